Source: an optimization exercise on an open RTL-to-GDS flow (aim: small area). Production flows keep margins and buffers that such runs may drop. Where RTL was checked, it was by simulation tests only, not by an equivalence proof against the original. The runs stand in the order in which they began. Some may have run side by side, so a run need not build on the results above it, and the first need not be the original design. Not every run is shown, and edits may drop behaviour that the tests do not exercise. For runs 5 to 7, only the layout was checked, not whether the RTL still works. In runs 21 to 28 the design's own scripts or RTL, not TritonCTS, make the clock network. The flow treats the clock pin as an ideal source. Dropping or thinning the clock tree relies on that and would not hold on a real chip.

==> run.sh <==
#!/bin/bash
# synth_recipe.tcl (not shown) runs the flow's synth.tcl, then flattens the netlist and writes it again
# the make line also repeats each setting of config.mk as NAME=value (left out here)
make -C /OpenROAD-flow-scripts/flow DESIGN_CONFIG=/design/flow/config.mk WORK_HOME=/design/flow/orfs CLKGATE_MAP_FILE= SYNTH_SCRIPT=/design/flow/synth_recipe.tcl finish
==> constraint.sdc <==
create_clock -name core_clock -period 10.0 [get_ports {tx_clock}]
set_input_delay 2.0000 -clock core_clock [delete_from_list [all_inputs] [get_ports {tx_clock}]]
set_output_delay 2.0000 -clock core_clock [all_outputs]
set_load 0.01 [all_outputs]
==> config.mk <==
export PLATFORM = sky130hd
export DESIGN_NAME = network_tx
export DESIGN_NICKNAME = network_tx
export VERILOG_FILES = /design/flow/design.v
export SDC_FILE = /design/flow/constraint.sdc
export NUM_CORES = 4
export LEC_CHECK = 0
export CAP_MARGIN = 20
export CORE_MARGIN = 2
export CORE_UTILIZATION = 40
export SLEW_MARGIN = 20
==> design.v <==
package net_tx_pkg;
  typedef logic [7:0]  byte_t;       
  typedef logic [47:0] mac_addr_t;   
  typedef logic [31:0] ip_addr_t;    
  typedef logic [15:0] port_t;       
  typedef logic [15:0] length_t;     
  typedef enum logic [1:0] {SEQ_IDLE, SEQ_READY, SEQ_START, SEQ_BUSY} seq_state_t;
  typedef enum logic [2:0] {
    MAC_IDLE,
    MAC_PREAMBLE,
    MAC_HEADER,
    MAC_PAYLOAD,
    MAC_FCS
  } mac_state_t;
  typedef enum logic [1:0] {IP_IDLE, IP_HEADER, IP_PAYLOAD} ip_state_t;
  localparam byte_t       PREAMBLE_BYTE    = 8'h55;
  localparam byte_t       SFD_BYTE         = 8'hD5;
  localparam int          PREAMBLE_LEN     = 8;      
  localparam int          MAC_HEADER_LEN   = 14;     
  localparam logic [15:0] ETHERTYPE_IPV4   = 16'h0800;
  localparam int          FCS_LEN          = 4;
  localparam logic [31:0] CRC_POLY         = 32'hEDB88320;   
  localparam logic [31:0] CRC_RESIDUE_INIT = 32'hFFFFFFFF;
  localparam int          IFG_LEN          = 12;     
  localparam int          IP_HEADER_LEN  = 20;
  localparam byte_t       IP_TTL         = 8'd128;
  localparam byte_t       IP_PROTO_UDP   = 8'd17;
  localparam logic [15:0] IP_FLAGS_DF    = 16'h4000;   
  localparam int          UDP_HEADER_LEN = 8;
  localparam port_t       LOCAL_PORT     = 16'd1024;
  localparam int MIN_PAYLOAD = 18;
  localparam int MAX_PAYLOAD = 1472;
endpackage
`timescale 1ns/1ps
module tx_sequencer (
  input  logic      tx_clock,
  input  logic      rst,
  input  logic      udp_tx_request,
  input  logic [15:0]   udp_tx_length,
  input  logic      run,
  input  logic [47:0] dest_mac,
  input  logic [31:0]  dest_ip,
  input  logic [15:0]     dest_port,
  input  logic      gap_busy,
  output logic      frame_start,
  output logic      udp_tx_enable,
  output logic [15:0]   payload_length,
  output logic [47:0] tx_dest_mac,
  output logic [31:0]  tx_dest_ip,
  output logic [15:0]     tx_dest_port
);
  net_tx_pkg::seq_state_t state;
  logic       frame_seen;   
  always_ff @(posedge tx_clock) begin
    if (rst) begin
      state      <= net_tx_pkg::SEQ_IDLE;
      frame_seen <= 1'b0;
    end else begin
      case (state)
        net_tx_pkg::SEQ_IDLE:  if (udp_tx_request && !gap_busy) state <= net_tx_pkg::SEQ_READY;
        net_tx_pkg::SEQ_READY: state <= net_tx_pkg::SEQ_START;
        net_tx_pkg::SEQ_START: begin
          state      <= net_tx_pkg::SEQ_BUSY;
          frame_seen <= 1'b0;
        end
        net_tx_pkg::SEQ_BUSY: begin
          if (gap_busy) frame_seen <= 1'b1;          
          else if (frame_seen) state <= net_tx_pkg::SEQ_IDLE;   
        end
        default:   state <= net_tx_pkg::SEQ_IDLE;
      endcase
    end
  end
  always_ff @(posedge tx_clock) begin
    if (!run) begin
      tx_dest_mac  <= dest_mac;
      tx_dest_ip   <= dest_ip;
      tx_dest_port <= dest_port;
    end
    if (state == net_tx_pkg::SEQ_READY) payload_length <= udp_tx_length;
  end
  assign frame_start   = (state == net_tx_pkg::SEQ_START);   
  assign udp_tx_enable = (state == net_tx_pkg::SEQ_START);   
endmodule
`timescale 1ns/1ps
module udp_send (
  input  logic    tx_clock,
  input  logic    rst,
  input  logic    udp_start,
  input  logic [15:0] payload_length,
  input  logic [15:0]   tx_dest_port,
  input  logic [7:0]    udp_tx_data,
  output logic    udp_tx_active,
  output logic [15:0] udp_length,
  output logic [7:0]    udp_data,
  output logic    udp_active
);
  net_tx_pkg::length_t     cnt;     
  logic [63:0] hdr_q;   
  assign udp_length = payload_length + net_tx_pkg::length_t'(net_tx_pkg::UDP_HEADER_LEN);
  always_ff @(posedge tx_clock) begin
    if (rst) begin
      udp_active <= 1'b0;
      cnt        <= '0;
    end else if (udp_start) begin
      udp_active <= 1'b1;   
      cnt        <= '0;
    end else if (udp_active) begin
      cnt <= cnt + 16'd1;
      if (cnt == udp_length - 16'd1) udp_active <= 1'b0;   
    end
  end
  assign udp_tx_active = udp_active
                         && (cnt >= net_tx_pkg::length_t'(net_tx_pkg::UDP_HEADER_LEN - 1))
                         && (cnt < udp_length - 16'd1);
  always_ff @(posedge tx_clock) begin
    if (udp_start) begin
      udp_data <= net_tx_pkg::LOCAL_PORT[15:8];
      hdr_q    <= {net_tx_pkg::LOCAL_PORT[7:0], tx_dest_port, udp_length, 16'h0000, 8'h00};
    end else begin
      hdr_q    <= hdr_q << 8;
      udp_data <= udp_tx_active ? udp_tx_data : hdr_q[63:56];
    end
  end
endmodule
`timescale 1ns/1ps
module ip_send (
  input  logic     tx_clock,
  input  logic     rst,
  input  logic     ip_start,
  input  logic [15:0]  udp_length,
  input  logic [7:0]     udp_data,
  input  logic     udp_active,
  input  logic [31:0] local_ip,
  input  logic [31:0] tx_dest_ip,
  output logic     ip_start_udp,
  output logic [7:0]     ip_data,
  output logic     ip_active
);
  net_tx_pkg::ip_state_t    state;
  logic [4:0]   cnt;         
  net_tx_pkg::length_t      total_len;
  logic [159:0] hdr_d;       
  logic [15:0]  hdr_csum;
  logic [159:0] hdr_q;       
  function automatic logic [15:0] ip_checksum(input logic [159:0] hdr);
    logic [19:0] sum;
    sum = '0;
    for (int i = 0; i < 10; i++) begin
      sum = sum + {4'h0, hdr[16*i +: 16]};
    end
    sum = {4'h0, sum[15:0]} + {16'h0000, sum[19:16]};
    sum = {4'h0, sum[15:0]} + {16'h0000, sum[19:16]};
    ip_checksum = ~sum[15:0];
  endfunction
  assign total_len = udp_length + net_tx_pkg::length_t'(net_tx_pkg::IP_HEADER_LEN);
  assign hdr_d = {8'h45, 8'h00, total_len,    
                  16'h0000, net_tx_pkg::IP_FLAGS_DF,      
                  net_tx_pkg::IP_TTL, net_tx_pkg::IP_PROTO_UDP,
                  16'h0000,                   
                  local_ip, tx_dest_ip};
  assign hdr_csum = ip_checksum(hdr_d);
  always_ff @(posedge tx_clock) begin
    if (state == net_tx_pkg::IP_IDLE) hdr_q <= {hdr_d[159:80], hdr_csum, hdr_d[63:0]};
    else if (state == net_tx_pkg::IP_HEADER) hdr_q <= hdr_q << 8;
  end
  always_ff @(posedge tx_clock) begin
    if (rst) begin
      state <= net_tx_pkg::IP_IDLE;
      cnt   <= '0;
    end else begin
      case (state)
        net_tx_pkg::IP_IDLE: begin
          cnt <= '0;
          if (ip_start) state <= net_tx_pkg::IP_HEADER;
        end
        net_tx_pkg::IP_HEADER: begin
          cnt <= cnt + 5'd1;
          if (cnt == 5'(net_tx_pkg::IP_HEADER_LEN - 1)) state <= net_tx_pkg::IP_PAYLOAD;
        end
        net_tx_pkg::IP_PAYLOAD: if (!udp_active) state <= net_tx_pkg::IP_IDLE;   
        default:    state <= net_tx_pkg::IP_IDLE;
      endcase
    end
  end
  assign ip_start_udp = (state == net_tx_pkg::IP_HEADER) && (cnt == 5'(net_tx_pkg::IP_HEADER_LEN - 1));
  assign ip_data   = (state == net_tx_pkg::IP_PAYLOAD) ? udp_data : hdr_q[159:152];
  assign ip_active = (state == net_tx_pkg::IP_HEADER) || (state == net_tx_pkg::IP_PAYLOAD && udp_active);
endmodule
`timescale 1ns/1ps
module mac_send (
  input  logic      tx_clock,
  input  logic      rst,
  input  logic      frame_start,
  input  logic [47:0] tx_dest_mac,
  input  logic [47:0] local_mac,
  input  logic [7:0]      ip_data,
  input  logic      ip_active,
  output logic      ip_start,
  output logic [7:0]      mac_tx_data,
  output logic      mac_tx_active
);
  net_tx_pkg::mac_state_t   state;
  logic [3:0]   cnt;     
  logic [175:0] pre_q;   
  logic [31:0]  crc_q;
  function automatic logic [31:0] crc_byte(input logic [31:0] crc, input net_tx_pkg::byte_t data);
    logic [31:0] c;
    c = crc ^ {24'h000000, data};
    for (int i = 0; i < 8; i++) begin
      c = c[0] ? ((c >> 1) ^ net_tx_pkg::CRC_POLY) : (c >> 1);
    end
    crc_byte = c;
  endfunction
  always_ff @(posedge tx_clock) begin
    if (rst) begin
      state <= net_tx_pkg::MAC_IDLE;
      cnt   <= '0;
    end else begin
      case (state)
        net_tx_pkg::MAC_IDLE: begin
          cnt <= '0;
          if (frame_start) state <= net_tx_pkg::MAC_PREAMBLE;
        end
        net_tx_pkg::MAC_PREAMBLE: begin
          cnt <= cnt + 4'd1;
          if (cnt == 4'(net_tx_pkg::PREAMBLE_LEN - 1)) begin
            cnt   <= '0;
            state <= net_tx_pkg::MAC_HEADER;
          end
        end
        net_tx_pkg::MAC_HEADER: begin
          cnt <= cnt + 4'd1;
          if (cnt == 4'(net_tx_pkg::MAC_HEADER_LEN - 1)) state <= net_tx_pkg::MAC_PAYLOAD;
        end
        net_tx_pkg::MAC_PAYLOAD: begin
          if (!ip_active) begin
            cnt   <= 4'd1;
            state <= net_tx_pkg::MAC_FCS;
          end
        end
        net_tx_pkg::MAC_FCS: begin
          cnt <= cnt + 4'd1;
          if (cnt == 4'(net_tx_pkg::FCS_LEN - 1)) state <= net_tx_pkg::MAC_IDLE;
        end
        default: state <= net_tx_pkg::MAC_IDLE;
      endcase
    end
  end
  always_ff @(posedge tx_clock) begin
    case (state)
      net_tx_pkg::MAC_IDLE: begin
        pre_q <= {{7{net_tx_pkg::PREAMBLE_BYTE}}, net_tx_pkg::SFD_BYTE, tx_dest_mac, local_mac, net_tx_pkg::ETHERTYPE_IPV4};
        crc_q <= net_tx_pkg::CRC_RESIDUE_INIT;
      end
      net_tx_pkg::MAC_PREAMBLE: pre_q <= pre_q << 8;   
      net_tx_pkg::MAC_HEADER: begin
        pre_q <= pre_q << 8;
        crc_q <= crc_byte(crc_q, mac_tx_data);
      end
      net_tx_pkg::MAC_PAYLOAD: begin
        if (ip_active) crc_q <= crc_byte(crc_q, mac_tx_data);
        else crc_q <= crc_q >> 8;   
      end
      net_tx_pkg::MAC_FCS:  crc_q <= crc_q >> 8;
      default:  crc_q <= crc_q;
    endcase
  end
  always_comb begin
    case (state)
      net_tx_pkg::MAC_PREAMBLE, net_tx_pkg::MAC_HEADER: mac_tx_data = pre_q[175:168];
      net_tx_pkg::MAC_PAYLOAD: mac_tx_data = ip_active ? ip_data : ~crc_q[7:0];
      net_tx_pkg::MAC_FCS:     mac_tx_data = ~crc_q[7:0];   
      default:     mac_tx_data = 8'h00;
    endcase
  end
  assign mac_tx_active = (state != net_tx_pkg::MAC_IDLE);
  assign ip_start = (state == net_tx_pkg::MAC_HEADER) && (cnt == 4'(net_tx_pkg::MAC_HEADER_LEN - 1));
endmodule
`timescale 1ns/1ps
module gmii_send (
  input  logic  tx_clock,
  input  logic  rst,
  input  logic [7:0]  mac_tx_data,
  input  logic  mac_tx_active,
  output logic [7:0]  phy_txd,
  output logic  phy_tx_en,
  output logic  gap_busy
);
  logic [3:0] gap_cnt;   
  always_ff @(posedge tx_clock) begin
    phy_txd <= mac_tx_data;
  end
  always_ff @(posedge tx_clock) begin
    if (rst) begin
      phy_tx_en <= 1'b0;
      gap_cnt   <= '0;
    end else begin
      phy_tx_en <= mac_tx_active;
      if (phy_tx_en && !mac_tx_active) gap_cnt <= 4'(net_tx_pkg::IFG_LEN);   
      else if (gap_cnt != 4'd0) gap_cnt <= gap_cnt - 4'd1;
    end
  end
  assign gap_busy = phy_tx_en || (gap_cnt != 4'd0);
endmodule
`timescale 1ns/1ps
module network_tx (
  input  logic      tx_clock,
  input  logic      rst,
  input  logic      udp_tx_request,
  input  logic [15:0]   udp_tx_length,
  input  logic [7:0]      udp_tx_data,
  output logic      udp_tx_enable,
  output logic      udp_tx_active,
  input  logic      run,
  input  logic [47:0] local_mac,
  input  logic [31:0]  local_ip,
  input  logic [47:0] dest_mac,
  input  logic [31:0]  dest_ip,
  input  logic [15:0]     dest_port,
  output logic [7:0]      phy_txd,
  output logic      phy_tx_en
);
  logic      frame_start;
  net_tx_pkg::length_t   payload_length;
  net_tx_pkg::mac_addr_t tx_dest_mac;
  net_tx_pkg::ip_addr_t  tx_dest_ip;
  net_tx_pkg::port_t     tx_dest_port;
  logic      gap_busy;
  logic      ip_start;        
  logic      udp_start;       
  net_tx_pkg::length_t   udp_length;
  net_tx_pkg::byte_t     udp_data;
  logic      udp_active;
  net_tx_pkg::byte_t     ip_data;
  logic      ip_active;
  net_tx_pkg::byte_t     mac_tx_data;
  logic      mac_tx_active;
  tx_sequencer seq_inst (
    .tx_clock(tx_clock), .rst(rst),
    .udp_tx_request(udp_tx_request), .udp_tx_length(udp_tx_length),
    .run(run), .dest_mac(dest_mac), .dest_ip(dest_ip), .dest_port(dest_port),
    .gap_busy(gap_busy), .frame_start(frame_start), .udp_tx_enable(udp_tx_enable),
    .payload_length(payload_length), .tx_dest_mac(tx_dest_mac),
    .tx_dest_ip(tx_dest_ip), .tx_dest_port(tx_dest_port)
  );
  udp_send udp_send_inst (
    .tx_clock(tx_clock), .rst(rst), .udp_start(udp_start),
    .payload_length(payload_length), .tx_dest_port(tx_dest_port),
    .udp_tx_data(udp_tx_data), .udp_tx_active(udp_tx_active),
    .udp_length(udp_length), .udp_data(udp_data), .udp_active(udp_active)
  );
  ip_send ip_send_inst (
    .tx_clock(tx_clock), .rst(rst), .ip_start(ip_start), .udp_length(udp_length),
    .udp_data(udp_data), .udp_active(udp_active), .local_ip(local_ip),
    .tx_dest_ip(tx_dest_ip), .ip_start_udp(udp_start), .ip_data(ip_data),
    .ip_active(ip_active)
  );
  mac_send mac_send_inst (
    .tx_clock(tx_clock), .rst(rst), .frame_start(frame_start),
    .tx_dest_mac(tx_dest_mac), .local_mac(local_mac), .ip_data(ip_data),
    .ip_active(ip_active), .ip_start(ip_start), .mac_tx_data(mac_tx_data),
    .mac_tx_active(mac_tx_active)
  );
  gmii_send gmii_send_inst (
    .tx_clock(tx_clock), .rst(rst), .mac_tx_data(mac_tx_data),
    .mac_tx_active(mac_tx_active), .phy_txd(phy_txd), .phy_tx_en(phy_tx_en),
    .gap_busy(gap_busy)
  );
endmodule
==> summary.txt, run 1 <==
* H-tree levels at 3
* Antenna violations before repair at 1
* Sum Neg Setup Slack at 0 ns
* Fin. Hold Viols at 0
* Total CTS buffers at 66
* Top post-synthesis cells by area: edfxtp_1 46%, dfxtp_1 12%, nand2_1 6.5%
* Fin crit share at 0.8990
* Max-slew violation count at 0
* Syn_nets at between 2k and 3k
* CTS tree: built
* EDFF count, synth at about 400
* IO Port Bufs at between 200 and 250
* Fin crit period at 8.990 ns
* Pre-antenna DRT Iters at 5
* RSZ-0062 raised after global routing: no
* Std-Cell Rows at 94
* R2r startpoint: seq_inst.tx_dest_ip[16]$_DFFE_PN_
* Global-route wire length before repair at between 90 and 100 mm
* DR WL/cell at 17.51 um
* Post-synthesis sequential area ratio at 0.5778
* Crit path required time at ~10 ns
* Nets at around 3k
* Fraction of layout cells with a size suffix above 1 at 0.05507
* Hold_buf cts at 0
* Clock skew at approximately 0.025 ns
* Die W at roughly 260 um
* Clock Latency Late Sink at roughly 0.60 ns
* Die area at just under 0.07 sq mm
* Vias in the first global route at roughly 18k
* Post-synth top area cell: edfxtp_1
* Post-Syn Area per Cell at 10.93 sq um
* Cells after synthesis at 2410
* Largest net degree at the start of global routing at a little under 90
* Yosys cell types at 78
* Mapped cell area at ~0.026 sq mm
* CP Data Arrival Time at a little over 9 ns
* CP Buf/Inv Count at 3
* Worst Max-Slew Pin Slew at roughly 1 ns
* R2R Setup Slk at between 1 and 1.5 ns
* Crit path kind: reg2reg
* Max Cap Viol at 0
* Die H at between 200 and 300 um
* Count of antenna-violating nets left after detailed routing at 0
* Crit path to: ip_send_inst.hdr_q[78]$_DFFE_PP_
* Sink Count at 560
* Core area at approximately 0.066 sq mm
* Startpoint types: flop
* F_max at 111.2 MHz
* Main synth FF type: edfxtp_1
* Final Setup Violations at 0
* Reg2Reg Depth at 40
* Post-Route WL at about 62 mm
* Clk buf depth at 3
* Asr flop ratio synth at 0
* Status: finished clean
* Root buf cell: clkbuf_16
* Initial Util at 0.4022
* Worst min path class: reg2reg
* Setup crit start: seq_inst.tx_dest_ip[16]$_DFFE_PN_
* Levels on crit path at 40
* CP top delay family: adder cells
* Synth-to-layout area growth at 19.30%
* Post-synthesis register bit count at 560
* Synth top area share at 0.4570
* # DRC at 0
* First DRT Iteration DRCs at between 1k and 1.5k
* Grt ovf at 0
* Slowest stage delay, CP at around 0.5 ns
* Reg2reg end: ip_send_inst.hdr_q[78]$_DFFE_PP_
* Gr usage total at 0.1818
* Critical path peak fanout at 9
* Synthesis warning total at 5
* Max stage delay cell, worst path: fa_1
* GPL Wtd Cong at around 0.88
* CP endpoint kind: flop
* Via count at roughly 18k
* Reg clk slew, reported paths at about 0.060 ns
* Boundary Pins at ~220
* Hpwl dp at 43.01 mm
* Via density at 5.055
* Most used cell, CP: ha_1
* Rel. slew slack at 0.3347
==> through the flow <==
stage | cells | hold slack [ns] | instance area (sq um) | utilization | setup WS (ns)
floorplan | 2410 | 0.3989 | 26350 | - | 0.6253
global placement | 3398 | 0.4164 | 29350 | 0.4480 | 0.6016
detailed placement | 3399 | 0.4143 | 29360 | 0.4481 | 0.3914
CTS | 3515 | 0.4281 | 31420 | 0.4796 | 0.8269
global route | 3516 | 0.4408 | 31430 | 0.4798 | 0.1585
finish | 3516 | 0.4235 | 31430 | 0.4798 | 1.010
==> repair_timing <==
| action | in CTS | in global routing |
|---|---|---|
| resized for setup | 0 | 1 |
| setup buffers | 0 | 0 |
| setup endpoints to repair | 0 | 1 |
==> worst min-delay path by stage <==
| stage | cells past startpoint | slack (ns) | endpoint | startpoint |
|---|---|---|---|---|
| after detailed placement | 1 | 0.41 | udp_send_inst.hdr_q[62]$_SDFF_PP0_ | udp_send_inst.hdr_q[54]$_DFF_P_ |
| after global routing | 1 | 0.44 | udp_send_inst.hdr_q[58]$_SDFF_PP0_ | udp_send_inst.hdr_q[50]$_DFF_P_ |
| final | 1 | 0.42 | udp_send_inst.hdr_q[62]$_SDFF_PP0_ | udp_send_inst.hdr_q[54]$_DFF_P_ |
| after global placement | 1 | 0.42 | udp_send_inst.hdr_q[62]$_SDFF_PP0_ | udp_send_inst.hdr_q[54]$_DFF_P_ |
| after CTS | 1 | 0.43 | udp_send_inst.hdr_q[62]$_SDFF_PP0_ | udp_send_inst.hdr_q[54]$_DFF_P_ |
| after floorplan | 2 | 0.40 | udp_send_inst.hdr_q[40]$_DFF_P_ | udp_send_inst.hdr_q[32]$_DFF_P_ |
==> metal layers <==
metal / track usage / wire length, um
met1: 0.2361 / 27080
met2: 0.3030 / 29910
met3: 0.03429 / 2525
met4: 0.06635 / 2072
met5: 0 / 0
==> area by class of cell <==
type	instances	area, sq um
antenna	1	2.502
clock buffer	82	1764
clock inverter	34	297.8
fill	5922	34080
inverter	108	410.4
multi-input combinational	1630	10330
sequential	560	15230
tap	864	1081
timing repair buffer	237	2315
==> worst reg2reg max path, delay by kind of cell (launching register included) <==
family                   cells  cell delay, ns
AO/OA/AOI/OAI               14            2.77
adder cells (fa/ha/maj)      9            2.93
XOR/XNOR                     2            0.33
flip-flops                   1            0.40
buffers and inverters        3            0.18
AND/OR/NAND/NOR             12            2.07
==> placed cells by master, fill, tap and decap left out, drive strengths merged, types with 58 or more instances in the layout <==
cell type | netlist | final
nand2 | 459 | 459
clkdlybuf4s50 | 0 | 214
xor2 | 58 | 58
and2 | 62 | 62
dfxtp | 159 | 159
ha | 90 | 90
xnor2 | 82 | 82
edfxtp | 401 | 401
a21oi | 111 | 111
inv | 106 | 109
clkbuf | 100 | 82
mux2i | 69 | 69
nor2 | 212 | 212
o21ai | 83 | 83
==> cells by family (layout without fill, tap and decap cells) <==
logic type	Yosys count	after routing	share of synthesized area
xor+xnor	142	142	0.05000
compound gates	342	342	0.08372
fa+ha+maj	123	123	0.06781
simple gates	954	954	0.1624
buf+inv	220	461	0.03205
mux	69	69	0.02621
flops	560	560	0.5778
other cells	0	1	0
==> sequential cells by signal, indices dropped and copies added (netlist names) <==
register / cells
seq_inst.tx_dest_mac: 48
mac_send_inst.state: 3
mac_send_inst.pre_q: 161
gmii_send_inst.gap_cnt: 4
ip_send_inst.state: 2
udp_send_inst.udp_active: 1
ip_send_inst.cnt: 5
seq_inst.tx_dest_ip: 32
udp_send_inst.hdr_q: 40
gmii_send_inst.phy_txd: 8
mac_send_inst.cnt: 4
udp_send_inst.udp_data: 8
seq_inst.frame_seen: 1
seq_inst.payload_length: 16
seq_inst.tx_dest_port: 16
seq_inst.state: 2
gmii_send_inst.phy_tx_en: 1
ip_send_inst.hdr_q: 160
udp_send_inst.cnt: 16
mac_send_inst.crc_q: 32
==> cell usage after synthesis, types with 4 or more instances <==
| cell type | count |
|---|---|
| inv_1 | 105 |
| dfxtp_1 | 159 |
| clkbuf_1 | 100 |
| nor4bb_1 | 4 |
| o21bai_1 | 4 |
| fa_1 | 33 |
| or3_1 | 49 |
| a21oi_1 | 110 |
| a211oi_1 | 9 |
| o21ai_0 | 73 |
| and2_1 | 62 |
| xor2_1 | 53 |
| o22a_1 | 10 |
| o21ai_1 | 10 |
| a22o_1 | 33 |
| nor2_1 | 212 |
| and3_1 | 14 |
| nand3_1 | 32 |
| or2_2 | 6 |
| nor4_1 | 14 |
| a2111oi_0 | 6 |
| xor2_2 | 5 |
| nor3b_1 | 7 |
| buf_2 | 9 |
| a21o_1 | 14 |
| o32ai_1 | 5 |
| nor2b_1 | 16 |
| nand2_1 | 459 |
| xnor2_1 | 81 |
| nor3_1 | 38 |
| a31oi_1 | 17 |
| nand2b_1 | 11 |
| nand4_1 | 13 |
| mux2i_1 | 69 |
| ha_1 | 90 |
| edfxtp_1 | 401 |
| a22oi_1 | 4 |
| o31ai_1 | 5 |
| o21a_1 | 4 |
Power of run 1 is not shown: the default activity estimate is doubtful for this run.
==> run 2: changes to the inputs <==
==> design.v (replaced) <==
package net_tx_pkg;
  typedef logic [7:0]  byte_t;       
  typedef logic [47:0] mac_addr_t;   
  typedef logic [31:0] ip_addr_t;    
  typedef logic [15:0] port_t;       
  typedef logic [15:0] length_t;     
  typedef enum logic [1:0] {SEQ_IDLE, SEQ_READY, SEQ_START, SEQ_BUSY} seq_state_t;
  typedef enum logic [2:0] {
    MAC_IDLE,
    MAC_PREAMBLE,
    MAC_HEADER,
    MAC_PAYLOAD,
    MAC_FCS
  } mac_state_t;
  typedef enum logic [1:0] {IP_IDLE, IP_HEADER, IP_PAYLOAD} ip_state_t;
  localparam byte_t       PREAMBLE_BYTE    = 8'h55;
  localparam byte_t       SFD_BYTE         = 8'hD5;
  localparam int          PREAMBLE_LEN     = 8;      
  localparam int          MAC_HEADER_LEN   = 14;     
  localparam logic [15:0] ETHERTYPE_IPV4   = 16'h0800;
  localparam int          FCS_LEN          = 4;
  localparam logic [31:0] CRC_POLY         = 32'hEDB88320;   
  localparam logic [31:0] CRC_RESIDUE_INIT = 32'hFFFFFFFF;
  localparam int          IFG_LEN          = 12;     
  localparam int          IP_HEADER_LEN  = 20;
  localparam byte_t       IP_TTL         = 8'd128;
  localparam byte_t       IP_PROTO_UDP   = 8'd17;
  localparam logic [15:0] IP_FLAGS_DF    = 16'h4000;   
  localparam int          UDP_HEADER_LEN = 8;
  localparam port_t       LOCAL_PORT     = 16'd1024;
  localparam int MIN_PAYLOAD = 18;
  localparam int MAX_PAYLOAD = 1472;
endpackage
`timescale 1ns/1ps
module network_tx (
  input  logic        tx_clock,
  input  logic        rst,
  input  logic        udp_tx_request,
  input  logic [15:0] udp_tx_length,
  input  logic [7:0]  udp_tx_data,
  output logic        udp_tx_enable,
  output logic        udp_tx_active,
  input  logic        run,
  input  logic [47:0] local_mac,
  input  logic [31:0] local_ip,
  input  logic [47:0] dest_mac,
  input  logic [31:0] dest_ip,
  input  logic [15:0] dest_port,
  output logic [7:0]  phy_txd,
  output logic        phy_tx_en
);
  logic [6:0]  p;
  logic [10:0] pc;         
  logic [47:0] tx_dest_mac;
  logic [31:0] tx_dest_ip;
  logic [15:0] tx_dest_port;
  logic [7:0]  pay_q;      
  logic [31:0] crc_q;
  logic [15:0] acc;        
  logic        acc_c;      
  logic [7:0]  m;          
  logic [7:0]  cb;         
  logic [10:0] tl, ul;
  logic        fcs;
  function automatic logic [31:0] crc_byte(input logic [31:0] crc, input logic [7:0] data);
    logic [31:0] c;
    c = crc ^ {24'h000000, data};
    for (int i = 0; i < 8; i++) begin
      c = c[0] ? ((c >> 1) ^ 32'hEDB88320) : (c >> 1);
    end
    crc_byte = c;
  endfunction
  assign tl = pc + 11'd28;
  assign ul = pc + 11'd8;
  always_ff @(posedge tx_clock) begin
    if (rst) p <= '0;
    else if (p == 7'd0) p <= {6'd0, udp_tx_request};
    else if (p == 7'd53) p <= (pc == 11'd1) ? 7'd54 : 7'd53;
    else if (p == 7'd71) p <= '0;
    else p <= p + 7'd1;
  end
  always_ff @(posedge tx_clock) begin
    if (p == 7'd1) pc <= udp_tx_length[10:0];
    else if (p == 7'd53) pc <= pc - 11'd1;
  end
  assign udp_tx_enable = (p == 7'd2);
  assign udp_tx_active = (p == 7'd52) || (p == 7'd53 && pc != 11'd1);
  always_ff @(posedge tx_clock) begin
    if (!run) begin
      tx_dest_mac  <= dest_mac;
      tx_dest_ip   <= dest_ip;
      tx_dest_port <= dest_port;
    end
  end
  always_ff @(posedge tx_clock) pay_q <= udp_tx_data;
  always_comb begin
    case (p)
      7'd3:  cb = tl[7:0];
      7'd4:  cb = {5'd0, tl[10:8]};
      7'd5:  cb = local_ip[7:0];
      7'd6:  cb = local_ip[15:8];
      7'd7:  cb = local_ip[23:16];
      7'd8:  cb = local_ip[31:24];
      7'd9:  cb = tx_dest_ip[7:0];
      7'd10: cb = tx_dest_ip[15:8];
      7'd11: cb = tx_dest_ip[23:16];
      7'd12: cb = tx_dest_ip[31:24];
      default: cb = 8'h00;
    endcase
  end
  always_ff @(posedge tx_clock) begin
    if (p <= 7'd2) begin
      acc   <= 16'h0512;
      acc_c <= 1'b0;
    end else begin
      {acc_c, acc[15:8]} <= {1'b0, acc[7:0]} + {1'b0, cb} + {8'd0, acc_c};
      acc[7:0] <= acc[15:8];
    end
  end
  always_comb begin
    case (p)
      7'd3, 7'd4, 7'd5, 7'd6, 7'd7, 7'd8, 7'd9: m = 8'h55;
      7'd10: m = 8'hD5;
      7'd11: m = tx_dest_mac[47:40];
      7'd12: m = tx_dest_mac[39:32];
      7'd13: m = tx_dest_mac[31:24];
      7'd14: m = tx_dest_mac[23:16];
      7'd15: m = tx_dest_mac[15:8];
      7'd16: m = tx_dest_mac[7:0];
      7'd17: m = local_mac[47:40];
      7'd18: m = local_mac[39:32];
      7'd19: m = local_mac[31:24];
      7'd20: m = local_mac[23:16];
      7'd21: m = local_mac[15:8];
      7'd22: m = local_mac[7:0];
      7'd23: m = 8'h08;
      7'd25: m = 8'h45;
      7'd27: m = {5'd0, tl[10:8]};
      7'd28: m = tl[7:0];
      7'd31: m = 8'h40;
      7'd33: m = 8'h80;
      7'd34: m = 8'h11;
      7'd35, 7'd36: m = ~acc[15:8];
      7'd37: m = local_ip[31:24];
      7'd38: m = local_ip[23:16];
      7'd39: m = local_ip[15:8];
      7'd40: m = local_ip[7:0];
      7'd41: m = tx_dest_ip[31:24];
      7'd42: m = tx_dest_ip[23:16];
      7'd43: m = tx_dest_ip[15:8];
      7'd44: m = tx_dest_ip[7:0];
      7'd45: m = 8'h04;
      7'd47: m = tx_dest_port[15:8];
      7'd48: m = tx_dest_port[7:0];
      7'd49: m = {5'd0, ul[10:8]};
      7'd50: m = ul[7:0];
      7'd53: m = pay_q;
      7'd54, 7'd55, 7'd56, 7'd57: m = crc_q[7:0];
      default: m = 8'h00;
    endcase
  end
  assign fcs = (p >= 7'd54) && (p <= 7'd57);
  always_ff @(posedge tx_clock) begin
    if (p <= 7'd10) crc_q <= 32'hFFFFFFFF;
    else crc_q <= crc_byte(crc_q, m);
  end
  always_ff @(posedge tx_clock) begin
    phy_txd   <= m ^ {8{fcs}};
    phy_tx_en <= (p >= 7'd3) && (p <= 7'd57);
  end
endmodule
==> summary.txt, run 2 <==
* Status: finished clean
* Post-synth top area cell: edfxtp_1
* GR Util met3 at 0.06714 (+0.03285)
* Fillers at 2158 (-64%)
* Post-Syn Area per Cell at 10.73 sq um (-1.8%)
* Hpwl dp at 27.29 mm (-37%)
* Crit path kind: in2reg
* Syn_nets at 1117 (-59%)
* IO Port Bufs at 209 (-2.3%)
* Fin. Hold Viols at 0 (unchanged)
* Top post-synthesis cells by area: edfxtp_1 33%, dfxtp_1 15%, xnor2_1 5.1%
* Cells after synthesis at 894 (-63%)
* Synth-to-layout area growth at 30.37%
* DR WL/cell at 25.83 um (+47%)
* Count of antenna-violating nets left after detailed routing at 0 (unchanged)
* Worst min path class: reg2reg
* Most frequent cell after synthesis: edfxtp_1
* Synthesis warning total at 1 (-4)
* Sink Count at 180 (-68%)
* Via count at 8401 (-53%)
* Core area at 0.02354 sq mm (-64%)
* Die H at 158.9 um (-39%)
* GPL Wtd Cong at 0.9536 (+8.4%)
* Antenna violations before repair at 0 (-1)
* Max-slew violation count at 0 (unchanged)
* Commonest non-fill, non-tap cell in the layout: clkdlybuf4s50_1
* Yosys cell types at 81 (+3.8%)
* Fraction of layout cells with a size suffix above 1 at 0.07502 (+0.01995)
* Met1 GRT Util at 0.3950 (+0.1589)
* Fin crit share at 0.5645 (-0.3345)
* Post-CTS Resized at 0 (unchanged)
* Clk buf depth at 2 (-1)
* Sum Neg Setup Slack at 0 ns (unchanged)
* Boundary Pins at 215 (unchanged)
* Fin crit period at 5.645 ns (-3.345 ns)
* Commonest non-fill, non-tap cells in the layout: 209 x clkdlybuf4s50_1, 107 x edfxtp_1, 86 x nand2_1
* Startpoint types: input pin
* Synth top area share at 0.3349 (-0.1221)
* RSZ-0062 raised after global routing: no
* Gr usage total at 0.2870 (+0.1052)
* GRT Max-Usage Layer: met2
* Grt ovf at 0 (unchanged)
* Initial Util at 0.4075 (+0.005333)
* Rel. slew slack at 0.2887 (-0.04598)
* Max Cap Viol at 0 (unchanged)
* Fin util at 0.5313 (+0.05149)
* Die W at 158.9 um (-39%)
* First DRT Iteration DRCs at 1134 (-1.3%)
* Nets at 1303 (-56%)
* Post-synthesis sequential area ratio at 0.4872 (-0.09061)
* H-tree levels at 4 (+1)
* Post-Route WL at 36.47 mm (-41%)
* Global-route wire length before repair at 53.54 mm (-45%)
* Pre-antenna DRT Iters at 5 (unchanged)
* Total CTS buffers at 17 (-74%)
* Crit path required time at 10.40 ns (+0.10 ns)
* Largest net degree at the start of global routing at 65 (-27%)
* Synth top cells by count: 107 x edfxtp_1, 86 x nand2_1, 73 x dfxtp_1, 56 x xnor2_1
* Mapped cell area at 0.009594 sq mm (-64%)
* Via density at 5.950 (+18%)
* Reg clk slew, reported paths at 0.08 ns (+0.02 ns)
* CP Cell Sequence: clkdlybuf4s50_1 > and3_1 > a2111oi_0 > nand4_1 > nor4_1 > mux2i_1 > xor2_2 > xnor2_1 > xor3_1 > nand2_1
* Vias in the first global route at 8240 (-54%)
* Largest registers: tx_dest_mac: 48 flops, crc_q: 32 flops, tx_dest_ip: 32 flops
* Std-Cell Rows at 56 (-40%)
* CTS tree: built
* Number of flip-flops in the largest register at 48 (-70%)
* Final Cell Area at 0.01251 sq mm (-60%)
* Post-Place Cell Area at 0.01194 sq mm (-59%)
* Slowest stage delay, CP at 0.85 ns (+0.35 ns)
* Worst Max-Slew Pin Slew at 1.065 ns (+0.06973 ns)
* CP endpoint kind: flop
* Diodes inserted at 0 (-1)
* Final Setup Violations at 0 (unchanged)
* Max stage delay cell, worst path: a2111oi_0
* Asr flop ratio synth at 0 (unchanged)
* Root buf cell: clkbuf_16
* Clock skew at 0.01372 ns (-0.01093 ns)
* Critical path peak fanout at 5 (-4)
* EDFF count, synth at 107 (-73%)
* Worst hold slack at 0.4420 ns (+0.01853 ns)
* Largest Register: tx_dest_mac
* Main synth FF type: edfxtp_1
* # DRC at 0 (unchanged)
* Post-synthesis register bit count at 180 (-68%)
* Hold_buf cts at 0 (unchanged)
* CP Data Arrival Time at 6.04 ns (-3.25 ns)
* Clock Latency Late Sink at 0.45 ns (-0.15 ns)
* F_max at 177.1 MHz (+59%)
* Die area at 0.02524 sq mm (-63%)
* GR met2 Demand/Resource at 0.4470 (+0.1440)
* Postcts setup bufs at 0 (unchanged)
run 2: final timing paths:
path / slack, ns / cells after the start / to / from
worst min-delay path: 0.44 / 1 / acc[4]$_SDFF_PP1_ / acc[12]$_SDFF_PP0_
worst min register to register: 0.44 / 1 / acc[4]$_SDFF_PP1_ / acc[12]$_SDFF_PP0_
worst max-delay path: 4.36 / 10 / crc_q[26]$_SDFF_PP1_ / local_mac[25]
worst max register to register: 4.54 / 11 / crc_q[26]$_SDFF_PP1_ / p[4]$_SDFF_PP0_
run 2: critical path: cells and delay by family:
family | cells | cell delay (ns)
AOI/OAI and AO/OA | 1 | 0.85
buffers and inverters | 1 | 0.42
and+or+nand+nor | 4 | 0.96
xor gates and xnor gates | 3 | 1.10
muxes | 1 | 0.71
run 2: kinds of logic after synthesis:
family,Yosys count,share of synthesized area
adder cells (fa/ha/maj),19,0.02634
flip-flops,180,0.4872
multiplexers,16,0.02256
buffers and inverters,76,0.03691
XOR/XNOR,96,0.09950
AO/OA/AOI/OAI,178,0.1425
AND/OR/NAND/NOR,329,0.1849
run 2: layer usage:
layer | part of all wire | vias to the layer above
li1 | - | 3720
met1 | 0.42 | 4040
met2 | 0.45 | 570
met3 | 0.10 | 71
met4 | 0.030 | 0
met5 | 0 | -
run 2: cell type report:
class / instances / area, sq um / share of cell area
multi-input combinational: 638 / 4574 / 0.3657
sequential: 180 / 4674 / 0.3737
inverter: 18 / 68.82 / 0.005502
tap: 319 / 399.1 / 0.03191
clock buffer: 18 / 429.2 / 0.03431
clock inverter: 14 / 142.6 / 0.01140
timing repair buffer: 225 / 2220 / 0.1775
run 2: per-stage QoR:
stage,std cells,setup WS (ns)
floorplan,894,5.533
finish,1412,4.355
global placement,1379,3.912
CTS,1412,4.419
global route,1412,4.234
detailed placement,1380,3.945
Power of run 2 is not shown: the default activity estimate is doubtful for this run.
==> run 3: changes to the inputs <==
--- a/design.v
+++ b/design.v
@@ -58,10 +58,12 @@
   logic [31:0] crc_q;
   logic [15:0] acc;        
   logic        acc_c;      
+  logic        acc_g;      
   logic [7:0]  m;          
+  logic [7:0]  cd;         
   logic [7:0]  cb;         
-  logic [10:0] tl, ul;
-  logic        fcs;
+  logic [10:0] sl;         
+  logic        fcs, crc_g;
   function automatic logic [31:0] crc_byte(input logic [31:0] crc, input logic [7:0] data);
     logic [31:0] c;
     c = crc ^ {24'h000000, data};
@@ -70,8 +72,7 @@
     end
     crc_byte = c;
   endfunction
-  assign tl = pc + 11'd28;
-  assign ul = pc + 11'd8;
+  assign sl = pc + ((p < 7'd40) ? 11'd28 : 11'd8);
   always_ff @(posedge tx_clock) begin
     if (rst) p <= '0;
     else if (p == 7'd0) p <= {6'd0, udp_tx_request};
@@ -95,8 +96,10 @@
   always_ff @(posedge tx_clock) pay_q <= udp_tx_data;
   always_comb begin
     case (p)
-      7'd3:  cb = tl[7:0];
-      7'd4:  cb = {5'd0, tl[10:8]};
+      7'd1:  cb = 8'h2E;
+      7'd2:  cb = 8'h05;
+      7'd3:  cb = pc[7:0];
+      7'd4:  cb = {5'd0, pc[10:8]};
       7'd5:  cb = local_ip[7:0];
       7'd6:  cb = local_ip[15:8];
       7'd7:  cb = local_ip[23:16];
@@ -108,19 +111,13 @@
       default: cb = 8'h00;
     endcase
   end
+  assign acc_g = (p > 7'd2);
   always_ff @(posedge tx_clock) begin
-    if (p <= 7'd2) begin
-      acc   <= 16'h0512;
-      acc_c <= 1'b0;
-    end else begin
-      {acc_c, acc[15:8]} <= {1'b0, acc[7:0]} + {1'b0, cb} + {8'd0, acc_c};
-      acc[7:0] <= acc[15:8];
-    end
+    {acc_c, acc[15:8]} <= {1'b0, acc[7:0] & {8{acc_g}}} + {1'b0, cb} + {8'd0, acc_c & acc_g};
+    acc[7:0] <= acc[15:8];
   end
   always_comb begin
     case (p)
-      7'd3, 7'd4, 7'd5, 7'd6, 7'd7, 7'd8, 7'd9: m = 8'h55;
-      7'd10: m = 8'hD5;
       7'd11: m = tx_dest_mac[47:40];
       7'd12: m = tx_dest_mac[39:32];
       7'd13: m = tx_dest_mac[31:24];
@@ -135,8 +132,8 @@
       7'd22: m = local_mac[7:0];
       7'd23: m = 8'h08;
       7'd25: m = 8'h45;
-      7'd27: m = {5'd0, tl[10:8]};
-      7'd28: m = tl[7:0];
+      7'd27: m = {5'd0, sl[10:8]};
+      7'd28: m = sl[7:0];
       7'd31: m = 8'h40;
       7'd33: m = 8'h80;
       7'd34: m = 8'h11;
@@ -152,20 +149,31 @@
       7'd45: m = 8'h04;
       7'd47: m = tx_dest_port[15:8];
       7'd48: m = tx_dest_port[7:0];
-      7'd49: m = {5'd0, ul[10:8]};
-      7'd50: m = ul[7:0];
+      7'd49: m = {5'd0, sl[10:8]};
+      7'd50: m = sl[7:0];
       7'd53: m = pay_q;
-      7'd54, 7'd55, 7'd56, 7'd57: m = crc_q[7:0];
       default: m = 8'h00;
     endcase
   end
-  assign fcs = (p >= 7'd54) && (p <= 7'd57);
+  always_comb begin
+    case (p)
+      7'd7:  cd = 8'h62;
+      7'd8:  cd = 8'h81;
+      7'd9:  cd = 8'h90;
+      7'd10: cd = 8'hD9;
+      default: cd = m;
+    endcase
+  end
+  assign fcs   = (p >= 7'd54) && (p <= 7'd57);
+  assign crc_g = !fcs && !((p >= 7'd7) && (p <= 7'd10));
   always_ff @(posedge tx_clock) begin
-    if (p <= 7'd10) crc_q <= 32'hFFFFFFFF;
-    else crc_q <= crc_byte(crc_q, m);
+    crc_q <= crc_byte({crc_q[31:8], crc_q[7:0] & {8{crc_g}}}, cd);
   end
   always_ff @(posedge tx_clock) begin
-    phy_txd   <= m ^ {8{fcs}};
-    phy_tx_en <= (p >= 7'd3) && (p <= 7'd57);
+    if (p >= 7'd3 && p <= 7'd9) phy_txd <= 8'h55;
+    else if (p == 7'd10) phy_txd <= 8'hD5;
+    else if (fcs) phy_txd <= ~crc_q[7:0];
+    else phy_txd <= m;
   end
+  assign phy_tx_en = (p >= 7'd4) && (p <= 7'd58);
 endmodule
==> summary.txt, run 3 <==
* Post-CTS Resized at 0 (unchanged)
* Nets at 1286 (-1.3%)
* Worst min path class: reg2reg
* Commonest non-fill, non-tap cells in the layout: 209 x clkdlybuf4s50_1, 107 x edfxtp_1, 73 x nand3_1
* Worst hold path depth at 0 (-1)
* Reg2Reg Depth at 12 (+1)
* Gr usage total at 0.2915 (+0.004505)
* Fin crit share at 0.5115 (-0.05298)
* H-tree levels at 4 (unchanged)
* Cells after synthesis at 868 (-2.9%)
* Setup WS pre-CTS at 4.632 ns (+0.6870 ns)
* Reg2reg end: crc_q[5]$_DFF_P_
* Hold Path End: acc[7]$_DFF_P_
* Largest net degree at the start of global routing at 55 (-15%)
* Mapped cell area at 0.009340 sq mm (-2.6%)
* Largest Register: tx_dest_mac
* Die area at 0.02459 sq mm (-2.6%)
* Postcts setup bufs at 0 (unchanged)
* Status: finished clean
* Fin. Hold Viols at 0 (unchanged)
* RSZ-0062 raised after global routing: no
* Antenna violations before repair at 0 (unchanged)
* First DRT Iteration DRCs at 699 (-38%)
* Largest registers: tx_dest_mac: 48 flops, crc_q: 32 flops, tx_dest_ip: 32 flops
* Main synth FF type: edfxtp_1
* Yosys cell types at 79 (-2.5%)
* Post-synthesis register bit count at 179 (-0.56%)
* Fillers at 2087 (-3.3%)
* Count of antenna-violating nets left after detailed routing at 0 (unchanged)
* Post-synth top area cell: edfxtp_1
* Sink Count at 179 (-0.56%)
* Multi-input logic area at 0.004393 sq mm (-4.0%)
* CP Buf/Inv Count at 1 (unchanged)
* Crit path kind: reg2out
* Most used cell, CP: nand2_1
* Post-Syn Area per Cell at 10.76 sq um (+0.27%)
* Sum Neg Setup Slack at 0 ns (unchanged)
* Reg clk slew, reported paths at 0.07 ns (about the same)
* CP Data Arrival Time at 3.12 ns (-2.92 ns)
* Grt ovf at 0 (unchanged)
* FF/Latch Area at 0.004654 sq mm (-0.43%)
* Via density at 5.882 (-1.1%)
* GPL Wtd Cong at 0.9850 (+3.3%)
* Commonest non-fill, non-tap cell in the layout: clkdlybuf4s50_1
* CTS tree: built
* R2R Setup Slk at 5.16 ns (+0.62 ns)
* Via count at 8188 (-2.5%)
* DR WL/cell at 25.43 um (-1.6%)
* Max stage delay cell, worst path: ha_1
* EDFF count, synth at 107 (unchanged)
* Synth-to-layout area growth at 32.20%
* Worst hold slack at 0.3597 ns (-0.08227 ns)
* Rel. slew slack at 0.2193 (-0.06945)
* CP Cell Sequence: ha_1 > and4bb_4 > and2_1 > nand2_1 > nand2_1 > clkdlybuf4s50_1
* Max-slew violation count at 0 (unchanged)
* Slowest stage delay, CP at 0.74 ns (-0.11 ns)
* Top post-synthesis cells by area: edfxtp_1 34%, dfxtp_1 15%, xnor2_1 5.3%
* Fraction of layout cells with a size suffix above 1 at 0.08434 (+0.009314)
* Min-delay src: acc[15]$_DFF_P_
* Root buf cell: clkbuf_16
* Final Setup Violations at 0 (unchanged)
* Startpoint types: flop
* Post-Place Cell Area at 0.01178 sq mm (-1.3%)
* Crit path required time at 8.00 ns (-2.40 ns)
* Diodes inserted at 0 (unchanged)
* Total CTS buffers at 17 (unchanged)
* Std-Cell Rows at 55 (-1.8%)
* Post-synthesis sequential area ratio at 0.4983 (+0.01111)
* Hpwl dp at 26.28 mm (-3.7%)
* F_max at 195.5 MHz (+10%)
* Core area at 0.02278 sq mm (-3.2%)
* Boundary Pins at 215 (unchanged)
* Worst Max-Slew Pin Slew at 1.171 ns (+0.1056 ns)
* Max Cap Viol at 0 (unchanged)
* R2r startpoint: p[0]$_SDFF_PP0_
* Die H at 156.8 um (-1.3%)
* Synthesis warning total at 1 (unchanged)
* IO Port Bufs at 209 (unchanged)
* Final WS setup at 4.885 ns (+0.5298 ns)
* Pre-antenna DRT Iters at 8 (+3)
* Vias in the first global route at 8246 (+0.073%)
* Synth top cells by count: 107 x edfxtp_1, 73 x nand3_1, 72 x dfxtp_1, 58 x nand2_1, 57 x xnor2_1
* Post-Route WL at 35.40 mm (-3.0%)
* Synth top area share at 0.3440 (+0.009107)
* Number of flip-flops in the largest register at 48 (unchanged)
* CP top delay family: simple AND/OR/NAND/NOR gates
* Die W at 156.8 um (-1.3%)
* Final Cell Area at 0.01235 sq mm (-1.3%)
* Initial Util at 0.4101 (+0.002527)
* Hold_buf cts at 0 (unchanged)
* Most frequent cell after synthesis: edfxtp_1
* Critical path peak fanout at 14 (+9)
* Global-route wire length before repair at 51.65 mm (-3.5%)
* Asr flop ratio synth at 0 (unchanged)
* Fin crit period at 5.115 ns (-0.5298 ns)
* CP endpoint kind: primary output
* # DRC at 0 (unchanged)
* Clock skew at 0.01044 ns (-0.003278 ns)
* Syn_nets at 1088 (-2.6%)
* Clk buf depth at 2 (unchanged)
* Clock Latency Late Sink at 0.45 ns (about the same)
run 3: layer usage:
layer  wire (um)  up-vias  GRT usage
li1            -     3664          -
met2       16430      510     0.4787
met4        1485        0     0.1254
met5           0        -          0
met1       14200     3907     0.3676
met3        3272      107    0.06785
run 3: stage by stage:
step	cells	util
floorplan	868	-
global placement	1360	0.5172
detailed placement	1360	0.5172
CTS	1392	0.5421
global route	1392	0.5421
finish	1392	0.5421
run 3: worst register-to-register path: stages (launching register included):
cell	delay, ns
dfxtp_1	0.61
inv_1	0.18
ha_1	0.39
mux2i_1	0.45
nand2b_1	0.32
a2bb2oi_1	0.28
nand4_1	0.11
or4_1	0.69
nor3_2	0.18
xor2_1	0.62
xnor2_1	0.36
xor2_1	0.34
xor2_1	0.24
run 3: cells by family after synthesis:
family / share of synthesized area
compound gates: 0.1506
xor+xnor: 0.1023
fa+ha+maj: 0.02304
buf+inv: 0.03483
flops: 0.4983
mux: 0.01822
simple gates: 0.1727
run 3: worst max-delay path by stage:
| stage | start | to | cells past startpoint |
|---|---|---|---|
| after floorplan | run | tx_dest_ip[0]$_DFFE_PN_ | 1 |
| after global placement | local_mac[15] | crc_q[5]$_DFF_P_ | 9 |
| after detailed placement | local_mac[15] | crc_q[5]$_DFF_P_ | 9 |
| after CTS | p[0]$_SDFF_PP0_ | udp_tx_active | 6 |
| after global routing | p[0]$_SDFF_PP0_ | udp_tx_active | 6 |
| final | p[0]$_SDFF_PP0_ | udp_tx_active | 6 |
run 3: area by class of cell:
cell class,count,area share
clock inverter,14,0.01125
tap,313,0.03172
multi-input combinational,618,0.3558
inverter,16,0.004965
clock buffer,18,0.03476
timing repair buffer,234,0.1846
sequential,179,0.3769
Power of run 3 is not shown: the default activity estimate is doubtful for this run.
==> run 4: changes to the inputs <==
==> flow/run.sh (new file) <==
#!/bin/bash
# standard layout, with the smallest buffer on each port
set -euo pipefail
export BUFFER_PORTS_ARGS="-buffer_cell sky130_fd_sc_hd__buf_1"
bash standard.sh > standard.log 2>&1
==> standard.sh (new file) <==
#!/bin/bash
# synth_recipe.tcl (not shown) runs the flow's synth.tcl, then flattens the netlist and writes it again
# the make line also repeats each setting of config.mk as NAME=value (left out here)
make -C /OpenROAD-flow-scripts/flow DESIGN_CONFIG=/design/flow/config.mk WORK_HOME=/design/flow/orfs CLKGATE_MAP_FILE= SYNTH_SCRIPT=/design/flow/synth_recipe.tcl "${@:-finish}"
removed: run.sh
==> summary.txt, run 4 <==
* Global-route wire length before repair at 49.76 mm (-3.7%)
* Fin. Hold Viols at 0 (unchanged)
* Clock skew at 0.01502 ns (+0.004581 ns)
* Die H at 156.8 um (unchanged)
* Synth-to-layout area growth at 18.32%
* EDFF count, synth at 107 (unchanged)
* CP Data Arrival Time at 3.18 ns (+0.06 ns)
* Gr usage total at 0.2809 (-0.01057)
* Synth top area share at 0.3440 (unchanged)
* Worst min path class: reg2reg
* Via count at 8194 (+0.073%)
* Commonest non-fill, non-tap cells in the layout: 209 x buf_1, 107 x edfxtp_1, 73 x nand3_1
* H-tree levels at 4 (unchanged)
* Fin crit share at 0.5182 (+0.006690)
* Max-slew violation count at 0 (unchanged)
* Most frequent cell after synthesis: edfxtp_1
* Hpwl dp at 24.78 mm (-5.7%)
* Max Cap Viol at 0 (unchanged)
* Vias in the first global route at 8077 (-2.0%)
* Grt ovf at 0 (unchanged)
* Levels on crit path at 6 (unchanged)
* Max stage delay cell, worst path: ha_1
* Synth top cells by count: 107 x edfxtp_1, 73 x nand3_1, 72 x dfxtp_1, 58 x nand2_1, 57 x xnor2_1
* CP top delay family: simple AND/OR/NAND/NOR gates
* Largest net degree at the start of global routing at 56 (+1.8%)
* Nets at 1285 (-0.078%)
* Post-synthesis sequential area ratio at 0.4983 (unchanged)
* Synthesis warning total at 1 (unchanged)
* Worst hold path depth at 0 (unchanged)
* Hold Path End: acc[6]$_DFF_P_
* Crit path required time at 8.00 ns (about the same)
* # DRC at 0 (unchanged)
* CP Cell Sequence: ha_1 > and4bb_4 > and2_1 > nand2_1 > nand2_1 > buf_1
* Status: finished clean
* Sum Neg Setup Slack at 0 ns (unchanged)
* Mapped cell area at 0.009340 sq mm (unchanged)
* Min-delay src: acc[14]$_DFF_P_
* Clk buf depth at 2 (unchanged)
* Die W at 156.8 um (unchanged)
* Slowest stage delay, CP at 0.72 ns (-0.02 ns)
* Number of flip-flops in the largest register at 48 (unchanged)
* Startpoint types: flop
* Fillers at 2166 (+3.8%)
* Hold_buf cts at 0 (unchanged)
* Reg2reg end: crc_q[5]$_DFF_P_
* IO Port Bufs at 209 (unchanged)
* Main synth FF type: edfxtp_1
* Most used cell, CP: nand2_1
* Core area at 0.02278 sq mm (unchanged)
* Boundary Pins at 215 (unchanged)
* Initial Util at 0.4101 (unchanged)
* First DRT Iteration DRCs at 1067 (+53%)
* Die area at 0.02459 sq mm (unchanged)
* Total CTS buffers at 17 (unchanged)
* Yosys cell types at 79 (unchanged)
* GPL Wtd Cong at 0.9774 (-0.77%)
* Crit path kind: reg2out
* Syn_nets at 1088 (unchanged)
* R2r startpoint: p[1]$_SDFF_PP0_
* CP Buf/Inv Count at 1 (unchanged)
* Post-CTS Resized at 0 (unchanged)
* Std-Cell Rows at 55 (unchanged)
* CP endpoint kind: primary output
* Asr flop ratio synth at 0 (unchanged)
* Clock Latency Late Sink at 0.45 ns (about the same)
* Post-Route WL at 34.33 mm (-3.0%)
* Reg2Reg Depth at 12 (unchanged)
* Largest Register: tx_dest_mac
* Root buf cell: clkbuf_16
* Fin util at 0.4852 (-0.05691)
* RSZ-0062 raised after global routing: no
* Critical path peak fanout at 14 (unchanged)
* Post-synthesis register bit count at 179 (unchanged)
* Count of antenna-violating nets left after detailed routing at 0 (unchanged)
* Cells after synthesis at 868 (unchanged)
* Fin crit period at 5.182 ns (+0.06690 ns)
* Post-Syn Area per Cell at 10.76 sq um (unchanged)
* Sink Count at 179 (unchanged)
* Rel. slew slack at 0.2311 (+0.01182)
* Top post-synthesis cells by area: edfxtp_1 34%, dfxtp_1 15%, xnor2_1 5.3%
* Postcts setup bufs at 0 (unchanged)
* CTS tree: built
* Final Setup Violations at 0 (unchanged)
* Worst Max-Slew Pin Slew at 1.151 ns (-0.02022 ns)
* DR WL/cell at 24.68 um (-2.9%)
* Fraction of layout cells with a size suffix above 1 at 0.08442 (about the same)
* Pre-antenna DRT Iters at 7 (-1)
* Reg clk slew, reported paths at 0.08 ns (about the same)
* Commonest non-fill, non-tap cell in the layout: buf_1
* Largest registers: tx_dest_mac: 48 flops, crc_q: 32 flops, tx_dest_ip: 32 flops
* Antenna violations before repair at 0 (unchanged)
* Diodes inserted at 0 (unchanged)
* Post-synth top area cell: edfxtp_1
* F_max at 193.0 MHz (-1.3%)
* Via density at 5.891 (+0.15%)
* R2R Setup Slk at 5.06 ns (-0.10 ns)
==> run 4: cell types whose count changed in the layout (fill, tap and decap cells not counted), sizes merged <==
| cell | before | now |
|---|---|---|
| buf | 25 | 233 |
| clkinvlp | 2 | 0 |
| inv | 23 | 25 |
| clkdlybuf4s50 | 209 | 0 |
==> run 4: worst max path at each step <==
| stage | startpoint | slack (ns) | endpoint |
|---|---|---|---|
| finish | p[0]$_SDFF_PP0_ | 4.82 | udp_tx_active |
| floorplan | run | 5.69 | tx_dest_ip[0]$_DFFE_PN_ |
| global placement | local_ip[20] | 5.03 | crc_q[5]$_DFF_P_ |
| CTS | p[0]$_SDFF_PP0_ | 4.92 | udp_tx_active |
| detailed placement | local_ip[20] | 4.94 | crc_q[5]$_DFF_P_ |
| global route | p[0]$_SDFF_PP0_ | 4.74 | udp_tx_active |
==> run 4: cell families (layout without fill, tap and decap cells) <==
family	count (synthesis)	in the layout	share of synthesized area
adders and majority gates	16	16	0.02304
xor gates and xnor gates	98	98	0.1023
DFF	179	179	0.4983
buffers and inverters	71	281	0.03483
AOI/OAI and AO/OA	190	190	0.1506
muxes	16	16	0.01822
and+or+nand+nor	298	298	0.1727
==> run 4: worst register-to-register path: stages, from the launching register on <==
cell       delay, ns
dfxtp_1         0.52
inv_1           0.15
ha_1            0.48
and4bb_4        0.40
and2_1          0.42
a2111oi_0       0.69
o2111ai_1       0.29
nor4_1          0.66
o31ai_1         0.21
xnor2_2         0.23
xnor2_2         0.32
xor2_1          0.29
xor2_1          0.22
==> run 4: final cells by class <==
type,count,area (sq um),share of cell area
Clock inverter,14,157.7,0.01426
Timing Repair Buffer,233,964.7,0.08729
Inverter,16,62.56,0.005661
Tap cell,313,391.6,0.03544
Clock buffer,18,429.2,0.03883
Multi-Input combinational cell,618,4392,0.3974
Sequential cell,179,4654,0.4211
==> run 4: stage by stage <==
stage               cell area [sq um]  cells  setup slack (ns)  hold WS [ns]
finish                          11050   1391             4.818        0.3515
detailed placement              10460   1359             4.937        0.3405
global placement                10460   1359             5.025        0.3383
global route                    11050   1391             4.738        0.3586
CTS                             11050   1391             4.920        0.3507
floorplan                        9340    868             5.694        0.3312
==> run 4: metal layers <==
layer	up-vias	track usage	routed length [um]
met3	107	0.06868	3373
met2	544	0.4411	15570
met4	0	0.1464	1756
met1	3887	0.3591	13620
met5	-	0	0
li1	3656	-	-
Power of run 4 is not shown: the default activity estimate is doubtful for this run.
==> run 5: changes to the inputs <==
--- a/design.v
+++ b/design.v
@@ -64,14 +64,7 @@
   logic [7:0]  cb;         
   logic [10:0] sl;         
   logic        fcs, crc_g;
-  function automatic logic [31:0] crc_byte(input logic [31:0] crc, input logic [7:0] data);
-    logic [31:0] c;
-    c = crc ^ {24'h000000, data};
-    for (int i = 0; i < 8; i++) begin
-      c = c[0] ? ((c >> 1) ^ 32'hEDB88320) : (c >> 1);
-    end
-    crc_byte = c;
-  endfunction
+  logic [31:0] crc_n;
   assign sl = pc + ((p < 7'd40) ? 11'd28 : 11'd8);
   always_ff @(posedge tx_clock) begin
     if (rst) p <= '0;
@@ -166,9 +159,8 @@
   end
   assign fcs   = (p >= 7'd54) && (p <= 7'd57);
   assign crc_g = !fcs && !((p >= 7'd7) && (p <= 7'd10));
-  always_ff @(posedge tx_clock) begin
-    crc_q <= crc_byte({crc_q[31:8], crc_q[7:0] & {8{crc_g}}}, cd);
-  end
+  crc32_byte crc_inst (.c(crc_q), .g(crc_g), .d(cd), .n(crc_n));
+  always_ff @(posedge tx_clock) crc_q <= crc_n;
   always_ff @(posedge tx_clock) begin
     if (p >= 7'd3 && p <= 7'd9) phy_txd <= 8'h55;
     else if (p == 7'd10) phy_txd <= 8'hD5;
@@ -177,3 +169,59 @@
   end
   assign phy_tx_en = (p >= 7'd4) && (p <= 7'd58);
 endmodule
+module crc32_byte (
+  input  logic [31:0] c,
+  input  logic        g,
+  input  logic [7:0]  d,
+  output logic [31:0] n
+);
+  logic [7:0] x;
+  assign x = (c[7:0] & {8{g}}) ^ d;
+  wire s0 = x[0] ^ x[1];
+  wire s1 = x[2] ^ x[5];
+  wire s2 = x[3] ^ x[6];
+  wire s3 = x[4] ^ x[7];
+  wire s4 = x[4] ^ s0;
+  wire s5 = x[5] ^ x[6];
+  wire s6 = x[1] ^ x[7];
+  wire s7 = x[0] ^ x[4];
+  wire s8 = s1 ^ s2;
+  wire s9 = s2 ^ s3;
+  wire s10 = x[1] ^ x[3];
+  wire s11 = s3 ^ s10;
+  wire s12 = x[2] ^ x[3];
+  wire s13 = s1 ^ s3;
+  wire s14 = x[7] ^ s0;
+  assign n[0] = x[2] ^ c[8];
+  assign n[1] = x[0] ^ x[3] ^ c[9];
+  assign n[2] = c[10] ^ s4;
+  assign n[3] = x[1] ^ c[11] ^ s1;
+  assign n[4] = x[0] ^ x[2] ^ c[12] ^ s2;
+  assign n[5] = c[13] ^ s11;
+  assign n[6] = x[4] ^ x[5] ^ c[14];
+  assign n[7] = x[0] ^ c[15] ^ s5;
+  assign n[8] = x[6] ^ c[16] ^ s6;
+  assign n[9] = x[7] ^ c[17];
+  assign n[10] = x[2] ^ c[18];
+  assign n[11] = x[3] ^ c[19];
+  assign n[12] = c[20] ^ s7;
+  assign n[13] = x[5] ^ c[21] ^ s0;
+  assign n[14] = x[1] ^ x[2] ^ x[6] ^ c[22];
+  assign n[15] = x[7] ^ c[23] ^ s12;
+  assign n[16] = c[24] ^ s7 ^ s12;
+  assign n[17] = x[3] ^ x[5] ^ c[25] ^ s4;
+  assign n[18] = x[6] ^ c[26] ^ s1 ^ s4;
+  assign n[19] = c[27] ^ s6 ^ s8;
+  assign n[20] = c[28] ^ s9;
+  assign n[21] = c[29] ^ s13;
+  assign n[22] = c[30] ^ s8;
+  assign n[23] = c[31] ^ s9;
+  assign n[24] = x[0] ^ s13;
+  assign n[25] = s0 ^ s8;
+  assign n[26] = x[2] ^ s0 ^ s9;
+  assign n[27] = x[5] ^ s11;
+  assign n[28] = s5 ^ s7;
+  assign n[29] = s5 ^ s14;
+  assign n[30] = x[6] ^ s14;
+  assign n[31] = s6;
+endmodule
==> flow/run.sh (replaced) <==
#!/bin/bash
# standard layout with two changes: an area-oriented abc mapping script in
# synthesis (registers are mapped before abc, so they are unchanged), and the
# smallest buffer on each port
set -euo pipefail
rm -rf scripts
cp -r "$FLOW_HOME/scripts" scripts
cp flow/abc_area.script scripts/abc_speed.script
export SCRIPTS_DIR="$PWD/scripts"
export BUFFER_PORTS_ARGS="-buffer_cell sky130_fd_sc_hd__buf_1"
bash standard.sh > standard.log 2>&1
==> flow/abc_area.script (new file) <==
&get -n
&st
&dch
&nf -R 1000
&put
==> summary.txt, run 5 <==
* Post-synthesis sequential area ratio at 0.5658 (+0.06745)
* Fillers at 1853 (-14%)
* Total CTS buffers at 17 (unchanged)
* Max stage delay cell, worst path: dfxtp_1
* Worst min path class: reg2reg
* Startpoint types: flop
* Synthesis warning total at 1 (unchanged)
* Post-CTS Resized at 0 (unchanged)
* Commonest non-fill, non-tap cells in the layout: 209 x buf_1, 107 x edfxtp_1, 75 x nand2_1
* # DRC at 0 (unchanged)
* Diodes inserted at 0 (unchanged)
* Critical path peak fanout at 16 (+2)
* GPL Wtd Cong at 0.9361 (-4.2%)
* Grt ovf at 0 (unchanged)
* Max-slew violation count at 0 (unchanged)
* Slowest stage delay, CP at 0.70 ns (-0.02 ns)
* Clk buf depth at 2 (unchanged)
* Reg clk slew, reported paths at 0.07 ns (about the same)
* First DRT Iteration DRCs at 897 (-16%)
* Std-Cell Rows at 52 (-5.5%)
* Nets at 1186 (-7.7%)
* Gr usage total at 0.2437 (-0.03723)
* R2r startpoint: p[3]$_SDFF_PP0_
* Post-synthesis register bit count at 179 (unchanged)
* Synth-to-layout area growth at 22.49%
* Mapped cell area at 0.008227 sq mm (-12%)
* Initial Util at 0.4066 (-0.003485)
* Via count at 7186 (-12%)
* Final Setup Violations at 0 (unchanged)
* CP Cell Sequence: nor3_1 > or2_0 > ha_1 > nand2_1 > o21ai_0 > a21oi_1 > a22o_1 > a221oi_1 > nand4_1 > or4_1 > o22ai_1 > xor2_1 > xnor2_1 > xnor2_1 > xor2_1
* Hold_buf cts at 0 (unchanged)
* Via density at 5.763 (-2.2%)
* Asr flop ratio synth at 0 (unchanged)
* Synth top cells by count: 107 x edfxtp_1, 75 x nand2_1, 72 x dfxtp_1, 72 x nor2_1, 56 x xnor2_1
* Yosys cell types at 43 (-46%)
* Core area at 0.02023 sq mm (-11%)
* Cells after synthesis at 722 (-17%)
* Crit path required time at 10.36 ns (+2.36 ns)
* RSZ-0062 raised after global routing: no
* Syn_nets at 944 (-13%)
* Worst hold path depth at 0 (unchanged)
* Largest Register: tx_dest_mac
* Rel. slew slack at 0.3287 (+0.09759)
* Post-Route WL at 26.68 mm (-22%)
* Main synth FF type: edfxtp_1
* F_max at 188.5 MHz (-2.3%)
* Crit path kind: reg2reg
* Die area at 0.02173 sq mm (-12%)
* Synth top area share at 0.3906 (+0.04656)
* Worst Max-Slew Pin Slew at 0.9998 ns (-0.1511 ns)
* Pre-antenna DRT Iters at 8 (+1)
* Largest net degree at the start of global routing at 97 (+73%)
* Die H at 147.4 um (-6.0%)
* Reg2Reg Depth at 15 (+3)
* EDFF count, synth at 107 (unchanged)
* R2R Setup Slk at 4.69 ns (-0.37 ns)
* Reg2reg end: crc_q[2]$_DFF_P_
* Fin util at 0.4980 (+0.01282)
* Count of antenna-violating nets left after detailed routing at 0 (unchanged)
* Fin. Hold Viols at 0 (unchanged)
* Hold Path End: acc[1]$_DFF_P_
* Sink Count at 179 (unchanged)
* H-tree levels at 4 (unchanged)
* Most frequent cell after synthesis: edfxtp_1
* Die W at 147.4 um (-6.0%)
* IO Port Bufs at 209 (unchanged)
* Postcts setup bufs at 0 (unchanged)
* Min-delay src: acc[9]$_DFF_P_
* Root buf cell: clkbuf_16
* Top post-synthesis cells by area: edfxtp_1 39%, dfxtp_1 18%, xnor2_1 6.0%
* Largest registers: tx_dest_mac: 48 flops, crc_q: 32 flops, tx_dest_ip: 32 flops
* CP Data Arrival Time at 5.67 ns (+2.49 ns)
* Number of flip-flops in the largest register at 48 (unchanged)
* Vias in the first global route at 6844 (-15%)
* Clock Latency Late Sink at 0.44 ns (about the same)
* Hpwl dp at 19.54 mm (-21%)
* Boundary Pins at 215 (unchanged)
* Fraction of layout cells with a size suffix above 1 at 0.04811 (-0.03631)
* CP endpoint kind: flop
* CTS tree: built
* DR WL/cell at 21.40 um (-13%)
* Post-Syn Area per Cell at 11.39 sq um (+5.9%)
* Max Cap Viol at 0 (unchanged)
* Worst hold slack at 0.3532 ns (+0.001748 ns)
* Sum Neg Setup Slack at 0 ns (unchanged)
* Status: finished clean
* Commonest non-fill, non-tap cell in the layout: buf_1
* Fin crit period at 5.306 ns (+0.1239 ns)
* Antenna violations before repair at 0 (unchanged)
* Clock skew at 0.009657 ns (-0.005362 ns)
* Fin crit share at 0.5306 (+0.01239)
* Global-route wire length before repair at 39.74 mm (-20%)
* Post-synth top area cell: edfxtp_1
-- run 5: changes by cell type in the layout (fill, tap and decap cells not counted), moves of 15 or more --
cell	change
inv_1	-15
a22oi_1	+15
a222oi_1	+30
and2_1	-17
nand2_1	+17
nand3_1	-57
nor2_1	+25
-- run 5: worst max-delay path: cells and delay by family (launching register included) --
family,cells,cell delay [ns]
flops,1,0.70
simple gates,5,1.21
fa+ha+maj,1,0.35
xor+xnor,4,1.60
compound gates,5,1.37
-- run 5: final cells by class --
class                      instances  area, sq um  share of cell area
timing repair buffer             223        893.4             0.08865
sequential                       179         4654              0.4619
multi-input combinational        528         3521              0.3494
clock inverter                    14        183.9             0.01825
inverter                          15        57.56            0.005711
clock buffer                      18        429.2             0.04259
tap                              270        337.8             0.03352
-- run 5: worst max path at each step --
stage | start | endpoint | slack, ns | cells after the start
floorplan | run | tx_dest_ip[0]$_DFFE_PN_ | 5.27 | 1
global placement | local_ip[26] | crc_q[22]$_DFF_P_ | 4.67 | 10
detailed placement | local_ip[26] | crc_q[22]$_DFF_P_ | 4.67 | 10
CTS | p[3]$_SDFF_PP0_ | crc_q[2]$_DFF_P_ | 4.71 | 15
global route | p[3]$_SDFF_PP0_ | crc_q[2]$_DFF_P_ | 4.30 | 15
finish | p[3]$_SDFF_PP0_ | crc_q[2]$_DFF_P_ | 4.69 | 15
-- run 5: kinds of logic after synthesis --
logic type                 Yosys count  share of synthesized area
and+or+nand+nor                    237                     0.1341
xor gates and xnor gates            94                     0.1001
DFF                                179                     0.5658
AOI/OAI and AO/OA                  179                     0.1640
adders and majority gates           18                    0.02920
buffers and inverters               15                   0.006844
-- run 5: routing by layer --
layer	GRT usage	up-vias	routed length (um)
met2	0.3582	424	11600
li1	-	3289	-
met3	0.03951	87	2266
met4	0.1298	0	1280
met1	0.3470	3386	11540
met5	0	-	0
-- run 5: stage by stage --
stage               cells  instance area [sq um]  setup WS [ns]
floorplan             722                   8227          5.266
global placement     1215                   9460          4.668
detailed placement   1215                   9460          4.667
CTS                  1247                  10070          4.707
global route         1247                  10080          4.300
finish               1247                  10080          4.694
Power of run 5 is not shown: the default activity estimate is doubtful for this run.
==> run 6: changes to the inputs <==
==> flow/run.sh (replaced) <==
#!/bin/bash
# standard layout with these changes: an area-oriented abc mapping script in
# synthesis (registers are mapped before abc, so they are unchanged), the
# smallest buffer on each port, and a clock tree of small buffers in larger
# clusters without dummy loads
set -euo pipefail
rm -rf scripts
cp -r "$FLOW_HOME/scripts" scripts
cp flow/abc_area.script scripts/abc_speed.script
export SCRIPTS_DIR="$PWD/scripts"
export BUFFER_PORTS_ARGS="-buffer_cell sky130_fd_sc_hd__buf_1"
export CTS_ARGS="-sink_clustering_enable -repair_clock_nets -dont_use_dummy_load -buf_list \"sky130_fd_sc_hd__clkbuf_4 sky130_fd_sc_hd__clkbuf_8\" -sink_clustering_size 12 -sink_clustering_max_diameter 60"
bash standard.sh > standard.log 2>&1
==> summary.txt, run 6 <==
* Reg2Reg Depth at 15 (unchanged)
* Vias in the first global route at 6721 (-1.8%)
* Fraction of layout cells with a size suffix above 1 at 0.03430 (-0.01380)
* # DRC at 0 (unchanged)
* Fin crit period at 5.307 ns (+0.0009400 ns)
* Die W at 147.4 um (unchanged)
* Rel. slew slack at 0.3304 (+0.001714)
* Worst Max-Slew Pin Slew at 0.9997 ns (-0.00005209 ns)
* Max-slew violation count at 0 (unchanged)
* EDFF count, synth at 107 (unchanged)
* Std-Cell Rows at 52 (unchanged)
* Boundary Pins at 215 (unchanged)
* CP endpoint kind: flop
* Root buf cell: clkbuf_8
* Post-Route WL at 26.36 mm (-1.2%)
* Grt ovf at 0 (unchanged)
* Postcts setup bufs at 0 (unchanged)
* Post-CTS Resized at 0 (unchanged)
* Core area at 0.02023 sq mm (unchanged)
* Hpwl dp at 19.54 mm (unchanged)
* Final Setup Violations at 0 (unchanged)
* Post-synth top area cell: edfxtp_1
* CP Data Arrival Time at 5.69 ns (+0.02 ns)
* Synth-to-layout area growth at 17.89%
* Slowest stage delay, CP at 0.72 ns (+0.02 ns)
* CTS tree: built
* Syn_nets at 944 (unchanged)
* First DRT Iteration DRCs at 918 (+2.3%)
* Worst min path class: reg2reg
* Count of antenna-violating nets left after detailed routing at 0 (unchanged)
* Reg2reg end: crc_q[2]$_DFF_P_
* IO Port Bufs at 209 (unchanged)
* Main synth FF type: edfxtp_1
* Via density at 5.752 (-0.18%)
* Largest Register: tx_dest_mac
* Initial Util at 0.4066 (unchanged)
* Top post-synthesis cells by area: edfxtp_1 39%, dfxtp_1 18%, xnor2_1 6.0%
* Synthesis warning total at 1 (unchanged)
* DR WL/cell at 21.40 um (about the same)
* Diodes inserted at 0 (unchanged)
* Critical path peak fanout at 16 (unchanged)
* Startpoint types: flop
* Commonest non-fill, non-tap cell in the layout: buf_1
* Yosys cell types at 43 (unchanged)
* Fin. Hold Viols at 0 (unchanged)
* Crit path kind: reg2reg
* Hold_buf cts at 0 (unchanged)
* CP Cell Sequence: nor3_1 > or2_0 > ha_1 > nand2_1 > o21ai_0 > a21oi_1 > a22o_1 > a221oi_1 > nand4_1 > or4_1 > o22ai_1 > xor2_1 > xnor2_1 > xnor2_1 > xor2_1
* CP Buf/Inv Count at 0 (unchanged)
* Fin util at 0.4793 (-0.01874)
* GPL Wtd Cong at 0.9361 (unchanged)
* Die H at 147.4 um (unchanged)
* Sink Count at 179 (unchanged)
* Cells after synthesis at 722 (unchanged)
* Antenna violations before repair at 0 (unchanged)
* Die area at 0.02173 sq mm (unchanged)
* Gr usage total at 0.2419 (-0.001746)
* Clock Latency Late Sink at 0.47 ns (+0.03 ns)
* Largest registers: tx_dest_mac: 48 flops, crc_q: 32 flops, tx_dest_ip: 32 flops
* Clock skew at 0.03066 ns (+0.02100 ns)
* Largest net degree at the start of global routing at 97 (unchanged)
* F_max at 188.4 MHz (about the same)
* Crit path required time at 10.38 ns (+0.02 ns)
* Number of flip-flops in the largest register at 48 (unchanged)
* RSZ-0062 raised after global routing: no
* Global-route wire length before repair at 39.36 mm (-0.97%)
* Pre-antenna DRT Iters at 7 (-1)
* Status: finished clean
* Max stage delay cell, worst path: dfxtp_1
* Mapped cell area at 0.008227 sq mm (unchanged)
* Synth top cells by count: 107 x edfxtp_1, 75 x nand2_1, 72 x dfxtp_1, 72 x nor2_1, 56 x xnor2_1
* R2r startpoint: p[3]$_SDFF_PP0_
* Setup crit start: p[3]$_SDFF_PP0_
* Total CTS buffers at 17 (unchanged)
* CP top delay family: XOR/XNOR gates
* Post-synthesis sequential area ratio at 0.5658 (unchanged)
* Max Cap Viol at 0 (unchanged)
* Worst hold path depth at 0 (unchanged)
* Nets at 1186 (unchanged)
* Via count at 7087 (-1.4%)
* Post-synthesis register bit count at 179 (unchanged)
* Most frequent cell after synthesis: edfxtp_1
* Synth top area share at 0.3906 (unchanged)
* Crit path to: crc_q[2]$_DFF_P_
* Fin crit share at 0.5307 (about the same)
* Post-Syn Area per Cell at 11.39 sq um (unchanged)
* Levels on crit path at 15 (unchanged)
* Commonest non-fill, non-tap cells in the layout: 209 x buf_1, 107 x edfxtp_1, 75 x nand2_1
* Sum Neg Setup Slack at 0 ns (unchanged)
* Asr flop ratio synth at 0 (unchanged)
* R2R Setup Slk at 4.69 ns (about the same)
* H-tree levels at 4 (unchanged)
* Clk buf depth at 2 (unchanged)
* Reg clk slew, reported paths at 0.08 ns (about the same)
run 6: metal layers:
layer | part of all wire | global-route usage
met5 | 0 | 0
met4 | 0.039 | 0.1183
met3 | 0.083 | 0.04074
met2 | 0.44 | 0.3582
met1 | 0.44 | 0.3457
run 6: area by class of cell:
| cell class | count | area (sq um) |
|---|---|---|
| clock buffers | 17 | 234.0 |
| inverters | 15 | 57.56 |
| repair buffers | 223 | 893.4 |
| flip-flops and latches | 179 | 4654 |
| fillers | 1882 | 10540 |
| well taps | 270 | 337.8 |
| multi-input cells | 528 | 3521 |
run 6: per-stage QoR:
stage / cell area (sq um) / worst slack [ns] / hold WS (ns) / cells
CTS: 9694 / 4.715 / 0.3429 / 1232
global route: 9698 / 4.344 / 0.3439 / 1232
floorplan: 8227 / 5.266 / 0.3259 / 722
finish: 9698 / 4.693 / 0.3449 / 1232
detailed placement: 9460 / 4.667 / 0.3326 / 1215
global placement: 9460 / 4.668 / 0.3346 / 1215
run 6: how the worst min path moves through the flow:
stage                          startpoint  slack (ns)             end
after floorplan           acc[14]$_DFF_P_        0.33  acc[6]$_DFF_P_
after global placement     acc[9]$_DFF_P_        0.33  acc[1]$_DFF_P_
after detailed placement  acc[14]$_DFF_P_        0.33  acc[6]$_DFF_P_
after CTS                 acc[10]$_DFF_P_        0.34  acc[2]$_DFF_P_
after global routing      acc[10]$_DFF_P_        0.34  acc[2]$_DFF_P_
final                     acc[10]$_DFF_P_        0.34  acc[2]$_DFF_P_
run 6: kinds of logic after synthesis:
group,share of synthesized area
flip-flops,0.5658
AO/OA/AOI/OAI,0.1640
adder cells (fa/ha/maj),0.02920
AND/OR/NAND/NOR,0.1341
XOR/XNOR,0.1001
buffers and inverters,0.006844
Power of run 6 is not shown: the default activity estimate is doubtful for this run.
==> run 7: changes to the inputs <==
--- a/flow/run.sh
+++ b/flow/run.sh
@@ -9,5 +9,5 @@
 cp flow/abc_area.script scripts/abc_speed.script
 export SCRIPTS_DIR="$PWD/scripts"
 export BUFFER_PORTS_ARGS="-buffer_cell sky130_fd_sc_hd__buf_1"
-export CTS_ARGS="-sink_clustering_enable -repair_clock_nets -dont_use_dummy_load -buf_list \"sky130_fd_sc_hd__clkbuf_4 sky130_fd_sc_hd__clkbuf_8\" -sink_clustering_size 12 -sink_clustering_max_diameter 60"
+export CTS_ARGS="-sink_clustering_enable -repair_clock_nets -dont_use_dummy_load -buf_list sky130_fd_sc_hd__clkbuf_8"
 bash standard.sh > standard.log 2>&1
==> summary.txt, run 7 <==
* Boundary Pins at 215 (unchanged)
* Clock skew at 0.03066 ns (unchanged)
* F_max at 188.4 MHz (unchanged)
* DR WL/cell at 21.40 um (unchanged)
* R2R Setup Slk at 4.69 ns (about the same)
* Worst Max-Slew Pin Slew at 0.9997 ns (unchanged)
* Fillers at 1882 (unchanged)
* Mapped cell area at 0.008227 sq mm (unchanged)
* Sink Count at 179 (unchanged)
* Crit path required time at 10.38 ns (about the same)
* Slowest stage delay, CP at 0.72 ns (about the same)
* GPL Wtd Cong at 0.9361 (unchanged)
* Crit path kind: reg2reg
* Postcts setup bufs at 0 (unchanged)
* Commonest non-fill, non-tap cell in the layout: buf_1
* Hold_buf cts at 0 (unchanged)
* Die H at 147.4 um (unchanged)
* Hpwl dp at 19.54 mm (unchanged)
* Fin crit share at 0.5307 (unchanged)
* Reg clk slew, reported paths at 0.08 ns (about the same)
* Clk buf depth at 2 (unchanged)
* Largest net degree at the start of global routing at 97 (unchanged)
* Worst min path class: reg2reg
* Reg2Reg Depth at 15 (unchanged)
* Number of flip-flops in the largest register at 48 (unchanged)
* Post-synthesis sequential area ratio at 0.5658 (unchanged)
* Post-synth top area cell: edfxtp_1
* Post-CTS Resized at 0 (unchanged)
* Most frequent cell after synthesis: edfxtp_1
* Count of antenna-violating nets left after detailed routing at 0 (unchanged)
* Largest registers: tx_dest_mac: 48 flops, crc_q: 32 flops, tx_dest_ip: 32 flops
* Largest Register: tx_dest_mac
* # DRC at 0 (unchanged)
* CP Data Arrival Time at 5.69 ns (about the same)
* Main synth FF type: edfxtp_1
* R2r startpoint: p[3]$_SDFF_PP0_
* CP endpoint kind: flop
* Via count at 7087 (unchanged)
* Max stage delay cell, worst path: dfxtp_1
* Diodes inserted at 0 (unchanged)
* Worst hold path depth at 0 (unchanged)
* Synth-to-layout area growth at 17.89% (unchanged)
* Die area at 0.02173 sq mm (unchanged)
* Post-synthesis register bit count at 179 (unchanged)
* Synth top cells by count: 107 x edfxtp_1, 75 x nand2_1, 72 x dfxtp_1, 72 x nor2_1, 56 x xnor2_1
* Gr usage total at 0.2419 (unchanged)
* Startpoint types: flop
* Reg2reg end: crc_q[2]$_DFF_P_
* Final Setup Violations at 0 (unchanged)
* EDFF count, synth at 107 (unchanged)
* Yosys cell types at 43 (unchanged)
* Hold Path End: acc[2]$_DFF_P_
* IO Port Bufs at 209 (unchanged)
* Sum Neg Setup Slack at 0 ns (unchanged)
* Core area at 0.02023 sq mm (unchanged)
* Max-slew violation count at 0 (unchanged)
* Cells after synthesis at 722 (unchanged)
* Via density at 5.752 (unchanged)
* Commonest non-fill, non-tap cells in the layout: 209 x buf_1, 107 x edfxtp_1, 75 x nand2_1
* Max Cap Viol at 0 (unchanged)
* Antenna violations before repair at 0 (unchanged)
* Global-route wire length before repair at 39.36 mm (unchanged)
* Root buf cell: clkbuf_8
* Post-Syn Area per Cell at 11.39 sq um (unchanged)
* Status: finished clean
* RSZ-0062 raised after global routing: no
* Synthesis warning total at 1 (unchanged)
* Fraction of layout cells with a size suffix above 1 at 0.03430 (unchanged)
* Critical path peak fanout at 16 (unchanged)
* Std-Cell Rows at 52 (unchanged)
* Post-Route WL at 26.36 mm (unchanged)
* Fin. Hold Viols at 0 (unchanged)
* H-tree levels at 4 (unchanged)
* Rel. slew slack at 0.3304 (unchanged)
* Total CTS buffers at 17 (unchanged)
* Fin crit period at 5.307 ns (unchanged)
* Top post-synthesis cells by area: edfxtp_1 39%, dfxtp_1 18%, xnor2_1 6.0%
* Pre-antenna DRT Iters at 7 (unchanged)
* Synth top area share at 0.3906 (unchanged)
* Grt ovf at 0 (unchanged)
* Die W at 147.4 um (unchanged)
* Syn_nets at 944 (unchanged)
* CTS tree: built
* Min-delay src: acc[10]$_DFF_P_
* CP Cell Sequence: nor3_1 > or2_0 > ha_1 > nand2_1 > o21ai_0 > a21oi_1 > a22o_1 > a221oi_1 > nand4_1 > or4_1 > o22ai_1 > xor2_1 > xnor2_1 > xnor2_1 > xor2_1
* Initial Util at 0.4066 (unchanged)
* Clock Latency Late Sink at 0.47 ns (about the same)
* First DRT Iteration DRCs at 918 (unchanged)
* Nets at 1186 (unchanged)
* Vias in the first global route at 6721 (unchanged)
* Asr flop ratio synth at 0 (unchanged)
run 7: routing by layer:
metal,wire length [um],vias to the layer above,global-route usage
met3,2194,68,0.04074
met1,11500,3334,0.3457
met2,11630,412,0.3582
li1,-,3273,-
met5,0,-,0
met4,1041,0,0.1183
run 7: critical path, delay by kind of cell, from the launching register on:
kind	cells	cell delay, ns
XOR/XNOR	4	1.62
AO/OA/AOI/OAI	5	1.38
AND/OR/NAND/NOR	5	1.17
flip-flops	1	0.72
adder cells (fa/ha/maj)	1	0.34
run 7: cells by family after synthesis:
kind of cell | share of synthesized area
AO/OA/AOI/OAI | 0.1640
XOR/XNOR | 0.1001
adder cells (fa/ha/maj) | 0.02920
buffers and inverters | 0.006844
flip-flops | 0.5658
AND/OR/NAND/NOR | 0.1341
run 7: worst max-delay path by stage:
stage	startpoint	endpoint	slack, ns
after floorplan	run	tx_dest_ip[0]$_DFFE_PN_	5.27
after global placement	local_ip[26]	crc_q[22]$_DFF_P_	4.67
after detailed placement	local_ip[26]	crc_q[22]$_DFF_P_	4.67
after CTS	p[3]$_SDFF_PP0_	crc_q[17]$_DFF_P_	4.72
after global routing	p[3]$_SDFF_PP0_	crc_q[2]$_DFF_P_	4.34
final	p[3]$_SDFF_PP0_	crc_q[2]$_DFF_P_	4.69
run 7: stage by stage:
| step | hold slack [ns] | utilization | cell area, sq um | setup WS [ns] | instances |
|---|---|---|---|---|---|
| 2_1_floorplan | 0.3259 | - | 8227 | 5.266 | 722 |
| 3_3_place_gp | 0.3346 | 0.4675 | 9460 | 4.668 | 1215 |
| 3_5_place_dp | 0.3326 | 0.4675 | 9460 | 4.667 | 1215 |
| 4_1_cts | 0.3429 | 0.4791 | 9694 | 4.715 | 1232 |
| 5_1_grt | 0.3439 | 0.4793 | 9698 | 4.344 | 1232 |
| 6_report | 0.3449 | 0.4793 | 9698 | 4.693 | 1232 |
run 7: area by class of cell:
class,instances,area (sq um),share of cell area
Timing Repair Buffer,223,893.4,0.09212
Tap cell,270,337.8,0.03483
Clock buffer,17,234.0,0.02413
Inverter,15,57.56,0.005935
Sequential cell,179,4654,0.4799
Multi-Input combinational cell,528,3521,0.3631
Power of run 7 is not shown: the default activity estimate is doubtful for this run.
==> run 8: changes to the inputs <==
--- a/design.v
+++ b/design.v
@@ -56,6 +56,7 @@
   logic [15:0] tx_dest_port;
   logic [7:0]  pay_q;      
   logic [31:0] crc_q;
+  logic [31:0] crc_n;
   logic [15:0] acc;        
   logic        acc_c;      
   logic        acc_g;      
@@ -64,11 +65,10 @@
   logic [7:0]  cb;         
   logic [10:0] sl;         
   logic        fcs, crc_g;
-  logic [31:0] crc_n;
   assign sl = pc + ((p < 7'd40) ? 11'd28 : 11'd8);
   always_ff @(posedge tx_clock) begin
     if (rst) p <= '0;
-    else if (p == 7'd0) p <= {6'd0, udp_tx_request};
+    else if (p == 7'd0) p <= udp_tx_request ? 7'd1 : 7'd0;
     else if (p == 7'd53) p <= (pc == 11'd1) ? 7'd54 : 7'd53;
     else if (p == 7'd71) p <= '0;
     else p <= p + 7'd1;
@@ -89,15 +89,15 @@
   always_ff @(posedge tx_clock) pay_q <= udp_tx_data;
   always_comb begin
     case (p)
-      7'd1:  cb = 8'h2E;
-      7'd2:  cb = 8'h05;
-      7'd3:  cb = pc[7:0];
-      7'd4:  cb = {5'd0, pc[10:8]};
-      7'd5:  cb = local_ip[7:0];
-      7'd6:  cb = local_ip[15:8];
-      7'd7:  cb = local_ip[23:16];
-      7'd8:  cb = local_ip[31:24];
-      7'd9:  cb = tx_dest_ip[7:0];
+      7'd1: cb = 8'h2E;
+      7'd2: cb = 8'h05;
+      7'd3: cb = pc[7:0];
+      7'd4: cb = {5'd0, pc[10:8]};
+      7'd5: cb = local_ip[7:0];
+      7'd6: cb = local_ip[15:8];
+      7'd7: cb = local_ip[23:16];
+      7'd8: cb = local_ip[31:24];
+      7'd9: cb = tx_dest_ip[7:0];
       7'd10: cb = tx_dest_ip[15:8];
       7'd11: cb = tx_dest_ip[23:16];
       7'd12: cb = tx_dest_ip[31:24];
@@ -150,9 +150,9 @@
   end
   always_comb begin
     case (p)
-      7'd7:  cd = 8'h62;
-      7'd8:  cd = 8'h81;
-      7'd9:  cd = 8'h90;
+      7'd7: cd = 8'h62;
+      7'd8: cd = 8'h81;
+      7'd9: cd = 8'h90;
       7'd10: cd = 8'hD9;
       default: cd = m;
     endcase
@@ -177,51 +177,53 @@
 );
   logic [7:0] x;
   assign x = (c[7:0] & {8{g}}) ^ d;
-  wire s0 = x[0] ^ x[1];
-  wire s1 = x[2] ^ x[5];
-  wire s2 = x[3] ^ x[6];
-  wire s3 = x[4] ^ x[7];
-  wire s4 = x[4] ^ s0;
-  wire s5 = x[5] ^ x[6];
-  wire s6 = x[1] ^ x[7];
+  wire s0 = x[0] ^ x[5];
+  wire s1 = x[2] ^ x[3];
+  wire s2 = x[1] ^ x[7];
+  wire s3 = x[6] ^ s1;
+  wire s4 = x[4] ^ x[7];
+  wire s5 = x[6] ^ s0;
+  wire s6 = x[1] ^ x[2];
   wire s7 = x[0] ^ x[4];
-  wire s8 = s1 ^ s2;
-  wire s9 = s2 ^ s3;
-  wire s10 = x[1] ^ x[3];
-  wire s11 = s3 ^ s10;
-  wire s12 = x[2] ^ x[3];
-  wire s13 = s1 ^ s3;
-  wire s14 = x[7] ^ s0;
+  wire s8 = x[1] ^ s0;
+  wire s9 = x[6] ^ s2;
+  wire s10 = x[3] ^ x[4];
+  wire s11 = x[3] ^ s4;
+  wire s12 = x[6] ^ s11;
+  wire s13 = x[4] ^ s5;
+  wire s14 = x[2] ^ s4;
+  wire s15 = s2 ^ s10;
+  wire s16 = x[5] ^ s3;
   assign n[0] = x[2] ^ c[8];
   assign n[1] = x[0] ^ x[3] ^ c[9];
-  assign n[2] = c[10] ^ s4;
-  assign n[3] = x[1] ^ c[11] ^ s1;
-  assign n[4] = x[0] ^ x[2] ^ c[12] ^ s2;
-  assign n[5] = c[13] ^ s11;
+  assign n[2] = x[1] ^ c[10] ^ s7;
+  assign n[3] = x[5] ^ c[11] ^ s6;
+  assign n[4] = x[0] ^ c[12] ^ s3;
+  assign n[5] = c[13] ^ s15;
   assign n[6] = x[4] ^ x[5] ^ c[14];
-  assign n[7] = x[0] ^ c[15] ^ s5;
-  assign n[8] = x[6] ^ c[16] ^ s6;
+  assign n[7] = c[15] ^ s5;
+  assign n[8] = c[16] ^ s9;
   assign n[9] = x[7] ^ c[17];
   assign n[10] = x[2] ^ c[18];
   assign n[11] = x[3] ^ c[19];
   assign n[12] = c[20] ^ s7;
-  assign n[13] = x[5] ^ c[21] ^ s0;
-  assign n[14] = x[1] ^ x[2] ^ x[6] ^ c[22];
-  assign n[15] = x[7] ^ c[23] ^ s12;
-  assign n[16] = c[24] ^ s7 ^ s12;
-  assign n[17] = x[3] ^ x[5] ^ c[25] ^ s4;
-  assign n[18] = x[6] ^ c[26] ^ s1 ^ s4;
-  assign n[19] = c[27] ^ s6 ^ s8;
-  assign n[20] = c[28] ^ s9;
-  assign n[21] = c[29] ^ s13;
-  assign n[22] = c[30] ^ s8;
-  assign n[23] = c[31] ^ s9;
-  assign n[24] = x[0] ^ s13;
-  assign n[25] = s0 ^ s8;
-  assign n[26] = x[2] ^ s0 ^ s9;
-  assign n[27] = x[5] ^ s11;
-  assign n[28] = s5 ^ s7;
-  assign n[29] = s5 ^ s14;
-  assign n[30] = x[6] ^ s14;
-  assign n[31] = s6;
+  assign n[13] = c[21] ^ s8;
+  assign n[14] = x[6] ^ c[22] ^ s6;
+  assign n[15] = x[7] ^ c[23] ^ s1;
+  assign n[16] = c[24] ^ s1 ^ s7;
+  assign n[17] = c[25] ^ s8 ^ s10;
+  assign n[18] = c[26] ^ s6 ^ s13;
+  assign n[19] = c[27] ^ s2 ^ s16;
+  assign n[20] = c[28] ^ s12;
+  assign n[21] = x[5] ^ c[29] ^ s14;
+  assign n[22] = c[30] ^ s16;
+  assign n[23] = c[31] ^ s12;
+  assign n[24] = s0 ^ s14;
+  assign n[25] = s3 ^ s8;
+  assign n[26] = s2 ^ s3 ^ s7;
+  assign n[27] = x[5] ^ s15;
+  assign n[28] = s13;
+  assign n[29] = s2 ^ s5;
+  assign n[30] = x[0] ^ s9;
+  assign n[31] = s2;
 endmodule
==> flow/run.sh (replaced) <==
#!/bin/bash
# The standard layout (standard.sh) with these changes:
#  - synthesis maps the logic with an area-oriented abc script and leaves
#    adders to abc instead of half/full-adder cells (registers are mapped
#    before either step, so they are the standard synthesis's registers)
#  - each port gets the smallest buffer, sky130_fd_sc_hd__buf_1
#  - the clock tree uses clkbuf_8 and no dummy loads
set -euo pipefail
rm -rf scripts
cp -r "$FLOW_HOME/scripts" scripts
cp flow/abc_area.script scripts/abc_speed.script
export SCRIPTS_DIR="$PWD/scripts"
export ADDER_MAP_FILE=
export BUFFER_PORTS_ARGS="-buffer_cell sky130_fd_sc_hd__buf_1"
export CTS_ARGS="-sink_clustering_enable -repair_clock_nets -dont_use_dummy_load -buf_list sky130_fd_sc_hd__clkbuf_8"
bash standard.sh > standard.log 2>&1
==> summary.txt, run 8 <==
* F_max at 179.3 MHz (-4.9%)
* CP endpoint kind: flop
* Cells after synthesis at 685 (-5.1%)
* Final Cell Area at 0.009439 sq mm (-2.7%)
* Largest Register: tx_dest_mac
* Post-synth top area cell: edfxtp_1
* Crit path kind: reg2reg
* Post-Syn Area per Cell at 11.57 sq um (+1.6%)
* Fillers at 1823 (-3.1%)
* Commonest non-fill, non-tap cells in the layout: 209 x buf_1, 107 x edfxtp_1, 84 x nand2_1
* Total CTS buffers at 17 (unchanged)
* Initial Util at 0.4073 (+0.0007619)
* Hpwl dp at 20.06 mm (+2.7%)
* Status: finished clean
* Post-Place Cell Area at 0.009205 sq mm (-2.7%)
* Post-CTS Resized at 0 (unchanged)
* Post-synthesis sequential area ratio at 0.5871 (+0.02134)
* R2R Setup Slk at 4.42 ns (-0.27 ns)
* H-tree levels at 4 (unchanged)
* Largest registers: tx_dest_mac: 48 flops, crc_q: 32 flops, tx_dest_ip: 32 flops
* Global-route wire length before repair at 38.47 mm (-2.3%)
* Via count at 6876 (-3.0%)
* Root buf cell: clkbuf_8
* Max Cap Viol at 0 (unchanged)
* Diodes inserted at 0 (unchanged)
* Synth top area share at 0.4053 (+0.01473)
* GPL Wtd Cong at 0.9483 (+1.3%)
* Antenna violations before repair at 0 (unchanged)
* Crit path required time at 10.38 ns (about the same)
* Synth top cells by count: 107 x edfxtp_1, 84 x nand2_1, 72 x dfxtp_1, 59 x nor2_1, 57 x xnor2_1
* Hold_buf cts at 0 (unchanged)
* EDFF count, synth at 107 (unchanged)
* Asr flop ratio synth at 0 (unchanged)
* Sum Neg Setup Slack at 0 ns (unchanged)
* Count of antenna-violating nets left after detailed routing at 0 (unchanged)
* CP Data Arrival Time at 5.96 ns (+0.27 ns)
* Grt ovf at 0 (unchanged)
* Postcts setup bufs at 0 (unchanged)
* Fraction of layout cells with a size suffix above 1 at 0.04301 (+0.008707)
* Synthesis warning total at 1 (unchanged)
* DR WL/cell at 22.24 um (+3.9%)
* Std-Cell Rows at 51 (-1.9%)
* Most frequent cell after synthesis: edfxtp_1
* Post-Route WL at 26.58 mm (+0.82%)
* Clock Latency Late Sink at 0.48 ns (about the same)
* Largest net degree at the start of global routing at 81 (-16%)
* Die H at 144.8 um (-1.8%)
* Via density at 5.754 (about the same)
* Final Setup Violations at 0 (unchanged)
* Top post-synthesis cells by area: edfxtp_1 41%, dfxtp_1 18%, xnor2_1 6.3%
* Gr usage total at 0.2565 (+0.01457)
* Nets at 1136 (-4.2%)
* Mapped cell area at 0.007928 sq mm (-3.6%)
* Synth-to-layout area growth at 19.07%
* Critical path peak fanout at 17 (+1)
* Boundary Pins at 215 (unchanged)
* IO Port Bufs at 209 (unchanged)
* Pre-antenna DRT Iters at 9 (+2)
* Post-synthesis register bit count at 179 (unchanged)
* Core area at 0.01946 sq mm (-3.8%)
* Fin. Hold Viols at 0 (unchanged)
* Yosys cell types at 47 (+9.3%)
* Syn_nets at 889 (-5.8%)
* Reg clk slew, reported paths at 0.08 ns (about the same)
* Max-slew violation count at 0 (unchanged)
* Clock skew at 0.04909 ns (+0.01843 ns)
* Die area at 0.02096 sq mm (-3.5%)
* Startpoint types: flop
* Main synth FF type: edfxtp_1
* Clk buf depth at 2 (unchanged)
* Sink Count at 179 (unchanged)
* Die W at 144.8 um (-1.8%)
* Vias in the first global route at 6576 (-2.2%)
* Fin crit period at 5.578 ns (+0.2712 ns)
* RSZ-0062 raised after global routing: no
* # DRC at 0 (unchanged)
* CTS tree: built
* Commonest non-fill, non-tap cell in the layout: buf_1
* Rel. slew slack at 0.2649 (-0.06549)
* Number of flip-flops in the largest register at 48 (unchanged)
* Fin crit share at 0.5578 (+0.02712)
* First DRT Iteration DRCs at 831 (-9.5%)
* Worst min path class: reg2reg
* Worst Max-Slew Pin Slew at 1.103 ns (+0.1029 ns)
==> run 8: critical path, cell delays in order (launching register included) <==
cell and delay [ns]:
dfxtp_1 0.46, nor2_1 0.11, nand2_1 0.37, nand2_1 0.52
nor2_1 0.87, a222oi_1 0.24, nand3_1 0.16, a211oi_1 0.08
xnor2_1 0.20, o22a_1 0.21, nor2_1 0.11, a31o_1 0.15
nand2b_1 0.06, o21ai_0 0.15, a21oi_1 0.17, maj3_1 0.41
maj3_1 0.42, maj3_1 0.41, maj3_1 0.37, clkinv_1 0.05
==> run 8: cells by family after synthesis <==
group / after synthesis / share of synthesized area
AOI/OAI and AO/OA: 174 / 0.1668
xor gates and xnor gates: 94 / 0.1039
adders and majority gates: 5 / 0.006313
buffers and inverters: 2 / 0.0009473
DFF: 179 / 0.5871
muxes: 2 / 0.002525
and+or+nand+nor: 229 / 0.1324
==> run 8: final cells by class <==
type	count	area, sq um	area share
Tap cell	265	331.6	0.03513
Inverter	2	8.758	0.0009279
Timing Repair Buffer	228	927.1	0.09822
Clock buffer	17	234.0	0.02479
Multi-Input combinational cell	504	3283	0.3478
Sequential cell	179	4654	0.4931
==> run 8: path summary, 6_finish.rpt <==
check                                      from              to  cells past startpoint
worst max-delay path            p[6]$_SDFF_PP0_   acc_c$_DFF_P_                     19
worst min register to register  acc[12]$_DFF_P_  acc[4]$_DFF_P_                      0
worst min-delay path            acc[12]$_DFF_P_  acc[4]$_DFF_P_                      0
worst max register to register  p[6]$_SDFF_PP0_   acc_c$_DFF_P_                     19
==> run 8: stage by stage <==
step                      hold slack, ns  setup slack [ns]  cells  utilization
after global placement            0.3275             4.471   1178       0.4730
after detailed placement          0.3360             4.380   1178       0.4730
after floorplan                   0.3259             4.866    685            -
after global routing              0.3584             3.990   1195       0.4850
after CTS                         0.3533             4.534   1195       0.4850
final                             0.3538             4.422   1195       0.4850
==> run 8: per-layer routing <==
metal | GRT usage | up-vias | part of all wire
li1 | - | 3150 | -
met1 | 0.3402 | 3257 | 0.41
met2 | 0.3942 | 398 | 0.46
met3 | 0.06153 | 71 | 0.094
met4 | 0.1257 | 0 | 0.044
met5 | 0 | - | 0
Power of run 8 is not shown: the default activity estimate is doubtful for this run.
==> run 9: changes to the inputs <==
--- a/config.mk
+++ b/config.mk
@@ -5,7 +5,7 @@
 export SDC_FILE = /design/flow/constraint.sdc
 export NUM_CORES = 4
 export LEC_CHECK = 0
-export CAP_MARGIN = 20
+export CAP_MARGIN = 0
 export CORE_MARGIN = 2
 export CORE_UTILIZATION = 40
-export SLEW_MARGIN = 20
+export SLEW_MARGIN = 0
==> summary.txt, run 9 <==
* Post-synth top area cell: edfxtp_1
* Synth top cells by count: 107 x edfxtp_1, 84 x nand2_1, 72 x dfxtp_1, 59 x nor2_1, 57 x xnor2_1
* Final Setup Violations at 0 (unchanged)
* Setup crit start: p[6]$_SDFF_PP0_
* Worst min path class: reg2reg
* RSZ-0062 raised after global routing: no
* Status: finished clean
* Largest net degree at the start of global routing at 81 (unchanged)
* Commonest non-fill, non-tap cell in the layout: buf_1
* Gr usage total at 0.2565 (unchanged)
* Clk buf depth at 2 (unchanged)
* Fin crit share at 0.5578 (unchanged)
* Total CTS buffers at 17 (unchanged)
* Via count at 6876 (unchanged)
* Clock skew at 0.04909 ns (unchanged)
* Diodes inserted at 0 (unchanged)
* R2r startpoint: p[6]$_SDFF_PP0_
* DR WL/cell at 22.24 um (unchanged)
* Largest Register: tx_dest_mac
* Worst Max-Slew Pin Slew at 1.103 ns (unchanged)
* H-tree levels at 4 (unchanged)
* Synthesis warning total at 1 (unchanged)
* Post-CTS Resized at 0 (unchanged)
* CP Data Arrival Time at 5.96 ns (about the same)
* Pre-antenna DRT Iters at 9 (unchanged)
* Most frequent cell after synthesis: edfxtp_1
* Fin crit period at 5.578 ns (unchanged)
* Sum Neg Setup Slack at 0 ns (unchanged)
* Antenna violations before repair at 0 (unchanged)
* Clock Latency Late Sink at 0.48 ns (about the same)
* Asr flop ratio synth at 0 (unchanged)
* IO Port Bufs at 209 (unchanged)
* Global-route wire length before repair at 38.47 mm (unchanged)
* Count of antenna-violating nets left after detailed routing at 0 (unchanged)
* Commonest non-fill, non-tap cells in the layout: 209 x buf_1, 107 x edfxtp_1, 84 x nand2_1
* Max-slew violation count at 0 (unchanged)
* First DRT Iteration DRCs at 831 (unchanged)
* Syn_nets at 889 (unchanged)
* Die H at 144.8 um (unchanged)
* Reg clk slew, reported paths at 0.08 ns (about the same)
* CP endpoint kind: flop
* Boundary Pins at 215 (unchanged)
* Fin. Hold Viols at 0 (unchanged)
* Sink Count at 179 (unchanged)
* Synth-to-layout area growth at 19.07% (unchanged)
* Std-Cell Rows at 51 (unchanged)
* Root buf cell: clkbuf_8
* Fraction of layout cells with a size suffix above 1 at 0.04301 (unchanged)
* F_max at 179.3 MHz (unchanged)
* Post-Syn Area per Cell at 11.57 sq um (unchanged)
* Min-delay src: acc[12]$_DFF_P_
* Nets at 1136 (unchanged)
* Grt ovf at 0 (unchanged)
* Crit path kind: reg2reg
* Mapped cell area at 0.007928 sq mm (unchanged)
* Number of flip-flops in the largest register at 48 (unchanged)
* Startpoint types: flop
* Vias in the first global route at 6576 (unchanged)
* Hold_buf cts at 0 (unchanged)
* Cells after synthesis at 685 (unchanged)
* Die area at 0.02096 sq mm (unchanged)
* Die W at 144.8 um (unchanged)
* Main synth FF type: edfxtp_1
* Postcts setup bufs at 0 (unchanged)
* Top post-synthesis cells by area: edfxtp_1 41%, dfxtp_1 18%, xnor2_1 6.3%
* # DRC at 0 (unchanged)
* Initial Util at 0.4073 (unchanged)
* Core area at 0.01946 sq mm (unchanged)
* Max Cap Viol at 0 (unchanged)
* Crit path required time at 10.38 ns (about the same)
* Synth top area share at 0.4053 (unchanged)
* Critical path peak fanout at 17 (unchanged)
* EDFF count, synth at 107 (unchanged)
* GPL Wtd Cong at 0.9483 (unchanged)
* Post-synthesis sequential area ratio at 0.5871 (unchanged)
* Yosys cell types at 47 (unchanged)
* Post-synthesis register bit count at 179 (unchanged)
* CTS tree: built
* Via density at 5.754 (unchanged)
* Post-Route WL at 26.58 mm (unchanged)
* Hpwl dp at 20.06 mm (unchanged)
* Rel. slew slack at 0.2649 (unchanged)
* Largest registers: tx_dest_mac: 48 flops, crc_q: 32 flops, tx_dest_ip: 32 flops
==> run 9: metrics by stage <==
step | instances | util | worst slack (ns) | hold slack, ns | area [sq um]
finish | 1195 | 0.4850 | 4.422 | 0.3538 | 9439
global placement | 1178 | 0.4730 | 4.471 | 0.3275 | 9205
floorplan | 685 | - | 4.866 | 0.3259 | 7928
detailed placement | 1178 | 0.4730 | 4.380 | 0.3360 | 9205
global route | 1195 | 0.4850 | 3.990 | 0.3584 | 9439
CTS | 1195 | 0.4850 | 4.534 | 0.3533 | 9439
==> run 9: worst paths after layout <==
path | to | slack [ns] | cells past startpoint
hold reg to reg | acc[4]$_DFF_P_ | 0.35 | 0
setup / recovery | acc_c$_DFF_P_ | 4.42 | 19
hold / removal | acc[4]$_DFF_P_ | 0.35 | 0
setup reg to reg | acc_c$_DFF_P_ | 4.42 | 19
==> run 9: layout make-up <==
class	count	area, sq um
clock buffer	17	234.0
fill	1823	10020
inverter	2	8.758
multi-input combinational	504	3283
sequential	179	4654
tap	265	331.6
timing repair buffer	228	927.1
==> run 9: cells by family after synthesis <==
group / after synthesis / synth area share
compound gates: 174 / 0.1668
xor+xnor: 94 / 0.1039
fa+ha+maj: 5 / 0.006313
buf+inv: 2 / 0.0009473
flops: 179 / 0.5871
mux: 2 / 0.002525
simple gates: 229 / 0.1324
==> run 9: worst max-delay path: stages, from the launching register on <==
cell	delay (ns)
dfxtp_1	0.46
nor2_1	0.11
nand2_1	0.37
nand2_1	0.52
nor2_1	0.87
a222oi_1	0.24
nand3_1	0.16
a211oi_1	0.08
xnor2_1	0.20
o22a_1	0.21
nor2_1	0.11
a31o_1	0.15
nand2b_1	0.06
o21ai_0	0.15
a21oi_1	0.17
maj3_1	0.41
maj3_1	0.42
maj3_1	0.41
maj3_1	0.37
clkinv_1	0.05
==> run 9: metal layers <==
| metal | up-vias | routed length (um) | GRT usage |
|---|---|---|---|
| met4 | 0 | 1170 | 0.1257 |
| met5 | - | 0 | 0 |
| met1 | 3257 | 10820 | 0.3402 |
| li1 | 3150 | - | - |
| met2 | 398 | 12100 | 0.3942 |
| met3 | 71 | 2489 | 0.06153 |
Power of run 9 is not shown: the default activity estimate is doubtful for this run.
==> run 10: changes to the inputs <==
--- a/config.mk
+++ b/config.mk
@@ -5,7 +5,8 @@
 export SDC_FILE = /design/flow/constraint.sdc
 export NUM_CORES = 4
 export LEC_CHECK = 0
-export CAP_MARGIN = 0
+export CAP_MARGIN = 20
 export CORE_MARGIN = 2
-export CORE_UTILIZATION = 40
-export SLEW_MARGIN = 0
+export CORE_UTILIZATION = 65
+export PLACE_DENSITY = 0.75
+export SLEW_MARGIN = 20
==> summary.txt, run 10 <==
* Fin crit share at 0.5962 (+0.03844)
* Cells after synthesis at 685 (unchanged)
* Most frequent cell after synthesis: edfxtp_1
* CTS tree: built
* Max stage delay cell, worst path: a2111oi_0
* Root buf cell: clkbuf_8
* Grt ovf at 0 (unchanged)
* Count of antenna-violating nets left after detailed routing at 0 (unchanged)
* # DRC at 0 (unchanged)
* Via count at 7433 (+8.1%)
* Slowest stage delay, CP at 0.87 ns (about the same)
* Placed Cells incl. Taps at 1061 (-9.9%)
* Post-synthesis sequential area ratio at 0.5871 (unchanged)
* Clock skew at 0.03519 ns (-0.01389 ns)
* Hold_buf cts at 0 (unchanged)
* Worst Max-Slew Pin Slew at 1.098 ns (-0.004258 ns)
* Clk buf depth at 2 (unchanged)
* DR WL/cell at 25.49 um (+15%)
* Die area at 0.01310 sq mm (-38%)
* Hpwl dp at 19.96 mm (-0.51%)
* Clock Latency Late Sink at 0.46 ns (-0.02 ns)
* CP top delay family: simple AND/OR/NAND/NOR gates
* Asr flop ratio synth at 0 (unchanged)
* Fin. Hold Viols at 0 (unchanged)
* Synth top cells by count: 107 x edfxtp_1, 84 x nand2_1, 72 x dfxtp_1, 59 x nor2_1, 57 x xnor2_1
* Initial Util at 0.6628 (+0.2554)
* Synth top area share at 0.4053 (unchanged)
* Commonest non-fill, non-tap cell in the layout: buf_1
* Largest registers: tx_dest_mac: 48 flops, crc_q: 32 flops, tx_dest_ip: 32 flops
* Pre-antenna DRT Iters at 7 (-2)
* Post-Route WL at 27.51 mm (+3.5%)
* Synth-to-layout area growth at 17.28%
* Reg clk slew, reported paths at 0.09 ns (about the same)
* Std-Cell Rows at 40 (-22%)
* H-tree levels at 4 (unchanged)
* Core area at 0.01196 sq mm (-39%)
* Main synth FF type: edfxtp_1
* Fillers at 782 (-57%)
* Critical path peak fanout at 17 (unchanged)
* Largest net degree at the start of global routing at 60 (-26%)
* Post-CTS Resized at 0 (unchanged)
* Yosys cell types at 47 (unchanged)
* Total CTS buffers at 17 (unchanged)
* Sum Neg Setup Slack at 0 ns (unchanged)
* Post-Syn Area per Cell at 11.57 sq um (unchanged)
* Syn_nets at 889 (unchanged)
* Startpoint types: flop
* CP Buf/Inv Count at 1 (unchanged)
* CP Cell Sequence: nor2_1 > nand2_1 > nand2_1 > nor3_2 > buf_4 > a222oi_1 > nand4_1 > a2111oi_0 > nand4_1 > nor2_1 > nor2b_1 > xnor2_1 > xor2_1 > xor2_1 > xnor2_1
* Antenna violations before repair at 1 (+1)
* Worst hold slack at 0.3528 ns (-0.001071 ns)
* Die H at 114.4 um (-21%)
* Fin crit period at 5.962 ns (+0.3844 ns)
* Fraction of layout cells with a size suffix above 1 at 0.04404 (+0.001028)
* Commonest non-fill, non-tap cells in the layout: 209 x buf_1, 107 x edfxtp_1, 84 x nand2_1
* RSZ-0062 raised after global routing: no
* Global-route wire length before repair at 40.76 mm (+6.0%)
* Boundary Pins at 215 (unchanged)
* Number of flip-flops in the largest register at 48 (unchanged)
* Max Cap Viol at 0 (unchanged)
* Rel. slew slack at 0.2650 (about the same)
* Die W at 114.4 um (-21%)
* GPL Wtd Cong at 1.028 (+8.4%)
* Largest Register: tx_dest_mac
* F_max at 167.7 MHz (-6.4%)
* Status: finished clean
* Mapped cell area at 0.007928 sq mm (unchanged)
* Max-slew violation count at 0 (unchanged)
* IO Port Bufs at 209 (unchanged)
* First DRT Iteration DRCs at 1298 (+56%)
* Synthesis warning total at 1 (unchanged)
* Post-synthesis register bit count at 179 (unchanged)
* Crit path required time at 10.32 ns (-0.06 ns)
* EDFF count, synth at 107 (unchanged)
* Fin util at 0.7773 (+0.2923)
* Layout Cells excl Fill at 1079 (-9.7%)
* Post-synth top area cell: edfxtp_1
* CP Data Arrival Time at 6.29 ns (+0.33 ns)
* Worst min path class: reg2reg
* Gr usage total at 0.4284 (+0.1719)
* Nets at 1137 (+0.088%)
* Top post-synthesis cells by area: edfxtp_1 41%, dfxtp_1 18%, xnor2_1 6.3%
* Vias in the first global route at 7457 (+13%)
* Final Setup Violations at 0 (unchanged)
* Sink Count at 179 (unchanged)
* Postcts setup bufs at 0 (unchanged)
* Via density at 6.889 (+20%)
* CP endpoint kind: flop
* Crit path kind: reg2reg
run 10: cells by family (layout without fill, tap and decap cells):
logic type,count (synthesis),after routing,share of synthesized area
fa+ha+maj,5,5,0.006313
xor+xnor,94,94,0.1039
buf+inv,2,248,0.0009473
mux,2,2,0.002525
simple gates,229,229,0.1324
other cells,0,1,0
flops,179,179,0.5871
compound gates,174,174,0.1668
run 10: metal layers:
metal  share of wire  global-route usage  routed length, um
met5               0                   0                  0
met1            0.35              0.5325               9579
met4           0.068              0.2496               1882
met3            0.13              0.1170               3465
met2            0.46              0.6753              12580
run 10: per-stage QoR:
stage / setup slack [ns] / cell area [sq um]
2_1_floorplan: 4.866 / 7928
3_3_place_gp: 4.327 / 9059
3_5_place_dp: 4.265 / 9059
4_1_cts: 4.292 / 9293
5_1_grt: 3.867 / 9298
6_report: 4.038 / 9298
run 10: cell type report:
class,instances,area (sq um),area share
Multi-Input combinational cell,504,3279,0.3527
Clock buffer,17,234.0,0.02516
Sequential cell,179,4654,0.5006
Tap cell,147,183.9,0.01978
Inverter,2,8.758,0.0009420
Antenna cell,1,2.502,0.0002691
Timing Repair Buffer,229,934.6,0.1005
run 10: worst paths after layout:
path | from | endpoint | slack [ns] | depth (start not counted)
hold reg to reg | acc[14]$_DFF_P_ | acc[6]$_DFF_P_ | 0.35 | 0
hold / removal | acc[14]$_DFF_P_ | acc[6]$_DFF_P_ | 0.35 | 0
setup / recovery | p[6]$_SDFF_PP0_ | crc_q[30]$_DFF_P_ | 4.04 | 15
setup reg to reg | p[6]$_SDFF_PP0_ | crc_q[30]$_DFF_P_ | 4.04 | 15
Power of run 10 is not shown: the default activity estimate is doubtful for this run.
==> run 11: changes to the inputs <==
--- a/design.v
+++ b/design.v
@@ -63,22 +63,23 @@
   logic [7:0]  m;          
   logic [7:0]  cd;         
   logic [7:0]  cb;         
+  logic [7:0]  ipb;        
   logic [10:0] sl;         
   logic        fcs, crc_g;
-  assign sl = pc + ((p < 7'd40) ? 11'd28 : 11'd8);
+  assign sl = pc + 11'd53 + {9'd0, (p > 7'd35), 1'b0} + {10'd0, (p == 7'd31) || (p == 7'd53)};
   always_ff @(posedge tx_clock) begin
     if (rst) p <= '0;
-    else if (p == 7'd0) p <= udp_tx_request ? 7'd1 : 7'd0;
-    else if (p == 7'd53) p <= (pc == 11'd1) ? 7'd54 : 7'd53;
-    else if (p == 7'd71) p <= '0;
+    else if (p == 7'd0) p <= udp_tx_request ? 7'd4 : 7'd0;
+    else if (p == 7'd56) p <= (pc == 11'd1998) ? 7'd57 : 7'd56;
+    else if (p == 7'd74) p <= '0;
     else p <= p + 7'd1;
   end
   always_ff @(posedge tx_clock) begin
-    if (p == 7'd1) pc <= udp_tx_length[10:0];
-    else if (p == 7'd53) pc <= pc - 11'd1;
-  end
-  assign udp_tx_enable = (p == 7'd2);
-  assign udp_tx_active = (p == 7'd52) || (p == 7'd53 && pc != 11'd1);
+    if (p == 7'd4) pc <= udp_tx_length[10:0];
+    else pc <= pc - 11'd1;
+  end
+  assign udp_tx_enable = (p == 7'd5);
+  assign udp_tx_active = (p == 7'd55) || (p == 7'd56 && pc != 11'd1998);
   always_ff @(posedge tx_clock) begin
     if (!run) begin
       tx_dest_mac  <= dest_mac;
@@ -88,86 +89,82 @@
   end
   always_ff @(posedge tx_clock) pay_q <= udp_tx_data;
   always_comb begin
-    case (p)
-      7'd1: cb = 8'h2E;
-      7'd2: cb = 8'h05;
-      7'd3: cb = pc[7:0];
-      7'd4: cb = {5'd0, pc[10:8]};
-      7'd5: cb = local_ip[7:0];
-      7'd6: cb = local_ip[15:8];
-      7'd7: cb = local_ip[23:16];
-      7'd8: cb = local_ip[31:24];
-      7'd9: cb = tx_dest_ip[7:0];
-      7'd10: cb = tx_dest_ip[15:8];
-      7'd11: cb = tx_dest_ip[23:16];
-      7'd12: cb = tx_dest_ip[31:24];
-      default: cb = 8'h00;
+    case (p[4:0])
+      5'd8: ipb = local_ip[31:24];
+      5'd9: ipb = local_ip[23:16];
+      5'd10: ipb = local_ip[15:8];
+      5'd11: ipb = local_ip[7:0];
+      5'd12: ipb = tx_dest_ip[31:24];
+      5'd13: ipb = tx_dest_ip[23:16];
+      5'd14: ipb = tx_dest_ip[15:8];
+      5'd15: ipb = tx_dest_ip[7:0];
+      default: ipb = 8'h00;
     endcase
   end
-  assign acc_g = (p > 7'd2);
+  always_comb begin
+    if (p == 7'd4) cb = 8'h05;
+    else if (p == 7'd5) cb = 8'h12;
+    else if (p >= 7'd8 && p <= 7'd15) cb = ipb;
+    else if (p == 7'd30 || p == 7'd31) cb = m;
+    else cb = 8'h00;
+  end
+  assign acc_g = (p > 7'd5);
   always_ff @(posedge tx_clock) begin
     {acc_c, acc[15:8]} <= {1'b0, acc[7:0] & {8{acc_g}}} + {1'b0, cb} + {8'd0, acc_c & acc_g};
     acc[7:0] <= acc[15:8];
   end
   always_comb begin
     case (p)
-      7'd11: m = tx_dest_mac[47:40];
-      7'd12: m = tx_dest_mac[39:32];
-      7'd13: m = tx_dest_mac[31:24];
-      7'd14: m = tx_dest_mac[23:16];
-      7'd15: m = tx_dest_mac[15:8];
-      7'd16: m = tx_dest_mac[7:0];
-      7'd17: m = local_mac[47:40];
-      7'd18: m = local_mac[39:32];
-      7'd19: m = local_mac[31:24];
-      7'd20: m = local_mac[23:16];
-      7'd21: m = local_mac[15:8];
-      7'd22: m = local_mac[7:0];
-      7'd23: m = 8'h08;
-      7'd25: m = 8'h45;
-      7'd27: m = {5'd0, sl[10:8]};
-      7'd28: m = sl[7:0];
-      7'd31: m = 8'h40;
-      7'd33: m = 8'h80;
-      7'd34: m = 8'h11;
-      7'd35, 7'd36: m = ~acc[15:8];
-      7'd37: m = local_ip[31:24];
-      7'd38: m = local_ip[23:16];
-      7'd39: m = local_ip[15:8];
-      7'd40: m = local_ip[7:0];
-      7'd41: m = tx_dest_ip[31:24];
-      7'd42: m = tx_dest_ip[23:16];
-      7'd43: m = tx_dest_ip[15:8];
-      7'd44: m = tx_dest_ip[7:0];
-      7'd45: m = 8'h04;
-      7'd47: m = tx_dest_port[15:8];
-      7'd48: m = tx_dest_port[7:0];
-      7'd49: m = {5'd0, sl[10:8]};
-      7'd50: m = sl[7:0];
-      7'd53: m = pay_q;
+      7'd14: m = tx_dest_mac[47:40];
+      7'd15: m = tx_dest_mac[39:32];
+      7'd16: m = tx_dest_mac[31:24];
+      7'd17: m = tx_dest_mac[23:16];
+      7'd18: m = tx_dest_mac[15:8];
+      7'd19: m = tx_dest_mac[7:0];
+      7'd20: m = local_mac[47:40];
+      7'd21: m = local_mac[39:32];
+      7'd22: m = local_mac[31:24];
+      7'd23: m = local_mac[23:16];
+      7'd24: m = local_mac[15:8];
+      7'd25: m = local_mac[7:0];
+      7'd26: m = 8'h08;
+      7'd28: m = 8'h45;
+      7'd30: m = {5'd0, sl[10:8]};
+      7'd31: m = sl[7:0];
+      7'd34: m = 8'h40;
+      7'd36: m = 8'h80;
+      7'd37: m = 8'h11;
+      7'd38, 7'd39: m = ~acc[7:0];
+      7'd40, 7'd41, 7'd42, 7'd43, 7'd44, 7'd45, 7'd46, 7'd47: m = ipb;
+      7'd48: m = 8'h04;
+      7'd50: m = tx_dest_port[15:8];
+      7'd51: m = tx_dest_port[7:0];
+      7'd52: m = {5'd0, sl[10:8]};
+      7'd53: m = sl[7:0];
+      7'd56: m = pay_q;
       default: m = 8'h00;
     endcase
   end
   always_comb begin
     case (p)
-      7'd7: cd = 8'h62;
-      7'd8: cd = 8'h81;
-      7'd9: cd = 8'h90;
-      7'd10: cd = 8'hD9;
+      7'd10: cd = 8'h62;
+      7'd11: cd = 8'h81;
+      7'd12: cd = 8'h90;
+      7'd13: cd = 8'hD9;
       default: cd = m;
     endcase
   end
-  assign fcs   = (p >= 7'd54) && (p <= 7'd57);
-  assign crc_g = !fcs && !((p >= 7'd7) && (p <= 7'd10));
+  assign fcs   = (p >= 7'd57) && (p <= 7'd60);
+  assign crc_g = !fcs && !((p >= 7'd10) && (p <= 7'd13));
   crc32_byte crc_inst (.c(crc_q), .g(crc_g), .d(cd), .n(crc_n));
   always_ff @(posedge tx_clock) crc_q <= crc_n;
   always_ff @(posedge tx_clock) begin
-    if (p >= 7'd3 && p <= 7'd9) phy_txd <= 8'h55;
-    else if (p == 7'd10) phy_txd <= 8'hD5;
+    if (p >= 7'd6 && p <= 7'd12) phy_txd <= 8'h55;
+    else if (p == 7'd13) phy_txd <= 8'hD5;
     else if (fcs) phy_txd <= ~crc_q[7:0];
     else phy_txd <= m;
   end
-  assign phy_tx_en = (p >= 7'd4) && (p <= 7'd58);
+  assign phy_tx_en = (p >= 7'd7) && (p <= 7'd61);
 endmodule
 module crc32_byte (
   input  logic [31:0] c,
--- a/config.mk
+++ b/config.mk
@@ -7,6 +7,5 @@
 export LEC_CHECK = 0
 export CAP_MARGIN = 20
 export CORE_MARGIN = 2
-export CORE_UTILIZATION = 65
-export PLACE_DENSITY = 0.75
+export CORE_UTILIZATION = 40
 export SLEW_MARGIN = 20
==> summary.txt, run 11 <==
* IO Port Bufs at 209 (unchanged)
* Startpoint types: flop
* Worst Max-Slew Pin Slew at 1.001 ns (-0.09753 ns)
* Post-synthesis register bit count at 179 (unchanged)
* Clock Latency Late Sink at 0.46 ns (about the same)
* F_max at 163.3 MHz (-2.6%)
* Max-slew violation count at 0 (unchanged)
* Asr flop ratio synth at 0 (unchanged)
* Global-route wire length before repair at 33.51 mm (-18%)
* Boundary Pins at 215 (unchanged)
* CP Data Arrival Time at 6.50 ns (+0.21 ns)
* Sink Count at 179 (unchanged)
* H-tree levels at 4 (unchanged)
* Number of flip-flops in the largest register at 48 (unchanged)
* Synth top cells by count: 96 x edfxtp_1, 83 x dfxtp_1, 82 x nand2_1, 48 x nor2_1, 48 x xnor2_1
* Synthesis warning total at 1 (unchanged)
* Worst min path class: reg2reg
* Initial Util at 0.4077 (-0.2551)
* Synth top area share at 0.3768 (-0.02852)
* Die area at 0.02025 sq mm (+55%)
* First DRT Iteration DRCs at 473 (-64%)
* Nets at 1121 (-1.4%)
* Synth-to-layout area growth at 18.40%
* Max Cap Viol at 0 (unchanged)
* Post-Route WL at 22.18 mm (-19%)
* Multi-input logic area at 0.003097 sq mm (-5.6%)
* Largest net degree at the start of global routing at 60 (unchanged)
* Rel. slew slack at 0.3328 (+0.06772)
* Fillers at 1820 (+130%)
* GPL Wtd Cong at 0.9252 (-10%)
* FF/Latch Area at 0.004544 sq mm (-2.4%)
* Cells after synthesis at 677 (-1.2%)
* Crit path required time at 10.38 ns (+0.06 ns)
* Clock skew at 0.03926 ns (+0.004064 ns)
* Post-Syn Area per Cell at 11.30 sq um (-2.3%)
* Total CTS buffers at 17 (unchanged)
* Status: finished clean
* Die H at 142.3 um (+24%)
* Pre-antenna DRT Iters at 8 (+1)
* Clk buf depth at 2 (unchanged)
* Reg clk slew, reported paths at 0.08 ns (about the same)
* Fin. Hold Viols at 0 (unchanged)
* Count of antenna-violating nets left after detailed routing at 0 (unchanged)
* Core area at 0.01877 sq mm (+57%)
* EDFF count, synth at 96 (-10%)
* Hpwl dp at 16.81 mm (-16%)
* Setup WS pre-CTS at 3.958 ns (-0.3064 ns)
* Crit path kind: reg2reg
* Final Setup Violations at 0 (unchanged)
* Largest registers: tx_dest_mac: 48 flops, crc_q: 32 flops, tx_dest_ip: 32 flops
* Gr usage total at 0.2235 (-0.2049)
* Die W at 142.3 um (+24%)
* Grt ovf at 0 (unchanged)
* Std-Cell Rows at 50 (+25%)
* Root buf cell: clkbuf_8
* Via count at 6304 (-15%)
* # DRC at 0 (unchanged)
* CTS tree: built
* Most frequent cell after synthesis: edfxtp_1
* CP endpoint kind: flop
* Post-CTS Resized at 0 (unchanged)
* Mapped cell area at 0.007651 sq mm (-3.5%)
* Largest Register: tx_dest_mac
* Sum Neg Setup Slack at 0 ns (unchanged)
* Fraction of layout cells with a size suffix above 1 at 0.03388 (-0.01016)
* Antenna violations before repair at 0 (-1)
* Hold_buf cts at 0 (unchanged)
* Critical path peak fanout at 10 (-7)
* Post-synthesis sequential area ratio at 0.5939 (+0.006828)
* Main synth FF type: edfxtp_1
* Vias in the first global route at 6106 (-18%)
* Post-synth top area cell: edfxtp_1
* Syn_nets at 881 (-0.90%)
* Final WS setup at 3.878 ns (-0.1597 ns)
* Commonest non-fill, non-tap cell in the layout: buf_1
* Postcts setup bufs at 0 (unchanged)
* Yosys cell types at 42 (-11%)
* DR WL/cell at 19.30 um (-24%)
* Diodes inserted at 0 (-1)
* RSZ-0062 raised after global routing: no
* Fin crit share at 0.6122 (+0.01597)
* Top post-synthesis cells by area: edfxtp_1 38%, dfxtp_1 22%, xnor2_1 5.5%
* Via density at 5.487 (-20%)
* Commonest non-fill, non-tap cells in the layout: 209 x buf_1, 96 x edfxtp_1, 83 x dfxtp_1
* Fin crit period at 6.122 ns (+0.1597 ns)
-- run 11: cell types whose count changed in the layout (fill, tap and decap cells not counted), moves of 8 or more --
cell / delta
a22oi_1: -9
dfxtp_1: +11
a21oi_1: +17
xnor2_1: -9
buf_4: -8
a222oi_1: -13
nor2_1: -10
o21ai_0: +8
edfxtp_1: -11
-- run 11: cell families after synthesis --
family,synth area share
xor gates and xnor gates,0.1053
DFF,0.5939
buffers and inverters,0.001962
and+or+nand+nor,0.1333
muxes,0.001308
AOI/OAI and AO/OA,0.1642
-- run 11: path summary, 6_finish.rpt --
path	start	endpoint	slack, ns	cells after the start
worst max-delay path	p[6]$_SDFF_PP0_	crc_q[19]$_DFF_P_	3.88	21
worst min-delay path	acc[9]$_DFF_P_	acc[1]$_DFF_P_	0.31	0
worst max register to register	p[6]$_SDFF_PP0_	crc_q[19]$_DFF_P_	3.88	21
worst min register to register	acc[9]$_DFF_P_	acc[1]$_DFF_P_	0.31	0
-- run 11: per-layer routing --
| metal | global-route usage | vias up | routed length [um] |
|---|---|---|---|
| met3 | 0.04845 | 38 | 1629 |
| met5 | 0 | - | 0 |
| met1 | 0.2976 | 2943 | 9490 |
| met2 | 0.3593 | 293 | 10340 |
| met4 | 0.08390 | 0 | 716 |
| li1 | - | 3030 | - |
-- run 11: layout make-up --
type                    instances  area share
clock buffers                  17     0.02583
inverters                       4    0.001796
multi-input cells             494      0.3419
flip-flops and latches        179      0.5017
well taps                     234     0.03232
repair buffers                221     0.09655
-- run 11: per-stage QoR --
stage / util / instance area, sq um / std cells / hold slack [ns]
6_report: 0.4827 / 9059 / 1149 / 0.3078
5_1_grt: 0.4827 / 9059 / 1149 / 0.3160
2_1_floorplan: - / 7651 / 677 / 0.3096
4_1_cts: 0.4827 / 9059 / 1149 / 0.3080
3_3_place_gp: 0.4702 / 8825 / 1132 / 0.3099
3_5_place_dp: 0.4702 / 8825 / 1132 / 0.3128
-- run 11: worst max-delay path: stages, from the launching register on --
cell and delay, ns:
dfxtp_1 0.39, nor2_1 0.51, nand2_1 0.35, nor2_1 0.26
a21o_1 0.18, nor2_1 0.05, o21ai_0 0.18, or2_0 0.19
and2_0 0.25, or3_1 0.21, nor2b_1 0.35, nand3_1 0.14
xor2_1 0.14, o21ai_0 0.10, a211oi_1 0.28, nand4_1 0.13
nor2_1 0.34, xor2_1 0.64, xor2_1 0.43, xor2_1 0.47
xor2_1 0.30, xnor2_1 0.16
Power of run 11 is not shown: the default activity estimate is doubtful for this run.
==> run 12: changes to the inputs <==
--- a/flow/run.sh
+++ b/flow/run.sh
@@ -12,5 +12,5 @@
 export SCRIPTS_DIR="$PWD/scripts"
 export ADDER_MAP_FILE=
 export BUFFER_PORTS_ARGS="-buffer_cell sky130_fd_sc_hd__buf_1"
-export CTS_ARGS="-sink_clustering_enable -repair_clock_nets -dont_use_dummy_load -buf_list sky130_fd_sc_hd__clkbuf_8"
+export CTS_ARGS="-sink_clustering_enable -repair_clock_nets -dont_use_dummy_load -buf_list sky130_fd_sc_hd__clkbuf_8 -sink_clustering_size 30 -sink_clustering_max_diameter 100 -sink_buffer_max_cap_derate 1.0"
 bash standard.sh > standard.log 2>&1
==> summary.txt, run 12 <==
* Fin util at 0.4827 (unchanged)
* Fin. Hold Viols at 0 (unchanged)
* Synth-to-layout area growth at 18.40% (unchanged)
* F_max at 163.3 MHz (unchanged)
* GPL Wtd Cong at 0.9252 (unchanged)
* Critical path peak fanout at 10 (unchanged)
* Number of flip-flops in the largest register at 48 (unchanged)
* Most frequent cell after synthesis: edfxtp_1
* Synth top area share at 0.3768 (unchanged)
* Postcts setup bufs at 0 (unchanged)
* Global-route wire length before repair at 33.51 mm (unchanged)
* Std-Cell Rows at 50 (unchanged)
* Die W at 142.3 um (unchanged)
* Cells after synthesis at 677 (unchanged)
* Post-Syn Area per Cell at 11.30 sq um (unchanged)
* Setup WS pre-CTS at 3.958 ns (unchanged)
* Sink Count at 179 (unchanged)
* Initial Util at 0.4077 (unchanged)
* Crit path kind: reg2reg
* Syn_nets at 881 (unchanged)
* Root buf cell: clkbuf_8
* Worst min path class: reg2reg
* Reg clk slew, reported paths at 0.08 ns (about the same)
* Via density at 5.487 (unchanged)
* Commonest non-fill, non-tap cells in the layout: 209 x buf_1, 96 x edfxtp_1, 83 x dfxtp_1
* Largest net degree at the start of global routing at 60 (unchanged)
* Grt ovf at 0 (unchanged)
* Mapped cell area at 0.007651 sq mm (unchanged)
* Count of antenna-violating nets left after detailed routing at 0 (unchanged)
* Commonest non-fill, non-tap cell in the layout: buf_1
* Hpwl dp at 16.81 mm (unchanged)
* RSZ-0062 raised after global routing: no
* Yosys cell types at 42 (unchanged)
* Asr flop ratio synth at 0 (unchanged)
* Status: finished clean
* Rel. slew slack at 0.3328 (unchanged)
* Die area at 0.02025 sq mm (unchanged)
* Via count at 6304 (unchanged)
* Crit path required time at 10.38 ns (about the same)
* Final WS setup at 3.878 ns (unchanged)
* Max Cap Viol at 0 (unchanged)
* CP Data Arrival Time at 6.50 ns (about the same)
* CTS tree: built
* IO Port Bufs at 209 (unchanged)
* H-tree levels at 4 (unchanged)
* Main synth FF type: edfxtp_1
* DR WL/cell at 19.30 um (unchanged)
* Vias in the first global route at 6106 (unchanged)
* Die H at 142.3 um (unchanged)
* Clock skew at 0.03926 ns (unchanged)
* Pre-antenna DRT Iters at 8 (unchanged)
* Post-synth top area cell: edfxtp_1
* Synth top cells by count: 96 x edfxtp_1, 83 x dfxtp_1, 82 x nand2_1, 48 x nor2_1, 48 x xnor2_1
* Clk buf depth at 2 (unchanged)
* Max-slew violation count at 0 (unchanged)
* Final Setup Violations at 0 (unchanged)
* Post-CTS Resized at 0 (unchanged)
* First DRT Iteration DRCs at 473 (unchanged)
* Top post-synthesis cells by area: edfxtp_1 38%, dfxtp_1 22%, xnor2_1 5.5%
* Diodes inserted at 0 (unchanged)
* Core area at 0.01877 sq mm (unchanged)
* Hold_buf cts at 0 (unchanged)
* Sum Neg Setup Slack at 0 ns (unchanged)
* Synthesis warning total at 1 (unchanged)
* Antenna violations before repair at 0 (unchanged)
* Largest Register: tx_dest_mac
* Worst Max-Slew Pin Slew at 1.001 ns (unchanged)
* Post-synthesis register bit count at 179 (unchanged)
* # DRC at 0 (unchanged)
* Fraction of layout cells with a size suffix above 1 at 0.03388 (unchanged)
* Post-Route WL at 22.18 mm (unchanged)
* EDFF count, synth at 96 (unchanged)
* Total CTS buffers at 17 (unchanged)
* Clock Latency Late Sink at 0.46 ns (about the same)
* Startpoint types: flop
* Fin crit period at 6.122 ns (unchanged)
* Nets at 1121 (unchanged)
* Reg2Reg Depth at 21 (unchanged)
* Boundary Pins at 215 (unchanged)
* Post-synthesis sequential area ratio at 0.5939 (unchanged)
* Worst hold path depth at 0 (unchanged)
* Largest registers: tx_dest_mac: 48 flops, crc_q: 32 flops, tx_dest_ip: 32 flops
* CP endpoint kind: flop
* Gr usage total at 0.2235 (unchanged)
* Fin crit share at 0.6122 (unchanged)
-- run 12: cell counts in the layout (fill, tap and decap cells not counted) --
Identical to the previous run, type by type.
-- run 12: critical path, stage by stage (launching register included) --
cell and delay [ns]:
dfxtp_1 0.39, nor2_1 0.51, nand2_1 0.35, nor2_1 0.26, a21o_1 0.18, nor2_1 0.05
o21ai_0 0.18, or2_0 0.19, and2_0 0.25, or3_1 0.21, nor2b_1 0.35, nand3_1 0.14
xor2_1 0.14, o21ai_0 0.10, a211oi_1 0.28, nand4_1 0.13, nor2_1 0.34, xor2_1 0.64
xor2_1 0.43, xor2_1 0.47, xor2_1 0.30, xnor2_1 0.16
-- run 12: metrics by stage --
| step | cells | cell area [sq um] | hold WS (ns) |
|---|---|---|---|
| global route | 1149 | 9059 | 0.3160 |
| global placement | 1132 | 8825 | 0.3099 |
| floorplan | 677 | 7651 | 0.3096 |
| CTS | 1149 | 9059 | 0.3080 |
| detailed placement | 1132 | 8825 | 0.3128 |
| finish | 1149 | 9059 | 0.3078 |
-- run 12: layout make-up --
cell class              count  area [sq um]
well taps                 234         292.8
fillers                  1820          9709
clock buffers              17         234.0
inverters                   4         16.27
flip-flops and latches    179          4544
multi-input cells         494          3097
repair buffers            221         874.6
-- run 12: final timing paths --
| check | startpoint | endpoint | slack [ns] |
|---|---|---|---|
| max | p[6]$_SDFF_PP0_ | crc_q[19]$_DFF_P_ | 3.88 |
| min | acc[9]$_DFF_P_ | acc[1]$_DFF_P_ | 0.31 |
| max reg2reg | p[6]$_SDFF_PP0_ | crc_q[19]$_DFF_P_ | 3.88 |
| min reg2reg | acc[9]$_DFF_P_ | acc[1]$_DFF_P_ | 0.31 |
-- run 12: per-layer routing --
metal  GRT usage  part of all wire  vias to the layer above
met1      0.2976              0.43                     2943
li1            -                 -                     3030
met5           0                 0                        -
met4     0.08390             0.032                        0
met2      0.3593              0.47                      293
met3     0.04845             0.073                       38
-- run 12: cell families (layout without fill, tap and decap cells) --
| family | after synthesis | count (layout) | share of synthesized area |
|---|---|---|---|
| xor+xnor | 92 | 92 | 0.1053 |
| simple gates | 220 | 220 | 0.1333 |
| flops | 179 | 179 | 0.5939 |
| mux | 1 | 1 | 0.001308 |
| compound gates | 181 | 181 | 0.1642 |
| buf+inv | 4 | 242 | 0.001962 |
Power of run 12 is not shown: the default activity estimate is doubtful for this run.
==> run 13: changes to the inputs <==
--- a/design.v
+++ b/design.v
@@ -54,7 +54,6 @@
   logic [47:0] tx_dest_mac;
   logic [31:0] tx_dest_ip;
   logic [15:0] tx_dest_port;
-  logic [7:0]  pay_q;      
   logic [31:0] crc_q;
   logic [31:0] crc_n;
   logic [15:0] acc;        
@@ -64,6 +63,7 @@
   logic [7:0]  cd;         
   logic [7:0]  cb;         
   logic [7:0]  ipb;        
+  logic [7:0]  macb;       
   logic [10:0] sl;         
   logic        fcs, crc_g;
   assign sl = pc + 11'd53 + {9'd0, (p > 7'd35), 1'b0} + {10'd0, (p == 7'd31) || (p == 7'd53)};
@@ -87,7 +87,6 @@
       tx_dest_port <= dest_port;
     end
   end
-  always_ff @(posedge tx_clock) pay_q <= udp_tx_data;
   always_comb begin
     case (p[4:0])
       5'd8: ipb = local_ip[31:24];
@@ -102,31 +101,37 @@
     endcase
   end
   always_comb begin
+    case (p[3:0])
+      4'd14: macb = tx_dest_mac[47:40];
+      4'd15: macb = tx_dest_mac[39:32];
+      4'd0: macb = tx_dest_mac[31:24];
+      4'd1: macb = tx_dest_mac[23:16];
+      4'd2: macb = tx_dest_mac[15:8];
+      4'd3: macb = tx_dest_mac[7:0];
+      4'd4: macb = local_mac[47:40];
+      4'd5: macb = local_mac[39:32];
+      4'd6: macb = local_mac[31:24];
+      4'd7: macb = local_mac[23:16];
+      4'd8: macb = local_mac[15:8];
+      default: macb = local_mac[7:0];
+    endcase
+  end
+  always_comb begin
     if (p == 7'd4) cb = 8'h05;
     else if (p == 7'd5) cb = 8'h12;
     else if (p >= 7'd8 && p <= 7'd15) cb = ipb;
     else if (p == 7'd30 || p == 7'd31) cb = m;
+    else if (p >= 7'd55) cb = udp_tx_data;
     else cb = 8'h00;
   end
-  assign acc_g = (p > 7'd5);
+  assign acc_g = (p > 7'd5) && (p < 7'd55);
   always_ff @(posedge tx_clock) begin
     {acc_c, acc[15:8]} <= {1'b0, acc[7:0] & {8{acc_g}}} + {1'b0, cb} + {8'd0, acc_c & acc_g};
     acc[7:0] <= acc[15:8];
   end
   always_comb begin
     case (p)
-      7'd14: m = tx_dest_mac[47:40];
-      7'd15: m = tx_dest_mac[39:32];
-      7'd16: m = tx_dest_mac[31:24];
-      7'd17: m = tx_dest_mac[23:16];
-      7'd18: m = tx_dest_mac[15:8];
-      7'd19: m = tx_dest_mac[7:0];
-      7'd20: m = local_mac[47:40];
-      7'd21: m = local_mac[39:32];
-      7'd22: m = local_mac[31:24];
-      7'd23: m = local_mac[23:16];
-      7'd24: m = local_mac[15:8];
-      7'd25: m = local_mac[7:0];
+      7'd14, 7'd15, 7'd16, 7'd17, 7'd18, 7'd19, 7'd20, 7'd21, 7'd22, 7'd23, 7'd24, 7'd25: m = macb;
       7'd26: m = 8'h08;
       7'd28: m = 8'h45;
       7'd30: m = {5'd0, sl[10:8]};
@@ -141,7 +146,7 @@
       7'd51: m = tx_dest_port[7:0];
       7'd52: m = {5'd0, sl[10:8]};
       7'd53: m = sl[7:0];
-      7'd56: m = pay_q;
+      7'd56: m = acc[15:8];
       default: m = 8'h00;
     endcase
   end
--- a/flow/run.sh
+++ b/flow/run.sh
@@ -12,5 +12,5 @@
 export SCRIPTS_DIR="$PWD/scripts"
 export ADDER_MAP_FILE=
 export BUFFER_PORTS_ARGS="-buffer_cell sky130_fd_sc_hd__buf_1"
-export CTS_ARGS="-sink_clustering_enable -repair_clock_nets -dont_use_dummy_load -buf_list sky130_fd_sc_hd__clkbuf_8 -sink_clustering_size 30 -sink_clustering_max_diameter 100 -sink_buffer_max_cap_derate 1.0"
+export CTS_ARGS="-sink_clustering_enable -repair_clock_nets -dont_use_dummy_load -buf_list sky130_fd_sc_hd__clkbuf_8"
 bash standard.sh > standard.log 2>&1
==> summary.txt, run 13 <==
* Main synth FF type: edfxtp_1
* F_max at 185.3 MHz (+13%)
* Die area at 0.02001 sq mm (-1.2%)
* Status: finished clean
* Most used cell, CP: nor2_1
* Post-synthesis register bit count at 171 (-4.5%)
* Nets at 1132 (+0.98%)
* Min-delay src: acc[13]$_DFF_P_
* DR WL/cell at 19.66 um (+1.9%)
* Top post-synthesis cells by area: edfxtp_1 38%, dfxtp_1 20%, xnor2_1 7.2%
* Fillers at 1824 (+0.22%)
* Clock Latency Late Sink at 0.46 ns (about the same)
* Max stage delay cell, worst path: nor2_1
* Vias in the first global route at 6254 (+2.4%)
* Slowest stage delay, CP at 0.60 ns (-0.04 ns)
* Synthesis warning total at 1 (unchanged)
* Pre-antenna DRT Iters at 7 (-1)
* Post-CTS Resized at 0 (unchanged)
* Fin. Hold Viols at 0 (unchanged)
* Core area at 0.01864 sq mm (-0.67%)
* Number of flip-flops in the largest register at 48 (unchanged)
* Layout Cells excl Fill at 1160 (+0.96%)
* Reg2reg end: acc[15]$_DFF_P_
* Clock skew at 0.03532 ns (-0.003940 ns)
* Worst Max-Slew Pin Slew at 1.068 ns (+0.06696 ns)
* Final Setup Violations at 0 (unchanged)
* Boundary Pins at 215 (unchanged)
* H-tree levels at 4 (unchanged)
* Commonest non-fill, non-tap cell in the layout: buf_1
* Via count at 6381 (+1.2%)
* Grt ovf at 0 (unchanged)
* Synth top cells by count: 96 x edfxtp_1, 75 x dfxtp_1, 70 x nand2_1, 62 x xnor2_1, 57 x a21oi_1
* Gr usage total at 0.2292 (+0.005732)
* Yosys cell types at 40 (-4.8%)
* Initial Util at 0.4053 (-0.002365)
* CP Buf/Inv Count at 1 (+1)
* Postcts setup bufs at 0 (unchanged)
* Max-slew violation count at 0 (unchanged)
* Multi-input logic area at 0.003149 sq mm (+1.7%)
* CP top delay family: simple AND/OR/NAND/NOR gates
* FF/Latch Area at 0.004384 sq mm (-3.5%)
* Clk buf depth at 2 (unchanged)
* Hold Path End: acc[5]$_DFF_P_
* Hpwl dp at 17.18 mm (+2.2%)
* EDFF count, synth at 96 (unchanged)
* Antenna violations before repair at 0 (unchanged)
* Die W at 141.4 um (-0.61%)
* Most frequent cell after synthesis: edfxtp_1
* Mapped cell area at 0.007556 sq mm (-1.2%)
* Sum Neg Setup Slack at 0 ns (unchanged)
* GPL Wtd Cong at 0.9126 (-1.4%)
* Cells after synthesis at 685 (+1.2%)
* Worst hold path depth at 0 (unchanged)
* Fraction of layout cells with a size suffix above 1 at 0.03780 (+0.003917)
* # DRC at 0 (unchanged)
* Die H at 141.4 um (-0.61%)
* Post-synth top area cell: edfxtp_1
* Global-route wire length before repair at 34.38 mm (+2.6%)
* Syn_nets at 889 (+0.91%)
* R2r startpoint: p[6]$_SDFF_PP0_
* Synth-to-layout area growth at 19.01%
* First DRT Iteration DRCs at 598 (+26%)
* Post-synthesis sequential area ratio at 0.5802 (-0.01372)
* Commonest non-fill, non-tap cells in the layout: 209 x buf_1, 96 x edfxtp_1, 75 x dfxtp_1
* Total CTS buffers at 17 (unchanged)
* R2R Setup Slk at 4.60 ns (+0.73 ns)
* Diodes inserted at 0 (unchanged)
* Startpoint types: flop
* Critical path peak fanout at 9 (-1)
* Crit path required time at 10.30 ns (-0.08 ns)
* Largest net degree at the start of global routing at 97 (+62%)
* Reg clk slew, reported paths at 0.06 ns (-0.02 ns)
* Fin crit period at 5.396 ns (-0.7263 ns)
* Crit path kind: reg2reg
* Hold_buf cts at 0 (unchanged)
* Rel. slew slack at 0.2855 (-0.04727)
* Asr flop ratio synth at 0 (unchanged)
* Std-Cell Rows at 50 (unchanged)
* Max Cap Viol at 0 (unchanged)
* Placed Cells incl. Taps at 1143 (+0.97%)
* Sink Count at 171 (-4.5%)
* IO Port Bufs at 209 (unchanged)
* Synth top area share at 0.3815 (+0.004742)
* CP endpoint kind: flop
* Fin crit share at 0.5396 (-0.07263)
* Post-Syn Area per Cell at 11.03 sq um (-2.4%)
* Reg2Reg Depth at 23 (+9.5%)
* Setup crit start: p[6]$_SDFF_PP0_
* CP Data Arrival Time at 5.69 ns (-0.81 ns)
* CP Cell Sequence: nor2_1 > nor2_1 > xnor2_1 > or4b_1 > o21ai_0 > nor2_1 > nor2_1 > and3_1 > xnor2_1 > nor2_1 > a21oi_1 > nand3_1 > nor2_1 > nor2_1 > a211oi_1 > o21ai_0 > xor2_1 > clkinv_1 > a21oi_1 > o31ai_1 > nand3_1 > o211ai_1 > xor2_1
* CTS tree: built
* RSZ-0062 raised after global routing: no
* Largest Register: tx_dest_mac
* Root buf cell: clkbuf_8
* Worst min path class: reg2reg
* Count of antenna-violating nets left after detailed routing at 0 (unchanged)
* Via density at 5.501 (+0.26%)
* Post-Route WL at 22.81 mm (+2.8%)
* Largest registers: tx_dest_mac: 48 flops, crc_q: 32 flops, tx_dest_ip: 32 flops
## run 13: cell types whose count changed in the layout (fill, tap and decap cells not counted), moves of 5 or more
cell and delta:
a21oi_1 +22, nor2_1 +5, dfxtp_1 -8, a22oi_1 -11
xnor2_1 +14, xor2_1 -12, nor3_1 +10, a22o_1 +6
nand2_1 -12, o22ai_1 -5
## run 13: layer usage
layer  share of wire  GRT usage
met1            0.43     0.2984
met2            0.46     0.3592
met3           0.087    0.06851
met4           0.030    0.09316
met5               0          0
## run 13: stage by stage
step | setup WS [ns] | utilization | area (sq um) | hold WS [ns]
CTS | 4.655 | 0.4820 | 8986 | 0.3457
global placement | 4.423 | 0.4695 | 8752 | 0.3411
floorplan | 5.266 | - | 7556 | 0.3306
detailed placement | 4.450 | 0.4695 | 8752 | 0.3459
finish | 4.604 | 0.4823 | 8992 | 0.3485
global route | 4.020 | 0.4823 | 8992 | 0.3491
## run 13: worst max path at each step
| stage | to | slack [ns] | cells after the start |
|---|---|---|---|
| global route | acc[15]$_DFF_P_ | 4.02 | 25 |
| finish | acc[15]$_DFF_P_ | 4.60 | 23 |
| floorplan | tx_dest_ip[0]$_DFFE_PN_ | 5.27 | 1 |
| global placement | crc_q[18]$_DFF_P_ | 4.42 | 12 |
| detailed placement | crc_q[22]$_DFF_P_ | 4.45 | 15 |
| CTS | acc[14]$_DFF_P_ | 4.65 | 17 |
## run 13: cell type report
type                            instances  area share
Timing Repair Buffer                  224      0.1002
Tap cell                              234     0.03256
Sequential cell                       171      0.4875
Inverter                                8    0.003479
Multi-Input combinational cell        506      0.3502
Clock buffer                           17     0.02602
## run 13: cells by family after synthesis
logic type      Yosys count  synth area share
compound gates          191            0.1702
xor+xnor                 94            0.1090
fa+ha+maj                 1          0.001325
buf+inv                   8          0.003974
flops                   171            0.5802
simple gates            220            0.1353
## run 13: worst reg2reg max path: stages, from the launching register on
cell	delay (ns)
dfxtp_1	0.40
nor2_1	0.60
nor2_1	0.19
xnor2_1	0.20
or4b_1	0.46
o21ai_0	0.23
nor2_1	0.12
nor2_1	0.26
and3_1	0.24
xnor2_1	0.13
nor2_1	0.05
a21oi_1	0.14
nand3_1	0.09
nor2_1	0.32
nor2_1	0.07
a211oi_1	0.31
o21ai_0	0.19
xor2_1	0.34
clkinv_1	0.16
a21oi_1	0.19
o31ai_1	0.15
nand3_1	0.16
o211ai_1	0.12
xor2_1	0.16
Power of run 13 is not shown: the default activity estimate is doubtful for this run.
==> run 14: changes to the inputs <==
--- a/flow/run.sh
+++ b/flow/run.sh
@@ -12,5 +12,6 @@
 export SCRIPTS_DIR="$PWD/scripts"
 export ADDER_MAP_FILE=
 export BUFFER_PORTS_ARGS="-buffer_cell sky130_fd_sc_hd__buf_1"
+export DONT_USE_CELLS="sky130_fd_sc_hd__buf_4 sky130_fd_sc_hd__buf_6 sky130_fd_sc_hd__buf_8 sky130_fd_sc_hd__buf_12 sky130_fd_sc_hd__buf_16"
 export CTS_ARGS="-sink_clustering_enable -repair_clock_nets -dont_use_dummy_load -buf_list sky130_fd_sc_hd__clkbuf_8"
 bash standard.sh > standard.log 2>&1
==> summary.txt, run 14 <==
* Clock skew at 0.03532 ns (unchanged)
* Total CTS buffers at 17 (unchanged)
* Via density at 5.501 (unchanged)
* Post-Place Cell Area at 0.008752 sq mm (unchanged)
* Main synth FF type: edfxtp_1
* R2r startpoint: p[6]$_SDFF_PP0_
* Max Cap Viol at 0 (unchanged)
* Most used cell, CP: nor2_1
* CP Cell Sequence: nor2_1 > nor2_1 > xnor2_1 > or4b_1 > o21ai_0 > nor2_1 > nor2_1 > and3_1 > xnor2_1 > nor2_1 > a21oi_1 > nand3_1 > nor2_1 > nor2_1 > a211oi_1 > o21ai_0 > xor2_1 > clkinv_1 > a21oi_1 > o31ai_1 > nand3_1 > o211ai_1 > xor2_1
* Gr usage total at 0.2292 (unchanged)
* GPL Wtd Cong at 0.9126 (unchanged)
* Largest net degree at the start of global routing at 97 (unchanged)
* Global-route wire length before repair at 34.38 mm (unchanged)
* Cells after synthesis at 685 (unchanged)
* Top post-synthesis cells by area: edfxtp_1 38%, dfxtp_1 20%, xnor2_1 7.2%
* EDFF count, synth at 96 (unchanged)
* DR WL/cell at 19.66 um (unchanged)
* Die W at 141.4 um (unchanged)
* Slowest stage delay, CP at 0.60 ns (about the same)
* Antenna violations before repair at 0 (unchanged)
* Die area at 0.02001 sq mm (unchanged)
* Mapped cell area at 0.007556 sq mm (unchanged)
* Post-synthesis register bit count at 171 (unchanged)
* Synth top area share at 0.3815 (unchanged)
* H-tree levels at 4 (unchanged)
* Post-synth top area cell: edfxtp_1
* Sum Neg Setup Slack at 0 ns (unchanged)
* Status: finished clean
* Startpoint types: flop
* F_max at 185.3 MHz (unchanged)
* Hpwl dp at 17.18 mm (unchanged)
* Final Cell Area at 0.008992 sq mm (unchanged)
* Vias in the first global route at 6254 (unchanged)
* Fin crit share at 0.5396 (unchanged)
* Yosys cell types at 40 (unchanged)
* Post-Route WL at 22.81 mm (unchanged)
* Reg clk slew, reported paths at 0.06 ns (about the same)
* Most frequent cell after synthesis: edfxtp_1
* Critical path peak fanout at 9 (unchanged)
* Reg2reg end: acc[15]$_DFF_P_
* First DRT Iteration DRCs at 598 (unchanged)
* Via count at 6381 (unchanged)
* Worst Max-Slew Pin Slew at 1.068 ns (unchanged)
* Core area at 0.01864 sq mm (unchanged)
* Pre-antenna DRT Iters at 7 (unchanged)
* Fin crit period at 5.396 ns (unchanged)
* Post-synthesis sequential area ratio at 0.5802 (unchanged)
* IO Port Bufs at 209 (unchanged)
* Max-slew violation count at 0 (unchanged)
* Commonest non-fill, non-tap cell in the layout: buf_1
* Asr flop ratio synth at 0 (unchanged)
* Worst min path class: reg2reg
* CP endpoint kind: flop
* Synthesis warning total at 1 (unchanged)
* Syn_nets at 889 (unchanged)
* Largest registers: tx_dest_mac: 48 flops, crc_q: 32 flops, tx_dest_ip: 32 flops
* Fraction of layout cells with a size suffix above 1 at 0.03780 (unchanged)
* R2R Setup Slk at 4.60 ns (about the same)
* Grt ovf at 0 (unchanged)
* Post-Syn Area per Cell at 11.03 sq um (unchanged)
* Commonest non-fill, non-tap cells in the layout: 209 x buf_1, 96 x edfxtp_1, 75 x dfxtp_1
* # DRC at 0 (unchanged)
* Die H at 141.4 um (unchanged)
* Initial Util at 0.4053 (unchanged)
* Boundary Pins at 215 (unchanged)
* RSZ-0062 raised after global routing: no
* Count of antenna-violating nets left after detailed routing at 0 (unchanged)
* Diodes inserted at 0 (unchanged)
* Postcts setup bufs at 0 (unchanged)
* Worst hold path depth at 0 (unchanged)
* Std-Cell Rows at 50 (unchanged)
* Crit path kind: reg2reg
* Fin. Hold Viols at 0 (unchanged)
* Min-delay src: acc[13]$_DFF_P_
* Hold_buf cts at 0 (unchanged)
* Clk buf depth at 2 (unchanged)
* Max stage delay cell, worst path: nor2_1
* Largest Register: tx_dest_mac
* Crit path required time at 10.30 ns (about the same)
* Sink Count at 171 (unchanged)
* Number of flip-flops in the largest register at 48 (unchanged)
* Post-CTS Resized at 0 (unchanged)
* CTS tree: built
* Reg2Reg Depth at 23 (unchanged)
* Nets at 1132 (unchanged)
* Root buf cell: clkbuf_8
* Synth top cells by count: 96 x edfxtp_1, 75 x dfxtp_1, 70 x nand2_1, 62 x xnor2_1, 57 x a21oi_1
* Final Setup Violations at 0 (unchanged)
* Rel. slew slack at 0.2855 (unchanged)
* Synth-to-layout area growth at 19.01% (unchanged)
* CP Data Arrival Time at 5.69 ns (about the same)
* Hold Path End: acc[5]$_DFF_P_
* Clock Latency Late Sink at 0.46 ns (about the same)
## run 14: cell counts after synthesis
Identical to the previous run, type by type.
## run 14: area by class of cell
class / instances / area [sq um]
multi-input combinational: 506 / 3149
tap: 234 / 292.8
sequential: 171 / 4384
clock buffer: 17 / 234.0
fill: 1824 / 9651
inverter: 8 / 31.28
timing repair buffer: 224 / 900.9
## run 14: worst max-delay path by stage
| stage | start | end | slack [ns] | depth (start not counted) |
|---|---|---|---|---|
| after CTS | p[3]$_SDFF_PP0_ | acc[14]$_DFF_P_ | 4.65 | 17 |
| after detailed placement | local_mac[35] | crc_q[22]$_DFF_P_ | 4.45 | 15 |
| after floorplan | run | tx_dest_ip[0]$_DFFE_PN_ | 5.27 | 1 |
| after global routing | p[4]$_SDFF_PP0_ | acc[15]$_DFF_P_ | 4.02 | 25 |
| after global placement | local_ip[16] | crc_q[18]$_DFF_P_ | 4.42 | 12 |
| final | p[6]$_SDFF_PP0_ | acc[15]$_DFF_P_ | 4.60 | 23 |
## run 14: cells by family (layout without fill, tap and decap cells)
logic type      after synthesis  in the layout  share of synthesized area
compound gates              191            191                     0.1702
xor+xnor                     94             94                     0.1090
fa+ha+maj                     1              1                   0.001325
buf+inv                       8            249                   0.003974
flops                       171            171                     0.5802
simple gates                220            220                     0.1353
## run 14: stage by stage
| stage | hold slack (ns) | setup WS [ns] | util | cells |
|---|---|---|---|---|
| 4_1_cts | 0.3457 | 4.655 | 0.4820 | 1160 |
| 3_3_place_gp | 0.3411 | 4.423 | 0.4695 | 1143 |
| 5_1_grt | 0.3491 | 4.020 | 0.4823 | 1160 |
| 3_5_place_dp | 0.3459 | 4.450 | 0.4695 | 1143 |
| 6_report | 0.3485 | 4.604 | 0.4823 | 1160 |
| 2_1_floorplan | 0.3306 | 5.266 | - | 685 |
## run 14: worst max-delay path: cells and delay by family (launching register included)
family	cells	cell delay, ns
flops	1	0.40
simple gates	11	2.56
xor+xnor	4	0.83
buf+inv	1	0.16
compound gates	7	1.33
## run 14: per-layer routing
layer | share of wire | global-route usage
met3 | 0.087 | 0.06851
met1 | 0.43 | 0.2984
met4 | 0.030 | 0.09316
met2 | 0.46 | 0.3592
met5 | 0 | 0
Power of run 14 is not shown: the default activity estimate is doubtful for this run.
==> run 15: changes to the inputs <==
--- a/design.v
+++ b/design.v
@@ -66,20 +66,20 @@
   logic [7:0]  macb;       
   logic [10:0] sl;         
   logic        fcs, crc_g;
-  assign sl = pc + 11'd53 + {9'd0, (p > 7'd35), 1'b0} + {10'd0, (p == 7'd31) || (p == 7'd53)};
+  assign sl = pc + ((p > 7'd37) ? 11'd56 : 11'd54) + {10'd0, (p == 7'd34) || (p == 7'd56)};
   always_ff @(posedge tx_clock) begin
     if (rst) p <= '0;
-    else if (p == 7'd0) p <= udp_tx_request ? 7'd4 : 7'd0;
-    else if (p == 7'd56) p <= (pc == 11'd1998) ? 7'd57 : 7'd56;
-    else if (p == 7'd74) p <= '0;
+    else if (p == 7'd0) p <= udp_tx_request ? 7'd6 : 7'd0;
+    else if (p == 7'd58) p <= (pc == 11'd1998) ? 7'd59 : 7'd58;
+    else if (p == 7'd76) p <= '0;
     else p <= p + 7'd1;
   end
   always_ff @(posedge tx_clock) begin
-    if (p == 7'd4) pc <= udp_tx_length[10:0];
+    if (p == 7'd6) pc <= udp_tx_length[10:0];
     else pc <= pc - 11'd1;
   end
-  assign udp_tx_enable = (p == 7'd5);
-  assign udp_tx_active = (p == 7'd55) || (p == 7'd56 && pc != 11'd1998);
+  assign udp_tx_enable = (p == 7'd7);
+  assign udp_tx_active = (p == 7'd57) || (p == 7'd58 && pc != 11'd1998);
   always_ff @(posedge tx_clock) begin
     if (!run) begin
       tx_dest_mac  <= dest_mac;
@@ -89,87 +89,87 @@
   end
   always_comb begin
     case (p[4:0])
-      5'd8: ipb = local_ip[31:24];
-      5'd9: ipb = local_ip[23:16];
-      5'd10: ipb = local_ip[15:8];
-      5'd11: ipb = local_ip[7:0];
-      5'd12: ipb = tx_dest_ip[31:24];
-      5'd13: ipb = tx_dest_ip[23:16];
-      5'd14: ipb = tx_dest_ip[15:8];
-      5'd15: ipb = tx_dest_ip[7:0];
+      5'd11: ipb = local_ip[31:24];
+      5'd12: ipb = local_ip[23:16];
+      5'd13: ipb = local_ip[15:8];
+      5'd14: ipb = local_ip[7:0];
+      5'd15: ipb = tx_dest_ip[31:24];
+      5'd16: ipb = tx_dest_ip[23:16];
+      5'd17: ipb = tx_dest_ip[15:8];
+      5'd18: ipb = tx_dest_ip[7:0];
       default: ipb = 8'h00;
     endcase
   end
   always_comb begin
     case (p[3:0])
-      4'd14: macb = tx_dest_mac[47:40];
-      4'd15: macb = tx_dest_mac[39:32];
-      4'd0: macb = tx_dest_mac[31:24];
-      4'd1: macb = tx_dest_mac[23:16];
-      4'd2: macb = tx_dest_mac[15:8];
-      4'd3: macb = tx_dest_mac[7:0];
-      4'd4: macb = local_mac[47:40];
-      4'd5: macb = local_mac[39:32];
-      4'd6: macb = local_mac[31:24];
-      4'd7: macb = local_mac[23:16];
-      4'd8: macb = local_mac[15:8];
+      4'd1: macb = tx_dest_mac[47:40];
+      4'd2: macb = tx_dest_mac[39:32];
+      4'd3: macb = tx_dest_mac[31:24];
+      4'd4: macb = tx_dest_mac[23:16];
+      4'd5: macb = tx_dest_mac[15:8];
+      4'd6: macb = tx_dest_mac[7:0];
+      4'd7: macb = local_mac[47:40];
+      4'd8: macb = local_mac[39:32];
+      4'd9: macb = local_mac[31:24];
+      4'd10: macb = local_mac[23:16];
+      4'd11: macb = local_mac[15:8];
       default: macb = local_mac[7:0];
     endcase
   end
   always_comb begin
-    if (p == 7'd4) cb = 8'h05;
-    else if (p == 7'd5) cb = 8'h12;
-    else if (p >= 7'd8 && p <= 7'd15) cb = ipb;
-    else if (p == 7'd30 || p == 7'd31) cb = m;
-    else if (p >= 7'd55) cb = udp_tx_data;
+    if (p == 7'd6) cb = 8'h12;
+    else if (p == 7'd7) cb = 8'h05;
+    else if (p >= 7'd11 && p <= 7'd18) cb = ipb;
+    else if (p == 7'd33 || p == 7'd34) cb = m;
+    else if (p >= 7'd57) cb = udp_tx_data;
     else cb = 8'h00;
   end
-  assign acc_g = (p > 7'd5) && (p < 7'd55);
+  assign acc_g = (p > 7'd7) && (p < 7'd56);
   always_ff @(posedge tx_clock) begin
     {acc_c, acc[15:8]} <= {1'b0, acc[7:0] & {8{acc_g}}} + {1'b0, cb} + {8'd0, acc_c & acc_g};
     acc[7:0] <= acc[15:8];
   end
   always_comb begin
     case (p)
-      7'd14, 7'd15, 7'd16, 7'd17, 7'd18, 7'd19, 7'd20, 7'd21, 7'd22, 7'd23, 7'd24, 7'd25: m = macb;
-      7'd26: m = 8'h08;
-      7'd28: m = 8'h45;
-      7'd30: m = {5'd0, sl[10:8]};
-      7'd31: m = sl[7:0];
-      7'd34: m = 8'h40;
-      7'd36: m = 8'h80;
-      7'd37: m = 8'h11;
-      7'd38, 7'd39: m = ~acc[7:0];
-      7'd40, 7'd41, 7'd42, 7'd43, 7'd44, 7'd45, 7'd46, 7'd47: m = ipb;
-      7'd48: m = 8'h04;
-      7'd50: m = tx_dest_port[15:8];
-      7'd51: m = tx_dest_port[7:0];
-      7'd52: m = {5'd0, sl[10:8]};
-      7'd53: m = sl[7:0];
-      7'd56: m = acc[15:8];
+      7'd17, 7'd18, 7'd19, 7'd20, 7'd21, 7'd22, 7'd23, 7'd24, 7'd25, 7'd26, 7'd27, 7'd28: m = macb;
+      7'd29: m = 8'h08;
+      7'd31: m = 8'h45;
+      7'd33: m = {5'd0, sl[10:8]};
+      7'd34: m = sl[7:0];
+      7'd37: m = 8'h40;
+      7'd39: m = 8'h80;
+      7'd40: m = 8'h11;
+      7'd41, 7'd42: m = ~acc[7:0];
+      7'd43, 7'd44, 7'd45, 7'd46, 7'd47, 7'd48, 7'd49, 7'd50: m = ipb;
+      7'd51: m = 8'h04;
+      7'd53: m = tx_dest_port[15:8];
+      7'd54: m = tx_dest_port[7:0];
+      7'd55: m = {5'd0, sl[10:8]};
+      7'd56: m = sl[7:0];
+      7'd58, 7'd59: m = acc[7:0];
       default: m = 8'h00;
     endcase
   end
   always_comb begin
     case (p)
-      7'd10: cd = 8'h62;
-      7'd11: cd = 8'h81;
-      7'd12: cd = 8'h90;
-      7'd13: cd = 8'hD9;
+      7'd13: cd = 8'h62;
+      7'd14: cd = 8'h81;
+      7'd15: cd = 8'h90;
+      7'd16: cd = 8'hD9;
       default: cd = m;
     endcase
   end
-  assign fcs   = (p >= 7'd57) && (p <= 7'd60);
-  assign crc_g = !fcs && !((p >= 7'd10) && (p <= 7'd13));
+  assign fcs   = (p >= 7'd60) && (p <= 7'd63);
+  assign crc_g = !fcs && !((p >= 7'd13) && (p <= 7'd16));
   crc32_byte crc_inst (.c(crc_q), .g(crc_g), .d(cd), .n(crc_n));
   always_ff @(posedge tx_clock) crc_q <= crc_n;
-  always_ff @(posedge tx_clock) begin
-    if (p >= 7'd6 && p <= 7'd12) phy_txd <= 8'h55;
-    else if (p == 7'd13) phy_txd <= 8'hD5;
-    else if (fcs) phy_txd <= ~crc_q[7:0];
-    else phy_txd <= m;
-  end
-  assign phy_tx_en = (p >= 7'd7) && (p <= 7'd61);
+  always_comb begin
+    if (p >= 7'd9 && p <= 7'd15) phy_txd = 8'h55;
+    else if (p == 7'd16) phy_txd = 8'hD5;
+    else if (fcs) phy_txd = ~crc_q[7:0];
+    else phy_txd = m;
+  end
+  assign phy_tx_en = (p >= 7'd9) && (p <= 7'd63);
 endmodule
 module crc32_byte (
   input  logic [31:0] c,
--- a/flow/run.sh
+++ b/flow/run.sh
@@ -12,6 +12,5 @@
 export SCRIPTS_DIR="$PWD/scripts"
 export ADDER_MAP_FILE=
 export BUFFER_PORTS_ARGS="-buffer_cell sky130_fd_sc_hd__buf_1"
-export DONT_USE_CELLS="sky130_fd_sc_hd__buf_4 sky130_fd_sc_hd__buf_6 sky130_fd_sc_hd__buf_8 sky130_fd_sc_hd__buf_12 sky130_fd_sc_hd__buf_16"
 export CTS_ARGS="-sink_clustering_enable -repair_clock_nets -dont_use_dummy_load -buf_list sky130_fd_sc_hd__clkbuf_8"
 bash standard.sh > standard.log 2>&1
==> summary.txt, run 15 <==
* Diodes inserted at 0 (unchanged)
* Via count at 6412 (+0.49%)
* Core area at 0.01815 sq mm (-2.7%)
* FF/Latch Area at 0.004224 sq mm (-3.7%)
* Reg2Reg Depth at 19 (-17%)
* Most frequent cell after synthesis: edfxtp_1
* Via density at 5.615 (+2.1%)
* CP Data Arrival Time at 5.51 ns (-0.18 ns)
* Fin crit share at 0.7507 (+0.2111)
* Top post-synthesis cells by area: edfxtp_1 39%, dfxtp_1 18%, xnor2_1 6.3%
* First DRT Iteration DRCs at 707 (+18%)
* Commonest non-fill, non-tap cells in the layout: 209 x buf_1, 96 x edfxtp_1, 67 x dfxtp_1
* Boundary Pins at 215 (unchanged)
* Post-Route WL at 22.65 mm (-0.70%)
* Final Setup Violations at 0 (unchanged)
* Number of flip-flops in the largest register at 48 (unchanged)
* EDFF count, synth at 96 (unchanged)
* Rel. slew slack at 0.3007 (+0.01518)
* Setup WS pre-CTS at 3.150 ns (-1.300 ns)
* Gr usage total at 0.2313 (+0.002032)
* Fin crit period at 7.507 ns (+2.111 ns)
* GPL Wtd Cong at 0.8794 (-3.6%)
* Clk buf depth at 2 (unchanged)
* Startpoint types: flop
* Fillers at 1720 (-5.7%)
* Post-synth top area cell: edfxtp_1
* Final WS setup at 2.493 ns (-2.111 ns)
* Root buf cell: clkbuf_8
* Count of antenna-violating nets left after detailed routing at 0 (unchanged)
* Post-synthesis register bit count at 163 (-4.7%)
* Synth top area share at 0.3870 (+0.005512)
* Nets at 1119 (-1.1%)
* Worst hold slack at 0.3265 ns (-0.02202 ns)
* RSZ-0062 raised after global routing: no
* Synthesis warning total at 1 (unchanged)
* Crit path kind: reg2out
* Worst min path class: reg2reg
* H-tree levels at 4 (unchanged)
* Post-Syn Area per Cell at 11.12 sq um (+0.78%)
* Postcts setup bufs at 0 (unchanged)
* Post-synthesis sequential area ratio at 0.5671 (-0.01312)
* CP endpoint kind: primary output
* Largest registers: tx_dest_mac: 48 flops, crc_q: 32 flops, tx_dest_ip: 32 flops
* Die W at 140.5 um (-0.69%)
* Syn_nets at 874 (-1.7%)
* Post-CTS Resized at 0 (unchanged)
* Grt ovf at 0 (unchanged)
* Die area at 0.01973 sq mm (-1.4%)
* Initial Util at 0.4104 (+0.005136)
* Pre-antenna DRT Iters at 8 (+1)
* DR WL/cell at 19.83 um (+0.86%)
* Max Cap Viol at 0 (unchanged)
* Worst hold path depth at 0 (unchanged)
* Cells after synthesis at 670 (-2.2%)
* Simple-gate share of the synthesized area at 0.1315 (-0.003757)
* Commonest non-fill, non-tap cell in the layout: buf_1
* F_max at 133.2 MHz (-28%)
* Sum Neg Setup Slack at 0 ns (unchanged)
* Clock skew at 0.04335 ns (+0.008028 ns)
* Total CTS buffers at 17 (unchanged)
* Antenna violations before repair at 0 (unchanged)
* Mapped cell area at 0.007448 sq mm (-1.4%)
* IO Port Bufs at 209 (unchanged)
* Worst Max-Slew Pin Slew at 1.047 ns (-0.02109 ns)
* Synth top cells by count: 96 x edfxtp_1, 67 x dfxtp_1, 63 x nand2_1, 57 x nor2_1, 54 x xnor2_1
* Fraction of layout cells with a size suffix above 1 at 0.04162 (+0.003824)
* Yosys cell types at 44 (+10%)
* Largest net degree at the start of global routing at 57 (-41%)
* CTS tree: built
* Clock Latency Late Sink at 0.47 ns (about the same)
* Multi-input logic area at 0.003217 sq mm (+2.1%)
* Critical path peak fanout at 19 (+10)
* Largest Register: tx_dest_mac
* Reg clk slew, reported paths at 0.07 ns (about the same)
* # DRC at 0 (unchanged)
* Compound-gate portion of the synthesized area at 0.1801 (+0.009850)
* Global-route wire length before repair at 34.80 mm (+1.2%)
* Std-Cell Rows at 49 (-2.0%)
* Sink Count at 163 (-4.7%)
* Largest family of logic cells by synthesized area: compound AO/OA/AOI/OAI gates
* Max-slew violation count at 0 (unchanged)
* Synthesized-area fraction occupied by adder cells at 0.002688 (+0.001363)
* Status: finished clean
* Mux cell area share after synthesis at 0.002688 (+0.002688)
* Main synth FF type: edfxtp_1
* Asr flop ratio synth at 0 (unchanged)
* Fin. Hold Viols at 0 (unchanged)
* Vias in the first global route at 6425 (+2.7%)
* Crit path required time at 8.00 ns (-2.30 ns)
* Hpwl dp at 16.82 mm (-2.1%)
* Die H at 140.5 um (-0.69%)
* Post-synthesis xor/xnor area fraction at 0.1129 (+0.003926)
* Synth-to-layout area growth at 19.45%
* Hold_buf cts at 0 (unchanged)
[run 15: changes by cell type after synthesis, moves of 5 or more]
cell and change:
xnor2_1 -8, nand4_1 -13, nor3_1 -5, a222oi_1 +12
dfxtp_1 -8, xor2_1 +10, nor4_1 +5, and3_1 +5
a22o_1 -6, nand2_1 -7, a21oi_1 -15
[run 15: cell families (layout without fill, tap and decap cells)]
logic type,count (synthesis),after routing
simple gates,211,211
compound gates,190,190
flops,163,163
xor+xnor,96,96
buf+inv,6,249
fa+ha+maj,2,2
mux,2,2
[run 15: layout make-up]
| type | count | area share |
|---|---|---|
| clock buffers | 17 | 0.02630 |
| multi-input cells | 501 | 0.3616 |
| well taps | 229 | 0.03220 |
| repair buffers | 226 | 0.1025 |
| inverters | 6 | 0.002672 |
| flip-flops and latches | 163 | 0.4748 |
[run 15: path summary, 6_finish.rpt]
| path | start | to | slack [ns] |
|---|---|---|---|
| min | acc[14]$_DFF_P_ | acc[6]$_DFF_P_ | 0.33 |
| max | p[3]$_SDFF_PP0_ | phy_txd[2] | 2.49 |
| max reg2reg | p[3]$_SDFF_PP0_ | crc_q[22]$_DFF_P_ | 3.49 |
| min reg2reg | acc[14]$_DFF_P_ | acc[6]$_DFF_P_ | 0.33 |
[run 15: routing by layer]
metal  share of wire  up-vias  GRT usage
met5               0        -          0
li1                -     3060          -
met1            0.43     3031     0.2990
met2            0.46      278     0.3710
met4           0.027        0    0.08105
met3           0.087       43    0.06940
[run 15: metrics by stage]
stage | std cells | util | cell area [sq um]
2_1_floorplan | 670 | - | 7448
4_1_cts | 1142 | 0.4897 | 8887
3_5_place_dp | 1125 | 0.4768 | 8653
5_1_grt | 1142 | 0.4903 | 8897
6_report | 1142 | 0.4903 | 8897
3_3_place_gp | 1125 | 0.4768 | 8653
[run 15: worst max-delay path, stage by stage, from the launching register on]
cell      delay [ns]
dfxtp_1         0.71
nand2b_1        0.36
nor2_1          0.28
nand2_1         0.15
nor3b_1         0.85
xor2_1          0.19
or2_0           0.30
o21a_1          0.22
o21ai_0         0.22
nor2_1          0.11
nor2_1          0.18
and2_0          0.24
nand2_1         0.09
xor2_1          0.16
o21ai_0         0.53
nor2_1          0.10
o21ai_0         0.18
buf_1           0.20
Power of run 15 is not shown: the default activity estimate is doubtful for this run.
==> run 16: changes to the inputs <==
--- a/flow/run.sh
+++ b/flow/run.sh
@@ -1,6 +1,7 @@
 #!/bin/bash
 # The standard layout (standard.sh) with these changes:
-#  - synthesis maps the logic with an area-oriented abc script and leaves
+#  - synthesis maps the logic with an area-oriented abc script (deepsyn,
+#    then area-recovering mapping) and leaves
 #    adders to abc instead of half/full-adder cells (registers are mapped
 #    before either step, so they are the standard synthesis's registers)
 #  - each port gets the smallest buffer, sky130_fd_sc_hd__buf_1
==> flow/abc_area.script (replaced) <==
&get -n
&st
&deepsyn -T 60
&dch
&nf -R 1000
&put
==> summary.txt, run 16 <==
* Hpwl dp at 17.00 mm (+1.1%)
* Commonest non-fill, non-tap cells in the layout: 209 x buf_1, 96 x edfxtp_1, 67 x nor2_1, 67 x dfxtp_1, 55 x nand2_1
* Yosys cell types at 43 (-2.3%)
* Worst min path class: reg2reg
* Number of flip-flops in the largest register at 48 (unchanged)
* Post-synth top area cell: edfxtp_1
* # DRC at 0 (unchanged)
* Diodes inserted at 0 (unchanged)
* Top post-synthesis cells by area: edfxtp_1 40%, dfxtp_1 18%, xnor2_1 6.0%
* IO Port Bufs at 209 (unchanged)
* Root buf cell: clkbuf_8
* Main synth FF type: edfxtp_1
* Count of antenna-violating nets left after detailed routing at 0 (unchanged)
* CP top delay family: adder cells
* Levels on crit path at 24 (+7)
* Gr usage total at 0.2341 (+0.002863)
* Sink Count at 163 (unchanged)
* Max Cap Viol at 0 (unchanged)
* Postcts setup bufs at 0 (unchanged)
* Compound-gate portion of the synthesized area at 0.1733 (-0.006772)
* Vias in the first global route at 6073 (-5.5%)
* Final Setup Violations at 0 (unchanged)
* Commonest non-fill, non-tap cell in the layout: buf_1
* Most used cell, CP: maj3_1
* Max stage delay cell, worst path: dfxtp_1
* Status: finished clean
* Simple-gate share of the synthesized area at 0.1328 (+0.001251)
* Max-slew violation count at 0 (unchanged)
* Startpoint types: flop
* H-tree levels at 4 (unchanged)
* Syn_nets at 848 (-3.0%)
* Clk buf depth at 2 (unchanged)
* Mapped cell area at 0.007256 sq mm (-2.6%)
* Largest net degree at the start of global routing at 65 (+14%)
* Worst Max-Slew Pin Slew at 1.065 ns (+0.01854 ns)
* Met1 GRT Util at 0.3175 (+0.01857)
* Synth top area share at 0.3973 (+0.01028)
* Synthesis warning total at 1 (unchanged)
* Worst hold path depth at 0 (unchanged)
* Crit path kind: reg2reg
* Total CTS buffers at 17 (unchanged)
* Sum Neg Setup Slack at 0 ns (unchanged)
* Largest family of logic cells by synthesized area: compound AO/OA/AOI/OAI gates
* Fin. Hold Viols at 0 (unchanged)
* Post-Syn Area per Cell at 11.27 sq um (+1.3%)
* Pre-antenna DRT Iters at 7 (-1)
* Largest Register: tx_dest_mac
* Post-synthesis xor/xnor area fraction at 0.09898 (-0.01390)
* EDFF count, synth at 96 (unchanged)
* Antenna violations before repair at 0 (unchanged)
* Core area at 0.01790 sq mm (-1.4%)
* Std-Cell Rows at 49 (unchanged)
* Crit path required time at 10.38 ns (+2.38 ns)
* GRT Max-Usage Layer: met2
* CP endpoint kind: flop
* Reg clk slew, reported paths at 0.08 ns (about the same)
* Initial Util at 0.4053 (-0.005141)
* Die H at 138.7 um (-1.3%)
* Boundary Pins at 215 (unchanged)
* Largest registers: tx_dest_mac: 48 flops, crc_q: 32 flops, tx_dest_ip: 32 flops
* R2r startpoint: p[4]$_SDFF_PP0_
* Post-Route WL at 22.56 mm (-0.39%)
* GR met2 Demand/Resource at 0.3622 (-0.008833)
* Cells after synthesis at 644 (-3.9%)
* Synth-to-layout area growth at 19.87%
* Fin crit share at 0.7011 (-0.04964)
* Most frequent cell after synthesis: edfxtp_1
* Mux cell area share after synthesis at 0.001380 (-0.001308)
* RSZ-0062 raised after global routing: no
* Reg2Reg Depth at 24 (+5)
* Global-route wire length before repair at 34.42 mm (-1.1%)
* Asr flop ratio synth at 0 (unchanged)
* Via count at 6264 (-2.3%)
* Hold_buf cts at 0 (unchanged)
* GPL Wtd Cong at 0.9015 (+2.5%)
* Setup crit start: p[4]$_SDFF_PP0_
* Nets at 1094 (-2.2%)
* Slowest stage delay, CP at 0.80 ns (-0.05 ns)
* Clock Latency Late Sink at 0.46 ns (about the same)
* F_max at 142.6 MHz (+7.1%)
* Fraction of layout cells with a size suffix above 1 at 0.04054 (-0.001080)
* CP Data Arrival Time at 7.39 ns (+1.88 ns)
* Die area at 0.01923 sq mm (-2.5%)
* CP Buf/Inv Count at 2 (+1)
* Fin crit period at 7.011 ns (-0.4964 ns)
* Grt ovf at 0 (unchanged)
* GR Util met3 at 0.06457 (-0.004830)
* Post-synthesis register bit count at 163 (unchanged)
* Rel. slew slack at 0.2823 (-0.01836)
* DR WL/cell at 20.19 um (+1.8%)
* Post-CTS Resized at 0 (unchanged)
* CTS tree: built
* CP Cell Sequence: clkinv_1 > or2_0 > nor2_1 > a21oi_1 > a21oi_1 > a41o_1 > or3_1 > and3_1 > nor2_1 > o311a_1 > o211ai_1 > maj3_1 > o21ai_0 > a21oi_1 > a21oi_1 > maj3_1 > maj3_1 > xnor2_1 > nand3_1 > and2_0 > maj3_1 > maj3_1 > maj3_1 > clkinv_1
* Clock skew at 0.03307 ns (-0.01028 ns)
* First DRT Iteration DRCs at 620 (-12%)
* Min-delay src: acc[8]$_DFF_P_
* Synthesized-area fraction occupied by adder cells at 0.008277 (+0.005590)
* Via density at 5.608 (-0.12%)
* Synth top cells by count: 96 x edfxtp_1, 67 x dfxtp_1, 67 x nor2_1, 55 x nand2_1, 50 x xnor2_1
* Critical path peak fanout at 19 (unchanged)
* Post-synthesis sequential area ratio at 0.5822 (+0.01506)
* Die W at 138.7 um (-1.3%)
==> run 16: cell count changes in the layout (fill, tap and decap cells not counted), sizes merged, moves of 6 or more <==
cell / delta
xor2: -10
a22oi: +8
nand2: -8
nor4: -6
nor2: +10
a21oi: -12
==> run 16: final cells by class <==
cell class                 instances  area (sq um)
sequential                       163          4224
inverter                           6         23.77
tap                              229         286.5
timing repair buffer             227         919.6
multi-input combinational        475          3009
clock buffer                      17         234.0
fill                            1751          9205
==> run 16: through the flow <==
stage	util	std cells	worst slack, ns	hold WS, ns	area, sq um
global route	0.4858	1117	2.489	0.3278	8697
global placement	0.4727	1100	3.097	0.3101	8463
CTS	0.4858	1117	3.120	0.3231	8697
detailed placement	0.4727	1100	3.042	0.3143	8463
floorplan	-	644	3.608	0.3096	7256
finish	0.4858	1117	2.989	0.3196	8697
==> run 16: logic make-up (layout without fill, tap and decap cells) <==
| family | count (synthesis) | after routing |
|---|---|---|
| AND/OR/NAND/NOR | 209 | 209 |
| AO/OA/AOI/OAI | 177 | 177 |
| flip-flops | 163 | 163 |
| XOR/XNOR | 82 | 82 |
| adder cells (fa/ha/maj) | 6 | 6 |
| buffers and inverters | 6 | 250 |
| multiplexers | 1 | 1 |
==> run 16: final timing paths <==
check	slack, ns	end
worst max-delay path	2.99	acc_c$_DFF_P_
worst min register to register	0.32	acc[0]$_DFF_P_
worst max register to register	2.99	acc_c$_DFF_P_
worst min-delay path	0.32	acc[0]$_DFF_P_
==> run 16: metal layers <==
metal  vias to the layer above  share of wire
met5                         -              0
met4                         0          0.028
met3                        46          0.094
met2                       341           0.46
met1                      2910           0.42
li1                       2967              -
==> run 16: worst reg2reg max path, cell delays in order (launching register included) <==
cell and delay, ns:
dfxtp_1 0.80, clkinv_1 0.48, or2_0 0.39, nor2_1 0.29, a21oi_1 0.20, a21oi_1 0.22
a41o_1 0.16, or3_1 0.16, and3_1 0.22, nor2_1 0.05, o311a_1 0.36, o211ai_1 0.31
maj3_1 0.26, o21ai_0 0.11, a21oi_1 0.24, a21oi_1 0.14, maj3_1 0.41, maj3_1 0.39
xnor2_1 0.25, nand3_1 0.10, and2_0 0.20, maj3_1 0.41, maj3_1 0.40, maj3_1 0.36
clkinv_1 0.05
Power of run 16 is not shown: the default activity estimate is doubtful for this run.
==> run 17: changes to the inputs <==
--- a/design.v
+++ b/design.v
@@ -66,20 +66,20 @@
   logic [7:0]  macb;       
   logic [10:0] sl;         
   logic        fcs, crc_g;
-  assign sl = pc + ((p > 7'd37) ? 11'd56 : 11'd54) + {10'd0, (p == 7'd34) || (p == 7'd56)};
+  assign sl = pc + ((p > 7'd44) ? 11'd56 : 11'd54) + {10'd0, (p == 7'd41) || (p == 7'd63)};
   always_ff @(posedge tx_clock) begin
     if (rst) p <= '0;
-    else if (p == 7'd0) p <= udp_tx_request ? 7'd6 : 7'd0;
-    else if (p == 7'd58) p <= (pc == 11'd1998) ? 7'd59 : 7'd58;
-    else if (p == 7'd76) p <= '0;
+    else if (p == 7'd0) p <= udp_tx_request ? 7'd13 : 7'd0;
+    else if (p == 7'd65) p <= (pc == 11'd1998) ? 7'd66 : 7'd65;
+    else if (p == 7'd83) p <= '0;
     else p <= p + 7'd1;
   end
   always_ff @(posedge tx_clock) begin
-    if (p == 7'd6) pc <= udp_tx_length[10:0];
+    if (p == 7'd13) pc <= udp_tx_length[10:0];
     else pc <= pc - 11'd1;
   end
-  assign udp_tx_enable = (p == 7'd7);
-  assign udp_tx_active = (p == 7'd57) || (p == 7'd58 && pc != 11'd1998);
+  assign udp_tx_enable = (p == 7'd14);
+  assign udp_tx_active = (p == 7'd64) || (p == 7'd65 && pc != 11'd1998);
   always_ff @(posedge tx_clock) begin
     if (!run) begin
       tx_dest_mac  <= dest_mac;
@@ -89,87 +89,87 @@
   end
   always_comb begin
     case (p[4:0])
-      5'd11: ipb = local_ip[31:24];
-      5'd12: ipb = local_ip[23:16];
-      5'd13: ipb = local_ip[15:8];
-      5'd14: ipb = local_ip[7:0];
-      5'd15: ipb = tx_dest_ip[31:24];
-      5'd16: ipb = tx_dest_ip[23:16];
-      5'd17: ipb = tx_dest_ip[15:8];
-      5'd18: ipb = tx_dest_ip[7:0];
+      5'd18: ipb = local_ip[31:24];
+      5'd19: ipb = local_ip[23:16];
+      5'd20: ipb = local_ip[15:8];
+      5'd21: ipb = local_ip[7:0];
+      5'd22: ipb = tx_dest_ip[31:24];
+      5'd23: ipb = tx_dest_ip[23:16];
+      5'd24: ipb = tx_dest_ip[15:8];
+      5'd25: ipb = tx_dest_ip[7:0];
       default: ipb = 8'h00;
     endcase
   end
   always_comb begin
     case (p[3:0])
-      4'd1: macb = tx_dest_mac[47:40];
-      4'd2: macb = tx_dest_mac[39:32];
-      4'd3: macb = tx_dest_mac[31:24];
-      4'd4: macb = tx_dest_mac[23:16];
-      4'd5: macb = tx_dest_mac[15:8];
-      4'd6: macb = tx_dest_mac[7:0];
-      4'd7: macb = local_mac[47:40];
-      4'd8: macb = local_mac[39:32];
-      4'd9: macb = local_mac[31:24];
-      4'd10: macb = local_mac[23:16];
-      4'd11: macb = local_mac[15:8];
+      4'd8: macb = tx_dest_mac[47:40];
+      4'd9: macb = tx_dest_mac[39:32];
+      4'd10: macb = tx_dest_mac[31:24];
+      4'd11: macb = tx_dest_mac[23:16];
+      4'd12: macb = tx_dest_mac[15:8];
+      4'd13: macb = tx_dest_mac[7:0];
+      4'd14: macb = local_mac[47:40];
+      4'd15: macb = local_mac[39:32];
+      4'd0: macb = local_mac[31:24];
+      4'd1: macb = local_mac[23:16];
+      4'd2: macb = local_mac[15:8];
       default: macb = local_mac[7:0];
     endcase
   end
   always_comb begin
-    if (p == 7'd6) cb = 8'h12;
-    else if (p == 7'd7) cb = 8'h05;
-    else if (p >= 7'd11 && p <= 7'd18) cb = ipb;
-    else if (p == 7'd33 || p == 7'd34) cb = m;
-    else if (p >= 7'd57) cb = udp_tx_data;
+    if (p == 7'd13) cb = 8'h12;
+    else if (p == 7'd14) cb = 8'h05;
+    else if (p >= 7'd18 && p <= 7'd25) cb = ipb;
+    else if (p == 7'd40 || p == 7'd41) cb = m;
+    else if (p >= 7'd64) cb = udp_tx_data;
     else cb = 8'h00;
   end
-  assign acc_g = (p > 7'd7) && (p < 7'd56);
+  assign acc_g = (p > 7'd14) && (p < 7'd63);
   always_ff @(posedge tx_clock) begin
     {acc_c, acc[15:8]} <= {1'b0, acc[7:0] & {8{acc_g}}} + {1'b0, cb} + {8'd0, acc_c & acc_g};
     acc[7:0] <= acc[15:8];
   end
   always_comb begin
     case (p)
-      7'd17, 7'd18, 7'd19, 7'd20, 7'd21, 7'd22, 7'd23, 7'd24, 7'd25, 7'd26, 7'd27, 7'd28: m = macb;
-      7'd29: m = 8'h08;
-      7'd31: m = 8'h45;
-      7'd33: m = {5'd0, sl[10:8]};
-      7'd34: m = sl[7:0];
-      7'd37: m = 8'h40;
-      7'd39: m = 8'h80;
-      7'd40: m = 8'h11;
-      7'd41, 7'd42: m = ~acc[7:0];
-      7'd43, 7'd44, 7'd45, 7'd46, 7'd47, 7'd48, 7'd49, 7'd50: m = ipb;
-      7'd51: m = 8'h04;
-      7'd53: m = tx_dest_port[15:8];
-      7'd54: m = tx_dest_port[7:0];
-      7'd55: m = {5'd0, sl[10:8]};
-      7'd56: m = sl[7:0];
-      7'd58, 7'd59: m = acc[7:0];
+      7'd24, 7'd25, 7'd26, 7'd27, 7'd28, 7'd29, 7'd30, 7'd31, 7'd32, 7'd33, 7'd34, 7'd35: m = macb;
+      7'd36: m = 8'h08;
+      7'd38: m = 8'h45;
+      7'd40: m = {5'd0, sl[10:8]};
+      7'd41: m = sl[7:0];
+      7'd44: m = 8'h40;
+      7'd46: m = 8'h80;
+      7'd47: m = 8'h11;
+      7'd48, 7'd49: m = ~acc[7:0];
+      7'd50, 7'd51, 7'd52, 7'd53, 7'd54, 7'd55, 7'd56, 7'd57: m = ipb;
+      7'd58: m = 8'h04;
+      7'd60: m = tx_dest_port[15:8];
+      7'd61: m = tx_dest_port[7:0];
+      7'd62: m = {5'd0, sl[10:8]};
+      7'd63: m = sl[7:0];
+      7'd65, 7'd66: m = acc[7:0];
       default: m = 8'h00;
     endcase
   end
   always_comb begin
     case (p)
-      7'd13: cd = 8'h62;
-      7'd14: cd = 8'h81;
-      7'd15: cd = 8'h90;
-      7'd16: cd = 8'hD9;
+      7'd20: cd = 8'h62;
+      7'd21: cd = 8'h81;
+      7'd22: cd = 8'h90;
+      7'd23: cd = 8'hD9;
       default: cd = m;
     endcase
   end
-  assign fcs   = (p >= 7'd60) && (p <= 7'd63);
-  assign crc_g = !fcs && !((p >= 7'd13) && (p <= 7'd16));
+  assign fcs   = (p >= 7'd67) && (p <= 7'd70);
+  assign crc_g = !fcs && !((p >= 7'd20) && (p <= 7'd23));
   crc32_byte crc_inst (.c(crc_q), .g(crc_g), .d(cd), .n(crc_n));
   always_ff @(posedge tx_clock) crc_q <= crc_n;
   always_comb begin
-    if (p >= 7'd9 && p <= 7'd15) phy_txd = 8'h55;
-    else if (p == 7'd16) phy_txd = 8'hD5;
+    if (p >= 7'd16 && p <= 7'd22) phy_txd = 8'h55;
+    else if (p == 7'd23) phy_txd = 8'hD5;
     else if (fcs) phy_txd = ~crc_q[7:0];
     else phy_txd = m;
   end
-  assign phy_tx_en = (p >= 7'd9) && (p <= 7'd63);
+  assign phy_tx_en = (p >= 7'd16) && (p <= 7'd70);
 endmodule
 module crc32_byte (
   input  logic [31:0] c,
==> summary.txt, run 17 <==
* Status: finished clean
* Max layer used: met4
* Commonest non-fill, non-tap cells in the layout: 209 x buf_1, 96 x edfxtp_1, 67 x dfxtp_1
* Vias in the first global route at 6041 (-0.53%)
* CP endpoint kind: flop
* Wire length on met2 at 9.939 mm (-3.8%)
* Fin. Hold Viols at 0 (unchanged)
* Clk buf depth at 2 (unchanged)
* Fin crit share at 0.6762 (-0.02489)
* F_max at 147.9 MHz (+3.7%)
* Syn_nets at 849 (+0.12%)
* Synth top area share at 0.3965 (-0.0008205)
* Max Cap Viol at 0 (unchanged)
* Top post-synthesis cells by area: edfxtp_1 40%, dfxtp_1 18%, xnor2_1 6.6%
* GPL Wtd Cong at 0.9006 (about the same)
* Number of flip-flops in the largest register at 48 (unchanged)
* Nets at 1097 (+0.27%)
* Slowest stage delay, CP at 0.72 ns (-0.08 ns)
* First DRT Iteration DRCs at 568 (-8.4%)
* Std-Cell Rows at 49 (unchanged)
* Largest registers: tx_dest_mac: 48 flops, crc_q: 32 flops, tx_dest_ip: 32 flops
* Antenna violations before repair at 0 (unchanged)
* Largest net degree at the start of global routing at 65 (unchanged)
* Root buf cell: clkbuf_8
* Count of antenna-violating nets left after detailed routing at 0 (unchanged)
* Worst Max-Slew Pin Slew at 0.8578 ns (-0.2075 ns)
* Post-synthesis register bit count at 163 (unchanged)
* Yosys cell types at 46 (+7.0%)
* Total CTS buffers at 17 (unchanged)
* Max stage delay cell, worst path: dfxtp_1
* Post-synth top area cell: edfxtp_1
* CP top delay family: adder cells
* Clock skew at 0.04392 ns (+0.01085 ns)
* Pre-antenna DRT Iters at 5 (-2)
* Mapped cell area at 0.007271 sq mm (+0.21%)
* H-tree levels at 4 (unchanged)
* Diodes inserted at 0 (unchanged)
* DR WL/cell at 19.82 um (-1.9%)
* Fraction of layout cells with a size suffix above 1 at 0.04265 (+0.002108)
* Most frequent cell after synthesis: edfxtp_1
* Hold_buf cts at 0 (unchanged)
* CP Data Arrival Time at 7.15 ns (-0.24 ns)
* Die W at 138.8 um (+0.10%)
* IO Port Bufs at 209 (unchanged)
* Fillers at 1737 (-0.80%)
* Hpwl dp at 16.59 mm (-2.4%)
* RSZ-0062 raised after global routing: no
* Via count at 6204 (-0.96%)
* Max-slew violation count at 0 (unchanged)
* CTS tree: built
* CP Cell Sequence: nand2b_1 > nor4_1 > a2111oi_0 > clkinv_1 > a21oi_1 > a21boi_0 > and2_0 > o21ai_0 > a21oi_1 > nor3_1 > o211ai_1 > a21oi_1 > nor2_1 > maj3_1 > maj3_1 > maj3_1 > xnor2_1 > nand2_1 > o31ai_1 > maj3_1 > maj3_1 > maj3_1 > clkinv_1
* CP Buf/Inv Count at 2 (unchanged)
* Sum Neg Setup Slack at 0 ns (unchanged)
* EDFF count, synth at 96 (unchanged)
* Worst min path class: reg2reg
* R2R Setup Slk at 3.24 ns (+0.25 ns)
* Initial Util at 0.4061 (+0.0008387)
* Fin crit period at 6.762 ns (-0.2489 ns)
* Synth top cells by count: 96 x edfxtp_1, 67 x dfxtp_1, 62 x nor2_1, 61 x nand2_1, 55 x xnor2_1
* Sink Count at 163 (unchanged)
* Die H at 138.8 um (+0.10%)
* Rel. slew slack at 0.4221 (+0.1398)
* Crit path required time at 10.39 ns (about the same)
* Final Setup Violations at 0 (unchanged)
* Post-synthesis sequential area ratio at 0.5810 (-0.001202)
* Cells after synthesis at 645 (+0.16%)
* Critical path peak fanout at 17 (-2)
* Boundary Pins at 215 (unchanged)
* Global-route wire length before repair at 33.82 mm (-1.8%)
* Length of routed met3 wiring at 1.835 mm (-14%)
* # DRC at 0 (unchanged)
* Most used cell, CP: maj3_1
* Grt ovf at 0 (unchanged)
* Main synth FF type: edfxtp_1
* Reg clk slew, reported paths at 0.08 ns (about the same)
* Startpoint types: flop
* Largest Register: tx_dest_mac
* Via density at 5.539 (-1.2%)
* Asr flop ratio synth at 0 (unchanged)
* Synth-to-layout area growth at 20.03%
* Postcts setup bufs at 0 (unchanged)
* Post-Syn Area per Cell at 11.27 sq um (about the same)
* Core area at 0.01790 sq mm (unchanged)
* Die area at 0.01927 sq mm (+0.20%)
* Commonest non-fill, non-tap cell in the layout: buf_1
* Clock Latency Late Sink at 0.47 ns (about the same)
* Gr usage total at 0.2300 (-0.004082)
* Post-Route WL at 22.20 mm (-1.6%)
* Post-CTS Resized at 0 (unchanged)
* Met1 wire length at 9.866 mm (+4.3%)
* Crit path kind: reg2reg
* Synthesis warning total at 1 (unchanged)
## run 17: area by class of cell
class / instances / area (sq um) / area share
flip-flops and latches: 163 / 4224 / 0.4840
multi-input cells: 472 / 3009 / 0.3448
repair buffers: 229 / 934.6 / 0.1071
well taps: 229 / 286.5 / 0.03283
clock buffers: 17 / 234.0 / 0.02681
inverters: 10 / 38.79 / 0.004444
## run 17: path summary, 6_finish.rpt
| path | startpoint | endpoint | depth (start not counted) |
|---|---|---|---|
| setup / recovery | p[6]$_SDFF_PP0_ | acc_c$_DFF_P_ | 23 |
| hold / removal | acc[15]$_DFF_P_ | acc[7]$_DFF_P_ | 0 |
| setup reg to reg | p[6]$_SDFF_PP0_ | acc_c$_DFF_P_ | 23 |
| hold reg to reg | acc[15]$_DFF_P_ | acc[7]$_DFF_P_ | 0 |
## run 17: worst register-to-register path, cell delays in order, from the launching register on
cell	delay, ns
dfxtp_1	0.72
nand2b_1	0.48
nor4_1	0.17
a2111oi_0	0.64
clkinv_1	0.14
a21oi_1	0.25
a21boi_0	0.17
and2_0	0.26
o21ai_0	0.18
a21oi_1	0.06
nor3_1	0.39
o211ai_1	0.20
a21oi_1	0.15
nor2_1	0.08
maj3_1	0.41
maj3_1	0.42
maj3_1	0.40
xnor2_1	0.17
nand2_1	0.08
o31ai_1	0.10
maj3_1	0.40
maj3_1	0.40
maj3_1	0.37
clkinv_1	0.05
## run 17: logic make-up after synthesis
logic type               Yosys count  share of synthesized area
XOR/XNOR                          85                     0.1024
adder cells (fa/ha/maj)            6                   0.008261
multiplexers                       1                   0.001377
buffers and inverters             10                   0.005163
flip-flops                       163                     0.5810
AND/OR/NAND/NOR                  203                     0.1280
AO/OA/AOI/OAI                    177                     0.1738
## run 17: metrics by stage
step                      cells  utilization  instance area [sq um]  hold WS [ns]  worst slack (ns)
after global placement     1103       0.4744                   8493        0.3107             3.252
after detailed placement   1103       0.4744                   8493        0.3121             3.179
after floorplan             645            -                   7271        0.3096             4.105
after global routing       1120       0.4875                   8727        0.3318             2.614
final                      1120       0.4875                   8727        0.3225             3.238
after CTS                  1120       0.4875                   8727        0.3212             3.305
## run 17: routing by layer
metal	vias to the layer above	global-route usage
li1	2952	-
met1	2912	0.3180
met2	297	0.3521
met3	43	0.06285
met4	0	0.07656
met5	-	0
Power of run 17 is not shown: the default activity estimate is doubtful for this run.
==> run 18: changes to the inputs <==
--- a/config.mk
+++ b/config.mk
@@ -8,4 +8,5 @@
 export CAP_MARGIN = 20
 export CORE_MARGIN = 2
 export CORE_UTILIZATION = 40
+export GPL_TIMING_DRIVEN = 0
 export SLEW_MARGIN = 20
==> summary.txt, run 18 <==
* Status: finished clean
* Largest registers: tx_dest_mac: 48 flops, crc_q: 32 flops, tx_dest_ip: 32 flops
* Post-Syn Area per Cell at 11.27 sq um (unchanged)
* Largest net degree at the start of global routing at 69 (+6.2%)
* Fin crit share at 0.7353 (+0.05916)
* Die area at 0.01927 sq mm (unchanged)
* Nets at 1078 (-1.7%)
* Reg clk slew, reported paths at 0.09 ns (about the same)
* R2r startpoint: p[2]$_SDFF_PP0_
* Fin. Hold Viols at 0 (unchanged)
* CTS tree: built
* Syn_nets at 849 (unchanged)
* Sum Neg Setup Slack at 0 ns (unchanged)
* Synth top area share at 0.3965 (unchanged)
* Gr usage total at 0.2269 (-0.003166)
* Root buf cell: clkbuf_8
* Fin crit period at 7.353 ns (+0.5916 ns)
* Std-Cell Rows at 49 (unchanged)
* Boundary Pins at 215 (unchanged)
* Post-CTS Resized at 0 (unchanged)
* IO Port Bufs at 209 (unchanged)
* Post-synth top area cell: edfxtp_1
* Die W at 138.8 um (unchanged)
* Crit path required time at 10.42 ns (+0.03 ns)
* Reg2Reg Depth at 23 (unchanged)
* Worst min path class: reg2reg
* Synth top cells by count: 96 x edfxtp_1, 67 x dfxtp_1, 62 x nor2_1, 61 x nand2_1, 55 x xnor2_1
* GPL Wtd Cong at 0.9058 (+0.58%)
* Worst hold path depth at 0 (unchanged)
* Commonest non-fill, non-tap cell in the layout: buf_1
* Synthesis warning total at 1 (unchanged)
* EDFF count, synth at 96 (unchanged)
* Main synth FF type: edfxtp_1
* Total CTS buffers at 17 (unchanged)
* Hold_buf cts at 0 (unchanged)
* Synth-to-layout area growth at 18.81%
* Via density at 5.569 (+0.53%)
* Mapped cell area at 0.007271 sq mm (unchanged)
* Commonest non-fill, non-tap cells in the layout: 209 x buf_1, 96 x edfxtp_1, 67 x dfxtp_1
* Initial Util at 0.4061 (unchanged)
* Core area at 0.01790 sq mm (unchanged)
* Clk buf depth at 2 (unchanged)
* Rel. slew slack at 0.2357 (-0.1864)
* Asr flop ratio synth at 0 (unchanged)
* Critical path peak fanout at 16 (-1)
* Pre-antenna DRT Iters at 5 (unchanged)
* Most frequent cell after synthesis: edfxtp_1
* Startpoint types: flop
* Cells after synthesis at 645 (unchanged)
* Max stage delay cell, worst path: nor2_1
* Max-slew violation count at 0 (unchanged)
* F_max at 136.0 MHz (-8.0%)
* CP Cell Sequence: nand2_1 > nor2_1 > nand3_1 > nor2_1 > and4_1 > a21oi_1 > a21boi_0 > and2_0 > a21oi_1 > nor3_1 > o211ai_1 > a21oi_1 > nor2_1 > maj3_1 > maj3_1 > maj3_1 > xnor2_1 > nand2_1 > o31ai_1 > maj3_1 > maj3_1 > maj3_1 > clkinv_1
* Die H at 138.8 um (unchanged)
* Fraction of layout cells with a size suffix above 1 at 0.02867 (-0.01398)
* Global-route wire length before repair at 33.27 mm (-1.6%)
* Setup crit start: p[2]$_SDFF_PP0_
* Max Cap Viol at 0 (unchanged)
* Yosys cell types at 46 (unchanged)
* Count of antenna-violating nets left after detailed routing at 0 (unchanged)
* Top post-synthesis cells by area: edfxtp_1 40%, dfxtp_1 18%, xnor2_1 6.6%
* Reg2reg end: acc_c$_DFF_P_
* DR WL/cell at 20.18 um (+1.8%)
* Worst Max-Slew Pin Slew at 1.142 ns (+0.2844 ns)
* First DRT Iteration DRCs at 585 (+3.0%)
* Diodes inserted at 0 (unchanged)
* Slowest stage delay, CP at 0.88 ns (+0.16 ns)
* Most used cell, CP: maj3_1
* CP endpoint kind: flop
* Hpwl dp at 16.47 mm (-0.75%)
* Post-synthesis sequential area ratio at 0.5810 (unchanged)
* Clock skew at 0.04100 ns (-0.002920 ns)
* # DRC at 0 (unchanged)
* CP Data Arrival Time at 7.77 ns (+0.62 ns)
* H-tree levels at 4 (unchanged)
* Hold Path End: acc[6]$_DFF_P_
* Sink Count at 163 (unchanged)
* RSZ-0062 raised after global routing: no
* Vias in the first global route at 5855 (-3.1%)
* Min-delay src: acc[14]$_DFF_P_
* Final Setup Violations at 0 (unchanged)
* Clock Latency Late Sink at 0.47 ns (about the same)
* Number of flip-flops in the largest register at 48 (unchanged)
* Post-Route WL at 22.22 mm (about the same)
* Via count at 6131 (-1.2%)
* Largest Register: tx_dest_mac
* R2R Setup Slk at 2.65 ns (-0.59 ns)
* Grt ovf at 0 (unchanged)
* Antenna violations before repair at 0 (unchanged)
* Postcts setup bufs at 0 (unchanged)
* Crit path kind: reg2reg
* Post-synthesis register bit count at 163 (unchanged)
-- run 18: cell counts after synthesis --
Identical to the previous run, type by type.
-- run 18: cell type report --
class | instances | area, sq um
flip-flops and latches | 163 | 4224
repair buffers | 210 | 812.0
clock buffers | 17 | 234.0
fillers | 1732 | 9264
inverters | 10 | 42.54
well taps | 229 | 286.5
multi-input cells | 472 | 3039
-- run 18: worst max-delay path by stage --
stage	to	slack, ns	cells after the start
final	acc_c$_DFF_P_	2.65	23
after global routing	acc[15]$_DFF_P_	2.14	23
after CTS	acc_c$_DFF_P_	2.82	23
after detailed placement	acc_c$_DFF_P_	2.85	23
after global placement	acc_c$_DFF_P_	2.88	23
after floorplan	acc_c$_DFF_P_	4.10	18
-- run 18: worst max-delay path: cells and delay by family, from the launching register on --
kind | cells | cell delay, ns
flip-flops | 1 | 0.73
AO/OA/AOI/OAI | 6 | 0.96
AND/OR/NAND/NOR | 9 | 2.95
XOR/XNOR | 1 | 0.17
buffers and inverters | 1 | 0.05
adder cells (fa/ha/maj) | 6 | 2.46
-- run 18: cells by family after synthesis --
logic type / Yosys count / share of synthesized area
muxes: 1 / 0.001377
AOI/OAI and AO/OA: 177 / 0.1738
buffers and inverters: 10 / 0.005163
xor gates and xnor gates: 85 / 0.1024
and+or+nand+nor: 203 / 0.1280
adders and majority gates: 6 / 0.008261
DFF: 163 / 0.5810
-- run 18: per-layer routing --
metal  vias to the layer above  wire length, um  global-route usage  share of wire
met3                        36             1823             0.05663          0.082
li1                       2917                -                   -              -
met2                       325            10110              0.3461           0.46
met1                      2853             9782              0.3178           0.44
met5                         -                0                   0              0
met4                         0              499             0.07602          0.022
-- run 18: stage by stage --
stage                       util  setup WS [ns]  cell area (sq um)  hold slack (ns)  instances
after detailed placement  0.4689          2.852               8394           0.3136       1084
final                     0.4825          2.647               8638           0.3256       1101
after floorplan                -          4.105               7271           0.3096        645
after global placement    0.4660          2.884               8342           0.3106       1083
after CTS                 0.4820          2.820               8628           0.3285       1101
after global routing      0.4825          2.139               8638           0.3321       1101
Power of run 18 is not shown: the default activity estimate is doubtful for this run.
==> run 19: changes to the inputs <==
==> design.v: back to that of run 15 <==
--- a/flow/run.sh
+++ b/flow/run.sh
@@ -5,7 +5,6 @@
 #    adders to abc instead of half/full-adder cells (registers are mapped
 #    before either step, so they are the standard synthesis's registers)
 #  - each port gets the smallest buffer, sky130_fd_sc_hd__buf_1
-#  - the clock tree uses clkbuf_8 and no dummy loads
 set -euo pipefail
 rm -rf scripts
 cp -r "$FLOW_HOME/scripts" scripts
==> summary.txt, run 19 <==
* Post-CTS Resized at 0 (unchanged)
* Crit path required time at 10.39 ns (-0.03 ns)
* GR met2 Demand/Resource at 0.3544 (+0.008227)
* Fillers at 1732 (unchanged)
* F_max at 141.2 MHz (+3.8%)
* Met1 GRT Util at 0.3200 (+0.002180)
* Count of antenna-violating nets left after detailed routing at 0 (unchanged)
* Critical path peak fanout at 19 (+3)
* Worst Max-Slew Pin Slew at 1.095 ns (-0.04752 ns)
* Max Cap Viol at 0 (unchanged)
* Boundary Pins at 215 (unchanged)
* Die area at 0.01923 sq mm (-0.20%)
* Synth-to-layout area growth at 19.18%
* Fin crit share at 0.7084 (-0.02690)
* EDFF count, synth at 96 (unchanged)
* Synth top area share at 0.3973 (+0.0008205)
* Gr usage total at 0.2317 (+0.004795)
* GR Util met3 at 0.05456 (-0.002072)
* Layout Cells excl Fill at 1102 (+0.091%)
* Synth top cells by count: 96 x edfxtp_1, 67 x dfxtp_1, 67 x nor2_1, 55 x nand2_1, 50 x xnor2_1
* Max-slew violation count at 0 (unchanged)
* Top post-synthesis cells by area: edfxtp_1 40%, dfxtp_1 18%, xnor2_1 6.0%
* First DRT Iteration DRCs at 672 (+15%)
* Largest Register: tx_dest_mac
* Min-delay src: acc[11]$_DFF_P_
* Via count at 6273 (+2.3%)
* Vias in the first global route at 5896 (+0.70%)
* IO Port Bufs at 209 (unchanged)
* Clk buf depth at 2 (unchanged)
* Worst hold slack at 0.3242 ns (-0.001448 ns)
* RSZ-0062 raised after global routing: no
* Hold Path End: acc[3]$_DFF_P_
* Largest net degree at the start of global routing at 56 (-19%)
* R2r startpoint: p[4]$_SDFF_PP0_
* CTS tree: built
* Sum Neg Setup Slack at 0 ns (unchanged)
* Diodes inserted at 0 (unchanged)
* Pre-antenna DRT Iters at 8 (+3)
* Most frequent cell after synthesis: edfxtp_1
* Yosys cell types at 43 (-6.5%)
* Hpwl dp at 16.89 mm (+2.5%)
* Placed Cells incl. Taps at 1085 (+0.092%)
* CP Data Arrival Time at 7.47 ns (-0.30 ns)
* Mapped cell area at 0.007256 sq mm (-0.21%)
* DR WL/cell at 20.34 um (+0.79%)
* Post-synthesis sequential area ratio at 0.5822 (+0.001202)
* Post-Route WL at 22.41 mm (+0.88%)
* Commonest non-fill, non-tap cells in the layout: 209 x buf_1, 96 x edfxtp_1, 67 x nor2_1, 67 x dfxtp_1, 55 x nand2_1
* Sink Count at 163 (unchanged)
* Asr flop ratio synth at 0 (unchanged)
* Commonest non-fill, non-tap cell in the layout: buf_1
* CP endpoint kind: flop
* H-tree levels at 4 (unchanged)
* Multi-input logic area at 0.003050 sq mm (+0.37%)
* Post-Syn Area per Cell at 11.27 sq um (about the same)
* Rel. slew slack at 0.2675 (+0.03180)
* # DRC at 0 (unchanged)
* Total CTS buffers at 17 (unchanged)
* GRT Max-Usage Layer: met2
* Nets at 1079 (+0.093%)
* Postcts setup bufs at 0 (unchanged)
* Setup crit start: p[4]$_SDFF_PP0_
* Crit path kind: reg2reg
* Reg2Reg Depth at 24 (+4.3%)
* Initial Util at 0.4053 (-0.0008387)
* R2R Setup Slk at 2.92 ns (+0.27 ns)
* Grt ovf at 0 (unchanged)
* Die W at 138.7 um (-0.10%)
* Worst hold path depth at 0 (unchanged)
* Std-Cell Rows at 49 (unchanged)
* Final Setup Violations at 0 (unchanged)
* Hold_buf cts at 0 (unchanged)
* Synthesis warning total at 1 (unchanged)
* GPL Wtd Cong at 0.8909 (-1.6%)
* Root buf cell: clkbuf_8
* FF/Latch Area at 0.004224 sq mm (unchanged)
* Reg clk slew, reported paths at 0.07 ns (-0.02 ns)
* Clock Latency Late Sink at 0.46 ns (about the same)
* Post-synth top area cell: edfxtp_1
* Post-synthesis register bit count at 163 (unchanged)
* Fraction of layout cells with a size suffix above 1 at 0.03322 (+0.004549)
* Global-route wire length before repair at 33.89 mm (+1.9%)
* Syn_nets at 848 (-0.12%)
* Die H at 138.7 um (-0.10%)
* Main synth FF type: edfxtp_1
* Reg2reg end: acc_c$_DFF_P_
* Clock skew at 0.03655 ns (-0.004446 ns)
* Startpoint types: flop
* Fin crit period at 7.084 ns (-0.2690 ns)
* Fin. Hold Viols at 0 (unchanged)
* Worst min path class: reg2reg
* Cells after synthesis at 644 (-0.16%)
* Largest registers: tx_dest_mac: 48 flops, crc_q: 32 flops, tx_dest_ip: 32 flops
* Via density at 5.692 (+2.2%)
* Core area at 0.01790 sq mm (unchanged)
* Number of flip-flops in the largest register at 48 (unchanged)
* Antenna violations before repair at 0 (unchanged)
* Status: finished clean
-- run 19: cell families (layout without fill, tap and decap cells) --
| group | after synthesis | after routing | share of synthesized area |
|---|---|---|---|
| xor gates and xnor gates | 82 | 82 | 0.09898 |
| AOI/OAI and AO/OA | 177 | 177 | 0.1733 |
| buffers and inverters | 6 | 235 | 0.003104 |
| DFF | 163 | 163 | 0.5822 |
| adders and majority gates | 6 | 6 | 0.008278 |
| and+or+nand+nor | 209 | 209 | 0.1328 |
| muxes | 1 | 1 | 0.001380 |
-- run 19: cell type report --
type	count	share of cell area
sequential	163	0.4885
tap	229	0.03314
timing repair buffer	212	0.09536
inverter	6	0.003183
multi-input combinational	475	0.3528
clock buffer	17	0.02706
-- run 19: worst max-delay path, cell delays in order, from the launching register on --
cell,delay (ns)
dfxtp_1,0.82
clkinv_1,0.51
or2_0,0.42
nor2_1,0.30
a21oi_1,0.20
a21oi_1,0.21
a41o_1,0.16
or3_1,0.15
and3_1,0.22
nor2_1,0.05
o311a_1,0.39
o211ai_1,0.31
maj3_1,0.25
o21ai_0,0.10
a21oi_1,0.21
a21oi_1,0.14
maj3_1,0.42
maj3_1,0.40
xnor2_1,0.24
nand3_1,0.10
and2_0,0.20
maj3_1,0.41
maj3_1,0.40
maj3_1,0.36
clkinv_1,0.05
-- run 19: worst max path at each step --
stage               endpoint
2_1_floorplan  acc_c$_DFF_P_
3_3_place_gp   acc_c$_DFF_P_
3_5_place_dp   acc_c$_DFF_P_
4_1_cts        acc_c$_DFF_P_
5_1_grt        acc_c$_DFF_P_
6_report       acc_c$_DFF_P_
-- run 19: layer usage --
metal	wire, um	vias to the layer above	part of all wire
met1	9814	2973	0.44
met5	0	-	0
li1	-	2937	-
met4	667	0	0.030
met2	10150	320	0.45
met3	1782	43	0.080
-- run 19: through the flow --
stage / util / cell area, sq um / setup WS (ns)
final: 0.4830 / 8647 / 2.916
after global routing: 0.4830 / 8647 / 2.475
after CTS: 0.4827 / 8642 / 3.023
after detailed placement: 0.4697 / 8408 / 3.024
after global placement: 0.4651 / 8327 / 2.767
after floorplan: - / 7256 / 3.608
Power of run 19 is not shown: the default activity estimate is doubtful for this run.
==> run 20: changes to the inputs <==
--- a/design.v
+++ b/design.v
@@ -66,20 +66,20 @@
   logic [7:0]  macb;       
   logic [10:0] sl;         
   logic        fcs, crc_g;
-  assign sl = pc + ((p > 7'd37) ? 11'd56 : 11'd54) + {10'd0, (p == 7'd34) || (p == 7'd56)};
+  assign sl = pc + ((p > 7'd60) ? 11'd56 : 11'd54) + {10'd0, (p == 7'd57) || (p == 7'd79)};
   always_ff @(posedge tx_clock) begin
     if (rst) p <= '0;
-    else if (p == 7'd0) p <= udp_tx_request ? 7'd6 : 7'd0;
-    else if (p == 7'd58) p <= (pc == 11'd1998) ? 7'd59 : 7'd58;
-    else if (p == 7'd76) p <= '0;
+    else if (p == 7'd0) p <= udp_tx_request ? 7'd29 : 7'd0;
+    else if (p == 7'd81) p <= (pc == 11'd1998) ? 7'd82 : 7'd81;
+    else if (p == 7'd99) p <= '0;
     else p <= p + 7'd1;
   end
   always_ff @(posedge tx_clock) begin
-    if (p == 7'd6) pc <= udp_tx_length[10:0];
+    if (p == 7'd29) pc <= udp_tx_length[10:0];
     else pc <= pc - 11'd1;
   end
-  assign udp_tx_enable = (p == 7'd7);
-  assign udp_tx_active = (p == 7'd57) || (p == 7'd58 && pc != 11'd1998);
+  assign udp_tx_enable = (p == 7'd30);
+  assign udp_tx_active = (p == 7'd80) || (p == 7'd81 && pc != 11'd1998);
   always_ff @(posedge tx_clock) begin
     if (!run) begin
       tx_dest_mac  <= dest_mac;
@@ -89,87 +89,88 @@
   end
   always_comb begin
     case (p[4:0])
-      5'd11: ipb = local_ip[31:24];
-      5'd12: ipb = local_ip[23:16];
-      5'd13: ipb = local_ip[15:8];
-      5'd14: ipb = local_ip[7:0];
-      5'd15: ipb = tx_dest_ip[31:24];
-      5'd16: ipb = tx_dest_ip[23:16];
-      5'd17: ipb = tx_dest_ip[15:8];
-      5'd18: ipb = tx_dest_ip[7:0];
+      5'd2: ipb = local_ip[31:24];
+      5'd3: ipb = local_ip[23:16];
+      5'd4: ipb = local_ip[15:8];
+      5'd5: ipb = local_ip[7:0];
+      5'd6: ipb = tx_dest_ip[31:24];
+      5'd7: ipb = tx_dest_ip[23:16];
+      5'd8: ipb = tx_dest_ip[15:8];
+      5'd9: ipb = tx_dest_ip[7:0];
+      5'd12: ipb = tx_dest_port[15:8];
+      5'd13: ipb = tx_dest_port[7:0];
       default: ipb = 8'h00;
     endcase
   end
   always_comb begin
     case (p[3:0])
-      4'd1: macb = tx_dest_mac[47:40];
-      4'd2: macb = tx_dest_mac[39:32];
-      4'd3: macb = tx_dest_mac[31:24];
-      4'd4: macb = tx_dest_mac[23:16];
-      4'd5: macb = tx_dest_mac[15:8];
-      4'd6: macb = tx_dest_mac[7:0];
-      4'd7: macb = local_mac[47:40];
-      4'd8: macb = local_mac[39:32];
-      4'd9: macb = local_mac[31:24];
-      4'd10: macb = local_mac[23:16];
-      4'd11: macb = local_mac[15:8];
+      4'd8: macb = tx_dest_mac[47:40];
+      4'd9: macb = tx_dest_mac[39:32];
+      4'd10: macb = tx_dest_mac[31:24];
+      4'd11: macb = tx_dest_mac[23:16];
+      4'd12: macb = tx_dest_mac[15:8];
+      4'd13: macb = tx_dest_mac[7:0];
+      4'd14: macb = local_mac[47:40];
+      4'd15: macb = local_mac[39:32];
+      4'd0: macb = local_mac[31:24];
+      4'd1: macb = local_mac[23:16];
+      4'd2: macb = local_mac[15:8];
       default: macb = local_mac[7:0];
     endcase
   end
   always_comb begin
-    if (p == 7'd6) cb = 8'h12;
-    else if (p == 7'd7) cb = 8'h05;
-    else if (p >= 7'd11 && p <= 7'd18) cb = ipb;
-    else if (p == 7'd33 || p == 7'd34) cb = m;
-    else if (p >= 7'd57) cb = udp_tx_data;
+    if (p == 7'd29) cb = 8'h12;
+    else if (p == 7'd30) cb = 8'h05;
+    else if (p >= 7'd34 && p <= 7'd41) cb = ipb;
+    else if (p == 7'd56 || p == 7'd57) cb = m;
+    else if (p >= 7'd80) cb = udp_tx_data;
     else cb = 8'h00;
   end
-  assign acc_g = (p > 7'd7) && (p < 7'd56);
+  assign acc_g = (p > 7'd30) && (p < 7'd79);
   always_ff @(posedge tx_clock) begin
     {acc_c, acc[15:8]} <= {1'b0, acc[7:0] & {8{acc_g}}} + {1'b0, cb} + {8'd0, acc_c & acc_g};
     acc[7:0] <= acc[15:8];
   end
   always_comb begin
     case (p)
-      7'd17, 7'd18, 7'd19, 7'd20, 7'd21, 7'd22, 7'd23, 7'd24, 7'd25, 7'd26, 7'd27, 7'd28: m = macb;
-      7'd29: m = 8'h08;
-      7'd31: m = 8'h45;
-      7'd33: m = {5'd0, sl[10:8]};
-      7'd34: m = sl[7:0];
-      7'd37: m = 8'h40;
-      7'd39: m = 8'h80;
-      7'd40: m = 8'h11;
-      7'd41, 7'd42: m = ~acc[7:0];
-      7'd43, 7'd44, 7'd45, 7'd46, 7'd47, 7'd48, 7'd49, 7'd50: m = ipb;
-      7'd51: m = 8'h04;
-      7'd53: m = tx_dest_port[15:8];
-      7'd54: m = tx_dest_port[7:0];
-      7'd55: m = {5'd0, sl[10:8]};
-      7'd56: m = sl[7:0];
-      7'd58, 7'd59: m = acc[7:0];
+      7'd40, 7'd41, 7'd42, 7'd43, 7'd44, 7'd45, 7'd46, 7'd47, 7'd48, 7'd49, 7'd50, 7'd51: m = macb;
+      7'd52: m = 8'h08;
+      7'd54: m = 8'h45;
+      7'd56: m = {5'd0, sl[10:8]};
+      7'd57: m = sl[7:0];
+      7'd60: m = 8'h40;
+      7'd62: m = 8'h80;
+      7'd63: m = 8'h11;
+      7'd64, 7'd65: m = ~acc[7:0];
+      7'd66, 7'd67, 7'd68, 7'd69, 7'd70, 7'd71, 7'd72, 7'd73: m = ipb;
+      7'd74: m = 8'h04;
+      7'd76, 7'd77: m = ipb;
+      7'd78: m = {5'd0, sl[10:8]};
+      7'd79: m = sl[7:0];
+      7'd81, 7'd82: m = acc[7:0];
       default: m = 8'h00;
     endcase
   end
   always_comb begin
     case (p)
-      7'd13: cd = 8'h62;
-      7'd14: cd = 8'h81;
-      7'd15: cd = 8'h90;
-      7'd16: cd = 8'hD9;
+      7'd36: cd = 8'h62;
+      7'd37: cd = 8'h81;
+      7'd38: cd = 8'h90;
+      7'd39: cd = 8'hD9;
       default: cd = m;
     endcase
   end
-  assign fcs   = (p >= 7'd60) && (p <= 7'd63);
-  assign crc_g = !fcs && !((p >= 7'd13) && (p <= 7'd16));
+  assign fcs   = (p >= 7'd83) && (p <= 7'd86);
+  assign crc_g = !fcs && !((p >= 7'd36) && (p <= 7'd39));
   crc32_byte crc_inst (.c(crc_q), .g(crc_g), .d(cd), .n(crc_n));
   always_ff @(posedge tx_clock) crc_q <= crc_n;
   always_comb begin
-    if (p >= 7'd9 && p <= 7'd15) phy_txd = 8'h55;
-    else if (p == 7'd16) phy_txd = 8'hD5;
+    if (p >= 7'd32 && p <= 7'd38) phy_txd = 8'h55;
+    else if (p == 7'd39) phy_txd = 8'hD5;
     else if (fcs) phy_txd = ~crc_q[7:0];
     else phy_txd = m;
   end
-  assign phy_tx_en = (p >= 7'd9) && (p <= 7'd63);
+  assign phy_tx_en = (p >= 7'd32) && (p <= 7'd86);
 endmodule
 module crc32_byte (
   input  logic [31:0] c,
==> summary.txt, run 20 <==
* Commonest non-fill, non-tap cell in the layout: buf_1
* Commonest non-fill, non-tap cells in the layout: 209 x buf_1, 96 x edfxtp_1, 70 x nand2_1
* Fin util at 0.4939 (+0.01088)
* EDFF count, synth at 96 (unchanged)
* H-tree levels at 4 (unchanged)
* DR WL/cell at 19.77 um (-2.8%)
* CP endpoint kind: flop
* Post-Route WL at 21.51 mm (-4.0%)
* Die H at 137.8 um (-0.65%)
* # DRC at 0 (unchanged)
* Worst min path class: reg2reg
* Global-route wire length before repair at 32.04 mm (-5.5%)
* Max-slew violation count at 0 (unchanged)
* Boundary Pins at 215 (unchanged)
* CTS tree: built
* GPL Wtd Cong at 0.9154 (+2.8%)
* Total CTS buffers at 17 (unchanged)
* First DRT Iteration DRCs at 559 (-17%)
* Cells after synthesis at 629 (-2.3%)
* Post-CTS Resized at 0 (unchanged)
* Std-Cell Rows at 48 (-2.0%)
* Largest net degree at the start of global routing at 78 (+39%)
* F_max at 143.6 MHz (+1.7%)
* RSZ-0062 raised after global routing: no
* Fraction of layout cells with a size suffix above 1 at 0.03940 (+0.006179)
* Post-synthesis sequential area ratio at 0.5901 (+0.007937)
* Count of antenna-violating nets left after detailed routing at 0 (unchanged)
* Antenna violations before repair at 0 (unchanged)
* Synth-to-layout area growth at 20.17%
* Yosys cell types at 45 (+4.7%)
* Final Setup Violations at 0 (unchanged)
* Largest Register: tx_dest_mac
* Via density at 5.546 (-2.6%)
* Critical path peak fanout at 16 (-3)
* Pre-antenna DRT Iters at 7 (-1)
* Post-synthesis xor/xnor area fraction at 0.1028 (+0.003797)
* Synth top cells by count: 96 x edfxtp_1, 70 x nand2_1, 67 x dfxtp_1, 56 x nor2_1, 51 x xnor2_1
* Largest registers: tx_dest_mac: 48 flops, crc_q: 32 flops, tx_dest_ip: 32 flops
* Post-synthesis register bit count at 163 (unchanged)
* Fin. Hold Viols at 0 (unchanged)
* Gr usage total at 0.2325 (+0.0008577)
* Grt ovf at 0 (unchanged)
* IO Port Bufs at 209 (unchanged)
* Die area at 0.01898 sq mm (-1.3%)
* Fin crit period at 6.963 ns (-0.1212 ns)
* CP Data Arrival Time at 7.29 ns (-0.18 ns)
* Clk buf depth at 2 (unchanged)
* Status: finished clean
* Synthesis warning total at 1 (unchanged)
* Vias in the first global route at 5932 (+0.61%)
* Post-Syn Area per Cell at 11.38 sq um (+1.0%)
* Post-synth top area cell: edfxtp_1
* Hold_buf cts at 0 (unchanged)
* Startpoint types: flop
* Worst Max-Slew Pin Slew at 1.110 ns (+0.01567 ns)
* Sink Count at 163 (unchanged)
* Worst hold slack at 0.3218 ns (-0.002320 ns)
* Clock skew at 0.03012 ns (-0.006432 ns)
* Diodes inserted at 0 (unchanged)
* Root buf cell: clkbuf_8
* Crit path required time at 10.33 ns (-0.06 ns)
* Via count at 6034 (-3.8%)
* Nets at 1069 (-0.93%)
* Reg clk slew, reported paths at 0.06 ns (about the same)
* Synthesized-area fraction occupied by adder cells at 0.005593 (-0.002684)
* Mux cell area share after synthesis at 0 (-0.001380)
* Fin crit share at 0.6963 (-0.01212)
* Main synth FF type: edfxtp_1
* Die W at 137.8 um (-0.65%)
* Sum Neg Setup Slack at 0 ns (unchanged)
* Rel. slew slack at 0.2570 (-0.01048)
* Syn_nets at 833 (-1.8%)
* Mapped cell area at 0.007158 sq mm (-1.3%)
* Simple-gate share of the synthesized area at 0.1252 (-0.007629)
* Largest family of logic cells by synthesized area: compound AO/OA/AOI/OAI gates
* Core area at 0.01742 sq mm (-2.7%)
* Postcts setup bufs at 0 (unchanged)
* Clock Latency Late Sink at 0.46 ns (about the same)
* Compound-gate portion of the synthesized area at 0.1732 (about the same)
* Hpwl dp at 16.16 mm (-4.3%)
* Initial Util at 0.4110 (+0.005694)
* Asr flop ratio synth at 0 (unchanged)
* Number of flip-flops in the largest register at 48 (unchanged)
* Max Cap Viol at 0 (unchanged)
* Most frequent cell after synthesis: edfxtp_1
* Top post-synthesis cells by area: edfxtp_1 40%, dfxtp_1 19%, xnor2_1 6.2%
* Synth top area share at 0.4027 (+0.005417)
* Crit path kind: reg2reg
## run 20: changes by cell type after synthesis, sizes merged, moves of 6 or more
| cell | delta |
|---|---|
| nand2 | +15 |
| nor2 | -11 |
| and3 | -9 |
| nand3 | +8 |
| nor3 | -8 |
| o21ai | -8 |
| a22oi | -6 |
## run 20: metrics by stage
step	area, sq um	cells	worst slack (ns)
CTS	8602	1088	3.100
global placement	8224	1063	2.618
global route	8602	1088	2.356
detailed placement	8368	1071	2.757
floorplan	7158	629	3.959
finish	8602	1088	3.037
## run 20: path summary, 6_finish.rpt
check,from,to,slack (ns),cells after the start
max,p[3]$_SDFF_PP0_,acc_c$_DFF_P_,3.04,26
min,acc[12]$_DFF_P_,acc[4]$_DFF_P_,0.32,0
max reg2reg,p[3]$_SDFF_PP0_,acc_c$_DFF_P_,3.04,26
min reg2reg,acc[12]$_DFF_P_,acc[4]$_DFF_P_,0.32,0
## run 20: cells by family (layout without fill, tap and decap cells)
| family | Yosys count | in the layout |
|---|---|---|
| xor+xnor | 84 | 84 |
| flops | 163 | 163 |
| simple gates | 199 | 199 |
| compound gates | 173 | 173 |
| fa+ha+maj | 4 | 4 |
| buf+inv | 6 | 240 |
## run 20: final cells by class
| cell class | instances | area [sq um] |
|---|---|---|
| timing repair buffer | 217 | 894.6 |
| tap | 225 | 281.5 |
| inverter | 6 | 27.53 |
| sequential | 163 | 4224 |
| multi-input combinational | 460 | 2940 |
| fill | 1688 | 8815 |
| clock buffer | 17 | 234.0 |
## run 20: routing by layer
layer | track usage | vias to the layer above | wire length [um]
met5 | 0 | - | 0
met4 | 0.1032 | 0 | 593
met3 | 0.05887 | 41 | 1859
met2 | 0.3908 | 310 | 10300
met1 | 0.2820 | 2800 | 8758
li1 | - | 2883 | -
## run 20: critical path, cell delays in order (launching register included)
cell and delay [ns]:
dfxtp_1 0.69, nand2_1 0.39, nor2_2 0.70, nand2_1 0.22
a21oi_1 0.15, o21ai_0 0.11, nand2_1 0.08, a21oi_1 0.07
nand3_1 0.17, nand3_1 0.12, and2_0 0.23, and3_1 0.23
o31a_1 0.31, nor2_1 0.10, a2111oi_0 0.10, o21ai_0 0.35
o21ai_0 0.16, a21o_1 0.24, maj3_1 0.39, maj3_1 0.39
xnor2_1 0.16, a21oi_1 0.25, xor2_1 0.25, nand2_1 0.08
o21a_1 0.14, maj3_1 0.39, maj3_1 0.35
Power of run 20 is not shown: the default activity estimate is doubtful for this run.
==> run 21: changes to the inputs <==
--- a/flow/run.sh
+++ b/flow/run.sh
@@ -12,5 +12,7 @@
 export SCRIPTS_DIR="$PWD/scripts"
 export ADDER_MAP_FILE=
 export BUFFER_PORTS_ARGS="-buffer_cell sky130_fd_sc_hd__buf_1"
-export CTS_ARGS="-sink_clustering_enable -repair_clock_nets -dont_use_dummy_load -buf_list sky130_fd_sc_hd__clkbuf_8"
+export MY_CTS_TCL="$PWD/flow/my_cts.tcl"
+sed -i 's|^log_cmd clock_tree_synthesis {\*}\$cts_args$|source $::env(MY_CTS_TCL)\nmy_cts 2 3 sky130_fd_sc_hd__clkbuf_16 sky130_fd_sc_hd__clkbuf_8\nset_propagated_clock [all_clocks]|' scripts/cts.tcl
+grep -q "my_cts 2 3" scripts/cts.tcl
 bash standard.sh > standard.log 2>&1
==> flow/my_cts.tcl (new file) <==
# Two-level clock tree in place of clock_tree_synthesis: the flip-flops are
# split into balanced groups by position (rows by y, then columns by x), one
# leaf buffer drives each group from its centroid, and one root buffer,
# driven by the clock port, drives the leaves.
proc my_cts { rows cols leaf_cell root_cell } {
  set db [ord::get_db]
  set block [ord::get_db_block]
  set clk [$block findNet tx_clock]
  set leafm [$db findMaster $leaf_cell]
  set rootm [$db findMaster $root_cell]
  set sinks {}
  foreach it [$clk getITerms] {
    set inst [$it getInst]
    set box [$inst getBBox]
    set x [expr { ([$box xMin] + [$box xMax]) / 2 }]
    set y [expr { ([$box yMin] + [$box yMax]) / 2 }]
    lappend sinks [list $it $x $y]
  }
  set n [llength $sinks]
  set sinks [lsort -integer -index 2 $sinks]
  set groups {}
  for { set r 0 } { $r < $rows } { incr r } {
    set a [expr { $r * $n / $rows }]
    set b [expr { ($r + 1) * $n / $rows - 1 }]
    set row [lsort -integer -index 1 [lrange $sinks $a $b]]
    set m [llength $row]
    for { set c 0 } { $c < $cols } { incr c } {
      set a2 [expr { $c * $m / $cols }]
      set b2 [expr { ($c + 1) * $m / $cols - 1 }]
      lappend groups [lrange $row $a2 $b2]
    }
  }
  set rnet [odb::dbNet_create $block clk_root]
  $rnet setSigType CLOCK
  set sx 0
  set sy 0
  set k 0
  foreach g $groups {
    set gx 0
    set gy 0
    foreach s $g {
      set gx [expr { $gx + [lindex $s 1] }]
      set gy [expr { $gy + [lindex $s 2] }]
    }
    set gx [expr { $gx / [llength $g] }]
    set gy [expr { $gy / [llength $g] }]
    set inst [odb::dbInst_create $block $leafm clk_leaf_$k]
    $inst setLocation $gx $gy
    $inst setPlacementStatus PLACED
    set net [odb::dbNet_create $block clk_leaf_net_$k]
    $net setSigType CLOCK
    [$inst findITerm A] connect $rnet
    [$inst findITerm X] connect $net
    foreach s $g {
      set it [lindex $s 0]
      $it disconnect
      $it connect $net
    }
    set sx [expr { $sx + $gx }]
    set sy [expr { $sy + $gy }]
    puts "clock leaf $k: [llength $g] flip-flops at ($gx, $gy)"
    incr k
  }
  set root [odb::dbInst_create $block $rootm clk_root_buf]
  $root setLocation [expr { $sx / $k }] [expr { $sy / $k }]
  $root setPlacementStatus PLACED
  [$root findITerm A] connect $clk
  [$root findITerm X] connect $rnet
  $clk setSigType CLOCK
}
==> summary.txt, run 21 <==
* Worst hold slack at 0.3382 ns (+0.01633 ns)
* Max layer used: met4
* Met1 wire length at 8.554 mm (-2.3%)
* Number of flip-flops in the largest register at 48 (unchanged)
* Commonest non-fill, non-tap cells in the layout: 209 x buf_1, 96 x edfxtp_1, 70 x nand2_1
* Status: finished clean
* F_max at 143.2 MHz (-0.27%)
* Std-Cell Rows at 48 (unchanged)
* First DRT Iteration DRCs at 553 (-1.1%)
* Slowest stage delay, CP at 0.70 ns (about the same)
* Length of routed met3 wiring at 1.815 mm (-2.4%)
* Antenna violations before repair at 0 (unchanged)
* Initial Util at 0.4110 (unchanged)
* Largest registers: tx_dest_mac: 48 flops, crc_q: 32 flops, tx_dest_ip: 32 flops
* RSZ-0062 raised after global routing: no
* Mux cell area share after synthesis at 0 (unchanged)
* Via count at 5999 (-0.58%)
* Clock skew at 0.01625 ns (-0.01387 ns)
* Placed Cells incl. Taps at 1071 (unchanged)
* Post-synthesis xor/xnor area fraction at 0.1028 (unchanged)
* Fraction of layout cells with a size suffix above 1 at 0.02814 (-0.01126)
* Main synth FF type: edfxtp_1
* Worst min path class: reg2reg
* Synth top cells by count: 96 x edfxtp_1, 70 x nand2_1, 67 x dfxtp_1, 56 x nor2_1, 51 x xnor2_1
* Max stage delay cell, worst path: dfxtp_1
* Max-slew violation count at 0 (unchanged)
* Post-synth top area cell: edfxtp_1
* Most frequent cell after synthesis: edfxtp_1
* Startpoint types: flop
* Post-Route WL at 21.29 mm (-1.1%)
* Nets at 1059 (-0.94%)
* Setup WS pre-CTS at 2.757 ns (unchanged)
* Mapped cell area at 0.007158 sq mm (unchanged)
* Post-synthesis register bit count at 163 (unchanged)
* CP endpoint kind: flop
* Via density at 5.565 (+0.34%)
* Vias in the first global route at 5844 (-1.5%)
* Synth top area share at 0.4027 (unchanged)
* Boundary Pins at 215 (unchanged)
* Hold_buf cts at 0 (unchanged)
* Worst Max-Slew Pin Slew at 1.138 ns (+0.02778 ns)
* Synth-to-layout area growth at 19.19%
* Pre-antenna DRT Iters at 5 (-2)
* Postcts setup bufs at 0 (unchanged)
* Crit path required time at 10.33 ns (about the same)
* Syn_nets at 833 (unchanged)
* GPL Wtd Cong at 0.9154 (unchanged)
* Reg clk slew, reported paths at 0.11 ns (+0.05 ns)
* Synthesis warning total at 1 (unchanged)
* Max Cap Viol at 0 (unchanged)
* Largest net degree at the start of global routing at 78 (unchanged)
* Hpwl dp at 16.16 mm (unchanged)
* Largest Register: tx_dest_mac
* Diodes inserted at 0 (unchanged)
* # DRC at 0 (unchanged)
* Post-CTS Resized at 0 (unchanged)
* IO Port Bufs at 209 (unchanged)
* DR WL/cell at 19.75 um (-0.14%)
* Die H at 137.8 um (unchanged)
* Top post-synthesis cells by area: edfxtp_1 40%, dfxtp_1 19%, xnor2_1 6.2%
* Asr flop ratio synth at 0 (unchanged)
* Rel. slew slack at 0.2384 (-0.01859)
* Die W at 137.8 um (unchanged)
* Post-synthesis sequential area ratio at 0.5901 (unchanged)
* Fin crit share at 0.6982 (+0.001863)
* Critical path peak fanout at 16 (unchanged)
* Compound-gate portion of the synthesized area at 0.1732 (unchanged)
* Yosys cell types at 45 (unchanged)
* Gr usage total at 0.2200 (-0.01249)
* Global-route wire length before repair at 31.76 mm (-0.86%)
* Crit path kind: reg2reg
* Count of antenna-violating nets left after detailed routing at 0 (unchanged)
* Die area at 0.01898 sq mm (unchanged)
* Commonest non-fill, non-tap cell in the layout: buf_1
* Final Setup Violations at 0 (unchanged)
* Largest family of logic cells by synthesized area: compound AO/OA/AOI/OAI gates
* EDFF count, synth at 96 (unchanged)
* Cells after synthesis at 629 (unchanged)
* Fin. Hold Viols at 0 (unchanged)
* Simple-gate share of the synthesized area at 0.1252 (unchanged)
* Grt ovf at 0 (unchanged)
* Wire length on met2 at 10.18 mm (-1.2%)
* Synthesized-area fraction occupied by adder cells at 0.005593 (unchanged)
* Sum Neg Setup Slack at 0 ns (unchanged)
* CP Data Arrival Time at 7.31 ns (+0.02 ns)
* Core area at 0.01742 sq mm (unchanged)
* Clock Latency Late Sink at 0.43 ns (-0.03 ns)
* Layout Cells excl Fill at 1078 (-0.92%)
* Fin crit period at 6.982 ns (+0.01863 ns)
* Final WS setup at 3.018 ns (-0.01863 ns)
* Post-Syn Area per Cell at 11.38 sq um (unchanged)
[run 21: changes by cell type in the layout (fill, tap and decap cells not counted)]
cell	change
clkbuf_16	+6
clkbuf_8	-16
[run 21: final timing paths]
path	startpoint	endpoint	slack, ns	cells after the start
min	acc[10]$_DFF_P_	acc[2]$_DFF_P_	0.34	0
max reg2reg	p[3]$_SDFF_PP0_	acc_c$_DFF_P_	3.02	26
min reg2reg	acc[10]$_DFF_P_	acc[2]$_DFF_P_	0.34	0
max	p[3]$_SDFF_PP0_	acc_c$_DFF_P_	3.02	26
[run 21: metrics by stage]
step,utilization,instance area [sq um]
detailed placement,0.4805,8368
floorplan,-,7158
CTS,0.4899,8532
global placement,0.4722,8224
global route,0.4899,8532
finish,0.4899,8532
[run 21: area by class of cell]
class	count	area (sq um)
well taps	225	281.5
inverters	6	27.53
plain buffers	7	163.9
repair buffers	217	894.6
fillers	1694	8885
multi-input cells	460	2940
flip-flops and latches	163	4224
[run 21: cells by family (layout without fill, tap and decap cells)]
logic type | after synthesis | count (layout)
XOR/XNOR | 84 | 84
AND/OR/NAND/NOR | 199 | 199
buffers and inverters | 6 | 230
adder cells (fa/ha/maj) | 4 | 4
AO/OA/AOI/OAI | 173 | 173
flip-flops | 163 | 163
[run 21: critical path: cells and delay by family (launching register included)]
kind            cells  cell delay (ns)
flops               1             0.70
simple gates       10             2.32
xor+xnor            2             0.41
fa+ha+maj           4             1.53
compound gates     10             1.89
[run 21: routing by layer]
metal,up-vias,track usage
met5,-,0
met4,0,0.06859
met3,48,0.03495
met2,292,0.3864
met1,2794,0.2780
li1,2865,-
Power of run 21 is not shown: the default activity estimate is doubtful for this run.
==> run 22: changes to the inputs <==
--- a/flow/run.sh
+++ b/flow/run.sh
@@ -13,6 +13,6 @@
 export ADDER_MAP_FILE=
 export BUFFER_PORTS_ARGS="-buffer_cell sky130_fd_sc_hd__buf_1"
 export MY_CTS_TCL="$PWD/flow/my_cts.tcl"
-sed -i 's|^log_cmd clock_tree_synthesis {\*}\$cts_args$|source $::env(MY_CTS_TCL)\nmy_cts 2 3 sky130_fd_sc_hd__clkbuf_16 sky130_fd_sc_hd__clkbuf_8\nset_propagated_clock [all_clocks]|' scripts/cts.tcl
-grep -q "my_cts 2 3" scripts/cts.tcl
+sed -i 's|^log_cmd clock_tree_synthesis {\*}\$cts_args$|source $::env(MY_CTS_TCL)\nmy_cts 3 4 sky130_fd_sc_hd__clkbuf_8 sky130_fd_sc_hd__clkbuf_8\nset_propagated_clock [all_clocks]|' scripts/cts.tcl
+grep -q "my_cts 3 4" scripts/cts.tcl
 bash standard.sh > standard.log 2>&1
==> summary.txt, run 22 <==
* Count of antenna-violating nets left after detailed routing at 0 (unchanged)
* Reg clk slew, reported paths at 0.10 ns (about the same)
* CP endpoint kind: flop
* Synthesis warning total at 1 (unchanged)
* CP Data Arrival Time at 7.36 ns (+0.05 ns)
* Std-Cell Rows at 48 (unchanged)
* Fin. Hold Viols at 0 (unchanged)
* CP Buf/Inv Count at 0 (unchanged)
* Post-CTS Resized at 0 (unchanged)
* Fin crit period at 7.017 ns (+0.03483 ns)
* Gr usage total at 0.2219 (+0.001885)
* Hpwl dp at 16.16 mm (unchanged)
* Rel. slew slack at 0.2504 (+0.01193)
* Fillers at 1698 (+0.24%)
* Critical path peak fanout at 16 (unchanged)
* Post-synthesis xor/xnor area fraction at 0.1028 (unchanged)
* Sum Neg Setup Slack at 0 ns (unchanged)
* Largest net degree at the start of global routing at 78 (unchanged)
* Multi-input logic area at 0.002940 sq mm (unchanged)
* Max-slew violation count at 0 (unchanged)
* Compound-gate portion of the synthesized area at 0.1732 (unchanged)
* R2R Setup Slk at 2.98 ns (-0.03 ns)
* # DRC at 0 (unchanged)
* Yosys cell types at 45 (unchanged)
* Die H at 137.8 um (unchanged)
* DR WL/cell at 19.89 um (+0.74%)
* FF/Latch Area at 0.004224 sq mm (unchanged)
* Boundary Pins at 215 (unchanged)
* Die area at 0.01898 sq mm (unchanged)
* Nets at 1065 (+0.57%)
* Largest registers: tx_dest_mac: 48 flops, crc_q: 32 flops, tx_dest_ip: 32 flops
* Hold Path End: acc[4]$_DFF_P_
* Max stage delay cell, worst path: nor2_2
* Mapped cell area at 0.007158 sq mm (unchanged)
* Largest Register: tx_dest_mac
* Fin crit share at 0.7017 (+0.003483)
* Post-synthesis sequential area ratio at 0.5901 (unchanged)
* Initial Util at 0.4110 (unchanged)
* Main synth FF type: edfxtp_1
* Commonest non-fill, non-tap cells in the layout: 209 x buf_1, 96 x edfxtp_1, 70 x nand2_1
* R2r startpoint: p[3]$_SDFF_PP0_
* Post-Route WL at 21.56 mm (+1.3%)
* Final Setup Violations at 0 (unchanged)
* Cells after synthesis at 629 (unchanged)
* Post-Syn Area per Cell at 11.38 sq um (unchanged)
* Reg2Reg Depth at 26 (unchanged)
* Min-delay src: acc[12]$_DFF_P_
* Startpoint types: flop
* Largest family of logic cells by synthesized area: compound AO/OA/AOI/OAI gates
* EDFF count, synth at 96 (unchanged)
* Synthesized-area fraction occupied by adder cells at 0.005593 (unchanged)
* Crit path required time at 10.35 ns (+0.02 ns)
* Hold_buf cts at 0 (unchanged)
* Setup crit start: p[3]$_SDFF_PP0_
* Crit path kind: reg2reg
* IO Port Bufs at 209 (unchanged)
* Via count at 6068 (+1.2%)
* Top post-synthesis cells by area: edfxtp_1 40%, dfxtp_1 19%, xnor2_1 6.2%
* Global-route wire length before repair at 32.00 mm (+0.76%)
* Slowest stage delay, CP at 0.72 ns (+0.02 ns)
* Worst Max-Slew Pin Slew at 1.120 ns (-0.01783 ns)
* Vias in the first global route at 5887 (+0.74%)
* Simple-gate share of the synthesized area at 0.1252 (unchanged)
* Die W at 137.8 um (unchanged)
* Synth-to-layout area growth at 19.40%
* Fraction of layout cells with a size suffix above 1 at 0.03492 (+0.006788)
* Syn_nets at 833 (unchanged)
* Clock Latency Late Sink at 0.45 ns (+0.02 ns)
* Max Cap Viol at 0 (unchanged)
* GPL Wtd Cong at 0.9154 (unchanged)
* Worst hold slack at 0.3340 ns (-0.004213 ns)
* Post-synth top area cell: edfxtp_1
* Asr flop ratio synth at 0 (unchanged)
* Final WS setup at 2.983 ns (-0.03483 ns)
* Worst hold path depth at 0 (unchanged)
* F_max at 142.5 MHz (-0.50%)
* Core area at 0.01742 sq mm (unchanged)
* Diodes inserted at 0 (unchanged)
* RSZ-0062 raised after global routing: no
* Synth top cells by count: 96 x edfxtp_1, 70 x nand2_1, 67 x dfxtp_1, 56 x nor2_1, 51 x xnor2_1
* Setup WS pre-CTS at 2.757 ns (unchanged)
* Commonest non-fill, non-tap cell in the layout: buf_1
* Pre-antenna DRT Iters at 8 (+3)
* Status: finished clean
* Reg2reg end: acc_c$_DFF_P_
* Via density at 5.598 (+0.59%)
* Clock skew at 0.01756 ns (+0.001304 ns)
* Number of flip-flops in the largest register at 48 (unchanged)
* CP top delay family: simple AND/OR/NAND/NOR gates
* Post-synthesis register bit count at 163 (unchanged)
* Most frequent cell after synthesis: edfxtp_1
* Postcts setup bufs at 0 (unchanged)
* Synth top area share at 0.4027 (unchanged)
* Grt ovf at 0 (unchanged)
* First DRT Iteration DRCs at 507 (-8.3%)
* Antenna violations before repair at 0 (unchanged)
* Worst min path class: reg2reg
* Mux cell area share after synthesis at 0 (unchanged)
[run 22: cell counts after synthesis]
Identical to the previous run, type by type.
[run 22: logic make-up (layout without fill, tap and decap cells)]
family | count (synthesis) | in the layout
AOI/OAI and AO/OA | 173 | 173
xor gates and xnor gates | 84 | 84
adders and majority gates | 4 | 4
buffers and inverters | 6 | 236
DFF | 163 | 163
and+or+nand+nor | 199 | 199
[run 22: layout make-up]
type,instances,share of cell area
Sequential cell,163,0.4942
Timing Repair Buffer,217,0.1047
Tap cell,225,0.03294
Buffer,13,0.02093
Multi-Input combinational cell,460,0.3440
Inverter,6,0.003221
[run 22: worst max-delay path by stage]
stage	end	slack, ns	cells after the start
5_1_grt	acc_c$_DFF_P_	2.36	26
4_1_cts	acc_c$_DFF_P_	3.11	26
3_5_place_dp	acc_c$_DFF_P_	2.76	21
6_report	acc_c$_DFF_P_	2.98	26
3_3_place_gp	acc_c$_DFF_P_	2.62	22
2_1_floorplan	acc_c$_DFF_P_	3.96	20
[run 22: metal layers]
layer,global-route usage,vias to the layer above,part of all wire
li1,-,2875,-
met1,0.2801,2848,0.41
met2,0.3903,304,0.48
met3,0.03753,41,0.084
met4,0.06519,0,0.030
met5,0,-,0
[run 22: through the flow]
step                      cells  instance area (sq um)  utilization
after floorplan             629                   7158            -
after global placement     1063                   8224       0.4722
after detailed placement   1071                   8368       0.4805
after CTS                  1084                   8547       0.4907
after global routing       1084                   8547       0.4907
final                      1084                   8547       0.4907
Power of run 22 is not shown: the default activity estimate is doubtful for this run.
==> run 23: changes to the inputs <==
--- a/flow/run.sh
+++ b/flow/run.sh
@@ -13,6 +13,6 @@
 export ADDER_MAP_FILE=
 export BUFFER_PORTS_ARGS="-buffer_cell sky130_fd_sc_hd__buf_1"
 export MY_CTS_TCL="$PWD/flow/my_cts.tcl"
-sed -i 's|^log_cmd clock_tree_synthesis {\*}\$cts_args$|source $::env(MY_CTS_TCL)\nmy_cts 3 4 sky130_fd_sc_hd__clkbuf_8 sky130_fd_sc_hd__clkbuf_8\nset_propagated_clock [all_clocks]|' scripts/cts.tcl
-grep -q "my_cts 3 4" scripts/cts.tcl
+sed -i 's|^log_cmd clock_tree_synthesis {\*}\$cts_args$|source $::env(MY_CTS_TCL)\nmy_cts 3 3 sky130_fd_sc_hd__clkbuf_8 sky130_fd_sc_hd__clkbuf_8\nset_propagated_clock [all_clocks]|' scripts/cts.tcl
+grep -q "my_cts 3 3" scripts/cts.tcl
 bash standard.sh > standard.log 2>&1
==> summary.txt, run 23 <==
* Levels on crit path at 26 (unchanged)
* Yosys cell types at 45 (unchanged)
* Fin util at 0.4884 (-0.002371)
* Cells after synthesis at 629 (unchanged)
* Synthesis warning total at 1 (unchanged)
* Global-route wire length before repair at 32.02 mm (about the same)
* Diodes inserted at 0 (unchanged)
* CP Buf/Inv Count at 0 (unchanged)
* Max-slew violation count at 0 (unchanged)
* Asr flop ratio synth at 0 (unchanged)
* Critical path peak fanout at 16 (unchanged)
* Max stage delay cell, worst path: nor2_2
* Mapped cell area at 0.007158 sq mm (unchanged)
* Largest registers: tx_dest_mac: 48 flops, crc_q: 32 flops, tx_dest_ip: 32 flops
* First DRT Iteration DRCs at 587 (+16%)
* Post-Route WL at 21.54 mm (-0.13%)
* Fraction of layout cells with a size suffix above 1 at 0.03154 (-0.003382)
* Post-synth top area cell: edfxtp_1
* Vias in the first global route at 5856 (-0.53%)
* EDFF count, synth at 96 (unchanged)
* Final WS setup at 2.994 ns (+0.01026 ns)
* Die H at 137.8 um (unchanged)
* Clock skew at 0.01660 ns (-0.0009565 ns)
* Top post-synthesis cells by area: edfxtp_1 40%, dfxtp_1 19%, xnor2_1 6.2%
* Crit path kind: reg2reg
* Status: finished clean
* Sum Neg Setup Slack at 0 ns (unchanged)
* Worst min path class: reg2reg
* FF/Latch Area at 0.004224 sq mm (unchanged)
* IO Port Bufs at 209 (unchanged)
* Synth top area share at 0.4027 (unchanged)
* Nets at 1062 (-0.28%)
* Post-CTS Resized at 0 (unchanged)
* Multi-input logic area at 0.002940 sq mm (unchanged)
* Post-synthesis register bit count at 163 (unchanged)
* Post-Syn Area per Cell at 11.38 sq um (unchanged)
* Count of antenna-violating nets left after detailed routing at 0 (unchanged)
* Worst hold path depth at 0 (unchanged)
* Commonest non-fill, non-tap cell in the layout: buf_1
* Pre-antenna DRT Iters at 7 (-1)
* Worst Max-Slew Pin Slew at 1.110 ns (-0.01063 ns)
* Fillers at 1703 (+0.29%)
* Fin. Hold Viols at 0 (unchanged)
* Hpwl dp at 16.16 mm (unchanged)
* Die W at 137.8 um (unchanged)
* Main synth FF type: edfxtp_1
* CP top delay family: simple AND/OR/NAND/NOR gates
* Final Setup Violations at 0 (unchanged)
* Number of flip-flops in the largest register at 48 (unchanged)
* Grt ovf at 0 (unchanged)
* Die area at 0.01898 sq mm (unchanged)
* Clock Latency Late Sink at 0.44 ns (about the same)
* Std-Cell Rows at 48 (unchanged)
* Synth top cells by count: 96 x edfxtp_1, 70 x nand2_1, 67 x dfxtp_1, 56 x nor2_1, 51 x xnor2_1
* Hold_buf cts at 0 (unchanged)
* Initial Util at 0.4110 (unchanged)
* Post-synthesis sequential area ratio at 0.5901 (unchanged)
* Reg clk slew, reported paths at 0.12 ns (+0.02 ns)
* Synth-to-layout area growth at 18.83%
* Startpoint types: flop
* Setup WS pre-CTS at 2.757 ns (unchanged)
* Postcts setup bufs at 0 (unchanged)
* Final Cell Area at 0.008506 sq mm (-0.48%)
* Via count at 6056 (-0.20%)
* Largest net degree at the start of global routing at 78 (unchanged)
* DR WL/cell at 19.92 um (+0.15%)
* CP endpoint kind: flop
* CP Data Arrival Time at 7.35 ns (about the same)
* Commonest non-fill, non-tap cells in the layout: 209 x buf_1, 96 x edfxtp_1, 70 x nand2_1
* Post-Place Cell Area at 0.008368 sq mm (unchanged)
* Most frequent cell after synthesis: edfxtp_1
* Syn_nets at 833 (unchanged)
* Crit path required time at 10.34 ns (about the same)
* Via density at 5.602 (about the same)
* Fin crit share at 0.7006 (-0.001026)
* Max Cap Viol at 0 (unchanged)
* Reg2Reg Depth at 26 (unchanged)
* F_max at 142.7 MHz (+0.15%)
* Core area at 0.01742 sq mm (unchanged)
* Slowest stage delay, CP at 0.73 ns (about the same)
* RSZ-0062 raised after global routing: no
* GPL Wtd Cong at 0.9154 (unchanged)
* Boundary Pins at 215 (unchanged)
* Antenna violations before repair at 0 (unchanged)
* Largest Register: tx_dest_mac
* Fin crit period at 7.006 ns (-0.01026 ns)
* # DRC at 0 (unchanged)
* Rel. slew slack at 0.2575 (+0.007114)
* Gr usage total at 0.2224 (+0.0004713)
-- run 23: cell counts after synthesis --
No cell type changed its count.
-- run 23: layer usage --
| metal | track usage | share of wire |
|---|---|---|
| met3 | 0.03790 | 0.088 |
| met1 | 0.2838 | 0.41 |
| met4 | 0.05952 | 0.031 |
| met2 | 0.3900 | 0.47 |
| met5 | 0 | 0 |
-- run 23: cell families (layout without fill, tap and decap cells) --
family / count (synthesis) / in the layout / share of synthesized area
compound gates: 173 / 173 / 0.1732
xor+xnor: 84 / 84 / 0.1028
fa+ha+maj: 4 / 4 / 0.005594
buf+inv: 6 / 233 / 0.003146
flops: 163 / 163 / 0.5901
simple gates: 199 / 199 / 0.1252
-- run 23: path summary, 6_finish.rpt --
kind	startpoint	to	slack, ns
max	p[3]$_SDFF_PP0_	acc_c$_DFF_P_	2.99
min	acc[11]$_DFF_P_	acc[3]$_DFF_P_	0.33
max reg2reg	p[3]$_SDFF_PP0_	acc_c$_DFF_P_	2.99
min reg2reg	acc[11]$_DFF_P_	acc[3]$_DFF_P_	0.33
-- run 23: area by class of cell --
class                      instances  area share
timing repair buffer             217      0.1052
sequential                       163      0.4966
tap                              225     0.03310
inverter                           6    0.003236
multi-input combinational        460      0.3457
buffer                            10     0.01618
-- run 23: per-stage QoR --
stage | hold slack, ns | cells
floorplan | 0.3096 | 629
global placement | 0.3104 | 1063
detailed placement | 0.3121 | 1071
CTS | 0.3373 | 1081
global route | 0.3429 | 1081
finish | 0.3307 | 1081
-- run 23: worst register-to-register path, cell delays in order, from the launching register on --
cell	delay [ns]
dfxtp_1	0.72
nand2_1	0.40
nor2_2	0.73
nand2_1	0.23
a21oi_1	0.16
o21ai_0	0.12
nand2_1	0.08
a21oi_1	0.07
nand3_1	0.17
nand3_1	0.12
and2_0	0.23
and3_1	0.23
o31a_1	0.31
nor2_1	0.10
a2111oi_0	0.10
o21ai_0	0.34
o21ai_0	0.16
a21o_1	0.24
maj3_1	0.39
maj3_1	0.39
xnor2_1	0.16
a21oi_1	0.24
xor2_1	0.24
nand2_1	0.08
o21a_1	0.14
maj3_1	0.40
maj3_1	0.35
Power of run 23 is not shown: the default activity estimate is doubtful for this run.
==> run 24: changes to the inputs <==
--- a/flow/run.sh
+++ b/flow/run.sh
@@ -12,6 +12,7 @@
 export SCRIPTS_DIR="$PWD/scripts"
 export ADDER_MAP_FILE=
 export BUFFER_PORTS_ARGS="-buffer_cell sky130_fd_sc_hd__buf_1"
+export DONT_USE_CELLS="sky130_fd_sc_hd__buf_6 sky130_fd_sc_hd__buf_8 sky130_fd_sc_hd__buf_12 sky130_fd_sc_hd__buf_16"
 export MY_CTS_TCL="$PWD/flow/my_cts.tcl"
 sed -i 's|^log_cmd clock_tree_synthesis {\*}\$cts_args$|source $::env(MY_CTS_TCL)\nmy_cts 3 3 sky130_fd_sc_hd__clkbuf_8 sky130_fd_sc_hd__clkbuf_8\nset_propagated_clock [all_clocks]|' scripts/cts.tcl
 grep -q "my_cts 3 3" scripts/cts.tcl
==> summary.txt, run 24 <==
* FF/Latch Area at 0.004224 sq mm (unchanged)
* Number of flip-flops in the largest register at 48 (unchanged)
* Die W at 137.8 um (unchanged)
* Boundary Pins at 215 (unchanged)
* IO Port Bufs at 209 (unchanged)
* Setup WS pre-CTS at 2.757 ns (unchanged)
* Die H at 137.8 um (unchanged)
* Vias in the first global route at 5856 (unchanged)
* Sum Neg Setup Slack at 0 ns (unchanged)
* Fin. Hold Viols at 0 (unchanged)
* Yosys cell types at 45 (unchanged)
* Gr usage total at 0.2224 (unchanged)
* Std-Cell Rows at 48 (unchanged)
* Post-synthesis register bit count at 163 (unchanged)
* Largest registers: tx_dest_mac: 48 flops, crc_q: 32 flops, tx_dest_ip: 32 flops
* Final WS setup at 2.994 ns (unchanged)
* Post-synthesis sequential area ratio at 0.5901 (unchanged)
* DR WL/cell at 19.92 um (unchanged)
* Fin util at 0.4884 (unchanged)
* Largest Register: tx_dest_mac
* Startpoint types: flop
* Count of antenna-violating nets left after detailed routing at 0 (unchanged)
* Worst min path class: reg2reg
* Asr flop ratio synth at 0 (unchanged)
* Pre-antenna DRT Iters at 7 (unchanged)
* Post-Route WL at 21.54 mm (unchanged)
* Synthesis warning total at 1 (unchanged)
* Via count at 6056 (unchanged)
* Fillers at 1703 (unchanged)
* Via density at 5.602 (unchanged)
* F_max at 142.7 MHz (unchanged)
* Hpwl dp at 16.16 mm (unchanged)
* Commonest non-fill, non-tap cells in the layout: 209 x buf_1, 96 x edfxtp_1, 70 x nand2_1
* Die area at 0.01898 sq mm (unchanged)
* Synth top cells by count: 96 x edfxtp_1, 70 x nand2_1, 67 x dfxtp_1, 56 x nor2_1, 51 x xnor2_1
* Diodes inserted at 0 (unchanged)
* Core area at 0.01742 sq mm (unchanged)
* Largest net degree at the start of global routing at 78 (unchanged)
* Clock Latency Late Sink at 0.44 ns (about the same)
* CP Data Arrival Time at 7.35 ns (about the same)
* Post-synth top area cell: edfxtp_1
* CP endpoint kind: flop
* Crit path required time at 10.34 ns (about the same)
* Synth top area share at 0.4027 (unchanged)
* Crit path kind: reg2reg
* Multi-input logic area at 0.002940 sq mm (unchanged)
* Clock skew at 0.01660 ns (unchanged)
* Main synth FF type: edfxtp_1
* Grt ovf at 0 (unchanged)
* Cells after synthesis at 629 (unchanged)
* Reg clk slew, reported paths at 0.12 ns (about the same)
* Hold_buf cts at 0 (unchanged)
* RSZ-0062 raised after global routing: no
* Worst Max-Slew Pin Slew at 1.110 ns (unchanged)
* Max Cap Viol at 0 (unchanged)
* Commonest non-fill, non-tap cell in the layout: buf_1
* Fin crit period at 7.006 ns (unchanged)
* Post-CTS Resized at 0 (unchanged)
* Status: finished clean
* Fraction of layout cells with a size suffix above 1 at 0.03154 (unchanged)
* Antenna violations before repair at 0 (unchanged)
* Global-route wire length before repair at 32.02 mm (unchanged)
* Syn_nets at 833 (unchanged)
* Final Cell Area at 0.008506 sq mm (unchanged)
* Nets at 1062 (unchanged)
* Postcts setup bufs at 0 (unchanged)
* Top post-synthesis cells by area: edfxtp_1 40%, dfxtp_1 19%, xnor2_1 6.2%
* Mapped cell area at 0.007158 sq mm (unchanged)
* First DRT Iteration DRCs at 587 (unchanged)
* Max-slew violation count at 0 (unchanged)
* Rel. slew slack at 0.2575 (unchanged)
* Post-Syn Area per Cell at 11.38 sq um (unchanged)
* Final Setup Violations at 0 (unchanged)
* Synth-to-layout area growth at 18.83% (unchanged)
* Fin crit share at 0.7006 (unchanged)
* Critical path peak fanout at 16 (unchanged)
* Post-Place Cell Area at 0.008368 sq mm (unchanged)
* GPL Wtd Cong at 0.9154 (unchanged)
* EDFF count, synth at 96 (unchanged)
* Initial Util at 0.4110 (unchanged)
* Most frequent cell after synthesis: edfxtp_1
* # DRC at 0 (unchanged)
run 24: layout make-up:
class	instances	share of cell area
Tap cell	225	0.03310
Sequential cell	163	0.4966
Buffer	10	0.01618
Timing Repair Buffer	217	0.1052
Multi-Input combinational cell	460	0.3457
Inverter	6	0.003236
run 24: worst max-delay path, stage by stage (launching register included):
cell	delay [ns]
dfxtp_1	0.72
nand2_1	0.39
nor2_2	0.73
nand2_1	0.22
a21oi_1	0.16
o21ai_0	0.12
nand2_1	0.08
a21oi_1	0.07
nand3_1	0.17
nand3_1	0.12
and2_0	0.23
and3_1	0.22
o31a_1	0.31
nor2_1	0.10
a2111oi_0	0.10
o21ai_0	0.34
o21ai_0	0.16
a21o_1	0.24
maj3_1	0.39
maj3_1	0.39
xnor2_1	0.16
a21oi_1	0.24
xor2_1	0.24
nand2_1	0.08
o21a_1	0.14
maj3_1	0.39
maj3_1	0.35
run 24: per-layer routing:
layer,track usage,share of wire,up-vias,wire length [um]
met5,0,0,-,0
li1,-,-,2868,-
met3,0.03790,0.088,44,1886
met4,0.05952,0.031,0,671
met2,0.3900,0.47,311,10180
met1,0.2838,0.41,2833,8795
run 24: cell families (layout without fill, tap and decap cells):
| family | after synthesis | count (layout) | synth area share |
|---|---|---|---|
| compound gates | 173 | 173 | 0.1732 |
| xor+xnor | 84 | 84 | 0.1028 |
| fa+ha+maj | 4 | 4 | 0.005594 |
| buf+inv | 6 | 233 | 0.003146 |
| flops | 163 | 163 | 0.5901 |
| simple gates | 199 | 199 | 0.1252 |
run 24: per-stage QoR:
step / hold WS [ns] / cells
2_1_floorplan: 0.3096 / 629
3_3_place_gp: 0.3104 / 1063
3_5_place_dp: 0.3121 / 1071
4_1_cts: 0.3373 / 1081
5_1_grt: 0.3429 / 1081
6_report: 0.3307 / 1081
run 24: worst paths after layout:
path	start	to	slack, ns	cells after the start
setup / recovery	p[3]$_SDFF_PP0_	acc_c$_DFF_P_	2.99	26
hold / removal	acc[11]$_DFF_P_	acc[3]$_DFF_P_	0.33	0
setup reg to reg	p[3]$_SDFF_PP0_	acc_c$_DFF_P_	2.99	26
hold reg to reg	acc[11]$_DFF_P_	acc[3]$_DFF_P_	0.33	0
Power of run 24 is not shown: the default activity estimate is doubtful for this run.
==> run 25: changes to the inputs <==
--- a/flow/run.sh
+++ b/flow/run.sh
@@ -5,6 +5,9 @@
 #    adders to abc instead of half/full-adder cells (registers are mapped
 #    before either step, so they are the standard synthesis's registers)
 #  - each port gets the smallest buffer, sky130_fd_sc_hd__buf_1
+#  - the clock tree is two levels of clkbuf_8 (flow/my_cts.tcl): the
+#    flip-flops are split into 3 x 3 balanced groups by position, one leaf
+#    buffer per group, one root buffer on the clock port
 set -euo pipefail
 rm -rf scripts
 cp -r "$FLOW_HOME/scripts" scripts
@@ -12,7 +15,8 @@
 export SCRIPTS_DIR="$PWD/scripts"
 export ADDER_MAP_FILE=
 export BUFFER_PORTS_ARGS="-buffer_cell sky130_fd_sc_hd__buf_1"
-export DONT_USE_CELLS="sky130_fd_sc_hd__buf_6 sky130_fd_sc_hd__buf_8 sky130_fd_sc_hd__buf_12 sky130_fd_sc_hd__buf_16"
+sed -i "s/^set_dont_use \$::env(DONT_USE_CELLS)$/set_dont_use \$::env(DONT_USE_CELLS)\nset_dont_use {sky130_fd_sc_hd__buf_6 sky130_fd_sc_hd__buf_8 sky130_fd_sc_hd__buf_12 sky130_fd_sc_hd__buf_16}/" scripts/resize.tcl
+grep -q "sky130_fd_sc_hd__buf_6 sky130_fd_sc_hd__buf_8" scripts/resize.tcl
 export MY_CTS_TCL="$PWD/flow/my_cts.tcl"
 sed -i 's|^log_cmd clock_tree_synthesis {\*}\$cts_args$|source $::env(MY_CTS_TCL)\nmy_cts 3 3 sky130_fd_sc_hd__clkbuf_8 sky130_fd_sc_hd__clkbuf_8\nset_propagated_clock [all_clocks]|' scripts/cts.tcl
 grep -q "my_cts 3 3" scripts/cts.tcl
==> summary.txt, run 25 <==
* Fin crit period at 6.983 ns (-0.02297 ns)
* Post-synthesis sequential area ratio at 0.5901 (unchanged)
* Post-synth top area cell: edfxtp_1
* Final Setup Violations at 0 (unchanged)
* Worst hold slack at 0.3247 ns (-0.005973 ns)
* Gr usage total at 0.2218 (-0.0005850)
* Post-CTS Resized at 0 (unchanged)
* Via count at 5999 (-0.94%)
* Cells after synthesis at 629 (unchanged)
* Synthesis warning total at 1 (unchanged)
* Most frequent cell after synthesis: edfxtp_1
* Count of antenna-violating nets left after detailed routing at 0 (unchanged)
* Largest registers: tx_dest_mac: 48 flops, crc_q: 32 flops, tx_dest_ip: 32 flops
* Max-slew violation count at 0 (unchanged)
* Die area at 0.01898 sq mm (unchanged)
* First DRT Iteration DRCs at 525 (-11%)
* Commonest non-fill, non-tap cell in the layout: buf_1
* Fin. Hold Viols at 0 (unchanged)
* Commonest non-fill, non-tap cells in the layout: 209 x buf_1, 96 x edfxtp_1, 70 x nand2_1
* Antenna violations before repair at 0 (unchanged)
* Worst min path class: reg2reg
* Final Cell Area at 0.008478 sq mm (-0.32%)
* Syn_nets at 833 (unchanged)
* Status: finished clean
* Mapped cell area at 0.007158 sq mm (unchanged)
* EDFF count, synth at 96 (unchanged)
* Asr flop ratio synth at 0 (unchanged)
* Post-synthesis register bit count at 163 (unchanged)
* Number of flip-flops in the largest register at 48 (unchanged)
* Largest net degree at the start of global routing at 78 (unchanged)
* Startpoint types: flop
* Die H at 137.8 um (unchanged)
* RSZ-0062 raised after global routing: no
* CP endpoint kind: flop
* Post-Syn Area per Cell at 11.38 sq um (unchanged)
* CP Data Arrival Time at 7.32 ns (-0.03 ns)
* Core area at 0.01742 sq mm (unchanged)
* Reg clk slew, reported paths at 0.12 ns (about the same)
* Fraction of layout cells with a size suffix above 1 at 0.03154 (unchanged)
* Top post-synthesis cells by area: edfxtp_1 40%, dfxtp_1 19%, xnor2_1 6.2%
* Critical path peak fanout at 16 (unchanged)
* Clock Latency Late Sink at 0.44 ns (about the same)
* Crit path required time at 10.34 ns (about the same)
* Max Cap Viol at 0 (unchanged)
* F_max at 143.2 MHz (+0.33%)
* Vias in the first global route at 5904 (+0.82%)
* DR WL/cell at 19.81 um (-0.56%)
* Diodes inserted at 0 (unchanged)
* Worst Max-Slew Pin Slew at 1.127 ns (+0.01730 ns)
* Boundary Pins at 215 (unchanged)
* Initial Util at 0.4110 (unchanged)
* Synth top area share at 0.4027 (unchanged)
* Yosys cell types at 45 (unchanged)
* Clock skew at 0.01651 ns (-0.00009040 ns)
* Global-route wire length before repair at 32.00 mm (about the same)
* Post-Route WL at 21.42 mm (-0.56%)
* Via density at 5.549 (-0.94%)
* IO Port Bufs at 209 (unchanged)
* Fin crit share at 0.6983 (-0.002297)
* Fillers at 1705 (+0.12%)
* Synth top cells by count: 96 x edfxtp_1, 70 x nand2_1, 67 x dfxtp_1, 56 x nor2_1, 51 x xnor2_1
* Rel. slew slack at 0.2459 (-0.01158)
* Grt ovf at 0 (unchanged)
* Crit path kind: reg2reg
* GPL Wtd Cong at 0.9154 (unchanged)
* Sum Neg Setup Slack at 0 ns (unchanged)
* Hold_buf cts at 0 (unchanged)
* Nets at 1062 (unchanged)
* Hpwl dp at 16.15 mm (about the same)
* Main synth FF type: edfxtp_1
* Std-Cell Rows at 48 (unchanged)
* Die W at 137.8 um (unchanged)
* Post-Place Cell Area at 0.008341 sq mm (-0.33%)
* # DRC at 0 (unchanged)
* Synth-to-layout area growth at 18.44%
* Pre-antenna DRT Iters at 5 (-2)
* Postcts setup bufs at 0 (unchanged)
* Largest Register: tx_dest_mac
## run 25: changes by cell type in the layout (fill, tap and decap cells not counted), sizes merged
cell	previous run	this run
buf	217	216
bufbuf	0	1
## run 25: critical path, stage by stage (launching register included)
cell and delay, ns:
dfxtp_1 0.73, nand2_1 0.39, nor2_2 0.70, nand2_1 0.23, a21oi_1 0.15, o21ai_0 0.11
nand2_1 0.08, a21oi_1 0.07, nand3_1 0.18, nand3_1 0.12, and2_0 0.23, and3_1 0.22
o31a_1 0.31, nor2_1 0.11, a2111oi_0 0.11, o21ai_0 0.33, o21ai_0 0.15, a21o_1 0.24
maj3_1 0.39, maj3_1 0.39, xnor2_1 0.16, a21oi_1 0.27, xor2_1 0.24, nand2_1 0.08
o21a_1 0.13, maj3_1 0.39, maj3_1 0.35
## run 25: per-stage QoR
step                        util  setup WS [ns]  std cells
after floorplan                -          3.959        629
final                     0.4868          3.017       1081
after detailed placement  0.4789          2.759       1071
after global placement    0.4722          2.618       1063
after global routing      0.4868          2.450       1081
after CTS                 0.4868          3.141       1081
## run 25: layout make-up
cell class,count,area (sq um),area share
inverter,6,27.53,0.003247
timing repair buffer,217,867.1,0.1023
tap,225,281.5,0.03321
multi-input combinational,460,2940,0.3468
buffer,10,137.6,0.01623
sequential,163,4224,0.4982
## run 25: kinds of logic after synthesis
| family | after synthesis | synth area share |
|---|---|---|
| DFF | 163 | 0.5901 |
| buffers and inverters | 6 | 0.003146 |
| xor gates and xnor gates | 84 | 0.1028 |
| and+or+nand+nor | 199 | 0.1252 |
| adders and majority gates | 4 | 0.005594 |
| AOI/OAI and AO/OA | 173 | 0.1732 |
## run 25: path summary, 6_finish.rpt
path	cells after the start	slack, ns	start	endpoint
worst max-delay path	26	3.02	p[3]$_SDFF_PP0_	acc_c$_DFF_P_
worst min-delay path	0	0.32	acc[11]$_DFF_P_	acc[3]$_DFF_P_
worst max register to register	26	3.02	p[3]$_SDFF_PP0_	acc_c$_DFF_P_
worst min register to register	0	0.32	acc[11]$_DFF_P_	acc[3]$_DFF_P_
## run 25: layer usage
metal,GRT usage,share of wire,up-vias
met5,0,0,-
met1,0.2824,0.41,2799
met3,0.03606,0.082,48
met4,0.06293,0.033,0
li1,-,-,2871
met2,0.3894,0.48,281
Power of run 25 is not shown: the default activity estimate is doubtful for this run.
==> run 26: changes to the inputs <==
--- a/flow/run.sh
+++ b/flow/run.sh
@@ -6,7 +6,7 @@
 #    before either step, so they are the standard synthesis's registers)
 #  - each port gets the smallest buffer, sky130_fd_sc_hd__buf_1
 #  - the clock tree is two levels of clkbuf_8 (flow/my_cts.tcl): the
-#    flip-flops are split into 3 x 3 balanced groups by position, one leaf
+#    flip-flops are split into 3 x 4 balanced groups by position, one leaf
 #    buffer per group, one root buffer on the clock port
 set -euo pipefail
 rm -rf scripts
@@ -18,6 +18,6 @@
 sed -i "s/^set_dont_use \$::env(DONT_USE_CELLS)$/set_dont_use \$::env(DONT_USE_CELLS)\nset_dont_use {sky130_fd_sc_hd__buf_6 sky130_fd_sc_hd__buf_8 sky130_fd_sc_hd__buf_12 sky130_fd_sc_hd__buf_16}/" scripts/resize.tcl
 grep -q "sky130_fd_sc_hd__buf_6 sky130_fd_sc_hd__buf_8" scripts/resize.tcl
 export MY_CTS_TCL="$PWD/flow/my_cts.tcl"
-sed -i 's|^log_cmd clock_tree_synthesis {\*}\$cts_args$|source $::env(MY_CTS_TCL)\nmy_cts 3 3 sky130_fd_sc_hd__clkbuf_8 sky130_fd_sc_hd__clkbuf_8\nset_propagated_clock [all_clocks]|' scripts/cts.tcl
-grep -q "my_cts 3 3" scripts/cts.tcl
+sed -i 's|^log_cmd clock_tree_synthesis {\*}\$cts_args$|source $::env(MY_CTS_TCL)\nmy_cts 3 4 sky130_fd_sc_hd__clkbuf_8 sky130_fd_sc_hd__clkbuf_8\nset_propagated_clock [all_clocks]|' scripts/cts.tcl
+grep -q "my_cts 3 4" scripts/cts.tcl
 bash standard.sh > standard.log 2>&1
==> summary.txt, run 26 <==
* Mapped cell area at 0.007158 sq mm (unchanged)
* Reg clk slew, reported paths at 0.10 ns (-0.02 ns)
* Die W at 137.8 um (unchanged)
* Fillers at 1697 (-0.47%)
* Fin crit share at 0.6970 (-0.001321)
* Max Cap Viol at 0 (unchanged)
* Rel. slew slack at 0.2720 (+0.02613)
* Largest Register: tx_dest_mac
* Fin. Hold Viols at 0 (unchanged)
* Main synth FF type: edfxtp_1
* Post-synthesis sequential area ratio at 0.5901 (unchanged)
* Number of flip-flops in the largest register at 48 (unchanged)
* Core area at 0.01742 sq mm (unchanged)
* Post-Route WL at 21.53 mm (+0.55%)
* Global-route wire length before repair at 31.91 mm (-0.26%)
* Yosys cell types at 45 (unchanged)
* Synth top cells by count: 96 x edfxtp_1, 70 x nand2_1, 67 x dfxtp_1, 56 x nor2_1, 51 x xnor2_1
* Die H at 137.8 um (unchanged)
* Largest registers: tx_dest_mac: 48 flops, crc_q: 32 flops, tx_dest_ip: 32 flops
* Synth-to-layout area growth at 19.02%
* Hpwl dp at 16.15 mm (unchanged)
* Diodes inserted at 0 (unchanged)
* Via density at 5.553 (about the same)
* First DRT Iteration DRCs at 489 (-6.9%)
* CP top delay family: simple AND/OR/NAND/NOR gates
* Largest net degree at the start of global routing at 78 (unchanged)
* Levels on crit path at 26 (unchanged)
* Vias in the first global route at 5921 (+0.29%)
* Count of antenna-violating nets left after detailed routing at 0 (unchanged)
* CP Data Arrival Time at 7.32 ns (about the same)
* EDFF count, synth at 96 (unchanged)
* Boundary Pins at 215 (unchanged)
* # DRC at 0 (unchanged)
* Min-delay src: acc[8]$_DFF_P_
* Startpoint types: flop
* Synthesis warning total at 1 (unchanged)
* Max stage delay cell, worst path: dfxtp_1
* Top post-synthesis cells by area: edfxtp_1 40%, dfxtp_1 19%, xnor2_1 6.2%
* Clock skew at 0.01516 ns (-0.001347 ns)
* F_max at 143.5 MHz (+0.19%)
* Antenna violations before repair at 0 (unchanged)
* FF/Latch Area at 0.004224 sq mm (unchanged)
* Post-synth top area cell: edfxtp_1
* Pre-antenna DRT Iters at 5 (unchanged)
* R2r startpoint: p[3]$_SDFF_PP0_
* RSZ-0062 raised after global routing: no
* Cells after synthesis at 629 (unchanged)
* Fin crit period at 6.970 ns (-0.01321 ns)
* IO Port Bufs at 209 (unchanged)
* Via count at 6019 (+0.33%)
* Crit path required time at 10.35 ns (about the same)
* Worst hold path depth at 0 (unchanged)
* Slowest stage delay, CP at 0.70 ns (-0.03 ns)
* Post-CTS Resized at 0 (unchanged)
* Status: finished clean
* Asr flop ratio synth at 0 (unchanged)
* Setup crit start: p[3]$_SDFF_PP0_
* Multi-input logic area at 0.002940 sq mm (unchanged)
* Max-slew violation count at 0 (unchanged)
* Syn_nets at 833 (unchanged)
* CP Buf/Inv Count at 0 (unchanged)
* Post-Syn Area per Cell at 11.38 sq um (unchanged)
* Hold_buf cts at 0 (unchanged)
* CP endpoint kind: flop
* GPL Wtd Cong at 0.9154 (unchanged)
* Worst min path class: reg2reg
* Critical path peak fanout at 16 (unchanged)
* Commonest non-fill, non-tap cells in the layout: 209 x buf_1, 96 x edfxtp_1, 70 x nand2_1
* Postcts setup bufs at 0 (unchanged)
* Worst Max-Slew Pin Slew at 1.088 ns (-0.03905 ns)
* Post-synthesis register bit count at 163 (unchanged)
* Gr usage total at 0.2213 (-0.0005502)
* Crit path kind: reg2reg
* Sum Neg Setup Slack at 0 ns (unchanged)
* Die area at 0.01898 sq mm (unchanged)
* Fraction of layout cells with a size suffix above 1 at 0.03492 (+0.003382)
* Synth top area share at 0.4027 (unchanged)
* Commonest non-fill, non-tap cell in the layout: buf_1
* Fin util at 0.4892 (+0.002370)
* Std-Cell Rows at 48 (unchanged)
* Final Setup Violations at 0 (unchanged)
* DR WL/cell at 19.87 um (+0.27%)
* Initial Util at 0.4110 (unchanged)
* Clock Latency Late Sink at 0.46 ns (+0.02 ns)
* Grt ovf at 0 (unchanged)
* Most frequent cell after synthesis: edfxtp_1
* Nets at 1065 (+0.28%)
* Reg2Reg Depth at 26 (unchanged)
-- run 26: cell counts after synthesis --
Identical to the previous run, type by type.
-- run 26: path summary, 6_finish.rpt --
check	endpoint	slack, ns
min reg2reg	acc[0]$_DFF_P_	0.33
min	acc[0]$_DFF_P_	0.33
max reg2reg	acc_c$_DFF_P_	3.03
max	acc_c$_DFF_P_	3.03
-- run 26: layout make-up --
| cell class | instances | share of cell area |
|---|---|---|
| Timing Repair Buffer | 217 | 0.1018 |
| Inverter | 6 | 0.003231 |
| Multi-Input combinational cell | 460 | 0.3451 |
| Tap cell | 225 | 0.03304 |
| Buffer | 13 | 0.02100 |
| Sequential cell | 163 | 0.4958 |
-- run 26: cell families (layout without fill, tap and decap cells) --
logic type                 after synthesis  in the layout  share of synthesized area
buffers and inverters                    6            236                   0.003146
DFF                                    163            163                     0.5901
and+or+nand+nor                        199            199                     0.1252
AOI/OAI and AO/OA                      173            173                     0.1732
adders and majority gates                4              4                   0.005594
xor gates and xnor gates                84             84                     0.1028
-- run 26: through the flow --
stage / std cells / cell area [sq um] / hold WS [ns] / setup slack [ns]
floorplan: 629 / 7158 / 0.3096 / 3.959
global placement: 1063 / 8224 / 0.3104 / 2.618
detailed placement: 1071 / 8341 / 0.3121 / 2.759
CTS: 1084 / 8519 / 0.3356 / 3.124
global route: 1084 / 8519 / 0.3511 / 2.446
finish: 1084 / 8519 / 0.3329 / 3.030
-- run 26: layer usage --
| layer | wire length, um | vias to the layer above | GRT usage |
|---|---|---|---|
| met2 | 10300 | 302 | 0.3883 |
| met4 | 709 | 0 | 0.06633 |
| met3 | 1846 | 49 | 0.03606 |
| met5 | 0 | - | 0 |
| met1 | 8683 | 2795 | 0.2803 |
| li1 | - | 2873 | - |
-- run 26: worst register-to-register path: stages (launching register included) --
cell,delay [ns]
dfxtp_1,0.70
nand2_1,0.40
nor2_2,0.71
nand2_1,0.24
a21oi_1,0.15
o21ai_0,0.11
nand2_1,0.08
a21oi_1,0.07
nand3_1,0.18
nand3_1,0.12
and2_0,0.23
and3_1,0.22
o31a_1,0.31
nor2_1,0.11
a2111oi_0,0.11
o21ai_0,0.32
o21ai_0,0.15
a21o_1,0.24
maj3_1,0.39
maj3_1,0.39
xnor2_1,0.16
a21oi_1,0.27
xor2_1,0.24
nand2_1,0.08
o21a_1,0.14
maj3_1,0.39
maj3_1,0.35
Power of run 26 is not shown: the default activity estimate is doubtful for this run.
==> run 27: changes to the inputs <==
--- a/flow/run.sh
+++ b/flow/run.sh
@@ -6,7 +6,7 @@
 #    before either step, so they are the standard synthesis's registers)
 #  - each port gets the smallest buffer, sky130_fd_sc_hd__buf_1
 #  - the clock tree is two levels of clkbuf_8 (flow/my_cts.tcl): the
-#    flip-flops are split into 3 x 4 balanced groups by position, one leaf
+#    flip-flops are split into 3 x 3 balanced groups by position, one leaf
 #    buffer per group, one root buffer on the clock port
 set -euo pipefail
 rm -rf scripts
@@ -18,6 +18,6 @@
 sed -i "s/^set_dont_use \$::env(DONT_USE_CELLS)$/set_dont_use \$::env(DONT_USE_CELLS)\nset_dont_use {sky130_fd_sc_hd__buf_6 sky130_fd_sc_hd__buf_8 sky130_fd_sc_hd__buf_12 sky130_fd_sc_hd__buf_16}/" scripts/resize.tcl
 grep -q "sky130_fd_sc_hd__buf_6 sky130_fd_sc_hd__buf_8" scripts/resize.tcl
 export MY_CTS_TCL="$PWD/flow/my_cts.tcl"
-sed -i 's|^log_cmd clock_tree_synthesis {\*}\$cts_args$|source $::env(MY_CTS_TCL)\nmy_cts 3 4 sky130_fd_sc_hd__clkbuf_8 sky130_fd_sc_hd__clkbuf_8\nset_propagated_clock [all_clocks]|' scripts/cts.tcl
-grep -q "my_cts 3 4" scripts/cts.tcl
+sed -i 's|^log_cmd clock_tree_synthesis {\*}\$cts_args$|source $::env(MY_CTS_TCL)\nmy_cts 3 3 sky130_fd_sc_hd__clkbuf_8 sky130_fd_sc_hd__clkbuf_8\nset_propagated_clock [all_clocks]|' scripts/cts.tcl
+grep -q "my_cts 3 3" scripts/cts.tcl
 bash standard.sh > standard.log 2>&1
--- a/config.mk
+++ b/config.mk
@@ -5,8 +5,8 @@
 export SDC_FILE = /design/flow/constraint.sdc
 export NUM_CORES = 4
 export LEC_CHECK = 0
-export CAP_MARGIN = 20
+export CAP_MARGIN = 5
 export CORE_MARGIN = 2
 export CORE_UTILIZATION = 40
 export GPL_TIMING_DRIVEN = 0
-export SLEW_MARGIN = 20
+export SLEW_MARGIN = 5
==> summary.txt, run 27 <==
* Global-route wire length before repair at 31.85 mm (-0.19%)
* Sum Neg Setup Slack at 0 ns (unchanged)
* Largest family of logic cells by synthesized area: compound AO/OA/AOI/OAI gates
* Mapped cell area at 0.007158 sq mm (unchanged)
* Synth-to-layout area growth at 17.95%
* Core area at 0.01742 sq mm (unchanged)
* RSZ-0062 raised after global routing: no
* Mux cell area share after synthesis at 0 (unchanged)
* Largest Register: tx_dest_mac
* Post-Syn Area per Cell at 11.38 sq um (unchanged)
* Hpwl dp at 16.00 mm (-0.98%)
* Antenna violations before repair at 0 (unchanged)
* Synthesized-area fraction occupied by adder cells at 0.005593 (unchanged)
* Post-synthesis sequential area ratio at 0.5901 (unchanged)
* CP Buf/Inv Count at 0 (unchanged)
* Largest net degree at the start of global routing at 97 (+24%)
* EDFF count, synth at 96 (unchanged)
* Via density at 5.511 (-0.75%)
* Number of flip-flops in the largest register at 48 (unchanged)
* Boundary Pins at 215 (unchanged)
* Largest registers: tx_dest_mac: 48 flops, crc_q: 32 flops, tx_dest_ip: 32 flops
* Clock skew at 0.01765 ns (+0.002486 ns)
* Post-synth top area cell: edfxtp_1
* # DRC at 0 (unchanged)
* Compound-gate portion of the synthesized area at 0.1732 (unchanged)
* Reg clk slew, reported paths at 0.12 ns (+0.02 ns)
* Top post-synthesis cells by area: edfxtp_1 40%, dfxtp_1 19%, xnor2_1 6.2%
* Die H at 137.8 um (unchanged)
* Worst Max-Slew Pin Slew at 1.267 ns (+0.1786 ns)
* Most frequent cell after synthesis: edfxtp_1
* F_max at 134.5 MHz (-6.3%)
* Postcts setup bufs at 0 (unchanged)
* Asr flop ratio synth at 0 (unchanged)
* Startpoint types: flop
* Worst hold slack at 0.3271 ns (-0.005736 ns)
* Cells after synthesis at 629 (unchanged)
* Fin crit share at 0.7437 (+0.04669)
* Pre-antenna DRT Iters at 5 (unchanged)
* Diodes inserted at 0 (unchanged)
* CP Data Arrival Time at 7.78 ns (+0.46 ns)
* Std-Cell Rows at 48 (unchanged)
* Die W at 137.8 um (unchanged)
* DR WL/cell at 19.80 um (-0.32%)
* Fin. Hold Viols at 0 (unchanged)
* Grt ovf at 0 (unchanged)
* Max Cap Viol at 0 (unchanged)
* Via count at 5952 (-1.1%)
* Die area at 0.01898 sq mm (unchanged)
* Crit path required time at 10.34 ns (about the same)
* Gr usage total at 0.2220 (+0.0007685)
* Simple-gate share of the synthesized area at 0.1252 (unchanged)
* Post-Route WL at 21.39 mm (-0.69%)
* Post-synthesis xor/xnor area fraction at 0.1028 (unchanged)
* Status: finished clean
* Clock Latency Late Sink at 0.44 ns (-0.02 ns)
* Slowest stage delay, CP at 1.05 ns (+0.35 ns)
* Syn_nets at 833 (unchanged)
* CP endpoint kind: flop
* Vias in the first global route at 5826 (-1.6%)
* Final Setup Violations at 0 (unchanged)
* Crit path kind: reg2reg
* Commonest non-fill, non-tap cell in the layout: buf_1
* Nets at 1061 (-0.38%)
* Critical path peak fanout at 16 (unchanged)
* GPL Wtd Cong at 0.9154 (unchanged)
* Count of antenna-violating nets left after detailed routing at 0 (unchanged)
* Post-synthesis register bit count at 163 (unchanged)
* Commonest non-fill, non-tap cells in the layout: 209 x buf_1, 96 x edfxtp_1, 70 x nand2_1
* Max stage delay cell, worst path: nor2_1
* Synthesis warning total at 1 (unchanged)
* Fin crit period at 7.437 ns (+0.4669 ns)
* First DRT Iteration DRCs at 539 (+10%)
* Max-slew violation count at 0 (unchanged)
* Post-CTS Resized at 0 (unchanged)
* IO Port Bufs at 209 (unchanged)
* Initial Util at 0.4110 (unchanged)
* Worst min path class: reg2reg
* Synth top area share at 0.4027 (unchanged)
* Main synth FF type: edfxtp_1
* Synth top cells by count: 96 x edfxtp_1, 70 x nand2_1, 67 x dfxtp_1, 56 x nor2_1, 51 x xnor2_1
* Hold_buf cts at 0 (unchanged)
* Rel. slew slack at 0.1525 (-0.1195)
* Yosys cell types at 45 (unchanged)
* Fraction of layout cells with a size suffix above 1 at 0.02924 (-0.005685)
* CP top delay family: simple AND/OR/NAND/NOR gates
-- run 27: cell counts after synthesis --
No cell type changed its count.
-- run 27: final cells by class --
| class | count | area, sq um |
|---|---|---|
| Multi-Input combinational cell | 460 | 2938 |
| Tap cell | 225 | 281.5 |
| Inverter | 6 | 27.53 |
| Sequential cell | 163 | 4224 |
| Fill cell | 1665 | 8974 |
| Buffer | 10 | 137.6 |
| Timing Repair Buffer | 216 | 834.6 |
-- run 27: logic make-up after synthesis --
logic type | count (synthesis)
AND/OR/NAND/NOR | 199
buffers and inverters | 6
AO/OA/AOI/OAI | 173
XOR/XNOR | 84
adder cells (fa/ha/maj) | 4
flip-flops | 163
-- run 27: per-layer routing --
metal / vias to the layer above / part of all wire / GRT usage
li1: 2864 / - / -
met1: 2776 / 0.40 / 0.2845
met2: 266 / 0.47 / 0.3847
met3: 46 / 0.088 / 0.03900
met4: 0 / 0.035 / 0.06463
met5: - / 0 / 0
-- run 27: final timing paths --
path                   start             end  slack (ns)  cells after the start
min reg2reg  acc[11]$_DFF_P_  acc[3]$_DFF_P_        0.33                      0
min          acc[11]$_DFF_P_  acc[3]$_DFF_P_        0.33                      0
max          p[3]$_SDFF_PP0_   acc_c$_DFF_P_        2.56                     26
max reg2reg  p[3]$_SDFF_PP0_   acc_c$_DFF_P_        2.56                     26
-- run 27: worst reg2reg max path, delay by kind of cell, from the launching register on --
kind | cells | cell delay (ns)
AOI/OAI and AO/OA | 10 | 1.92
xor gates and xnor gates | 2 | 0.41
and+or+nand+nor | 10 | 2.72
DFF | 1 | 0.73
adders and majority gates | 4 | 1.52
-- run 27: metrics by stage --
stage / instances / utilization / setup slack (ns) / instance area, sq um
floorplan: 629 / - / 3.959 / 7158
global placement: 1063 / 0.4722 / 2.618 / 8224
detailed placement: 1070 / 0.4769 / 2.743 / 8305
CTS: 1080 / 0.4848 / 2.717 / 8443
global route: 1080 / 0.4848 / 1.980 / 8443
finish: 1080 / 0.4848 / 2.563 / 8443
Power of run 27 is not shown: the default activity estimate is doubtful for this run.
==> run 28: changes to the inputs <==
--- a/flow/run.sh
+++ b/flow/run.sh
@@ -6,7 +6,7 @@
 #    before either step, so they are the standard synthesis's registers)
 #  - each port gets the smallest buffer, sky130_fd_sc_hd__buf_1
 #  - the clock tree is two levels of clkbuf_8 (flow/my_cts.tcl): the
-#    flip-flops are split into 3 x 3 balanced groups by position, one leaf
+#    flip-flops are split into 3 x 4 balanced groups by position, one leaf
 #    buffer per group, one root buffer on the clock port
 set -euo pipefail
 rm -rf scripts
@@ -18,6 +18,6 @@
 sed -i "s/^set_dont_use \$::env(DONT_USE_CELLS)$/set_dont_use \$::env(DONT_USE_CELLS)\nset_dont_use {sky130_fd_sc_hd__buf_6 sky130_fd_sc_hd__buf_8 sky130_fd_sc_hd__buf_12 sky130_fd_sc_hd__buf_16}/" scripts/resize.tcl
 grep -q "sky130_fd_sc_hd__buf_6 sky130_fd_sc_hd__buf_8" scripts/resize.tcl
 export MY_CTS_TCL="$PWD/flow/my_cts.tcl"
-sed -i 's|^log_cmd clock_tree_synthesis {\*}\$cts_args$|source $::env(MY_CTS_TCL)\nmy_cts 3 3 sky130_fd_sc_hd__clkbuf_8 sky130_fd_sc_hd__clkbuf_8\nset_propagated_clock [all_clocks]|' scripts/cts.tcl
-grep -q "my_cts 3 3" scripts/cts.tcl
+sed -i 's|^log_cmd clock_tree_synthesis {\*}\$cts_args$|source $::env(MY_CTS_TCL)\nmy_cts 3 4 sky130_fd_sc_hd__clkbuf_8 sky130_fd_sc_hd__clkbuf_8\nset_propagated_clock [all_clocks]|' scripts/cts.tcl
+grep -q "my_cts 3 4" scripts/cts.tcl
 bash standard.sh > standard.log 2>&1
==> summary.txt, run 28 <==
* Antenna violations before repair at 0 (unchanged)
* IO Port Bufs at 209 (unchanged)
* Main synth FF type: edfxtp_1
* Worst Max-Slew Pin Slew at 1.212 ns (-0.05418 ns)
* Synth-to-layout area growth at 18.53%
* Crit path required time at 10.35 ns (about the same)
* GPL Wtd Cong at 0.9154 (unchanged)
* Via count at 5999 (+0.79%)
* CP Data Arrival Time at 7.72 ns (-0.06 ns)
* Initial Util at 0.4110 (unchanged)
* Most frequent cell after synthesis: edfxtp_1
* Largest net degree at the start of global routing at 97 (unchanged)
* Die area at 0.01898 sq mm (unchanged)
* Syn_nets at 833 (unchanged)
* Postcts setup bufs at 0 (unchanged)
* Pre-antenna DRT Iters at 6 (+1)
* Hold Path End: acc[2]$_DFF_P_
* Min-delay src: acc[10]$_DFF_P_
* Number of flip-flops in the largest register at 48 (unchanged)
* R2R Setup Slk at 2.62 ns (+0.06 ns)
* EDFF count, synth at 96 (unchanged)
* Cells after synthesis at 629 (unchanged)
* Post-synthesis sequential area ratio at 0.5901 (unchanged)
* Global-route wire length before repair at 31.88 mm (+0.11%)
* Reg2Reg Depth at 26 (unchanged)
* Fin. Hold Viols at 0 (unchanged)
* Max Cap Viol at 0 (unchanged)
* Status: finished clean
* Yosys cell types at 45 (unchanged)
* Grt ovf at 0 (unchanged)
* Worst hold path depth at 0 (unchanged)
* Post-synth top area cell: edfxtp_1
* Asr flop ratio synth at 0 (unchanged)
* Largest registers: tx_dest_mac: 48 flops, crc_q: 32 flops, tx_dest_ip: 32 flops
* First DRT Iteration DRCs at 473 (-12%)
* R2r startpoint: p[3]$_SDFF_PP0_
* Die W at 137.8 um (unchanged)
* Synthesis warning total at 1 (unchanged)
* Slowest stage delay, CP at 1.01 ns (-0.04 ns)
* Diodes inserted at 0 (unchanged)
* Post-Route WL at 21.39 mm (about the same)
* F_max at 135.5 MHz (+0.79%)
* Fillers at 1655 (-0.60%)
* Via density at 5.539 (+0.51%)
* Post-Syn Area per Cell at 11.38 sq um (unchanged)
* Boundary Pins at 215 (unchanged)
* GR Util met3 at 0.03606 (-0.002943)
* Worst min path class: reg2reg
* Synth top cells by count: 96 x edfxtp_1, 70 x nand2_1, 67 x dfxtp_1, 56 x nor2_1, 51 x xnor2_1
* Hold_buf cts at 0 (unchanged)
* Max stage delay cell, worst path: nor2_1
* CP endpoint kind: flop
* GR met2 Demand/Resource at 0.3894 (+0.004699)
* Rel. slew slack at 0.1888 (+0.03625)
* Fraction of layout cells with a size suffix above 1 at 0.03263 (+0.003394)
* Die H at 137.8 um (unchanged)
* Final Setup Violations at 0 (unchanged)
* Mapped cell area at 0.007158 sq mm (unchanged)
* # DRC at 0 (unchanged)
* Nets at 1064 (+0.28%)
* Top post-synthesis cells by area: edfxtp_1 40%, dfxtp_1 19%, xnor2_1 6.2%
* Startpoint types: flop
* Commonest non-fill, non-tap cells in the layout: 209 x buf_1, 96 x edfxtp_1, 70 x nand2_1
* RSZ-0062 raised after global routing: no
* Core area at 0.01742 sq mm (unchanged)
* Reg2reg end: acc_c$_DFF_P_
* Largest Register: tx_dest_mac
* Vias in the first global route at 5857 (+0.53%)
* Fin crit share at 0.7379 (-0.005812)
* Fin crit period at 7.379 ns (-0.05812 ns)
* Reg clk slew, reported paths at 0.10 ns (-0.02 ns)
* Hpwl dp at 16.00 mm (unchanged)
* Critical path peak fanout at 16 (unchanged)
* GRT Max-Usage Layer: met2
* Met1 GRT Util at 0.2824 (-0.002111)
* Clock Latency Late Sink at 0.46 ns (+0.02 ns)
* Post-synthesis register bit count at 163 (unchanged)
* Count of antenna-violating nets left after detailed routing at 0 (unchanged)
* Clock skew at 0.01636 ns (-0.001283 ns)
* Post-CTS Resized at 0 (unchanged)
* Max-slew violation count at 0 (unchanged)
* Gr usage total at 0.2221 (about the same)
* Crit path kind: reg2reg
* Std-Cell Rows at 48 (unchanged)
* Commonest non-fill, non-tap cell in the layout: buf_1
* Sum Neg Setup Slack at 0 ns (unchanged)
* DR WL/cell at 19.75 um (-0.24%)
* Synth top area share at 0.4027 (unchanged)
[run 28: how the worst max path moves through the flow]
stage	end	slack [ns]	from	cells past startpoint
finish	acc_c$_DFF_P_	2.62	p[3]$_SDFF_PP0_	26
floorplan	acc_c$_DFF_P_	3.96	local_ip[16]	20
detailed placement	acc_c$_DFF_P_	2.74	p[3]$_SDFF_PP0_	26
global placement	acc_c$_DFF_P_	2.62	p[1]$_SDFF_PP0_	22
CTS	acc_c$_DFF_P_	2.71	p[3]$_SDFF_PP0_	26
global route	acc_c$_DFF_P_	1.98	p[3]$_SDFF_PP0_	26
[run 28: area by class of cell]
class | count | area, sq um | share of cell area
multi-input combinational | 460 | 2938 | 0.3463
sequential | 163 | 4224 | 0.4979
inverter | 6 | 27.53 | 0.003244
timing repair buffer | 216 | 834.6 | 0.09836
buffer | 13 | 178.9 | 0.02109
tap | 225 | 281.5 | 0.03318
[run 28: kinds of logic (layout without fill, tap and decap cells)]
group	after synthesis	in the layout	synth area share
buffers and inverters	6	235	0.003146
and+or+nand+nor	199	199	0.1252
AOI/OAI and AO/OA	173	173	0.1732
xor gates and xnor gates	84	84	0.1028
adders and majority gates	4	4	0.005594
DFF	163	163	0.5901
[run 28: routing by layer]
metal	share of wire	wire length (um)	vias up
met5	0	0	-
met2	0.48	10230	289
met3	0.089	1906	47
met1	0.40	8529	2796
li1	-	-	2867
met4	0.034	731	0
[run 28: per-stage QoR]
stage	instance area [sq um]	std cells	setup slack [ns]	utilization	hold slack, ns
after detailed placement	8305	1070	2.743	0.4769	0.3121
after CTS	8484	1083	2.712	0.4871	0.3357
after global placement	8224	1063	2.618	0.4722	0.3104
final	8484	1083	2.621	0.4871	0.3320
after floorplan	7158	629	3.959	-	0.3096
after global routing	8484	1083	1.980	0.4871	0.3497
[run 28: worst max-delay path, delay by kind of cell, from the launching register on]
| family | cells | cell delay, ns |
|---|---|---|
| adders and majority gates | 4 | 1.52 |
| AOI/OAI and AO/OA | 10 | 1.90 |
| and+or+nand+nor | 10 | 2.67 |
| DFF | 1 | 0.71 |
| xor gates and xnor gates | 2 | 0.42 |
Power of run 28 is not shown: the default activity estimate is doubtful for this run.

## static timing again, ports no longer ideal
The flow's constraints put no driver on any port. The routed layouts listed below were extracted and timed again, unchanged, in two steps. Step 1: set_driving_cell puts a clkbuf_16 on tx_clock and a buf_2 on each other input, an assumption about the parent block. Step 2, shift: input delay + t, output delay - t, t = (earliest + latest rising clock arrival at the registers) / 2. This alone moves slack from input paths to output paths. Slacks: ideal / step 1 / step 2; pairs: ideal / step 1.
run | t (ns) | setup slack, ns | worst setup path at the end | worst register clock-pin slew, ns
run 1 | 0.657 | 1.010 / 1.010 / 0.464 | input to register | 0.06 / 0.06
run 2 | 0.487 | 4.355 / 4.379 / 3.892 | input to register | 0.08 / 0.08
run 3 | 0.493 | 4.885 / 4.838 / 4.632 | input to register | 0.08 / 0.08
run 4 | 0.492 | 4.818 / 4.765 / 4.857 | input to register | 0.08 / 0.08
run 5 | 0.480 | 4.694 / 4.694 / 4.611 | input to register | 0.07 / 0.07
run 6 | 0.495 | 4.693 / 4.693 / 4.598 | input to register | 0.10 / 0.10
run 7 | 0.495 | 4.693 / 4.693 / 4.598 | input to register | 0.10 / 0.10
run 8 | 0.494 | 4.422 / 4.422 / 4.279 | input to register | 0.12 / 0.12
run 9 | 0.494 | 4.422 / 4.422 / 4.279 | input to register | 0.12 / 0.12
run 10 | 0.484 | 4.038 / 4.038 / 4.038 | register to register | 0.10 / 0.10
run 11 | 0.486 | 3.878 / 3.878 / 3.878 | register to register | 0.10 / 0.10
run 12 | 0.486 | 3.878 / 3.878 / 3.878 | register to register | 0.10 / 0.10
run 13 | 0.479 | 4.604 / 4.604 / 4.393 | input to register | 0.10 / 0.10
run 14 | 0.479 | 4.604 / 4.604 / 4.393 | input to register | 0.10 / 0.10
run 15 | 0.487 | 2.493 / 2.453 / 2.940 | register to output | 0.11 / 0.11
run 16 | 0.480 | 2.989 / 2.989 / 2.974 | input to register | 0.09 / 0.09
run 17 | 0.488 | 3.238 / 3.238 / 3.084 | input to register | 0.10 / 0.10
run 18 | 0.491 | 2.647 / 2.647 / 2.647 | register to register | 0.10 / 0.10
run 19 | 0.486 | 2.916 / 2.916 / 2.904 | input to register | 0.09 / 0.09
run 20 | 0.486 | 3.037 / 3.037 / 2.679 | input to register | 0.09 / 0.09
run 21 | 0.462 | 3.018 / 3.018 / 2.727 | input to register | 0.11 / 0.11
run 22 | 0.481 | 2.983 / 2.983 / 2.714 | input to register | 0.10 / 0.10
run 23 | 0.471 | 2.994 / 2.994 / 2.740 | input to register | 0.12 / 0.12
run 24 | 0.471 | 2.994 / 2.994 / 2.740 | input to register | 0.12 / 0.12
run 25 | 0.471 | 3.017 / 3.017 / 2.714 | input to register | 0.12 / 0.12
run 26 | 0.485 | 3.030 / 3.030 / 2.697 | input to register | 0.10 / 0.10
run 27 | 0.467 | 2.563 / 2.563 / 2.563 | register to register | 0.12 / 0.12
run 28 | 0.491 | 2.621 / 2.621 / 2.621 | register to register | 0.10 / 0.10
After both steps setup and hold are still met in every run listed. The setup slack of run 1, which loses most, moves by 0.000 ns with the drivers and by -0.546 ns with both steps.
